Context: an optimization exercise on an open-source flow, tuned for small area, a short achievable clock period and few clock cycles. The choices shown serve that exercise and are no tape-out recipe.
At most, simulation tests tie the RTL to the original design; equivalence was not proved.
Runs are listed by start time; runs that overlapped did not see each other's results, and the first one shown may already differ from the original design.
Some runs may be left out. An edit can pass the tests and still lose a function that they never use.
Only the layout flow was run in runs 4, 5 and 12; the RTL was not checked for function there.
Power is estimated from default activity; no workload was simulated.

<file path="flow/config.mk">
export PLATFORM = sky130hd
export DESIGN_NAME = laser_dot_centroid_ranger
export DESIGN_NICKNAME = laser_dot_centroid_ranger
export VERILOG_FILES = /design/flow/design.v
export SDC_FILE = /design/flow/constraint.sdc
export NUM_CORES = 4
export LEC_CHECK = 0
export CAP_MARGIN = 20
export CORE_MARGIN = 2
export CORE_UTILIZATION = 40
export SLEW_MARGIN = 20
export SYNTH_MEMORY_MAX_BITS = 16384
</file>
<file path="flow/constraint.sdc">
create_clock -name core_clock -period 9.0 [get_ports {i_clk}]
set_input_delay 1.8000 -clock core_clock [delete_from_list [all_inputs] [get_ports {i_clk}]]
set_output_delay 1.8000 -clock core_clock [all_outputs]
set_load 0.01 [all_outputs]
</file>
<file path="flow/design.v">
package ldcr_pkg;
    localparam int COL_W     = 10;
    localparam int ROW_W     = 10;
    localparam int PIX_W     = 8;
    localparam int CNT_W     = 20;
    localparam int SUM_W     = 30;
    localparam int LEFT_W    = 10;
    localparam int CROP_W    = 11;
    localparam int COEF_W    = 32;
    localparam int CFG_IDX_W = 3;
    localparam int HSV_SHIFT = 12;
    localparam int RS_W = 20;
    localparam int RH_W = 17;
    localparam int PROD_W = 43;
    localparam int NUM_W  = 44;
    localparam int DEN_W  = 34;
    localparam int DVD_W  = 60;
    localparam int ITER_W = 6;
    localparam logic [CNT_W-1:0] COUNT_MAX = '1;
    localparam logic [16:0] SAT_LO = 17'd50;
    localparam logic [16:0] SAT_HI = 17'd250;
    localparam logic [7:0]  VAL_LO = 8'd50;
    localparam logic [7:0]  VAL_HI = 8'd250;
    localparam logic [7:0]  HUE1_LO = 8'd1;
    localparam logic [7:0]  HUE1_HI = 8'd15;
    localparam logic [7:0]  HUE2_LO = 8'd165;
    localparam logic [7:0]  HUE2_HI = 8'd179;
    localparam logic [7:0]  HUE_WRAP = 8'd180;
    typedef enum logic [CFG_IDX_W-1:0] {
        REG_CROP_LEFT    = 3'd0,
        REG_CROP_WIDTH   = 3'd1,
        REG_CROP_ROWS    = 3'd2,
        REG_COEFF_OFFSET = 3'd3,
        REG_COEFF_SLOPE  = 3'd4,
        REG_COEFF_SHIFT  = 3'd5
    } t_reg_idx;
    typedef enum logic [1:0] {
        DIV_COL,
        DIV_ROW,
        DIV_RNG
    } t_div_sel;
    typedef enum logic [3:0] {
        ST_IDLE,
        ST_DRAIN,
        ST_DIV_COL,
        ST_WAIT_COL,
        ST_DIV_ROW,
        ST_WAIT_ROW,
        ST_MUL,
        ST_NUM,
        ST_CHK,
        ST_DIV_RNG,
        ST_WAIT_RNG,
        ST_OUT
    } t_state;
    typedef struct packed {
        logic       div_start;
        t_div_sel   div_sel;
        logic       mul_en;
        logic       num_en;
        logic       out_load;
    } t_cmd;
    typedef struct packed {
        logic pipe_busy;
        logic div_done;
        logic found;
        logic den_zero;
        logic out_free;
    } t_sts;
    typedef struct packed {
        logic [LEFT_W-1:0] crop_left;
        logic [CROP_W-1:0] crop_width;
        logic [CROP_W-1:0] crop_rows;
        logic [COEF_W-1:0] coeff_offset;
        logic [COEF_W-1:0] coeff_slope;
        logic [COEF_W-1:0] coeff_shift;
    } t_cfg;
endpackage
import ldcr_pkg::*;
module ldcr_pix (
    input  logic             i_clk,
    input  logic             i_rst_n,
    input  logic             i_vld,
    input  logic [COL_W-1:0] i_col,
    input  logic [ROW_W-1:0] i_row,
    input  logic [PIX_W-1:0] i_blue,
    input  logic [PIX_W-1:0] i_green,
    input  logic [PIX_W-1:0] i_red,
    input  ldcr_pkg::t_cfg             i_cfg,
    output logic             o_hit_vld,
    output logic [COL_W-1:0] o_hit_col,
    output logic [ROW_W-1:0] o_hit_row,
    output logic             o_busy
);
    logic [PIX_W-1:0]  vmax, vmin, diff;
    logic signed [11:0] hnum;
    logic               in_win;
    always_comb begin
        vmax = i_blue;
        vmin = i_blue;
        if (i_green > vmax) vmax = i_green;
        if (i_red > vmax) vmax = i_red;
        if (i_green < vmin) vmin = i_green;
        if (i_red < vmin) vmin = i_red;
        diff = vmax - vmin;
        if (vmax == i_red) begin
            hnum = $signed({4'b0, i_green}) - $signed({4'b0, i_blue});
        end else if (vmax == i_green) begin
            hnum = $signed({4'b0, i_blue}) - $signed({4'b0, i_red})
                 + $signed({3'b0, diff, 1'b0});
        end else begin
            hnum = $signed({4'b0, i_red}) - $signed({4'b0, i_green})
                 + $signed({2'b0, diff, 2'b0});
        end
        in_win = (i_col >= i_cfg.crop_left)
              && ({2'b0, i_col} < ({2'b0, i_cfg.crop_left} + {1'b0, i_cfg.crop_width}))
              && ({1'b0, i_row} < i_cfg.crop_rows);
    end
    logic               r_vld1, r_vld2, r_vld3, r_hit;
    logic [PIX_W-1:0]   r_v1, r_d1, r_d2, r_v2, r_v3;
    logic signed [11:0] r_h1, r_h2;
    logic [COL_W-1:0]   r_c1, r_c2, r_c3, r_hc;
    logic [ROW_W-1:0]   r_r1, r_r2, r_r3, r_hr;
    logic [RS_W-1:0]    r_rs2;
    logic [RH_W-1:0]    r_rh2;
    logic [27:0]        r_sp3;
    logic signed [29:0] r_hp3;
    always_ff @(posedge i_clk) begin
        if (!i_rst_n) begin
            r_vld1 <= 1'b0;
            r_vld2 <= 1'b0;
            r_vld3 <= 1'b0;
        end else begin
            r_vld1 <= i_vld && in_win;
            r_vld2 <= r_vld1;
            r_vld3 <= r_vld2;
        end
    end
    logic [RS_W-1:0] rs_tab;
    logic [RH_W-1:0] rh_tab;
    always_comb begin
        unique case (r_v1)
            8'd0: rs_tab = RS_W'(0);
            8'd1: rs_tab = RS_W'(1044480);
            8'd2: rs_tab = RS_W'(522240);
            8'd3: rs_tab = RS_W'(348160);
            8'd4: rs_tab = RS_W'(261120);
            8'd5: rs_tab = RS_W'(208896);
            8'd6: rs_tab = RS_W'(174080);
            8'd7: rs_tab = RS_W'(149211);
            8'd8: rs_tab = RS_W'(130560);
            8'd9: rs_tab = RS_W'(116053);
            8'd10: rs_tab = RS_W'(104448);
            8'd11: rs_tab = RS_W'(94953);
            8'd12: rs_tab = RS_W'(87040);
            8'd13: rs_tab = RS_W'(80345);
            8'd14: rs_tab = RS_W'(74606);
            8'd15: rs_tab = RS_W'(69632);
            8'd16: rs_tab = RS_W'(65280);
            8'd17: rs_tab = RS_W'(61440);
            8'd18: rs_tab = RS_W'(58027);
            8'd19: rs_tab = RS_W'(54973);
            8'd20: rs_tab = RS_W'(52224);
            8'd21: rs_tab = RS_W'(49737);
            8'd22: rs_tab = RS_W'(47476);
            8'd23: rs_tab = RS_W'(45412);
            8'd24: rs_tab = RS_W'(43520);
            8'd25: rs_tab = RS_W'(41779);
            8'd26: rs_tab = RS_W'(40172);
            8'd27: rs_tab = RS_W'(38684);
            8'd28: rs_tab = RS_W'(37303);
            8'd29: rs_tab = RS_W'(36017);
            8'd30: rs_tab = RS_W'(34816);
            8'd31: rs_tab = RS_W'(33693);
            8'd32: rs_tab = RS_W'(32640);
            8'd33: rs_tab = RS_W'(31651);
            8'd34: rs_tab = RS_W'(30720);
            8'd35: rs_tab = RS_W'(29842);
            8'd36: rs_tab = RS_W'(29013);
            8'd37: rs_tab = RS_W'(28229);
            8'd38: rs_tab = RS_W'(27486);
            8'd39: rs_tab = RS_W'(26782);
            8'd40: rs_tab = RS_W'(26112);
            8'd41: rs_tab = RS_W'(25475);
            8'd42: rs_tab = RS_W'(24869);
            8'd43: rs_tab = RS_W'(24290);
            8'd44: rs_tab = RS_W'(23738);
            8'd45: rs_tab = RS_W'(23211);
            8'd46: rs_tab = RS_W'(22706);
            8'd47: rs_tab = RS_W'(22223);
            8'd48: rs_tab = RS_W'(21760);
            8'd49: rs_tab = RS_W'(21316);
            8'd50: rs_tab = RS_W'(20890);
            8'd51: rs_tab = RS_W'(20480);
            8'd52: rs_tab = RS_W'(20086);
            8'd53: rs_tab = RS_W'(19707);
            8'd54: rs_tab = RS_W'(19342);
            8'd55: rs_tab = RS_W'(18991);
            8'd56: rs_tab = RS_W'(18651);
            8'd57: rs_tab = RS_W'(18324);
            8'd58: rs_tab = RS_W'(18008);
            8'd59: rs_tab = RS_W'(17703);
            8'd60: rs_tab = RS_W'(17408);
            8'd61: rs_tab = RS_W'(17123);
            8'd62: rs_tab = RS_W'(16846);
            8'd63: rs_tab = RS_W'(16579);
            8'd64: rs_tab = RS_W'(16320);
            8'd65: rs_tab = RS_W'(16069);
            8'd66: rs_tab = RS_W'(15825);
            8'd67: rs_tab = RS_W'(15589);
            8'd68: rs_tab = RS_W'(15360);
            8'd69: rs_tab = RS_W'(15137);
            8'd70: rs_tab = RS_W'(14921);
            8'd71: rs_tab = RS_W'(14711);
            8'd72: rs_tab = RS_W'(14507);
            8'd73: rs_tab = RS_W'(14308);
            8'd74: rs_tab = RS_W'(14115);
            8'd75: rs_tab = RS_W'(13926);
            8'd76: rs_tab = RS_W'(13743);
            8'd77: rs_tab = RS_W'(13565);
            8'd78: rs_tab = RS_W'(13391);
            8'd79: rs_tab = RS_W'(13221);
            8'd80: rs_tab = RS_W'(13056);
            8'd81: rs_tab = RS_W'(12895);
            8'd82: rs_tab = RS_W'(12738);
            8'd83: rs_tab = RS_W'(12584);
            8'd84: rs_tab = RS_W'(12434);
            8'd85: rs_tab = RS_W'(12288);
            8'd86: rs_tab = RS_W'(12145);
            8'd87: rs_tab = RS_W'(12006);
            8'd88: rs_tab = RS_W'(11869);
            8'd89: rs_tab = RS_W'(11736);
            8'd90: rs_tab = RS_W'(11605);
            8'd91: rs_tab = RS_W'(11478);
            8'd92: rs_tab = RS_W'(11353);
            8'd93: rs_tab = RS_W'(11231);
            8'd94: rs_tab = RS_W'(11111);
            8'd95: rs_tab = RS_W'(10995);
            8'd96: rs_tab = RS_W'(10880);
            8'd97: rs_tab = RS_W'(10768);
            8'd98: rs_tab = RS_W'(10658);
            8'd99: rs_tab = RS_W'(10550);
            8'd100: rs_tab = RS_W'(10445);
            8'd101: rs_tab = RS_W'(10341);
            8'd102: rs_tab = RS_W'(10240);
            8'd103: rs_tab = RS_W'(10141);
            8'd104: rs_tab = RS_W'(10043);
            8'd105: rs_tab = RS_W'(9947);
            8'd106: rs_tab = RS_W'(9854);
            8'd107: rs_tab = RS_W'(9761);
            8'd108: rs_tab = RS_W'(9671);
            8'd109: rs_tab = RS_W'(9582);
            8'd110: rs_tab = RS_W'(9495);
            8'd111: rs_tab = RS_W'(9410);
            8'd112: rs_tab = RS_W'(9326);
            8'd113: rs_tab = RS_W'(9243);
            8'd114: rs_tab = RS_W'(9162);
            8'd115: rs_tab = RS_W'(9082);
            8'd116: rs_tab = RS_W'(9004);
            8'd117: rs_tab = RS_W'(8927);
            8'd118: rs_tab = RS_W'(8852);
            8'd119: rs_tab = RS_W'(8777);
            8'd120: rs_tab = RS_W'(8704);
            8'd121: rs_tab = RS_W'(8632);
            8'd122: rs_tab = RS_W'(8561);
            8'd123: rs_tab = RS_W'(8492);
            8'd124: rs_tab = RS_W'(8423);
            8'd125: rs_tab = RS_W'(8356);
            8'd126: rs_tab = RS_W'(8290);
            8'd127: rs_tab = RS_W'(8224);
            8'd128: rs_tab = RS_W'(8160);
            8'd129: rs_tab = RS_W'(8097);
            8'd130: rs_tab = RS_W'(8034);
            8'd131: rs_tab = RS_W'(7973);
            8'd132: rs_tab = RS_W'(7913);
            8'd133: rs_tab = RS_W'(7853);
            8'd134: rs_tab = RS_W'(7795);
            8'd135: rs_tab = RS_W'(7737);
            8'd136: rs_tab = RS_W'(7680);
            8'd137: rs_tab = RS_W'(7624);
            8'd138: rs_tab = RS_W'(7569);
            8'd139: rs_tab = RS_W'(7514);
            8'd140: rs_tab = RS_W'(7461);
            8'd141: rs_tab = RS_W'(7408);
            8'd142: rs_tab = RS_W'(7355);
            8'd143: rs_tab = RS_W'(7304);
            8'd144: rs_tab = RS_W'(7253);
            8'd145: rs_tab = RS_W'(7203);
            8'd146: rs_tab = RS_W'(7154);
            8'd147: rs_tab = RS_W'(7105);
            8'd148: rs_tab = RS_W'(7057);
            8'd149: rs_tab = RS_W'(7010);
            8'd150: rs_tab = RS_W'(6963);
            8'd151: rs_tab = RS_W'(6917);
            8'd152: rs_tab = RS_W'(6872);
            8'd153: rs_tab = RS_W'(6827);
            8'd154: rs_tab = RS_W'(6782);
            8'd155: rs_tab = RS_W'(6739);
            8'd156: rs_tab = RS_W'(6695);
            8'd157: rs_tab = RS_W'(6653);
            8'd158: rs_tab = RS_W'(6611);
            8'd159: rs_tab = RS_W'(6569);
            8'd160: rs_tab = RS_W'(6528);
            8'd161: rs_tab = RS_W'(6487);
            8'd162: rs_tab = RS_W'(6447);
            8'd163: rs_tab = RS_W'(6408);
            8'd164: rs_tab = RS_W'(6369);
            8'd165: rs_tab = RS_W'(6330);
            8'd166: rs_tab = RS_W'(6292);
            8'd167: rs_tab = RS_W'(6254);
            8'd168: rs_tab = RS_W'(6217);
            8'd169: rs_tab = RS_W'(6180);
            8'd170: rs_tab = RS_W'(6144);
            8'd171: rs_tab = RS_W'(6108);
            8'd172: rs_tab = RS_W'(6073);
            8'd173: rs_tab = RS_W'(6037);
            8'd174: rs_tab = RS_W'(6003);
            8'd175: rs_tab = RS_W'(5968);
            8'd176: rs_tab = RS_W'(5935);
            8'd177: rs_tab = RS_W'(5901);
            8'd178: rs_tab = RS_W'(5868);
            8'd179: rs_tab = RS_W'(5835);
            8'd180: rs_tab = RS_W'(5803);
            8'd181: rs_tab = RS_W'(5771);
            8'd182: rs_tab = RS_W'(5739);
            8'd183: rs_tab = RS_W'(5708);
            8'd184: rs_tab = RS_W'(5677);
            8'd185: rs_tab = RS_W'(5646);
            8'd186: rs_tab = RS_W'(5615);
            8'd187: rs_tab = RS_W'(5585);
            8'd188: rs_tab = RS_W'(5556);
            8'd189: rs_tab = RS_W'(5526);
            8'd190: rs_tab = RS_W'(5497);
            8'd191: rs_tab = RS_W'(5468);
            8'd192: rs_tab = RS_W'(5440);
            8'd193: rs_tab = RS_W'(5412);
            8'd194: rs_tab = RS_W'(5384);
            8'd195: rs_tab = RS_W'(5356);
            8'd196: rs_tab = RS_W'(5329);
            8'd197: rs_tab = RS_W'(5302);
            8'd198: rs_tab = RS_W'(5275);
            8'd199: rs_tab = RS_W'(5249);
            8'd200: rs_tab = RS_W'(5222);
            8'd201: rs_tab = RS_W'(5196);
            8'd202: rs_tab = RS_W'(5171);
            8'd203: rs_tab = RS_W'(5145);
            8'd204: rs_tab = RS_W'(5120);
            8'd205: rs_tab = RS_W'(5095);
            8'd206: rs_tab = RS_W'(5070);
            8'd207: rs_tab = RS_W'(5046);
            8'd208: rs_tab = RS_W'(5022);
            8'd209: rs_tab = RS_W'(4998);
            8'd210: rs_tab = RS_W'(4974);
            8'd211: rs_tab = RS_W'(4950);
            8'd212: rs_tab = RS_W'(4927);
            8'd213: rs_tab = RS_W'(4904);
            8'd214: rs_tab = RS_W'(4881);
            8'd215: rs_tab = RS_W'(4858);
            8'd216: rs_tab = RS_W'(4836);
            8'd217: rs_tab = RS_W'(4813);
            8'd218: rs_tab = RS_W'(4791);
            8'd219: rs_tab = RS_W'(4769);
            8'd220: rs_tab = RS_W'(4748);
            8'd221: rs_tab = RS_W'(4726);
            8'd222: rs_tab = RS_W'(4705);
            8'd223: rs_tab = RS_W'(4684);
            8'd224: rs_tab = RS_W'(4663);
            8'd225: rs_tab = RS_W'(4642);
            8'd226: rs_tab = RS_W'(4622);
            8'd227: rs_tab = RS_W'(4601);
            8'd228: rs_tab = RS_W'(4581);
            8'd229: rs_tab = RS_W'(4561);
            8'd230: rs_tab = RS_W'(4541);
            8'd231: rs_tab = RS_W'(4522);
            8'd232: rs_tab = RS_W'(4502);
            8'd233: rs_tab = RS_W'(4483);
            8'd234: rs_tab = RS_W'(4464);
            8'd235: rs_tab = RS_W'(4445);
            8'd236: rs_tab = RS_W'(4426);
            8'd237: rs_tab = RS_W'(4407);
            8'd238: rs_tab = RS_W'(4389);
            8'd239: rs_tab = RS_W'(4370);
            8'd240: rs_tab = RS_W'(4352);
            8'd241: rs_tab = RS_W'(4334);
            8'd242: rs_tab = RS_W'(4316);
            8'd243: rs_tab = RS_W'(4298);
            8'd244: rs_tab = RS_W'(4281);
            8'd245: rs_tab = RS_W'(4263);
            8'd246: rs_tab = RS_W'(4246);
            8'd247: rs_tab = RS_W'(4229);
            8'd248: rs_tab = RS_W'(4212);
            8'd249: rs_tab = RS_W'(4195);
            8'd250: rs_tab = RS_W'(4178);
            8'd251: rs_tab = RS_W'(4161);
            8'd252: rs_tab = RS_W'(4145);
            8'd253: rs_tab = RS_W'(4128);
            8'd254: rs_tab = RS_W'(4112);
            8'd255: rs_tab = RS_W'(4096);
            default: rs_tab = '0;
        endcase
        unique case (r_d1)
            8'd0: rh_tab = RH_W'(0);
            8'd1: rh_tab = RH_W'(122880);
            8'd2: rh_tab = RH_W'(61440);
            8'd3: rh_tab = RH_W'(40960);
            8'd4: rh_tab = RH_W'(30720);
            8'd5: rh_tab = RH_W'(24576);
            8'd6: rh_tab = RH_W'(20480);
            8'd7: rh_tab = RH_W'(17554);
            8'd8: rh_tab = RH_W'(15360);
            8'd9: rh_tab = RH_W'(13653);
            8'd10: rh_tab = RH_W'(12288);
            8'd11: rh_tab = RH_W'(11171);
            8'd12: rh_tab = RH_W'(10240);
            8'd13: rh_tab = RH_W'(9452);
            8'd14: rh_tab = RH_W'(8777);
            8'd15: rh_tab = RH_W'(8192);
            8'd16: rh_tab = RH_W'(7680);
            8'd17: rh_tab = RH_W'(7228);
            8'd18: rh_tab = RH_W'(6827);
            8'd19: rh_tab = RH_W'(6467);
            8'd20: rh_tab = RH_W'(6144);
            8'd21: rh_tab = RH_W'(5851);
            8'd22: rh_tab = RH_W'(5585);
            8'd23: rh_tab = RH_W'(5343);
            8'd24: rh_tab = RH_W'(5120);
            8'd25: rh_tab = RH_W'(4915);
            8'd26: rh_tab = RH_W'(4726);
            8'd27: rh_tab = RH_W'(4551);
            8'd28: rh_tab = RH_W'(4389);
            8'd29: rh_tab = RH_W'(4237);
            8'd30: rh_tab = RH_W'(4096);
            8'd31: rh_tab = RH_W'(3964);
            8'd32: rh_tab = RH_W'(3840);
            8'd33: rh_tab = RH_W'(3724);
            8'd34: rh_tab = RH_W'(3614);
            8'd35: rh_tab = RH_W'(3511);
            8'd36: rh_tab = RH_W'(3413);
            8'd37: rh_tab = RH_W'(3321);
            8'd38: rh_tab = RH_W'(3234);
            8'd39: rh_tab = RH_W'(3151);
            8'd40: rh_tab = RH_W'(3072);
            8'd41: rh_tab = RH_W'(2997);
            8'd42: rh_tab = RH_W'(2926);
            8'd43: rh_tab = RH_W'(2858);
            8'd44: rh_tab = RH_W'(2793);
            8'd45: rh_tab = RH_W'(2731);
            8'd46: rh_tab = RH_W'(2671);
            8'd47: rh_tab = RH_W'(2614);
            8'd48: rh_tab = RH_W'(2560);
            8'd49: rh_tab = RH_W'(2508);
            8'd50: rh_tab = RH_W'(2458);
            8'd51: rh_tab = RH_W'(2409);
            8'd52: rh_tab = RH_W'(2363);
            8'd53: rh_tab = RH_W'(2318);
            8'd54: rh_tab = RH_W'(2276);
            8'd55: rh_tab = RH_W'(2234);
            8'd56: rh_tab = RH_W'(2194);
            8'd57: rh_tab = RH_W'(2156);
            8'd58: rh_tab = RH_W'(2119);
            8'd59: rh_tab = RH_W'(2083);
            8'd60: rh_tab = RH_W'(2048);
            8'd61: rh_tab = RH_W'(2014);
            8'd62: rh_tab = RH_W'(1982);
            8'd63: rh_tab = RH_W'(1950);
            8'd64: rh_tab = RH_W'(1920);
            8'd65: rh_tab = RH_W'(1890);
            8'd66: rh_tab = RH_W'(1862);
            8'd67: rh_tab = RH_W'(1834);
            8'd68: rh_tab = RH_W'(1807);
            8'd69: rh_tab = RH_W'(1781);
            8'd70: rh_tab = RH_W'(1755);
            8'd71: rh_tab = RH_W'(1731);
            8'd72: rh_tab = RH_W'(1707);
            8'd73: rh_tab = RH_W'(1683);
            8'd74: rh_tab = RH_W'(1661);
            8'd75: rh_tab = RH_W'(1638);
            8'd76: rh_tab = RH_W'(1617);
            8'd77: rh_tab = RH_W'(1596);
            8'd78: rh_tab = RH_W'(1575);
            8'd79: rh_tab = RH_W'(1555);
            8'd80: rh_tab = RH_W'(1536);
            8'd81: rh_tab = RH_W'(1517);
            8'd82: rh_tab = RH_W'(1499);
            8'd83: rh_tab = RH_W'(1480);
            8'd84: rh_tab = RH_W'(1463);
            8'd85: rh_tab = RH_W'(1446);
            8'd86: rh_tab = RH_W'(1429);
            8'd87: rh_tab = RH_W'(1412);
            8'd88: rh_tab = RH_W'(1396);
            8'd89: rh_tab = RH_W'(1381);
            8'd90: rh_tab = RH_W'(1365);
            8'd91: rh_tab = RH_W'(1350);
            8'd92: rh_tab = RH_W'(1336);
            8'd93: rh_tab = RH_W'(1321);
            8'd94: rh_tab = RH_W'(1307);
            8'd95: rh_tab = RH_W'(1293);
            8'd96: rh_tab = RH_W'(1280);
            8'd97: rh_tab = RH_W'(1267);
            8'd98: rh_tab = RH_W'(1254);
            8'd99: rh_tab = RH_W'(1241);
            8'd100: rh_tab = RH_W'(1229);
            8'd101: rh_tab = RH_W'(1217);
            8'd102: rh_tab = RH_W'(1205);
            8'd103: rh_tab = RH_W'(1193);
            8'd104: rh_tab = RH_W'(1182);
            8'd105: rh_tab = RH_W'(1170);
            8'd106: rh_tab = RH_W'(1159);
            8'd107: rh_tab = RH_W'(1148);
            8'd108: rh_tab = RH_W'(1138);
            8'd109: rh_tab = RH_W'(1127);
            8'd110: rh_tab = RH_W'(1117);
            8'd111: rh_tab = RH_W'(1107);
            8'd112: rh_tab = RH_W'(1097);
            8'd113: rh_tab = RH_W'(1087);
            8'd114: rh_tab = RH_W'(1078);
            8'd115: rh_tab = RH_W'(1069);
            8'd116: rh_tab = RH_W'(1059);
            8'd117: rh_tab = RH_W'(1050);
            8'd118: rh_tab = RH_W'(1041);
            8'd119: rh_tab = RH_W'(1033);
            8'd120: rh_tab = RH_W'(1024);
            8'd121: rh_tab = RH_W'(1016);
            8'd122: rh_tab = RH_W'(1007);
            8'd123: rh_tab = RH_W'(999);
            8'd124: rh_tab = RH_W'(991);
            8'd125: rh_tab = RH_W'(983);
            8'd126: rh_tab = RH_W'(975);
            8'd127: rh_tab = RH_W'(968);
            8'd128: rh_tab = RH_W'(960);
            8'd129: rh_tab = RH_W'(953);
            8'd130: rh_tab = RH_W'(945);
            8'd131: rh_tab = RH_W'(938);
            8'd132: rh_tab = RH_W'(931);
            8'd133: rh_tab = RH_W'(924);
            8'd134: rh_tab = RH_W'(917);
            8'd135: rh_tab = RH_W'(910);
            8'd136: rh_tab = RH_W'(904);
            8'd137: rh_tab = RH_W'(897);
            8'd138: rh_tab = RH_W'(890);
            8'd139: rh_tab = RH_W'(884);
            8'd140: rh_tab = RH_W'(878);
            8'd141: rh_tab = RH_W'(871);
            8'd142: rh_tab = RH_W'(865);
            8'd143: rh_tab = RH_W'(859);
            8'd144: rh_tab = RH_W'(853);
            8'd145: rh_tab = RH_W'(847);
            8'd146: rh_tab = RH_W'(842);
            8'd147: rh_tab = RH_W'(836);
            8'd148: rh_tab = RH_W'(830);
            8'd149: rh_tab = RH_W'(825);
            8'd150: rh_tab = RH_W'(819);
            8'd151: rh_tab = RH_W'(814);
            8'd152: rh_tab = RH_W'(808);
            8'd153: rh_tab = RH_W'(803);
            8'd154: rh_tab = RH_W'(798);
            8'd155: rh_tab = RH_W'(793);
            8'd156: rh_tab = RH_W'(788);
            8'd157: rh_tab = RH_W'(783);
            8'd158: rh_tab = RH_W'(778);
            8'd159: rh_tab = RH_W'(773);
            8'd160: rh_tab = RH_W'(768);
            8'd161: rh_tab = RH_W'(763);
            8'd162: rh_tab = RH_W'(759);
            8'd163: rh_tab = RH_W'(754);
            8'd164: rh_tab = RH_W'(749);
            8'd165: rh_tab = RH_W'(745);
            8'd166: rh_tab = RH_W'(740);
            8'd167: rh_tab = RH_W'(736);
            8'd168: rh_tab = RH_W'(731);
            8'd169: rh_tab = RH_W'(727);
            8'd170: rh_tab = RH_W'(723);
            8'd171: rh_tab = RH_W'(719);
            8'd172: rh_tab = RH_W'(714);
            8'd173: rh_tab = RH_W'(710);
            8'd174: rh_tab = RH_W'(706);
            8'd175: rh_tab = RH_W'(702);
            8'd176: rh_tab = RH_W'(698);
            8'd177: rh_tab = RH_W'(694);
            8'd178: rh_tab = RH_W'(690);
            8'd179: rh_tab = RH_W'(686);
            8'd180: rh_tab = RH_W'(683);
            8'd181: rh_tab = RH_W'(679);
            8'd182: rh_tab = RH_W'(675);
            8'd183: rh_tab = RH_W'(671);
            8'd184: rh_tab = RH_W'(668);
            8'd185: rh_tab = RH_W'(664);
            8'd186: rh_tab = RH_W'(661);
            8'd187: rh_tab = RH_W'(657);
            8'd188: rh_tab = RH_W'(654);
            8'd189: rh_tab = RH_W'(650);
            8'd190: rh_tab = RH_W'(647);
            8'd191: rh_tab = RH_W'(643);
            8'd192: rh_tab = RH_W'(640);
            8'd193: rh_tab = RH_W'(637);
            8'd194: rh_tab = RH_W'(633);
            8'd195: rh_tab = RH_W'(630);
            8'd196: rh_tab = RH_W'(627);
            8'd197: rh_tab = RH_W'(624);
            8'd198: rh_tab = RH_W'(621);
            8'd199: rh_tab = RH_W'(617);
            8'd200: rh_tab = RH_W'(614);
            8'd201: rh_tab = RH_W'(611);
            8'd202: rh_tab = RH_W'(608);
            8'd203: rh_tab = RH_W'(605);
            8'd204: rh_tab = RH_W'(602);
            8'd205: rh_tab = RH_W'(599);
            8'd206: rh_tab = RH_W'(597);
            8'd207: rh_tab = RH_W'(594);
            8'd208: rh_tab = RH_W'(591);
            8'd209: rh_tab = RH_W'(588);
            8'd210: rh_tab = RH_W'(585);
            8'd211: rh_tab = RH_W'(582);
            8'd212: rh_tab = RH_W'(580);
            8'd213: rh_tab = RH_W'(577);
            8'd214: rh_tab = RH_W'(574);
            8'd215: rh_tab = RH_W'(572);
            8'd216: rh_tab = RH_W'(569);
            8'd217: rh_tab = RH_W'(566);
            8'd218: rh_tab = RH_W'(564);
            8'd219: rh_tab = RH_W'(561);
            8'd220: rh_tab = RH_W'(559);
            8'd221: rh_tab = RH_W'(556);
            8'd222: rh_tab = RH_W'(554);
            8'd223: rh_tab = RH_W'(551);
            8'd224: rh_tab = RH_W'(549);
            8'd225: rh_tab = RH_W'(546);
            8'd226: rh_tab = RH_W'(544);
            8'd227: rh_tab = RH_W'(541);
            8'd228: rh_tab = RH_W'(539);
            8'd229: rh_tab = RH_W'(537);
            8'd230: rh_tab = RH_W'(534);
            8'd231: rh_tab = RH_W'(532);
            8'd232: rh_tab = RH_W'(530);
            8'd233: rh_tab = RH_W'(527);
            8'd234: rh_tab = RH_W'(525);
            8'd235: rh_tab = RH_W'(523);
            8'd236: rh_tab = RH_W'(521);
            8'd237: rh_tab = RH_W'(518);
            8'd238: rh_tab = RH_W'(516);
            8'd239: rh_tab = RH_W'(514);
            8'd240: rh_tab = RH_W'(512);
            8'd241: rh_tab = RH_W'(510);
            8'd242: rh_tab = RH_W'(508);
            8'd243: rh_tab = RH_W'(506);
            8'd244: rh_tab = RH_W'(504);
            8'd245: rh_tab = RH_W'(502);
            8'd246: rh_tab = RH_W'(500);
            8'd247: rh_tab = RH_W'(497);
            8'd248: rh_tab = RH_W'(495);
            8'd249: rh_tab = RH_W'(493);
            8'd250: rh_tab = RH_W'(492);
            8'd251: rh_tab = RH_W'(490);
            8'd252: rh_tab = RH_W'(488);
            8'd253: rh_tab = RH_W'(486);
            8'd254: rh_tab = RH_W'(484);
            8'd255: rh_tab = RH_W'(482);
            default: rh_tab = '0;
        endcase
    end
    always_ff @(posedge i_clk) begin
        r_v1  <= vmax;
        r_d1  <= diff;
        r_h1  <= hnum;
        r_c1  <= i_col;
        r_r1  <= i_row;
        r_rs2 <= rs_tab;
        r_rh2 <= rh_tab;
        r_v2  <= r_v1;
        r_d2  <= r_d1;
        r_h2  <= r_h1;
        r_c2  <= r_c1;
        r_r2  <= r_r1;
        r_sp3 <= {20'b0, r_d2} * {8'b0, r_rs2};
        r_hp3 <= 30'(r_h2 * $signed({1'b0, r_rh2}));
        r_v3  <= r_v2;
        r_c3  <= r_c2;
        r_r3  <= r_r2;
    end
    logic [28:0]        s_sum;
    logic [16:0]        sat;
    logic [30:0]        h_sum;
    logic [11:0]        h_raw;
    logic signed [11:0] h_sig;
    logic [7:0]         hue;
    logic               is_red;
    always_comb begin
        s_sum = {1'b0, r_sp3} + 29'd2048;
        sat   = s_sum[28:12];
        h_sum = 31'($signed({r_hp3[29], r_hp3}) + 31'sd4196352);
        h_raw = h_sum[23:12] - 12'd1024;
        h_sig = $signed(h_raw);
        if (h_sig < 0) begin
            hue = h_raw[7:0] + HUE_WRAP;
        end else begin
            hue = h_raw[7:0];
        end
        is_red = (sat >= SAT_LO) && (sat <= SAT_HI)
              && (r_v3 >= VAL_LO) && (r_v3 <= VAL_HI)
              && (((hue >= HUE1_LO) && (hue <= HUE1_HI))
               || ((hue >= HUE2_LO) && (hue <= HUE2_HI)));
    end
    always_ff @(posedge i_clk) begin
        if (!i_rst_n) begin
            r_hit <= 1'b0;
        end else begin
            r_hit <= r_vld3 && is_red;
        end
    end
    always_ff @(posedge i_clk) begin
        r_hc <= r_c3;
        r_hr <= r_r3;
    end
    assign o_hit_vld = r_hit;
    assign o_hit_col = r_hc;
    assign o_hit_row = r_hr;
    assign o_busy    = r_vld1 | r_vld2 | r_vld3 | r_hit;
endmodule
import ldcr_pkg::*;
module ldcr_div (
    input  logic             i_clk,
    input  logic             i_rst_n,
    input  logic             i_start,
    input  logic [DVD_W-1:0] i_dvd,
    input  logic [DEN_W-1:0] i_dvs,
    output logic [DVD_W-1:0] o_quo,
    output logic             o_done
);
    logic              r_busy, r_done;
    logic [ITER_W-1:0] r_cnt;
    logic [DEN_W-1:0]  r_rem, r_dvs;
    logic [DVD_W-1:0]  r_q;
    logic [DEN_W:0] rem_sh, rem_sub;
    logic           ge;
    always_comb begin
        rem_sh  = {r_rem, r_q[DVD_W-1]};
        rem_sub = rem_sh - {1'b0, r_dvs};
        ge      = rem_sh >= {1'b0, r_dvs};
    end
    always_ff @(posedge i_clk) begin
        if (!i_rst_n) begin
            r_busy <= 1'b0;
            r_done <= 1'b0;
            r_cnt  <= '0;
        end else begin
            r_done <= 1'b0;
            if (i_start) begin
                r_busy <= 1'b1;
                r_cnt  <= '0;
            end else if (r_busy) begin
                r_cnt <= r_cnt + 1'b1;
                if (r_cnt == ITER_W'(DVD_W - 1)) begin
                    r_busy <= 1'b0;
                    r_done <= 1'b1;
                end
            end
        end
    end
    always_ff @(posedge i_clk) begin
        if (i_start) begin
            r_rem <= '0;
            r_q   <= i_dvd;
            r_dvs <= i_dvs;
        end else if (r_busy) begin
            r_rem <= ge ? rem_sub[DEN_W-1:0] : rem_sh[DEN_W-1:0];
            r_q   <= {r_q[DVD_W-2:0], ge};
        end
    end
    assign o_quo  = r_q;
    assign o_done = r_done;
endmodule
import ldcr_pkg::*;
module ldcr_ctrl (
    input  logic i_clk,
    input  logic i_rst_n,
    input  logic i_s_tvalid,
    input  logic i_s_tlast,
    input  ldcr_pkg::t_sts i_sts,
    output logic o_s_tready,
    output ldcr_pkg::t_cmd o_cmd
);
    ldcr_pkg::t_state r_state;
    ldcr_pkg::t_state n_state;
    always_ff @(posedge i_clk) begin
        if (!i_rst_n) begin
            r_state <= ST_IDLE;
        end else begin
            r_state <= n_state;
        end
    end
    always_comb begin
        n_state = r_state;
        unique case (r_state)
            ST_IDLE:     if (i_s_tvalid && i_s_tlast) n_state = ST_DRAIN;
            ST_DRAIN: begin
                if (!i_sts.pipe_busy) begin
                    n_state = i_sts.found ? ST_DIV_COL : ST_OUT;
                end
            end
            ST_DIV_COL:  n_state = ST_WAIT_COL;
            ST_WAIT_COL: if (i_sts.div_done) n_state = ST_DIV_ROW;
            ST_DIV_ROW:  n_state = ST_WAIT_ROW;
            ST_WAIT_ROW: if (i_sts.div_done) n_state = ST_MUL;
            ST_MUL:      n_state = ST_NUM;
            ST_NUM:      n_state = ST_CHK;
            ST_CHK:      n_state = i_sts.den_zero ? ST_OUT : ST_DIV_RNG;
            ST_DIV_RNG:  n_state = ST_WAIT_RNG;
            ST_WAIT_RNG: if (i_sts.div_done) n_state = ST_OUT;
            ST_OUT:      if (i_sts.out_free) n_state = ST_IDLE;
            default:     n_state = ST_IDLE;
        endcase
    end
    always_comb begin
        o_s_tready     = 1'b0;
        o_cmd          = '0;
        o_cmd.div_sel  = DIV_COL;
        unique case (r_state)
            ST_IDLE:    o_s_tready = 1'b1;
            ST_DIV_COL: begin
                o_cmd.div_start = 1'b1;
                o_cmd.div_sel   = DIV_COL;
            end
            ST_DIV_ROW: begin
                o_cmd.div_start = 1'b1;
                o_cmd.div_sel   = DIV_ROW;
            end
            ST_MUL:     o_cmd.mul_en = 1'b1;
            ST_NUM:     o_cmd.num_en = 1'b1;
            ST_DIV_RNG: begin
                o_cmd.div_start = 1'b1;
                o_cmd.div_sel   = DIV_RNG;
            end
            ST_OUT:     o_cmd.out_load = i_sts.out_free;
            default: ;
        endcase
    end
endmodule
import ldcr_pkg::*;
module ldcr_dp (
    input  logic              i_clk,
    input  logic              i_rst_n,
    input  ldcr_pkg::t_cmd              i_cmd,
    input  ldcr_pkg::t_cfg              i_cfg,
    input  logic              i_hit_vld,
    input  logic [COL_W-1:0]  i_hit_col,
    input  logic [ROW_W-1:0]  i_hit_row,
    input  logic              i_m_tready,
    output logic              o_div_done,
    output logic              o_found,
    output logic              o_den_zero,
    output logic              o_out_free,
    output logic              o_m_tvalid,
    output logic              o_found_out,
    output logic              o_range_ok,
    output logic [COL_W-1:0]  o_cent_col,
    output logic [ROW_W-1:0]  o_cent_row,
    output logic [COEF_W-1:0] o_range
);
    logic [CNT_W-1:0] r_count;
    logic [SUM_W-1:0] r_col_sum, r_row_sum;
    always_ff @(posedge i_clk) begin
        if (!i_rst_n) begin
            r_count   <= '0;
            r_col_sum <= '0;
            r_row_sum <= '0;
        end else if (i_cmd.out_load) begin
            r_count   <= '0;
            r_col_sum <= '0;
            r_row_sum <= '0;
        end else if (i_hit_vld && (r_count != COUNT_MAX)) begin
            r_count   <= r_count + 1'b1;
            r_col_sum <= r_col_sum + SUM_W'(i_hit_col);
            r_row_sum <= r_row_sum + SUM_W'(i_hit_row);
        end
    end
    logic [COL_W-1:0]         r_cc;
    logic [ROW_W-1:0]         r_cr;
    logic signed [PROD_W-1:0] r_prod;
    logic signed [NUM_W-1:0]  r_num;
    logic signed [DEN_W-1:0]  r_den;
    logic [DVD_W-1:0]         r_rq;
    ldcr_pkg::t_div_sel                 r_sel;
    logic [DVD_W-1:0] dvd, n_ext, n_mag;
    logic [DEN_W-1:0] dvs, d_mag;
    logic [DVD_W-1:0] quo;
    logic             div_done;
    always_comb begin
        n_ext = {r_num, 16'b0};
        n_mag = n_ext[DVD_W-1] ? (~n_ext + 1'b1) : n_ext;
        d_mag = r_den[DEN_W-1] ? DEN_W'(-r_den) : DEN_W'(r_den);
        unique case (i_cmd.div_sel)
            DIV_COL: begin
                dvd = DVD_W'(r_col_sum);
                dvs = DEN_W'(r_count);
            end
            DIV_ROW: begin
                dvd = DVD_W'(r_row_sum);
                dvs = DEN_W'(r_count);
            end
            default: begin
                dvd = n_mag;
                dvs = d_mag;
            end
        endcase
    end
    ldcr_div u_div (
        .i_clk   (i_clk),
        .i_rst_n (i_rst_n),
        .i_start (i_cmd.div_start),
        .i_dvd   (dvd),
        .i_dvs   (dvs),
        .o_quo   (quo),
        .o_done  (div_done)
    );
    always_ff @(posedge i_clk) begin
        if (i_cmd.div_start) begin
            r_sel <= i_cmd.div_sel;
        end
        if (div_done) begin
            unique case (r_sel)
                DIV_COL: r_cc <= quo[COL_W-1:0];
                DIV_ROW: r_cr <= quo[ROW_W-1:0];
                default: r_rq <= quo;
            endcase
        end
        if (i_cmd.mul_en) begin
            r_prod <= PROD_W'($signed(i_cfg.coeff_slope) * $signed({1'b0, r_cr}));
        end
        if (i_cmd.num_en) begin
            r_num <= NUM_W'($signed(i_cfg.coeff_offset)) + NUM_W'(r_prod);
            r_den <= DEN_W'($signed(i_cfg.coeff_shift))
                   + $signed({8'b0, r_cr, 16'b0});
        end
    end
    logic              neg, ok;
    logic [COEF_W-1:0] sat_rv;
    always_comb begin
        neg = r_num[NUM_W-1] ^ r_den[DEN_W-1];
        if (neg) begin
            sat_rv = (r_rq > DVD_W'(33'h080000000)) ? 32'h8000_0000 : (~r_rq[31:0] + 1'b1);
        end else begin
            sat_rv = (|r_rq[DVD_W-1:31]) ? 32'h7FFF_FFFF : r_rq[31:0];
        end
        ok = o_found && !o_den_zero;
    end
    logic              r_ovld, r_ofound, r_ook;
    logic [COL_W-1:0]  r_occ;
    logic [ROW_W-1:0]  r_ocr;
    logic [COEF_W-1:0] r_orv;
    always_ff @(posedge i_clk) begin
        if (!i_rst_n) begin
            r_ovld <= 1'b0;
        end else if (i_cmd.out_load) begin
            r_ovld <= 1'b1;
        end else if (i_m_tready) begin
            r_ovld <= 1'b0;
        end
    end
    always_ff @(posedge i_clk) begin
        if (i_cmd.out_load) begin
            r_ofound <= o_found;
            r_ook    <= ok;
            r_occ    <= o_found ? r_cc : '0;
            r_ocr    <= o_found ? r_cr : '0;
            r_orv    <= ok ? sat_rv : '0;
        end
    end
    assign o_div_done  = div_done;
    assign o_found     = r_count != '0;
    assign o_den_zero  = r_den == '0;
    assign o_out_free  = !r_ovld || i_m_tready;
    assign o_m_tvalid  = r_ovld;
    assign o_found_out = r_ofound;
    assign o_range_ok  = r_ook;
    assign o_cent_col  = r_occ;
    assign o_cent_row  = r_ocr;
    assign o_range     = r_orv;
endmodule
import ldcr_pkg::*;
module laser_dot_centroid_ranger (
    input  logic                 i_clk,
    input  logic                 i_rst_n,
    input  logic                 s_axis_tvalid,
    output logic                 s_axis_tready,
    input  logic [47:0]          s_axis_tdata,
    input  logic                 s_axis_tlast,
    output logic                 m_axis_tvalid,
    input  logic                 m_axis_tready,
    output logic [55:0]          m_axis_tdata,
    output logic [1:0]           m_axis_tuser,
    input  logic                 i_cfg_we,
    input  logic [CFG_IDX_W-1:0] i_cfg_idx,
    input  logic [COEF_W-1:0]    i_cfg_data
);
    ldcr_pkg::t_cfg r_cfg;
    always_ff @(posedge i_clk) begin
        if (!i_rst_n) begin
            r_cfg.crop_left    <= LEFT_W'(224);
            r_cfg.crop_width   <= CROP_W'(192);
            r_cfg.crop_rows    <= CROP_W'(479);
            r_cfg.coeff_offset <= '0;
            r_cfg.coeff_slope  <= '0;
            r_cfg.coeff_shift  <= '0;
        end else if (i_cfg_we) begin
            unique case (i_cfg_idx)
                REG_CROP_LEFT:    r_cfg.crop_left    <= i_cfg_data[LEFT_W-1:0];
                REG_CROP_WIDTH:   r_cfg.crop_width   <= i_cfg_data[CROP_W-1:0];
                REG_CROP_ROWS:    r_cfg.crop_rows    <= i_cfg_data[CROP_W-1:0];
                REG_COEFF_OFFSET: r_cfg.coeff_offset <= i_cfg_data;
                REG_COEFF_SLOPE:  r_cfg.coeff_slope  <= i_cfg_data;
                REG_COEFF_SHIFT:  r_cfg.coeff_shift  <= i_cfg_data;
                default: ;
            endcase
        end
    end
    ldcr_pkg::t_cmd             cmd;
    ldcr_pkg::t_sts             sts;
    logic             pix_acc;
    logic             hit_vld, pipe_busy;
    logic [COL_W-1:0] hit_col, cent_col;
    logic [ROW_W-1:0] hit_row, cent_row;
    logic [COEF_W-1:0] range_val;
    logic             div_done, found, den_zero, out_free, found_out, range_ok;
    assign pix_acc = s_axis_tvalid && s_axis_tready;
    ldcr_pix u_pix (
        .i_clk     (i_clk),
        .i_rst_n   (i_rst_n),
        .i_vld     (pix_acc),
        .i_col     (s_axis_tdata[9:0]),
        .i_row     (s_axis_tdata[19:10]),
        .i_blue    (s_axis_tdata[27:20]),
        .i_green   (s_axis_tdata[35:28]),
        .i_red     (s_axis_tdata[43:36]),
        .i_cfg     (r_cfg),
        .o_hit_vld (hit_vld),
        .o_hit_col (hit_col),
        .o_hit_row (hit_row),
        .o_busy    (pipe_busy)
    );
    always_comb begin
        sts.pipe_busy = pipe_busy;
        sts.div_done  = div_done;
        sts.found     = found;
        sts.den_zero  = den_zero;
        sts.out_free  = out_free;
    end
    ldcr_ctrl u_ctrl (
        .i_clk      (i_clk),
        .i_rst_n    (i_rst_n),
        .i_s_tvalid (s_axis_tvalid),
        .i_s_tlast  (s_axis_tlast),
        .i_sts      (sts),
        .o_s_tready (s_axis_tready),
        .o_cmd      (cmd)
    );
    ldcr_dp u_dp (
        .i_clk       (i_clk),
        .i_rst_n     (i_rst_n),
        .i_cmd       (cmd),
        .i_cfg       (r_cfg),
        .i_hit_vld   (hit_vld),
        .i_hit_col   (hit_col),
        .i_hit_row   (hit_row),
        .i_m_tready  (m_axis_tready),
        .o_div_done  (div_done),
        .o_found     (found),
        .o_den_zero  (den_zero),
        .o_out_free  (out_free),
        .o_m_tvalid  (m_axis_tvalid),
        .o_found_out (found_out),
        .o_range_ok  (range_ok),
        .o_cent_col  (cent_col),
        .o_cent_row  (cent_row),
        .o_range     (range_val)
    );
    assign m_axis_tdata = {4'b0, range_val, cent_row, cent_col};
    assign m_axis_tuser = {range_ok, found_out};
endmodule
</file>
<file path="flow/run.sh">
#!/bin/bash
# synth_recipe.tcl (not shown) runs the flow's synth.tcl, then flattens the netlist and writes it again
# the make line also repeats each setting of config.mk as NAME=value (left out here)
make -C /OpenROAD-flow-scripts/flow DESIGN_CONFIG=/design/flow/config.mk WORK_HOME=/design/flow/orfs CLKGATE_MAP_FILE= SYNTH_SCRIPT=/design/flow/synth_recipe.tcl finish
</file>
==> results of run 1 <==
cells by family after synthesis:
kind of cell             count (synthesis)  share of synthesized area
AO/OA/AOI/OAI                         1684                      0.159
multiplexers                            78                     0.0140
XOR/XNOR                               360                     0.0475
AND/OR/NAND/NOR                       2489                      0.176
buffers and inverters                 1152                     0.0649
flip-flops                             820                      0.297
other                                    1                  0.0000560
adder cells (fa/ha/maj)                973                      0.241
layer usage:
metal	share of wire	up-vias
met5	0.00016	-
met4	0.028	4
met3	0.056	324
met2	0.46	1579
met1	0.46	26725
li1	-	25730
layout by cell type (no fill, tap or decap), drive strengths merged, types with 34 or more instances in the layout:
cell           instances
o31ai                 54
nand3                128
nor2                 442
xor2                 150
nor2b                 63
a21o                  90
clkinv                35
mux2i                 62
o21ai                448
nor3                 119
nand2b                73
buf                  184
or3                   69
clkdlybuf4s50        139
o211ai                61
and2                 346
o21bai                34
inv                  738
nor4                  43
edfxtp               350
ha                   439
fa                   533
xnor2                208
nand2               1039
clkbuf               125
dfxtp                470
a21oi                421
a21boi               130
and3                  41
a31oi                 82
a211oi                79
registers in the layout (all words and copies together), names as in the netlist, 12 cells and up:
name              cells
r_cfg               128
u_dp.r_rq            60
u_dp.u_div.r_q       60
u_dp.r_num           44
u_dp.r_prod          43
u_dp.u_div.r_dvs     34
u_dp.u_div.r_rem     34
u_dp.r_den           33
u_dp.r_orv           32
u_dp.r_col_sum       30
u_dp.r_row_sum       30
u_dp.r_count         20
u_pix.r_rs2          20
u_pix.r_rh2          17
u_pix.r_sp3          17
u_pix.r_hp3          13
u_pix.r_h1           12
u_pix.r_h2           12
through the flow:
stage                     setup TNS [ns]  std cells  worst slack [ns]  utilization  hold WS, ns
after floorplan                        0       7561             0.615            -        0.310
after global routing                   0       9850             0.111        0.446        0.290
after detailed placement         -0.0504       9674           -0.0289        0.426        0.312
after CTS                              0       9846             0.737        0.446        0.281
after global placement                 0       9674            0.0429        0.426        0.310
final                                  0       9853             0.583        0.446        0.292
cell type report:
| class | count | area [um2] |
|---|---|---|
| clock inverters | 48 | 726 |
| well taps | 2204 | 2760 |
| multi-input cells | 5589 | 42800 |
| clock buffers | 124 | 2610 |
| repair buffers | 324 | 2780 |
| fillers | 16104 | 92400 |
| inverters | 738 | 2770 |
| diodes | 6 | 15.0 |
| flip-flops and latches | 820 | 19900 |
path summary, 6_finish.rpt:
kind                                             start                   endpoint  depth (start not counted)
worst min-delay path             u_pix.r_c1[8]$_DFF_P_      u_pix.r_c2[8]$_DFF_P_                          0
worst max register to register  u_dp.r_cr[3]$_DFFE_PP_  u_dp.r_prod[42]$_DFFE_PP_                         25
worst min register to register   u_pix.r_c1[8]$_DFF_P_      u_pix.r_c2[8]$_DFF_P_                          0
worst max-delay path                  s_axis_tdata[21]     u_pix.r_h1[11]$_DFF_P_                         37
==> flow_summary.json, run 1 <==
{
  "ioPinCount": 149,
  "drc": 0,
  "ant_nets": 0,
  "required_ns": 9.65,
  "synth_top_area_share": 0.159,
  "place_hpwl_mm": 143,
  "grtUsageMet3": 0.0296,
  "finalNetCount": 8625,
  "max_freq_ghz": 0.119,
  "cts_resized": 0,
  "critical_path.slowest_cell": "clkdlybuf4s50_1",
  "hold_violations": 0,
  "grtUsageMet2": 0.363,
  "cp-end-kind": "flop",
  "die_area_um2": 171000,
  "synth_ff_type": "dfxtp_1",
  "final_layout_size_suffix_gt1_frac": 0.0556,
  "r2r_setup_slack_ns": 0.93,
  "synth_commonest_cells": "nand2_1 (1,039), inv_1 (733), fa_1 (533)",
  "cts_tree": "done",
  "min_period_ns": 8.42,
  "path_buf_inv": 9,
  "syn-cell-area_um2": 67000,
  "postCtsSetupBuffers": 0,
  "dr_total_vias": 54362,
  "cts_buffers": 91,
  "drv_slew": 0,
  "cpPeakStageDelay_ns": 0.50,
  "outcome": "complete, no violations",
  "cts_buffer_depth": 3,
  "wirelength_mm": 192,
  "die_y_um": 413,
  "clk_pin_slew_ns": 0.06,
  "grt_pass1_wl_mm": 307,
  "crit_family": "compound AO/OA/AOI/OAI gates",
  "insertion_delay_ns": 0.74,
  "first_pass_iters": 7,
  "grt_antenna_before_repair": 7,
  "area_growth_pct": 11.1,
  "ys_types": 88,
  "portBuffers": 140,
  "hp-class": "reg -> reg",
  "crit_fanout": 6,
  "synth_edf_count": 350,
  "worstMarginPinSlew_ns": 1.13,
  "grt_overflow": 0,
  "ys_seq_area_frac": 0.297,
  "design_area_um2": 74400,
  "drtIter0Drc": 4842,
  "die_x_um": 413,
  "root_buffer": "clkbuf_16",
  "cts_hold_buf": 0,
  "yosys_warnings": 5,
  "arrival_ns": 9.07,
  "busiest_layer": "met2",
  "grt_pass1_vias": 54219,
  "synth_cells": 7557,
  "met1_usage": 0.316,
  "maxCapViolCount": 0,
  "rsz0062_at_grt": "no",
  "core_area_um2": 167000,
  "synth.largest_area_cell": "fa_1",
  "ys_ff_latch": 820,
  "synthTopCellsByArea": "fa_1 (16%), edfxtp_1 (16%), dfxtp_1 (14%), ha_1 (8.2%), nand2_1 (5.8%)",
  "crit_type": "in -> reg",
  "cts.sinks": 820,
  "start_util": 0.402,
  "grt_max_degree": 84,
  "place_area_um2": 71100,
  "viasPerCell": 5.52,
  "fp-row-count": 150,
  "clock_skew_ns": 0.0609,
  "async_reset_ff_frac": 0,
  "slew_headroom": 0.236,
  "synth.avg_cell_area_um2": 8.86,
  "fin_crit_sh": 0.935,
  "setup_viol_count_final": 0,
  "cts-htree-levels": 3,
  "wl_per_cell_um": 19.5,
  "synth.most_common_cell": "nand2_1",
  "cp-start-kind": "input pin",
  "gp_congestion": 0.952,
  "grt_use_total": 0.226
}
Testbench counts, summed over its fixed seeds: cycles 91,751.
Power of run 1 is not shown: the default activity estimate is doubtful for this run.
==> inputs of run 2 (changes only) <==
==> flow/design.v (replaced) <==
package ldcr_pkg;
    localparam int COL_W  = 10;
    localparam int ROW_W  = 10;
    localparam int PIX_W  = 8;
    localparam int CNT_W  = 20;
    localparam int SUM_W  = 30;
    localparam int LEFT_W = 10;
    localparam int CROP_W = 11;
    localparam int COEF_W = 32;
endpackage
import ldcr_pkg::*;
module ldcr_pix (
    input  logic              i_clk,
    input  logic              i_rst_n,
    input  logic              i_vld,
    input  logic              i_last,
    input  logic [47:0]       i_data,
    input  logic [LEFT_W-1:0] i_left,
    input  logic [CROP_W-1:0] i_width,
    input  logic [CROP_W-1:0] i_rows,
    output logic              o_hit,
    output logic              o_last,
    output logic [COL_W-1:0]  o_col,
    output logic [ROW_W-1:0]  o_row,
    output logic              o_l1
);
    logic             r_v1, r_l1;
    logic [COL_W-1:0] r_c1;
    logic [ROW_W-1:0] r_r1;
    logic [PIX_W-1:0] r_b1, r_g1, r_red1;
    always_ff @(posedge i_clk) begin
        if (!i_rst_n) begin
            r_v1 <= 1'b0;
            r_l1 <= 1'b0;
        end else begin
            r_v1 <= i_vld;
            r_l1 <= i_vld && i_last;
        end
    end
    always_ff @(posedge i_clk) begin
        r_c1   <= i_data[9:0];
        r_r1   <= i_data[19:10];
        r_b1   <= i_data[27:20];
        r_g1   <= i_data[35:28];
        r_red1 <= i_data[43:36];
    end
    logic in_win;
    always_comb begin
        in_win = (r_c1 >= i_left)
              && ({2'b0, r_c1} < ({2'b0, i_left} + {1'b0, i_width}))
              && ({1'b0, r_r1} < i_rows);
    end
    logic               gt, rmax, rok, sat_lo, sat_hi, hue_lo, hue_hi, dm, dp, is_red;
    logic [PIX_W-1:0]   mn, mx, d;
    logic [2:0]         mlim;
    logic signed [17:0] sat_x;
    logic signed [15:0] hx, hy, hthr;
    always_comb begin
        gt   = r_g1 > r_b1;
        mn   = gt ? r_b1 : r_g1;
        mx   = gt ? r_g1 : r_b1;
        rmax = r_red1 >= mx;
        rok  = (r_red1 >= 8'd50) && (r_red1 <= 8'd250);
        d    = r_red1 - mn;
        sat_x  = 18'sd137 * $signed({10'b0, r_red1}) - 18'sd170 * $signed({10'b0, mn});
        sat_lo = !sat_x[17];
        if (r_red1 < 8'd57)       mlim = 3'd1;
        else if (r_red1 < 8'd114) mlim = 3'd2;
        else if (r_red1 < 8'd170) mlim = 3'd3;
        else if (r_red1 < 8'd226) mlim = 3'd4;
        else if (r_red1 == 8'd226) mlim = 3'd5;
        else if (r_red1 == 8'd227) mlim = 3'd4;
        else                      mlim = 3'd5;
        sat_hi = mn >= {5'b0, mlim};
        hx = 16'sd60 * $signed({8'b0, mx}) - 16'sd29 * $signed({8'b0, mn})
           - 16'sd31 * $signed({8'b0, r_red1});
        hy = 16'sd60 * $signed({8'b0, mx}) - 16'sd59 * $signed({8'b0, mn})
           - $signed({8'b0, r_red1});
        dm = (d == 8'd151) || (d == 8'd180) || (d == 8'd215)
          || (d == 8'd242) || (d == 8'd244) || (d == 8'd246);
        dp = (d == 8'd178) || (d == 8'd238);
        if (dm)      hthr = -16'sd8;
        else if (dp) hthr = 16'sd8;
        else if (gt) hthr = 16'sd0;
        else         hthr = 16'sd1;
        hue_hi = hx < hthr;
        hue_lo = (hy > 16'sd0) || ((hy == 16'sd0) && (gt || (d == 8'd180)));
        is_red = rmax && rok && sat_lo && sat_hi && hue_lo && hue_hi;
    end
    logic             r_h2, r_l2;
    logic [COL_W-1:0] r_c2;
    logic [ROW_W-1:0] r_r2;
    always_ff @(posedge i_clk) begin
        if (!i_rst_n) begin
            r_h2 <= 1'b0;
            r_l2 <= 1'b0;
        end else begin
            r_h2 <= r_v1 && in_win && is_red;
            r_l2 <= r_l1;
        end
    end
    always_ff @(posedge i_clk) begin
        r_c2 <= r_c1;
        r_r2 <= r_r1;
    end
    assign o_hit  = r_h2;
    assign o_last = r_l2;
    assign o_col  = r_c2;
    assign o_row  = r_r2;
    assign o_l1   = r_l1;
endmodule
import ldcr_pkg::*;
module ldcr_div (
    input  logic             i_clk,
    input  logic             i_load,
    input  logic [SUM_W-1:0] i_sum,
    input  logic             i_step,
    input  logic [CNT_W-1:0] i_dvs,
    output logic [COL_W-1:0] o_quo
);
    logic [SUM_W-1:0] r_c;
    logic [CNT_W:0]   sh, diff;
    logic             ge;
    always_comb begin
        sh   = {r_c[SUM_W-1:COL_W], r_c[COL_W-1]};
        diff = sh - {1'b0, i_dvs};
        ge   = !diff[CNT_W];
    end
    always_ff @(posedge i_clk) begin
        if (i_load) begin
            r_c <= i_sum;
        end else if (i_step) begin
            r_c <= {(ge ? diff[CNT_W-1:0] : sh[CNT_W-1:0]), r_c[COL_W-2:0], ge};
        end
    end
    assign o_quo = r_c[COL_W-1:0];
endmodule
import ldcr_pkg::*;
module ldcr_ctrl (
    input  logic i_clk,
    input  logic i_rst_n,
    input  logic i_s_tvalid,
    input  logic i_s_tlast,
    input  logic i_l1,
    input  logic i_l2,
    input  logic i_pend,
    input  logic i_free,
    input  logic i_snap,
    output logic o_s_tready
);
    logic       r_rdy, acc_last;
    logic [2:0] n_next;
    always_comb begin
        acc_last = i_s_tvalid && r_rdy && i_s_tlast;
        n_next   = 3'(acc_last) + 3'(i_l1) + 3'(i_l2 && !i_snap) + 3'(i_pend && !i_snap);
    end
    always_ff @(posedge i_clk) begin
        if (!i_rst_n) begin
            r_rdy <= 1'b1;
        end else begin
            r_rdy <= (n_next == 3'd0) || ((n_next == 3'd1) && i_free && !i_snap);
        end
    end
    assign o_s_tready = r_rdy;
endmodule
import ldcr_pkg::*;
module ldcr_dp (
    input  logic              i_clk,
    input  logic              i_rst_n,
    input  logic              i_hit,
    input  logic              i_last,
    input  logic [COL_W-1:0]  i_col,
    input  logic [ROW_W-1:0]  i_row,
    input  logic [COEF_W-1:0] i_off,
    input  logic [COEF_W-1:0] i_slope,
    input  logic [COEF_W-1:0] i_shift,
    input  logic              i_m_tready,
    output logic              o_free,
    output logic              o_snap,
    output logic              o_pend,
    output logic              o_m_tvalid,
    output logic [55:0]       o_m_tdata,
    output logic [1:0]        o_m_tuser
);
    typedef enum logic [3:0] {
        E_IDLE, E_CDIV, E_MINIT, E_DABS, E_MUL, E_NEG1, E_NEG2, E_DIV, E_FIN
    } t_est;
    logic [CNT_W-1:0] r_cnt, cnt_n;
    logic [SUM_W-1:0] r_csum, r_rsum, csum_n, rsum_n;
    logic             r_pend, add, snap, free;
    t_est             r_st;
    logic             r_ovld;
    always_comb begin
        add    = i_hit && (r_cnt != '1);
        cnt_n  = r_cnt + CNT_W'(add);
        csum_n = r_csum + (add ? SUM_W'(i_col) : '0);
        rsum_n = r_rsum + (add ? SUM_W'(i_row) : '0);
        free   = (r_st == E_IDLE) && !r_ovld;
        snap   = (i_last || r_pend) && free;
    end
    always_ff @(posedge i_clk) begin
        if (!i_rst_n || snap) begin
            r_cnt  <= '0;
            r_csum <= '0;
            r_rsum <= '0;
        end else begin
            r_cnt  <= cnt_n;
            r_csum <= csum_n;
            r_rsum <= rsum_n;
        end
    end
    always_ff @(posedge i_clk) begin
        if (!i_rst_n || snap) begin
            r_pend <= 1'b0;
        end else if (i_last) begin
            r_pend <= 1'b1;
        end
    end
    logic [33:0]      r_r;
    logic [31:0]      r_q, r_d;
    logic [ROW_W-1:0] r_cr;
    logic [4:0]       r_n;
    logic             r_dneg, r_dz, r_nneg, r_c, r_ofound, r_ook;
    logic [COL_W-1:0] cc;
    logic [33:0] a, b, s, sh;
    logic        ci, ge, neg;
    logic [16:0] dhi;
    always_comb begin
        sh  = {r_r[32:0], r_q[31]};
        neg = r_nneg ^ r_dneg;
        a   = sh;
        b   = ~{2'b0, r_d};
        ci  = 1'b1;
        unique case (r_st)
            E_DABS: begin
                a  = ~{2'b0, r_d};
                b  = '0;
            end
            E_MUL: begin
                a  = r_r;
                b  = r_q[0] ? {{2{i_slope[31]}}, i_slope} : '0;
                ci = 1'b0;
            end
            E_NEG1: begin
                a  = ~{2'b0, r_q};
                b  = '0;
            end
            E_NEG2: begin
                a  = ~r_r;
                b  = '0;
                ci = r_c;
            end
            E_FIN: begin
                a  = {2'b0, r_q} ^ {34{neg}};
                b  = '0;
                ci = neg;
            end
            default: ;
        endcase
        s   = a + b + 34'(ci);
        ge  = !s[33];
        dhi = {i_shift[31], i_shift[31:16]} + {7'b0, r_q[9:0]};
    end
    always_ff @(posedge i_clk) begin
        if (!i_rst_n) begin
            r_st     <= E_IDLE;
            r_ovld   <= 1'b0;
        end else begin
            if (r_ovld && i_m_tready) r_ovld <= 1'b0;
            unique case (r_st)
                E_IDLE: begin
                    if (snap) begin
                        if (cnt_n == '0) r_ovld <= 1'b1;
                        else r_st <= E_CDIV;
                    end
                end
                E_CDIV:  if (r_n == 5'd9) r_st <= E_MINIT;
                E_MINIT: r_st <= E_DABS;
                E_DABS:  r_st <= E_MUL;
                E_MUL:   if (r_n == 5'd15) r_st <= E_NEG1;
                E_NEG1:  r_st <= r_r[33] ? E_NEG2 : E_DIV;
                E_NEG2:  r_st <= E_DIV;
                E_DIV:   if (r_n == 5'd31) r_st <= E_FIN;
                E_FIN: begin
                    r_st   <= E_IDLE;
                    r_ovld <= 1'b1;
                end
                default: r_st <= E_IDLE;
            endcase
        end
    end
    always_ff @(posedge i_clk) begin
        unique case (r_st)
            E_IDLE: begin
                r_n <= '0;
                if (snap) begin
                    r_d      <= {12'b0, cnt_n};
                    r_r      <= {14'b0, rsum_n[SUM_W-1:COL_W]};
                    r_q      <= {rsum_n[COL_W-1:0], 22'b0};
                    r_cr     <= '0;
                    r_ofound <= cnt_n != '0;
                    r_ook    <= 1'b0;
                end
            end
            E_CDIV, E_DIV: begin
                r_n <= r_n + 1'b1;
                if (r_st == E_DIV && r_n == 5'd31) r_n <= '0;
                if (r_st == E_CDIV && r_n == 5'd9) r_n <= '0;
                r_r <= ge ? s : sh;
                r_q <= {r_q[30:0], ge};
            end
            E_MINIT: begin
                r_cr   <= r_q[9:0];
                r_r    <= {{2{i_off[31]}}, i_off};
                r_q    <= {22'b0, r_q[9:0]};
                r_d    <= {dhi[15:0], i_shift[15:0]};
                r_dneg <= dhi[16];
            end
            E_DABS: begin
                r_dz <= ({r_dneg, r_d} == '0);
                if (r_dneg) r_d <= s[31:0];
            end
            E_MUL: begin
                r_n <= r_n + 1'b1;
                if (r_n == 5'd15) r_n <= '0;
                r_r <= {s[33], s[33:1]};
                r_q <= {s[0], r_q[31:1]};
            end
            E_NEG1: begin
                r_nneg <= r_r[33];
                if (r_r[33]) begin
                    r_q <= s[31:0];
                    r_c <= !s[32];
                end
            end
            E_NEG2: begin
                r_r <= s;
            end
            E_FIN: begin
                if (r_dz)        r_r <= '0;
                else if (r_q[31]) r_r <= {2'b0, neg ? 32'h8000_0000 : 32'h7FFF_FFFF};
                else             r_r <= {2'b0, s[31:0]};
                r_ook <= !r_dz;
            end
            default: ;
        endcase
    end
    ldcr_div u_cdiv (
        .i_clk  (i_clk),
        .i_load (r_st == E_IDLE && snap),
        .i_sum  (csum_n),
        .i_step (r_st == E_CDIV),
        .i_dvs  (r_d[CNT_W-1:0]),
        .o_quo  (cc)
    );
    assign o_free     = free;
    assign o_snap     = snap;
    assign o_pend     = r_pend;
    assign o_m_tvalid = r_ovld;
    assign o_m_tdata  = {4'b0, r_r[31:0], r_cr, cc};
    assign o_m_tuser  = {r_ook, r_ofound};
endmodule
import ldcr_pkg::*;
module laser_dot_centroid_ranger (
    input  logic                 i_clk,
    input  logic                 i_rst_n,
    input  logic                 s_axis_tvalid,
    output logic                 s_axis_tready,
    input  logic [47:0]          s_axis_tdata,
    input  logic                 s_axis_tlast,
    output logic                 m_axis_tvalid,
    input  logic                 m_axis_tready,
    output logic [55:0]          m_axis_tdata,
    output logic [1:0]           m_axis_tuser,
    input  logic                 i_cfg_we,
    input  logic [2:0]           i_cfg_idx,
    input  logic [COEF_W-1:0]    i_cfg_data
);
    logic [LEFT_W-1:0] r_left;
    logic [CROP_W-1:0] r_width, r_rows;
    logic [COEF_W-1:0] r_off, r_slope, r_shift;
    always_ff @(posedge i_clk) begin
        if (!i_rst_n) begin
            r_left  <= LEFT_W'(224);
            r_width <= CROP_W'(192);
            r_rows  <= CROP_W'(479);
            r_off   <= '0;
            r_slope <= '0;
            r_shift <= '0;
        end else if (i_cfg_we) begin
            case (i_cfg_idx)
                3'd0: r_left  <= i_cfg_data[LEFT_W-1:0];
                3'd1: r_width <= i_cfg_data[CROP_W-1:0];
                3'd2: r_rows  <= i_cfg_data[CROP_W-1:0];
                3'd3: r_off   <= i_cfg_data;
                3'd4: r_slope <= i_cfg_data;
                3'd5: r_shift <= i_cfg_data;
                default: ;
            endcase
        end
    end
    logic             pix_acc, hit, last2, l1, free, snap, pend;
    logic [COL_W-1:0] col;
    logic [ROW_W-1:0] row;
    assign pix_acc = s_axis_tvalid && s_axis_tready;
    ldcr_ctrl u_ctrl (
        .i_clk      (i_clk),
        .i_rst_n    (i_rst_n),
        .i_s_tvalid (s_axis_tvalid),
        .i_s_tlast  (s_axis_tlast),
        .i_l1       (l1),
        .i_l2       (last2),
        .i_pend     (pend),
        .i_free     (free),
        .i_snap     (snap),
        .o_s_tready (s_axis_tready)
    );
    ldcr_pix u_pix (
        .i_clk   (i_clk),
        .i_rst_n (i_rst_n),
        .i_vld   (pix_acc),
        .i_last  (s_axis_tlast),
        .i_data  (s_axis_tdata),
        .i_left  (r_left),
        .i_width (r_width),
        .i_rows  (r_rows),
        .o_hit   (hit),
        .o_last  (last2),
        .o_col   (col),
        .o_row   (row),
        .o_l1    (l1)
    );
    ldcr_dp u_dp (
        .i_clk      (i_clk),
        .i_rst_n    (i_rst_n),
        .i_hit      (hit),
        .i_last     (last2),
        .i_col      (col),
        .i_row      (row),
        .i_off      (r_off),
        .i_slope    (r_slope),
        .i_shift    (r_shift),
        .i_m_tready (m_axis_tready),
        .o_free     (free),
        .o_snap     (snap),
        .o_pend     (pend),
        .o_m_tvalid (m_axis_tvalid),
        .o_m_tdata  (m_axis_tdata),
        .o_m_tuser  (m_axis_tuser)
    );
endmodule
==> run 2 against run 1 <==
Net effect: still clean on timing, DRC and antenna; wire length decreased by 46%; design area decreased by 51%; register-to-register slack worse by 0.35 ns.
==> flow_summary.json, run 2 <==
{
  "outcome": "complete, no violations",
  "viasPerCell": 5.58,
  "crit_fanout": 8,
  "async_reset_ff_frac": 0,
  "synth.largest_area_cell": "dfxtp_1",
  "wirelength_mm": 104,
  "gp_congestion": 0.951,
  "layout_commonest_cell": "nand2_1",
  "design_area_um2": 36700,
  "core_area_um2": 80500,
  "synth.most_common_cell": "nand2_1",
  "largest_register_ffs": 34,
  "grt_pass1_wl_mm": 157,
  "die_area_um2": 83600,
  "die_y_um": 289,
  "fin_setup_tns_ns": 0,
  "cpPeakStageDelay_ns": 0.51,
  "utilization": 0.456,
  "cp-start-kind": "flop",
  "cp-end-kind": "flop",
  "clock_skew_ns": 0.0422,
  "wl_per_cell_um": 20.9,
  "max_freq_ghz": 0.119,
  "insertion_delay_ns": 0.64,
  "hp-class": "reg -> reg",
  "ys_ff_latch": 432,
  "arrival_ns": 8.94,
  "maxCapViolCount": 0,
  "synth_commonest_cells": "nand2_1 (466), ha_1 (367), inv_1 (338)",
  "synth_top_area_share": 0.174,
  "synth_edf_count": 149,
  "root_buffer": "clkbuf_16",
  "die_x_um": 289,
  "worstMarginPinSlew_ns": 1.12,
  "ant_nets": 0,
  "crit_type": "reg -> reg",
  "setup_viol_count_final": 0,
  "place_area_um2": 35100,
  "start_util": 0.404,
  "place_hpwl_mm": 78.6,
  "fin_crit_sh": 0.936,
  "yosys_warnings": 5,
  "required_ns": 9.52,
  "ys_seq_area_frac": 0.312,
  "synth_ff_type": "dfxtp_1",
  "cpMostUsedCell": "ha_1",
  "finalNetCount": 4401,
  "final_layout_size_suffix_gt1_frac": 0.0572,
  "cts-htree-levels": 2,
  "grt_antenna_before_repair": 5,
  "min_period_ns": 8.42,
  "cts_hold_buf": 0,
  "postCtsSetupBuffers": 0,
  "mostFrequentLayoutCells": "nand2_1 (465), ha_1 (367), inv_1 (338)",
  "hold_slack_ns": 0.355,
  "area_growth_pct": 12.9,
  "grt_max_degree": 131,
  "synthTopCellsByArea": "dfxtp_1 (17%), ha_1 (14%), edfxtp_1 (14%), nand2_1 (5.4%), fa_1 (5.3%)",
  "grt_use_total": 0.245,
  "fp-row-count": 104,
  "critical_path.slowest_cell": "fa_1",
  "rsz0062_at_grt": "no",
  "largest-register": "u_dp.r_r",
  "grt_overflow": 0,
  "cts_tree": "done",
  "cts_resized": 0,
  "nFillCells": 7944,
  "ioPinCount": 149,
  "portBuffers": 140,
  "slew_headroom": 0.249,
  "drv_slew": 0,
  "drc": 0,
  "drtIter0Drc": 2416,
  "dr_total_vias": 27677,
  "cts.sinks": 432,
  "ys_types": 92,
  "syn-cell-area_um2": 32500,
  "cts_buffers": 50,
  "synth_cells": 3780,
  "hold_violations": 0,
  "cts_buffer_depth": 3,
  "clk_pin_slew_ns": 0.06,
  "first_pass_iters": 7,
  "synth.avg_cell_area_um2": 8.61,
  "grt_pass1_vias": 25915
}
==> run 2: layout make-up <==
class / count / area [um2] / share of cell area
clock buffer: 80 / 1470 / 0.0399
inverter: 342 / 1290 / 0.0350
multi-input combinational: 2814 / 20300 / 0.553
clock inverter: 14 / 178 / 0.00484
sequential: 432 / 10100 / 0.276
timing repair buffer: 219 / 2010 / 0.0547
tap: 1060 / 1330 / 0.0361
antenna: 1 / 2.50 / 0.0000681
==> run 2: worst max-delay path: cells and delay by family (launching register included) <==
family	cells	cell delay [ns]
AO/OA/AOI/OAI	14	2.87
adder cells (fa/ha/maj)	8	2.64
AND/OR/NAND/NOR	10	1.88
buffers and inverters	3	0.31
XOR/XNOR	2	0.31
flip-flops	1	0.34
==> run 2: stage by stage <==
stage	std cells	setup slack [ns]
2_1_floorplan	3783	0.869
3_3_place_gp	4866	0.558
3_5_place_dp	4866	0.477
4_1_cts	4960	0.411
5_1_grt	4961	0.0233
6_report	4962	0.579
==> run 2: logic make-up (layout without fill, tap and decap cells) <==
kind of cell / after synthesis / in the layout / synth area share
xor+xnor: 214 / 214 / 0.0581
simple gates: 1096 / 1096 / 0.152
buf+inv: 537 / 655 / 0.0678
compound gates: 1026 / 1026 / 0.209
flops: 432 / 432 / 0.312
fa+ha+maj: 453 / 453 / 0.194
mux: 21 / 21 / 0.00688
other cells: 1 / 5 / 0.000115
==> run 2: final timing paths <==
| path | startpoint | end | slack (ns) | depth (start not counted) |
|---|---|---|---|---|
| setup / recovery | u_pix.r_b1[5]$_DFF_P_ | u_pix.r_h2$_SDFF_PN0_ | 0.58 | 37 |
| hold / removal | u_pix.r_c1[0]$_DFF_P_ | u_pix.r_c2[0]$_DFF_P_ | 0.36 | 0 |
| setup reg to reg | u_pix.r_b1[5]$_DFF_P_ | u_pix.r_h2$_SDFF_PN0_ | 0.58 | 37 |
| hold reg to reg | u_pix.r_c1[0]$_DFF_P_ | u_pix.r_c2[0]$_DFF_P_ | 0.36 | 0 |
==> run 2: metal layers <==
metal | wire (um) | GRT usage | vias up
met2 | 44600 | 0.370 | 1121
met1 | 46200 | 0.349 | 12991
met3 | 9690 | 0.0549 | 180
met5 | 60 | 0 | -
li1 | - | - | 13377
met4 | 3060 | 0.0691 | 8
Testbench counts for the RTL of run 2, summed over its fixed seeds: cycles 42,776.
Power of run 2 is not shown: the default activity estimate is doubtful for this run.
==> inputs of run 3 (changes only) <==
==> flow/design.v (replaced) <==
package ldcr_pkg;
    localparam int COL_W  = 10;
    localparam int ROW_W  = 10;
    localparam int PIX_W  = 8;
    localparam int CNT_W  = 20;
    localparam int SUM_W  = 30;
    localparam int LEFT_W = 10;
    localparam int CROP_W = 11;
    localparam int COEF_W = 32;
endpackage
import ldcr_pkg::*;
module ldcr_pix (
    input  logic              i_clk,
    input  logic              i_rst_n,
    input  logic              i_vld,
    input  logic              i_last,
    input  logic [47:0]       i_data,
    input  logic [LEFT_W-1:0] i_left,
    input  logic [CROP_W-1:0] i_width,
    input  logic [CROP_W-1:0] i_rows,
    output logic              o_hit,
    output logic              o_last,
    output logic [COL_W-1:0]  o_col,
    output logic [ROW_W-1:0]  o_row,
    output logic              o_l1,
    output logic              o_l2
);
    logic             r_v1, r_l1;
    logic [COL_W-1:0] r_c1;
    logic [ROW_W-1:0] r_r1;
    logic [PIX_W-1:0] r_b1, r_g1, r_red1;
    always_ff @(posedge i_clk) begin
        if (!i_rst_n) begin
            r_v1 <= 1'b0;
            r_l1 <= 1'b0;
        end else begin
            r_v1 <= i_vld;
            r_l1 <= i_vld && i_last;
        end
    end
    always_ff @(posedge i_clk) begin
        r_c1   <= i_data[9:0];
        r_r1   <= i_data[19:10];
        r_b1   <= i_data[27:20];
        r_g1   <= i_data[35:28];
        r_red1 <= i_data[43:36];
    end
    logic in_win;
    always_comb begin
        in_win = (r_c1 >= i_left)
              && ({2'b0, r_c1} < ({2'b0, i_left} + {1'b0, i_width}))
              && ({1'b0, r_r1} < i_rows);
    end
    function automatic logic [2:0] tab_m(input logic [7:0] k);
        unique case (k)
            8'd0: tab_m = 3'd1;
            8'd1: tab_m = 3'd1;
            8'd2: tab_m = 3'd1;
            8'd3: tab_m = 3'd1;
            8'd4: tab_m = 3'd1;
            8'd5: tab_m = 3'd1;
            8'd6: tab_m = 3'd1;
            8'd7: tab_m = 3'd1;
            8'd8: tab_m = 3'd1;
            8'd9: tab_m = 3'd1;
            8'd10: tab_m = 3'd1;
            8'd11: tab_m = 3'd1;
            8'd12: tab_m = 3'd1;
            8'd13: tab_m = 3'd1;
            8'd14: tab_m = 3'd1;
            8'd15: tab_m = 3'd1;
            8'd16: tab_m = 3'd1;
            8'd17: tab_m = 3'd1;
            8'd18: tab_m = 3'd1;
            8'd19: tab_m = 3'd1;
            8'd20: tab_m = 3'd1;
            8'd21: tab_m = 3'd1;
            8'd22: tab_m = 3'd1;
            8'd23: tab_m = 3'd1;
            8'd24: tab_m = 3'd1;
            8'd25: tab_m = 3'd1;
            8'd26: tab_m = 3'd1;
            8'd27: tab_m = 3'd1;
            8'd28: tab_m = 3'd1;
            8'd29: tab_m = 3'd1;
            8'd30: tab_m = 3'd1;
            8'd31: tab_m = 3'd1;
            8'd32: tab_m = 3'd1;
            8'd33: tab_m = 3'd1;
            8'd34: tab_m = 3'd1;
            8'd35: tab_m = 3'd1;
            8'd36: tab_m = 3'd1;
            8'd37: tab_m = 3'd1;
            8'd38: tab_m = 3'd1;
            8'd39: tab_m = 3'd1;
            8'd40: tab_m = 3'd1;
            8'd41: tab_m = 3'd1;
            8'd42: tab_m = 3'd1;
            8'd43: tab_m = 3'd1;
            8'd44: tab_m = 3'd1;
            8'd45: tab_m = 3'd1;
            8'd46: tab_m = 3'd1;
            8'd47: tab_m = 3'd1;
            8'd48: tab_m = 3'd1;
            8'd49: tab_m = 3'd1;
            8'd50: tab_m = 3'd1;
            8'd51: tab_m = 3'd1;
            8'd52: tab_m = 3'd1;
            8'd53: tab_m = 3'd1;
            8'd54: tab_m = 3'd1;
            8'd55: tab_m = 3'd1;
            8'd56: tab_m = 3'd1;
            8'd57: tab_m = 3'd2;
            8'd58: tab_m = 3'd2;
            8'd59: tab_m = 3'd2;
            8'd60: tab_m = 3'd2;
            8'd61: tab_m = 3'd2;
            8'd62: tab_m = 3'd2;
            8'd63: tab_m = 3'd2;
            8'd64: tab_m = 3'd2;
            8'd65: tab_m = 3'd2;
            8'd66: tab_m = 3'd2;
            8'd67: tab_m = 3'd2;
            8'd68: tab_m = 3'd2;
            8'd69: tab_m = 3'd2;
            8'd70: tab_m = 3'd2;
            8'd71: tab_m = 3'd2;
            8'd72: tab_m = 3'd2;
            8'd73: tab_m = 3'd2;
            8'd74: tab_m = 3'd2;
            8'd75: tab_m = 3'd2;
            8'd76: tab_m = 3'd2;
            8'd77: tab_m = 3'd2;
            8'd78: tab_m = 3'd2;
            8'd79: tab_m = 3'd2;
            8'd80: tab_m = 3'd2;
            8'd81: tab_m = 3'd2;
            8'd82: tab_m = 3'd2;
            8'd83: tab_m = 3'd2;
            8'd84: tab_m = 3'd2;
            8'd85: tab_m = 3'd2;
            8'd86: tab_m = 3'd2;
            8'd87: tab_m = 3'd2;
            8'd88: tab_m = 3'd2;
            8'd89: tab_m = 3'd2;
            8'd90: tab_m = 3'd2;
            8'd91: tab_m = 3'd2;
            8'd92: tab_m = 3'd2;
            8'd93: tab_m = 3'd2;
            8'd94: tab_m = 3'd2;
            8'd95: tab_m = 3'd2;
            8'd96: tab_m = 3'd2;
            8'd97: tab_m = 3'd2;
            8'd98: tab_m = 3'd2;
            8'd99: tab_m = 3'd2;
            8'd100: tab_m = 3'd2;
            8'd101: tab_m = 3'd2;
            8'd102: tab_m = 3'd2;
            8'd103: tab_m = 3'd2;
            8'd104: tab_m = 3'd2;
            8'd105: tab_m = 3'd2;
            8'd106: tab_m = 3'd2;
            8'd107: tab_m = 3'd2;
            8'd108: tab_m = 3'd2;
            8'd109: tab_m = 3'd2;
            8'd110: tab_m = 3'd2;
            8'd111: tab_m = 3'd2;
            8'd112: tab_m = 3'd2;
            8'd113: tab_m = 3'd2;
            8'd114: tab_m = 3'd3;
            8'd115: tab_m = 3'd3;
            8'd116: tab_m = 3'd3;
            8'd117: tab_m = 3'd3;
            8'd118: tab_m = 3'd3;
            8'd119: tab_m = 3'd3;
            8'd120: tab_m = 3'd3;
            8'd121: tab_m = 3'd3;
            8'd122: tab_m = 3'd3;
            8'd123: tab_m = 3'd3;
            8'd124: tab_m = 3'd3;
            8'd125: tab_m = 3'd3;
            8'd126: tab_m = 3'd3;
            8'd127: tab_m = 3'd3;
            8'd128: tab_m = 3'd3;
            8'd129: tab_m = 3'd3;
            8'd130: tab_m = 3'd3;
            8'd131: tab_m = 3'd3;
            8'd132: tab_m = 3'd3;
            8'd133: tab_m = 3'd3;
            8'd134: tab_m = 3'd3;
            8'd135: tab_m = 3'd3;
            8'd136: tab_m = 3'd3;
            8'd137: tab_m = 3'd3;
            8'd138: tab_m = 3'd3;
            8'd139: tab_m = 3'd3;
            8'd140: tab_m = 3'd3;
            8'd141: tab_m = 3'd3;
            8'd142: tab_m = 3'd3;
            8'd143: tab_m = 3'd3;
            8'd144: tab_m = 3'd3;
            8'd145: tab_m = 3'd3;
            8'd146: tab_m = 3'd3;
            8'd147: tab_m = 3'd3;
            8'd148: tab_m = 3'd3;
            8'd149: tab_m = 3'd3;
            8'd150: tab_m = 3'd3;
            8'd151: tab_m = 3'd3;
            8'd152: tab_m = 3'd3;
            8'd153: tab_m = 3'd3;
            8'd154: tab_m = 3'd3;
            8'd155: tab_m = 3'd3;
            8'd156: tab_m = 3'd3;
            8'd157: tab_m = 3'd3;
            8'd158: tab_m = 3'd3;
            8'd159: tab_m = 3'd3;
            8'd160: tab_m = 3'd3;
            8'd161: tab_m = 3'd3;
            8'd162: tab_m = 3'd3;
            8'd163: tab_m = 3'd3;
            8'd164: tab_m = 3'd3;
            8'd165: tab_m = 3'd3;
            8'd166: tab_m = 3'd3;
            8'd167: tab_m = 3'd3;
            8'd168: tab_m = 3'd3;
            8'd169: tab_m = 3'd3;
            8'd170: tab_m = 3'd4;
            8'd171: tab_m = 3'd4;
            8'd172: tab_m = 3'd4;
            8'd173: tab_m = 3'd4;
            8'd174: tab_m = 3'd4;
            8'd175: tab_m = 3'd4;
            8'd176: tab_m = 3'd4;
            8'd177: tab_m = 3'd4;
            8'd178: tab_m = 3'd4;
            8'd179: tab_m = 3'd4;
            8'd180: tab_m = 3'd4;
            8'd181: tab_m = 3'd4;
            8'd182: tab_m = 3'd4;
            8'd183: tab_m = 3'd4;
            8'd184: tab_m = 3'd4;
            8'd185: tab_m = 3'd4;
            8'd186: tab_m = 3'd4;
            8'd187: tab_m = 3'd4;
            8'd188: tab_m = 3'd4;
            8'd189: tab_m = 3'd4;
            8'd190: tab_m = 3'd4;
            8'd191: tab_m = 3'd4;
            8'd192: tab_m = 3'd4;
            8'd193: tab_m = 3'd4;
            8'd194: tab_m = 3'd4;
            8'd195: tab_m = 3'd4;
            8'd196: tab_m = 3'd4;
            8'd197: tab_m = 3'd4;
            8'd198: tab_m = 3'd4;
            8'd199: tab_m = 3'd4;
            8'd200: tab_m = 3'd4;
            8'd201: tab_m = 3'd4;
            8'd202: tab_m = 3'd4;
            8'd203: tab_m = 3'd4;
            8'd204: tab_m = 3'd4;
            8'd205: tab_m = 3'd4;
            8'd206: tab_m = 3'd4;
            8'd207: tab_m = 3'd4;
            8'd208: tab_m = 3'd4;
            8'd209: tab_m = 3'd4;
            8'd210: tab_m = 3'd4;
            8'd211: tab_m = 3'd4;
            8'd212: tab_m = 3'd4;
            8'd213: tab_m = 3'd4;
            8'd214: tab_m = 3'd4;
            8'd215: tab_m = 3'd4;
            8'd216: tab_m = 3'd4;
            8'd217: tab_m = 3'd4;
            8'd218: tab_m = 3'd4;
            8'd219: tab_m = 3'd4;
            8'd220: tab_m = 3'd4;
            8'd221: tab_m = 3'd4;
            8'd222: tab_m = 3'd4;
            8'd223: tab_m = 3'd4;
            8'd224: tab_m = 3'd4;
            8'd225: tab_m = 3'd4;
            8'd226: tab_m = 3'd5;
            8'd227: tab_m = 3'd4;
            8'd228: tab_m = 3'd5;
            8'd229: tab_m = 3'd5;
            8'd230: tab_m = 3'd5;
            8'd231: tab_m = 3'd5;
            8'd232: tab_m = 3'd5;
            8'd233: tab_m = 3'd5;
            8'd234: tab_m = 3'd5;
            8'd235: tab_m = 3'd5;
            8'd236: tab_m = 3'd5;
            8'd237: tab_m = 3'd5;
            8'd238: tab_m = 3'd5;
            8'd239: tab_m = 3'd5;
            8'd240: tab_m = 3'd5;
            8'd241: tab_m = 3'd5;
            8'd242: tab_m = 3'd5;
            8'd243: tab_m = 3'd5;
            8'd244: tab_m = 3'd5;
            8'd245: tab_m = 3'd5;
            8'd246: tab_m = 3'd5;
            8'd247: tab_m = 3'd5;
            8'd248: tab_m = 3'd5;
            8'd249: tab_m = 3'd5;
            8'd250: tab_m = 3'd5;
            8'd251: tab_m = 3'd1;
            8'd252: tab_m = 3'd1;
            8'd253: tab_m = 3'd1;
            8'd254: tab_m = 3'd1;
            8'd255: tab_m = 3'd1;
            default: tab_m = '0;
        endcase
    endfunction
    function automatic logic [7:0] tab_u(input logic [7:0] k);
        unique case (k)
            8'd0: tab_u = 8'd0;
            8'd1: tab_u = 8'd0;
            8'd2: tab_u = 8'd0;
            8'd3: tab_u = 8'd0;
            8'd4: tab_u = 8'd0;
            8'd5: tab_u = 8'd0;
            8'd6: tab_u = 8'd0;
            8'd7: tab_u = 8'd0;
            8'd8: tab_u = 8'd0;
            8'd9: tab_u = 8'd0;
            8'd10: tab_u = 8'd0;
            8'd11: tab_u = 8'd0;
            8'd12: tab_u = 8'd0;
            8'd13: tab_u = 8'd0;
            8'd14: tab_u = 8'd0;
            8'd15: tab_u = 8'd0;
            8'd16: tab_u = 8'd0;
            8'd17: tab_u = 8'd0;
            8'd18: tab_u = 8'd0;
            8'd19: tab_u = 8'd0;
            8'd20: tab_u = 8'd0;
            8'd21: tab_u = 8'd0;
            8'd22: tab_u = 8'd0;
            8'd23: tab_u = 8'd0;
            8'd24: tab_u = 8'd0;
            8'd25: tab_u = 8'd0;
            8'd26: tab_u = 8'd0;
            8'd27: tab_u = 8'd0;
            8'd28: tab_u = 8'd0;
            8'd29: tab_u = 8'd0;
            8'd30: tab_u = 8'd0;
            8'd31: tab_u = 8'd0;
            8'd32: tab_u = 8'd0;
            8'd33: tab_u = 8'd0;
            8'd34: tab_u = 8'd0;
            8'd35: tab_u = 8'd0;
            8'd36: tab_u = 8'd0;
            8'd37: tab_u = 8'd0;
            8'd38: tab_u = 8'd0;
            8'd39: tab_u = 8'd0;
            8'd40: tab_u = 8'd0;
            8'd41: tab_u = 8'd0;
            8'd42: tab_u = 8'd0;
            8'd43: tab_u = 8'd0;
            8'd44: tab_u = 8'd0;
            8'd45: tab_u = 8'd0;
            8'd46: tab_u = 8'd0;
            8'd47: tab_u = 8'd0;
            8'd48: tab_u = 8'd0;
            8'd49: tab_u = 8'd0;
            8'd50: tab_u = 8'd40;
            8'd51: tab_u = 8'd41;
            8'd52: tab_u = 8'd41;
            8'd53: tab_u = 8'd42;
            8'd54: tab_u = 8'd43;
            8'd55: tab_u = 8'd44;
            8'd56: tab_u = 8'd45;
            8'd57: tab_u = 8'd45;
            8'd58: tab_u = 8'd46;
            8'd59: tab_u = 8'd47;
            8'd60: tab_u = 8'd48;
            8'd61: tab_u = 8'd49;
            8'd62: tab_u = 8'd49;
            8'd63: tab_u = 8'd50;
            8'd64: tab_u = 8'd51;
            8'd65: tab_u = 8'd52;
            8'd66: tab_u = 8'd53;
            8'd67: tab_u = 8'd53;
            8'd68: tab_u = 8'd54;
            8'd69: tab_u = 8'd55;
            8'd70: tab_u = 8'd56;
            8'd71: tab_u = 8'd57;
            8'd72: tab_u = 8'd58;
            8'd73: tab_u = 8'd58;
            8'd74: tab_u = 8'd59;
            8'd75: tab_u = 8'd60;
            8'd76: tab_u = 8'd61;
            8'd77: tab_u = 8'd62;
            8'd78: tab_u = 8'd62;
            8'd79: tab_u = 8'd63;
            8'd80: tab_u = 8'd64;
            8'd81: tab_u = 8'd65;
            8'd82: tab_u = 8'd66;
            8'd83: tab_u = 8'd66;
            8'd84: tab_u = 8'd67;
            8'd85: tab_u = 8'd68;
            8'd86: tab_u = 8'd69;
            8'd87: tab_u = 8'd70;
            8'd88: tab_u = 8'd70;
            8'd89: tab_u = 8'd71;
            8'd90: tab_u = 8'd72;
            8'd91: tab_u = 8'd73;
            8'd92: tab_u = 8'd74;
            8'd93: tab_u = 8'd74;
            8'd94: tab_u = 8'd75;
            8'd95: tab_u = 8'd76;
            8'd96: tab_u = 8'd77;
            8'd97: tab_u = 8'd78;
            8'd98: tab_u = 8'd78;
            8'd99: tab_u = 8'd79;
            8'd100: tab_u = 8'd80;
            8'd101: tab_u = 8'd81;
            8'd102: tab_u = 8'd82;
            8'd103: tab_u = 8'd83;
            8'd104: tab_u = 8'd83;
            8'd105: tab_u = 8'd84;
            8'd106: tab_u = 8'd85;
            8'd107: tab_u = 8'd86;
            8'd108: tab_u = 8'd87;
            8'd109: tab_u = 8'd87;
            8'd110: tab_u = 8'd88;
            8'd111: tab_u = 8'd89;
            8'd112: tab_u = 8'd90;
            8'd113: tab_u = 8'd91;
            8'd114: tab_u = 8'd91;
            8'd115: tab_u = 8'd92;
            8'd116: tab_u = 8'd93;
            8'd117: tab_u = 8'd94;
            8'd118: tab_u = 8'd95;
            8'd119: tab_u = 8'd95;
            8'd120: tab_u = 8'd96;
            8'd121: tab_u = 8'd97;
            8'd122: tab_u = 8'd98;
            8'd123: tab_u = 8'd99;
            8'd124: tab_u = 8'd99;
            8'd125: tab_u = 8'd100;
            8'd126: tab_u = 8'd101;
            8'd127: tab_u = 8'd102;
            8'd128: tab_u = 8'd103;
            8'd129: tab_u = 8'd103;
            8'd130: tab_u = 8'd104;
            8'd131: tab_u = 8'd105;
            8'd132: tab_u = 8'd106;
            8'd133: tab_u = 8'd107;
            8'd134: tab_u = 8'd107;
            8'd135: tab_u = 8'd108;
            8'd136: tab_u = 8'd109;
            8'd137: tab_u = 8'd110;
            8'd138: tab_u = 8'd111;
            8'd139: tab_u = 8'd112;
            8'd140: tab_u = 8'd112;
            8'd141: tab_u = 8'd113;
            8'd142: tab_u = 8'd114;
            8'd143: tab_u = 8'd115;
            8'd144: tab_u = 8'd116;
            8'd145: tab_u = 8'd116;
            8'd146: tab_u = 8'd117;
            8'd147: tab_u = 8'd118;
            8'd148: tab_u = 8'd119;
            8'd149: tab_u = 8'd120;
            8'd150: tab_u = 8'd120;
            8'd151: tab_u = 8'd121;
            8'd152: tab_u = 8'd122;
            8'd153: tab_u = 8'd123;
            8'd154: tab_u = 8'd124;
            8'd155: tab_u = 8'd124;
            8'd156: tab_u = 8'd125;
            8'd157: tab_u = 8'd126;
            8'd158: tab_u = 8'd127;
            8'd159: tab_u = 8'd128;
            8'd160: tab_u = 8'd128;
            8'd161: tab_u = 8'd129;
            8'd162: tab_u = 8'd130;
            8'd163: tab_u = 8'd131;
            8'd164: tab_u = 8'd132;
            8'd165: tab_u = 8'd132;
            8'd166: tab_u = 8'd133;
            8'd167: tab_u = 8'd134;
            8'd168: tab_u = 8'd135;
            8'd169: tab_u = 8'd136;
            8'd170: tab_u = 8'd137;
            8'd171: tab_u = 8'd137;
            8'd172: tab_u = 8'd138;
            8'd173: tab_u = 8'd139;
            8'd174: tab_u = 8'd140;
            8'd175: tab_u = 8'd141;
            8'd176: tab_u = 8'd141;
            8'd177: tab_u = 8'd142;
            8'd178: tab_u = 8'd143;
            8'd179: tab_u = 8'd144;
            8'd180: tab_u = 8'd145;
            8'd181: tab_u = 8'd145;
            8'd182: tab_u = 8'd146;
            8'd183: tab_u = 8'd147;
            8'd184: tab_u = 8'd148;
            8'd185: tab_u = 8'd149;
            8'd186: tab_u = 8'd149;
            8'd187: tab_u = 8'd150;
            8'd188: tab_u = 8'd151;
            8'd189: tab_u = 8'd152;
            8'd190: tab_u = 8'd153;
            8'd191: tab_u = 8'd153;
            8'd192: tab_u = 8'd154;
            8'd193: tab_u = 8'd155;
            8'd194: tab_u = 8'd156;
            8'd195: tab_u = 8'd157;
            8'd196: tab_u = 8'd157;
            8'd197: tab_u = 8'd158;
            8'd198: tab_u = 8'd159;
            8'd199: tab_u = 8'd160;
            8'd200: tab_u = 8'd161;
            8'd201: tab_u = 8'd161;
            8'd202: tab_u = 8'd162;
            8'd203: tab_u = 8'd163;
            8'd204: tab_u = 8'd164;
            8'd205: tab_u = 8'd165;
            8'd206: tab_u = 8'd166;
            8'd207: tab_u = 8'd166;
            8'd208: tab_u = 8'd167;
            8'd209: tab_u = 8'd168;
            8'd210: tab_u = 8'd169;
            8'd211: tab_u = 8'd170;
            8'd212: tab_u = 8'd170;
            8'd213: tab_u = 8'd171;
            8'd214: tab_u = 8'd172;
            8'd215: tab_u = 8'd173;
            8'd216: tab_u = 8'd174;
            8'd217: tab_u = 8'd174;
            8'd218: tab_u = 8'd175;
            8'd219: tab_u = 8'd176;
            8'd220: tab_u = 8'd177;
            8'd221: tab_u = 8'd178;
            8'd222: tab_u = 8'd178;
            8'd223: tab_u = 8'd179;
            8'd224: tab_u = 8'd180;
            8'd225: tab_u = 8'd181;
            8'd226: tab_u = 8'd182;
            8'd227: tab_u = 8'd182;
            8'd228: tab_u = 8'd183;
            8'd229: tab_u = 8'd184;
            8'd230: tab_u = 8'd185;
            8'd231: tab_u = 8'd186;
            8'd232: tab_u = 8'd186;
            8'd233: tab_u = 8'd187;
            8'd234: tab_u = 8'd188;
            8'd235: tab_u = 8'd189;
            8'd236: tab_u = 8'd190;
            8'd237: tab_u = 8'd190;
            8'd238: tab_u = 8'd191;
            8'd239: tab_u = 8'd192;
            8'd240: tab_u = 8'd193;
            8'd241: tab_u = 8'd194;
            8'd242: tab_u = 8'd195;
            8'd243: tab_u = 8'd195;
            8'd244: tab_u = 8'd196;
            8'd245: tab_u = 8'd197;
            8'd246: tab_u = 8'd198;
            8'd247: tab_u = 8'd199;
            8'd248: tab_u = 8'd199;
            8'd249: tab_u = 8'd200;
            8'd250: tab_u = 8'd201;
            8'd251: tab_u = 8'd0;
            8'd252: tab_u = 8'd0;
            8'd253: tab_u = 8'd0;
            8'd254: tab_u = 8'd0;
            8'd255: tab_u = 8'd0;
            default: tab_u = '0;
        endcase
    endfunction
    function automatic logic [7:0] tab_l(input logic [8:0] k);
        unique case (k)
            9'd0: tab_l = 8'd255;
            9'd1: tab_l = 8'd255;
            9'd2: tab_l = 8'd1;
            9'd3: tab_l = 8'd1;
            9'd4: tab_l = 8'd1;
            9'd5: tab_l = 8'd1;
            9'd6: tab_l = 8'd1;
            9'd7: tab_l = 8'd1;
            9'd8: tab_l = 8'd1;
            9'd9: tab_l = 8'd1;
            9'd10: tab_l = 8'd1;
            9'd11: tab_l = 8'd1;
            9'd12: tab_l = 8'd1;
            9'd13: tab_l = 8'd1;
            9'd14: tab_l = 8'd1;
            9'd15: tab_l = 8'd1;
            9'd16: tab_l = 8'd1;
            9'd17: tab_l = 8'd1;
            9'd18: tab_l = 8'd1;
            9'd19: tab_l = 8'd1;
            9'd20: tab_l = 8'd1;
            9'd21: tab_l = 8'd1;
            9'd22: tab_l = 8'd1;
            9'd23: tab_l = 8'd1;
            9'd24: tab_l = 8'd1;
            9'd25: tab_l = 8'd1;
            9'd26: tab_l = 8'd1;
            9'd27: tab_l = 8'd1;
            9'd28: tab_l = 8'd1;
            9'd29: tab_l = 8'd1;
            9'd30: tab_l = 8'd1;
            9'd31: tab_l = 8'd1;
            9'd32: tab_l = 8'd1;
            9'd33: tab_l = 8'd1;
            9'd34: tab_l = 8'd1;
            9'd35: tab_l = 8'd1;
            9'd36: tab_l = 8'd1;
            9'd37: tab_l = 8'd1;
            9'd38: tab_l = 8'd1;
            9'd39: tab_l = 8'd1;
            9'd40: tab_l = 8'd1;
            9'd41: tab_l = 8'd1;
            9'd42: tab_l = 8'd1;
            9'd43: tab_l = 8'd1;
            9'd44: tab_l = 8'd1;
            9'd45: tab_l = 8'd1;
            9'd46: tab_l = 8'd1;
            9'd47: tab_l = 8'd1;
            9'd48: tab_l = 8'd1;
            9'd49: tab_l = 8'd1;
            9'd50: tab_l = 8'd1;
            9'd51: tab_l = 8'd1;
            9'd52: tab_l = 8'd1;
            9'd53: tab_l = 8'd1;
            9'd54: tab_l = 8'd1;
            9'd55: tab_l = 8'd1;
            9'd56: tab_l = 8'd1;
            9'd57: tab_l = 8'd1;
            9'd58: tab_l = 8'd1;
            9'd59: tab_l = 8'd1;
            9'd60: tab_l = 8'd2;
            9'd61: tab_l = 8'd2;
            9'd62: tab_l = 8'd2;
            9'd63: tab_l = 8'd2;
            9'd64: tab_l = 8'd2;
            9'd65: tab_l = 8'd2;
            9'd66: tab_l = 8'd2;
            9'd67: tab_l = 8'd2;
            9'd68: tab_l = 8'd2;
            9'd69: tab_l = 8'd2;
            9'd70: tab_l = 8'd2;
            9'd71: tab_l = 8'd2;
            9'd72: tab_l = 8'd2;
            9'd73: tab_l = 8'd2;
            9'd74: tab_l = 8'd2;
            9'd75: tab_l = 8'd2;
            9'd76: tab_l = 8'd2;
            9'd77: tab_l = 8'd2;
            9'd78: tab_l = 8'd2;
            9'd79: tab_l = 8'd2;
            9'd80: tab_l = 8'd2;
            9'd81: tab_l = 8'd2;
            9'd82: tab_l = 8'd2;
            9'd83: tab_l = 8'd2;
            9'd84: tab_l = 8'd2;
            9'd85: tab_l = 8'd2;
            9'd86: tab_l = 8'd2;
            9'd87: tab_l = 8'd2;
            9'd88: tab_l = 8'd2;
            9'd89: tab_l = 8'd2;
            9'd90: tab_l = 8'd2;
            9'd91: tab_l = 8'd2;
            9'd92: tab_l = 8'd2;
            9'd93: tab_l = 8'd2;
            9'd94: tab_l = 8'd2;
            9'd95: tab_l = 8'd2;
            9'd96: tab_l = 8'd2;
            9'd97: tab_l = 8'd2;
            9'd98: tab_l = 8'd2;
            9'd99: tab_l = 8'd2;
            9'd100: tab_l = 8'd2;
            9'd101: tab_l = 8'd2;
            9'd102: tab_l = 8'd2;
            9'd103: tab_l = 8'd2;
            9'd104: tab_l = 8'd2;
            9'd105: tab_l = 8'd2;
            9'd106: tab_l = 8'd2;
            9'd107: tab_l = 8'd2;
            9'd108: tab_l = 8'd2;
            9'd109: tab_l = 8'd2;
            9'd110: tab_l = 8'd2;
            9'd111: tab_l = 8'd2;
            9'd112: tab_l = 8'd2;
            9'd113: tab_l = 8'd2;
            9'd114: tab_l = 8'd2;
            9'd115: tab_l = 8'd2;
            9'd116: tab_l = 8'd2;
            9'd117: tab_l = 8'd2;
            9'd118: tab_l = 8'd2;
            9'd119: tab_l = 8'd2;
            9'd120: tab_l = 8'd3;
            9'd121: tab_l = 8'd3;
            9'd122: tab_l = 8'd3;
            9'd123: tab_l = 8'd3;
            9'd124: tab_l = 8'd3;
            9'd125: tab_l = 8'd3;
            9'd126: tab_l = 8'd3;
            9'd127: tab_l = 8'd3;
            9'd128: tab_l = 8'd3;
            9'd129: tab_l = 8'd3;
            9'd130: tab_l = 8'd3;
            9'd131: tab_l = 8'd3;
            9'd132: tab_l = 8'd3;
            9'd133: tab_l = 8'd3;
            9'd134: tab_l = 8'd3;
            9'd135: tab_l = 8'd3;
            9'd136: tab_l = 8'd3;
            9'd137: tab_l = 8'd3;
            9'd138: tab_l = 8'd3;
            9'd139: tab_l = 8'd3;
            9'd140: tab_l = 8'd3;
            9'd141: tab_l = 8'd3;
            9'd142: tab_l = 8'd3;
            9'd143: tab_l = 8'd3;
            9'd144: tab_l = 8'd3;
            9'd145: tab_l = 8'd3;
            9'd146: tab_l = 8'd3;
            9'd147: tab_l = 8'd3;
            9'd148: tab_l = 8'd3;
            9'd149: tab_l = 8'd3;
            9'd150: tab_l = 8'd3;
            9'd151: tab_l = 8'd3;
            9'd152: tab_l = 8'd3;
            9'd153: tab_l = 8'd3;
            9'd154: tab_l = 8'd3;
            9'd155: tab_l = 8'd3;
            9'd156: tab_l = 8'd3;
            9'd157: tab_l = 8'd3;
            9'd158: tab_l = 8'd3;
            9'd159: tab_l = 8'd3;
            9'd160: tab_l = 8'd3;
            9'd161: tab_l = 8'd3;
            9'd162: tab_l = 8'd3;
            9'd163: tab_l = 8'd3;
            9'd164: tab_l = 8'd3;
            9'd165: tab_l = 8'd3;
            9'd166: tab_l = 8'd3;
            9'd167: tab_l = 8'd3;
            9'd168: tab_l = 8'd3;
            9'd169: tab_l = 8'd3;
            9'd170: tab_l = 8'd3;
            9'd171: tab_l = 8'd3;
            9'd172: tab_l = 8'd3;
            9'd173: tab_l = 8'd3;
            9'd174: tab_l = 8'd3;
            9'd175: tab_l = 8'd3;
            9'd176: tab_l = 8'd3;
            9'd177: tab_l = 8'd3;
            9'd178: tab_l = 8'd3;
            9'd179: tab_l = 8'd3;
            9'd180: tab_l = 8'd3;
            9'd181: tab_l = 8'd4;
            9'd182: tab_l = 8'd4;
            9'd183: tab_l = 8'd4;
            9'd184: tab_l = 8'd4;
            9'd185: tab_l = 8'd4;
            9'd186: tab_l = 8'd4;
            9'd187: tab_l = 8'd4;
            9'd188: tab_l = 8'd4;
            9'd189: tab_l = 8'd4;
            9'd190: tab_l = 8'd4;
            9'd191: tab_l = 8'd4;
            9'd192: tab_l = 8'd4;
            9'd193: tab_l = 8'd4;
            9'd194: tab_l = 8'd4;
            9'd195: tab_l = 8'd4;
            9'd196: tab_l = 8'd4;
            9'd197: tab_l = 8'd4;
            9'd198: tab_l = 8'd4;
            9'd199: tab_l = 8'd4;
            9'd200: tab_l = 8'd4;
            9'd201: tab_l = 8'd4;
            9'd202: tab_l = 8'd4;
            9'd203: tab_l = 8'd4;
            9'd204: tab_l = 8'd4;
            9'd205: tab_l = 8'd4;
            9'd206: tab_l = 8'd4;
            9'd207: tab_l = 8'd4;
            9'd208: tab_l = 8'd4;
            9'd209: tab_l = 8'd4;
            9'd210: tab_l = 8'd4;
            9'd211: tab_l = 8'd4;
            9'd212: tab_l = 8'd4;
            9'd213: tab_l = 8'd4;
            9'd214: tab_l = 8'd4;
            9'd215: tab_l = 8'd4;
            9'd216: tab_l = 8'd4;
            9'd217: tab_l = 8'd4;
            9'd218: tab_l = 8'd4;
            9'd219: tab_l = 8'd4;
            9'd220: tab_l = 8'd4;
            9'd221: tab_l = 8'd4;
            9'd222: tab_l = 8'd4;
            9'd223: tab_l = 8'd4;
            9'd224: tab_l = 8'd4;
            9'd225: tab_l = 8'd4;
            9'd226: tab_l = 8'd4;
            9'd227: tab_l = 8'd4;
            9'd228: tab_l = 8'd4;
            9'd229: tab_l = 8'd4;
            9'd230: tab_l = 8'd4;
            9'd231: tab_l = 8'd4;
            9'd232: tab_l = 8'd4;
            9'd233: tab_l = 8'd4;
            9'd234: tab_l = 8'd4;
            9'd235: tab_l = 8'd4;
            9'd236: tab_l = 8'd4;
            9'd237: tab_l = 8'd4;
            9'd238: tab_l = 8'd4;
            9'd239: tab_l = 8'd4;
            9'd240: tab_l = 8'd5;
            9'd241: tab_l = 8'd5;
            9'd242: tab_l = 8'd5;
            9'd243: tab_l = 8'd5;
            9'd244: tab_l = 8'd5;
            9'd245: tab_l = 8'd5;
            9'd246: tab_l = 8'd5;
            9'd247: tab_l = 8'd5;
            9'd248: tab_l = 8'd5;
            9'd249: tab_l = 8'd5;
            9'd250: tab_l = 8'd5;
            9'd251: tab_l = 8'd5;
            9'd252: tab_l = 8'd5;
            9'd253: tab_l = 8'd5;
            9'd254: tab_l = 8'd5;
            9'd255: tab_l = 8'd5;
            9'd256: tab_l = 8'd255;
            9'd257: tab_l = 8'd255;
            9'd258: tab_l = 8'd1;
            9'd259: tab_l = 8'd1;
            9'd260: tab_l = 8'd1;
            9'd261: tab_l = 8'd1;
            9'd262: tab_l = 8'd1;
            9'd263: tab_l = 8'd1;
            9'd264: tab_l = 8'd1;
            9'd265: tab_l = 8'd1;
            9'd266: tab_l = 8'd1;
            9'd267: tab_l = 8'd1;
            9'd268: tab_l = 8'd1;
            9'd269: tab_l = 8'd1;
            9'd270: tab_l = 8'd1;
            9'd271: tab_l = 8'd1;
            9'd272: tab_l = 8'd1;
            9'd273: tab_l = 8'd1;
            9'd274: tab_l = 8'd1;
            9'd275: tab_l = 8'd1;
            9'd276: tab_l = 8'd1;
            9'd277: tab_l = 8'd1;
            9'd278: tab_l = 8'd1;
            9'd279: tab_l = 8'd1;
            9'd280: tab_l = 8'd1;
            9'd281: tab_l = 8'd1;
            9'd282: tab_l = 8'd1;
            9'd283: tab_l = 8'd1;
            9'd284: tab_l = 8'd1;
            9'd285: tab_l = 8'd1;
            9'd286: tab_l = 8'd1;
            9'd287: tab_l = 8'd1;
            9'd288: tab_l = 8'd1;
            9'd289: tab_l = 8'd1;
            9'd290: tab_l = 8'd1;
            9'd291: tab_l = 8'd1;
            9'd292: tab_l = 8'd1;
            9'd293: tab_l = 8'd1;
            9'd294: tab_l = 8'd1;
            9'd295: tab_l = 8'd1;
            9'd296: tab_l = 8'd1;
            9'd297: tab_l = 8'd1;
            9'd298: tab_l = 8'd1;
            9'd299: tab_l = 8'd1;
            9'd300: tab_l = 8'd1;
            9'd301: tab_l = 8'd1;
            9'd302: tab_l = 8'd1;
            9'd303: tab_l = 8'd1;
            9'd304: tab_l = 8'd1;
            9'd305: tab_l = 8'd1;
            9'd306: tab_l = 8'd1;
            9'd307: tab_l = 8'd1;
            9'd308: tab_l = 8'd1;
            9'd309: tab_l = 8'd1;
            9'd310: tab_l = 8'd1;
            9'd311: tab_l = 8'd1;
            9'd312: tab_l = 8'd1;
            9'd313: tab_l = 8'd1;
            9'd314: tab_l = 8'd1;
            9'd315: tab_l = 8'd1;
            9'd316: tab_l = 8'd1;
            9'd317: tab_l = 8'd2;
            9'd318: tab_l = 8'd2;
            9'd319: tab_l = 8'd2;
            9'd320: tab_l = 8'd2;
            9'd321: tab_l = 8'd2;
            9'd322: tab_l = 8'd2;
            9'd323: tab_l = 8'd2;
            9'd324: tab_l = 8'd2;
            9'd325: tab_l = 8'd2;
            9'd326: tab_l = 8'd2;
            9'd327: tab_l = 8'd2;
            9'd328: tab_l = 8'd2;
            9'd329: tab_l = 8'd2;
            9'd330: tab_l = 8'd2;
            9'd331: tab_l = 8'd2;
            9'd332: tab_l = 8'd2;
            9'd333: tab_l = 8'd2;
            9'd334: tab_l = 8'd2;
            9'd335: tab_l = 8'd2;
            9'd336: tab_l = 8'd2;
            9'd337: tab_l = 8'd2;
            9'd338: tab_l = 8'd2;
            9'd339: tab_l = 8'd2;
            9'd340: tab_l = 8'd2;
            9'd341: tab_l = 8'd2;
            9'd342: tab_l = 8'd2;
            9'd343: tab_l = 8'd2;
            9'd344: tab_l = 8'd2;
            9'd345: tab_l = 8'd2;
            9'd346: tab_l = 8'd2;
            9'd347: tab_l = 8'd2;
            9'd348: tab_l = 8'd2;
            9'd349: tab_l = 8'd2;
            9'd350: tab_l = 8'd2;
            9'd351: tab_l = 8'd2;
            9'd352: tab_l = 8'd2;
            9'd353: tab_l = 8'd2;
            9'd354: tab_l = 8'd2;
            9'd355: tab_l = 8'd2;
            9'd356: tab_l = 8'd2;
            9'd357: tab_l = 8'd2;
            9'd358: tab_l = 8'd2;
            9'd359: tab_l = 8'd2;
            9'd360: tab_l = 8'd2;
            9'd361: tab_l = 8'd2;
            9'd362: tab_l = 8'd2;
            9'd363: tab_l = 8'd2;
            9'd364: tab_l = 8'd2;
            9'd365: tab_l = 8'd2;
            9'd366: tab_l = 8'd2;
            9'd367: tab_l = 8'd2;
            9'd368: tab_l = 8'd2;
            9'd369: tab_l = 8'd2;
            9'd370: tab_l = 8'd2;
            9'd371: tab_l = 8'd2;
            9'd372: tab_l = 8'd2;
            9'd373: tab_l = 8'd2;
            9'd374: tab_l = 8'd2;
            9'd375: tab_l = 8'd2;
            9'd376: tab_l = 8'd2;
            9'd377: tab_l = 8'd3;
            9'd378: tab_l = 8'd3;
            9'd379: tab_l = 8'd3;
            9'd380: tab_l = 8'd3;
            9'd381: tab_l = 8'd3;
            9'd382: tab_l = 8'd3;
            9'd383: tab_l = 8'd3;
            9'd384: tab_l = 8'd3;
            9'd385: tab_l = 8'd3;
            9'd386: tab_l = 8'd3;
            9'd387: tab_l = 8'd3;
            9'd388: tab_l = 8'd3;
            9'd389: tab_l = 8'd3;
            9'd390: tab_l = 8'd3;
            9'd391: tab_l = 8'd3;
            9'd392: tab_l = 8'd3;
            9'd393: tab_l = 8'd3;
            9'd394: tab_l = 8'd3;
            9'd395: tab_l = 8'd3;
            9'd396: tab_l = 8'd3;
            9'd397: tab_l = 8'd3;
            9'd398: tab_l = 8'd3;
            9'd399: tab_l = 8'd3;
            9'd400: tab_l = 8'd3;
            9'd401: tab_l = 8'd3;
            9'd402: tab_l = 8'd3;
            9'd403: tab_l = 8'd3;
            9'd404: tab_l = 8'd3;
            9'd405: tab_l = 8'd3;
            9'd406: tab_l = 8'd3;
            9'd407: tab_l = 8'd3;
            9'd408: tab_l = 8'd3;
            9'd409: tab_l = 8'd3;
            9'd410: tab_l = 8'd3;
            9'd411: tab_l = 8'd3;
            9'd412: tab_l = 8'd3;
            9'd413: tab_l = 8'd3;
            9'd414: tab_l = 8'd3;
            9'd415: tab_l = 8'd3;
            9'd416: tab_l = 8'd3;
            9'd417: tab_l = 8'd3;
            9'd418: tab_l = 8'd3;
            9'd419: tab_l = 8'd3;
            9'd420: tab_l = 8'd3;
            9'd421: tab_l = 8'd3;
            9'd422: tab_l = 8'd3;
            9'd423: tab_l = 8'd3;
            9'd424: tab_l = 8'd3;
            9'd425: tab_l = 8'd3;
            9'd426: tab_l = 8'd3;
            9'd427: tab_l = 8'd3;
            9'd428: tab_l = 8'd3;
            9'd429: tab_l = 8'd3;
            9'd430: tab_l = 8'd3;
            9'd431: tab_l = 8'd3;
            9'd432: tab_l = 8'd3;
            9'd433: tab_l = 8'd3;
            9'd434: tab_l = 8'd3;
            9'd435: tab_l = 8'd3;
            9'd436: tab_l = 8'd3;
            9'd437: tab_l = 8'd4;
            9'd438: tab_l = 8'd4;
            9'd439: tab_l = 8'd4;
            9'd440: tab_l = 8'd4;
            9'd441: tab_l = 8'd4;
            9'd442: tab_l = 8'd4;
            9'd443: tab_l = 8'd4;
            9'd444: tab_l = 8'd4;
            9'd445: tab_l = 8'd4;
            9'd446: tab_l = 8'd4;
            9'd447: tab_l = 8'd4;
            9'd448: tab_l = 8'd4;
            9'd449: tab_l = 8'd4;
            9'd450: tab_l = 8'd4;
            9'd451: tab_l = 8'd4;
            9'd452: tab_l = 8'd4;
            9'd453: tab_l = 8'd4;
            9'd454: tab_l = 8'd4;
            9'd455: tab_l = 8'd4;
            9'd456: tab_l = 8'd4;
            9'd457: tab_l = 8'd4;
            9'd458: tab_l = 8'd4;
            9'd459: tab_l = 8'd4;
            9'd460: tab_l = 8'd4;
            9'd461: tab_l = 8'd4;
            9'd462: tab_l = 8'd4;
            9'd463: tab_l = 8'd4;
            9'd464: tab_l = 8'd4;
            9'd465: tab_l = 8'd4;
            9'd466: tab_l = 8'd4;
            9'd467: tab_l = 8'd4;
            9'd468: tab_l = 8'd4;
            9'd469: tab_l = 8'd4;
            9'd470: tab_l = 8'd4;
            9'd471: tab_l = 8'd4;
            9'd472: tab_l = 8'd4;
            9'd473: tab_l = 8'd4;
            9'd474: tab_l = 8'd4;
            9'd475: tab_l = 8'd4;
            9'd476: tab_l = 8'd4;
            9'd477: tab_l = 8'd4;
            9'd478: tab_l = 8'd4;
            9'd479: tab_l = 8'd4;
            9'd480: tab_l = 8'd4;
            9'd481: tab_l = 8'd4;
            9'd482: tab_l = 8'd4;
            9'd483: tab_l = 8'd4;
            9'd484: tab_l = 8'd4;
            9'd485: tab_l = 8'd4;
            9'd486: tab_l = 8'd4;
            9'd487: tab_l = 8'd4;
            9'd488: tab_l = 8'd4;
            9'd489: tab_l = 8'd4;
            9'd490: tab_l = 8'd4;
            9'd491: tab_l = 8'd4;
            9'd492: tab_l = 8'd4;
            9'd493: tab_l = 8'd4;
            9'd494: tab_l = 8'd4;
            9'd495: tab_l = 8'd4;
            9'd496: tab_l = 8'd4;
            9'd497: tab_l = 8'd5;
            9'd498: tab_l = 8'd5;
            9'd499: tab_l = 8'd5;
            9'd500: tab_l = 8'd5;
            9'd501: tab_l = 8'd5;
            9'd502: tab_l = 8'd5;
            9'd503: tab_l = 8'd5;
            9'd504: tab_l = 8'd5;
            9'd505: tab_l = 8'd5;
            9'd506: tab_l = 8'd5;
            9'd507: tab_l = 8'd5;
            9'd508: tab_l = 8'd5;
            9'd509: tab_l = 8'd5;
            9'd510: tab_l = 8'd5;
            9'd511: tab_l = 8'd5;
            default: tab_l = '0;
        endcase
    endfunction
    function automatic logic [7:0] tab_h(input logic [8:0] k);
        unique case (k)
            9'd0: tab_h = 8'd0;
            9'd1: tab_h = 8'd0;
            9'd2: tab_h = 8'd1;
            9'd3: tab_h = 8'd1;
            9'd4: tab_h = 8'd2;
            9'd5: tab_h = 8'd2;
            9'd6: tab_h = 8'd3;
            9'd7: tab_h = 8'd3;
            9'd8: tab_h = 8'd4;
            9'd9: tab_h = 8'd4;
            9'd10: tab_h = 8'd5;
            9'd11: tab_h = 8'd5;
            9'd12: tab_h = 8'd6;
            9'd13: tab_h = 8'd6;
            9'd14: tab_h = 8'd7;
            9'd15: tab_h = 8'd7;
            9'd16: tab_h = 8'd8;
            9'd17: tab_h = 8'd8;
            9'd18: tab_h = 8'd9;
            9'd19: tab_h = 8'd9;
            9'd20: tab_h = 8'd10;
            9'd21: tab_h = 8'd10;
            9'd22: tab_h = 8'd11;
            9'd23: tab_h = 8'd11;
            9'd24: tab_h = 8'd12;
            9'd25: tab_h = 8'd12;
            9'd26: tab_h = 8'd13;
            9'd27: tab_h = 8'd13;
            9'd28: tab_h = 8'd14;
            9'd29: tab_h = 8'd14;
            9'd30: tab_h = 8'd15;
            9'd31: tab_h = 8'd16;
            9'd32: tab_h = 8'd16;
            9'd33: tab_h = 8'd17;
            9'd34: tab_h = 8'd17;
            9'd35: tab_h = 8'd18;
            9'd36: tab_h = 8'd18;
            9'd37: tab_h = 8'd19;
            9'd38: tab_h = 8'd19;
            9'd39: tab_h = 8'd20;
            9'd40: tab_h = 8'd20;
            9'd41: tab_h = 8'd21;
            9'd42: tab_h = 8'd21;
            9'd43: tab_h = 8'd22;
            9'd44: tab_h = 8'd22;
            9'd45: tab_h = 8'd23;
            9'd46: tab_h = 8'd23;
            9'd47: tab_h = 8'd24;
            9'd48: tab_h = 8'd24;
            9'd49: tab_h = 8'd25;
            9'd50: tab_h = 8'd25;
            9'd51: tab_h = 8'd26;
            9'd52: tab_h = 8'd26;
            9'd53: tab_h = 8'd27;
            9'd54: tab_h = 8'd27;
            9'd55: tab_h = 8'd28;
            9'd56: tab_h = 8'd28;
            9'd57: tab_h = 8'd29;
            9'd58: tab_h = 8'd29;
            9'd59: tab_h = 8'd30;
            9'd60: tab_h = 8'd31;
            9'd61: tab_h = 8'd31;
            9'd62: tab_h = 8'd32;
            9'd63: tab_h = 8'd32;
            9'd64: tab_h = 8'd33;
            9'd65: tab_h = 8'd33;
            9'd66: tab_h = 8'd34;
            9'd67: tab_h = 8'd34;
            9'd68: tab_h = 8'd35;
            9'd69: tab_h = 8'd35;
            9'd70: tab_h = 8'd36;
            9'd71: tab_h = 8'd36;
            9'd72: tab_h = 8'd37;
            9'd73: tab_h = 8'd37;
            9'd74: tab_h = 8'd38;
            9'd75: tab_h = 8'd38;
            9'd76: tab_h = 8'd39;
            9'd77: tab_h = 8'd39;
            9'd78: tab_h = 8'd40;
            9'd79: tab_h = 8'd40;
            9'd80: tab_h = 8'd41;
            9'd81: tab_h = 8'd41;
            9'd82: tab_h = 8'd42;
            9'd83: tab_h = 8'd42;
            9'd84: tab_h = 8'd43;
            9'd85: tab_h = 8'd43;
            9'd86: tab_h = 8'd44;
            9'd87: tab_h = 8'd44;
            9'd88: tab_h = 8'd45;
            9'd89: tab_h = 8'd45;
            9'd90: tab_h = 8'd46;
            9'd91: tab_h = 8'd47;
            9'd92: tab_h = 8'd47;
            9'd93: tab_h = 8'd48;
            9'd94: tab_h = 8'd48;
            9'd95: tab_h = 8'd49;
            9'd96: tab_h = 8'd49;
            9'd97: tab_h = 8'd50;
            9'd98: tab_h = 8'd50;
            9'd99: tab_h = 8'd51;
            9'd100: tab_h = 8'd51;
            9'd101: tab_h = 8'd52;
            9'd102: tab_h = 8'd52;
            9'd103: tab_h = 8'd53;
            9'd104: tab_h = 8'd53;
            9'd105: tab_h = 8'd54;
            9'd106: tab_h = 8'd54;
            9'd107: tab_h = 8'd55;
            9'd108: tab_h = 8'd55;
            9'd109: tab_h = 8'd56;
            9'd110: tab_h = 8'd56;
            9'd111: tab_h = 8'd57;
            9'd112: tab_h = 8'd57;
            9'd113: tab_h = 8'd58;
            9'd114: tab_h = 8'd58;
            9'd115: tab_h = 8'd59;
            9'd116: tab_h = 8'd59;
            9'd117: tab_h = 8'd60;
            9'd118: tab_h = 8'd60;
            9'd119: tab_h = 8'd61;
            9'd120: tab_h = 8'd62;
            9'd121: tab_h = 8'd62;
            9'd122: tab_h = 8'd63;
            9'd123: tab_h = 8'd63;
            9'd124: tab_h = 8'd64;
            9'd125: tab_h = 8'd64;
            9'd126: tab_h = 8'd65;
            9'd127: tab_h = 8'd65;
            9'd128: tab_h = 8'd66;
            9'd129: tab_h = 8'd66;
            9'd130: tab_h = 8'd67;
            9'd131: tab_h = 8'd67;
            9'd132: tab_h = 8'd68;
            9'd133: tab_h = 8'd68;
            9'd134: tab_h = 8'd69;
            9'd135: tab_h = 8'd69;
            9'd136: tab_h = 8'd70;
            9'd137: tab_h = 8'd70;
            9'd138: tab_h = 8'd71;
            9'd139: tab_h = 8'd71;
            9'd140: tab_h = 8'd72;
            9'd141: tab_h = 8'd72;
            9'd142: tab_h = 8'd73;
            9'd143: tab_h = 8'd73;
            9'd144: tab_h = 8'd74;
            9'd145: tab_h = 8'd74;
            9'd146: tab_h = 8'd75;
            9'd147: tab_h = 8'd75;
            9'd148: tab_h = 8'd76;
            9'd149: tab_h = 8'd76;
            9'd150: tab_h = 8'd77;
            9'd151: tab_h = 8'd77;
            9'd152: tab_h = 8'd78;
            9'd153: tab_h = 8'd79;
            9'd154: tab_h = 8'd79;
            9'd155: tab_h = 8'd80;
            9'd156: tab_h = 8'd80;
            9'd157: tab_h = 8'd81;
            9'd158: tab_h = 8'd81;
            9'd159: tab_h = 8'd82;
            9'd160: tab_h = 8'd82;
            9'd161: tab_h = 8'd83;
            9'd162: tab_h = 8'd83;
            9'd163: tab_h = 8'd84;
            9'd164: tab_h = 8'd84;
            9'd165: tab_h = 8'd85;
            9'd166: tab_h = 8'd85;
            9'd167: tab_h = 8'd86;
            9'd168: tab_h = 8'd86;
            9'd169: tab_h = 8'd87;
            9'd170: tab_h = 8'd87;
            9'd171: tab_h = 8'd88;
            9'd172: tab_h = 8'd88;
            9'd173: tab_h = 8'd89;
            9'd174: tab_h = 8'd89;
            9'd175: tab_h = 8'd90;
            9'd176: tab_h = 8'd90;
            9'd177: tab_h = 8'd91;
            9'd178: tab_h = 8'd92;
            9'd179: tab_h = 8'd92;
            9'd180: tab_h = 8'd92;
            9'd181: tab_h = 8'd93;
            9'd182: tab_h = 8'd94;
            9'd183: tab_h = 8'd94;
            9'd184: tab_h = 8'd95;
            9'd185: tab_h = 8'd95;
            9'd186: tab_h = 8'd96;
            9'd187: tab_h = 8'd96;
            9'd188: tab_h = 8'd97;
            9'd189: tab_h = 8'd97;
            9'd190: tab_h = 8'd98;
            9'd191: tab_h = 8'd98;
            9'd192: tab_h = 8'd99;
            9'd193: tab_h = 8'd99;
            9'd194: tab_h = 8'd100;
            9'd195: tab_h = 8'd100;
            9'd196: tab_h = 8'd101;
            9'd197: tab_h = 8'd101;
            9'd198: tab_h = 8'd102;
            9'd199: tab_h = 8'd102;
            9'd200: tab_h = 8'd103;
            9'd201: tab_h = 8'd103;
            9'd202: tab_h = 8'd104;
            9'd203: tab_h = 8'd104;
            9'd204: tab_h = 8'd105;
            9'd205: tab_h = 8'd105;
            9'd206: tab_h = 8'd106;
            9'd207: tab_h = 8'd106;
            9'd208: tab_h = 8'd107;
            9'd209: tab_h = 8'd107;
            9'd210: tab_h = 8'd108;
            9'd211: tab_h = 8'd109;
            9'd212: tab_h = 8'd109;
            9'd213: tab_h = 8'd110;
            9'd214: tab_h = 8'd110;
            9'd215: tab_h = 8'd110;
            9'd216: tab_h = 8'd111;
            9'd217: tab_h = 8'd112;
            9'd218: tab_h = 8'd112;
            9'd219: tab_h = 8'd113;
            9'd220: tab_h = 8'd113;
            9'd221: tab_h = 8'd114;
            9'd222: tab_h = 8'd114;
            9'd223: tab_h = 8'd115;
            9'd224: tab_h = 8'd115;
            9'd225: tab_h = 8'd116;
            9'd226: tab_h = 8'd116;
            9'd227: tab_h = 8'd117;
            9'd228: tab_h = 8'd117;
            9'd229: tab_h = 8'd118;
            9'd230: tab_h = 8'd118;
            9'd231: tab_h = 8'd119;
            9'd232: tab_h = 8'd119;
            9'd233: tab_h = 8'd120;
            9'd234: tab_h = 8'd120;
            9'd235: tab_h = 8'd121;
            9'd236: tab_h = 8'd121;
            9'd237: tab_h = 8'd122;
            9'd238: tab_h = 8'd123;
            9'd239: tab_h = 8'd123;
            9'd240: tab_h = 8'd124;
            9'd241: tab_h = 8'd124;
            9'd242: tab_h = 8'd124;
            9'd243: tab_h = 8'd125;
            9'd244: tab_h = 8'd125;
            9'd245: tab_h = 8'd126;
            9'd246: tab_h = 8'd126;
            9'd247: tab_h = 8'd127;
            9'd248: tab_h = 8'd128;
            9'd249: tab_h = 8'd128;
            9'd250: tab_h = 8'd129;
            9'd251: tab_h = 8'd129;
            9'd252: tab_h = 8'd130;
            9'd253: tab_h = 8'd130;
            9'd254: tab_h = 8'd131;
            9'd255: tab_h = 8'd131;
            9'd256: tab_h = 8'd0;
            9'd257: tab_h = 8'd0;
            9'd258: tab_h = 8'd1;
            9'd259: tab_h = 8'd1;
            9'd260: tab_h = 8'd2;
            9'd261: tab_h = 8'd2;
            9'd262: tab_h = 8'd3;
            9'd263: tab_h = 8'd3;
            9'd264: tab_h = 8'd4;
            9'd265: tab_h = 8'd4;
            9'd266: tab_h = 8'd5;
            9'd267: tab_h = 8'd5;
            9'd268: tab_h = 8'd6;
            9'd269: tab_h = 8'd6;
            9'd270: tab_h = 8'd7;
            9'd271: tab_h = 8'd7;
            9'd272: tab_h = 8'd8;
            9'd273: tab_h = 8'd8;
            9'd274: tab_h = 8'd9;
            9'd275: tab_h = 8'd9;
            9'd276: tab_h = 8'd10;
            9'd277: tab_h = 8'd10;
            9'd278: tab_h = 8'd11;
            9'd279: tab_h = 8'd11;
            9'd280: tab_h = 8'd12;
            9'd281: tab_h = 8'd12;
            9'd282: tab_h = 8'd13;
            9'd283: tab_h = 8'd13;
            9'd284: tab_h = 8'd14;
            9'd285: tab_h = 8'd14;
            9'd286: tab_h = 8'd15;
            9'd287: tab_h = 8'd16;
            9'd288: tab_h = 8'd16;
            9'd289: tab_h = 8'd17;
            9'd290: tab_h = 8'd17;
            9'd291: tab_h = 8'd18;
            9'd292: tab_h = 8'd18;
            9'd293: tab_h = 8'd19;
            9'd294: tab_h = 8'd19;
            9'd295: tab_h = 8'd20;
            9'd296: tab_h = 8'd20;
            9'd297: tab_h = 8'd21;
            9'd298: tab_h = 8'd21;
            9'd299: tab_h = 8'd22;
            9'd300: tab_h = 8'd22;
            9'd301: tab_h = 8'd23;
            9'd302: tab_h = 8'd23;
            9'd303: tab_h = 8'd24;
            9'd304: tab_h = 8'd24;
            9'd305: tab_h = 8'd25;
            9'd306: tab_h = 8'd25;
            9'd307: tab_h = 8'd26;
            9'd308: tab_h = 8'd26;
            9'd309: tab_h = 8'd27;
            9'd310: tab_h = 8'd27;
            9'd311: tab_h = 8'd28;
            9'd312: tab_h = 8'd28;
            9'd313: tab_h = 8'd29;
            9'd314: tab_h = 8'd29;
            9'd315: tab_h = 8'd30;
            9'd316: tab_h = 8'd30;
            9'd317: tab_h = 8'd31;
            9'd318: tab_h = 8'd32;
            9'd319: tab_h = 8'd32;
            9'd320: tab_h = 8'd33;
            9'd321: tab_h = 8'd33;
            9'd322: tab_h = 8'd34;
            9'd323: tab_h = 8'd34;
            9'd324: tab_h = 8'd35;
            9'd325: tab_h = 8'd35;
            9'd326: tab_h = 8'd36;
            9'd327: tab_h = 8'd36;
            9'd328: tab_h = 8'd37;
            9'd329: tab_h = 8'd37;
            9'd330: tab_h = 8'd38;
            9'd331: tab_h = 8'd38;
            9'd332: tab_h = 8'd39;
            9'd333: tab_h = 8'd39;
            9'd334: tab_h = 8'd40;
            9'd335: tab_h = 8'd40;
            9'd336: tab_h = 8'd41;
            9'd337: tab_h = 8'd41;
            9'd338: tab_h = 8'd42;
            9'd339: tab_h = 8'd42;
            9'd340: tab_h = 8'd43;
            9'd341: tab_h = 8'd43;
            9'd342: tab_h = 8'd44;
            9'd343: tab_h = 8'd44;
            9'd344: tab_h = 8'd45;
            9'd345: tab_h = 8'd45;
            9'd346: tab_h = 8'd46;
            9'd347: tab_h = 8'd47;
            9'd348: tab_h = 8'd47;
            9'd349: tab_h = 8'd48;
            9'd350: tab_h = 8'd48;
            9'd351: tab_h = 8'd49;
            9'd352: tab_h = 8'd49;
            9'd353: tab_h = 8'd50;
            9'd354: tab_h = 8'd50;
            9'd355: tab_h = 8'd51;
            9'd356: tab_h = 8'd51;
            9'd357: tab_h = 8'd52;
            9'd358: tab_h = 8'd52;
            9'd359: tab_h = 8'd53;
            9'd360: tab_h = 8'd53;
            9'd361: tab_h = 8'd54;
            9'd362: tab_h = 8'd54;
            9'd363: tab_h = 8'd55;
            9'd364: tab_h = 8'd55;
            9'd365: tab_h = 8'd56;
            9'd366: tab_h = 8'd56;
            9'd367: tab_h = 8'd57;
            9'd368: tab_h = 8'd57;
            9'd369: tab_h = 8'd58;
            9'd370: tab_h = 8'd58;
            9'd371: tab_h = 8'd59;
            9'd372: tab_h = 8'd59;
            9'd373: tab_h = 8'd60;
            9'd374: tab_h = 8'd60;
            9'd375: tab_h = 8'd61;
            9'd376: tab_h = 8'd61;
            9'd377: tab_h = 8'd62;
            9'd378: tab_h = 8'd63;
            9'd379: tab_h = 8'd63;
            9'd380: tab_h = 8'd64;
            9'd381: tab_h = 8'd64;
            9'd382: tab_h = 8'd65;
            9'd383: tab_h = 8'd65;
            9'd384: tab_h = 8'd66;
            9'd385: tab_h = 8'd66;
            9'd386: tab_h = 8'd67;
            9'd387: tab_h = 8'd67;
            9'd388: tab_h = 8'd68;
            9'd389: tab_h = 8'd68;
            9'd390: tab_h = 8'd69;
            9'd391: tab_h = 8'd69;
            9'd392: tab_h = 8'd70;
            9'd393: tab_h = 8'd70;
            9'd394: tab_h = 8'd71;
            9'd395: tab_h = 8'd71;
            9'd396: tab_h = 8'd72;
            9'd397: tab_h = 8'd72;
            9'd398: tab_h = 8'd73;
            9'd399: tab_h = 8'd73;
            9'd400: tab_h = 8'd74;
            9'd401: tab_h = 8'd74;
            9'd402: tab_h = 8'd75;
            9'd403: tab_h = 8'd75;
            9'd404: tab_h = 8'd76;
            9'd405: tab_h = 8'd76;
            9'd406: tab_h = 8'd77;
            9'd407: tab_h = 8'd77;
            9'd408: tab_h = 8'd78;
            9'd409: tab_h = 8'd79;
            9'd410: tab_h = 8'd79;
            9'd411: tab_h = 8'd80;
            9'd412: tab_h = 8'd80;
            9'd413: tab_h = 8'd81;
            9'd414: tab_h = 8'd81;
            9'd415: tab_h = 8'd82;
            9'd416: tab_h = 8'd82;
            9'd417: tab_h = 8'd83;
            9'd418: tab_h = 8'd83;
            9'd419: tab_h = 8'd84;
            9'd420: tab_h = 8'd84;
            9'd421: tab_h = 8'd85;
            9'd422: tab_h = 8'd85;
            9'd423: tab_h = 8'd86;
            9'd424: tab_h = 8'd86;
            9'd425: tab_h = 8'd87;
            9'd426: tab_h = 8'd87;
            9'd427: tab_h = 8'd88;
            9'd428: tab_h = 8'd88;
            9'd429: tab_h = 8'd89;
            9'd430: tab_h = 8'd89;
            9'd431: tab_h = 8'd90;
            9'd432: tab_h = 8'd90;
            9'd433: tab_h = 8'd91;
            9'd434: tab_h = 8'd92;
            9'd435: tab_h = 8'd92;
            9'd436: tab_h = 8'd92;
            9'd437: tab_h = 8'd93;
            9'd438: tab_h = 8'd94;
            9'd439: tab_h = 8'd94;
            9'd440: tab_h = 8'd95;
            9'd441: tab_h = 8'd95;
            9'd442: tab_h = 8'd96;
            9'd443: tab_h = 8'd96;
            9'd444: tab_h = 8'd97;
            9'd445: tab_h = 8'd97;
            9'd446: tab_h = 8'd98;
            9'd447: tab_h = 8'd98;
            9'd448: tab_h = 8'd99;
            9'd449: tab_h = 8'd99;
            9'd450: tab_h = 8'd100;
            9'd451: tab_h = 8'd100;
            9'd452: tab_h = 8'd101;
            9'd453: tab_h = 8'd101;
            9'd454: tab_h = 8'd102;
            9'd455: tab_h = 8'd102;
            9'd456: tab_h = 8'd103;
            9'd457: tab_h = 8'd103;
            9'd458: tab_h = 8'd104;
            9'd459: tab_h = 8'd104;
            9'd460: tab_h = 8'd105;
            9'd461: tab_h = 8'd105;
            9'd462: tab_h = 8'd106;
            9'd463: tab_h = 8'd106;
            9'd464: tab_h = 8'd107;
            9'd465: tab_h = 8'd107;
            9'd466: tab_h = 8'd108;
            9'd467: tab_h = 8'd109;
            9'd468: tab_h = 8'd109;
            9'd469: tab_h = 8'd110;
            9'd470: tab_h = 8'd110;
            9'd471: tab_h = 8'd110;
            9'd472: tab_h = 8'd111;
            9'd473: tab_h = 8'd112;
            9'd474: tab_h = 8'd112;
            9'd475: tab_h = 8'd113;
            9'd476: tab_h = 8'd113;
            9'd477: tab_h = 8'd114;
            9'd478: tab_h = 8'd114;
            9'd479: tab_h = 8'd115;
            9'd480: tab_h = 8'd115;
            9'd481: tab_h = 8'd116;
            9'd482: tab_h = 8'd116;
            9'd483: tab_h = 8'd117;
            9'd484: tab_h = 8'd117;
            9'd485: tab_h = 8'd118;
            9'd486: tab_h = 8'd118;
            9'd487: tab_h = 8'd119;
            9'd488: tab_h = 8'd119;
            9'd489: tab_h = 8'd120;
            9'd490: tab_h = 8'd120;
            9'd491: tab_h = 8'd121;
            9'd492: tab_h = 8'd121;
            9'd493: tab_h = 8'd122;
            9'd494: tab_h = 8'd123;
            9'd495: tab_h = 8'd123;
            9'd496: tab_h = 8'd123;
            9'd497: tab_h = 8'd124;
            9'd498: tab_h = 8'd124;
            9'd499: tab_h = 8'd125;
            9'd500: tab_h = 8'd125;
            9'd501: tab_h = 8'd126;
            9'd502: tab_h = 8'd126;
            9'd503: tab_h = 8'd127;
            9'd504: tab_h = 8'd128;
            9'd505: tab_h = 8'd128;
            9'd506: tab_h = 8'd129;
            9'd507: tab_h = 8'd129;
            9'd508: tab_h = 8'd130;
            9'd509: tab_h = 8'd130;
            9'd510: tab_h = 8'd131;
            9'd511: tab_h = 8'd131;
            default: tab_h = '0;
        endcase
    endfunction
    logic             gt, rmax, sat_ok, pre_ok, hue_ok, sat_b, sat_g;
    logic [PIX_W:0]   gb, bg, rb, rg;
    logic [PIX_W-1:0] d, a, tm, tu;
    always_comb begin
        gb     = {1'b0, r_g1} - {1'b0, r_b1};
        bg     = {1'b0, r_b1} - {1'b0, r_g1};
        rb     = {1'b0, r_red1} - {1'b0, r_b1};
        rg     = {1'b0, r_red1} - {1'b0, r_g1};
        gt     = bg[PIX_W];
        rmax   = !rb[PIX_W] && !rg[PIX_W];
        d      = gt ? rb[PIX_W-1:0] : rg[PIX_W-1:0];
        a      = gt ? gb[PIX_W-1:0] : bg[PIX_W-1:0];
        tm     = {5'b0, tab_m(r_red1)};
        tu     = tab_u(r_red1);
        sat_b  = (r_b1 >= tm) && (r_b1 <= tu);
        sat_g  = (r_g1 >= tm) && (r_g1 <= tu);
        sat_ok = gt ? sat_b : sat_g;
        pre_ok = r_v1 && in_win && rmax && sat_ok;
    end
    logic             r_p2, r_gt2, r_l2;
    logic [PIX_W-1:0] r_d2, r_a2;
    logic [COL_W-1:0] r_c2;
    logic [ROW_W-1:0] r_r2;
    always_ff @(posedge i_clk) begin
        if (!i_rst_n) begin
            r_p2 <= 1'b0;
            r_l2 <= 1'b0;
        end else begin
            r_p2 <= pre_ok;
            r_l2 <= r_l1;
        end
    end
    always_ff @(posedge i_clk) begin
        r_gt2 <= gt;
        r_d2  <= d;
        r_a2  <= a;
        r_c2  <= r_c1;
        r_r2  <= r_r1;
    end
    always_comb begin
        hue_ok = (r_a2 >= tab_l({r_gt2, r_d2})) && (r_a2 <= tab_h({r_gt2, r_d2}));
    end
    logic             r_h3, r_l3;
    logic [COL_W-1:0] r_c3;
    logic [ROW_W-1:0] r_r3;
    always_ff @(posedge i_clk) begin
        if (!i_rst_n) begin
            r_h3 <= 1'b0;
            r_l3 <= 1'b0;
        end else begin
            r_h3 <= r_p2 && hue_ok;
            r_l3 <= r_l2;
        end
    end
    always_ff @(posedge i_clk) begin
        r_c3 <= r_c2;
        r_r3 <= r_r2;
    end
    assign o_hit  = r_h3;
    assign o_last = r_l3;
    assign o_col  = r_c3;
    assign o_row  = r_r3;
    assign o_l1   = r_l1;
    assign o_l2   = r_l2;
endmodule
import ldcr_pkg::*;
module ldcr_div (
    input  logic             i_clk,
    input  logic             i_load,
    input  logic [SUM_W-1:0] i_sum,
    input  logic             i_step,
    input  logic [CNT_W-1:0] i_dvs,
    output logic [COL_W-1:0] o_quo
);
    logic [SUM_W:0]   r_c;         
    logic [CNT_W+1:0] sh, nx;
    always_comb begin
        sh = {r_c[SUM_W:COL_W], r_c[COL_W-1]};
        nx = r_c[SUM_W] ? sh + {2'b0, i_dvs} : sh - {2'b0, i_dvs};
    end
    always_ff @(posedge i_clk) begin
        if (i_load) begin
            r_c <= {1'b0, i_sum};
        end else if (i_step) begin
            r_c <= {nx[CNT_W:0], r_c[COL_W-2:0], !nx[CNT_W+1]};
        end
    end
    assign o_quo = r_c[COL_W-1:0];
endmodule
import ldcr_pkg::*;
module ldcr_ctrl (
    input  logic i_clk,
    input  logic i_rst_n,
    input  logic i_s_tvalid,
    input  logic i_s_tlast,
    input  logic i_l1,
    input  logic i_l2,
    input  logic i_l3,
    input  logic i_pend,
    input  logic i_free,
    input  logic i_snap,
    output logic o_s_tready
);
    logic       r_rdy, acc_last;
    logic [2:0] n_next;
    always_comb begin
        acc_last = i_s_tvalid && r_rdy && i_s_tlast;
        n_next   = 3'(acc_last) + 3'(i_l1) + 3'(i_l2)
                 + 3'(i_l3 && !i_snap) + 3'(i_pend && !i_snap);
    end
    always_ff @(posedge i_clk) begin
        if (!i_rst_n) begin
            r_rdy <= 1'b1;
        end else begin
            r_rdy <= (n_next == 3'd0) || ((n_next == 3'd1) && i_free && !i_snap);
        end
    end
    assign o_s_tready = r_rdy;
endmodule
import ldcr_pkg::*;
module ldcr_dp (
    input  logic              i_clk,
    input  logic              i_rst_n,
    input  logic              i_hit,
    input  logic              i_last,
    input  logic [COL_W-1:0]  i_col,
    input  logic [ROW_W-1:0]  i_row,
    input  logic [COEF_W-1:0] i_off,
    input  logic [COEF_W-1:0] i_slope,
    input  logic [COEF_W-1:0] i_shift,
    input  logic              i_m_tready,
    output logic              o_free,
    output logic              o_snap,
    output logic              o_pend,
    output logic              o_m_tvalid,
    output logic [55:0]       o_m_tdata,
    output logic [1:0]        o_m_tuser
);
    logic [CNT_W-1:0] r_cnt, cnt_n;
    logic [SUM_W-1:0] r_csum, r_rsum, csum_n, rsum_n;
    logic             r_pend, add, snap, free;
    logic             r_idle, r_cdiv, r_minit, r_dabs, r_mul, r_neg1, r_neg2, r_div, r_fin;
    logic             r_ovld;
    always_comb begin
        add    = i_hit && (r_cnt != '1);
        cnt_n  = r_cnt + CNT_W'(add);
        csum_n = r_csum + (add ? SUM_W'(i_col) : '0);
        rsum_n = r_rsum + (add ? SUM_W'(i_row) : '0);
        free   = r_idle && !r_ovld;
        snap   = (i_last || r_pend) && free;
    end
    always_ff @(posedge i_clk) begin
        if (!i_rst_n || snap) begin
            r_cnt  <= '0;
            r_csum <= '0;
            r_rsum <= '0;
        end else begin
            r_cnt  <= cnt_n;
            r_csum <= csum_n;
            r_rsum <= rsum_n;
        end
    end
    always_ff @(posedge i_clk) begin
        if (!i_rst_n || snap) begin
            r_pend <= 1'b0;
        end else if (i_last) begin
            r_pend <= 1'b1;
        end
    end
    logic [33:0]      r_r;
    logic [31:0]      r_q, r_d;
    logic [ROW_W-1:0] r_cr;
    logic [4:0]       r_n;
    logic             r_dneg, r_dz, r_neg, r_c, r_ofound, r_ook;
    logic [COL_W-1:0] cc;
    logic             last_n, nonzero;
    logic [33:0] a, b, s;
    logic [34:0] t;
    logic        ci, qb;
    logic [16:0] dhi;
    always_comb begin
        a = ({34{r_cdiv | r_div}} & {r_r[32:0], r_q[31]})
          | ({34{r_mul}}          & r_r)
          | ({34{r_neg2}}         & ~r_r)
          | ({34{r_neg1}}         & ~{2'b0, r_q})
          | ({34{r_fin}}          & {2'b0, r_q});
        b = ({34{r_cdiv | r_div | r_dabs}} & ({2'b0, r_d} ^ {34{!r_r[33] | r_dabs}}))
          | ({34{r_mul & r_q[0]}}          & {{2{i_slope[31]}}, i_slope});
        ci = ((r_cdiv | r_div) & !r_r[33]) | r_dabs | r_neg1
           | (r_neg2 & r_c) | (r_fin & r_neg);
        t  = {a, 1'b1} + {b, ci};
        s  = t[34:1];
        qb = !s[33];
        dhi = {i_shift[31], i_shift[31:16]} + {7'b0, r_q[9:0]};
        last_n  = (r_cdiv && r_n == 5'd9) || (r_mul && r_n == 5'd15)
               || (r_div && r_n == 5'd31);
        nonzero = cnt_n != '0;
    end
    always_ff @(posedge i_clk) begin
        if (!i_rst_n) begin
            r_idle  <= 1'b1;
            r_cdiv  <= 1'b0;
            r_minit <= 1'b0;
            r_dabs  <= 1'b0;
            r_mul   <= 1'b0;
            r_neg1  <= 1'b0;
            r_neg2  <= 1'b0;
            r_div   <= 1'b0;
            r_fin   <= 1'b0;
            r_ovld  <= 1'b0;
        end else begin
            r_idle  <= (r_idle && !(snap && nonzero)) || r_fin;
            r_cdiv  <= (r_idle && snap && nonzero) || (r_cdiv && !last_n);
            r_minit <= r_cdiv && last_n;
            r_dabs  <= r_minit;
            r_mul   <= r_dabs || (r_mul && !last_n);
            r_neg1  <= r_mul && last_n;
            r_neg2  <= r_neg1 && r_r[33];
            r_div   <= (r_neg1 && !r_r[33]) || r_neg2 || (r_div && !last_n);
            r_fin   <= r_div && last_n;
            r_ovld  <= (r_ovld && !i_m_tready) || (snap && !nonzero) || r_fin;
        end
    end
    always_ff @(posedge i_clk) begin
        if (!i_rst_n || snap) begin
            r_n <= '0;
        end else if (r_cdiv || r_mul || r_div) begin
            r_n <= last_n ? 5'd0 : r_n + 1'b1;
        end
    end
    always_ff @(posedge i_clk) begin
        if (snap) begin
            r_d      <= {12'b0, cnt_n};
            r_r      <= {14'b0, rsum_n[SUM_W-1:COL_W]};
            r_q      <= {rsum_n[COL_W-1:0], 22'b0};
            r_cr     <= '0;
            r_ofound <= nonzero;
            r_ook    <= 1'b0;
        end
        if (r_cdiv) begin
            r_r <= s;
            r_q <= {r_q[30:0], qb};
        end
        if (r_div) begin
            r_r <= s;
            r_q <= {r_q[30:0], qb ^ r_neg};
        end
        if (r_minit) begin
            r_cr   <= r_q[9:0];
            r_r    <= {{2{i_off[31]}}, i_off};
            r_q    <= {22'b0, r_q[9:0]};
            r_d    <= {dhi[15:0], i_shift[15:0]};
            r_dneg <= dhi[16];
        end
        if (r_dabs) begin
            r_dz <= ({r_dneg, r_d} == '0);
            if (r_dneg) r_d <= s[31:0];
        end
        if (r_mul) begin
            r_r <= {s[33], s[33:1]};
            r_q <= {s[0], r_q[31:1]};
        end
        if (r_neg1) begin
            r_neg <= r_r[33] ^ r_dneg;
            if (r_r[33]) begin
                r_q <= s[31:0];
                r_c <= !s[32];
            end
        end
        if (r_neg2) begin
            r_r <= s;
        end
        if (r_fin) begin
            if (r_dz)         r_r <= '0;
            else if (r_q[31] ^ r_neg) r_r <= {2'b0, r_neg ? 32'h8000_0000 : 32'h7FFF_FFFF};
            else              r_r <= {2'b0, s[31:0]};
            r_ook <= !r_dz;
        end
    end
    ldcr_div u_cdiv (
        .i_clk  (i_clk),
        .i_load (snap),
        .i_sum  (csum_n),
        .i_step (r_cdiv),
        .i_dvs  (r_d[CNT_W-1:0]),
        .o_quo  (cc)
    );
    assign o_free     = free;
    assign o_snap     = snap;
    assign o_pend     = r_pend;
    assign o_m_tvalid = r_ovld;
    assign o_m_tdata  = {4'b0, r_r[31:0], r_cr, cc};
    assign o_m_tuser  = {r_ook, r_ofound};
endmodule
import ldcr_pkg::*;
module laser_dot_centroid_ranger (
    input  logic                 i_clk,
    input  logic                 i_rst_n,
    input  logic                 s_axis_tvalid,
    output logic                 s_axis_tready,
    input  logic [47:0]          s_axis_tdata,
    input  logic                 s_axis_tlast,
    output logic                 m_axis_tvalid,
    input  logic                 m_axis_tready,
    output logic [55:0]          m_axis_tdata,
    output logic [1:0]           m_axis_tuser,
    input  logic                 i_cfg_we,
    input  logic [2:0]           i_cfg_idx,
    input  logic [COEF_W-1:0]    i_cfg_data
);
    logic [LEFT_W-1:0] r_left;
    logic [CROP_W-1:0] r_width, r_rows;
    logic [COEF_W-1:0] r_off, r_slope, r_shift;
    always_ff @(posedge i_clk) begin
        if (!i_rst_n) begin
            r_left  <= LEFT_W'(224);
            r_width <= CROP_W'(192);
            r_rows  <= CROP_W'(479);
            r_off   <= '0;
            r_slope <= '0;
            r_shift <= '0;
        end else if (i_cfg_we) begin
            case (i_cfg_idx)
                3'd0: r_left  <= i_cfg_data[LEFT_W-1:0];
                3'd1: r_width <= i_cfg_data[CROP_W-1:0];
                3'd2: r_rows  <= i_cfg_data[CROP_W-1:0];
                3'd3: r_off   <= i_cfg_data;
                3'd4: r_slope <= i_cfg_data;
                3'd5: r_shift <= i_cfg_data;
                default: ;
            endcase
        end
    end
    logic             pix_acc, hit, last3, l1, l2, free, snap, pend;
    logic [COL_W-1:0] col;
    logic [ROW_W-1:0] row;
    assign pix_acc = s_axis_tvalid && s_axis_tready;
    ldcr_ctrl u_ctrl (
        .i_clk      (i_clk),
        .i_rst_n    (i_rst_n),
        .i_s_tvalid (s_axis_tvalid),
        .i_s_tlast  (s_axis_tlast),
        .i_l1       (l1),
        .i_l2       (l2),
        .i_l3       (last3),
        .i_pend     (pend),
        .i_free     (free),
        .i_snap     (snap),
        .o_s_tready (s_axis_tready)
    );
    ldcr_pix u_pix (
        .i_clk   (i_clk),
        .i_rst_n (i_rst_n),
        .i_vld   (pix_acc),
        .i_last  (s_axis_tlast),
        .i_data  (s_axis_tdata),
        .i_left  (r_left),
        .i_width (r_width),
        .i_rows  (r_rows),
        .o_hit   (hit),
        .o_last  (last3),
        .o_col   (col),
        .o_row   (row),
        .o_l1    (l1),
        .o_l2    (l2)
    );
    ldcr_dp u_dp (
        .i_clk      (i_clk),
        .i_rst_n    (i_rst_n),
        .i_hit      (hit),
        .i_last     (last3),
        .i_col      (col),
        .i_row      (row),
        .i_off      (r_off),
        .i_slope    (r_slope),
        .i_shift    (r_shift),
        .i_m_tready (m_axis_tready),
        .o_free     (free),
        .o_snap     (snap),
        .o_pend     (pend),
        .o_m_tvalid (m_axis_tvalid),
        .o_m_tdata  (m_axis_tdata),
        .o_m_tuser  (m_axis_tuser)
    );
endmodule
==> run 3 against run 2 <==
Net effect: sequential cell count rose by 59; synthesized cell count grew 1.7%; cell count is 1.1% lower; die area down 3.6%.
==> flow_summary.json, run 3 <==
{
  "layoutNonFillerInstCount": 4909,
  "grt_use_total": 0.240,
  "wl_per_cell_um": 20.4,
  "die_y_um": 284,
  "cts_buffer_depth": 3,
  "cts_buffers": 56,
  "pwr_density_cell_nw_per_um2": 180,
  "yosys_warnings": 5,
  "grt_max_degree": 81,
  "cp-start-kind": "flop",
  "syn-cell-area_um2": 31400,
  "gp_congestion": 0.955,
  "synth_top_area_share": 0.262,
  "crit_fanout": 37,
  "viasPerCell": 5.68,
  "hold_slack_ns": 0.321,
  "synth-compound-area-share": 0.239,
  "die_area_um2": 80600,
  "rsz0062_at_grt": "no",
  "synth_commonest_cells": "nand2_1 (570), dfxtp_1 (411), nor2_1 (319)",
  "ys_ff_latch": 491,
  "start_util": 0.404,
  "largest-register": "u_dp.r_r",
  "synthTopCellsByArea": "dfxtp_1 (26%), ha_1 (9.1%), edfxtp_1 (7.7%), nand2_1 (6.8%), a21oi_1 (4.7%)",
  "dp.cells": 4804,
  "synth-xor-area-share": 0.0635,
  "final_layout_size_suffix_gt1_frac": 0.0489,
  "synth_fa_ha_area_frac": 0.0992,
  "wirelength_mm": 100,
  "utilization": 0.453,
  "setup_slack_ns": 3.39,
  "slew_headroom": 0.224,
  "cp_cell_sequence": "inv_1 -> nand2_2 -> buf_4 -> nand2_1 -> nand3_1 -> inv_1 -> fa_1 -> nor2b_1 -> o2111ai_1 -> and4b_1 -> o21ai_1 -> a21oi_1 -> o31ai_1 -> xor2_1 -> o21ai_0 -> a32oi_1",
  "grt_overflow": 0,
  "max_freq_ghz": 0.178,
  "mostFrequentLayoutCells": "nand2_1 (568), dfxtp_1 (408), nor2_1 (314)",
  "drtIter0Drc": 2507,
  "async_reset_ff_frac": 0,
  "hp-class": "reg -> reg",
  "min_from": "u_pix.r_r2[2]$_DFF_P_",
  "fin_crit_sh": 0.624,
  "first_pass_iters": 5,
  "grt_pass1_vias": 25799,
  "synth_ff_type": "dfxtp_1",
  "postCtsSetupBuffers": 0,
  "ys_types": 99,
  "grt_antenna_before_repair": 12,
  "place_hpwl_mm": 70.9,
  "post-place-ws_ns": 3.51,
  "ant_nets": 0,
  "synth_edf_count": 80,
  "drc": 0,
  "worstHoldPathCells": 0,
  "synth_simple_gate_area_share": 0.179,
  "cts_tree": "done",
  "outcome": "complete, no violations",
  "cp-end-kind": "flop",
  "drv_slew": 0,
  "ioPinCount": 149,
  "maxCapViolCount": 0,
  "fin_setup_tns_ns": 0,
  "hold_violations": 0,
  "synthMuxAreaShare": 0.0223,
  "cts.sinks": 491,
  "synth.largest_area_cell": "dfxtp_1",
  "synth.most_common_cell": "nand2_1",
  "cts_resized": 0,
  "die_x_um": 284,
  "clk_pin_slew_ns": 0.06,
  "ff2ff_path_depth": 16,
  "ir_drop_mv": 0.198,
  "clock_skew_ns": 0.0408,
  "area_growth_pct": 12.0,
  "worstMarginPinSlew_ns": 1.16,
  "nFillCells": 7773,
  "synth_cells": 3845,
  "min_to": "u_pix.r_r3[2]$_DFF_P_",
  "crit_type": "reg -> reg",
  "fp-row-count": 102,
  "r2r_setup_slack_ns": 3.39,
  "ys_seq_area_frac": 0.339,
  "r2r-end": "u_dp.r_r[28]$_DFFE_PP_",
  "grt_pass1_wl_mm": 153,
  "arrival_ns": 6.10,
  "required_ns": 9.48,
  "min_period_ns": 5.61,
  "cts-htree-levels": 2,
  "largest_register_ffs": 34,
  "portBuffers": 140,
  "cts_hold_buf": 0,
  "critical_path.slowest_cell": "dfxtp_1",
  "leakage_nw": 13.6,
  "synth_comb_area_leader": "compound AO/OA/AOI/OAI gates",
  "root_buffer": "clkbuf_16",
  "setup_viol_count_final": 0,
  "dr_total_vias": 27885,
  "r2r-start": "u_dp.r_cdiv$_SDFF_PN0_",
  "cpPeakStageDelay_ns": 0.74,
  "insertion_delay_ns": 0.64,
  "layout_commonest_cell": "nand2_1",
  "core_area_um2": 77600,
  "synth.avg_cell_area_um2": 8.16,
  "finalNetCount": 4150,
  "cpMostUsedCell": "inv_1"
}
run 3: cell count changes after synthesis, sizes merged, moves of 32 or more:
cell / change
ha: -140
clkbuf: +47
inv: -184
mux2i: +40
nand2: +104
fa: -74
o221ai: -37
a22o: +32
edfxtp: -69
dfxtp: +128
nor2: +45
o2111ai: +36
a211oi: +41
run 3: layout make-up:
| type | instances | area [um2] | share of cell area |
|---|---|---|---|
| Multi-Input combinational cell | 2931 | 19000 | 0.540 |
| Antenna cell | 1 | 2.50 | 0.0000713 |
| Timing Repair Buffer | 187 | 1750 | 0.0499 |
| Clock inverter | 18 | 253 | 0.00720 |
| Clock buffer | 86 | 1640 | 0.0466 |
| Inverter | 155 | 582 | 0.0166 |
| Sequential cell | 491 | 10600 | 0.303 |
| Tap cell | 1040 | 1300 | 0.0371 |
run 3: cells by family after synthesis:
kind of cell | after synthesis
xor+xnor | 225
buf+inv | 426
mux | 64
other cells | 1
compound gates | 1123
fa+ha+maj | 242
simple gates | 1273
flops | 491
run 3: how the worst max path moves through the flow:
stage,from,endpoint,slack (ns),depth (start not counted)
2_1_floorplan,u_dp.r_r[33]$_SDFFCE_PP0P_,u_dp.r_r[17]$_DFFE_PP_,4.97,16
3_3_place_gp,u_dp.r_cdiv$_SDFF_PN0_,u_dp.r_q[0]$_DFF_P_,3.53,16
3_5_place_dp,u_dp.r_cdiv$_SDFF_PN0_,u_dp.r_q[0]$_DFF_P_,3.51,17
4_1_cts,u_dp.r_cdiv$_SDFF_PN0_,u_dp.r_q[0]$_DFF_P_,3.50,17
5_1_grt,u_dp.r_cdiv$_SDFF_PN0_,u_dp.r_q[0]$_DFF_P_,3.15,17
6_report,u_dp.r_cdiv$_SDFF_PN0_,u_dp.r_r[28]$_DFFE_PP_,3.39,16
run 3: critical path: cells and delay by family (launching register included):
family | cells | cell delay, ns
AO/OA/AOI/OAI | 6 | 1.62
XOR/XNOR | 1 | 0.49
adder cells (fa/ha/maj) | 1 | 0.45
buffers and inverters | 3 | 0.79
flip-flops | 1 | 0.74
AND/OR/NAND/NOR | 5 | 1.38
run 3: where the power goes:
| group | internal [W] | switching, W | leakage, nW |
|---|---|---|---|
| combinational | 0.000619 | 0.000822 | 8.60 |
| clock | 0.00140 | 0.000982 | 0.925 |
| sequential | 0.00238 | 0.000130 | 4.11 |
run 3: layer usage:
metal	vias up	routed length, um	global-route usage
met3	196	8190	0.0445
met4	20	3180	0.0729
met5	-	125	0
met1	13064	44200	0.330
li1	13565	-	-
met2	1040	44400	0.380
run 3: metrics by stage:
| stage | cell area, um2 | power, W |
|---|---|---|
| detailed placement | 33200 | 0.00399 |
| floorplan | 31400 | 0.00362 |
| global placement | 33200 | 0.00397 |
| finish | 35100 | 0.00633 |
| global route | 35100 | 0.00665 |
| CTS | 35100 | 0.00638 |
Testbench counts for the RTL of run 3, summed over its fixed seeds: cycles 42,797.
==> inputs of run 4 (changes only) <==
==> flow/design.v (replaced) <==
package ldcr_pkg;
    localparam int COL_W  = 10;
    localparam int ROW_W  = 10;
    localparam int PIX_W  = 8;
    localparam int CNT_W  = 20;
    localparam int SUM_W  = 30;
    localparam int LEFT_W = 10;
    localparam int CROP_W = 11;
    localparam int COEF_W = 32;
endpackage
import ldcr_pkg::*;
module ldcr_pix (
    input  logic              i_clk,
    input  logic              i_rst_n,
    input  logic              i_vld,
    input  logic              i_last,
    input  logic [47:0]       i_data,
    input  logic [LEFT_W-1:0] i_left,
    input  logic [CROP_W-1:0] i_width,
    input  logic [CROP_W-1:0] i_rows,
    output logic              o_hit,
    output logic              o_last,
    output logic [COL_W-1:0]  o_col,
    output logic [ROW_W-1:0]  o_row,
    output logic              o_l2
);
    localparam logic [1535:0] TAB_DL = 1536'h000000031c71c30c30c2fbefbefbeebaebaeb6db6db6cb2cb2caebaebaeaaaaaaaa69a69a68a28a28a279e79e79a69a69a59659659249249238e38e38a28a28a18618618608208207df7df7de79e79e75d75d75c71c71c6db6db6db69a69a6996596596186186175d75d75965965955555555145145144d34d34d24924924514514504104103cf3cf3ce38e38e38d34d34d30c30c30b2cb2cb28a000000000000000000000000000000000000000000000000000000000000000000000000000;
    function automatic logic [5:0] tab_dl(input logic [7:0] k);
        tab_dl = TAB_DL[k * 6 +: 6];
    endfunction
    localparam logic [2047:0] TAB_DH = 2048'h0000000000f5f4f3f2f1f0efeeedecebeae9e8e7e6e5e4e3e2e1e0dfdfdddddcdbdad9d8d7d6d5d4d3d2d1d0cfcecdcccbcac9c8c7c6c5c4c3c2c1c0bfbebdbcbbbab9b8b7b6b5b4b3b2b1b0afaeadacabaaa9a8a7a6a6a5a4a3a2a1a09f9e9d9c9b9a999897969594939291908f8e8d8c8b8a898887868584838281807f7e7d7c7b7a797877767574737271706f6f6e6d6c6b6a696867666564636261605f5e5d5c5b5a595857565554535251504f4e4d4c4b4a494847464544434241403f3e3d3c3b3a393837373635343332310000000000000000000000000000000000000000000000000000000000000000000000000000000000000000000000000000;
    function automatic logic [7:0] tab_dh(input logic [7:0] k);
        tab_dh = TAB_DH[k * 8 +: 8];
    endfunction
    localparam logic [4095:0] TAB_L = 4096'h0505050505050505050505050505050404040404040404040404040404040404040404040404040404040404040404040404040404040404040404040404040404040404040404040404040303030303030303030303030303030303030303030303030303030303030303030303030303030303030303030303030303030303030303030303030202020202020202020202020202020202020202020202020202020202020202020202020202020202020202020202020202020202020202020202020101010101010101010101010101010101010101010101010101010101010101010101010101010101010101010101010101010101010101010101ffff0505050505050505050505050505050504040404040404040404040404040404040404040404040404040404040404040404040404040404040404040404040404040404040404040404040303030303030303030303030303030303030303030303030303030303030303030303030303030303030303030303030303030303030303030303030302020202020202020202020202020202020202020202020202020202020202020202020202020202020202020202020202020202020202020202020201010101010101010101010101010101010101010101010101010101010101010101010101010101010101010101010101010101010101010101ffff;
    function automatic logic [7:0] tab_l(input logic [8:0] k);
        tab_l = TAB_L[k * 8 +: 8];
    endfunction
    localparam logic [4095:0] TAB_H = 4096'h83838282818180807f7e7e7d7d7c7c7b7b7b7a79797878777776767575747473737272717170706f6e6e6e6d6d6c6b6b6a6a69696868676766666565646463636262616160605f5f5e5e5d5c5c5c5b5a5a59595858575756565555545453535252515150504f4f4e4d4d4c4c4b4b4a4a49494848474746464545444443434242414140403f3f3e3d3d3c3c3b3b3a3a39393838373736363535343433333232313130302f2f2e2d2d2c2c2b2b2a2a29292828272726262525242423232222212120201f1e1e1d1d1c1c1b1b1a1a19191818171716161515141413131212111110100f0e0e0d0d0c0c0b0b0a0a090908080707060605050404030302020101000083838282818180807f7e7e7d7d7c7c7c7b7b7a79797878777776767575747473737272717170706f6e6e6e6d6d6c6b6b6a6a69696868676766666565646463636262616160605f5f5e5e5d5c5c5c5b5a5a59595858575756565555545453535252515150504f4f4e4d4d4c4c4b4b4a4a49494848474746464545444443434242414140403f3f3e3e3d3c3c3b3b3a3a39393838373736363535343433333232313130302f2f2e2d2d2c2c2b2b2a2a29292828272726262525242423232222212120201f1f1e1d1d1c1c1b1b1a1a19191818171716161515141413131212111110100f0e0e0d0d0c0c0b0b0a0a0909080807070606050504040303020201010000;
    function automatic logic [7:0] tab_h(input logic [8:0] k);
        tab_h = TAB_H[k * 8 +: 8];
    endfunction
    logic [COL_W-1:0] col;
    logic [ROW_W-1:0] row;
    logic [PIX_W-1:0] blu, grn, red;
    logic             in_win, gt, rmax, rok, pre_ok;
    logic [PIX_W:0]   gb, bg, rb, rg;
    logic [PIX_W-1:0] d, a;
    always_comb begin
        col    = i_data[9:0];
        row    = i_data[19:10];
        blu    = i_data[27:20];
        grn    = i_data[35:28];
        red    = i_data[43:36];
        in_win = (col >= i_left)
              && ({2'b0, col} < ({2'b0, i_left} + {1'b0, i_width}))
              && ({1'b0, row} < i_rows);
        gb     = {1'b0, grn} - {1'b0, blu};
        bg     = {1'b0, blu} - {1'b0, grn};
        rb     = {1'b0, red} - {1'b0, blu};
        rg     = {1'b0, red} - {1'b0, grn};
        gt     = bg[PIX_W];
        rmax   = !rb[PIX_W] && !rg[PIX_W];
        rok    = (red >= 8'd50) && (red <= 8'd250);
        d      = gt ? rb[PIX_W-1:0] : rg[PIX_W-1:0];
        a      = gt ? gb[PIX_W-1:0] : bg[PIX_W-1:0];
        pre_ok = i_vld && in_win && rmax && rok;
    end
    logic             r_p, r_gt, r_l;
    logic [PIX_W-1:0] r_d, r_a, r_dh;
    logic [5:0]       r_dl;
    logic [COL_W-1:0] r_c;
    logic [ROW_W-1:0] r_r;
    always_ff @(posedge i_clk) begin
        if (!i_rst_n) begin
            r_p <= 1'b0;
            r_l <= 1'b0;
        end else begin
            r_p <= pre_ok;
            r_l <= i_vld && i_last;
        end
    end
    always_ff @(posedge i_clk) begin
        r_gt <= gt;
        r_d  <= d;
        r_a  <= a;
        r_dl <= tab_dl(red);
        r_dh <= tab_dh(red);
        r_c  <= col;
        r_r  <= row;
    end
    logic             red_ok, r_h3, r_l3;
    logic [COL_W-1:0] r_c3;
    logic [ROW_W-1:0] r_r3;
    always_comb begin
        red_ok = (r_d >= {2'b0, r_dl}) && (r_d <= r_dh)
              && (r_a >= tab_l({r_gt, r_d})) && (r_a <= tab_h({r_gt, r_d}));
    end
    always_ff @(posedge i_clk) begin
        if (!i_rst_n) begin
            r_h3 <= 1'b0;
            r_l3 <= 1'b0;
        end else begin
            r_h3 <= r_p && red_ok;
            r_l3 <= r_l;
        end
    end
    always_ff @(posedge i_clk) begin
        r_c3 <= r_c;
        r_r3 <= r_r;
    end
    assign o_hit  = r_h3;
    assign o_last = r_l3;
    assign o_col  = r_c3;
    assign o_row  = r_r3;
    assign o_l2   = r_l;
endmodule
import ldcr_pkg::*;
module ldcr_div (
    input  logic             i_clk,
    input  logic             i_load,
    input  logic [SUM_W-1:0] i_sum,
    input  logic             i_step,
    input  logic [CNT_W-1:0] i_dvs,
    output logic [COL_W-1:0] o_quo
);
    logic [SUM_W:0]   r_c;         
    logic [CNT_W+1:0] sh, nx;
    always_comb begin
        sh = {r_c[SUM_W:COL_W], r_c[COL_W-1]};
        nx = r_c[SUM_W] ? sh + {2'b0, i_dvs} : sh - {2'b0, i_dvs};
    end
    always_ff @(posedge i_clk) begin
        if (i_load) begin
            r_c <= {1'b0, i_sum};
        end else if (i_step) begin
            r_c <= {nx[CNT_W:0], r_c[COL_W-2:0], !nx[CNT_W+1]};
        end
    end
    assign o_quo = r_c[COL_W-1:0];
endmodule
import ldcr_pkg::*;
module ldcr_ctrl (
    input  logic i_clk,
    input  logic i_rst_n,
    input  logic i_s_tvalid,
    input  logic i_s_tlast,
    input  logic i_l1,      
    input  logic i_l2,      
    input  logic i_l3,      
    input  logic i_pend,
    input  logic i_free,
    input  logic i_snap,
    output logic o_s_tready
);
    logic       r_rdy, acc_last;
    logic [2:0] n_next;
    always_comb begin
        acc_last = i_s_tvalid && r_rdy && i_s_tlast;
        n_next   = 3'(acc_last) + 3'(i_l1) + 3'(i_l2)
                 + 3'(i_l3 && !i_snap) + 3'(i_pend && !i_snap);
    end
    always_ff @(posedge i_clk) begin
        if (!i_rst_n) begin
            r_rdy <= 1'b1;
        end else begin
            r_rdy <= (n_next == 3'd0) || ((n_next == 3'd1) && i_free && !i_snap);
        end
    end
    assign o_s_tready = r_rdy;
endmodule
import ldcr_pkg::*;
module ldcr_dp (
    input  logic              i_clk,
    input  logic              i_rst_n,
    input  logic              i_hit,
    input  logic              i_last,
    input  logic [COL_W-1:0]  i_col,
    input  logic [ROW_W-1:0]  i_row,
    input  logic [COEF_W-1:0] i_off,
    input  logic [COEF_W-1:0] i_slope,
    input  logic [COEF_W-1:0] i_shift,
    input  logic              i_m_tready,
    output logic              o_free,
    output logic              o_snap,
    output logic              o_pend,
    output logic              o_done,
    output logic              o_m_tvalid,
    output logic [55:0]       o_m_tdata,
    output logic [1:0]        o_m_tuser
);
    logic [CNT_W-1:0] r_cnt, cnt_b;
    logic [SUM_W-1:0] r_csum, r_rsum, csum_b, rsum_b;
    logic             r_pend, r_done, add, snap, free;
    logic             r_idle, r_cdiv, r_minit, r_dabs, r_mul, r_neg1, r_neg2, r_div, r_fin;
    logic             r_ovld;
    always_comb begin
        free   = r_idle && !r_ovld;
        snap   = (r_done || r_pend) && free;
        cnt_b  = snap ? '0 : r_cnt;
        csum_b = snap ? '0 : r_csum;
        rsum_b = snap ? '0 : r_rsum;
        add    = i_hit && (cnt_b != '1);
    end
    always_ff @(posedge i_clk) begin
        if (!i_rst_n) begin
            r_cnt  <= '0;
            r_csum <= '0;
            r_rsum <= '0;
        end else if (add) begin
            r_cnt  <= cnt_b + 1'b1;
            r_csum <= csum_b + SUM_W'(i_col);
            r_rsum <= rsum_b + SUM_W'(i_row);
        end else begin
            r_cnt  <= cnt_b;
            r_csum <= csum_b;
            r_rsum <= rsum_b;
        end
    end
    always_ff @(posedge i_clk) begin
        if (!i_rst_n) begin
            r_done <= 1'b0;
            r_pend <= 1'b0;
        end else begin
            r_done <= i_last;
            r_pend <= (r_pend || r_done) && !snap;
        end
    end
    logic [33:0]      r_r;
    logic [31:0]      r_q, r_d;
    logic [ROW_W-1:0] r_cr;
    logic [4:0]       r_n;
    logic             r_dneg, r_dz, r_neg, r_c, r_ofound, r_ook;
    logic [COL_W-1:0] cc;
    logic             last_n, nonzero;
    logic [33:0] a, b, s;
    logic [34:0] t;
    logic        ci, qb;
    always_comb begin
        a = ({34{r_cdiv | r_div}} & {r_r[32:0], r_q[31]})
          | ({34{r_mul}}          & r_r)
          | ({34{r_neg2}}         & ~r_r)
          | ({34{r_neg1}}         & ~{2'b0, r_q})
          | ({34{r_fin}}          & {2'b0, r_q})
          | ({34{r_minit}}        & {{2{i_shift[31]}}, i_shift});
        b = ({34{r_cdiv | r_div | r_dabs}} & ({2'b0, r_d} ^ {34{!r_r[33] | r_dabs}}))
          | ({34{r_mul & r_q[0]}}          & {{2{i_slope[31]}}, i_slope})
          | ({34{r_minit}}                 & {8'b0, r_q[9:0], 16'b0});
        ci = ((r_cdiv | r_div) & !r_r[33]) | r_dabs | r_neg1
           | (r_neg2 & r_c) | (r_fin & r_neg);
        t  = {a, 1'b1} + {b, ci};
        s  = t[34:1];
        qb = !s[33];
        last_n  = (r_cdiv && r_n == 5'd9) || (r_mul && r_n == 5'd15)
               || (r_div && r_n == 5'd31);
        nonzero = r_cnt != '0;
    end
    always_ff @(posedge i_clk) begin
        if (!i_rst_n) begin
            r_idle  <= 1'b1;
            r_cdiv  <= 1'b0;
            r_minit <= 1'b0;
            r_dabs  <= 1'b0;
            r_mul   <= 1'b0;
            r_neg1  <= 1'b0;
            r_neg2  <= 1'b0;
            r_div   <= 1'b0;
            r_fin   <= 1'b0;
            r_ovld  <= 1'b0;
        end else begin
            r_idle  <= (r_idle && !(snap && nonzero)) || r_fin;
            r_cdiv  <= (r_idle && snap && nonzero) || (r_cdiv && !last_n);
            r_minit <= r_cdiv && last_n;
            r_dabs  <= r_minit;
            r_mul   <= r_dabs || (r_mul && !last_n);
            r_neg1  <= r_mul && last_n;
            r_neg2  <= r_neg1 && r_r[33];
            r_div   <= (r_neg1 && !r_r[33]) || r_neg2 || (r_div && !last_n);
            r_fin   <= r_div && last_n;
            r_ovld  <= (r_ovld && !i_m_tready) || (snap && !nonzero) || r_fin;
        end
    end
    always_ff @(posedge i_clk) begin
        if (!i_rst_n || snap) begin
            r_n <= '0;
        end else if (r_cdiv || r_mul || r_div) begin
            r_n <= last_n ? 5'd0 : r_n + 1'b1;
        end
    end
    always_ff @(posedge i_clk) begin
        if (snap) begin
            r_d      <= {12'b0, r_cnt};
            r_r      <= {14'b0, r_rsum[SUM_W-1:COL_W]};
            r_q      <= {r_rsum[COL_W-1:0], 22'b0};
            r_cr     <= '0;
            r_ofound <= nonzero;
            r_ook    <= 1'b0;
        end
        if (r_cdiv) begin
            r_r <= s;
            r_q <= {r_q[30:0], qb};
        end
        if (r_div) begin
            r_r <= s;
            r_q <= {r_q[30:0], qb ^ r_neg};
        end
        if (r_minit) begin
            r_cr   <= r_q[9:0];
            r_r    <= {{2{i_off[31]}}, i_off};
            r_q    <= {22'b0, r_q[9:0]};
            r_d    <= s[31:0];
            r_dneg <= s[33];
        end
        if (r_dabs) begin
            r_dz <= ({r_dneg, r_d} == '0);
            if (r_dneg) r_d <= s[31:0];
        end
        if (r_mul) begin
            r_r <= {s[33], s[33:1]};
            r_q <= {s[0], r_q[31:1]};
        end
        if (r_neg1) begin
            r_neg <= r_r[33] ^ r_dneg;
            if (r_r[33]) begin
                r_q <= s[31:0];
                r_c <= !s[32];
            end
        end
        if (r_neg2) begin
            r_r <= s;
        end
        if (r_fin) begin
            if (r_dz)         r_r <= '0;
            else if (r_q[31] ^ r_neg) r_r <= {2'b0, r_neg ? 32'h8000_0000 : 32'h7FFF_FFFF};
            else              r_r <= {2'b0, s[31:0]};
            r_ook <= !r_dz;
        end
    end
    ldcr_div u_cdiv (
        .i_clk  (i_clk),
        .i_load (snap),
        .i_sum  (r_csum),
        .i_step (r_cdiv),
        .i_dvs  (r_d[CNT_W-1:0]),
        .o_quo  (cc)
    );
    assign o_free     = free;
    assign o_snap     = snap;
    assign o_pend     = r_pend;
    assign o_done     = r_done;
    assign o_m_tvalid = r_ovld;
    assign o_m_tdata  = {4'b0, r_r[31:0], r_cr, cc};
    assign o_m_tuser  = {r_ook, r_ofound};
endmodule
import ldcr_pkg::*;
module laser_dot_centroid_ranger (
    input  logic                 i_clk,
    input  logic                 i_rst_n,
    input  logic                 s_axis_tvalid,
    output logic                 s_axis_tready,
    input  logic [47:0]          s_axis_tdata,
    input  logic                 s_axis_tlast,
    output logic                 m_axis_tvalid,
    input  logic                 m_axis_tready,
    output logic [55:0]          m_axis_tdata,
    output logic [1:0]           m_axis_tuser,
    input  logic                 i_cfg_we,
    input  logic [2:0]           i_cfg_idx,
    input  logic [COEF_W-1:0]    i_cfg_data
);
    logic [LEFT_W-1:0] r_left;
    logic [CROP_W-1:0] r_width, r_rows;
    logic [COEF_W-1:0] r_off, r_slope, r_shift;
    always_ff @(posedge i_clk) begin
        if (!i_rst_n) begin
            r_left  <= LEFT_W'(224);
            r_width <= CROP_W'(192);
            r_rows  <= CROP_W'(479);
            r_off   <= '0;
            r_slope <= '0;
            r_shift <= '0;
        end else if (i_cfg_we) begin
            case (i_cfg_idx)
                3'd0: r_left  <= i_cfg_data[LEFT_W-1:0];
                3'd1: r_width <= i_cfg_data[CROP_W-1:0];
                3'd2: r_rows  <= i_cfg_data[CROP_W-1:0];
                3'd3: r_off   <= i_cfg_data;
                3'd4: r_slope <= i_cfg_data;
                3'd5: r_shift <= i_cfg_data;
                default: ;
            endcase
        end
    end
    logic             pix_acc, hit, last2, last3, free, snap, pend, done;
    logic [COL_W-1:0] col;
    logic [ROW_W-1:0] row;
    assign pix_acc = s_axis_tvalid && s_axis_tready;
    ldcr_ctrl u_ctrl (
        .i_clk      (i_clk),
        .i_rst_n    (i_rst_n),
        .i_s_tvalid (s_axis_tvalid),
        .i_s_tlast  (s_axis_tlast),
        .i_l1       (last2),
        .i_l2       (last3),
        .i_l3       (done),
        .i_pend     (pend),
        .i_free     (free),
        .i_snap     (snap),
        .o_s_tready (s_axis_tready)
    );
    ldcr_pix u_pix (
        .i_clk   (i_clk),
        .i_rst_n (i_rst_n),
        .i_vld   (pix_acc),
        .i_last  (s_axis_tlast),
        .i_data  (s_axis_tdata),
        .i_left  (r_left),
        .i_width (r_width),
        .i_rows  (r_rows),
        .o_hit   (hit),
        .o_last  (last3),
        .o_col   (col),
        .o_row   (row),
        .o_l2    (last2)
    );
    ldcr_dp u_dp (
        .i_clk      (i_clk),
        .i_rst_n    (i_rst_n),
        .i_hit      (hit),
        .i_last     (last3),
        .i_col      (col),
        .i_row      (row),
        .i_off      (r_off),
        .i_slope    (r_slope),
        .i_shift    (r_shift),
        .i_m_tready (m_axis_tready),
        .o_free     (free),
        .o_snap     (snap),
        .o_pend     (pend),
        .o_done     (done),
        .o_m_tvalid (m_axis_tvalid),
        .o_m_tdata  (m_axis_tdata),
        .o_m_tuser  (m_axis_tuser)
    );
endmodule
--- a/flow/config.mk
+++ b/flow/config.mk
@@ -9,4 +9,6 @@
 export CORE_MARGIN = 2
 export CORE_UTILIZATION = 40
+export SETUP_SLACK_MARGIN = 5
 export SLEW_MARGIN = 20
 export SYNTH_MEMORY_MAX_BITS = 16384
+export TNS_END_PERCENT = 100
==> run 4 against run 3 <==
Net effect: global-route usage up 2.1 points; largest cell class unchanged; combinational power grew 6%; highest routed layer unchanged; synthesized cell count about the same; sequential cell count decreased by 45.
==> flow_summary.json, run 4 <==
{
  "outcome": "complete, no violations",
  "arrival_ns": 4.42,
  "rsz0062_at_grt": "yes",
  "maxCapViolCount": 0,
  "ys_seq_area_frac": 0.325,
  "ir_drop_mv": 0.158,
  "leakage_nw": 14.0,
  "cpPeakStageDelay_ns": 0.43,
  "min_period_ns": 4.09,
  "synth.avg_cell_area_um2": 7.77,
  "clock_skew_ns": 0.0364,
  "r2r-start": "u_dp.r_r[33]$_SDFFCE_PP0P_",
  "async_reset_ff_frac": 0,
  "required_ns": 9.34,
  "drc": 0,
  "setup_viol_count_final": 0,
  "core_area_um2": 74200,
  "nFillCells": 7232,
  "portBuffers": 140,
  "place_hpwl_mm": 71.7,
  "cts-htree-levels": 2,
  "grt_antenna_before_repair": 9,
  "dr_total_vias": 28637,
  "synth_commonest_cells": "nand2_1 (693), a21oi_1 (399), dfxtp_1 (366)",
  "cts_buffer_depth": 3,
  "fin_setup_tns_ns": 0,
  "grt_overflow": 0,
  "fp-row-count": 100,
  "utilization": 0.477,
  "num_antenna_cells": 0,
  "slew_headroom": 0.253,
  "ys_ff_latch": 446,
  "synth_top_area_share": 0.245,
  "drv_slew": 0,
  "drtIter0Drc": 3414,
  "ys_types": 95,
  "critical_path.startpoint": "u_dp.r_r[33]$_SDFFCE_PP0P_",
  "area_growth_pct": 18.3,
  "die_y_um": 277,
  "hp-class": "reg -> reg",
  "mostFrequentLayoutCells": "nand2_1 (688), a21oi_1 (380), dfxtp_1 (353)",
  "grt_pass1_wl_mm": 157,
  "wirelength_mm": 105,
  "clk_pin_slew_ns": 0.06,
  "ant_nets": 0,
  "grt_pass1_vias": 25831,
  "synth_ff_type": "dfxtp_1",
  "critical_path.slowest_cell": "edfxtp_1",
  "insertion_delay_ns": 0.62,
  "ioPinCount": 149,
  "largest_register_ffs": 34,
  "wl_per_cell_um": 21.4,
  "yosys_warnings": 5,
  "cts_hold_buf": 0,
  "fin_crit_sh": 0.454,
  "layout_commonest_cell": "nand2_1",
  "crit_type": "reg -> reg",
  "viasPerCell": 5.83,
  "worstMarginPinSlew_ns": 1.12,
  "cts_tree": "done",
  "synth_cells": 3847,
  "max_freq_ghz": 0.245,
  "min_from": "u_pix.r_r[8]$_DFF_P_",
  "dp.cells": 4721,
  "die_area_um2": 77000,
  "design_area_um2": 35400,
  "final_layout_size_suffix_gt1_frac": 0.111,
  "hold_violations": 0,
  "die_x_um": 277,
  "cts.sinks": 446,
  "cts_buffers": 50,
  "synthTopCellsByArea": "dfxtp_1 (25%), ha_1 (9.1%), nand2_1 (8.7%), edfxtp_1 (8.0%), a21oi_1 (6.7%)",
  "syn-cell-area_um2": 29900,
  "gp_congestion": 0.935,
  "crit_fanout": 7,
  "pwr_density_cell_nw_per_um2": 165,
  "first_pass_iters": 6,
  "cp-end-kind": "flop",
  "layoutNonFillerInstCount": 4910,
  "root_buffer": "clkbuf_16",
  "synth_edf_count": 80,
  "finalNetCount": 4220,
  "synth.largest_area_cell": "dfxtp_1",
  "grt_use_total": 0.260,
  "grt_max_degree": 76,
  "cp_cell_sequence": "inv_2 -> nor2_4 -> buf_6 -> buf_16 -> xnor2_1 -> a221o_1 -> ha_2 -> inv_1 -> o21ai_0 -> a21oi_1 -> o221a_2 -> and2_4 -> o21bai_4 -> xnor2_2 -> a22o_1 -> a2111oi_4 -> o31a_1",
  "largest-register": "u_dp.r_r",
  "synth.most_common_cell": "nand2_1",
  "start_util": 0.403,
  "place_area_um2": 31600,
  "total_power_w": 0.00583,
  "cp-start-kind": "flop"
}
==> run 4: area by class of cell <==
cell class	instances	area, um2	share of cell area
clock buffers	71	1420	0.0402
clock inverters	19	133	0.00375
well taps	969	1210	0.0343
repair buffers	287	2910	0.0824
multi-input cells	2978	19400	0.548
inverters	140	539	0.0152
flip-flops and latches	446	9770	0.276
==> run 4: logic make-up (layout without fill, tap and decap cells) <==
kind of cell	Yosys count	in the layout	synth area share
compound gates	1076	1076	0.225
xor+xnor	193	193	0.0565
fa+ha+maj	232	232	0.0995
buf+inv	429	517	0.0623
flops	446	446	0.325
mux	73	73	0.0262
other cells	1	4	0.000125
simple gates	1397	1400	0.204
==> run 4: what timing repair did <==
action / in CTS / in global routing
setup buffers: 44 / 43
pin swaps: 35 / 71
resized for setup: 127 / 158
setup endpoints to repair: 140 / 83
gates cloned: 9 / 3
==> run 4: worst max-delay path, delay by kind of cell, from the launching register on <==
family | cells | cell delay (ns)
flip-flops | 1 | 0.43
XOR/XNOR | 2 | 0.20
AND/OR/NAND/NOR | 2 | 0.45
AO/OA/AOI/OAI | 8 | 1.84
adder cells (fa/ha/maj) | 1 | 0.42
buffers and inverters | 4 | 0.44
==> run 4: metrics by stage <==
| step | hold slack, ns | setup WS (ns) |
|---|---|---|
| global placement | 0.310 | 3.49 |
| detailed placement | 0.312 | 3.52 |
| CTS | 0.325 | 4.95 |
| finish | 0.325 | 4.91 |
| global route | 0.331 | 4.80 |
| floorplan | 0.310 | 5.00 |
==> run 4: final timing paths <==
path | endpoint | slack [ns] | cells past startpoint
worst max-delay path | u_dp.r_r[28]$_DFFE_PP_ | 4.91 | 17
worst min-delay path | u_pix.r_r3[8]$_DFF_P_ | 0.33 | 0
worst max register to register | u_dp.r_r[28]$_DFFE_PP_ | 4.91 | 17
worst min register to register | u_pix.r_r3[8]$_DFF_P_ | 0.33 | 0
==> run 4: layer usage <==
layer,GRT usage,routed length (um)
met2,0.403,46300
met1,0.353,44900
met5,0,126
met4,0.0974,4180
met3,0.0584,9770
==> run 4: power breakdown <==
part	switching [W]	leakage, nW	internal, W
Combinational	0.000866	9.45	0.000661
Clock	0.000874	0.765	0.00113
Sequential	0.000134	3.74	0.00216
Total	0.00187	14.0	0.00395
==> inputs of run 5 (changes only) <==
--- a/flow/config.mk
+++ b/flow/config.mk
@@ -9,5 +9,5 @@
 export CORE_MARGIN = 2
 export CORE_UTILIZATION = 40
-export SETUP_SLACK_MARGIN = 5
+export SETUP_SLACK_MARGIN = 4
 export SLEW_MARGIN = 20
 export SYNTH_MEMORY_MAX_BITS = 16384
==> run 5 against run 4 <==
Net effect: highest routed layer unchanged; combinational power decreased by 4%; global-route usage shrank 1.2 points; sequential power barely moved; design area decreased by 5.5%; first-iteration DRC count fell by 9.5%; critical path type unchanged; register-to-register slack lost 0.73 ns.
==> flow_summary.json, run 5 <==
{
  "drtIter0Drc": 3090,
  "die_x_um": 277,
  "leakage_nw": 13.3,
  "synth.most_common_cell": "nand2_1",
  "arrival_ns": 5.14,
  "wl_per_cell_um": 20.5,
  "final_layout_size_suffix_gt1_frac": 0.0512,
  "cp-start-kind": "flop",
  "synth_edf_count": 80,
  "first_pass_iters": 6,
  "setup_viol_count_final": 0,
  "place_hpwl_mm": 71.7,
  "ir_drop_mv": 0.139,
  "die_y_um": 277,
  "cts_buffer_depth": 3,
  "synth.avg_cell_area_um2": 7.77,
  "cts_tree": "done",
  "ys_ff_latch": 446,
  "cts.sinks": 446,
  "cts_hold_buf": 0,
  "grt_pass1_wl_mm": 151,
  "core_area_um2": 74200,
  "clock_skew_ns": 0.0246,
  "cts_buffers": 52,
  "insertion_delay_ns": 0.61,
  "async_reset_ff_frac": 0,
  "r2r-start": "u_dp.r_r[33]$_SDFFCE_PP0P_",
  "synth_top_area_share": 0.245,
  "crit_fanout": 32,
  "dr_total_vias": 27665,
  "slew_headroom": 0.244,
  "ys_types": 95,
  "ioPinCount": 149,
  "hp-class": "reg -> reg",
  "hold_violations": 0,
  "wirelength_mm": 99.0,
  "grt_antenna_before_repair": 17,
  "portBuffers": 140,
  "root_buffer": "clkbuf_16",
  "clk_pin_slew_ns": 0.06,
  "start_util": 0.403,
  "area_growth_pct": 11.8,
  "worstMarginPinSlew_ns": 1.13,
  "maxCapViolCount": 0,
  "gp_congestion": 0.939,
  "grt_overflow": 0,
  "cts-htree-levels": 2,
  "viasPerCell": 5.74,
  "required_ns": 9.32,
  "nFillCells": 7444,
  "rsz0062_at_grt": "no",
  "ant_nets": 0,
  "fp-row-count": 100,
  "drc": 0,
  "mostFrequentLayoutCells": "nand2_1 (692), a21oi_1 (396), dfxtp_1 (360)",
  "yosys_warnings": 5,
  "syn-cell-area_um2": 29900,
  "grt_max_degree": 89,
  "synthTopCellsByArea": "dfxtp_1 (25%), ha_1 (9.1%), nand2_1 (8.7%), edfxtp_1 (8.0%), a21oi_1 (6.7%)",
  "fin_setup_tns_ns": 0,
  "utilization": 0.450,
  "crit_type": "reg -> reg",
  "synth_commonest_cells": "nand2_1 (693), a21oi_1 (399), dfxtp_1 (366)",
  "die_area_um2": 77000,
  "grt_pass1_vias": 25404,
  "outcome": "complete, no violations",
  "synth.largest_area_cell": "dfxtp_1",
  "largest-register": "u_dp.r_r",
  "synth_cells": 3847,
  "grt_use_total": 0.248,
  "max_freq_ghz": 0.208,
  "pwr_density_cell_nw_per_um2": 176,
  "min_period_ns": 4.81,
  "synth_ff_type": "dfxtp_1",
  "finalNetCount": 4125,
  "min_from": "u_pix.r_r[1]$_DFF_P_",
  "drv_slew": 0,
  "ys_seq_area_frac": 0.325,
  "fin_crit_sh": 0.535,
  "critical_path.startpoint": "u_dp.r_r[33]$_SDFFCE_PP0P_",
  "largest_register_ffs": 34,
  "layout_commonest_cell": "nand2_1",
  "cp-end-kind": "flop"
}
==> run 5: cell counts after synthesis <==
Identical to the previous run, type by type.
==> run 5: area by class of cell <==
cell class                      count  area [um2]  area share
Multi-Input combinational cell   2976       18400       0.551
Sequential cell                   446        9740       0.291
Timing Repair Buffer              192        1820      0.0543
Clock buffer                       80        1560      0.0467
Tap cell                          969        1210      0.0363
Inverter                          140         528      0.0158
Clock inverter                     16         148     0.00442
Antenna cell                        3        7.51    0.000225
==> run 5: cell families after synthesis <==
group	count (synthesis)	share of synthesized area
compound gates	1076	0.225
xor+xnor	193	0.0565
fa+ha+maj	232	0.0995
buf+inv	429	0.0623
flops	446	0.325
mux	73	0.0262
other cells	1	0.000125
simple gates	1397	0.204
==> run 5: through the flow <==
step / std cells / area [um2] / worst slack [ns] / total power (W) / hold slack, ns
3_3_place_gp: 4721 / 31600 / 3.56 / 0.00377 / 0.310
6_report: 4822 / 33400 / 4.19 / 0.00589 / 0.323
5_1_grt: 4821 / 33400 / 4.01 / 0.00621 / 0.329
3_5_place_dp: 4721 / 31600 / 3.49 / 0.00379 / 0.312
2_1_floorplan: 3850 / 29900 / 4.71 / 0.00340 / 0.310
4_1_cts: 4817 / 33300 / 4.04 / 0.00591 / 0.325
==> run 5: repair_timing <==
item,4_1_cts,5_1_grt
cloned,0,1
setup endpoints to repair,3,39
pin swaps,0,1
resized for setup,2,14
setup buffers,0,1
==> run 5: final timing paths <==
check                                              end  slack, ns  cells after the start
worst max-delay path            u_dp.r_r[30]$_DFFE_PP_       4.19                     15
worst min-delay path             u_pix.r_r3[1]$_DFF_P_       0.32                      0
worst max register to register  u_dp.r_r[30]$_DFFE_PP_       4.19                     15
worst min register to register   u_pix.r_r3[1]$_DFF_P_       0.32                      0
==> run 5: critical path: stages, from the launching register on <==
cell	delay, ns
edfxtp_1	0.56
inv_1	0.18
nor2_4	0.13
buf_6	0.36
xor2_1	0.17
o21ai_0	0.39
ha_1	0.41
and4_1	0.22
a211o_1	0.34
o2111ai_1	0.34
and2_1	0.25
a21oi_2	0.11
xnor2_1	0.54
a221oi_1	0.21
o21bai_1	0.18
o311ai_1	0.12
==> run 5: layer usage <==
metal	track usage	routed length, um
met1	0.341	43500
met2	0.386	43800
met3	0.0579	8540
met4	0.0762	3010
met5	0	178
==> run 5: power breakdown <==
part	switching, W	total [W]	internal, W
logic	0.000836	0.00147	0.000633
clock network	0.000881	0.00213	0.00125
registers	0.000125	0.00229	0.00216
total	0.00184	0.00589	0.00405
==> inputs of run 6 (changes only) <==
--- a/flow/design.v
+++ b/flow/design.v
@@ -29,8 +29,4 @@
         tab_dl = TAB_DL[k * 6 +: 6];
     endfunction
-    localparam logic [2047:0] TAB_DH = 2048'h0000000000f5f4f3f2f1f0efeeedecebeae9e8e7e6e5e4e3e2e1e0dfdfdddddcdbdad9d8d7d6d5d4d3d2d1d0cfcecdcccbcac9c8c7c6c5c4c3c2c1c0bfbebdbcbbbab9b8b7b6b5b4b3b2b1b0afaeadacabaaa9a8a7a6a6a5a4a3a2a1a09f9e9d9c9b9a999897969594939291908f8e8d8c8b8a898887868584838281807f7e7d7c7b7a797877767574737271706f6f6e6d6c6b6a696867666564636261605f5e5d5c5b5a595857565554535251504f4e4d4c4b4a494847464544434241403f3e3d3c3b3a393837373635343332310000000000000000000000000000000000000000000000000000000000000000000000000000000000000000000000000000;
-    function automatic logic [7:0] tab_dh(input logic [7:0] k);
-        tab_dh = TAB_DH[k * 8 +: 8];
-    endfunction
     localparam logic [4095:0] TAB_L = 4096'h0505050505050505050505050505050404040404040404040404040404040404040404040404040404040404040404040404040404040404040404040404040404040404040404040404040303030303030303030303030303030303030303030303030303030303030303030303030303030303030303030303030303030303030303030303030202020202020202020202020202020202020202020202020202020202020202020202020202020202020202020202020202020202020202020202020101010101010101010101010101010101010101010101010101010101010101010101010101010101010101010101010101010101010101010101ffff0505050505050505050505050505050504040404040404040404040404040404040404040404040404040404040404040404040404040404040404040404040404040404040404040404040303030303030303030303030303030303030303030303030303030303030303030303030303030303030303030303030303030303030303030303030302020202020202020202020202020202020202020202020202020202020202020202020202020202020202020202020202020202020202020202020201010101010101010101010101010101010101010101010101010101010101010101010101010101010101010101010101010101010101010101ffff;
     function automatic logic [7:0] tab_l(input logic [8:0] k);
@@ -44,5 +40,6 @@
     logic [ROW_W-1:0] row;
     logic [PIX_W-1:0] blu, grn, red;
-    logic             in_win, gt, rmax, rok, pre_ok;
+    logic             in_win, gt, rmax, rok, sat_hi, pre_ok;
+    logic [2:0]       mlim;
     logic [PIX_W:0]   gb, bg, rb, rg;
     logic [PIX_W-1:0] d, a;
@@ -65,8 +62,16 @@
         d      = gt ? rb[PIX_W-1:0] : rg[PIX_W-1:0];
         a      = gt ? gb[PIX_W-1:0] : bg[PIX_W-1:0];
-        pre_ok = i_vld && in_win && rmax && rok;
+        if (red < 8'd57)        mlim = 3'd1;
+        else if (red < 8'd114)  mlim = 3'd2;
+        else if (red < 8'd170)  mlim = 3'd3;
+        else if (red < 8'd226)  mlim = 3'd4;
+        else if (red == 8'd226) mlim = 3'd5;
+        else if (red == 8'd227) mlim = 3'd4;
+        else                    mlim = 3'd5;
+        sat_hi = gt ? (blu >= {5'b0, mlim}) : (grn >= {5'b0, mlim});
+        pre_ok = i_vld && in_win && rmax && rok && sat_hi;
     end
     logic             r_p, r_gt, r_l;
-    logic [PIX_W-1:0] r_d, r_a, r_dh;
+    logic [PIX_W-1:0] r_d, r_a;
     logic [5:0]       r_dl;
     logic [COL_W-1:0] r_c;
@@ -86,5 +91,4 @@
         r_a  <= a;
         r_dl <= tab_dl(red);
-        r_dh <= tab_dh(red);
         r_c  <= col;
         r_r  <= row;
@@ -94,5 +98,5 @@
     logic [ROW_W-1:0] r_r3;
     always_comb begin
-        red_ok = (r_d >= {2'b0, r_dl}) && (r_d <= r_dh)
+        red_ok = (r_d >= {2'b0, r_dl})
               && (r_a >= tab_l({r_gt, r_d})) && (r_a <= tab_h({r_gt, r_d}));
     end
@@ -118,25 +122,14 @@
 import ldcr_pkg::*;
 module ldcr_div (
-    input  logic             i_clk,
-    input  logic             i_load,
-    input  logic [SUM_W-1:0] i_sum,
-    input  logic             i_step,
-    input  logic [CNT_W-1:0] i_dvs,
-    output logic [COL_W-1:0] o_quo
+    input  logic [33:0] i_a,
+    input  logic [33:0] i_b,
+    input  logic        i_ci,
+    output logic [33:0] o_s
 );
-    logic [SUM_W:0]   r_c;         
-    logic [CNT_W+1:0] sh, nx;
+    logic [34:0] t;
     always_comb begin
-        sh = {r_c[SUM_W:COL_W], r_c[COL_W-1]};
-        nx = r_c[SUM_W] ? sh + {2'b0, i_dvs} : sh - {2'b0, i_dvs};
+        t   = {i_a, 1'b1} + {i_b, i_ci};
+        o_s = t[34:1];
     end
-    always_ff @(posedge i_clk) begin
-        if (i_load) begin
-            r_c <= {1'b0, i_sum};
-        end else if (i_step) begin
-            r_c <= {nx[CNT_W:0], r_c[COL_W-2:0], !nx[CNT_W+1]};
-        end
-    end
-    assign o_quo = r_c[COL_W-1:0];
 endmodule
 import ldcr_pkg::*;
@@ -193,5 +186,5 @@
     logic [SUM_W-1:0] r_csum, r_rsum, csum_b, rsum_b;
     logic             r_pend, r_done, add, snap, free;
-    logic             r_idle, r_cdiv, r_minit, r_dabs, r_mul, r_neg1, r_neg2, r_div, r_fin;
+    logic             r_idle, r_rdiv, r_cdiv, r_minit, r_dabs, r_mul, r_neg1, r_neg2, r_div, r_fin;
     logic             r_ovld;
     always_comb begin
@@ -232,11 +225,11 @@
     logic [4:0]       r_n;
     logic             r_dneg, r_dz, r_neg, r_c, r_ofound, r_ook;
-    logic [COL_W-1:0] cc;
+    logic [COL_W-1:0] r_cc;
     logic             last_n, nonzero;
     logic [33:0] a, b, s;
-    logic [34:0] t;
     logic        ci, qb;
     always_comb begin
-        a = ({34{r_cdiv | r_div}} & {r_r[32:0], r_q[31]})
+        a = ({34{r_rdiv | r_cdiv}} & {r_r[32:0], r_q[9]})
+          | ({34{r_div}}          & {r_r[32:0], r_q[31]})
           | ({34{r_mul}}          & r_r)
           | ({34{r_neg2}}         & ~r_r)
@@ -244,13 +237,11 @@
           | ({34{r_fin}}          & {2'b0, r_q})
           | ({34{r_minit}}        & {{2{i_shift[31]}}, i_shift});
-        b = ({34{r_cdiv | r_div | r_dabs}} & ({2'b0, r_d} ^ {34{!r_r[33] | r_dabs}}))
+        b = ({34{r_rdiv | r_cdiv | r_div | r_dabs}} & ({2'b0, r_d} ^ {34{!r_r[33] | r_dabs}}))
           | ({34{r_mul & r_q[0]}}          & {{2{i_slope[31]}}, i_slope})
-          | ({34{r_minit}}                 & {8'b0, r_q[9:0], 16'b0});
-        ci = ((r_cdiv | r_div) & !r_r[33]) | r_dabs | r_neg1
+          | ({34{r_minit}}                 & {8'b0, r_cr, 16'b0});
+        ci = ((r_rdiv | r_cdiv | r_div) & !r_r[33]) | r_dabs | r_neg1
            | (r_neg2 & r_c) | (r_fin & r_neg);
-        t  = {a, 1'b1} + {b, ci};
-        s  = t[34:1];
         qb = !s[33];
-        last_n  = (r_cdiv && r_n == 5'd9) || (r_mul && r_n == 5'd15)
+        last_n  = ((r_rdiv || r_cdiv) && r_n == 5'd9) || (r_mul && r_n == 5'd15)
                || (r_div && r_n == 5'd31);
         nonzero = r_cnt != '0;
@@ -259,4 +250,5 @@
         if (!i_rst_n) begin
             r_idle  <= 1'b1;
+            r_rdiv  <= 1'b0;
             r_cdiv  <= 1'b0;
             r_minit <= 1'b0;
@@ -270,5 +262,6 @@
         end else begin
             r_idle  <= (r_idle && !(snap && nonzero)) || r_fin;
-            r_cdiv  <= (r_idle && snap && nonzero) || (r_cdiv && !last_n);
+            r_rdiv  <= (r_idle && snap && nonzero) || (r_rdiv && !last_n);
+            r_cdiv  <= (r_rdiv && last_n) || (r_cdiv && !last_n);
             r_minit <= r_cdiv && last_n;
             r_dabs  <= r_minit;
@@ -284,5 +277,5 @@
         if (!i_rst_n || snap) begin
             r_n <= '0;
-        end else if (r_cdiv || r_mul || r_div) begin
+        end else if (r_rdiv || r_cdiv || r_mul || r_div) begin
             r_n <= last_n ? 5'd0 : r_n + 1'b1;
         end
@@ -292,12 +285,18 @@
             r_d      <= {12'b0, r_cnt};
             r_r      <= {14'b0, r_rsum[SUM_W-1:COL_W]};
-            r_q      <= {r_rsum[COL_W-1:0], 22'b0};
+            r_q      <= {r_csum[SUM_W-1:COL_W], 2'b0, r_rsum[COL_W-1:0]};
+            r_cc     <= r_csum[COL_W-1:0];
             r_cr     <= '0;
             r_ofound <= nonzero;
             r_ook    <= 1'b0;
         end
-        if (r_cdiv) begin
-            r_r <= s;
-            r_q <= {r_q[30:0], qb};
+        if (r_rdiv || r_cdiv) begin
+            r_r      <= s;
+            r_q[9:0] <= {r_q[8:0], qb};
+        end
+        if (r_rdiv && last_n) begin
+            r_cr     <= {r_q[8:0], qb};
+            r_r      <= {14'b0, r_q[31:12]};
+            r_q[9:0] <= r_cc;
         end
         if (r_div) begin
@@ -306,7 +305,7 @@
         end
         if (r_minit) begin
-            r_cr   <= r_q[9:0];
+            r_cc   <= r_q[9:0];
             r_r    <= {{2{i_off[31]}}, i_off};
-            r_q    <= {22'b0, r_q[9:0]};
+            r_q    <= {22'b0, r_cr};
             r_d    <= s[31:0];
             r_dneg <= s[33];
@@ -337,11 +336,9 @@
         end
     end
-    ldcr_div u_cdiv (
-        .i_clk  (i_clk),
-        .i_load (snap),
-        .i_sum  (r_csum),
-        .i_step (r_cdiv),
-        .i_dvs  (r_d[CNT_W-1:0]),
-        .o_quo  (cc)
+    ldcr_div u_add (
+        .i_a  (a),
+        .i_b  (b),
+        .i_ci (ci),
+        .o_s  (s)
     );
     assign o_free     = free;
@@ -350,5 +347,5 @@
     assign o_done     = r_done;
     assign o_m_tvalid = r_ovld;
-    assign o_m_tdata  = {4'b0, r_r[31:0], r_cr, cc};
+    assign o_m_tdata  = {4'b0, r_r[31:0], r_cr, r_cc};
     assign o_m_tuser  = {r_ook, r_ofound};
 endmodule
--- a/flow/config.mk
+++ b/flow/config.mk
@@ -9,5 +9,5 @@
 export CORE_MARGIN = 2
 export CORE_UTILIZATION = 40
-export SETUP_SLACK_MARGIN = 4
+export SETUP_SLACK_MARGIN = 5
 export SLEW_MARGIN = 20
 export SYNTH_MEMORY_MAX_BITS = 16384
==> run 6 against run 5 <==
Net effect: global-route usage rose by 2.3 points; critical path type unchanged; largest cell class unchanged; critical path depth did not move; first-iteration DRC count fell by 14%; design area fell by 0.42%.
==> flow_summary.json, run 6 <==
{
  "drtIter0Drc": 2653,
  "nFillCells": 6559,
  "multiInputGateArea_um2": 17900,
  "place_hpwl_mm": 68.6,
  "synth_edf_count": 60,
  "hp-class": "reg -> reg",
  "cp-end-kind": "flop",
  "grt_antenna_before_repair": 2,
  "core_area_um2": 68200,
  "drc": 0,
  "synth_cells": 3505,
  "final_layout_size_suffix_gt1_frac": 0.125,
  "synthMuxAreaShare": 0.0265,
  "cts_tree": "done",
  "place_area_um2": 29200,
  "largest-register": "u_dp.r_r",
  "fin_setup_tns_ns": 0,
  "clk_pin_slew_ns": 0.06,
  "yosys_warnings": 5,
  "synth_comb_area_leader": "compound AO/OA/AOI/OAI gates",
  "ys_types": 91,
  "syn-cell-area_um2": 27400,
  "ioPinCount": 149,
  "leakage_nw": 13.0,
  "min_period_ns": 4.44,
  "ys_seq_area_frac": 0.327,
  "slew_headroom": 0.230,
  "clock_skew_ns": 0.0218,
  "dr_total_vias": 26604,
  "first_pass_iters": 8,
  "arrival_ns": 4.77,
  "synth_top_area_share": 0.261,
  "design_area_um2": 33300,
  "synth.largest_area_cell": "dfxtp_1",
  "gp_congestion": 0.954,
  "cpPeakStageDelay_ns": 0.56,
  "synthTopCellsByArea": "dfxtp_1 (26%), nand2_1 (8.4%), ha_1 (7.9%), edfxtp_1 (6.6%), o21ai_0 (4.5%)",
  "fin_crit_sh": 0.493,
  "setup_viol_count_final": 0,
  "max_freq_ghz": 0.225,
  "portBuffers": 140,
  "largest_register_ffs": 34,
  "async_reset_ff_frac": 0,
  "wl_per_cell_um": 21.9,
  "drv_slew": 0,
  "crit_type": "reg -> reg",
  "required_ns": 9.33,
  "synth_fa_ha_area_frac": 0.0870,
  "cts_buffer_depth": 3,
  "ys_ff_latch": 418,
  "cp-start-kind": "flop",
  "maxCapViolCount": 0,
  "fp-row-count": 96,
  "die_x_um": 266,
  "grt_max_degree": 86,
  "hold_violations": 0,
  "worstMarginPinSlew_ns": 1.15,
  "grt_use_total": 0.272,
  "cts.sinks": 418,
  "synth.avg_cell_area_um2": 7.83,
  "synth-xor-area-share": 0.0504,
  "finalNetCount": 3898,
  "die_area_um2": 70700,
  "cp_cell_sequence": "or3_4 -> buf_12 -> buf_4 -> nand2_1 -> nand3_1 -> ha_2 -> a21oi_2 -> a21oi_2 -> or4_4 -> a221oi_4 -> a21oi_2 -> or4_4 -> o211ai_2 -> nor4_1 -> or4_1",
  "cts_hold_buf": 0,
  "start_util": 0.402,
  "path_buf_inv": 2,
  "viasPerCell": 5.85,
  "ant_nets": 0,
  "wirelength_mm": 99.6,
  "num_antenna_cells": 0,
  "mostFrequentLayoutCells": "nand2_1 (606), dfxtp_1 (351), nor2_1 (273)",
  "cpMostUsedCell": "a21oi_2",
  "synth-compound-area-share": 0.245,
  "root_buffer": "clkbuf_16",
  "pwr_density_cell_nw_per_um2": 144,
  "rsz0062_at_grt": "yes",
  "critical_path.slowest_cell": "or4_4",
  "area_growth_pct": 21.3,
  "synth_simple_gate_area_share": 0.207,
  "grt_pass1_vias": 24456,
  "outcome": "complete, no violations",
  "insertion_delay_ns": 0.60,
  "layout_commonest_cell": "nand2_1",
  "synth_commonest_cells": "nand2_1 (611), dfxtp_1 (358), nor2_1 (282)",
  "register_area_um2": 8990,
  "ir_drop_mv": 0.144,
  "die_y_um": 266,
  "cts-htree-levels": 2,
  "synth_ff_type": "dfxtp_1",
  "utilization": 0.488,
  "cts_buffers": 49,
  "crit_family": "simple AND/OR/NAND/NOR gates",
  "synth.most_common_cell": "nand2_1",
  "grt_overflow": 0,
  "crit_fanout": 17,
  "grt_pass1_wl_mm": 149
}
[run 6: final timing paths]
check	from	to	slack, ns	cells past startpoint
hold reg to reg	u_pix.r_r[7]$_DFF_P_	u_pix.r_r3[7]$_DFF_P_	0.32	0
setup / recovery	u_dp.r_div$_SDFF_PN0_	u_dp.r_r[28]$_DFFE_PP_	4.56	15
setup reg to reg	u_dp.r_div$_SDFF_PN0_	u_dp.r_r[28]$_DFFE_PP_	4.56	15
hold / removal	u_pix.r_r[7]$_DFF_P_	u_pix.r_r3[7]$_DFF_P_	0.32	0
[run 6: kinds of logic (layout without fill, tap and decap cells)]
| group | after synthesis | after routing |
|---|---|---|
| and+or+nand+nor | 1273 | 1275 |
| AOI/OAI and AO/OA | 1020 | 1021 |
| DFF | 418 | 418 |
| buffers and inverters | 379 | 531 |
| adders and majority gates | 185 | 185 |
| xor gates and xnor gates | 158 | 158 |
| muxes | 71 | 71 |
| other | 1 | 4 |
[run 6: worst reg2reg max path, cell delays in order (launching register included)]
cell	delay, ns
dfxtp_4	0.36
or3_4	0.44
buf_12	0.19
buf_4	0.17
nand2_1	0.06
nand3_1	0.11
ha_2	0.37
a21oi_2	0.25
a21oi_2	0.08
or4_4	0.56
a221oi_4	0.35
a21oi_2	0.13
or4_4	0.49
o211ai_2	0.11
nor4_1	0.08
or4_1	0.43
[run 6: where the power goes]
part | leakage [nW] | switching [W] | internal [W]
logic | 8.76 | 0.000480 | 0.000359
clock network | 0.740 | 0.000825 | 0.00111
registers | 3.50 | 0.0000608 | 0.00194
total | 13.0 | 0.00137 | 0.00341
[run 6: cell type report]
cell class	instances	area share
clock buffers	80	0.0440
multi-input cells	2714	0.539
clock inverters	9	0.00184
inverters	117	0.0137
flip-flops and latches	418	0.270
well taps	882	0.0332
repair buffers	325	0.0979
[run 6: per-stage QoR]
step | total power, W | instances | setup slack [ns] | hold WS, ns
after global placement | 0.00280 | 4312 | 3.23 | 0.310
after global routing | 0.00499 | 4545 | 4.50 | 0.329
after floorplan | 0.00258 | 3508 | 4.71 | 0.310
after CTS | 0.00476 | 4496 | 4.65 | 0.315
final | 0.00478 | 4545 | 4.56 | 0.324
after detailed placement | 0.00281 | 4312 | 3.17 | 0.312
[run 6: metal layers]
| metal | wire [um] | track usage | part of all wire |
|---|---|---|---|
| met5 | 80 | 0 | 0.00080 |
| met1 | 42100 | 0.363 | 0.42 |
| met2 | 43800 | 0.423 | 0.44 |
| met3 | 7850 | 0.0471 | 0.079 |
| met4 | 5810 | 0.134 | 0.058 |
[run 6: repair_timing]
| action | CTS | global route |
|---|---|---|
| resized for setup | 163 | 157 |
| gates cloned | 9 | 3 |
| setup buffers | 86 | 45 |
| pin swaps | 44 | 77 |
| endpoints found under the hold margin | 0 | 0 |
| endpoints found under the setup margin | 148 | 92 |
Testbench counts for the RTL of run 6, summed over its fixed seeds: cycles 43,097.
==> inputs of run 7 (changes only) <==
==> flow/flow/run.sh (new file) <==
#!/bin/bash
set -euo pipefail
bash standard.sh SETUP_SLACK_MARGIN=5.6 finish > flow_standard.log 2>&1
==> flow/standard.sh (new file) <==
#!/bin/bash
# synth_recipe.tcl (not shown) runs the flow's synth.tcl, then flattens the netlist and writes it again
# the make line also repeats each setting of config.mk as NAME=value (left out here)
make -C /OpenROAD-flow-scripts/flow DESIGN_CONFIG=/design/flow/config.mk WORK_HOME=/design/flow/orfs CLKGATE_MAP_FILE= SYNTH_SCRIPT=/design/flow/synth_recipe.tcl "${@:-finish}"
removed: flow/run.sh
==> run 7 against run 6 <==
Net effect: still clean; global-route usage up 1.1 points; wire length is 5.0% higher; worst setup slack better by 0.093 ns; clock power grew 11%; first-iteration DRC count up 16%; die area stayed put; cell count increased by 2.2%; critical endpoint unchanged; largest power group is now clock; highest routed layer unchanged.
==> flow_summary.json, run 7 <==
{
  "outcome": "complete, no violations",
  "required_ns": 9.36,
  "maxCapViolCount": 0,
  "final_layout_size_suffix_gt1_frac": 0.182,
  "synth_commonest_cells": "nand2_1 (611), dfxtp_1 (358), nor2_1 (282)",
  "setup_viol_count_final": 0,
  "grt_use_total": 0.282,
  "min_from": "u_pix.r_r[6]$_DFF_P_",
  "grt_max_degree": 102,
  "largest-register": "u_dp.r_r",
  "crit_type": "reg -> reg",
  "ys_types": 91,
  "place_hpwl_mm": 69.2,
  "slew_headroom": 0.258,
  "grt_overflow": 0,
  "cts_buffer_depth": 3,
  "clock_skew_ns": 0.0365,
  "largest_register_ffs": 34,
  "wirelength_mm": 105,
  "r2r-start": "u_dp.r_r[33]$_SDFFCE_PP0P_",
  "fp-row-count": 96,
  "crit_family": "simple AND/OR/NAND/NOR gates",
  "critical_path.startpoint": "u_dp.r_r[33]$_SDFFCE_PP0P_",
  "ioPinCount": 149,
  "utilization": 0.515,
  "crit_fanout": 32,
  "grt_pass1_vias": 25210,
  "arrival_ns": 4.71,
  "cpMostUsedCell": "or4_4",
  "grt_pass1_wl_mm": 154,
  "ys_seq_area_frac": 0.327,
  "wl_per_cell_um": 22.5,
  "core_area_um2": 68200,
  "first_pass_iters": 8,
  "area_growth_pct": 28.1,
  "ys_ff_latch": 418,
  "portBuffers": 140,
  "drtIter0Drc": 3087,
  "finalNetCount": 3994,
  "die_y_um": 266,
  "yosys_warnings": 5,
  "drv_slew": 0,
  "insertion_delay_ns": 0.63,
  "mostFrequentLayoutCells": "nand2_1 (602), dfxtp_1 (344), nor2_1 (264)",
  "hp-class": "reg -> reg",
  "synth.avg_cell_area_um2": 7.83,
  "start_util": 0.402,
  "cts-htree-levels": 2,
  "synth.most_common_cell": "nand2_1",
  "leakage_nw": 13.9,
  "gp_congestion": 0.960,
  "synthTopCellsByArea": "dfxtp_1 (26%), nand2_1 (8.4%), ha_1 (7.9%), edfxtp_1 (6.6%), o21ai_0 (4.5%)",
  "die_area_um2": 70700,
  "cts_hold_buf": 0,
  "drc": 0,
  "grt_antenna_before_repair": 4,
  "synth_cells": 3505,
  "synth_top_area_share": 0.261,
  "cp_cell_sequence": "inv_1 -> nor2_4 -> buf_12 -> xor2_1 -> o21ai_0 -> ha_1 -> and4_4 -> nor4b_4 -> or4_4 -> a221oi_4 -> a21oi_2 -> or4_4 -> o211ai_4 -> nor4_1 -> or4_1",
  "r2r_setup_slack_ns": 4.66,
  "cpPeakStageDelay_ns": 0.55,
  "dr_total_vias": 27507,
  "viasPerCell": 5.92,
  "worstMarginPinSlew_ns": 1.10,
  "cp-end-kind": "flop",
  "pwr_density_cell_nw_per_um2": 145,
  "fin_setup_tns_ns": 0,
  "rsz0062_at_grt": "yes",
  "ant_nets": 0,
  "synth_edf_count": 60,
  "max_freq_ghz": 0.230,
  "die_x_um": 266,
  "syn-cell-area_um2": 27400,
  "synth_ff_type": "dfxtp_1",
  "critical_path.slowest_cell": "or4_4",
  "async_reset_ff_frac": 0,
  "synth.largest_area_cell": "dfxtp_1",
  "min_period_ns": 4.34,
  "layout_commonest_cell": "nand2_1",
  "cts.sinks": 418,
  "hold_violations": 0,
  "clk_pin_slew_ns": 0.07,
  "fin_crit_sh": 0.483,
  "path_buf_inv": 2,
  "cts_buffers": 49,
  "cts_tree": "done",
  "root_buffer": "clkbuf_16",
  "ir_drop_mv": 0.130,
  "cp-start-kind": "flop"
}
## run 7: cell counts after synthesis
Identical to the previous run, type by type.
## run 7: layout make-up
cell class	instances	area [um2]
fillers	6444	33100
multi-input cells	2714	18600
flip-flops and latches	418	9000
repair buffers	421	4200
clock buffers	75	1510
well taps	882	1100
inverters	117	502
clock inverters	17	226
diodes	1	2.50
## run 7: final timing paths
| check | end | cells after the start |
|---|---|---|
| setup reg to reg | u_dp.r_r[28]$_DFFE_PP_ | 15 |
| setup / recovery | u_dp.r_r[28]$_DFFE_PP_ | 15 |
| hold reg to reg | u_pix.r_r3[6]$_DFF_P_ | 0 |
| hold / removal | u_pix.r_r3[6]$_DFF_P_ | 0 |
## run 7: per-layer routing
layer / vias up / global-route usage / share of wire
li1: 12840 / - / -
met1: 13083 / 0.373 / 0.42
met2: 1261 / 0.438 / 0.44
met3: 319 / 0.0518 / 0.080
met4: 4 / 0.150 / 0.059
met5: - / 0 / 0.00026
## run 7: power breakdown
group          switching [W]  internal, W  total (W)
sequential         0.0000576      0.00194    0.00200
clock               0.000861      0.00128    0.00214
combinational       0.000529     0.000435   0.000964
total                0.00145      0.00365    0.00510
## run 7: logic make-up (layout without fill, tap and decap cells)
| logic type | count (synthesis) | in the layout | synth area share |
|---|---|---|---|
| and+or+nand+nor | 1273 | 1275 | 0.207 |
| AOI/OAI and AO/OA | 1020 | 1021 | 0.245 |
| DFF | 418 | 418 | 0.327 |
| buffers and inverters | 379 | 630 | 0.0574 |
| adders and majority gates | 185 | 185 | 0.0870 |
| xor gates and xnor gates | 158 | 158 | 0.0504 |
| muxes | 71 | 71 | 0.0265 |
| other | 1 | 5 | 0.000137 |
## run 7: metrics by stage
stage               setup slack [ns]  std cells  power (W)  hold WS (ns)  cell area, um2
finish                          4.66       4645    0.00510         0.324           35100
global route                    4.54       4644    0.00530         0.329           35100
CTS                             4.70       4580    0.00505         0.326           34000
detailed placement              3.37       4315    0.00282         0.313           29500
global placement                3.45       4315    0.00281         0.311           29500
floorplan                       4.71       3508    0.00259         0.310           27900
## run 7: repair_timing
item / CTS / global route
gates resized for setup: 383 / 163
gates cloned: 15 / 4
setup buffers: 158 / 60
endpoints found under the setup margin: 243 / 158
pin swaps: 97 / 94
==> inputs of run 8 (changes only) <==
--- a/flow/design.v
+++ b/flow/design.v
@@ -25,7 +25,7 @@
     output logic              o_l2
 );
-    localparam logic [1535:0] TAB_DL = 1536'h000000031c71c30c30c2fbefbefbeebaebaeb6db6db6cb2cb2caebaebaeaaaaaaaa69a69a68a28a28a279e79e79a69a69a59659659249249238e38e38a28a28a18618618608208207df7df7de79e79e75d75d75c71c71c6db6db6db69a69a6996596596186186175d75d75965965955555555145145144d34d34d24924924514514504104103cf3cf3ce38e38e38d34d34d30c30c30b2cb2cb28a000000000000000000000000000000000000000000000000000000000000000000000000000;
-    function automatic logic [5:0] tab_dl(input logic [7:0] k);
-        tab_dl = TAB_DL[k * 6 +: 6];
+    localparam logic [511:0] TAB_KL = 512'h002aaaeaa9aaaaeaa5a9aaaa95a9aaaa95a5a9aa5595a9aa5595a5a95555a5a9555595a5545555a5545555955054559550545550000000000000000000000000;
+    function automatic logic [1:0] tab_kl(input logic [7:0] k);
+        tab_kl = TAB_KL[k * 2 +: 2];
     endfunction
     localparam logic [4095:0] TAB_L = 4096'h0505050505050505050505050505050404040404040404040404040404040404040404040404040404040404040404040404040404040404040404040404040404040404040404040404040303030303030303030303030303030303030303030303030303030303030303030303030303030303030303030303030303030303030303030303030202020202020202020202020202020202020202020202020202020202020202020202020202020202020202020202020202020202020202020202020101010101010101010101010101010101010101010101010101010101010101010101010101010101010101010101010101010101010101010101ffff0505050505050505050505050505050504040404040404040404040404040404040404040404040404040404040404040404040404040404040404040404040404040404040404040404040303030303030303030303030303030303030303030303030303030303030303030303030303030303030303030303030303030303030303030303030302020202020202020202020202020202020202020202020202020202020202020202020202020202020202020202020202020202020202020202020201010101010101010101010101010101010101010101010101010101010101010101010101010101010101010101010101010101010101010101ffff;
@@ -33,7 +33,7 @@
         tab_l = TAB_L[k * 8 +: 8];
     endfunction
-    localparam logic [4095:0] TAB_H = 4096'h83838282818180807f7e7e7d7d7c7c7b7b7b7a79797878777776767575747473737272717170706f6e6e6e6d6d6c6b6b6a6a69696868676766666565646463636262616160605f5f5e5e5d5c5c5c5b5a5a59595858575756565555545453535252515150504f4f4e4d4d4c4c4b4b4a4a49494848474746464545444443434242414140403f3f3e3d3d3c3c3b3b3a3a39393838373736363535343433333232313130302f2f2e2d2d2c2c2b2b2a2a29292828272726262525242423232222212120201f1e1e1d1d1c1c1b1b1a1a19191818171716161515141413131212111110100f0e0e0d0d0c0c0b0b0a0a090908080707060605050404030302020101000083838282818180807f7e7e7d7d7c7c7c7b7b7a79797878777776767575747473737272717170706f6e6e6e6d6d6c6b6b6a6a69696868676766666565646463636262616160605f5f5e5e5d5c5c5c5b5a5a59595858575756565555545453535252515150504f4f4e4d4d4c4c4b4b4a4a49494848474746464545444443434242414140403f3f3e3e3d3c3c3b3b3a3a39393838373736363535343433333232313130302f2f2e2d2d2c2c2b2b2a2a29292828272726262525242423232222212120201f1f1e1d1d1c1c1b1b1a1a19191818171716161515141413131212111110100f0e0e0d0d0c0c0b0b0a0a0909080807070606050504040303020201010000;
-    function automatic logic [7:0] tab_h(input logic [8:0] k);
-        tab_h = TAB_H[k * 8 +: 8];
+    localparam logic [1535:0] TAB_KH = 1536'h9249248e38e39238e38e38e38e38e36e38db6db6db6db6db6db6db6da6da69a69a69a69a69a69a4924924924924924924924914514514514514514514514492492492492492492492482082082082082082082082000000000000000000000009249248e38e49238e38e38e38e38e36e38db6db6db6db6db6db6db6da6da69a69a69a69a69a69a492492492492492492492492451451451451451451451449249249249249249249249208208208208208208208200000000000000000000000;
+    function automatic logic [2:0] tab_kh(input logic [8:0] k);
+        tab_kh = TAB_KH[k * 3 +: 3];
     endfunction
     logic [COL_W-1:0] col;
@@ -90,5 +90,5 @@
         r_d  <= d;
         r_a  <= a;
-        r_dl <= tab_dl(red);
+        r_dl <= 6'(red[7:2] - {2'b0, red[7:4]}) + {4'b0, tab_kl(red)};
         r_c  <= col;
         r_r  <= row;
@@ -99,5 +99,6 @@
     always_comb begin
         red_ok = (r_d >= {2'b0, r_dl})
-              && (r_a >= tab_l({r_gt, r_d})) && (r_a <= tab_h({r_gt, r_d}));
+              && (r_a >= tab_l({r_gt, r_d}))
+              && ({1'b0, r_a} <= {2'b0, r_d[7:1]} + {6'b0, tab_kh({r_gt, r_d})});
     end
     always_ff @(posedge i_clk) begin
@@ -122,14 +123,25 @@
 import ldcr_pkg::*;
 module ldcr_div (
-    input  logic [33:0] i_a,
-    input  logic [33:0] i_b,
-    input  logic        i_ci,
-    output logic [33:0] o_s
+    input  logic             i_clk,
+    input  logic             i_load,
+    input  logic [SUM_W-1:0] i_sum,
+    input  logic             i_step,
+    input  logic [CNT_W-1:0] i_dvs,
+    output logic [COL_W-1:0] o_quo
 );
-    logic [34:0] t;
+    logic [SUM_W:0]   r_c;         
+    logic [CNT_W+1:0] sh, nx;
     always_comb begin
-        t   = {i_a, 1'b1} + {i_b, i_ci};
-        o_s = t[34:1];
+        sh = {r_c[SUM_W:COL_W], r_c[COL_W-1]};
+        nx = r_c[SUM_W] ? sh + {2'b0, i_dvs} : sh - {2'b0, i_dvs};
+    end
+    always_ff @(posedge i_clk) begin
+        if (i_load) begin
+            r_c <= {1'b0, i_sum};
+        end else if (i_step) begin
+            r_c <= {nx[CNT_W:0], r_c[COL_W-2:0], !nx[CNT_W+1]};
+        end
     end
+    assign o_quo = r_c[COL_W-1:0];
 endmodule
 import ldcr_pkg::*;
@@ -186,5 +198,5 @@
     logic [SUM_W-1:0] r_csum, r_rsum, csum_b, rsum_b;
     logic             r_pend, r_done, add, snap, free;
-    logic             r_idle, r_rdiv, r_cdiv, r_minit, r_dabs, r_mul, r_neg1, r_neg2, r_div, r_fin;
+    logic             r_idle, r_cdiv, r_minit, r_dabs, r_mul, r_neg1, r_neg2, r_div, r_fin;
     logic             r_ovld;
     always_comb begin
@@ -225,11 +237,11 @@
     logic [4:0]       r_n;
     logic             r_dneg, r_dz, r_neg, r_c, r_ofound, r_ook;
-    logic [COL_W-1:0] r_cc;
+    logic [COL_W-1:0] cc;
     logic             last_n, nonzero;
     logic [33:0] a, b, s;
+    logic [34:0] t;
     logic        ci, qb;
     always_comb begin
-        a = ({34{r_rdiv | r_cdiv}} & {r_r[32:0], r_q[9]})
-          | ({34{r_div}}          & {r_r[32:0], r_q[31]})
+        a = ({34{r_cdiv | r_div}} & {r_r[32:0], r_q[31]})
           | ({34{r_mul}}          & r_r)
           | ({34{r_neg2}}         & ~r_r)
@@ -237,11 +249,13 @@
           | ({34{r_fin}}          & {2'b0, r_q})
           | ({34{r_minit}}        & {{2{i_shift[31]}}, i_shift});
-        b = ({34{r_rdiv | r_cdiv | r_div | r_dabs}} & ({2'b0, r_d} ^ {34{!r_r[33] | r_dabs}}))
+        b = ({34{r_cdiv | r_div | r_dabs}} & ({2'b0, r_d} ^ {34{!r_r[33] | r_dabs}}))
           | ({34{r_mul & r_q[0]}}          & {{2{i_slope[31]}}, i_slope})
-          | ({34{r_minit}}                 & {8'b0, r_cr, 16'b0});
-        ci = ((r_rdiv | r_cdiv | r_div) & !r_r[33]) | r_dabs | r_neg1
+          | ({34{r_minit}}                 & {8'b0, r_q[9:0], 16'b0});
+        ci = ((r_cdiv | r_div) & !r_r[33]) | r_dabs | r_neg1
            | (r_neg2 & r_c) | (r_fin & r_neg);
+        t  = {a, 1'b1} + {b, ci};
+        s  = t[34:1];
         qb = !s[33];
-        last_n  = ((r_rdiv || r_cdiv) && r_n == 5'd9) || (r_mul && r_n == 5'd15)
+        last_n  = (r_cdiv && r_n == 5'd9) || (r_mul && r_n == 5'd15)
                || (r_div && r_n == 5'd31);
         nonzero = r_cnt != '0;
@@ -250,5 +264,4 @@
         if (!i_rst_n) begin
             r_idle  <= 1'b1;
-            r_rdiv  <= 1'b0;
             r_cdiv  <= 1'b0;
             r_minit <= 1'b0;
@@ -262,6 +275,5 @@
         end else begin
             r_idle  <= (r_idle && !(snap && nonzero)) || r_fin;
-            r_rdiv  <= (r_idle && snap && nonzero) || (r_rdiv && !last_n);
-            r_cdiv  <= (r_rdiv && last_n) || (r_cdiv && !last_n);
+            r_cdiv  <= (r_idle && snap && nonzero) || (r_cdiv && !last_n);
             r_minit <= r_cdiv && last_n;
             r_dabs  <= r_minit;
@@ -277,5 +289,5 @@
         if (!i_rst_n || snap) begin
             r_n <= '0;
-        end else if (r_rdiv || r_cdiv || r_mul || r_div) begin
+        end else if (r_cdiv || r_mul || r_div) begin
             r_n <= last_n ? 5'd0 : r_n + 1'b1;
         end
@@ -285,18 +297,12 @@
             r_d      <= {12'b0, r_cnt};
             r_r      <= {14'b0, r_rsum[SUM_W-1:COL_W]};
-            r_q      <= {r_csum[SUM_W-1:COL_W], 2'b0, r_rsum[COL_W-1:0]};
-            r_cc     <= r_csum[COL_W-1:0];
+            r_q      <= {r_rsum[COL_W-1:0], 22'b0};
             r_cr     <= '0;
             r_ofound <= nonzero;
             r_ook    <= 1'b0;
         end
-        if (r_rdiv || r_cdiv) begin
-            r_r      <= s;
-            r_q[9:0] <= {r_q[8:0], qb};
-        end
-        if (r_rdiv && last_n) begin
-            r_cr     <= {r_q[8:0], qb};
-            r_r      <= {14'b0, r_q[31:12]};
-            r_q[9:0] <= r_cc;
+        if (r_cdiv) begin
+            r_r <= s;
+            r_q <= {r_q[30:0], qb};
         end
         if (r_div) begin
@@ -305,7 +311,7 @@
         end
         if (r_minit) begin
-            r_cc   <= r_q[9:0];
+            r_cr   <= r_q[9:0];
             r_r    <= {{2{i_off[31]}}, i_off};
-            r_q    <= {22'b0, r_cr};
+            r_q    <= {22'b0, r_q[9:0]};
             r_d    <= s[31:0];
             r_dneg <= s[33];
@@ -336,9 +342,11 @@
         end
     end
-    ldcr_div u_add (
-        .i_a  (a),
-        .i_b  (b),
-        .i_ci (ci),
-        .o_s  (s)
+    ldcr_div u_cdiv (
+        .i_clk  (i_clk),
+        .i_load (snap),
+        .i_sum  (r_csum),
+        .i_step (r_cdiv),
+        .i_dvs  (r_d[CNT_W-1:0]),
+        .o_quo  (cc)
     );
     assign o_free     = free;
@@ -347,5 +355,5 @@
     assign o_done     = r_done;
     assign o_m_tvalid = r_ovld;
-    assign o_m_tdata  = {4'b0, r_r[31:0], r_cr, r_cc};
+    assign o_m_tdata  = {4'b0, r_r[31:0], r_cr, cc};
     assign o_m_tuser  = {r_ook, r_ofound};
 endmodule
==> flow/run.sh (new file) <==
#!/bin/bash
# synth_recipe.tcl (not shown) runs the flow's synth.tcl, then flattens the netlist and writes it again
# the make line also repeats each setting of config.mk as NAME=value (left out here)
make -C /OpenROAD-flow-scripts/flow DESIGN_CONFIG=/design/flow/config.mk WORK_HOME=/design/flow/orfs CLKGATE_MAP_FILE= SYNTH_SCRIPT=/design/flow/synth_recipe.tcl finish
removed: flow/flow/run.sh
removed: flow/standard.sh
==> run 8 against run 7 <==
Net effect: hold slack improved by 0.0011 ns; sequential share of layout area increased by 3.3 points; first-iteration DRC count decreased by 11%; global-route usage decreased by 2.4 points; synthesized area increased by 1.2%; cell count decreased by 2.8%; wire length decreased by 7.5%; largest power group is now registers; fmax increased by 6.1%; design area decreased by 5.3%; via count decreased by 6.8%; combinational power increased by 12%.
==> flow_summary.json, run 8 <==
{
  "drtIter0Drc": 2736,
  "die_x_um": 267,
  "crit_fanout": 7,
  "min_from": "u_pix.r_r[6]$_DFF_P_",
  "slew_headroom": 0.278,
  "yosys_warnings": 5,
  "dr_total_vias": 25632,
  "cp-start-kind": "flop",
  "grt_max_degree": 100,
  "synthTopCellsByArea": "dfxtp_1 (26%), nand2_1 (8.9%), ha_1 (8.8%), edfxtp_1 (8.7%), o21ai_0 (3.9%)",
  "layout_commonest_cell": "nand2_1",
  "synth_commonest_cells": "nand2_1 (662), dfxtp_1 (358), nor2_1 (255)",
  "cts_buffer_depth": 3,
  "grt_pass1_wl_mm": 143,
  "register_area_um2": 9630,
  "grt_overflow": 0,
  "viasPerCell": 5.68,
  "min_period_ns": 4.09,
  "synth.most_common_cell": "nand2_1",
  "setup_viol_count_final": 0,
  "synth_top_area_share": 0.258,
  "clock_skew_ns": 0.0220,
  "grt_antenna_before_repair": 3,
  "synth_edf_count": 80,
  "mostFrequentLayoutCells": "nand2_1 (657), dfxtp_1 (336), nor2_1 (246)",
  "synth.largest_area_cell": "dfxtp_1",
  "synth_ff_type": "dfxtp_1",
  "root_buffer": "clkbuf_16",
  "max_freq_ghz": 0.244,
  "final_layout_size_suffix_gt1_frac": 0.115,
  "die_area_um2": 71500,
  "cts.sinks": 438,
  "arrival_ns": 4.46,
  "fin_setup_tns_ns": 0,
  "maxCapViolCount": 0,
  "ys_ff_latch": 438,
  "insertion_delay_ns": 0.62,
  "cp-end-kind": "flop",
  "place_hpwl_mm": 64.7,
  "ioPinCount": 149,
  "ir_drop_mv": 0.133,
  "r2r-start": "u_dp.r_r[33]$_SDFFCE_PP0P_",
  "synth_cells": 3471,
  "leakage_nw": 13.3,
  "critical_path.startpoint": "u_dp.r_r[33]$_SDFFCE_PP0P_",
  "largest_register_ffs": 34,
  "nFillCells": 6758,
  "cts_tree": "done",
  "gp_congestion": 0.934,
  "grt_pass1_vias": 23708,
  "wl_per_cell_um": 21.4,
  "drc": 0,
  "multiInputGateArea_um2": 17700,
  "wirelength_mm": 96.7,
  "ys_seq_area_frac": 0.345,
  "finalNetCount": 3834,
  "worstMarginPinSlew_ns": 1.08,
  "cts-htree-levels": 2,
  "clk_pin_slew_ns": 0.06,
  "start_util": 0.404,
  "pwr_density_cell_nw_per_um2": 166,
  "first_pass_iters": 6,
  "grt_use_total": 0.258,
  "cts_buffers": 53,
  "drv_slew": 0,
  "die_y_um": 267,
  "async_reset_ff_frac": 0,
  "crit_type": "reg -> reg",
  "hp-class": "reg -> reg",
  "core_area_um2": 68700,
  "required_ns": 9.36,
  "ys_types": 80,
  "ant_nets": 0,
  "utilization": 0.484,
  "largest-register": "u_dp.r_r",
  "syn-cell-area_um2": 27800,
  "rsz0062_at_grt": "yes",
  "area_growth_pct": 19.8,
  "outcome": "complete, no violations",
  "fin_crit_sh": 0.455,
  "fp-row-count": 96,
  "portBuffers": 140,
  "hold_violations": 0,
  "synth.avg_cell_area_um2": 8.00
}
## run 8: cell types whose count changed after synthesis, moves of 17 or more
cell      change
edfxtp_1     +20
nor2_1       -27
a22oi_1      -18
a221oi_1     -25
xor2_1       +28
clkbuf_1     -26
xnor2_1      +18
o211ai_1     -31
o21ai_0      -33
and3_1       -18
nor2b_1      +18
nand2_1      +51
mux2i_1      -17
ha_1         +21
## run 8: layout make-up
class / count / area share
antenna: 4 / 0.000301
clock inverter: 20 / 0.00556
clock buffer: 80 / 0.0469
timing repair buffer: 253 / 0.0770
inverter: 120 / 0.0141
tap: 931 / 0.0350
multi-input combinational: 2670 / 0.532
sequential: 438 / 0.289
## run 8: worst max-delay path, stage by stage (launching register included)
cell,delay [ns]
edfxtp_1,0.42
inv_2,0.11
nor2_4,0.06
buf_12,0.13
clkbuf_16,0.16
buf_6,0.12
xnor2_2,0.13
o21ai_2,0.23
ha_4,0.25
nor2b_4,0.12
o31a_1,0.34
o2111ai_4,0.27
a21boi_2,0.10
o211ai_1,0.26
buf_4,0.16
nand2_2,0.08
xnor2_4,0.28
o211a_1,0.21
o21ai_0,0.08
a211o_1,0.32
## run 8: final timing paths
path	end	slack [ns]	cells after the start
hold reg to reg	u_pix.r_r3[6]$_DFF_P_	0.32	0
setup / recovery	u_dp.r_r[18]$_DFFE_PP_	4.91	19
setup reg to reg	u_dp.r_r[18]$_DFFE_PP_	4.91	19
hold / removal	u_pix.r_r3[6]$_DFF_P_	0.32	0
## run 8: metal layers
layer / vias up / routed length [um] / GRT usage / part of all wire
met2: 1106 / 41300 / 0.389 / 0.43
met3: 194 / 9430 / 0.0540 / 0.097
met4: 0 / 3350 / 0.0852 / 0.035
met1: 12116 / 42600 / 0.366 / 0.44
li1: 12216 / - / - / -
met5: - / 0 / 0 / 0
## run 8: kinds of logic (layout without fill, tap and decap cells)
kind of cell / count (synthesis) / after routing / synth area share
AO/OA/AOI/OAI: 880 / 880 / 0.207
XOR/XNOR: 204 / 204 / 0.0643
adder cells (fa/ha/maj): 213 / 213 / 0.0994
buffers and inverters: 368 / 473 / 0.0565
flip-flops: 438 / 438 / 0.345
multiplexers: 46 / 46 / 0.0168
other: 1 / 8 / 0.000135
AND/OR/NAND/NOR: 1321 / 1323 / 0.211
## run 8: report_power, final
group | internal [W] | switching [W]
clock | 0.00128 | 0.000905
sequential | 0.00211 | 0.000135
combinational | 0.000506 | 0.000573
total | 0.00390 | 0.00161
## run 8: stage by stage
stage	cells	setup WS (ns)	power [W]	hold WS, ns	instance area, um2
after global placement	4335	3.71	0.00326	0.311	29600
after floorplan	3474	4.85	0.00298	0.310	27900
after detailed placement	4335	3.65	0.00327	0.312	29600
after global routing	4513	4.84	0.00575	0.331	33300
final	4516	4.91	0.00552	0.325	33300
after CTS	4458	4.99	0.00547	0.325	32100
## run 8: what timing repair did
action,in CTS,in global routing
setup endpoints to repair,135,69
hold buffers,0,0
setup buffers,16,46
resized for setup,158,189
pin swaps,15,66
gates cloned,7,8
Testbench counts for the RTL of run 8, summed over its fixed seeds: cycles 42,797.
==> inputs of run 9 (changes only) <==
--- a/flow/config.mk
+++ b/flow/config.mk
@@ -6,4 +6,5 @@
 export NUM_CORES = 4
 export LEC_CHECK = 0
+export ABC_AREA = 1
 export CAP_MARGIN = 20
 export CORE_MARGIN = 2
==> run 9 against run 8 <==
Net effect: still clean; fmax up 5.6%; hold slack worse by 0.0015 ns; total power up 6.2%; critical path type unchanged.
==> flow_summary.json, run 9 <==
{
  "drc": 0,
  "synth.most_common_cell": "nand2_1",
  "largest-register": "u_dp.r_r",
  "min_period_ns": 3.88,
  "first_pass_iters": 6,
  "drv_slew": 0,
  "setup_viol_count_final": 0,
  "grt_overflow": 0,
  "gp_congestion": 0.993,
  "drtIter0Drc": 2964,
  "dp.cells": 5207,
  "required_ns": 9.36,
  "ys_ff_latch": 438,
  "async_reset_ff_frac": 0,
  "grt_max_degree": 90,
  "synth.largest_area_cell": "dfxtp_1",
  "synth.avg_cell_area_um2": 6.97,
  "start_util": 0.403,
  "clock_skew_ns": 0.0191,
  "cp_cell_sequence": "nor2_4 -> buf_12 -> inv_4 -> buf_12 -> a221oi_1 -> o2111ai_1 -> ha_2 -> a21oi_1 -> o21ai_0 -> a21oi_1 -> nor2_1 -> nor3_1 -> nand3b_1 -> nand2_1 -> nand2_1 -> nand3_1 -> o21ai_0",
  "num_antenna_cells": 0,
  "final_layout_size_suffix_gt1_frac": 0.0823,
  "portBuffers": 140,
  "crit_type": "reg -> reg",
  "arrival_ns": 4.24,
  "grt_antenna_before_repair": 7,
  "yosys_warnings": 5,
  "viasPerCell": 5.54,
  "ir_drop_mv": 0.140,
  "area_growth_pct": 15.8,
  "mostFrequentLayoutCells": "nand2_1 (844), inv_1 (488), nor2_1 (478)",
  "pwr_density_cell_nw_per_um2": 170,
  "synthTopCellsByArea": "dfxtp_1 (24%), nand2_1 (11%), ha_1 (8.2%), edfxtp_1 (8.1%), o21ai_0 (7.1%)",
  "layoutNonFillerInstCount": 5344,
  "hold_violations": 0,
  "ant_nets": 0,
  "die_area_um2": 76800,
  "maxCapViolCount": 0,
  "r2r_setup_slack_ns": 5.12,
  "grt_pass1_vias": 27250,
  "finalNetCount": 4631,
  "ys_types": 64,
  "fin_setup_tns_ns": 0,
  "worstMarginPinSlew_ns": 1.15,
  "synth_cells": 4282,
  "die_y_um": 277,
  "die_x_um": 277,
  "syn-cell-area_um2": 29800,
  "cts.sinks": 438,
  "fp-row-count": 100,
  "largest_register_ffs": 34,
  "fin_crit_sh": 0.431,
  "cp-end-kind": "flop",
  "dr_total_vias": 29595,
  "insertion_delay_ns": 0.62,
  "cts_hold_buf": 0,
  "synth_edf_count": 80,
  "critical_path.slowest_cell": "dfxtp_1",
  "core_area_um2": 74100,
  "synth_ff_type": "dfxtp_1",
  "wl_per_cell_um": 20.4,
  "clk_pin_slew_ns": 0.06,
  "grt_use_total": 0.272,
  "cts_buffer_depth": 3,
  "root_buffer": "clkbuf_16",
  "cpPeakStageDelay_ns": 0.37,
  "cts-htree-levels": 2,
  "synth_commonest_cells": "nand2_1 (854), inv_1 (504), nor2_1 (492)",
  "crit_fanout": 44,
  "cts_tree": "done",
  "slew_headroom": 0.234,
  "wirelength_mm": 109,
  "cts_buffers": 51,
  "synth_top_area_share": 0.240,
  "ys_seq_area_frac": 0.321,
  "layout_commonest_cell": "nand2_1",
  "rsz0062_at_grt": "yes",
  "leakage_nw": 14.8,
  "outcome": "complete, no violations",
  "max_freq_ghz": 0.258,
  "ioPinCount": 149,
  "grt_pass1_wl_mm": 163,
  "place_hpwl_mm": 80.5,
  "hp-class": "reg -> reg",
  "cp-start-kind": "flop"
}
## run 9: changes by cell type after synthesis, moves of 37 or more
cell	change
nand2_1	+192
o21ai_0	+210
xnor2_1	-46
o22ai_1	+41
nand3_1	+74
a21boi_0	-122
nor2_1	+237
clkbuf_1	-38
inv_1	+386
a21oi_1	+122
and2_1	-68
mux2i_1	-37
nor2b_1	-49
## run 9: timing repair
item                                    in CTS  in global routing
cloned                                       1                  3
endpoints found under the setup margin     105                 58
setup buffers                               10                 27
pin swaps                                    7                 31
resized for setup                           85                129
## run 9: path summary, 6_finish.rpt
| kind | start | endpoint | cells past startpoint |
|---|---|---|---|
| worst min register to register | u_pix.r_c[4]$_DFF_P_ | u_pix.r_c3[4]$_DFF_P_ | 0 |
| worst max-delay path | u_dp.r_div$_SDFF_PN0_ | u_dp.r_r[26]$_DFFE_PP_ | 17 |
| worst min-delay path | u_pix.r_c[4]$_DFF_P_ | u_pix.r_c3[4]$_DFF_P_ | 0 |
| worst max register to register | u_dp.r_div$_SDFF_PN0_ | u_dp.r_r[26]$_DFFE_PP_ | 17 |
## run 9: cell families after synthesis
| group | share of synthesized area |
|---|---|
| DFF | 0.321 |
| xor gates and xnor gates | 0.0364 |
| other | 0.000126 |
| buffers and inverters | 0.101 |
| AOI/OAI and AO/OA | 0.208 |
| adders and majority gates | 0.0912 |
| muxes | 0.00168 |
| and+or+nand+nor | 0.241 |
## run 9: critical path, delay by kind of cell (launching register included)
kind / cells / cell delay (ns)
AND/OR/NAND/NOR: 7 / 1.10
flip-flops: 1 / 0.37
AO/OA/AOI/OAI: 6 / 1.22
adder cells (fa/ha/maj): 1 / 0.36
buffers and inverters: 3 / 0.57
## run 9: layout make-up
class,instances,area (um2)
inverter,510,1950
clock inverter,27,347
tap,969,1210
multi-input combinational,3113,17900
fill,7615,39500
clock buffer,68,1420
sequential,438,9580
timing repair buffer,219,2110
## run 9: routing by layer
layer	GRT usage	vias to the layer above	part of all wire
met2	0.440	1157	0.44
li1	-	14460	-
met1	0.365	13762	0.43
met4	0.0907	14	0.036
met3	0.0472	202	0.085
met5	0	-	0.00084
## run 9: power by group
| group | internal [W] | switching, W | leakage (nW) |
|---|---|---|---|
| Clock | 0.00131 | 0.000918 | 0.854 |
| Combinational | 0.000512 | 0.000800 | 10.3 |
| Sequential | 0.00216 | 0.000156 | 3.68 |
| Total | 0.00398 | 0.00187 | 14.8 |
## run 9: metrics by stage
| step | instance area, um2 | util | hold WS, ns | total power, W | setup WS (ns) |
|---|---|---|---|---|---|
| 6_report | 34500 | 0.466 | 0.323 | 0.00586 | 5.12 |
| 5_1_grt | 34500 | 0.466 | 0.329 | 0.00614 | 4.90 |
| 4_1_cts | 33800 | 0.456 | 0.323 | 0.00583 | 5.01 |
| 3_5_place_dp | 31700 | 0.428 | 0.312 | 0.00360 | 3.55 |
| 3_3_place_gp | 31700 | 0.428 | 0.310 | 0.00359 | 3.58 |
| 2_1_floorplan | 29900 | - | 0.310 | 0.00322 | 4.84 |
==> inputs of run 10 (changes only) <==
--- a/flow/design.v
+++ b/flow/design.v
@@ -123,25 +123,14 @@
 import ldcr_pkg::*;
 module ldcr_div (
-    input  logic             i_clk,
-    input  logic             i_load,
-    input  logic [SUM_W-1:0] i_sum,
-    input  logic             i_step,
-    input  logic [CNT_W-1:0] i_dvs,
-    output logic [COL_W-1:0] o_quo
+    input  logic [33:0] i_a,
+    input  logic [33:0] i_b,
+    input  logic        i_ci,
+    output logic [33:0] o_s
 );
-    logic [SUM_W:0]   r_c;         
-    logic [CNT_W+1:0] sh, nx;
+    logic [34:0] t;
     always_comb begin
-        sh = {r_c[SUM_W:COL_W], r_c[COL_W-1]};
-        nx = r_c[SUM_W] ? sh + {2'b0, i_dvs} : sh - {2'b0, i_dvs};
-    end
-    always_ff @(posedge i_clk) begin
-        if (i_load) begin
-            r_c <= {1'b0, i_sum};
-        end else if (i_step) begin
-            r_c <= {nx[CNT_W:0], r_c[COL_W-2:0], !nx[CNT_W+1]};
-        end
+        t   = {i_a, 1'b1} + {i_b, i_ci};
+        o_s = t[34:1];
     end
-    assign o_quo = r_c[COL_W-1:0];
 endmodule
 import ldcr_pkg::*;
@@ -198,13 +187,20 @@
     logic [SUM_W-1:0] r_csum, r_rsum, csum_b, rsum_b;
     logic             r_pend, r_done, add, snap, free;
-    logic             r_idle, r_cdiv, r_minit, r_dabs, r_mul, r_neg1, r_neg2, r_div, r_fin;
+    logic             r_idle, r_rdiv, r_cmov, r_cdiv, r_minit, r_dabs, r_mul, r_neg1, r_neg2, r_div, r_fin;
+    logic             r_dsel;       
     logic             r_ovld;
+    logic             r_snap, snap_n, pend_n, idle_n, ovld_n, nonzero;
     always_comb begin
-        free   = r_idle && !r_ovld;
-        snap   = (r_done || r_pend) && free;
-        cnt_b  = snap ? '0 : r_cnt;
-        csum_b = snap ? '0 : r_csum;
-        rsum_b = snap ? '0 : r_rsum;
-        add    = i_hit && (cnt_b != '1);
+        free    = r_idle && !r_ovld;
+        snap    = r_snap;
+        nonzero = r_cnt != '0;
+        pend_n  = (r_pend || r_done) && !snap;
+        idle_n  = (r_idle && !(snap && nonzero)) || r_fin;
+        ovld_n  = (r_ovld && !i_m_tready) || (snap && !nonzero) || r_fin;
+        snap_n  = (i_last || pend_n) && idle_n && !ovld_n;
+        cnt_b   = snap ? '0 : r_cnt;
+        csum_b  = snap ? '0 : r_csum;
+        rsum_b  = snap ? '0 : r_rsum;
+        add     = i_hit && (cnt_b != '1);
     end
     always_ff @(posedge i_clk) begin
@@ -213,12 +209,8 @@
             r_csum <= '0;
             r_rsum <= '0;
-        end else if (add) begin
-            r_cnt  <= cnt_b + 1'b1;
-            r_csum <= csum_b + SUM_W'(i_col);
-            r_rsum <= rsum_b + SUM_W'(i_row);
         end else begin
-            r_cnt  <= cnt_b;
-            r_csum <= csum_b;
-            r_rsum <= rsum_b;
+            r_cnt  <= cnt_b + CNT_W'(add);
+            r_csum <= csum_b + (add ? SUM_W'(i_col) : '0);
+            r_rsum <= rsum_b + (add ? SUM_W'(i_row) : '0);
         end
     end
@@ -227,7 +219,9 @@
             r_done <= 1'b0;
             r_pend <= 1'b0;
+            r_snap <= 1'b0;
         end else begin
             r_done <= i_last;
-            r_pend <= (r_pend || r_done) && !snap;
+            r_pend <= pend_n;
+            r_snap <= snap_n;
         end
     end
@@ -237,11 +231,10 @@
     logic [4:0]       r_n;
     logic             r_dneg, r_dz, r_neg, r_c, r_ofound, r_ook;
-    logic [COL_W-1:0] cc;
-    logic             last_n, nonzero;
+    logic [COL_W-1:0] r_cc;
+    logic             last_n, rdiv_n, cdiv_n, div_n;
     logic [33:0] a, b, s;
-    logic [34:0] t;
     logic        ci, qb;
     always_comb begin
-        a = ({34{r_cdiv | r_div}} & {r_r[32:0], r_q[31]})
+        a = ({34{r_dsel}}         & {r_r[32:0], r_q[31]})
           | ({34{r_mul}}          & r_r)
           | ({34{r_neg2}}         & ~r_r)
@@ -249,20 +242,23 @@
           | ({34{r_fin}}          & {2'b0, r_q})
           | ({34{r_minit}}        & {{2{i_shift[31]}}, i_shift});
-        b = ({34{r_cdiv | r_div | r_dabs}} & ({2'b0, r_d} ^ {34{!r_r[33] | r_dabs}}))
+        b = ({34{r_dsel | r_dabs}}         & ({2'b0, r_d} ^ {34{!r_r[33] | r_dabs}}))
           | ({34{r_mul & r_q[0]}}          & {{2{i_slope[31]}}, i_slope})
-          | ({34{r_minit}}                 & {8'b0, r_q[9:0], 16'b0});
-        ci = ((r_cdiv | r_div) & !r_r[33]) | r_dabs | r_neg1
+          | ({34{r_minit}}                 & {8'b0, r_cr, 16'b0});
+        ci = (r_dsel & !r_r[33]) | r_dabs | r_neg1
            | (r_neg2 & r_c) | (r_fin & r_neg);
-        t  = {a, 1'b1} + {b, ci};
-        s  = t[34:1];
         qb = !s[33];
-        last_n  = (r_cdiv && r_n == 5'd9) || (r_mul && r_n == 5'd15)
+        last_n  = ((r_rdiv || r_cdiv) && r_n == 5'd9) || (r_mul && r_n == 5'd15)
                || (r_div && r_n == 5'd31);
-        nonzero = r_cnt != '0;
+        rdiv_n  = (r_idle && snap && nonzero) || (r_rdiv && !last_n);
+        cdiv_n  = r_cmov || (r_cdiv && !last_n);
+        div_n   = (r_neg1 && !r_r[33]) || r_neg2 || (r_div && !last_n);
     end
     always_ff @(posedge i_clk) begin
         if (!i_rst_n) begin
             r_idle  <= 1'b1;
+            r_rdiv  <= 1'b0;
+            r_cmov  <= 1'b0;
             r_cdiv  <= 1'b0;
+            r_dsel  <= 1'b0;
             r_minit <= 1'b0;
             r_dabs  <= 1'b0;
@@ -274,6 +270,9 @@
             r_ovld  <= 1'b0;
         end else begin
-            r_idle  <= (r_idle && !(snap && nonzero)) || r_fin;
-            r_cdiv  <= (r_idle && snap && nonzero) || (r_cdiv && !last_n);
+            r_idle  <= idle_n;
+            r_rdiv  <= rdiv_n;
+            r_cmov  <= r_rdiv && last_n;
+            r_cdiv  <= cdiv_n;
+            r_dsel  <= rdiv_n || cdiv_n || div_n;
             r_minit <= r_cdiv && last_n;
             r_dabs  <= r_minit;
@@ -281,7 +280,7 @@
             r_neg1  <= r_mul && last_n;
             r_neg2  <= r_neg1 && r_r[33];
-            r_div   <= (r_neg1 && !r_r[33]) || r_neg2 || (r_div && !last_n);
+            r_div   <= div_n;
             r_fin   <= r_div && last_n;
-            r_ovld  <= (r_ovld && !i_m_tready) || (snap && !nonzero) || r_fin;
+            r_ovld  <= ovld_n;
         end
     end
@@ -289,5 +288,5 @@
         if (!i_rst_n || snap) begin
             r_n <= '0;
-        end else if (r_cdiv || r_mul || r_div) begin
+        end else if (r_rdiv || r_cdiv || r_mul || r_div) begin
             r_n <= last_n ? 5'd0 : r_n + 1'b1;
         end
@@ -297,21 +296,23 @@
             r_d      <= {12'b0, r_cnt};
             r_r      <= {14'b0, r_rsum[SUM_W-1:COL_W]};
-            r_q      <= {r_rsum[COL_W-1:0], 22'b0};
+            r_q      <= {r_rsum[COL_W-1:0], r_csum[SUM_W-1:8]};
+            r_cc     <= r_csum[COL_W-1:0];
             r_cr     <= '0;
             r_ofound <= nonzero;
             r_ook    <= 1'b0;
         end
-        if (r_cdiv) begin
+        if (r_dsel) begin
             r_r <= s;
-            r_q <= {r_q[30:0], qb};
+            r_q <= {r_q[30:0], qb ^ (r_div & r_neg)};
         end
-        if (r_div) begin
-            r_r <= s;
-            r_q <= {r_q[30:0], qb ^ r_neg};
+        if (r_cmov) begin
+            r_cr <= r_q[9:0];
+            r_r  <= {14'b0, r_q[31:12]};
+            r_q  <= {r_q[11:10], r_cc[7:0], 22'b0};
         end
         if (r_minit) begin
-            r_cr   <= r_q[9:0];
+            r_cc   <= r_q[9:0];
             r_r    <= {{2{i_off[31]}}, i_off};
-            r_q    <= {22'b0, r_q[9:0]};
+            r_q    <= {22'b0, r_cr};
             r_d    <= s[31:0];
             r_dneg <= s[33];
@@ -342,11 +343,9 @@
         end
     end
-    ldcr_div u_cdiv (
-        .i_clk  (i_clk),
-        .i_load (snap),
-        .i_sum  (r_csum),
-        .i_step (r_cdiv),
-        .i_dvs  (r_d[CNT_W-1:0]),
-        .o_quo  (cc)
+    ldcr_div u_add (
+        .i_a  (a),
+        .i_b  (b),
+        .i_ci (ci),
+        .o_s  (s)
     );
     assign o_free     = free;
@@ -355,5 +354,5 @@
     assign o_done     = r_done;
     assign o_m_tvalid = r_ovld;
-    assign o_m_tdata  = {4'b0, r_r[31:0], r_cr, cc};
+    assign o_m_tdata  = {4'b0, r_r[31:0], r_cr, r_cc};
     assign o_m_tuser  = {r_ook, r_ofound};
 endmodule
==> run 10 against run 9 <==
Net effect: clock skew rose by 0.022 ns; hold slack got worse by 0.0038 ns; non-clock buffer count fell by 18; sequential cell count fell by 17; sequential share of layout area rose by 0.67 points; global-route usage rose by 2.2 points; sequential power fell by 8%; largest cell class unchanged; highest routed layer unchanged.
==> flow_summary.json, run 10 <==
{
  "outcome": "complete, no violations",
  "grt_overflow": 0,
  "ir_drop_mv": 0.134,
  "arrival_ns": 4.27,
  "synth_top_area_share": 0.261,
  "grt_pass1_vias": 25386,
  "grt_max_degree": 78,
  "die_x_um": 267,
  "cts-htree-levels": 2,
  "ff2ff_path_depth": 17,
  "synth_edf_count": 60,
  "hold_violations": 0,
  "worstMarginPinSlew_ns": 1.06,
  "path_buf_inv": 3,
  "ys_ff_latch": 421,
  "maxCapViolCount": 0,
  "drtIter0Drc": 3316,
  "syn-cell-area_um2": 27600,
  "synth_ff_type": "dfxtp_1",
  "slew_headroom": 0.287,
  "portBuffers": 140,
  "cts_buffer_depth": 3,
  "worstHoldPathCells": 0,
  "fin_crit_sh": 0.433,
  "synth_commonest_cells": "nand2_1 (810), inv_1 (573), nor2_1 (447)",
  "max_freq_ghz": 0.257,
  "synth.most_common_cell": "nand2_1",
  "synth.largest_area_cell": "dfxtp_1",
  "ant_nets": 0,
  "ys_types": 68,
  "utilization": 0.465,
  "synth.avg_cell_area_um2": 6.78,
  "grt_antenna_before_repair": 6,
  "setup_viol_count_final": 0,
  "core_area_um2": 68500,
  "clk_pin_slew_ns": 0.06,
  "min_to": "u_pix.r_c3[6]$_DFF_P_",
  "async_reset_ff_frac": 0,
  "crit_type": "reg -> reg",
  "wl_per_cell_um": 21.4,
  "largest_register_ffs": 34,
  "dp.cells": 4929,
  "crit_family": "simple AND/OR/NAND/NOR gates",
  "required_ns": 9.38,
  "ioPinCount": 149,
  "cts_buffers": 49,
  "die_y_um": 267,
  "area_growth_pct": 15.2,
  "pwr_density_cell_nw_per_um2": 155,
  "cpMostUsedCell": "nand2_1",
  "fp-row-count": 96,
  "clock_skew_ns": 0.0410,
  "cp-start-kind": "flop",
  "final_layout_size_suffix_gt1_frac": 0.0701,
  "first_pass_iters": 6,
  "drc": 0,
  "root_buffer": "clkbuf_16",
  "dr_total_vias": 28091,
  "cp-end-kind": "flop",
  "wirelength_mm": 108,
  "cts_tree": "done",
  "viasPerCell": 5.56,
  "min_period_ns": 3.89,
  "layoutNonFillerInstCount": 5050,
  "place_hpwl_mm": 80.2,
  "synthTopCellsByArea": "dfxtp_1 (26%), nand2_1 (11%), ha_1 (7.9%), o21ai_0 (7.8%), inv_1 (7.8%)",
  "start_util": 0.404,
  "insertion_delay_ns": 0.62,
  "rsz0062_at_grt": "yes",
  "grt_use_total": 0.294,
  "fin_setup_tns_ns": 0,
  "grt_pass1_wl_mm": 158,
  "leakage_nw": 13.8,
  "min_from": "u_pix.r_c[6]$_DFF_P_",
  "cts.sinks": 421,
  "yosys_warnings": 5,
  "r2r-start": "u_dp.r_r[33]$_SDFFCE_PP0P_",
  "cp_cell_sequence": "nand2_4 -> buf_12 -> clkbuf_16 -> or2_2 -> a32o_1 -> ha_1 -> a21oi_1 -> inv_1 -> nor2_1 -> nand2_1 -> a21oi_2 -> nand3b_1 -> nand3b_1 -> nand2_1 -> nand2_1 -> nand2_1 -> nand2_1",
  "r2r_setup_slack_ns": 5.11,
  "critical_path.slowest_cell": "edfxtp_1",
  "finalNetCount": 4406,
  "ys_seq_area_frac": 0.327,
  "crit_fanout": 19,
  "hp-class": "reg -> reg",
  "gp_congestion": 1.01,
  "cpPeakStageDelay_ns": 0.52,
  "r2r-end": "u_dp.r_r[24]$_DFFE_PP_",
  "die_area_um2": 71200,
  "num_antenna_cells": 0,
  "mostFrequentLayoutCells": "nand2_1 (800), inv_1 (563), nor2_1 (434)",
  "layout_commonest_cell": "nand2_1",
  "drv_slew": 0,
  "synth_cells": 4080,
  "largest-register": "u_dp.r_r"
}
==> run 10: cell types whose count changed after synthesis, moves of 16 or more <==
| cell | delta |
|---|---|
| xnor2_1 | -31 |
| ha_1 | -21 |
| clkbuf_1 | -18 |
| o2111ai_1 | -21 |
| nor2_1 | -45 |
| inv_1 | +69 |
| a21o_1 | -16 |
| a221oi_1 | -17 |
| o22ai_1 | +17 |
| a21oi_1 | +17 |
| nand2_1 | -44 |
| edfxtp_1 | -20 |
| xor2_1 | -47 |
==> run 10: worst reg2reg max path, cell delays in order (launching register included) <==
cell       delay [ns]
edfxtp_1         0.52
nand2_4          0.12
buf_12           0.15
clkbuf_16        0.19
or2_2            0.29
a32o_1           0.24
ha_1             0.33
a21oi_1          0.26
inv_1            0.07
nor2_1           0.10
nand2_1          0.16
a21oi_2          0.32
nand3b_1         0.29
nand3b_1         0.17
nand2_1          0.23
nand2_1          0.08
nand2_1          0.08
nand2_1          0.05
==> run 10: kinds of logic (layout without fill, tap and decap cells) <==
logic type | count (synthesis) | count (layout) | share of synthesized area
and+or+nand+nor | 1593 | 1594 | 0.241
AOI/OAI and AO/OA | 1031 | 1032 | 0.211
buffers and inverters | 794 | 877 | 0.116
DFF | 421 | 421 | 0.327
adders and majority gates | 187 | 187 | 0.0882
xor gates and xnor gates | 48 | 48 | 0.0157
muxes | 5 | 5 | 0.00181
other | 1 | 4 | 0.000136
==> run 10: power breakdown <==
group,switching [W],leakage (nW),internal (W)
clock network,0.000882,0.809,0.00120
registers,0.000120,3.51,0.00201
logic,0.000435,9.45,0.000286
==> run 10: worst max path at each step <==
stage                                           from                      to  slack (ns)  depth (start not counted)
after global placement              s_axis_tdata[40]   u_pix.r_dl[5]$_DFF_P_        3.57                         14
after detailed placement            s_axis_tdata[37]   u_pix.r_dl[5]$_DFF_P_        3.56                         18
after global routing      u_dp.r_r[33]$_SDFFCE_PP0P_  u_dp.r_r[24]$_DFFE_PP_        4.94                         17
after floorplan                     s_axis_tdata[39]   u_pix.r_dl[5]$_DFF_P_        4.85                         17
after CTS                           s_axis_tdata[41]   u_pix.r_dl[5]$_DFF_P_        4.87                         16
final                     u_dp.r_r[33]$_SDFFCE_PP0P_  u_dp.r_r[24]$_DFFE_PP_        5.11                         17
==> run 10: what timing repair did <==
action | 4_1_cts | 5_1_grt
setup buffers | 16 | 13
resized for setup | 53 | 90
pin swaps | 2 | 11
cloned | 1 | 2
hold buffers | 0 | 0
setup endpoints to repair | 86 | 65
==> run 10: area by class of cell <==
class / count / area, um2
Fill cell: 7072 / 36600
Multi-Input combinational cell: 2870 / 15800
Sequential cell: 421 / 9050
Inverter: 587 / 2260
Timing Repair Buffer: 201 / 2000
Clock buffer: 60 / 1360
Tap cell: 882 / 1100
Clock inverter: 29 / 293
==> run 10: through the flow <==
stage / hold slack, ns / total power, W / setup slack (ns) / area, um2
finish: 0.320 / 0.00493 / 5.11 / 31800
global route: 0.320 / 0.00514 / 4.94 / 31800
CTS: 0.324 / 0.00493 / 4.87 / 31400
detailed placement: 0.312 / 0.00285 / 3.56 / 29500
global placement: 0.311 / 0.00284 / 3.57 / 29500
floorplan: 0.310 / 0.00259 / 4.85 / 27700
==> run 10: routing by layer <==
layer  part of all wire  GRT usage
met1               0.43      0.405
met2               0.43      0.448
met3              0.094     0.0542
met4              0.048      0.127
met5            0.00023          0
Testbench counts for the RTL of run 10, summed over its fixed seeds: cycles 43,134.
==> inputs of run 11 (changes only) <==
==> flow/flow/run.sh (new file) <==
#!/bin/bash
set -euo pipefail
bash standard.sh SETUP_SLACK_MARGIN=5.5 finish > flow_standard.log 2>&1
==> flow/standard.sh (new file) <==
#!/bin/bash
# synth_recipe.tcl (not shown) runs the flow's synth.tcl, then flattens the netlist and writes it again
# the make line also repeats each setting of config.mk as NAME=value (left out here)
make -C /OpenROAD-flow-scripts/flow DESIGN_CONFIG=/design/flow/config.mk WORK_HOME=/design/flow/orfs CLKGATE_MAP_FILE= SYNTH_SCRIPT=/design/flow/synth_recipe.tcl "${@:-finish}"
removed: flow/run.sh
==> run 11 against run 10 <==
Net effect: hold slack better by 0.0049 ns; clock skew decreased by 0.0029 ns; sequential cell count unchanged; die area unchanged; core utilization is 5.7 points higher; wire length increased by 8.4%; synthesized area is the same; design area up 12%; first-iteration DRC count increased by 12%; count of clock-buffer cells in the layout up 4; non-clock buffer count up 163; sequential power is essentially flat.
==> flow_summary.json, run 11 <==
{
  "grt_use_total": 0.305,
  "synth_commonest_cells": "nand2_1 (810), inv_1 (573), nor2_1 (447)",
  "cts_buffer_depth": 3,
  "nFillCells": 6704,
  "slew_headroom": 0.324,
  "fp-row-count": 96,
  "synth.most_common_cell": "nand2_1",
  "insertion_delay_ns": 0.63,
  "finalNetCount": 4573,
  "cts_tree": "done",
  "ys_seq_area_frac": 0.327,
  "largest-register": "u_dp.r_r",
  "clk_pin_slew_ns": 0.06,
  "synth.avg_cell_area_um2": 6.78,
  "setup_viol_count_final": 0,
  "core_area_um2": 68500,
  "rsz0062_at_grt": "yes",
  "largest_register_ffs": 34,
  "synth_cells": 4080,
  "portBuffers": 140,
  "ff2ff_path_depth": 22,
  "min_period_ns": 3.71,
  "fin_setup_tns_ns": 0,
  "hp-class": "reg -> reg",
  "critical_path.startpoint": "s_axis_tdata[36]",
  "wirelength_mm": 117,
  "r2r-end": "u_dp.r_csum[23]$_SDFF_PN0_",
  "r2r-start": "u_dp.r_snap$_SDFF_PN0_",
  "root_buffer": "clkbuf_16",
  "synth_ff_type": "dfxtp_1",
  "syn-cell-area_um2": 27600,
  "ant_nets": 0,
  "worstMarginPinSlew_ns": 1.00,
  "r2r_setup_slack_ns": 5.30,
  "ir_drop_mv": 0.142,
  "drc": 0,
  "viasPerCell": 5.68,
  "synth_edf_count": 60,
  "outcome": "complete, no violations",
  "cp-start-kind": "input pin",
  "start_util": 0.404,
  "place_hpwl_mm": 80.1,
  "arrival_ns": 4.19,
  "crit_type": "in -> reg",
  "mostFrequentLayoutCells": "nand2_1 (709), inv_1 (530), o21ai_0 (379)",
  "cts_buffers": 49,
  "cts-htree-levels": 2,
  "ys_types": 68,
  "fin_crit_sh": 0.412,
  "ys_ff_latch": 421,
  "synth.largest_area_cell": "dfxtp_1",
  "layout_commonest_cell": "nand2_1",
  "grt_overflow": 0,
  "clock_skew_ns": 0.0381,
  "place_area_um2": 29500,
  "die_y_um": 267,
  "wl_per_cell_um": 22.4,
  "hold_violations": 0,
  "first_pass_iters": 8,
  "async_reset_ff_frac": 0,
  "critical_path.slowest_cell": "fa_1",
  "ioPinCount": 149,
  "final_layout_size_suffix_gt1_frac": 0.191,
  "gp_congestion": 1.01,
  "maxCapViolCount": 0,
  "drtIter0Drc": 3730,
  "leakage_nw": 15.4,
  "cpMostUsedCell": "nand2_1",
  "grt_max_degree": 78,
  "pwr_density_cell_nw_per_um2": 141,
  "required_ns": 9.48,
  "die_area_um2": 71200,
  "grt_pass1_vias": 26404,
  "drv_slew": 0,
  "design_area_um2": 35800,
  "area_growth_pct": 29.4,
  "cp-end-kind": "flop",
  "cts.sinks": 421,
  "grt_antenna_before_repair": 8,
  "cpPeakStageDelay_ns": 0.47,
  "yosys_warnings": 5,
  "cp_cell_sequence": "buf_12 -> nor2_4 -> nand2_2 -> nor2_2 -> nand2_1 -> a21oi_2 -> o21ai_1 -> a32oi_2 -> fa_1 -> inv_1 -> ha_1 -> nand2_1 -> nor2_1 -> a211oi_2 -> nor2_1 -> o21ai_1 -> nand2_1 -> xnor2_2",
  "cp-endpoint": "u_pix.r_dl[5]$_DFF_P_",
  "crit_fanout": 5,
  "die_x_um": 267,
  "synth_top_area_share": 0.261,
  "max_freq_ghz": 0.270,
  "dr_total_vias": 29676,
  "synthTopCellsByArea": "dfxtp_1 (26%), nand2_1 (11%), ha_1 (7.9%), o21ai_0 (7.8%), inv_1 (7.8%)",
  "grt_pass1_wl_mm": 163
}
[run 11: cell counts after synthesis]
No cell type changed its count.
[run 11: power by group]
group / switching [W] / internal [W]
Clock: 0.000875 / 0.00127
Sequential: 0.000116 / 0.00201
Combinational: 0.000466 / 0.000322
[run 11: cell families after synthesis]
| logic type | Yosys count | synth area share |
|---|---|---|
| adders and majority gates | 187 | 0.0882 |
| xor gates and xnor gates | 48 | 0.0157 |
| DFF | 421 | 0.327 |
| buffers and inverters | 794 | 0.116 |
| and+or+nand+nor | 1593 | 0.241 |
| AOI/OAI and AO/OA | 1031 | 0.211 |
| other | 1 | 0.000136 |
| muxes | 5 | 0.00181 |
[run 11: cell type report]
type / count / area, um2 / share of cell area
Multi-Input combinational cell: 2870 / 17800 / 0.496
Antenna cell: 3 / 7.51 / 0.000210
Tap cell: 882 / 1100 / 0.0308
Sequential cell: 421 / 9070 / 0.253
Clock buffer: 64 / 1440 / 0.0401
Timing Repair inverter: 4 / 37.5 / 0.00105
Inverter: 587 / 2350 / 0.0656
Timing Repair Buffer: 364 / 3740 / 0.105
Clock inverter: 27 / 284 / 0.00794
[run 11: per-layer routing]
layer,global-route usage,vias up,share of wire,routed length [um]
li1,-,13967,-,-
met1,0.413,13816,0.41,48500
met2,0.458,1559,0.43,50100
met3,0.0619,332,0.10,12000
met4,0.157,2,0.057,6670
met5,0,-,0.00015,18
[run 11: repair_timing]
item | 4_1_cts | 5_1_grt
setup buffers | 72 | 105
hold buffers | 0 | 0
cloned | 8 | 14
gates resized for setup | 277 | 476
setup endpoints to repair | 211 | 126
pin swaps | 56 | 147
[run 11: how the worst min path moves through the flow]
stage	cells after the start	startpoint	end
after detailed placement	0	u_pix.r_c[5]$_DFF_P_	u_pix.r_c3[5]$_DFF_P_
after floorplan	0	u_pix.r_c[0]$_DFF_P_	u_pix.r_c3[0]$_DFF_P_
after global routing	0	u_pix.r_c[8]$_DFF_P_	u_pix.r_c3[8]$_DFF_P_
after CTS	0	u_pix.r_r[3]$_DFF_P_	u_pix.r_r3[3]$_DFF_P_
final	0	u_pix.r_r[3]$_DFF_P_	u_pix.r_r3[3]$_DFF_P_
after global placement	0	u_pix.r_r[0]$_DFF_P_	u_pix.r_r3[0]$_DFF_P_
[run 11: critical path, delay by kind of cell]
kind	cells	cell delay, ns
AOI/OAI and AO/OA	5	0.72
adders and majority gates	2	0.68
and+or+nand+nor	8	0.66
buffers and inverters	2	0.19
xor gates and xnor gates	1	0.14
[run 11: stage by stage]
stage / total power [W] / util / cells / setup slack (ns) / hold slack [ns]
after floorplan: 0.00259 / - / 4083 / 4.87 / 0.310
after global placement: 0.00284 / 0.431 / 4929 / 3.55 / 0.310
after detailed placement: 0.00285 / 0.431 / 4929 / 3.59 / 0.312
after CTS: 0.00502 / 0.480 / 5100 / 5.32 / 0.326
after global routing: 0.00526 / 0.522 / 5219 / 5.12 / 0.329
final: 0.00506 / 0.523 / 5222 / 5.29 / 0.324
==> inputs of run 12 (changes only) <==
--- a/flow/design.v
+++ b/flow/design.v
@@ -128,8 +128,30 @@
     output logic [33:0] o_s
 );
-    logic [34:0] t;
+    localparam int N = 34;
+    logic [N:0] g, p, cg, cp;    
     always_comb begin
-        t   = {i_a, 1'b1} + {i_b, i_ci};
-        o_s = t[34:1];
+        g[0] = i_ci;
+        p[0] = 1'b0;
+        for (int i = 0; i < N; i++) begin
+            g[i+1] = i_a[i] & i_b[i];
+            p[i+1] = i_a[i] ^ i_b[i];
+        end
+        cg = g;
+        cp = p;
+        for (int d = 1; d <= N; d = d * 2) begin
+            for (int i = 2 * d - 1; i <= N; i += 2 * d) begin
+                cg[i] = cg[i] | (cp[i] & cg[i-d]);
+                cp[i] = cp[i] & cp[i-d];
+            end
+        end
+        for (int d = 64; d >= 1; d = d / 2) begin
+            for (int i = 3 * d - 1; i <= N; i += 2 * d) begin
+                cg[i] = cg[i] | (cp[i] & cg[i-d]);
+                cp[i] = cp[i] & cp[i-d];
+            end
+        end
+        for (int i = 0; i < N; i++) begin
+            o_s[i] = p[i+1] ^ cg[i];
+        end
     end
 endmodule
==> flow/run.sh (new file) <==
#!/bin/bash
# synth_recipe.tcl (not shown) runs the flow's synth.tcl, then flattens the netlist and writes it again
# the make line also repeats each setting of config.mk as NAME=value (left out here)
make -C /OpenROAD-flow-scripts/flow DESIGN_CONFIG=/design/flow/config.mk WORK_HOME=/design/flow/orfs CLKGATE_MAP_FILE= SYNTH_SCRIPT=/design/flow/synth_recipe.tcl finish
removed: flow/flow/run.sh
removed: flow/standard.sh
==> run 12 against run 11 <==
Net effect: clock power up 3%; count of clock-buffer cells in the layout increased by 1; hold slack about the same; synthesized cell count down 8.8%; largest cell class unchanged; die area fell by 3.7%; combinational power decreased by 6.0%; sequential power up 2%; first-iteration DRC count down 23%; sequential cell count is the same.
==> flow_summary.json, run 12 <==
{
  "mostFrequentLayoutCells": "nand2_1 (562), inv_1 (530), nor2_1 (402)",
  "drv_slew": 0,
  "drc": 0,
  "largest_register_ffs": 34,
  "wl_met2_mm": 42.1,
  "grt_pass1_vias": 23839,
  "place_hpwl_mm": 68.2,
  "root_buffer": "clkbuf_16",
  "ys_types": 70,
  "leakage_nw": 14.0,
  "slew_headroom": 0.313,
  "cp-start-kind": "flop",
  "synthTopCellsByArea": "dfxtp_1 (27%), nand2_1 (8.1%), ha_1 (8.1%), inv_1 (7.7%), o21ai_0 (7.4%)",
  "gp_congestion": 0.965,
  "wl_met3_mm": 9.14,
  "dr_total_vias": 26340,
  "wirelength_mm": 98.8,
  "grt_antenna_before_repair": 2,
  "arrival_ns": 4.41,
  "ir_drop_mv": 0.132,
  "final_layout_size_suffix_gt1_frac": 0.116,
  "synth_top_area_share": 0.272,
  "wl_met1_mm": 41.2,
  "max_freq_ghz": 0.246,
  "worstMarginPinSlew_ns": 1.03,
  "fin_crit_sh": 0.451,
  "grt_pass1_wl_mm": 143,
  "core_area_um2": 65700,
  "grt_max_degree": 92,
  "hold_violations": 0,
  "num_antenna_cells": 0,
  "viasPerCell": 5.57,
  "cts.sinks": 421,
  "portBuffers": 140,
  "setup_viol_count_final": 0,
  "syn-cell-area_um2": 26600,
  "grt_use_total": 0.275,
  "fin_setup_tns_ns": 0,
  "ys_ff_latch": 421,
  "async_reset_ff_frac": 0,
  "fp-row-count": 94,
  "cts_tree": "done",
  "outcome": "complete, no violations",
  "finalNetCount": 4117,
  "cts_buffer_depth": 3,
  "grt_overflow": 0,
  "wl_per_cell_um": 20.9,
  "synth.avg_cell_area_um2": 7.15,
  "synth_commonest_cells": "nand2_1 (577), inv_1 (549), nor2_1 (416)",
  "pwr_density_cell_nw_per_um2": 160,
  "required_ns": 9.35,
  "maxUsedRoutingLayer": "met5",
  "yosys_warnings": 5,
  "hp-class": "reg -> reg",
  "rsz0062_at_grt": "yes",
  "layout_commonest_cell": "nand2_1",
  "crit_fanout": 26,
  "area_growth_pct": 20.7,
  "synth_cells": 3721,
  "ys_seq_area_frac": 0.339,
  "largest-register": "u_dp.r_r",
  "layoutNonFillerInstCount": 4731,
  "maxCapViolCount": 0,
  "min_period_ns": 4.06,
  "clock_skew_ns": 0.0238,
  "die_y_um": 262,
  "ioPinCount": 149,
  "clk_pin_slew_ns": 0.06,
  "drtIter0Drc": 2884,
  "cp-end-kind": "flop",
  "ant_nets": 0,
  "insertion_delay_ns": 0.62,
  "die_area_um2": 68600,
  "first_pass_iters": 6,
  "synth_edf_count": 60,
  "dp.cells": 4552,
  "cts-htree-levels": 2,
  "synth.most_common_cell": "nand2_1",
  "die_x_um": 262,
  "crit_type": "reg -> reg",
  "synth.largest_area_cell": "dfxtp_1",
  "cts_buffers": 49,
  "synth_ff_type": "dfxtp_1",
  "start_util": 0.405
}
[run 12: critical path: stages, from the launching register on]
cell	delay (ns)
dfxtp_4	0.39
clkinvlp_4	0.17
buf_12	0.22
o21ai_1	0.12
nor4_2	0.37
inv_1	0.09
ha_1	0.28
nand2_1	0.06
inv_2	0.06
nand3_2	0.09
nor2_2	0.14
nand2_2	0.07
nand2_4	0.12
inv_4	0.06
o21ai_4	0.19
a21oi_2	0.10
buf_4	0.14
fa_2	0.35
xor2_2	0.29
o22ai_1	0.11
nand2_1	0.08
o211ai_1	0.09
o21ai_1	0.11
o21ai_1	0.07
[run 12: layout make-up]
class	count	area, um2
repair inverters	2	15.0
clock buffers	65	1490
well taps	864	1080
multi-input cells	2524	15300
clock inverters	27	314
fillers	6460	33600
repair buffers	257	2680
flip-flops and latches	421	9060
inverters	571	2190
[run 12: cells by family after synthesis]
kind of cell,share of synthesized area
other,0.000141
AOI/OAI and AO/OA,0.223
and+or+nand+nor,0.197
DFF,0.339
adders and majority gates,0.103
xor gates and xnor gates,0.0181
buffers and inverters,0.118
muxes,0.00188
[run 12: what timing repair did]
action                                  4_1_cts  5_1_grt
pin swaps                                    14       60
setup buffers                                32       42
endpoints found under the setup margin      147       63
resized for setup                           109      167
hold buffers                                  0        0
gates cloned                                  3       10
[run 12: per-layer routing]
layer / track usage / vias up
li1: - / 12609
met1: 0.369 / 12128
met2: 0.418 / 1255
met3: 0.0530 / 344
met4: 0.143 / 4
met5: 0 / -
[run 12: final timing paths]
check,from,end,slack (ns),cells past startpoint
setup / recovery,u_dp.r_mul$_SDFF_PN0_,u_dp.r_r[28]$_DFFE_PP_,4.94,23
hold / removal,u_pix.r_r[7]$_DFF_P_,u_pix.r_r3[7]$_DFF_P_,0.32,0
setup reg to reg,u_dp.r_mul$_SDFF_PN0_,u_dp.r_r[28]$_DFFE_PP_,4.94,23
hold reg to reg,u_pix.r_r[7]$_DFF_P_,u_pix.r_r3[7]$_DFF_P_,0.32,0
[run 12: power breakdown]
part,total (W),internal (W),leakage [nW],switching (W)
Sequential,0.00218,0.00203,3.51,0.000149
Clock,0.00222,0.00134,0.886,0.000875
Combinational,0.000742,0.000308,9.61,0.000435
[run 12: per-stage QoR]
stage	worst slack [ns]	hold WS, ns	utilization	power (W)	cell area [um2]
after CTS	5.01	0.325	0.470	0.00512	30900
after global placement	3.03	0.312	0.432	0.00289	28400
after detailed placement	2.95	0.312	0.432	0.00290	28400
after global routing	4.83	0.329	0.488	0.00535	32100
after floorplan	4.81	0.310	-	0.00264	26700
final	4.94	0.325	0.488	0.00514	32100
==> inputs of run 13 (changes only) <==
--- a/flow/design.v
+++ b/flow/design.v
@@ -128,30 +128,8 @@
     output logic [33:0] o_s
 );
-    localparam int N = 34;
-    logic [N:0] g, p, cg, cp;    
+    logic [34:0] t;
     always_comb begin
-        g[0] = i_ci;
-        p[0] = 1'b0;
-        for (int i = 0; i < N; i++) begin
-            g[i+1] = i_a[i] & i_b[i];
-            p[i+1] = i_a[i] ^ i_b[i];
-        end
-        cg = g;
-        cp = p;
-        for (int d = 1; d <= N; d = d * 2) begin
-            for (int i = 2 * d - 1; i <= N; i += 2 * d) begin
-                cg[i] = cg[i] | (cp[i] & cg[i-d]);
-                cp[i] = cp[i] & cp[i-d];
-            end
-        end
-        for (int d = 64; d >= 1; d = d / 2) begin
-            for (int i = 3 * d - 1; i <= N; i += 2 * d) begin
-                cg[i] = cg[i] | (cp[i] & cg[i-d]);
-                cp[i] = cp[i] & cp[i-d];
-            end
-        end
-        for (int i = 0; i < N; i++) begin
-            o_s[i] = p[i+1] ^ cg[i];
-        end
+        t   = {i_a, 1'b1} + {i_b, i_ci};
+        o_s = t[34:1];
     end
 endmodule
--- a/flow/config.mk
+++ b/flow/config.mk
@@ -9,5 +9,6 @@
 export CAP_MARGIN = 20
 export CORE_MARGIN = 2
-export CORE_UTILIZATION = 40
+export CORE_UTILIZATION = 60
+export PLACE_DENSITY = 0.75
 export SETUP_SLACK_MARGIN = 5
 export SLEW_MARGIN = 20
==> run 13 against run 12 <==
Net effect: register-to-register slack improved by 0.04 ns; via count is 12% higher; total power shrank 7.3%; core utilization increased by 20 points; synthesized cell count increased by 9.6%; wire length grew 9.0%; sequential share of layout area rose by 0.59 points; global-route usage up 16 points; synthesized area rose by 3.9%; design area fell by 2.1%; sequential cell count stayed put.
==> flow_summary.json, run 13 <==
{
  "synth_top_area_share": 0.261,
  "arrival_ns": 4.42,
  "fin_setup_tns_ns": 0,
  "max_freq_ghz": 0.249,
  "synth.avg_cell_area_um2": 6.78,
  "setup_slack_ns": 4.98,
  "required_ns": 9.41,
  "die_area_um2": 47800,
  "clock_skew_ns": 0.0246,
  "grt_overflow": 0,
  "post-place-ws_ns": 3.63,
  "cts_hold_buf": 0,
  "synth.largest_area_cell": "dfxtp_1",
  "cp-start-kind": "flop",
  "root_buffer": "clkbuf_16",
  "cp-end-kind": "flop",
  "cts-htree-levels": 2,
  "start_util": 0.608,
  "place_hpwl_mm": 79.1,
  "grt_pass1_vias": 25897,
  "leakage_nw": 13.8,
  "layout_commonest_cell": "nand2_1",
  "gp_congestion": 1.07,
  "async_reset_ff_frac": 0,
  "hp-class": "reg -> reg",
  "syn-cell-area_um2": 27600,
  "core_area_um2": 45500,
  "hold_slack_ns": 0.326,
  "ant_nets": 0,
  "grt_use_total": 0.435,
  "hold_violations": 0,
  "slew_headroom": 0.135,
  "synth.most_common_cell": "nand2_1",
  "synthTopCellsByArea": "dfxtp_1 (26%), nand2_1 (11%), ha_1 (7.9%), o21ai_0 (7.8%), inv_1 (7.8%)",
  "synth_cells": 4080,
  "ir_drop_mv": 0.151,
  "largest_register_ffs": 34,
  "min_period_ns": 4.02,
  "synth_edf_count": 60,
  "nFillCells": 4120,
  "wirelength_mm": 108,
  "cts_tree": "done",
  "mostFrequentLayoutCells": "nand2_1 (797), inv_1 (559), nor2_1 (432)",
  "drc": 0,
  "portBuffers": 140,
  "wl_per_cell_um": 22.5,
  "rsz0062_at_grt": "yes",
  "pwr_density_cell_nw_per_um2": 151,
  "yosys_warnings": 5,
  "area_growth_pct": 13.7,
  "maxCapViolCount": 0,
  "crit_type": "reg -> reg",
  "ys_ff_latch": 421,
  "final_layout_size_suffix_gt1_frac": 0.0712,
  "grt_antenna_before_repair": 4,
  "synth_commonest_cells": "nand2_1 (810), inv_1 (573), nor2_1 (447)",
  "ioPinCount": 149,
  "dp.cells": 4642,
  "largest-register": "u_dp.r_r",
  "first_pass_iters": 11,
  "layoutNonFillerInstCount": 4777,
  "insertion_delay_ns": 0.60,
  "fp-row-count": 78,
  "clk_pin_slew_ns": 0.06,
  "crit_fanout": 59,
  "cts_buffer_depth": 3,
  "cts_buffers": 46,
  "ys_seq_area_frac": 0.327,
  "die_x_um": 219,
  "die_y_um": 219,
  "viasPerCell": 6.16,
  "drv_slew": 0,
  "synth_ff_type": "dfxtp_1",
  "finalNetCount": 4413,
  "worstMarginPinSlew_ns": 1.29,
  "grt_pass1_wl_mm": 156,
  "ys_types": 68,
  "fin_crit_sh": 0.446,
  "setup_viol_count_final": 0,
  "drtIter0Drc": 4301,
  "outcome": "complete, no violations",
  "cts.sinks": 421,
  "dr_total_vias": 29423,
  "grt_max_degree": 103
}
[run 13: logic make-up after synthesis]
kind of cell	Yosys count	synth area share
flops	421	0.327
compound gates	1031	0.211
simple gates	1593	0.241
fa+ha+maj	187	0.0882
mux	5	0.00181
other cells	1	0.000136
xor+xnor	48	0.0157
buf+inv	794	0.116
[run 13: layout make-up]
type                       instances  area, um2  share of cell area
multi-input combinational       2870      15800               0.503
tap                              600        751              0.0239
antenna                            3       7.51            0.000239
timing repair buffer             209       2030              0.0645
timing repair inverter             2       12.5            0.000398
sequential                       421       9060               0.288
clock inverter                    13        138             0.00438
clock buffer                      72       1360              0.0433
inverter                         587       2270              0.0723
[run 13: worst paths after layout]
check,from,to,slack (ns),cells after the start
worst max-delay path,u_dp.r_neg2$_SDFF_PN0_,u_dp.r_r[27]$_DFFE_PP_,4.98,17
worst min-delay path,u_pix.r_c[6]$_DFF_P_,u_pix.r_c3[6]$_DFF_P_,0.33,0
worst max register to register,u_dp.r_neg2$_SDFF_PN0_,u_dp.r_r[27]$_DFFE_PP_,4.98,17
worst min register to register,u_pix.r_c[6]$_DFF_P_,u_pix.r_c3[6]$_DFF_P_,0.33,0
[run 13: repair_timing]
item,4_1_cts,5_1_grt
pin swaps,3,24
gates cloned,2,3
setup endpoints to repair,140,112
setup buffers,19,23
resized for setup,55,103
[run 13: per-stage QoR]
| step | utilization | total power (W) | instance area (um2) |
|---|---|---|---|
| after floorplan | - | 0.00259 | 27700 |
| after global placement | 0.640 | 0.00282 | 29100 |
| after detailed placement | 0.640 | 0.00284 | 29100 |
| after CTS | 0.679 | 0.00471 | 30900 |
| after global routing | 0.691 | 0.00493 | 31400 |
| final | 0.691 | 0.00476 | 31400 |
[run 13: where the power goes]
| part | total [W] | switching (W) | internal, W |
|---|---|---|---|
| Clock | 0.00190 | 0.000817 | 0.00108 |
| Sequential | 0.00214 | 0.000126 | 0.00201 |
| Combinational | 0.000729 | 0.000439 | 0.000290 |
| Total | 0.00476 | 0.00138 | 0.00338 |
[run 13: per-layer routing]
metal	vias up	share of wire	track usage	wire length (um)
met5	-	0.00011	0	12
met4	2	0.067	0.241	7220
met3	373	0.13	0.122	14400
met2	1914	0.40	0.623	43300
met1	13516	0.40	0.588	42700
li1	13618	-	-	-
[run 13: worst max-delay path, stage by stage (launching register included)]
cell and delay, ns:
dfxtp_2 0.47, inv_2 0.13, buf_12 0.30, o22ai_1 0.13
a221oi_1 0.31, o211ai_1 0.20, ha_1 0.45, nand2_1 0.14
o21ai_0 0.34, inv_1 0.08, o21ai_1 0.23, a21oi_1 0.10
nand2_1 0.16, xor2_4 0.39, nand2_1 0.09, nand3_1 0.08
nand2_1 0.05, nand2_1 0.18
Testbench counts for the RTL of run 13, summed over its fixed seeds: cycles 43,134.
==> inputs of run 14 (changes only) <==
--- a/flow/config.mk
+++ b/flow/config.mk
@@ -9,6 +9,8 @@
 export CAP_MARGIN = 20
 export CORE_MARGIN = 2
-export CORE_UTILIZATION = 60
-export PLACE_DENSITY = 0.75
+export CORE_UTILIZATION = 40
+export CTS_BUF_LIST = sky130_fd_sc_hd__clkbuf_8
+export CTS_CLUSTER_DIAMETER = 60
+export CTS_CLUSTER_SIZE = 20
 export SETUP_SLACK_MARGIN = 5
 export SLEW_MARGIN = 20
==> run 14 against run 13 <==
Net effect: combinational power decreased by 1%; still clean; core utilization decreased by 24 points; total power decreased by 11%; critical endpoint is now u_dp.r_r[31]$_DFFE_PP_; largest power group unchanged; first-iteration DRC count decreased by 27%; via count decreased by 5.3%; clock skew increased by 0.011 ns; design area decreased by 1.0%.
==> flow_summary.json, run 14 <==
{
  "synth_cells": 4080,
  "fin_setup_tns_ns": 0,
  "largest-register": "u_dp.r_r",
  "cts_buffers": 40,
  "ys_ff_latch": 421,
  "synthTopCellsByArea": "dfxtp_1 (26%), nand2_1 (11%), ha_1 (7.9%), o21ai_0 (7.8%), inv_1 (7.8%)",
  "synth-compound-area-share": 0.211,
  "drtIter0Drc": 3131,
  "cp-start-kind": "flop",
  "async_reset_ff_frac": 0,
  "ff2ff_path_depth": 16,
  "cts-htree-levels": 2,
  "rsz0062_at_grt": "yes",
  "pwr-share-seq": 0.504,
  "mostFrequentLayoutCells": "nand2_1 (799), inv_1 (565), nor2_1 (434)",
  "setup_slack_ns": 5.12,
  "layoutNonFillerInstCount": 5038,
  "crit_type": "reg -> reg",
  "drv_slew": 0,
  "viasPerCell": 5.53,
  "pwr_density_cell_nw_per_um2": 136,
  "die_y_um": 267,
  "critical_path.startpoint": "u_dp.r_minit$_SDFF_PN0_",
  "synthMuxAreaShare": 0.00181,
  "portBuffers": 140,
  "gp_congestion": 1.01,
  "synth.largest_area_cell": "dfxtp_1",
  "syn-cell-area_um2": 27600,
  "grt_antenna_before_repair": 6,
  "min_period_ns": 3.88,
  "ant_nets": 0,
  "clk_pin_slew_ns": 0.11,
  "grt_overflow": 0,
  "ir_drop_mv": 0.0955,
  "synth_edf_count": 60,
  "synth_simple_gate_area_share": 0.241,
  "fin_crit_sh": 0.431,
  "synth_ff_type": "dfxtp_1",
  "r2r-end": "u_dp.r_r[31]$_DFFE_PP_",
  "synth.most_common_cell": "nand2_1",
  "wirelength_mm": 108,
  "r2r-start": "u_dp.r_minit$_SDFF_PN0_",
  "hold_slack_ns": 0.316,
  "die_x_um": 267,
  "synth-xor-area-share": 0.0157,
  "r2r_setup_slack_ns": 5.12,
  "crit_fanout": 44,
  "finalNetCount": 4398,
  "largest_register_ffs": 34,
  "ys_types": 68,
  "utilization": 0.454,
  "die_area_um2": 71200,
  "cts_buffer_depth": 3,
  "grt_use_total": 0.293,
  "switching_share": 0.330,
  "setup_viol_count_final": 0,
  "p_sw_w": 0.00139,
  "dp.cells": 4929,
  "hold_violations": 0,
  "cp-endpoint": "u_dp.r_r[31]$_DFFE_PP_",
  "synth_top_area_share": 0.261,
  "start_util": 0.404,
  "maxCapViolCount": 0,
  "cp_cell_sequence": "buf_8 -> a221oi_1 -> o221ai_1 -> ha_1 -> nand2_1 -> o21bai_1 -> inv_1 -> nand2_1 -> nand2_1 -> nand2_2 -> nand3_1 -> nand2_1 -> nand2_1 -> and2_1 -> o21ai_0 -> nand2_1",
  "synth.avg_cell_area_um2": 6.78,
  "place_hpwl_mm": 80.2,
  "arrival_ns": 4.31,
  "root_buffer": "clkbuf_8",
  "dr_total_vias": 27875,
  "drc": 0,
  "ys_seq_area_frac": 0.327,
  "cpPeakStageDelay_ns": 0.50,
  "wl_per_cell_um": 21.4,
  "worstMarginPinSlew_ns": 1.16,
  "leakage_nw": 13.4,
  "synth_comb_area_leader": "simple AND/OR/NAND/NOR gates",
  "final_layout_size_suffix_gt1_frac": 0.0691,
  "insertion_delay_ns": 0.69,
  "fp-row-count": 96,
  "grt_pass1_wl_mm": 157,
  "power_frac_comb": 0.171,
  "required_ns": 9.43,
  "grt_max_degree": 78,
  "critical_path.slowest_cell": "dfxtp_4",
  "synth_commonest_cells": "nand2_1 (810), inv_1 (573), nor2_1 (447)",
  "synth_fa_ha_area_frac": 0.0882,
  "cp-end-kind": "flop",
  "power.internal_w": 0.00283,
  "clock_skew_ns": 0.0354,
  "pwr-share-clk": 0.326,
  "slew_headroom": 0.223,
  "grt_pass1_vias": 25106,
  "post-place-ws_ns": 3.56,
  "max_freq_ghz": 0.258,
  "cts.sinks": 421,
  "outcome": "complete, no violations",
  "yosys_warnings": 5,
  "area_growth_pct": 12.5,
  "first_pass_iters": 8,
  "layout_commonest_cell": "nand2_1",
  "cpMostUsedCell": "nand2_1",
  "hp-class": "reg -> reg",
  "ioPinCount": 149,
  "cts_tree": "done",
  "core_area_um2": 68500
}
[run 14: cell types whose count changed in the layout (fill, tap and decap cells not counted), moves of 6 or more]
cell,delta
inv_1,+6
clkbuf_1,-17
clkbuf_8,+37
buf_4,-7
buf_6,-6
clkbuf_16,-48
inv_8,+8
inv_6,+9
[run 14: logic make-up after synthesis]
| group | Yosys count |
|---|---|
| AOI/OAI and AO/OA | 1031 |
| adders and majority gates | 187 |
| muxes | 5 |
| xor gates and xnor gates | 48 |
| and+or+nand+nor | 1593 |
| DFF | 421 |
| other | 1 |
| buffers and inverters | 794 |
[run 14: critical path, delay by kind of cell, from the launching register on]
family	cells	cell delay [ns]
and+or+nand+nor	9	1.26
AOI/OAI and AO/OA	4	1.03
DFF	1	0.50
adders and majority gates	1	0.45
buffers and inverters	2	0.35
[run 14: what timing repair did]
item,CTS,global route
setup buffers,11,18
hold buffers,0,0
gates resized for setup,51,87
pin swaps,1,7
gates cloned,1,3
endpoints found under the setup margin,84,65
[run 14: worst min path at each step]
stage | to | cells past startpoint | from | slack [ns]
floorplan | u_pix.r_c3[0]$_DFF_P_ | 0 | u_pix.r_c[0]$_DFF_P_ | 0.31
global placement | u_pix.r_c3[6]$_DFF_P_ | 0 | u_pix.r_c[6]$_DFF_P_ | 0.31
detailed placement | u_pix.r_r3[5]$_DFF_P_ | 0 | u_pix.r_r[5]$_DFF_P_ | 0.31
CTS | u_pix.r_c3[6]$_DFF_P_ | 0 | u_pix.r_c[6]$_DFF_P_ | 0.32
global route | u_pix.r_c3[6]$_DFF_P_ | 0 | u_pix.r_c[6]$_DFF_P_ | 0.31
finish | u_pix.r_c3[6]$_DFF_P_ | 0 | u_pix.r_c[6]$_DFF_P_ | 0.32
[run 14: power groups by stage]
stage                     logic [W]  registers (W)  clock network, W
after floorplan            0.000484        0.00210                 0
after global placement     0.000676        0.00216                 0
after detailed placement   0.000687        0.00216                 0
after CTS                  0.000695        0.00212           0.00140
after global routing       0.000819        0.00213           0.00147
final                      0.000721        0.00213           0.00138
[run 14: metal layers]
metal  share of wire  track usage
met5         0.00016            0
met4           0.048        0.126
met3           0.098       0.0583
met2            0.42        0.443
met1            0.43        0.405
[run 14: layout make-up]
type / instances / area, um2
Timing Repair Buffer: 201 / 1980
Antenna cell: 2 / 5.00
Multi-Input combinational cell: 2870 / 15800
Sequential cell: 421 / 9050
Fill cell: 7143 / 37400
Inverter: 587 / 2260
Clock buffer: 44 / 606
Clock inverter: 30 / 312
Timing Repair inverter: 1 / 11.3
Tap cell: 882 / 1100
[run 14: stage by stage]
stage,instance area (um2),total power (W)
6_report,31100,0.00422
5_1_grt,31100,0.00442
4_1_cts,30700,0.00421
3_5_place_dp,29500,0.00285
3_3_place_gp,29500,0.00284
2_1_floorplan,27700,0.00259
==> inputs of run 15 (changes only) <==
--- a/flow/config.mk
+++ b/flow/config.mk
@@ -9,8 +9,9 @@
 export CAP_MARGIN = 20
 export CORE_MARGIN = 2
-export CORE_UTILIZATION = 40
+export CORE_UTILIZATION = 60
 export CTS_BUF_LIST = sky130_fd_sc_hd__clkbuf_8
-export CTS_CLUSTER_DIAMETER = 60
-export CTS_CLUSTER_SIZE = 20
+export CTS_CLUSTER_DIAMETER = 50
+export CTS_CLUSTER_SIZE = 16
+export PLACE_DENSITY = 0.75
 export SETUP_SLACK_MARGIN = 5
 export SLEW_MARGIN = 20
==> run 15 against run 14 <==
Net effect: register-to-register slack got worse by 0.02 ns; cell count fell by 5.2%; combinational power barely moved; still clean; synthesized area did not move; hold slack barely moved; count of clock-buffer cells in the layout rose by 6; global-route usage rose by 14 points; non-clock buffer count rose by 3.
==> flow_summary.json, run 15 <==
{
  "min_period_ns": 3.90,
  "r2r_setup_slack_ns": 5.10,
  "nFillCells": 4213,
  "yosys_warnings": 5,
  "layout_commonest_cell": "nand2_1",
  "setup_viol_count_final": 0,
  "wl_per_cell_um": 22.6,
  "drv_slew": 0,
  "hp-class": "reg -> reg",
  "grt_antenna_before_repair": 3,
  "cpPeakStageDelay_ns": 0.46,
  "largest-register": "u_dp.r_r",
  "grt_max_degree": 103,
  "synth_edf_count": 60,
  "gp_congestion": 1.07,
  "power_frac_comb": 0.166,
  "path_buf_inv": 3,
  "cpMostUsedCell": "nand2_1",
  "r2r-start": "u_dp.r_mul$_SDFF_PN0_",
  "clock_skew_ns": 0.0610,
  "outcome": "complete, no violations",
  "place_hpwl_mm": 79.1,
  "layoutNonFillerInstCount": 4774,
  "critical_path.startpoint": "u_dp.r_mul$_SDFF_PN0_",
  "ys_ff_latch": 421,
  "cts_tree": "done",
  "synth_commonest_cells": "nand2_1 (810), inv_1 (573), nor2_1 (447)",
  "grt_pass1_wl_mm": 154,
  "core_area_um2": 45500,
  "synthTopCellsByArea": "dfxtp_1 (26%), nand2_1 (11%), ha_1 (7.9%), o21ai_0 (7.8%), inv_1 (7.8%)",
  "pwr-share-seq": 0.487,
  "leakage_nw": 13.6,
  "critical_path.slowest_cell": "fa_1",
  "largest_register_ffs": 34,
  "ant_nets": 0,
  "pwr_density_cell_nw_per_um2": 141,
  "synth.most_common_cell": "nand2_1",
  "fp-row-count": 78,
  "area_growth_pct": 12.3,
  "arrival_ns": 4.34,
  "wirelength_mm": 108,
  "cp-start-kind": "flop",
  "cp_cell_sequence": "buf_4 -> nand2_2 -> clkinvlp_4 -> a22oi_1 -> fa_1 -> inv_1 -> nand3_1 -> nand2_2 -> nand2_1 -> nand2_1 -> nand2_1 -> nand2_1 -> nand2_1 -> nand2_1 -> nand2_1 -> and2_2 -> o21ai_0 -> nand2_1",
  "synth_top_area_share": 0.261,
  "synth.avg_cell_area_um2": 6.78,
  "grt_overflow": 0,
  "rsz0062_at_grt": "yes",
  "crit_type": "reg -> reg",
  "start_util": 0.608,
  "dr_total_vias": 29275,
  "syn-cell-area_um2": 27600,
  "worstMarginPinSlew_ns": 1.25,
  "ioPinCount": 149,
  "clk_pin_slew_ns": 0.10,
  "slew_headroom": 0.165,
  "portBuffers": 140,
  "max_freq_ghz": 0.256,
  "drtIter0Drc": 4396,
  "switching_share": 0.324,
  "dp.cells": 4642,
  "cts.sinks": 421,
  "mostFrequentLayoutCells": "nand2_1 (798), inv_1 (563), nor2_1 (430)",
  "die_area_um2": 47800,
  "final_layout_size_suffix_gt1_frac": 0.0733,
  "hold_violations": 0,
  "ys_types": 68,
  "fin_crit_sh": 0.433,
  "grt_pass1_vias": 25710,
  "cts-htree-levels": 2,
  "drc": 0,
  "async_reset_ff_frac": 0,
  "maxCapViolCount": 0,
  "die_x_um": 219,
  "fin_setup_tns_ns": 0,
  "die_y_um": 219,
  "hold_slack_ns": 0.315,
  "finalNetCount": 4412,
  "viasPerCell": 6.13,
  "power.internal_w": 0.00296,
  "grt_use_total": 0.431,
  "ys_seq_area_frac": 0.327,
  "min_from": "u_pix.r_r[2]$_DFF_P_",
  "p_sw_w": 0.00142,
  "cp-end-kind": "flop",
  "first_pass_iters": 9,
  "synth.largest_area_cell": "dfxtp_1",
  "cts_buffers": 47,
  "root_buffer": "clkbuf_8",
  "ir_drop_mv": 0.164,
  "required_ns": 9.44,
  "crit_fanout": 23,
  "synth_ff_type": "dfxtp_1",
  "synth_cells": 4080,
  "insertion_delay_ns": 0.70,
  "crit_family": "simple AND/OR/NAND/NOR gates",
  "pwr-share-clk": 0.347,
  "cts_buffer_depth": 3
}
run 15: changes by cell type in the layout (fill, tap and decap cells not counted), sizes merged, moves of 2 or more:
cell / delta
clkbuf: +7
clkinv: +6
inv: -3
buf: +2
bufinv: +2
nand2: +2
run 15: area by class of cell:
class | count | area (um2) | area share
inverters | 587 | 2270 | 0.0733
clock buffers | 50 | 688 | 0.0222
flip-flops and latches | 421 | 9060 | 0.292
well taps | 600 | 751 | 0.0242
diodes | 2 | 5.00 | 0.000161
multi-input cells | 2873 | 15800 | 0.510
repair buffers | 204 | 1990 | 0.0640
clock inverters | 35 | 422 | 0.0136
repair inverters | 2 | 12.5 | 0.000403
run 15: cells by family (layout without fill, tap and decap cells):
group | after synthesis | in the layout | share of synthesized area
and+or+nand+nor | 1593 | 1596 | 0.241
other | 1 | 6 | 0.000136
xor gates and xnor gates | 48 | 48 | 0.0157
AOI/OAI and AO/OA | 1031 | 1033 | 0.211
muxes | 5 | 5 | 0.00181
buffers and inverters | 794 | 878 | 0.116
DFF | 421 | 421 | 0.327
adders and majority gates | 187 | 187 | 0.0882
run 15: power by group through the flow:
stage          clock, W  sequential, W  combinational (W)
2_1_floorplan         0        0.00210           0.000484
3_3_place_gp          0        0.00216           0.000656
3_5_place_dp          0        0.00216           0.000673
4_1_cts         0.00152        0.00212           0.000684
5_1_grt         0.00159        0.00213           0.000814
6_report        0.00152        0.00213           0.000724
run 15: worst reg2reg max path: stages, from the launching register on:
cell,delay [ns]
dfxtp_1,0.34
buf_4,0.37
nand2_2,0.24
clkinvlp_4,0.27
a22oi_1,0.18
fa_1,0.46
inv_1,0.16
nand3_1,0.11
nand2_2,0.20
nand2_1,0.08
nand2_1,0.17
nand2_1,0.11
nand2_1,0.15
nand2_1,0.12
nand2_1,0.09
nand2_1,0.06
and2_2,0.29
o21ai_0,0.21
nand2_1,0.08
run 15: worst paths after layout:
| path | to | depth (start not counted) |
|---|---|---|
| worst max register to register | u_dp.r_r[29]$_DFFE_PP_ | 18 |
| worst max-delay path | u_dp.r_r[29]$_DFFE_PP_ | 18 |
| worst min register to register | u_pix.r_r3[2]$_DFF_P_ | 0 |
| worst min-delay path | u_pix.r_r3[2]$_DFF_P_ | 0 |
run 15: metrics by stage:
step           total power, W  area [um2]  utilization  worst slack [ns]
6_report              0.00438       31000        0.682              5.10
3_5_place_dp          0.00284       29100        0.640              3.63
2_1_floorplan         0.00259       27700            -              4.85
5_1_grt               0.00454       31000        0.682              4.82
3_3_place_gp          0.00282       29100        0.640              3.69
4_1_cts               0.00432       30500        0.670              5.01
run 15: repair_timing:
item	in CTS	in global routing
pin swaps	1	28
gates cloned	3	6
gates resized for setup	57	96
setup buffers	12	24
setup endpoints to repair	137	91
hold buffers	0	0
run 15: metal layers:
| layer | track usage | vias to the layer above | wire length (um) |
|---|---|---|---|
| met5 | 0 | - | 15 |
| met4 | 0.223 | 2 | 6880 |
| met3 | 0.117 | 356 | 14400 |
| met2 | 0.620 | 1895 | 43300 |
| met1 | 0.589 | 13408 | 43000 |
| li1 | - | 13614 | - |
==> inputs of run 16 (changes only) <==
--- a/flow/config.mk
+++ b/flow/config.mk
@@ -9,9 +9,8 @@
 export CAP_MARGIN = 20
 export CORE_MARGIN = 2
-export CORE_UTILIZATION = 60
+export CORE_UTILIZATION = 40
 export CTS_BUF_LIST = sky130_fd_sc_hd__clkbuf_8
 export CTS_CLUSTER_DIAMETER = 50
 export CTS_CLUSTER_SIZE = 16
-export PLACE_DENSITY = 0.75
 export SETUP_SLACK_MARGIN = 5
 export SLEW_MARGIN = 20
==> run 16 against run 15 <==
Net effect: design area is 2.0% higher; count of clock-buffer cells in the layout increased by 12; via count decreased by 4.0%; sequential share of layout area is 0.59 points lower; register-to-register slack gained 0.04 ns; synthesized area did not move; sequential cell count is the same; still clean; global-route usage decreased by 14 points; die area grew 49%; hold slack gained 0.0078 ns; largest cell class unchanged; sequential power about the same; synthesized cell count unchanged.
==> flow_summary.json, run 16 <==
{
  "critical_path.startpoint": "u_dp.r_dsel$_SDFF_PN0_",
  "ys_types": 68,
  "syn-cell-area_um2": 27600,
  "fin_crit_sh": 0.429,
  "rsz0062_at_grt": "no",
  "ioPinCount": 149,
  "synth-xor-area-share": 0.0157,
  "grt_antenna_before_repair": 6,
  "grt_pass1_wl_mm": 158,
  "grt_overflow": 0,
  "wirelength_mm": 108,
  "leakage_nw": 13.7,
  "synth_cells": 4080,
  "synth_top_area_share": 0.261,
  "layout_commonest_cell": "nand2_1",
  "die_y_um": 267,
  "synth.most_common_cell": "nand2_1",
  "cts_buffers": 58,
  "ys_ff_latch": 421,
  "final_layout_size_suffix_gt1_frac": 0.0758,
  "synth_edf_count": 60,
  "ir_drop_mv": 0.106,
  "drtIter0Drc": 3180,
  "first_pass_iters": 8,
  "min_period_ns": 3.87,
  "grt_pass1_vias": 25346,
  "finalNetCount": 4419,
  "maxCapViolCount": 0,
  "ys_seq_area_frac": 0.327,
  "hold_violations": 0,
  "gp_congestion": 1.01,
  "max_freq_ghz": 0.259,
  "synth_comb_area_leader": "simple AND/OR/NAND/NOR gates",
  "yosys_warnings": 5,
  "synth.avg_cell_area_um2": 6.78,
  "cp-start-kind": "flop",
  "async_reset_ff_frac": 0,
  "drc": 0,
  "root_buffer": "clkbuf_8",
  "cts.sinks": 421,
  "mostFrequentLayoutCells": "nand2_1 (799), inv_1 (565), nor2_1 (434)",
  "crit_fanout": 73,
  "grt_use_total": 0.294,
  "arrival_ns": 4.35,
  "synth_ff_type": "dfxtp_1",
  "drv_slew": 0,
  "viasPerCell": 5.54,
  "crit_type": "reg -> reg",
  "place_hpwl_mm": 80.2,
  "area_growth_pct": 14.5,
  "insertion_delay_ns": 0.73,
  "start_util": 0.404,
  "largest_register_ffs": 34,
  "pwr_density_cell_nw_per_um2": 147,
  "cts_buffer_depth": 3,
  "cp-end-kind": "flop",
  "cts_tree": "done",
  "portBuffers": 140,
  "setup_viol_count_final": 0,
  "cts-htree-levels": 2,
  "synth_commonest_cells": "nand2_1 (810), inv_1 (573), nor2_1 (447)",
  "largest-register": "u_dp.r_r",
  "slew_headroom": 0.235,
  "min_from": "u_pix.r_c[6]$_DFF_P_",
  "worstMarginPinSlew_ns": 1.14,
  "fp-row-count": 96,
  "ant_nets": 0,
  "synth_fa_ha_area_frac": 0.0882,
  "synth_simple_gate_area_share": 0.241,
  "synth.largest_area_cell": "dfxtp_1",
  "die_area_um2": 71200,
  "required_ns": 9.48,
  "grt_max_degree": 78,
  "synthTopCellsByArea": "dfxtp_1 (26%), nand2_1 (11%), ha_1 (7.9%), o21ai_0 (7.8%), inv_1 (7.8%)",
  "clk_pin_slew_ns": 0.09,
  "synth-compound-area-share": 0.211,
  "clock_skew_ns": 0.0492,
  "synthMuxAreaShare": 0.00181,
  "fin_setup_tns_ns": 0,
  "outcome": "complete, no violations",
  "core_area_um2": 68500,
  "hp-class": "reg -> reg",
  "dr_total_vias": 28099,
  "utilization": 0.462,
  "r2r-start": "u_dp.r_dsel$_SDFF_PN0_",
  "wl_per_cell_um": 21.3,
  "die_x_um": 267
}
-- run 16: changes by cell type in the layout (fill, tap and decap cells not counted), moves of 4 or more --
cell | before | now
clkbuf_8 | 50 | 62
buf_6 | 10 | 2
inv_6 | 10 | 16
buf_12 | 4 | 9
nor2_1 | 430 | 434
o21ai_0 | 421 | 425
-- run 16: logic make-up (layout without fill, tap and decap cells) --
logic type      Yosys count  after routing
other cells               1              5
xor+xnor                 48             48
mux                       5              5
fa+ha+maj               187            187
compound gates         1031           1032
flops                   421            421
simple gates           1593           1594
buf+inv                 794            902
-- run 16: report_power, final --
part           internal (W)  switching [W]  total [W]  leakage [nW]
Combinational      0.000290       0.000439   0.000729          9.47
Clock              0.000837       0.000969    0.00181         0.727
Sequential          0.00201       0.000120    0.00213          3.51
Total               0.00313        0.00153    0.00466          13.7
-- run 16: worst max-delay path, stage by stage (launching register included) --
cell and delay (ns):
dfxtp_2 0.35, buf_12 0.24, clkinv_16 0.21, nand2_8 0.18, buf_4 0.22, buf_4 0.15
nand3_1 0.07, nand3_1 0.14, ha_1 0.31, inv_1 0.12, o21bai_1 0.12, a31oi_1 0.28
nand2_1 0.15, a21oi_4 0.23, nand2_1 0.16, nand2_1 0.10, nand3_1 0.12, nand2_2 0.17
nand2_1 0.07, nand2_1 0.08, nand2_1 0.08
-- run 16: worst paths after layout --
kind,slack (ns),endpoint,cells past startpoint
setup / recovery,5.13,u_dp.r_r[30]$_DFFE_PP_,20
hold / removal,0.32,u_pix.r_c3[6]$_DFF_P_,0
setup reg to reg,5.13,u_dp.r_r[30]$_DFFE_PP_,20
hold reg to reg,0.32,u_pix.r_c3[6]$_DFF_P_,0
-- run 16: final cells by class --
type | instances | area (um2)
diodes | 1 | 2.50
clock buffers | 62 | 853
clock inverters | 48 | 566
fillers | 7113 | 36800
inverters | 587 | 2260
multi-input cells | 2870 | 15800
flip-flops and latches | 421 | 9050
well taps | 882 | 1100
repair buffers | 205 | 2040
-- run 16: metal layers --
layer	GRT usage	up-vias	wire length, um
met5	0	-	9
met4	0.126	2	4980
met3	0.0588	222	10300
met2	0.447	1321	46100
met1	0.403	12884	46600
li1	-	13670	-
-- run 16: repair_timing --
item | 4_1_cts | 5_1_grt
setup buffers | 10 | 23
resized for setup | 42 | 92
pin swaps | 1 | 8
gates cloned | 1 | 2
setup endpoints to repair | 85 | 83
hold buffers | 0 | 0
-- run 16: per-stage QoR --
step | power [W] | instances | worst slack (ns) | cell area, um2 | hold WS (ns)
after floorplan | 0.00259 | 4083 | 4.85 | 27700 | 0.310
after global placement | 0.00284 | 4929 | 3.57 | 29500 | 0.311
after detailed placement | 0.00285 | 4929 | 3.56 | 29500 | 0.312
after CTS | 0.00465 | 5050 | 4.86 | 31100 | 0.329
after global routing | 0.00487 | 5076 | 4.99 | 31700 | 0.325
final | 0.00466 | 5076 | 5.13 | 31700 | 0.323
==> inputs of run 17 (changes only) <==
--- a/flow/config.mk
+++ b/flow/config.mk
@@ -6,5 +6,4 @@
 export NUM_CORES = 4
 export LEC_CHECK = 0
-export ABC_AREA = 1
 export CAP_MARGIN = 20
 export CORE_MARGIN = 2
==> run 17 against run 16 <==
Net effect: count of clock-buffer cells in the layout fell by 6; clock power decreased by 8%; still clean on timing, DRC and antenna; sequential cell count did not move; via count is 13% lower; design area fell by 2.0%; critical endpoint is now u_pix.r_h3$_SDFF_PN0_.
==> flow_summary.json, run 17 <==
{
  "drc": 0,
  "largest-register": "u_dp.r_r",
  "maxCapViolCount": 0,
  "ys_types": 92,
  "required_ns": 9.57,
  "grt_pass1_vias": 22411,
  "grt_use_total": 0.267,
  "grt_antenna_before_repair": 3,
  "die_area_um2": 67800,
  "viasPerCell": 5.78,
  "outcome": "complete, no violations",
  "area_growth_pct": 18.0,
  "ys_ff_latch": 421,
  "synthTopCellsByArea": "dfxtp_1 (27%), ha_1 (8.3%), nand2_1 (7.0%), edfxtp_1 (6.9%), a21oi_1 (5.8%)",
  "layoutNonFillerInstCount": 4227,
  "final_layout_size_suffix_gt1_frac": 0.134,
  "yosys_warnings": 5,
  "cts_tree": "done",
  "wl_per_cell_um": 22.3,
  "grt_pass1_wl_mm": 138,
  "die_y_um": 260,
  "layout_commonest_cell": "nand2_1",
  "ant_nets": 0,
  "portBuffers": 140,
  "pwr-share-seq": 0.469,
  "start_util": 0.402,
  "ys_seq_area_frac": 0.343,
  "cts.sinks": 421,
  "rsz0062_at_grt": "yes",
  "synth_commonest_cells": "nand2_1 (492), dfxtp_1 (361), a21oi_1 (305)",
  "cts-htree-levels": 2,
  "design_area_um2": 31000,
  "synth_ff_type": "dfxtp_1",
  "synth_edf_count": 60,
  "largest_register_ffs": 34,
  "power_frac_comb": 0.148,
  "first_pass_iters": 6,
  "cp-end-kind": "flop",
  "syn-cell-area_um2": 26300,
  "grt_overflow": 0,
  "core_area_um2": 65400,
  "ioPinCount": 149,
  "finalNetCount": 3594,
  "dr_total_vias": 24436,
  "fp-row-count": 94,
  "setup_viol_count_final": 0,
  "place_hpwl_mm": 65.1,
  "synth.largest_area_cell": "dfxtp_1",
  "min_period_ns": 4.12,
  "root_buffer": "clkbuf_8",
  "post-place-ws_ns": 3.34,
  "pwr-share-clk": 0.383,
  "synth.most_common_cell": "nand2_1",
  "gp_congestion": 0.961,
  "wirelength_mm": 94.5,
  "drv_slew": 0,
  "cp-start-kind": "flop",
  "clock_skew_ns": 0.0619,
  "grt_max_degree": 92,
  "slew_headroom": 0.180,
  "p_sw_w": 0.00131,
  "ir_drop_mv": 0.102,
  "die_x_um": 260,
  "crit_fanout": 3,
  "synth_top_area_share": 0.275,
  "place_area_um2": 28200,
  "leakage_nw": 12.1,
  "drtIter0Drc": 2628,
  "switching_share": 0.302,
  "arrival_ns": 4.69,
  "clk_pin_slew_ns": 0.10,
  "pwr_density_cell_nw_per_um2": 140,
  "setup_slack_ns": 4.88,
  "max_freq_ghz": 0.243,
  "hold_violations": 0,
  "nFillCells": 6503,
  "fin_crit_sh": 0.457,
  "cts_buffer_depth": 3,
  "total_power_w": 0.00435,
  "synth.avg_cell_area_um2": 8.15,
  "crit_type": "reg -> reg",
  "worstMarginPinSlew_ns": 1.23,
  "dp.cells": 4050,
  "fin_setup_tns_ns": 0,
  "power.internal_w": 0.00304,
  "synth_cells": 3225,
  "mostFrequentLayoutCells": "nand2_1 (490), dfxtp_1 (329), a21oi_1 (286)",
  "insertion_delay_ns": 0.72,
  "hp-class": "reg -> reg",
  "cts_buffers": 53,
  "async_reset_ff_frac": 0
}
-- run 17: worst max-delay path: stages (launching register included) --
cell and delay, ns:
dfxtp_4 0.35, or2_4 0.26, a21oi_2 0.11, nor2_1 0.05, o21ai_1 0.14, a31o_2 0.13, o311a_1 0.17, a221oi_1 0.09
a21oi_1 0.18, ha_2 0.20, inv_1 0.05, fa_1 0.48, ha_1 0.31, nor2b_1 0.13, o21a_1 0.16, o21a_1 0.16
o21a_1 0.16, o21a_1 0.16, o21a_1 0.16, o21a_1 0.17, o22a_1 0.21, a2111oi_2 0.19
-- run 17: power groups by stage --
stage	registers [W]	logic, W	clock network [W]
after global placement	0.00208	0.000600	0
after global routing	0.00205	0.000720	0.00178
final	0.00204	0.000643	0.00167
after floorplan	0.00204	0.000443	0
after CTS	0.00204	0.000633	0.00170
after detailed placement	0.00208	0.000606	0
-- run 17: cell type report --
cell class,count,area [um2],share of cell area
sequential,421,9100,0.293
clock buffer,56,771,0.0248
antenna,1,2.50,0.0000807
timing repair buffer,256,2480,0.0798
clock inverter,43,497,0.0160
tap,864,1080,0.0348
inverter,139,537,0.0173
multi-input combinational,2447,16600,0.534
-- run 17: final timing paths --
path | start | to | slack (ns) | cells past startpoint
setup / recovery | u_pix.r_d[1]$_DFF_P_ | u_pix.r_h3$_SDFF_PN0_ | 4.88 | 21
hold / removal | u_pix.r_r[5]$_DFF_P_ | u_pix.r_r3[5]$_DFF_P_ | 0.32 | 0
setup reg to reg | u_pix.r_d[1]$_DFF_P_ | u_pix.r_h3$_SDFF_PN0_ | 4.88 | 21
hold reg to reg | u_pix.r_r[5]$_DFF_P_ | u_pix.r_r3[5]$_DFF_P_ | 0.32 | 0
-- run 17: kinds of logic after synthesis --
| family | synth area share |
|---|---|
| XOR/XNOR | 0.0461 |
| AND/OR/NAND/NOR | 0.185 |
| multiplexers | 0.0599 |
| other | 0.000143 |
| buffers and inverters | 0.0578 |
| flip-flops | 0.343 |
| adder cells (fa/ha/maj) | 0.0931 |
| AO/OA/AOI/OAI | 0.215 |
-- run 17: metrics by stage --
step / hold slack [ns] / utilization
global route: 0.323 / 0.474
finish: 0.322 / 0.474
detailed placement: 0.312 / 0.431
CTS: 0.323 / 0.461
floorplan: 0.310 / -
global placement: 0.311 / 0.431
-- run 17: routing by layer --
metal / GRT usage / vias up / wire (um)
li1: - / 11564 / -
met5: 0 / - / 21
met1: 0.366 / 11585 / 40900
met2: 0.401 / 1060 / 40200
met3: 0.0448 / 223 / 8020
met4: 0.139 / 4 / 5270
-- run 17: what timing repair did --
item,CTS,global route
setup buffers,35,36
endpoints found under the hold margin,0,0
cloned,2,3
pin swaps,20,51
resized for setup,113,154
endpoints found under the setup margin,128,96
hold buffers,0,0
==> inputs of run 18 (changes only) <==
--- a/flow/config.mk
+++ b/flow/config.mk
@@ -6,4 +6,5 @@
 export NUM_CORES = 4
 export LEC_CHECK = 0
+export ABC_AREA = 1
 export CAP_MARGIN = 20
 export CORE_MARGIN = 2
@@ -15,3 +16,3 @@
 export SLEW_MARGIN = 20
 export SYNTH_MEMORY_MAX_BITS = 16384
-export TNS_END_PERCENT = 100
+export TNS_END_PERCENT = 0
==> run 18 against run 17 <==
Net effect: still clean on timing, DRC and antenna; core utilization down 1.5 points; die area grew 5.1%; first-iteration DRC count rose by 15%; total power increased by 6.9%; non-clock buffer count down 55; critical path type unchanged.
==> flow_summary.json, run 18 <==
{
  "insertion_delay_ns": 0.72,
  "hp-class": "reg -> reg",
  "synth_edf_count": 60,
  "wl_per_cell_um": 21.3,
  "hold_violations": 0,
  "drc": 0,
  "fin_setup_tns_ns": 0,
  "cts.sinks": 421,
  "grt_antenna_before_repair": 6,
  "setup_viol_count_final": 0,
  "register_area_um2": 9040,
  "place_hpwl_mm": 80.2,
  "ys_ff_latch": 421,
  "maxCapViolCount": 0,
  "path_buf_inv": 4,
  "wl_met3_mm": 9.80,
  "rsz0062_at_grt": "yes",
  "layout_commonest_cell": "nand2_1",
  "largest_register_ffs": 34,
  "cpPeakStageDelay_ns": 0.58,
  "synthTopCellsByArea": "dfxtp_1 (26%), nand2_1 (11%), ha_1 (7.9%), o21ai_0 (7.8%), inv_1 (7.8%)",
  "viasPerCell": 5.52,
  "min_period_ns": 4.02,
  "wl_met2_mm": 45.9,
  "die_y_um": 267,
  "grt_use_total": 0.292,
  "dr_total_vias": 28018,
  "design_area_um2": 31500,
  "ir_drop_mv": 0.106,
  "gp_congestion": 1.01,
  "pwr_density_cell_nw_per_um2": 148,
  "hold_slack_ns": 0.321,
  "cts_tree": "done",
  "synth_top_area_share": 0.261,
  "synth.most_common_cell": "nand2_1",
  "fp-row-count": 96,
  "cts_buffer_depth": 3,
  "finalNetCount": 4415,
  "leakage_nw": 13.7,
  "syn-cell-area_um2": 27600,
  "clk_pin_slew_ns": 0.09,
  "cp_cell_sequence": "nand2_4 -> buf_12 -> clkinv_2 -> buf_6 -> nand2_1 -> a32o_1 -> ha_1 -> a21oi_1 -> o21ai_0 -> inv_1 -> nand2_1 -> a21oi_4 -> nand2_1 -> nand2_1 -> nand3_1 -> nand2_2 -> nand2_1 -> nand2_1 -> nand2_1",
  "outcome": "complete, no violations",
  "arrival_ns": 4.49,
  "ant_nets": 0,
  "synth.largest_area_cell": "dfxtp_1",
  "largest-register": "u_dp.r_r",
  "maxUsedRoutingLayer": "met5",
  "grt_max_degree": 78,
  "cts-htree-levels": 2,
  "critical_path.slowest_cell": "edfxtp_1",
  "die_x_um": 267,
  "ys_types": 68,
  "ys_seq_area_frac": 0.327,
  "root_buffer": "clkbuf_8",
  "synth.avg_cell_area_um2": 6.78,
  "core_area_um2": 68500,
  "crit_type": "reg -> reg",
  "wl_met1_mm": 46.9,
  "first_pass_iters": 8,
  "mostFrequentLayoutCells": "nand2_1 (803), inv_1 (565), nor2_1 (436)",
  "grt_overflow": 0,
  "clock_skew_ns": 0.0400,
  "crit_family": "simple AND/OR/NAND/NOR gates",
  "drv_slew": 0,
  "grt_pass1_vias": 25241,
  "cpMostUsedCell": "nand2_1",
  "die_area_um2": 71200,
  "cp-start-kind": "flop",
  "max_freq_ghz": 0.249,
  "cp-end-kind": "flop",
  "worstMarginPinSlew_ns": 1.16,
  "async_reset_ff_frac": 0,
  "cts_buffers": 58,
  "place_area_um2": 29500,
  "drtIter0Drc": 3019,
  "ioPinCount": 149,
  "setup_slack_ns": 4.98,
  "area_growth_pct": 13.8,
  "crit_fanout": 20,
  "post-place-ws_ns": 3.56,
  "required_ns": 9.47,
  "wirelength_mm": 108,
  "synth_commonest_cells": "nand2_1 (810), inv_1 (573), nor2_1 (447)",
  "r2r_setup_slack_ns": 4.98,
  "fin_crit_sh": 0.447,
  "synth_cells": 4080,
  "synth_ff_type": "dfxtp_1",
  "grt_pass1_wl_mm": 157,
  "start_util": 0.404,
  "nFillCells": 7133,
  "final_layout_size_suffix_gt1_frac": 0.0719,
  "multiInputGateArea_um2": 15700,
  "slew_headroom": 0.220,
  "yosys_warnings": 5,
  "portBuffers": 140
}
run 18: per-layer routing:
metal | global-route usage | vias up
met2 | 0.447 | 1270
met1 | 0.404 | 12863
met3 | 0.0533 | 236
met5 | 0 | -
met4 | 0.122 | 2
li1 | - | 13647
run 18: timing repair:
action | CTS | global route
cloned | 1 | 2
hold buffers | 0 | 0
endpoints found under the setup margin | 85 | 101
pin swaps | 1 | 6
setup buffers | 7 | 22
resized for setup | 32 | 67
run 18: logic make-up after synthesis:
group	Yosys count	synth area share
simple gates	1593	0.241
compound gates	1031	0.211
buf+inv	794	0.116
flops	421	0.327
fa+ha+maj	187	0.0882
xor+xnor	48	0.0157
mux	5	0.00181
other cells	1	0.000136
run 18: final timing paths:
kind	depth (start not counted)	from	to
hold reg to reg	0	u_pix.r_c[6]$_DFF_P_	u_pix.r_c3[6]$_DFF_P_
hold / removal	0	u_pix.r_c[6]$_DFF_P_	u_pix.r_c3[6]$_DFF_P_
setup reg to reg	19	u_dp.r_r[33]$_SDFFCE_PP0P_	u_dp.r_r[30]$_DFFE_PP_
setup / recovery	19	u_dp.r_r[33]$_SDFFCE_PP0P_	u_dp.r_r[30]$_DFFE_PP_
run 18: power breakdown:
group | total [W] | leakage [nW] | internal [W] | switching, W
sequential | 0.00213 | 3.51 | 0.00201 | 0.000121
combinational | 0.000719 | 9.43 | 0.000285 | 0.000434
clock | 0.00180 | 0.727 | 0.000837 | 0.000968
run 18: through the flow:
step           total power, W  std cells   util
6_report              0.00465       5073  0.460
4_1_cts               0.00465       5047  0.454
3_5_place_dp          0.00285       4929  0.431
5_1_grt               0.00486       5072  0.460
2_1_floorplan         0.00259       4083      -
3_3_place_gp          0.00284       4929  0.431
run 18: final cells by class:
cell class,instances,share of cell area
sequential,421,0.287
clock inverter,48,0.0180
tap,882,0.0351
timing repair buffer,201,0.0622
multi-input combinational,2870,0.498
antenna,2,0.000159
clock buffer,62,0.0271
inverter,587,0.0717
==> inputs of run 19 (changes only) <==
--- a/flow/config.mk
+++ b/flow/config.mk
@@ -12,7 +12,7 @@
 export CTS_BUF_LIST = sky130_fd_sc_hd__clkbuf_8
 export CTS_CLUSTER_DIAMETER = 50
-export CTS_CLUSTER_SIZE = 16
+export CTS_CLUSTER_SIZE = 20
 export SETUP_SLACK_MARGIN = 5
 export SLEW_MARGIN = 20
 export SYNTH_MEMORY_MAX_BITS = 16384
-export TNS_END_PERCENT = 0
+export TNS_END_PERCENT = 100
==> run 19 against run 18 <==
Net effect: still clean; clock skew increased by 0.011 ns; core utilization is 0.32 points higher; clock power is 5% higher; global-route usage about the same; sequential power about the same; cell count is essentially flat; wire length fell by 0.21%; sequential share of layout area shrank 0.19 points; first-iteration DRC count about the same; combinational power increased by 1%; synthesized cell count unchanged; largest cell class unchanged.
==> flow_summary.json, run 19 <==
{
  "setup_viol_count_final": 0,
  "fp-row-count": 96,
  "cts_tree": "done",
  "cts_buffer_depth": 3,
  "insertion_delay_ns": 0.73,
  "place_hpwl_mm": 80.2,
  "wirelength_mm": 108,
  "clk_pin_slew_ns": 0.11,
  "fin_crit_sh": 0.432,
  "wl_per_cell_um": 21.2,
  "clock_skew_ns": 0.0512,
  "grt_antenna_before_repair": 6,
  "synth_ff_type": "dfxtp_1",
  "hold_slack_ns": 0.324,
  "arrival_ns": 4.37,
  "layout_commonest_cell": "nand2_1",
  "slew_headroom": 0.272,
  "start_util": 0.404,
  "syn-cell-area_um2": 27600,
  "synthTopCellsByArea": "dfxtp_1 (26%), nand2_1 (11%), ha_1 (7.9%), o21ai_0 (7.8%), inv_1 (7.8%)",
  "viasPerCell": 5.52,
  "die_y_um": 267,
  "crit_fanout": 19,
  "async_reset_ff_frac": 0,
  "crit_type": "reg -> reg",
  "synth_commonest_cells": "nand2_1 (810), inv_1 (573), nor2_1 (447)",
  "largest-register": "u_dp.r_r",
  "synth_cells": 4080,
  "drc": 0,
  "grt_pass1_wl_mm": 157,
  "ant_nets": 0,
  "ys_seq_area_frac": 0.327,
  "hp-class": "reg -> reg",
  "die_area_um2": 71200,
  "area_growth_pct": 14.6,
  "ioPinCount": 149,
  "mostFrequentLayoutCells": "nand2_1 (799), inv_1 (564), nor2_1 (433)",
  "synth.largest_area_cell": "dfxtp_1",
  "grt_overflow": 0,
  "die_x_um": 267,
  "dr_total_vias": 27992,
  "fin_setup_tns_ns": 0,
  "cp-end-kind": "flop",
  "cts-htree-levels": 2,
  "synth.avg_cell_area_um2": 6.78,
  "grt_pass1_vias": 25261,
  "finalNetCount": 4419,
  "worstMarginPinSlew_ns": 1.08,
  "yosys_warnings": 5,
  "place_area_um2": 29500,
  "largest_register_ffs": 34,
  "design_area_um2": 31700,
  "leakage_nw": 13.7,
  "utilization": 0.463,
  "required_ns": 9.48,
  "grt_use_total": 0.292,
  "outcome": "complete, no violations",
  "synth.most_common_cell": "nand2_1",
  "first_pass_iters": 6,
  "max_freq_ghz": 0.257,
  "ys_ff_latch": 421,
  "ys_types": 68,
  "grt_max_degree": 78,
  "gp_congestion": 1.01,
  "maxCapViolCount": 0,
  "rsz0062_at_grt": "yes",
  "min_period_ns": 3.89,
  "ir_drop_mv": 0.114,
  "cts_buffers": 57,
  "core_area_um2": 68500,
  "synth_edf_count": 60,
  "drtIter0Drc": 3018,
  "final_layout_size_suffix_gt1_frac": 0.0766,
  "root_buffer": "clkbuf_8",
  "hold_violations": 0,
  "cts.sinks": 421,
  "cts_hold_buf": 0,
  "portBuffers": 140,
  "pwr_density_cell_nw_per_um2": 150,
  "cp-start-kind": "flop",
  "drv_slew": 0,
  "synth_top_area_share": 0.261
}
[run 19: cell type report]
class | count | area [um2]
repair buffers | 205 | 2010
clock inverters | 48 | 664
diodes | 1 | 2.50
clock buffers | 60 | 826
multi-input cells | 2870 | 15800
well taps | 882 | 1100
fillers | 7100 | 36800
flip-flops and latches | 421 | 9050
inverters | 587 | 2260
repair inverters | 1 | 5.00
[run 19: stage by stage]
step | cells | total power (W) | setup slack (ns)
2_1_floorplan | 4083 | 0.00259 | 4.85
3_3_place_gp | 4929 | 0.00284 | 3.57
3_5_place_dp | 4929 | 0.00285 | 3.56
4_1_cts | 5044 | 0.00472 | 4.96
5_1_grt | 5075 | 0.00495 | 4.93
6_report | 5075 | 0.00474 | 5.11
[run 19: timing repair]
action                     4_1_cts  5_1_grt
setup endpoints to repair       82       81
setup buffers                    7       26
pin swaps                        1        9
resized for setup               46       90
cloned                           0        4
[run 19: logic make-up after synthesis]
logic type	share of synthesized area
adders and majority gates	0.0882
buffers and inverters	0.116
other	0.000136
AOI/OAI and AO/OA	0.211
xor gates and xnor gates	0.0157
muxes	0.00181
DFF	0.327
and+or+nand+nor	0.241
[run 19: critical path, stage by stage, from the launching register on]
cell	delay, ns
edfxtp_1	0.54
nand2_4	0.15
clkbuf_16	0.23
or2_2	0.28
a32o_1	0.23
ha_1	0.37
nand2_1	0.17
o21bai_1	0.26
inv_1	0.07
nand2_1	0.14
xor2_2	0.56
inv_1	0.15
o21ai_0	0.17
a21oi_1	0.09
o21ai_0	0.15
nand2_1	0.06
[run 19: worst paths after layout]
check                     endpoint                  startpoint  cells after the start  slack, ns
max          u_dp.r_r[7]$_DFFE_PP_  u_dp.r_r[33]$_SDFFCE_PP0P_                     15       5.11
min          u_pix.r_c3[6]$_DFF_P_        u_pix.r_c[6]$_DFF_P_                      0       0.32
max reg2reg  u_dp.r_r[7]$_DFFE_PP_  u_dp.r_r[33]$_SDFFCE_PP0P_                     15       5.11
min reg2reg  u_pix.r_c3[6]$_DFF_P_        u_pix.r_c[6]$_DFF_P_                      0       0.32
[run 19: where the power goes]
| group | switching [W] | leakage (nW) | internal, W | total (W) |
|---|---|---|---|---|
| clock | 0.00103 | 0.745 | 0.000853 | 0.00189 |
| combinational | 0.000439 | 9.45 | 0.000289 | 0.000728 |
| sequential | 0.000119 | 3.51 | 0.00201 | 0.00213 |
| total | 0.00159 | 13.7 | 0.00315 | 0.00474 |
[run 19: routing by layer]
layer	share of wire	wire length, um	vias up	GRT usage
li1	-	-	13662	-
met3	0.093	10000	231	0.0551
met1	0.43	46600	12799	0.403
met2	0.43	45800	1298	0.443
met5	0.00016	17	-	0
met4	0.048	5200	2	0.128
==> inputs of run 20 (changes only) <==
--- a/flow/config.mk
+++ b/flow/config.mk
@@ -9,8 +9,8 @@
 export CAP_MARGIN = 20
 export CORE_MARGIN = 2
-export CORE_UTILIZATION = 40
+export CORE_UTILIZATION = 50
 export CTS_BUF_LIST = sky130_fd_sc_hd__clkbuf_8
 export CTS_CLUSTER_DIAMETER = 50
-export CTS_CLUSTER_SIZE = 20
+export CTS_CLUSTER_SIZE = 16
 export SETUP_SLACK_MARGIN = 5
 export SLEW_MARGIN = 20
==> run 20 against run 19 <==
Net effect: cell count shrank 3.5%; non-clock buffer count grew 2; fmax grew 1.4%; still clean on timing, DRC and antenna; largest cell class unchanged.
==> flow_summary.json, run 20 <==
{
  "crit_fanout": 28,
  "synth.largest_area_cell": "dfxtp_1",
  "grt_antenna_before_repair": 5,
  "first_pass_iters": 6,
  "leakage_nw": 13.7,
  "core_area_um2": 54900,
  "yosys_warnings": 5,
  "pwr-share-seq": 0.464,
  "arrival_ns": 4.32,
  "ys_seq_area_frac": 0.327,
  "max_freq_ghz": 0.260,
  "final_layout_size_suffix_gt1_frac": 0.0783,
  "worstMarginPinSlew_ns": 1.14,
  "synth_top_area_share": 0.261,
  "nFillCells": 5543,
  "outcome": "complete, no violations",
  "grt_overflow": 0,
  "insertion_delay_ns": 0.72,
  "setup_slack_ns": 5.16,
  "post-place-ws_ns": 3.66,
  "busiest_layer": "met2",
  "cp-start-kind": "flop",
  "viasPerCell": 5.81,
  "mostFrequentLayoutCells": "nand2_1 (796), inv_1 (563), nor2_1 (435)",
  "cpMostUsedCell": "nand2_1",
  "cts_hold_buf": 0,
  "ys_types": 68,
  "hold_violations": 0,
  "register_area_um2": 9050,
  "largest_register_ffs": 34,
  "cts_buffers": 54,
  "crit_family": "simple AND/OR/NAND/NOR gates",
  "setup_viol_count_final": 0,
  "r2r_setup_slack_ns": 5.16,
  "die_y_um": 239,
  "slew_headroom": 0.239,
  "required_ns": 9.48,
  "grtUsageMet2": 0.546,
  "ant_nets": 0,
  "wirelength_mm": 110,
  "crit_type": "reg -> reg",
  "p_sw_w": 0.00151,
  "grt_pass1_vias": 25331,
  "pwr_density_cell_nw_per_um2": 146,
  "gp_congestion": 1.07,
  "ir_drop_mv": 0.131,
  "synth_ff_type": "dfxtp_1",
  "multiInputGateArea_um2": 15800,
  "wl_per_cell_um": 22.4,
  "hp-class": "reg -> reg",
  "total_power_w": 0.00458,
  "cts.sinks": 421,
  "place_hpwl_mm": 81.6,
  "die_x_um": 239,
  "fin_crit_sh": 0.427,
  "grtUsageMet3": 0.0723,
  "largest-register": "u_dp.r_r",
  "cp_cell_sequence": "inv_4 -> buf_12 -> o22ai_1 -> a221oi_1 -> o211ai_1 -> ha_2 -> nand2_1 -> nor2_1 -> inv_1 -> nor2_1 -> nand3_2 -> nand2_1 -> nand2_1 -> nand2_1 -> nand2_1 -> nand2_4 -> nand2_1 -> nand2_1 -> nand2_1",
  "cpPeakStageDelay_ns": 0.47,
  "power_frac_comb": 0.159,
  "grt_pass1_wl_mm": 159,
  "met1_usage": 0.507,
  "switching_share": 0.330,
  "grt_use_total": 0.372,
  "drc": 0,
  "finalNetCount": 4419,
  "root_buffer": "clkbuf_8",
  "synth_edf_count": 60,
  "synth_cells": 4080,
  "portBuffers": 140,
  "syn-cell-area_um2": 27600,
  "ioPinCount": 149,
  "area_growth_pct": 13.8,
  "synthTopCellsByArea": "dfxtp_1 (26%), nand2_1 (11%), ha_1 (7.9%), o21ai_0 (7.8%), inv_1 (7.8%)",
  "path_buf_inv": 3,
  "grt_max_degree": 100,
  "async_reset_ff_frac": 0,
  "cp-end-kind": "flop",
  "die_area_um2": 57200,
  "start_util": 0.504,
  "min_period_ns": 3.84,
  "maxCapViolCount": 0,
  "layout_commonest_cell": "nand2_1",
  "pwr-share-clk": 0.377,
  "fin_setup_tns_ns": 0,
  "synth.most_common_cell": "nand2_1",
  "cts_buffer_depth": 3,
  "cts-htree-levels": 2,
  "fp-row-count": 86,
  "synth.avg_cell_area_um2": 6.78,
  "dr_total_vias": 28461,
  "clk_pin_slew_ns": 0.09,
  "clock_skew_ns": 0.0522,
  "ys_ff_latch": 421,
  "rsz0062_at_grt": "no",
  "power.internal_w": 0.00307,
  "drv_slew": 0,
  "drtIter0Drc": 3376,
  "cts_tree": "done",
  "synth_commonest_cells": "nand2_1 (810), inv_1 (573), nor2_1 (447)",
  "critical_path.slowest_cell": "ha_2"
}
run 20: path summary, 6_finish.rpt:
check                         startpoint                      to  cells past startpoint
hold reg to reg     u_pix.r_r[0]$_DFF_P_   u_pix.r_r3[0]$_DFF_P_                      0
setup reg to reg  u_dp.r_neg2$_SDFF_PN0_  u_dp.r_r[30]$_DFFE_PP_                     19
hold / removal      u_pix.r_r[0]$_DFF_P_   u_pix.r_r3[0]$_DFF_P_                      0
setup / recovery  u_dp.r_neg2$_SDFF_PN0_  u_dp.r_r[30]$_DFFE_PP_                     19
run 20: cells by family after synthesis:
family	synth area share
simple gates	0.241
compound gates	0.211
buf+inv	0.116
flops	0.327
fa+ha+maj	0.0882
xor+xnor	0.0157
mux	0.00181
other cells	0.000136
run 20: per-stage QoR:
| stage | instances | instance area (um2) | util | hold WS (ns) |
|---|---|---|---|---|
| 2_1_floorplan | 4083 | 27700 | - | 0.310 |
| 5_1_grt | 4894 | 31500 | 0.573 | 0.338 |
| 4_1_cts | 4859 | 30800 | 0.561 | 0.332 |
| 3_3_place_gp | 4746 | 29200 | 0.533 | 0.310 |
| 3_5_place_dp | 4746 | 29200 | 0.533 | 0.312 |
| 6_report | 4895 | 31500 | 0.573 | 0.333 |
run 20: layer usage:
layer	routed length [um]	vias up
li1	-	13659
met1	45900	13032
met2	45600	1448
met3	10800	318
met4	7190	4
met5	32	-
run 20: repair_timing:
item,CTS,global route
setup buffers,9,29
endpoints found under the setup margin,161,71
gates cloned,2,5
pin swaps,2,17
resized for setup,53,105
run 20: worst reg2reg max path, cell delays in order (launching register included):
cell	delay (ns)
dfxtp_2	0.43
inv_4	0.18
buf_12	0.24
o22ai_1	0.12
a221oi_1	0.26
o211ai_1	0.23
ha_2	0.47
nand2_1	0.14
nor2_1	0.20
inv_1	0.08
nor2_1	0.25
nand3_2	0.16
nand2_1	0.19
nand2_1	0.10
nand2_1	0.07
nand2_1	0.11
nand2_4	0.18
nand2_1	0.07
nand2_1	0.08
nand2_1	0.05
run 20: power groups by stage:
stage,clock [W],sequential [W],combinational [W]
6_report,0.00173,0.00213,0.000727
5_1_grt,0.00182,0.00213,0.000826
4_1_cts,0.00175,0.00212,0.000683
3_5_place_dp,0,0.00217,0.000671
3_3_place_gp,0,0.00216,0.000665
2_1_floorplan,0,0.00210,0.000484
run 20: cell type report:
cell class,instances,share of cell area
well taps,704,0.0280
diodes,2,0.000159
flip-flops and latches,421,0.288
clock buffers,54,0.0236
multi-input cells,2872,0.504
repair buffers,207,0.0659
clock inverters,48,0.0183
inverters,587,0.0725

## re-timing with driven ports
In the flow no input, the clock included, has a driving cell. The finished layouts below were timed again as built, in two steps.
Step 1, drivers: a clkbuf_16 drives i_clk and a buf_2 each remaining input, both assumed.
Step 2, shift: input delay + t, output delay - t, t = (earliest + latest rising clock arrival at the registers) / 2. This alone moves slack from input paths to output paths.
a / b / c = no drivers / after step 1 / after step 2; a / b = the first two.
run	shift t [ns]	setup WS [ns]	latest minus earliest clock arrival (ns)
run 1	0.786	0.583 / 0.638 / -0.149	0.065 / 0.065
run 2	0.688	0.579 / 0.579 / 0.579	0.043 / 0.043
run 3	0.689	3.386 / 3.386 / 3.386	0.041 / 0.041
run 4	0.663	4.914 / 4.914 / 4.481	0.037 / 0.037
run 5	0.659	4.185 / 4.185 / 3.807	0.026 / 0.027
run 6	0.649	4.562 / 4.562 / 4.452	0.025 / 0.025
run 7	0.674	4.655 / 4.655 / 4.615	0.037 / 0.037
run 8	0.679	4.905 / 4.905 / 4.444	0.026 / 0.026
run 9	0.680	5.122 / 5.122 / 4.522	0.021 / 0.021
run 10	0.667	5.106 / 5.106 / 4.531	0.041 / 0.041
run 11	0.681	5.292 / 5.296 / 4.631	0.039 / 0.039
run 12	0.671	4.942 / 4.942 / 4.428	0.024 / 0.025
run 13	0.649	4.984 / 4.984 / 4.478	0.025 / 0.025
run 14	0.730	5.120 / 5.120 / 4.438	0.035 / 0.035
run 15	0.726	5.099 / 5.099 / 4.502	0.062 / 0.062
run 16	0.760	5.135 / 5.135 / 4.428	0.050 / 0.050
run 17	0.743	4.884 / 4.884 / 4.380	0.064 / 0.064
run 18	0.756	4.978 / 4.978 / 4.345	0.045 / 0.045
run 19	0.762	5.108 / 5.108 / 4.466	0.052 / 0.051
run 20	0.764	5.160 / 5.160 / 4.451	0.054 / 0.053
With both steps, setup timing fails in run 1, where it was met with ideal ports. For run 1, which loses most, drivers alone change the setup slack by +0.055 ns; drivers and shift together by -0.732 ns.
